What follows belongs to an exercise in optimizing a design on an open flow for small area, a short achievable clock period and few clock cycles per item; a production flow would make more cautious choices. Where RTL was checked, it was by simulation tests only, not by an equivalence proof against the original. The runs stand in the order in which they began. Some may have run side by side, so a run need not build on the results above it, and the first need not be the original design. Not every run is shown, and edits may drop behaviour that the tests do not exercise. For runs 2 to 5, 9 to 11, 15, 16, 19, 20, 26, 27, 30 to 33, 36 and 37, only the layout was checked, not whether the RTL still works.

$ cat design/flow/design.v
package ifft_pkg;
    localparam int DW   = 8;
    localparam int TW   = 8;
    localparam int NMAX = 64;
    typedef enum logic [1:0] {
        LOAD,
        COMPUTE,
        UNLOAD
    } state_e;
    function automatic logic signed [TW-1:0] tw_cos(input logic [4:0] k);
        case (k)
            5'd0: tw_cos = 8'sd64;
            5'd1: tw_cos = 8'sd64;
            5'd2: tw_cos = 8'sd63;
            5'd3: tw_cos = 8'sd61;
            5'd4: tw_cos = 8'sd59;
            5'd5: tw_cos = 8'sd56;
            5'd6: tw_cos = 8'sd53;
            5'd7: tw_cos = 8'sd49;
            5'd8: tw_cos = 8'sd45;
            5'd9: tw_cos = 8'sd41;
            5'd10: tw_cos = 8'sd36;
            5'd11: tw_cos = 8'sd30;
            5'd12: tw_cos = 8'sd24;
            5'd13: tw_cos = 8'sd19;
            5'd14: tw_cos = 8'sd12;
            5'd15: tw_cos = 8'sd6;
            5'd16: tw_cos = 8'sd0;
            5'd17: tw_cos = -8'sd6;
            5'd18: tw_cos = -8'sd12;
            5'd19: tw_cos = -8'sd19;
            5'd20: tw_cos = -8'sd24;
            5'd21: tw_cos = -8'sd30;
            5'd22: tw_cos = -8'sd36;
            5'd23: tw_cos = -8'sd41;
            5'd24: tw_cos = -8'sd45;
            5'd25: tw_cos = -8'sd49;
            5'd26: tw_cos = -8'sd53;
            5'd27: tw_cos = -8'sd56;
            5'd28: tw_cos = -8'sd59;
            5'd29: tw_cos = -8'sd61;
            5'd30: tw_cos = -8'sd63;
            5'd31: tw_cos = -8'sd64;
            default: tw_cos = '0;
        endcase
    endfunction
    function automatic logic signed [TW-1:0] tw_sin(input logic [4:0] k);
        case (k)
            5'd0: tw_sin = 8'sd0;
            5'd1: tw_sin = 8'sd6;
            5'd2: tw_sin = 8'sd12;
            5'd3: tw_sin = 8'sd19;
            5'd4: tw_sin = 8'sd24;
            5'd5: tw_sin = 8'sd30;
            5'd6: tw_sin = 8'sd36;
            5'd7: tw_sin = 8'sd41;
            5'd8: tw_sin = 8'sd45;
            5'd9: tw_sin = 8'sd49;
            5'd10: tw_sin = 8'sd53;
            5'd11: tw_sin = 8'sd56;
            5'd12: tw_sin = 8'sd59;
            5'd13: tw_sin = 8'sd61;
            5'd14: tw_sin = 8'sd63;
            5'd15: tw_sin = 8'sd64;
            5'd16: tw_sin = 8'sd64;
            5'd17: tw_sin = 8'sd64;
            5'd18: tw_sin = 8'sd63;
            5'd19: tw_sin = 8'sd61;
            5'd20: tw_sin = 8'sd59;
            5'd21: tw_sin = 8'sd56;
            5'd22: tw_sin = 8'sd53;
            5'd23: tw_sin = 8'sd49;
            5'd24: tw_sin = 8'sd45;
            5'd25: tw_sin = 8'sd41;
            5'd26: tw_sin = 8'sd36;
            5'd27: tw_sin = 8'sd30;
            5'd28: tw_sin = 8'sd24;
            5'd29: tw_sin = 8'sd19;
            5'd30: tw_sin = 8'sd12;
            5'd31: tw_sin = 8'sd6;
            default: tw_sin = '0;
        endcase
    endfunction
    function automatic logic [5:0] bitrev(input logic [5:0] v, input int bits);
        logic [5:0] r;
        for (int i = 0; i < 6; i++) begin
            r[i] = v[5-i];
        end
        bitrev = r >> (6 - bits);
    endfunction
endpackage
module ifft_butterfly #(
    parameter int DW   = 8,
    parameter int TW   = 8,
    parameter int FRAC = 6
) (
    input  logic signed [DW-1:0] a_re,
    input  logic signed [DW-1:0] a_im,
    input  logic signed [DW-1:0] b_re,
    input  logic signed [DW-1:0] b_im,
    input  logic signed [TW-1:0] w_re,
    input  logic signed [TW-1:0] w_im,
    output logic signed [DW-1:0] y0_re,
    output logic signed [DW-1:0] y0_im,
    output logic signed [DW-1:0] y1_re,
    output logic signed [DW-1:0] y1_im
);
    localparam int PW = DW + TW;
    localparam int SW = DW + 2;
    localparam logic signed [DW-1:0] OUT_MAX = {1'b0, {(DW-1){1'b1}}};
    localparam logic signed [DW-1:0] OUT_MIN = {1'b1, {(DW-1){1'b0}}};
    function automatic logic signed [DW-1:0] sat(input logic signed [SW-1:0] v);
        if (v > (SW)'(OUT_MAX)) begin
            sat = OUT_MAX;
        end else if (v < (SW)'(OUT_MIN)) begin
            sat = OUT_MIN;
        end else begin
            sat = (DW)'(v);
        end
    endfunction
    logic signed [PW-1:0] p_rr, p_ii, p_ri, p_ir;
    logic signed [PW:0]   acc_re, acc_im;
    logic signed [SW-1:0] t_re, t_im, a_re_x, a_im_x;
    always_comb begin
        p_rr   = (PW)'(b_re) * (PW)'(w_re);
        p_ii   = (PW)'(b_im) * (PW)'(w_im);
        p_ri   = (PW)'(b_re) * (PW)'(w_im);
        p_ir   = (PW)'(b_im) * (PW)'(w_re);
        acc_re = (PW+1)'(p_rr) - (PW+1)'(p_ii);
        acc_im = (PW+1)'(p_ri) + (PW+1)'(p_ir);
        t_re   = (SW)'(acc_re >>> FRAC);
        t_im   = (SW)'(acc_im >>> FRAC);
        a_re_x = (SW)'(a_re);
        a_im_x = (SW)'(a_im);
        y0_re  = sat((a_re_x + t_re) >>> 1);
        y0_im  = sat((a_im_x + t_im) >>> 1);
        y1_re  = sat((a_re_x - t_re) >>> 1);
        y1_im  = sat((a_im_x - t_im) >>> 1);
    end
endmodule
module ifft_core #(
    parameter int N     = 16,
    parameter int LOG2N = 4,
    parameter int DW    = 8,
    parameter int TW    = 8
) (
    input  logic          clk,
    input  logic          rst,
    input  logic          in_valid,
    output logic          in_ready,
    input  logic [DW-1:0] in_re,
    input  logic [DW-1:0] in_im,
    output logic          out_valid,
    input  logic          out_ready,
    output logic [DW-1:0] out_re,
    output logic [DW-1:0] out_im,
    output logic          out_last,
    output logic          busy
);
    localparam int NB = N / 2;
    ifft_pkg::state_e state_q, state_d;
    logic [LOG2N-1:0] in_cnt_q, in_cnt_d;
    logic [LOG2N-1:0] out_cnt_q, out_cnt_d;
    logic [LOG2N-1:0] bfly_q, bfly_d;
    logic [2:0]       stage_q, stage_d;
    logic signed [DW-1:0] buf_re_q [N];
    logic signed [DW-1:0] buf_im_q [N];
    logic signed [DW-1:0] buf_re_d [N];
    logic signed [DW-1:0] buf_im_d [N];
    logic          in_ready_q, in_ready_d;
    logic          busy_q, busy_d;
    logic          out_valid_q, out_valid_d;
    logic          out_last_q, out_last_d;
    logic [DW-1:0] out_re_q, out_re_d;
    logic [DW-1:0] out_im_q, out_im_d;
    logic [LOG2N-1:0] half, pos, i0, i1, k, ld_idx;
    logic [4:0]       tw_idx;
    logic signed [DW-1:0] y0_re, y0_im, y1_re, y1_im;
    always_comb begin
        half   = (LOG2N)'(1) << stage_q;
        pos    = bfly_q & (half - (LOG2N)'(1));
        i0     = ((bfly_q >> stage_q) << (stage_q + 3'd1)) + pos;
        i1     = i0 + half;
        k      = pos << (3'(LOG2N - 1) - stage_q);
        tw_idx = 5'(k) * 5'(ifft_pkg::NMAX / N);
        ld_idx = (LOG2N)'(ifft_pkg::bitrev(6'(in_cnt_q), LOG2N));
    end
    ifft_butterfly #(
        .DW   (DW),
        .TW   (TW),
        .FRAC (6)
    ) u_bfly (
        .a_re  (buf_re_q[i0]),
        .a_im  (buf_im_q[i0]),
        .b_re  (buf_re_q[i1]),
        .b_im  (buf_im_q[i1]),
        .w_re  (ifft_pkg::tw_cos(tw_idx)),
        .w_im  (ifft_pkg::tw_sin(tw_idx)),
        .y0_re (y0_re),
        .y0_im (y0_im),
        .y1_re (y1_re),
        .y1_im (y1_im)
    );
    always_comb begin
        state_d   = state_q;
        in_cnt_d  = in_cnt_q;
        out_cnt_d = out_cnt_q;
        bfly_d    = bfly_q;
        stage_d   = stage_q;
        for (int i = 0; i < N; i++) begin
            buf_re_d[i] = buf_re_q[i];
            buf_im_d[i] = buf_im_q[i];
        end
        case (state_q)
            ifft_pkg::LOAD: begin
                if (in_valid && in_ready_q) begin
                    buf_re_d[ld_idx] = in_re;
                    buf_im_d[ld_idx] = in_im;
                    if (in_cnt_q == (LOG2N)'(N - 1)) begin
                        in_cnt_d = '0;
                        state_d  = ifft_pkg::COMPUTE;
                    end else begin
                        in_cnt_d = in_cnt_q + (LOG2N)'(1);
                    end
                end
            end
            ifft_pkg::COMPUTE: begin
                buf_re_d[i0] = y0_re;
                buf_im_d[i0] = y0_im;
                buf_re_d[i1] = y1_re;
                buf_im_d[i1] = y1_im;
                if (bfly_q == (LOG2N)'(NB - 1)) begin
                    bfly_d = '0;
                    if (stage_q == 3'(LOG2N - 1)) begin
                        stage_d = '0;
                        state_d = ifft_pkg::UNLOAD;
                    end else begin
                        stage_d = stage_q + 3'd1;
                    end
                end else begin
                    bfly_d = bfly_q + (LOG2N)'(1);
                end
            end
            ifft_pkg::UNLOAD: begin
                if (out_valid_q && out_ready) begin
                    if (out_cnt_q == (LOG2N)'(N - 1)) begin
                        out_cnt_d = '0;
                        state_d   = ifft_pkg::LOAD;
                    end else begin
                        out_cnt_d = out_cnt_q + (LOG2N)'(1);
                    end
                end
            end
            default: state_d = ifft_pkg::LOAD;
        endcase
        in_ready_d  = (state_d == ifft_pkg::LOAD);
        busy_d      = (state_d != ifft_pkg::LOAD);
        out_valid_d = (state_d == ifft_pkg::UNLOAD);
        out_last_d  = out_valid_d && (out_cnt_d == (LOG2N)'(N - 1));
        out_re_d    = out_valid_d ? buf_re_d[out_cnt_d] : '0;
        out_im_d    = out_valid_d ? buf_im_d[out_cnt_d] : '0;
    end
    always_ff @(posedge clk or negedge rst) begin
        if (!rst) begin
            state_q     <= ifft_pkg::LOAD;
            in_cnt_q    <= '0;
            out_cnt_q   <= '0;
            bfly_q      <= '0;
            stage_q     <= '0;
            in_ready_q  <= 1'b1;
            busy_q      <= 1'b0;
            out_valid_q <= 1'b0;
            out_last_q  <= 1'b0;
            out_re_q    <= '0;
            out_im_q    <= '0;
            for (int i = 0; i < N; i++) begin
                buf_re_q[i] <= '0;
                buf_im_q[i] <= '0;
            end
        end else begin
            state_q     <= state_d;
            in_cnt_q    <= in_cnt_d;
            out_cnt_q   <= out_cnt_d;
            bfly_q      <= bfly_d;
            stage_q     <= stage_d;
            in_ready_q  <= in_ready_d;
            busy_q      <= busy_d;
            out_valid_q <= out_valid_d;
            out_last_q  <= out_last_d;
            out_re_q    <= out_re_d;
            out_im_q    <= out_im_d;
            for (int i = 0; i < N; i++) begin
                buf_re_q[i] <= buf_re_d[i];
                buf_im_q[i] <= buf_im_d[i];
            end
        end
    end
    assign in_ready  = in_ready_q;
    assign busy      = busy_q;
    assign out_valid = out_valid_q;
    assign out_last  = out_last_q;
    assign out_re    = out_re_q;
    assign out_im    = out_im_q;
endmodule
$ cat design/flow/run.sh
#!/bin/bash
# synth_recipe.tcl (not shown) runs the flow's synth.tcl, then flattens the netlist and writes it again
# the make line also repeats each setting of config.mk as NAME=value (left out here)
make -C /OpenROAD-flow-scripts/flow DESIGN_CONFIG=/design/flow/config.mk WORK_HOME=/design/flow/orfs CLKGATE_MAP_FILE= SYNTH_SCRIPT=/design/flow/synth_recipe.tcl finish
$ cat design/flow/config.mk
export PLATFORM = sky130hd
export DESIGN_NAME = ifft_core
export DESIGN_NICKNAME = ifft_core
export VERILOG_FILES = /design/flow/design.v
export SDC_FILE = /design/flow/constraint.sdc
export NUM_CORES = 4
export LEC_CHECK = 0
export CAP_MARGIN = 20
export CORE_MARGIN = 2
export CORE_UTILIZATION = 25
export PLACE_DENSITY = 0.45
export SLEW_MARGIN = 20
$ cat design/flow/constraint.sdc
create_clock -name core_clock -period 15.0 [get_ports {clk}]
set_input_delay 3.0000 -clock core_clock [delete_from_list [all_inputs] [get_ports {clk}]]
set_output_delay 3.0000 -clock core_clock [all_outputs]
set_load 0.01 [all_outputs]
==> results of run 1 <==
## metal layers
metal,routed length [µm],global-route usage,share of wire,up-vias
met3,42300,0.160,0.13,1411
met4,33300,0.347,0.099,36
li1,-,-,-,17700
met1,128000,0.538,0.38,23500
met5,449,0,0.0013,-
met2,133000,0.605,0.39,4319
## Yosys cell counts (all sizes together), types with 56 or more instances
library cell	count	share of area
nor2	478	0.049
inv	372	0.038
nand3	93	0.013
o211ai	56	0.011
nand2	433	0.045
o22ai	119	0.020
a221oi	64	0.016
xnor2	64	0.015
a22oi	284	0.058
fa	250	0.14
mux2i	59	0.016
clkbuf	305	0.031
a211oi	80	0.016
ha	160	0.055
dfrtp	292	0.20
nor3	109	0.015
o21ai	392	0.054
a21oi	314	0.044
## registers in the layout, summed over array words and instances (netlist names)
register and cells:
buf_im_q 128, buf_re_q 128, out_im_q 8, out_re_q 8, bfly_q 4, in_cnt_q 4
out_cnt_q 4, stage_q 3, state_q 2, busy_q 1, in_ready_q 1, out_last_q 1
out_valid_q 1
## worst max-delay path, delay by kind of cell (launching register included)
family          cells  cell delay (ns)
compound gates     20             3.34
buf+inv            11             1.99
xor+xnor            3             0.63
fa+ha+maj          13             5.13
flops               1             0.44
simple gates       14             2.67
## worst paths after layout
path / endpoint / slack (ns) / depth (start not counted)
max: out_im_q[7]$_DFF_PN0_ / 0.58 / 61
min in group asynchronous: out_im_q[3]$_DFF_PN0_ / 2.26 / 1
max reg2reg: out_im_q[7]$_DFF_PN0_ / 0.58 / 61
min reg2reg: stage_q[0]$_DFFE_PN0P_ / 0.57 / 1
max in group asynchronous: buf_im_q[11][0]$_DFF_PN0_ / 10.53 / 3
min: stage_q[0]$_DFFE_PN0P_ / 0.57 / 1
## layout by cell type (no fill, tap or decap), types with 88 or more instances in the layout
cell type | synthesis | routed
buf_4 | 1 | 520
nor2_1 | 477 | 430
nand2_1 | 431 | 415
inv_1 | 372 | 372
o21ai_0 | 376 | 368
a21oi_1 | 310 | 295
dfrtp_1 | 292 | 292
a22oi_1 | 284 | 284
fa_1 | 250 | 250
ha_1 | 160 | 160
o22ai_1 | 119 | 116
nor3_1 | 107 | 98
nand3_1 | 92 | 88
## area by class of cell
cell class	instances	share of cell area
flip-flops and latches	293	0.164
inverters	375	0.0314
well taps	1917	0.0535
diodes	42	0.00235
clock buffers	63	0.0291
repair buffers	580	0.104
multi-input cells	3683	0.608
clock inverters	18	0.00712
## through the flow
step / area [µm²] / worst slack [ns] / std cells
global route: 44700 / -0.0362 / 6932
CTS: 44300 / 0.108 / 6910
floorplan: 36700 / 0.157 / 4707
finish: 44800 / 0.579 / 6971
global placement: 42600 / -0.00634 / 6829
detailed placement: 42600 / 0.00665 / 6829
## kinds of logic (layout without fill, tap and decap cells)
family / Yosys count / after routing / share of synthesized area
other: 0 / 42 / 0
and+or+nand+nor: 1366 / 1366 / 0.167
adders and majority gates: 416 / 416 / 0.193
AOI/OAI and AO/OA: 1736 / 1736 / 0.319
buffers and inverters: 733 / 1036 / 0.0761
DFF: 293 / 293 / 0.200
muxes: 73 / 73 / 0.0223
xor gates and xnor gates: 90 / 92 / 0.0227
## what timing repair did
action                                  in CTS  in global routing
setup buffers                                0                 14
cloned                                       0                  4
endpoints found under the setup margin       5                 91
pin swaps                                    0                  7
resized for setup                            3                 49
==> flow_summary.toml, run 1 <==
[global_route]
overflow = 0
antenna_found_initial = 62
track_usage = 0.435
grt_start_max_net_pins = 70
grt_pass1_vias = 43900
grt_pass1_wl_um = 438000

[cts]
cts_root_buf = "clkbuf_16"
cts_tree = "done"
clkLatencyLatePin_ns = 0.70
path_clk_slew_ns = 0.06
hold_buffers = 0
clock_sinks = 293
cts_buffers = 45
h-tree-depth = 2
clk_path_buf_depth = 3

[synth]
synth_cells = 4707
syn_area_per_cell_um2 = 7.79
synth_warnings = 10
ys_seq_area_frac = 0.200
yosys.cell_types.count = 111
synth-async-reset-ratio = 1.00
syn_nets = 5137
netlist_area_um2 = 36700
ys_ff_latch = 293
synth_edf_count = 0
synth_top_flop_cell = "dfrtp_1"

[floorplan]
die_w_um = 387
rows = 140
initial_core_util = 0.252
coreArea_um2 = 146000
ios = 40
chipHeight_um = 387
die-area_um2 = 150000

[sta]
skew_ns = 0.0685
post-route-min-period_ns = 14.42
setup_viol = 0
fin_hold_ws_ns = 0.571
tns_ns = 0
period_share = 0.961
final_max_slew_viol_count = 0
slew_headroom = 0.122
fmax_mhz = 69.3
tightest_slew_ns = 1.31
rsz0062_at_grt = "yes"
hold_viol = 0

[cells_and_area]
fin_util = 0.308
fillers = 15700
regArea_um2 = 7330
areaGrowthSynthToFinish_pct = 22.3
layout-drive-gt1-share = 0.170
nets = 5408
multi_input_area_um2 = 27300

[critical_path]
max_stage_delay_ns = 0.61
endpoint_kind = "flip-flop"
crit_top_cell = "buf_4"
path_max_fanout = 14
critical_path_arrival_ns = 14.93
timing.rr.start = "stage_q[0]$_DFFE_PN0P_"
cp-start-kind = "flip-flop"
crit_required_ns = 15.51
critical_path_class = "flip-flop to flip-flop"
setup.worst_path.start = "stage_q[0]$_DFFE_PN0P_"
cp_slowest_cell = "fa_1"

[outcome]
status = "finished clean"

[place]
place_hpwl_um = 243000
io_buffers = 39
place_congestion = 1.09

[drt]
ant_nets = 0
first_pass_iters = 8
drt_iter0_drc = 8568
via_per_inst = 6.74
drt-total-wl_um = 337000
via_count = 47000
avgRoutedWirePerCell_um = 48.4
drc = 0

[worst_hold_path]
hold_class = "flip-flop to flip-flop"
hp-start = "stage_q[0]$_DFFE_PN0P_"

[flow_run]
max-cap-violations = 0
Testbench counts, summed over its fixed seeds: cycles 16,384, frames 256.
Power of run 1 is left out: the tool's default activity adds up to more than one toggle a clock period on the data nets, which glitch-free logic cannot reach.
==> run 2: changes to the inputs <==
==> design/flow/design.v (replaced) <==
package ifft_pkg;
    localparam int DW = 8;
    localparam int TW = 8;
    function automatic logic [15:0] rca(input logic [15:0] x, input logic [15:0] y, input logic ci);
        logic c;
        c = ci;
        for (int i = 0; i < 16; i++) begin
            rca[i] = x[i] ^ y[i] ^ c;
            c = (x[i] & y[i]) | (x[i] & c) | (y[i] & c);
        end
    endfunction
    function automatic logic [15:0] fadd(input logic [15:0] x, input logic [15:0] y, input logic ci);
        fadd = x + y + 16'(ci);
    endfunction
endpackage
module ifft_tw2 (
    input  logic       [7:0] b_re,
    input  logic       [7:0] b_im,
    input  logic             pass,
    input  logic             rot,
    input  logic             m2,
    input  logic             m6,
    output logic       [8:0] u_re,
    output logic       [8:0] u_im,
    output logic             neg,
    output logic             cz
);
    logic [15:0] br, bi, d, s, d5, s5, x, y;
    always_comb begin
        br = 16'($signed(b_re));
        bi = 16'($signed(b_im));
        d  = ifft_pkg::fadd(br, ~bi, 1'b1);
        s  = ifft_pkg::fadd(br, bi, 1'b0);
        d5 = ifft_pkg::fadd(d << 2, d, 1'b0);
        s5 = ifft_pkg::fadd(s << 2, s, 1'b0);
        x  = ifft_pkg::fadd(d5 << 3, d5, 1'b0);
        y  = ifft_pkg::fadd(s5 << 3, s5, 1'b0);
        u_re = ({9{pass}} & br[8:0]) | ({9{rot}} & bi[8:0])
             | ({9{m2}} & x[14:6])   | ({9{m6}} & y[14:6]);
        u_im = ({9{pass}} & bi[8:0]) | ({9{rot}} & br[8:0])
             | ({9{m2}} & y[14:6])   | ({9{m6}} & x[14:6]);
        neg  = rot | m6;
        cz   = m6 && (y[5:0] != 6'd0);
    end
endmodule
module ifft_tw3 (
    input  logic       [7:0] b_re,
    input  logic       [7:0] b_im,
    input  logic             pass,
    input  logic             rot,
    input  logic             mul,
    input  logic             r2,
    input  logic             r3,
    input  logic             sw,
    input  logic             kn,
    output logic       [8:0] u_re,
    output logic       [8:0] u_im,
    output logic             neg,
    output logic             cz
);
    logic [15:0] br, bi, r3x, i3x, r5, i5, r45, i45, r59, i59;
    logic [15:0] a1, b1, a2, b2, x, y, px, py;
    always_comb begin
        br  = 16'($signed(b_re));
        bi  = 16'($signed(b_im));
        r3x = ifft_pkg::fadd(br << 1, br, 1'b0);
        i3x = ifft_pkg::fadd(bi << 1, bi, 1'b0);
        r5  = ifft_pkg::fadd(br << 2, br, 1'b0);
        i5  = ifft_pkg::fadd(bi << 2, bi, 1'b0);
        r45 = ifft_pkg::fadd(r5 << 3, r5, 1'b0);
        i45 = ifft_pkg::fadd(i5 << 3, i5, 1'b0);
        r59 = ifft_pkg::fadd(br << 6, ~r5, 1'b1);
        i59 = ifft_pkg::fadd(bi << 6, ~i5, 1'b1);
        a1 = r2 ? r45 : r59;
        b1 = r2 ? i45 : (i3x << 3);
        a2 = r2 ? r45 : (r3x << 3);
        b2 = r2 ? i45 : i59;
        x  = ifft_pkg::fadd(a1, r3 ? b1 : ~b1, !r3);
        y  = ifft_pkg::fadd(a2, r3 ? ~b2 : b2, r3);
        px = sw ? y : x;
        py = sw ? x : y;
        u_re = ({9{pass}} & br[8:0]) | ({9{rot}} & bi[8:0]) | ({9{mul}} & px[14:6]);
        u_im = ({9{pass}} & bi[8:0]) | ({9{rot}} & br[8:0]) | ({9{mul}} & py[14:6]);
        neg  = rot | (mul & kn);
        cz   = mul && kn && (px[5:0] != 6'd0);
    end
endmodule
module ifft_butterfly (
    input  logic [7:0] a_re,
    input  logic [7:0] a_im,
    input  logic [8:0] u_re,
    input  logic [8:0] u_im,
    input  logic       neg,
    input  logic       cz,
    output logic [7:0] y0_re,
    output logic [7:0] y0_im,
    output logic [7:0] y1_re,
    output logic [7:0] y1_im
);
    function automatic logic [7:0] sat9(input logic [8:0] v);
        if (v[8] != v[7]) sat9 = v[8] ? 8'h80 : 8'h7f;
        else              sat9 = v[7:0];
    endfunction
    logic [15:0] s_re, s_im, d_re, d_im;
    logic [7:0]  p_re, m_re;
    always_comb begin
        s_re  = ifft_pkg::fadd(16'($signed(a_re)), 16'($signed(u_re)), cz);
        d_re  = ifft_pkg::fadd(16'($signed(a_re)), ~(16'($signed(u_re))), !cz);
        s_im  = ifft_pkg::fadd(16'($signed(a_im)), 16'($signed(u_im)), 1'b0);
        d_im  = ifft_pkg::fadd(16'($signed(a_im)), ~(16'($signed(u_im))), 1'b1);
        p_re  = sat9(s_re[9:1]);
        m_re  = sat9(d_re[9:1]);
        y0_re = neg ? m_re : p_re;
        y1_re = neg ? p_re : m_re;
        y0_im = sat9(s_im[9:1]);
        y1_im = sat9(d_im[9:1]);
    end
endmodule
module ifft_core #(
    parameter int N     = 16,
    parameter int LOG2N = 4,
    parameter int DW    = 8,
    parameter int TW    = 8
) (
    input  logic          clk,
    input  logic          rst,
    input  logic          in_valid,
    output logic          in_ready,
    input  logic [DW-1:0] in_re,
    input  logic [DW-1:0] in_im,
    output logic          out_valid,
    input  logic          out_ready,
    output logic [DW-1:0] out_re,
    output logic [DW-1:0] out_im,
    output logic          out_last,
    output logic          busy
);
    localparam int C_X03  = 0;    
    localparam int C_S0   = 1;    
    localparam int C_X12  = 2;    
    localparam int C_S1   = 3;    
    localparam int C_K1   = 4;    
    localparam int C_P2   = 5;    
    localparam int C_R2   = 6;    
    localparam int C_M2   = 7;    
    localparam int C_M6   = 8;    
    localparam int C_S2   = 9;    
    localparam int C_P3   = 10;   
    localparam int C_RO3  = 11;   
    localparam int C_MU3  = 12;   
    localparam int C_Q2   = 13;   
    localparam int C_Q3   = 14;   
    localparam int C_SW3  = 15;   
    localparam int C_KN3  = 16;   
    localparam int C_S3   = 17;   
    localparam int C_OLST = 18;   
    localparam int C_OSEL = 19;   
    localparam int NC     = 20;
    function automatic logic [NC-1:0] ctl(input logic [3:0] n);
        logic [3:0] t0, m12, t1, t2m, t2, t3m, t3;
        logic [2:0] k;
        t0  = n - 4'd7;
        m12 = n - 4'd9;
        t1  = n - 4'd11;
        t2m = n - 4'd14;
        t2  = n - 4'd15;
        t3m = n - 4'd20;
        t3  = n - 4'd21;
        ctl = '0;
        ctl[C_X03] = n[3] & ~n[0];
        ctl[C_S0]  = t0[0];
        ctl[C_X12] = m12[2] & ~m12[1];
        ctl[C_S1]  = t1[1];
        ctl[C_K1]  = t1[0];
        ctl[C_P2]  = ~t2m[2] | (~t2m[1] & ~t2m[0]);
        ctl[C_R2]  = t2m[2] & t2m[1] & ~t2m[0];
        ctl[C_M2]  = t2m[2] & ~t2m[1] & t2m[0];
        ctl[C_M6]  = t2m[2] & t2m[1] & t2m[0];
        ctl[C_S2]  = t2[2];
        k = t3m[2:0];
        ctl[C_P3]  = ~t3m[3] | (k == 3'd0);
        ctl[C_RO3] = t3m[3] & (k == 3'd4);
        ctl[C_MU3] = t3m[3] & (k[1:0] != 2'd0);
        ctl[C_Q2]  = (k[1:0] == 2'd2);
        ctl[C_Q3]  = (k[1:0] == 2'd3);
        ctl[C_SW3] = (k[1:0] == 2'd3) ^ k[2];
        ctl[C_KN3] = k[2];
        ctl[C_S3]  = t3[3];
        ctl[C_OLST] = (n == 4'd12);
        ctl[C_OSEL] = (n == 4'd0) || (n >= 4'd13);
    endfunction
    logic          adv_q, in_ready_q, busy_q;
    logic [3:0]    icnt_q, acnt_q;
    logic          ph_q, f0_q, f1_q, f2_q;
    logic          iv_q, hv_q, sv_q;
    logic [1:0]    nowed_q;
    logic [NC-1:0] c_q;
    logic          adv_d, in_ready_d, busy_d;
    logic [3:0]    icnt_d, acnt_d;
    logic          ph_d, f0_d, f1_d, f2_d;
    logic          iv_d, hv_d, sv_d;
    logic [1:0]    nowed_d;
    logic          accept, ir_take, out_real, ohs, wr, h_from_s, h_from_p, s_from_p;
    always_comb begin
        accept  = in_valid && in_ready_q;
        ohs     = hv_q && out_ready;
        ir_take = adv_q && ((icnt_q == 4'd0) ? iv_q : !ph_q);
        out_real = c_q[C_OSEL] ? f1_q : f2_q;
        wr       = adv_q && out_real;
        iv_d   = accept || (iv_q && !ir_take);
        icnt_d = icnt_q + 4'(adv_q);
        ph_d   = ph_q;
        f0_d   = f0_q;
        f1_d   = f1_q;
        f2_d   = f2_q;
        if (adv_q && (icnt_q == 4'd0)) begin
            ph_d = !iv_q;
            f0_d = iv_q;
            f1_d = f0_q;
            f2_d = f1_q;
        end
        h_from_s = sv_q && ohs;
        h_from_p = !sv_q && wr && !(hv_q && !ohs);
        s_from_p = !sv_q && wr && hv_q && !ohs;
        sv_d     = sv_q ? !ohs : s_from_p;
        hv_d     = sv_q ? 1'b1 : (wr || (hv_q && !ohs));
        acnt_d  = acnt_q + 4'(accept);
        nowed_d = nowed_q + 2'(accept && (acnt_q == 4'd15)) - 2'(ohs && out_last);
        busy_d  = (nowed_d != 2'd0);
        adv_d = !sv_d && ((icnt_d == 4'd0) ? (iv_d || f0_d || f1_d) : (ph_d || iv_d));
        in_ready_d = !iv_d || (!sv_d && ((icnt_d == 4'd0) || !ph_d));
    end
    always_ff @(posedge clk or negedge rst) begin
        if (!rst) begin
            adv_q      <= 1'b0;
            in_ready_q <= 1'b1;
            busy_q     <= 1'b0;
            icnt_q     <= '0;
            acnt_q     <= '0;
            ph_q       <= 1'b0;
            f0_q       <= 1'b0;
            f1_q       <= 1'b0;
            f2_q       <= 1'b0;
            iv_q       <= 1'b0;
            hv_q       <= 1'b0;
            sv_q       <= 1'b0;
            nowed_q    <= '0;
            c_q        <= ctl(4'd0);
        end else begin
            adv_q      <= adv_d;
            in_ready_q <= in_ready_d;
            busy_q     <= busy_d;
            icnt_q     <= icnt_d;
            acnt_q     <= acnt_d;
            ph_q       <= ph_d;
            f0_q       <= f0_d;
            f1_q       <= f1_d;
            f2_q       <= f2_d;
            iv_q       <= iv_d;
            hv_q       <= hv_d;
            sv_q       <= sv_d;
            nowed_q    <= nowed_d;
            if (adv_q) c_q <= ctl(icnt_q + 4'd1);
        end
    end
    logic [7:0] ir_re, ir_im;
    always_ff @(posedge clk) begin
        if (accept) begin
            ir_re <= in_re;
            ir_im <= in_im;
        end
    end
    logic [7:0] dx03_re [7];
    logic [7:0] dx03_im [7];
    logic [7:0] x03_re, x03_im;
    assign x03_re = c_q[C_X03] ? ir_re : dx03_re[6];
    assign x03_im = c_q[C_X03] ? ir_im : dx03_im[6];
    always_ff @(posedge clk) begin
        if (adv_q) begin
            dx03_re[0] <= c_q[C_X03] ? dx03_re[6] : ir_re;
            dx03_im[0] <= c_q[C_X03] ? dx03_im[6] : ir_im;
            for (int i = 1; i < 7; i++) begin
                dx03_re[i] <= dx03_re[i-1];
                dx03_im[i] <= dx03_im[i-1];
            end
        end
    end
    logic [7:0]  dl0_re, dl0_im, r0_re, r0_im;
    logic [15:0] s0_re, s0_im, d0_re, d0_im;
    always_comb begin
        s0_re = ifft_pkg::rca(16'($signed(dl0_re)), 16'($signed(x03_re)), 1'b0);
        s0_im = ifft_pkg::rca(16'($signed(dl0_im)), 16'($signed(x03_im)), 1'b0);
        d0_re = ifft_pkg::rca(16'($signed(dl0_re)), ~(16'($signed(x03_re))), 1'b1);
        d0_im = ifft_pkg::rca(16'($signed(dl0_im)), ~(16'($signed(x03_im))), 1'b1);
    end
    always_ff @(posedge clk) begin
        if (adv_q) begin
            if (c_q[C_S0]) begin
                r0_re  <= s0_re[8:1];
                r0_im  <= s0_im[8:1];
                dl0_re <= d0_re[8:1];
                dl0_im <= d0_im[8:1];
            end else begin
                r0_re  <= dl0_re;
                r0_im  <= dl0_im;
                dl0_re <= x03_re;
                dl0_im <= x03_im;
            end
        end
    end
    logic [7:0] dx12_re [2];
    logic [7:0] dx12_im [2];
    logic [7:0] x12_re, x12_im;
    assign x12_re = c_q[C_X12] ? r0_re : dx12_re[1];
    assign x12_im = c_q[C_X12] ? r0_im : dx12_im[1];
    always_ff @(posedge clk) begin
        if (adv_q) begin
            dx12_re[0] <= c_q[C_X12] ? dx12_re[1] : r0_re;
            dx12_im[0] <= c_q[C_X12] ? dx12_im[1] : r0_im;
            dx12_re[1] <= dx12_re[0];
            dx12_im[1] <= dx12_im[0];
        end
    end
    logic [7:0]  dl1_re [2];
    logic [7:0]  dl1_im [2];
    logic [7:0]  y1_re, y1_im, r1_re, r1_im;
    logic [15:0] s1_re, s1_im, d1_re, d1_im;
    always_comb begin
        y1_re = c_q[C_K1] ? x12_im : x12_re;
        y1_im = c_q[C_K1] ? x12_re : x12_im;
        s1_re = ifft_pkg::rca(16'($signed(dl1_re[1])), 16'($signed(y1_re)), 1'b0);
        s1_im = ifft_pkg::rca(16'($signed(dl1_im[1])), 16'($signed(y1_im)), 1'b0);
        d1_re = ifft_pkg::rca(16'($signed(dl1_re[1])), ~(16'($signed(y1_re))), 1'b1);
        d1_im = ifft_pkg::rca(16'($signed(dl1_im[1])), ~(16'($signed(y1_im))), 1'b1);
    end
    always_ff @(posedge clk) begin
        if (adv_q) begin
            dl1_re[1] <= dl1_re[0];
            dl1_im[1] <= dl1_im[0];
            if (c_q[C_S1]) begin
                r1_re     <= c_q[C_K1] ? d1_re[8:1] : s1_re[8:1];
                r1_im     <= s1_im[8:1];
                dl1_re[0] <= c_q[C_K1] ? s1_re[8:1] : d1_re[8:1];
                dl1_im[0] <= d1_im[8:1];
            end else begin
                r1_re     <= dl1_re[1];
                r1_im     <= dl1_im[1];
                dl1_re[0] <= x12_re;
                dl1_im[0] <= x12_im;
            end
        end
    end
    logic [8:0] w2_re, w2_im, m2_re, m2_im;
    logic       w2_neg, w2_cz, m2_neg, m2_cz;
    ifft_tw2 u_tw2 (
        .b_re (r1_re),
        .b_im (r1_im),
        .pass (c_q[C_P2]),
        .rot  (c_q[C_R2]),
        .m2   (c_q[C_M2]),
        .m6   (c_q[C_M6]),
        .u_re (w2_re),
        .u_im (w2_im),
        .neg  (w2_neg),
        .cz   (w2_cz)
    );
    always_ff @(posedge clk) begin
        if (adv_q) begin
            m2_re  <= w2_re;
            m2_im  <= w2_im;
            m2_neg <= w2_neg;
            m2_cz  <= w2_cz;
        end
    end
    logic [7:0] dl2_re [4];
    logic [7:0] dl2_im [4];
    logic [7:0] a2_re, a2_im, b2_re, b2_im, r2_re, r2_im;
    ifft_butterfly u_bf2 (
        .a_re  (dl2_re[3]),
        .a_im  (dl2_im[3]),
        .u_re  (m2_re),
        .u_im  (m2_im),
        .neg   (m2_neg),
        .cz    (m2_cz),
        .y0_re (a2_re),
        .y0_im (a2_im),
        .y1_re (b2_re),
        .y1_im (b2_im)
    );
    always_ff @(posedge clk) begin
        if (adv_q) begin
            for (int i = 1; i < 4; i++) begin
                dl2_re[i] <= dl2_re[i-1];
                dl2_im[i] <= dl2_im[i-1];
            end
            if (c_q[C_S2]) begin
                r2_re     <= a2_re;
                r2_im     <= a2_im;
                dl2_re[0] <= b2_re;
                dl2_im[0] <= b2_im;
            end else begin
                r2_re     <= dl2_re[3];
                r2_im     <= dl2_im[3];
                dl2_re[0] <= m2_re[7:0];
                dl2_im[0] <= m2_im[7:0];
            end
        end
    end
    logic [8:0] w3_re, w3_im, m3_re, m3_im;
    logic       w3_neg, w3_cz, m3_neg, m3_cz;
    ifft_tw3 u_tw3 (
        .b_re (r2_re),
        .b_im (r2_im),
        .pass (c_q[C_P3]),
        .rot  (c_q[C_RO3]),
        .mul  (c_q[C_MU3]),
        .r2   (c_q[C_Q2]),
        .r3   (c_q[C_Q3]),
        .sw   (c_q[C_SW3]),
        .kn   (c_q[C_KN3]),
        .u_re (w3_re),
        .u_im (w3_im),
        .neg  (w3_neg),
        .cz   (w3_cz)
    );
    always_ff @(posedge clk) begin
        if (adv_q) begin
            m3_re  <= w3_re;
            m3_im  <= w3_im;
            m3_neg <= w3_neg;
            m3_cz  <= w3_cz;
        end
    end
    logic [7:0] dl3_re [8];
    logic [7:0] dl3_im [8];
    logic [7:0] a3_re, a3_im, b3_re, b3_im, o3_re, o3_im;
    ifft_butterfly u_bf3 (
        .a_re  (dl3_re[7]),
        .a_im  (dl3_im[7]),
        .u_re  (m3_re),
        .u_im  (m3_im),
        .neg   (m3_neg),
        .cz    (m3_cz),
        .y0_re (a3_re),
        .y0_im (a3_im),
        .y1_re (b3_re),
        .y1_im (b3_im)
    );
    assign o3_re = c_q[C_S3] ? a3_re : dl3_re[7];
    assign o3_im = c_q[C_S3] ? a3_im : dl3_im[7];
    always_ff @(posedge clk) begin
        if (adv_q) begin
            for (int i = 1; i < 8; i++) begin
                dl3_re[i] <= dl3_re[i-1];
                dl3_im[i] <= dl3_im[i-1];
            end
            dl3_re[0] <= c_q[C_S3] ? b3_re : m3_re[7:0];
            dl3_im[0] <= c_q[C_S3] ? b3_im : m3_im[7:0];
        end
    end
    logic [7:0] h_re, h_im, s_re, s_im;
    logic       h_last, s_last;
    always_ff @(posedge clk) begin
        if (h_from_s) begin
            h_re   <= s_re;
            h_im   <= s_im;
            h_last <= s_last;
        end else if (h_from_p) begin
            h_re   <= o3_re;
            h_im   <= o3_im;
            h_last <= c_q[C_OLST];
        end
        if (s_from_p) begin
            s_re   <= o3_re;
            s_im   <= o3_im;
            s_last <= c_q[C_OLST];
        end
    end
    assign in_ready  = in_ready_q;
    assign busy      = busy_q;
    assign out_valid = hv_q;
    assign out_last  = h_last;
    assign out_re    = h_re;
    assign out_im    = h_im;
endmodule
==> run 2 against run 1 <==
Against the previous run: routed wire length shrank 78%; final cell count shrank 34%; global-route usage shrank 33 points; utilization shrank 2.3 points; via count shrank 56%; maximum frequency grew 140%; register-to-register slack gained 8.3 ns; worst hold slack lost 0.18 ns; largest cell class is now sequential cells.
==> flow_summary.toml, run 2 <==
[cells_and_area]
layout_common_cells = "522 x edfxtp_1, 229 x ha_1, 205 x nor2_1"
layout-drive-gt1-share = 0.0963
fillers = 13600
final_common_cell = "edfxtp_1"
areaGrowthSynthToFinish_pct = 13.4
final-instance-count-excl-fill = 4632
reg_top3 = "dl3_im: 64 flops, dl3_re: 64 flops"
multi_input_area_um2 = 15200
nets = 3160
regArea_um2 = 16700

[synth]
syn_area_per_cell_um2 = 11.8
synth_warnings = 26
synth_top_flop_cell = "edfxtp_1"
netlist_area_um2 = 32900
synth_most_common_cell = "edfxtp_1"
synth-async-reset-ratio = 0.0695
ys_ff_latch = 561
synth.area.top_cells = "edfxtp_1 48%, ha_1 8.7%, fa_1 5.2%, xnor2_1 3.8%, mux2_2 3.7%"
ys_seq_area_frac = 0.506
synth_edf_count = 522
synth_top_area_frac = 0.476
synth_top_area_cell = "edfxtp_1"
yosys.cell_types.count = 80
synth_common_cells = "522 x edfxtp_1, 229 x ha_1, 206 x nor2_1, 198 x inv_1, 192 x a21oi_1"
synth_cells = 2802
syn_nets = 3136

[cts]
clk_path_buf_depth = 3
h-tree-depth = 2
clock_sinks = 561
clkLatencyLatePin_ns = 0.69
path_clk_slew_ns = 0.07
hold_buffers = 0
cts_root_buf = "clkbuf_16"
post-cts-setup-buffer-count = 0
cts_buffers = 60
ctsResizeCount = 0
cts_tree = "done"

[global_route]
grt_pass1_vias = 20600
overflow = 0
grt_start_max_net_pins = 193
track_usage = 0.108
grt_pass1_wl_um = 117000
antenna_found_initial = 3

[flow_run]
max-cap-violations = 0

[drt]
drt_iter0_drc = 1596
via_per_inst = 4.47
drt-total-wl_um = 74100
ant_nets = 0
first_pass_iters = 8
avgRoutedWirePerCell_um = 16.0
drc = 0
via_count = 20700

[worst_hold_path]
hold_class = "flip-flop to flip-flop"
hold_depth = 0
hp-start = "dx12_re[0][3]$_DFFE_PP_"
hold-path-endpoint = "dx12_re[1][3]$_DFFE_PP_"

[sta]
rsz0062_at_grt = "no"
tns_ns = 0
hold_viol = 0
fmax_mhz = 163
post-route-min-period_ns = 6.14
final_max_slew_viol_count = 0
period_share = 0.409
tightest_slew_ns = 1.02
skew_ns = 0.0798
setup_slack_ns = 8.86
slew_headroom = 0.317
setup_viol = 0

[critical_path]
critical_path_class = "flip-flop to flip-flop"
crit_required_ns = 15.34
cp-start-kind = "flip-flop"
r2r.worst_path.cells = 23
rrSetupSlack_ns = 8.86
setup.worst_path.start = "r2_im[0]$_DFFE_PP_"
r2r_end = "m3_im[7]$_DFFE_PP_"
critical_path_arrival_ns = 6.48
endpoint_kind = "flip-flop"
timing.rr.start = "r2_im[0]$_DFFE_PP_"
path_max_fanout = 17

[floorplan]
coreArea_um2 = 131000
ios = 40
die_w_um = 367
initial_core_util = 0.251
die-area_um2 = 135000
rows = 133
chipHeight_um = 367

[outcome]
status = "finished clean"

[place]
place_hpwl_um = 53200
io_buffers = 39
place_inst = 4519
place_congestion = 0.841
pre_cts_ws_ns = 8.94
[run 2: layout make-up]
class | instances | share of cell area
clock inverter | 41 | 0.0124
inverter | 200 | 0.0201
antenna | 1 | 0.0000670
tap | 1755 | 0.0588
clock buffer | 71 | 0.0418
timing repair buffer | 57 | 0.0143
sequential | 561 | 0.446
multi-input combinational | 1946 | 0.406
[run 2: stage by stage]
| stage | util | area [µm²] | hold slack (ns) |
|---|---|---|---|
| final | 0.285 | 37400 | 0.394 |
| after global routing | 0.285 | 37300 | 0.397 |
| after floorplan | - | 32900 | 0.400 |
| after global placement | 0.269 | 35300 | 0.401 |
| after CTS | 0.285 | 37300 | 0.399 |
| after detailed placement | 0.269 | 35300 | 0.405 |
[run 2: worst max path at each step]
stage	to	slack, ns	cells past startpoint
after floorplan	s_im[0]$_DFFE_PP_	1.07	2
after global placement	m3_im[8]$_DFFE_PP_	9.02	24
after detailed placement	m3_im[8]$_DFFE_PP_	8.94	24
after CTS	m3_im[7]$_DFFE_PP_	8.92	23
after global routing	m3_re[8]$_DFFE_PP_	8.52	24
final	m3_im[7]$_DFFE_PP_	8.86	23
[run 2: layer usage]
metal | routed length (µm) | up-vias | GRT usage | share of wire
met1 | 36700 | 10100 | 0.158 | 0.49
met3 | 2670 | 98 | 0.0135 | 0.036
met2 | 33300 | 296 | 0.170 | 0.45
met4 | 1510 | 0 | 0.0250 | 0.020
met5 | 0 | - | 0 | 0
li1 | - | 10200 | - | -
[run 2: kinds of logic (layout without fill, tap and decap cells)]
| group | count (synthesis) | count (layout) | synth area share |
|---|---|---|---|
| AO/OA/AOI/OAI | 659 | 659 | 0.129 |
| multiplexers | 140 | 140 | 0.0467 |
| other | 0 | 1 | 0 |
| flip-flops | 561 | 561 | 0.506 |
| buffers and inverters | 295 | 369 | 0.0338 |
| adder cells (fa/ha/maj) | 319 | 319 | 0.140 |
| AND/OR/NAND/NOR | 632 | 632 | 0.0921 |
| XOR/XNOR | 196 | 196 | 0.0528 |
[run 2: worst max-delay path, cell delays in order (launching register included)]
cell      delay [ns]
edfxtp_1        0.65
ha_1            0.36
fa_1            0.45
xnor2_2         0.40
inv_1           0.13
ha_1            0.29
a21o_1          0.17
a21oi_1         0.19
nor2b_1         0.09
a221o_2         0.40
a21o_2          0.22
a21oi_1         0.18
xnor2_1         0.17
a21oi_1         0.12
xnor2_1         0.18
ha_1            0.37
nand2_1         0.09
o21ai_0         0.40
nor3_1          0.09
a21oi_1         0.25
a21oi_1         0.10
o21ai_0         0.21
xnor2_1         0.18
o221ai_1        0.17
Power of run 2 is left out for the same reason.
==> run 3: changes to the inputs <==
--- a/design/flow/design.v
+++ b/design/flow/design.v
@@ -12,29 +12,41 @@
     function automatic logic [15:0] fadd(input logic [15:0] x, input logic [15:0] y, input logic ci);
         fadd = x + y + 16'(ci);
     endfunction
+    function automatic logic [15:0] sum4(input logic [15:0] a, input logic [15:0] b,
+                                         input logic [15:0] c, input logic [15:0] d,
+                                         input logic i1, input logic i2, input logic i3);
+        logic [15:0] s1, c1, s2, c2;
+        s1 = a ^ b ^ c;
+        c1 = {((a[14:0] & b[14:0]) | (a[14:0] & c[14:0]) | (b[14:0] & c[14:0])), i1};
+        s2 = s1 ^ c1 ^ d;
+        c2 = {((s1[14:0] & c1[14:0]) | (s1[14:0] & d[14:0]) | (c1[14:0] & d[14:0])), i2};
+        sum4 = fadd(s2, c2, i3);
+    endfunction
 endpackage
 module ifft_tw2 (
     input  logic       [7:0] b_re,
     input  logic       [7:0] b_im,
-    input  logic             pass,
-    input  logic             rot,
-    input  logic             m2,
-    input  logic             m6,
+    input  logic             half,
+    input  logic             kq,
+    input  logic             kr,
     output logic       [8:0] u_re,
     output logic       [8:0] u_im,
     output logic             neg,
     output logic             cz
 );
-    logic [15:0] br, bi, d, s, d5, s5, x, y;
+    logic [15:0] br, bi, d, s, x, y;
+    logic        pass, rot, m2, m6;
     always_comb begin
         br = 16'($signed(b_re));
         bi = 16'($signed(b_im));
         d  = ifft_pkg::fadd(br, ~bi, 1'b1);
         s  = ifft_pkg::fadd(br, bi, 1'b0);
-        d5 = ifft_pkg::fadd(d << 2, d, 1'b0);
-        s5 = ifft_pkg::fadd(s << 2, s, 1'b0);
-        x  = ifft_pkg::fadd(d5 << 3, d5, 1'b0);
-        y  = ifft_pkg::fadd(s5 << 3, s5, 1'b0);
+        x  = ifft_pkg::sum4(d << 5, d << 3, d << 2, d, 1'b0, 1'b0, 1'b0);
+        y  = ifft_pkg::sum4(s << 5, s << 3, s << 2, s, 1'b0, 1'b0, 1'b0);
+        pass = !half || (!kq && !kr);
+        rot  = half && kq && !kr;
+        m2   = half && !kq && kr;
+        m6   = half && kq && kr;
         u_re = ({9{pass}} & br[8:0]) | ({9{rot}} & bi[8:0])
              | ({9{m2}} & x[14:6])   | ({9{m6}} & y[14:6]);
         u_im = ({9{pass}} & bi[8:0]) | ({9{rot}} & br[8:0])
@@ -46,43 +58,44 @@
 module ifft_tw3 (
     input  logic       [7:0] b_re,
     input  logic       [7:0] b_im,
-    input  logic             pass,
-    input  logic             rot,
-    input  logic             mul,
-    input  logic             r2,
-    input  logic             r3,
-    input  logic             sw,
-    input  logic             kn,
+    input  logic             half,
+    input  logic       [2:0] k,
     output logic       [8:0] u_re,
     output logic       [8:0] u_im,
     output logic             neg,
     output logic             cz
 );
-    logic [15:0] br, bi, r3x, i3x, r5, i5, r45, i45, r59, i59;
-    logic [15:0] a1, b1, a2, b2, x, y, px, py;
+    logic [15:0] br, bi, r5, i5, px, py;
+    logic        pass, rot, mul;
+    function automatic logic [15:0] prod(input logic [15:0] br, input logic [15:0] bi,
+                                         input logic [15:0] r5, input logic [15:0] i5,
+                                         input logic [1:0] r, input logic isq);
+        logic [15:0] t1, t2, t3, t4;
+        logic        n2, n3, n4;
+        case ({isq, r})
+            3'b0_01: begin t1 = br << 6; t2 = ~r5;      t3 = ~(bi << 4);    t4 = ~(bi << 3); n2 = 1'b1; n3 = 1'b1; n4 = 1'b1; end
+            3'b1_01: begin t1 = br << 4; t2 = br << 3;  t3 = bi << 6;       t4 = ~i5;        n2 = 1'b0; n3 = 1'b0; n4 = 1'b1; end
+            3'b0_10: begin t1 = r5 << 3; t2 = r5;       t3 = ~(i5 << 3);    t4 = ~i5;        n2 = 1'b0; n3 = 1'b1; n4 = 1'b1; end
+            3'b1_10: begin t1 = r5 << 3; t2 = r5;       t3 = i5 << 3;       t4 = i5;         n2 = 1'b0; n3 = 1'b0; n4 = 1'b0; end
+            3'b0_11: begin t1 = br << 4; t2 = br << 3;  t3 = ~(bi << 6);    t4 = i5;         n2 = 1'b0; n3 = 1'b1; n4 = 1'b0; end
+            default: begin t1 = br << 6; t2 = ~r5;      t3 = bi << 4;       t4 = bi << 3;    n2 = 1'b1; n3 = 1'b0; n4 = 1'b0; end
+        endcase
+        prod = ifft_pkg::sum4(t1, t2, t3, t4, n2, n3, n4);
+    endfunction
     always_comb begin
-        br  = 16'($signed(b_re));
-        bi  = 16'($signed(b_im));
-        r3x = ifft_pkg::fadd(br << 1, br, 1'b0);
-        i3x = ifft_pkg::fadd(bi << 1, bi, 1'b0);
-        r5  = ifft_pkg::fadd(br << 2, br, 1'b0);
-        i5  = ifft_pkg::fadd(bi << 2, bi, 1'b0);
-        r45 = ifft_pkg::fadd(r5 << 3, r5, 1'b0);
-        i45 = ifft_pkg::fadd(i5 << 3, i5, 1'b0);
-        r59 = ifft_pkg::fadd(br << 6, ~r5, 1'b1);
-        i59 = ifft_pkg::fadd(bi << 6, ~i5, 1'b1);
-        a1 = r2 ? r45 : r59;
-        b1 = r2 ? i45 : (i3x << 3);
-        a2 = r2 ? r45 : (r3x << 3);
-        b2 = r2 ? i45 : i59;
-        x  = ifft_pkg::fadd(a1, r3 ? b1 : ~b1, !r3);
-        y  = ifft_pkg::fadd(a2, r3 ? ~b2 : b2, r3);
-        px = sw ? y : x;
-        py = sw ? x : y;
+        br = 16'($signed(b_re));
+        bi = 16'($signed(b_im));
+        r5 = ifft_pkg::fadd(br << 2, br, 1'b0);
+        i5 = ifft_pkg::fadd(bi << 2, bi, 1'b0);
+        px = prod(br, bi, r5, i5, k[1:0], k[2]);
+        py = prod(br, bi, r5, i5, k[1:0], !k[2]);
+        pass = !half || (k == 3'd0);
+        rot  = half && (k == 3'd4);
+        mul  = half && (k[1:0] != 2'd0);
         u_re = ({9{pass}} & br[8:0]) | ({9{rot}} & bi[8:0]) | ({9{mul}} & px[14:6]);
         u_im = ({9{pass}} & bi[8:0]) | ({9{rot}} & br[8:0]) | ({9{mul}} & py[14:6]);
-        neg  = rot | (mul & kn);
-        cz   = mul && kn && (px[5:0] != 6'd0);
+        neg  = rot | (mul & k[2]);
+        cz   = mul && k[2] && (px[5:0] != 6'd0);
     end
 endmodule
 module ifft_butterfly (
@@ -140,25 +153,18 @@
     localparam int C_X12  = 2;    
     localparam int C_S1   = 3;    
     localparam int C_K1   = 4;    
-    localparam int C_P2   = 5;    
-    localparam int C_R2   = 6;    
-    localparam int C_M2   = 7;    
-    localparam int C_M6   = 8;    
-    localparam int C_S2   = 9;    
-    localparam int C_P3   = 10;   
-    localparam int C_RO3  = 11;   
-    localparam int C_MU3  = 12;   
-    localparam int C_Q2   = 13;   
-    localparam int C_Q3   = 14;   
-    localparam int C_SW3  = 15;   
-    localparam int C_KN3  = 16;   
-    localparam int C_S3   = 17;   
-    localparam int C_OLST = 18;   
-    localparam int C_OSEL = 19;   
-    localparam int NC     = 20;
+    localparam int C_H2   = 5;    
+    localparam int C_KQ2  = 6;    
+    localparam int C_KR2  = 7;    
+    localparam int C_S2   = 8;    
+    localparam int C_H3   = 9;    
+    localparam int C_K3   = 10;   
+    localparam int C_S3   = 13;   
+    localparam int C_OLST = 14;   
+    localparam int C_OSEL = 15;   
+    localparam int NC     = 16;
     function automatic logic [NC-1:0] ctl(input logic [3:0] n);
         logic [3:0] t0, m12, t1, t2m, t2, t3m, t3;
-        logic [2:0] k;
         t0  = n - 4'd7;
         m12 = n - 4'd9;
         t1  = n - 4'd11;
@@ -172,19 +178,12 @@
         ctl[C_X12] = m12[2] & ~m12[1];
         ctl[C_S1]  = t1[1];
         ctl[C_K1]  = t1[0];
-        ctl[C_P2]  = ~t2m[2] | (~t2m[1] & ~t2m[0]);
-        ctl[C_R2]  = t2m[2] & t2m[1] & ~t2m[0];
-        ctl[C_M2]  = t2m[2] & ~t2m[1] & t2m[0];
-        ctl[C_M6]  = t2m[2] & t2m[1] & t2m[0];
+        ctl[C_H2]  = t2m[2];
+        ctl[C_KQ2] = t2m[1];
+        ctl[C_KR2] = t2m[0];
         ctl[C_S2]  = t2[2];
-        k = t3m[2:0];
-        ctl[C_P3]  = ~t3m[3] | (k == 3'd0);
-        ctl[C_RO3] = t3m[3] & (k == 3'd4);
-        ctl[C_MU3] = t3m[3] & (k[1:0] != 2'd0);
-        ctl[C_Q2]  = (k[1:0] == 2'd2);
-        ctl[C_Q3]  = (k[1:0] == 2'd3);
-        ctl[C_SW3] = (k[1:0] == 2'd3) ^ k[2];
-        ctl[C_KN3] = k[2];
+        ctl[C_H3]  = t3m[3];
+        ctl[C_K3 +: 3] = t3m[2:0];
         ctl[C_S3]  = t3[3];
         ctl[C_OLST] = (n == 4'd12);
         ctl[C_OSEL] = (n == 4'd0) || (n >= 4'd13);
@@ -200,7 +199,7 @@
     logic          ph_d, f0_d, f1_d, f2_d;
     logic          iv_d, hv_d, sv_d;
     logic [1:0]    nowed_d;
-    logic          accept, ir_take, out_real, ohs, wr, h_from_s, h_from_p, s_from_p;
+    logic          accept, ir_take, out_real, ohs, wr, h_en, s_from_p;
     always_comb begin
         accept  = in_valid && in_ready_q;
         ohs     = hv_q && out_ready;
@@ -219,11 +218,10 @@
             f1_d = f0_q;
             f2_d = f1_q;
         end
-        h_from_s = sv_q && ohs;
-        h_from_p = !sv_q && wr && !(hv_q && !ohs);
-        s_from_p = !sv_q && wr && hv_q && !ohs;
-        sv_d     = sv_q ? !ohs : s_from_p;
-        hv_d     = sv_q ? 1'b1 : (wr || (hv_q && !ohs));
+        h_en     = !hv_q || out_ready;
+        s_from_p = !sv_q && wr && hv_q && !out_ready;
+        sv_d     = sv_q ? !h_en : s_from_p;
+        hv_d     = h_en ? (sv_q || wr) : 1'b1;
         acnt_d  = acnt_q + 4'(accept);
         nowed_d = nowed_q + 2'(accept && (acnt_q == 4'd15)) - 2'(ohs && out_last);
         busy_d  = (nowed_d != 2'd0);
@@ -328,10 +326,10 @@
     always_comb begin
         y1_re = c_q[C_K1] ? x12_im : x12_re;
         y1_im = c_q[C_K1] ? x12_re : x12_im;
-        s1_re = ifft_pkg::rca(16'($signed(dl1_re[1])), 16'($signed(y1_re)), 1'b0);
-        s1_im = ifft_pkg::rca(16'($signed(dl1_im[1])), 16'($signed(y1_im)), 1'b0);
-        d1_re = ifft_pkg::rca(16'($signed(dl1_re[1])), ~(16'($signed(y1_re))), 1'b1);
-        d1_im = ifft_pkg::rca(16'($signed(dl1_im[1])), ~(16'($signed(y1_im))), 1'b1);
+        s1_re = ifft_pkg::fadd(16'($signed(dl1_re[1])), 16'($signed(y1_re)), 1'b0);
+        s1_im = ifft_pkg::fadd(16'($signed(dl1_im[1])), 16'($signed(y1_im)), 1'b0);
+        d1_re = ifft_pkg::fadd(16'($signed(dl1_re[1])), ~(16'($signed(y1_re))), 1'b1);
+        d1_im = ifft_pkg::fadd(16'($signed(dl1_im[1])), ~(16'($signed(y1_im))), 1'b1);
     end
     always_ff @(posedge clk) begin
         if (adv_q) begin
@@ -355,10 +353,9 @@
     ifft_tw2 u_tw2 (
         .b_re (r1_re),
         .b_im (r1_im),
-        .pass (c_q[C_P2]),
-        .rot  (c_q[C_R2]),
-        .m2   (c_q[C_M2]),
-        .m6   (c_q[C_M6]),
+        .half (c_q[C_H2]),
+        .kq   (c_q[C_KQ2]),
+        .kr   (c_q[C_KR2]),
         .u_re (w2_re),
         .u_im (w2_im),
         .neg  (w2_neg),
@@ -411,13 +408,8 @@
     ifft_tw3 u_tw3 (
         .b_re (r2_re),
         .b_im (r2_im),
-        .pass (c_q[C_P3]),
-        .rot  (c_q[C_RO3]),
-        .mul  (c_q[C_MU3]),
-        .r2   (c_q[C_Q2]),
-        .r3   (c_q[C_Q3]),
-        .sw   (c_q[C_SW3]),
-        .kn   (c_q[C_KN3]),
+        .half (c_q[C_H3]),
+        .k    (c_q[C_K3 +: 3]),
         .u_re (w3_re),
         .u_im (w3_im),
         .neg  (w3_neg),
@@ -461,14 +453,10 @@
     logic [7:0] h_re, h_im, s_re, s_im;
     logic       h_last, s_last;
     always_ff @(posedge clk) begin
-        if (h_from_s) begin
-            h_re   <= s_re;
-            h_im   <= s_im;
-            h_last <= s_last;
-        end else if (h_from_p) begin
-            h_re   <= o3_re;
-            h_im   <= o3_im;
-            h_last <= c_q[C_OLST];
+        if (h_en) begin
+            h_re   <= sv_q ? s_re : o3_re;
+            h_im   <= sv_q ? s_im : o3_im;
+            h_last <= sv_q ? s_last : c_q[C_OLST];
         end
         if (s_from_p) begin
             s_re   <= o3_re;
==> run 3 against run 2 <==
Against the previous run: still clean on timing, DRC and antenna; first-iteration DRC count shrank 3.3%; non-clock buffer count grew 8; critical path depth decreased by 2; via count rose by 8.7%; sequential cell count shrank 5; count of clock-buffer cells in the layout up 11.
==> flow_summary.toml, run 3 <==
[cells_and_area]
layout_common_cells = "522 x edfxtp_1, 265 x inv_1, 236 x nor2_1"
reg_top3 = "dl3_im: 64 flops, dl3_re: 64 flops"
final_common_cell = "edfxtp_1"
layout-drive-gt1-share = 0.0846
nets = 3424
areaGrowthSynthToFinish_pct = 13.2
final_area_um2 = 38800
final-instance-count-excl-fill = 4903

[floorplan]
ios = 40
die-area_um2 = 140000
initial_core_util = 0.253
die_w_um = 374
chipHeight_um = 374
rows = 135
coreArea_um2 = 136000

[cts]
h-tree-depth = 3
cts_root_buf = "clkbuf_16"
post-cts-setup-buffer-count = 0
hold_buffers = 0
ctsResizeCount = 0
clock_sinks = 556
path_clk_slew_ns = 0.06
cts_tree = "done"
clk_path_buf_depth = 3
clkLatencyLatePin_ns = 0.66
cts_buffers = 66

[critical_path]
cp_slowest_cell = "nor2_1"
path_max_fanout = 73
critical_path_class = "flip-flop to flip-flop"
max_stage_delay_ns = 0.80
endpoint_kind = "flip-flop"
critical_path_arrival_ns = 6.96
cp-start-kind = "flip-flop"
crit_required_ns = 15.37
path_cells = "buf_4 -> inv_1 -> buf_4 -> nor2_1 -> nor2_1 -> inv_2 -> o21ai_0 -> ha_1 -> inv_1 -> fa_1 -> fa_1 -> inv_1 -> fa_1 -> a21o_1 -> a21o_1 -> a21o_1 -> a31oi_1 -> o21ai_0 -> nor2b_1 -> mux2i_1 -> o21ai_0"

[global_route]
overflow = 0
grt_start_max_net_pins = 97
track_usage = 0.116
antenna_found_initial = 3
grt_pass1_vias = 22300
grt_pass1_wl_um = 130000

[drt]
via_count = 22500
drt-total-wl_um = 81400
ant_nets = 0
drc = 0
drt_iter0_drc = 1544
via_per_inst = 4.59
avgRoutedWirePerCell_um = 16.6
first_pass_iters = 6

[worst_hold_path]
hold_class = "flip-flop to flip-flop"

[synth]
syn_nets = 3435
synth-simple-area-share = 0.0916
synth_xor_xnor_area_share = 0.0401
yosys.cell_types.count = 93
synth.area.top_cells = "edfxtp_1 46%, fa_1 7.6%, ha_1 7.5%, o21ai_0 3.0%, xnor2_1 3.0%"
synth_most_common_cell = "edfxtp_1"
synth_cells = 3078
netlist_area_um2 = 34300
synthMuxAreaShare = 0.0353
synth_comb_area_leader = "adder cells"
synthAdderAreaFrac = 0.153
ys_seq_area_frac = 0.482
synth_common_cells = "522 x edfxtp_1, 265 x inv_1, 236 x nor2_1"
synth_warnings = 26
syn_area_per_cell_um2 = 11.1
synth_top_area_frac = 0.457
synth_edf_count = 522
synth_compound_area_frac = 0.152
ys_ff_latch = 556
synth-async-reset-ratio = 0.0612
synth_top_flop_cell = "edfxtp_1"
synth_top_area_cell = "edfxtp_1"

[place]
placed_cell_area_um2 = 36600
place_congestion = 0.894
place_hpwl_um = 58300
io_buffers = 39
place_inst = 4780

[sta]
skew_ns = 0.0462
rsz0062_at_grt = "no"
fin_hold_ws_ns = 0.411
final_max_slew_viol_count = 0
tns_ns = 0
setup_viol = 0
slew_headroom = 0.328
fmax_mhz = 152
tightest_slew_ns = 1.00
hold_viol = 0
post-route-min-period_ns = 6.59
period_share = 0.439

[flow_run]
max-cap-violations = 0

[outcome]
status = "finished clean"
==> run 3: per-stage QoR <==
step	setup slack, ns	util
floorplan	2.84	-
global placement	8.64	0.269
detailed placement	8.55	0.269
CTS	8.50	0.286
global route	7.95	0.286
finish	8.41	0.286
==> run 3: path summary, 6_finish.rpt <==
check                                             from                      to  slack [ns]  cells after the start
worst max-delay path               c_q[10]$_DFFE_PN0P_      m3_re[6]$_DFFE_PP_        8.41                     21
worst min-delay path            dl3_im[4][6]$_DFFE_PP_  dl3_im[5][6]$_DFFE_PP_        0.41                      0
worst max register to register     c_q[10]$_DFFE_PN0P_      m3_re[6]$_DFFE_PP_        8.41                     21
worst min register to register  dl3_im[4][6]$_DFFE_PP_  dl3_im[5][6]$_DFFE_PP_        0.41                      0
max in group asynchronous                          rst         adv_q$_DFF_PN0_       11.75                      1
min in group asynchronous                          rst      c_q[5]$_DFFE_PN0P_        2.49                      1
==> run 3: logic make-up after synthesis <==
| family | after synthesis |
|---|---|
| DFF | 556 |
| AOI/OAI and AO/OA | 811 |
| and+or+nand+nor | 691 |
| xor gates and xnor gates | 157 |
| adders and majority gates | 341 |
| buffers and inverters | 414 |
| muxes | 108 |
==> run 3: area by class of cell <==
cell class,count,area [µm²]
diodes,1,2.50
flip-flops and latches,556,16500
clock inverters,40,504
multi-input cells,2108,16200
inverters,270,1010
repair buffers,65,584
clock buffers,82,1740
well taps,1781,2230
fillers,14100,97000
==> run 3: critical path: cells and delay by family, from the launching register on <==
family                   cells  cell delay [ns]
buffers and inverters        6             1.69
adder cells (fa/ha/maj)      4             1.45
AND/OR/NAND/NOR              3             1.30
AO/OA/AOI/OAI                7             1.28
flip-flops                   1             0.34
multiplexers                 1             0.18
==> run 3: metal layers <==
layer	GRT usage	share of wire	up-vias
li1	-	-	11100
met4	0.0380	0.028	0
met1	0.159	0.48	10900
met5	0	0	-
met3	0.0202	0.036	107
met2	0.186	0.46	366
Power of run 3 is left out for the same reason.
==> run 4: changes to the inputs <==
--- a/design/flow/config.mk
+++ b/design/flow/config.mk
@@ -5,6 +5,7 @@
 export SDC_FILE = /design/flow/constraint.sdc
 export NUM_CORES = 4
 export LEC_CHECK = 0
+export ABC_CLOCK_PERIOD_IN_PS = 4000
 export CAP_MARGIN = 20
 export CORE_MARGIN = 2
 export CORE_UTILIZATION = 25
==> run 4 against run 3 <==
Against the previous run: via count unchanged; still clean on timing, DRC and antenna; utilization unchanged; final cell count unchanged; highest routed layer unchanged; critical endpoint unchanged; worst setup slack unchanged; worst hold slack unchanged; global-route usage unchanged; design area unchanged; synthesized cell count unchanged; largest cell class unchanged; non-clock buffer count unchanged; register-to-register slack about the same; count of clock-buffer cells in the layout unchanged.
==> flow_summary.toml, run 4 <==
[drt]
via_per_inst = 4.59
first_pass_iters = 6
drt_iter0_drc = 1544
avgRoutedWirePerCell_um = 16.6
drt-total-wl_um = 81400
via_count = 22500
ant_nets = 0
drc = 0

[global_route]
grt_pass1_vias = 22300
track_usage = 0.116
grt_start_max_net_pins = 97
grt_pass1_wl_um = 130000
antenna_found_initial = 3
overflow = 0

[cells_and_area]
areaGrowthSynthToFinish_pct = 13.2
layout-drive-gt1-share = 0.0846
final_common_cell = "edfxtp_1"
nets = 3424
final-instance-count-excl-fill = 4903
fillers = 14100
final_area_um2 = 38800
layout_common_cells = "522 x edfxtp_1, 265 x inv_1, 236 x nor2_1"
reg_top3 = "dl3_im: 64 flops, dl3_re: 64 flops"

[synth]
synth_warnings = 26
synth_common_cells = "522 x edfxtp_1, 265 x inv_1, 236 x nor2_1"
yosys.cell_types.count = 93
syn_area_per_cell_um2 = 11.1
synth_edf_count = 522
ys_ff_latch = 556
netlist_area_um2 = 34300
synth.area.top_cells = "edfxtp_1 46%, fa_1 7.6%, ha_1 7.5%, o21ai_0 3.0%, xnor2_1 3.0%"
synth_top_area_frac = 0.457
ys_seq_area_frac = 0.482
synth_most_common_cell = "edfxtp_1"
synth_top_area_cell = "edfxtp_1"
syn_nets = 3435
synth_cells = 3078
synth_top_flop_cell = "edfxtp_1"
synth-async-reset-ratio = 0.0612

[critical_path]
critical_path_arrival_ns = 6.96
crit_required_ns = 15.37
cp-start-kind = "flip-flop"
path_max_fanout = 73
critical_path_class = "flip-flop to flip-flop"
endpoint_kind = "flip-flop"

[cts]
path_clk_slew_ns = 0.06
cts_root_buf = "clkbuf_16"
cts_tree = "done"
cts_buffers = 66
post-cts-setup-buffer-count = 0
ctsResizeCount = 0
clk_path_buf_depth = 3
clock_sinks = 556
h-tree-depth = 3
clkLatencyLatePin_ns = 0.66
hold_buffers = 0

[sta]
final_max_slew_viol_count = 0
rsz0062_at_grt = "no"
setup_viol = 0
tightest_slew_ns = 1.00
fmax_mhz = 152
skew_ns = 0.0462
slew_headroom = 0.328
period_share = 0.439
tns_ns = 0
post-route-min-period_ns = 6.59
hold_viol = 0

[floorplan]
rows = 135
coreArea_um2 = 136000
chipHeight_um = 374
initial_core_util = 0.253
die_w_um = 374
die-area_um2 = 140000
ios = 40

[place]
place_hpwl_um = 58300
place_congestion = 0.894
io_buffers = 39
placed_cell_area_um2 = 36600
place_inst = 4780

[worst_hold_path]
hold_class = "flip-flop to flip-flop"

[flow_run]
max-cap-violations = 0

[outcome]
status = "finished clean"
run 4: cell type report:
cell class                      instances  area, µm²  area share
Antenna cell                            1       2.50   0.0000644
Clock buffer                           82       1740      0.0449
Clock inverter                         40        504      0.0130
Inverter                              270       1010      0.0261
Multi-Input combinational cell       2108      16200       0.418
Sequential cell                       556      16500       0.426
Tap cell                             1781       2230      0.0574
Timing Repair Buffer                   65        584      0.0150
run 4: worst max-delay path, stage by stage, from the launching register on:
cell	delay [ns]
dfrtp_2	0.34
buf_4	0.63
inv_1	0.36
buf_4	0.33
nor2_1	0.80
nor2_1	0.32
inv_2	0.26
o21ai_0	0.12
ha_1	0.30
inv_1	0.05
fa_1	0.51
fa_1	0.19
inv_1	0.06
fa_1	0.45
a21o_1	0.18
a21o_1	0.20
a21o_1	0.19
a31oi_1	0.28
o21ai_0	0.23
nor2b_1	0.18
mux2i_1	0.18
o21ai_0	0.08
run 4: kinds of logic (layout without fill, tap and decap cells):
| group | count (synthesis) | in the layout | share of synthesized area |
|---|---|---|---|
| compound gates | 811 | 811 | 0.152 |
| simple gates | 691 | 691 | 0.0916 |
| flops | 556 | 556 | 0.482 |
| buf+inv | 414 | 457 | 0.0461 |
| fa+ha+maj | 341 | 341 | 0.153 |
| xor+xnor | 157 | 157 | 0.0401 |
| mux | 108 | 108 | 0.0353 |
| other cells | 0 | 1 | 0 |
run 4: path summary, 6_finish.rpt:
kind,startpoint,endpoint,slack (ns),depth (start not counted)
worst min-delay path,dl3_im[4][6]$_DFFE_PP_,dl3_im[5][6]$_DFFE_PP_,0.41,0
worst max-delay path,c_q[10]$_DFFE_PN0P_,m3_re[6]$_DFFE_PP_,8.41,21
worst max register to register,c_q[10]$_DFFE_PN0P_,m3_re[6]$_DFFE_PP_,8.41,21
min in group asynchronous,rst,c_q[5]$_DFFE_PN0P_,2.49,1
worst min register to register,dl3_im[4][6]$_DFFE_PP_,dl3_im[5][6]$_DFFE_PP_,0.41,0
max in group asynchronous,rst,adv_q$_DFF_PN0_,11.75,1
run 4: stage by stage:
step | hold WS, ns | worst slack [ns] | utilization
floorplan | 0.400 | 2.84 | -
global placement | 0.400 | 8.64 | 0.269
detailed placement | 0.405 | 8.55 | 0.269
CTS | 0.411 | 8.50 | 0.286
global route | 0.411 | 7.95 | 0.286
finish | 0.411 | 8.41 | 0.286
run 4: layer usage:
metal | global-route usage | part of all wire | wire length, µm | vias to the layer above
met4 | 0.0380 | 0.028 | 2300 | 0
met3 | 0.0202 | 0.036 | 2910 | 107
met2 | 0.186 | 0.46 | 37400 | 366
met1 | 0.159 | 0.48 | 38800 | 10900
met5 | 0 | 0 | 0 | -
li1 | - | - | - | 11100
Power of run 4 is left out for the same reason.
==> run 5: changes to the inputs <==
--- a/design/flow/config.mk
+++ b/design/flow/config.mk
@@ -6,8 +6,8 @@
 export NUM_CORES = 4
 export LEC_CHECK = 0
 export ABC_CLOCK_PERIOD_IN_PS = 4000
-export CAP_MARGIN = 20
+export CAP_MARGIN = 50
 export CORE_MARGIN = 2
 export CORE_UTILIZATION = 25
 export PLACE_DENSITY = 0.45
-export SLEW_MARGIN = 20
+export SLEW_MARGIN = 70
==> run 5 against run 4 <==
Against the previous run: count of clock-buffer cells in the layout decreased by 3; largest cell class is now multi-input combinational cells; still clean; final cell count increased by 1.1%; via count increased by 1.6%.
==> flow_summary.toml, run 5 <==
[floorplan]
initial_core_util = 0.253
die_w_um = 374
chipHeight_um = 374
ios = 40
die-area_um2 = 140000
rows = 135
coreArea_um2 = 136000

[synth]
yosys.cell_types.count = 93
synth_warnings = 26
synth_top_flop_cell = "edfxtp_1"
synth_top_area_frac = 0.457
synthAdderAreaFrac = 0.153
synth_top_area_cell = "edfxtp_1"
synth.area.top_cells = "edfxtp_1 46%, fa_1 7.6%, ha_1 7.5%, o21ai_0 3.0%, xnor2_1 3.0%"
synth_xor_xnor_area_share = 0.0401
syn_nets = 3435
synth-async-reset-ratio = 0.0612
synthMuxAreaShare = 0.0353
synth_compound_area_frac = 0.152
synth_edf_count = 522
syn_area_per_cell_um2 = 11.1
netlist_area_um2 = 34300
synth-simple-area-share = 0.0916
ys_seq_area_frac = 0.482
synth_common_cells = "522 x edfxtp_1, 265 x inv_1, 236 x nor2_1"
ys_ff_latch = 556
synth_comb_area_leader = "adder cells"
synth_most_common_cell = "edfxtp_1"
synth_cells = 3078

[critical_path]
endpoint_kind = "flip-flop"
max_stage_delay_ns = 0.59
critical_path_class = "flip-flop to flip-flop"
path_cells = "buf_2 -> buf_2 -> fa_1 -> a21oi_1 -> nor2_1 -> nor2_1 -> o21bai_1 -> a21oi_1 -> xor2_2 -> nor2_1 -> a221oi_1 -> clkdlybuf4s50_1 -> fa_1 -> inv_1 -> fa_1 -> ha_1 -> nand4_1 -> nand2_1 -> a41o_1 -> or4_1 -> a31oi_1 -> xor2_1 -> o21ai_1"
cp_slowest_cell = "clkdlybuf4s50_1"
path_max_fanout = 9
rrSetupSlack_ns = 8.66
r2r_end = "m3_im[8]$_DFFE_PP_"
critical_path_arrival_ns = 6.72
timing.rr.start = "r2_re[1]$_DFFE_PP_"
setup.worst_path.start = "r2_re[1]$_DFFE_PP_"
crit_required_ns = 15.38
r2r.worst_path.cells = 23
cp-endpoint = "m3_im[8]$_DFFE_PP_"
cp-start-kind = "flip-flop"

[cells_and_area]
final_common_cell = "edfxtp_1"
reg_top3 = "dl3_im: 64 flops, dl3_re: 64 flops"
layout-drive-gt1-share = 0.129
nets = 3481
areaGrowthSynthToFinish_pct = 16.6
layout_common_cells = "522 x edfxtp_1, 260 x inv_1, 225 x nor2_1"
final_area_um2 = 40000
diodes = 0

[cts]
clock_sinks = 556
cts_root_buf = "clkbuf_16"
h-tree-depth = 3
clkLatencyLatePin_ns = 0.67
cts_tree = "done"
post-cts-setup-buffer-count = 0
clk_path_buf_depth = 3
ctsResizeCount = 0
hold_buffers = 0
cts_buffers = 67
path_clk_slew_ns = 0.06

[drt]
ant_nets = 0
drt_iter0_drc = 1471
via_count = 22900
via_per_inst = 4.61
drt-total-wl_um = 82100
first_pass_iters = 5
avgRoutedWirePerCell_um = 16.6
drc = 0

[sta]
skew_ns = 0.0311
slew_headroom = 0.696
final_max_slew_viol_count = 0
setup_slack_ns = 8.66
post-route-min-period_ns = 6.34
fmax_mhz = 158
period_share = 0.423
fin_hold_ws_ns = 0.400
rsz0062_at_grt = "no"
setup_viol = 0
hold_viol = 0
tns_ns = 0
tightest_slew_ns = 0.453

[place]
io_buffers = 39
placed_cell_area_um2 = 37500
pre_cts_ws_ns = 9.13
place_congestion = 0.894
place_hpwl_um = 60000

[global_route]
grt_pass1_wl_um = 131000
track_usage = 0.117
grt_pass1_vias = 22600
antenna_found_initial = 2
overflow = 0
grt_start_max_net_pins = 69

[outcome]
status = "finished clean"

[flow_run]
max-cap-violations = 0

[worst_hold_path]
hold_class = "flip-flop to flip-flop"
==> run 5: worst min path at each step <==
stage | start | to | slack (ns) | depth (start not counted)
4_1_cts | dl3_im[0][1]$_DFFE_PP_ | dl3_im[1][1]$_DFFE_PP_ | 0.39 | 0
3_3_place_gp | dl3_im[1][1]$_DFFE_PP_ | dl3_im[2][1]$_DFFE_PP_ | 0.40 | 0
5_1_grt | dl3_im[3][0]$_DFFE_PP_ | dl3_im[4][0]$_DFFE_PP_ | 0.41 | 0
6_report | dl3_re[2][4]$_DFFE_PP_ | dl3_re[3][4]$_DFFE_PP_ | 0.40 | 0
3_5_place_dp | dl1_re[0][7]$_DFFE_PP_ | dl1_re[1][7]$_DFFE_PP_ | 0.40 | 0
2_1_floorplan | dl1_im[0][0]$_DFFE_PP_ | dl1_im[1][0]$_DFFE_PP_ | 0.40 | 0
==> run 5: worst max-delay path: cells and delay by family (launching register included) <==
kind                     cells  cell delay (ns)
buffers and inverters        4             1.10
AND/OR/NAND/NOR              6             1.03
XOR/XNOR                     2             0.52
adder cells (fa/ha/maj)      4             1.72
AO/OA/AOI/OAI                7             1.27
flip-flops                   1             0.43
==> run 5: cell families after synthesis <==
logic type / Yosys count
adders and majority gates: 341
muxes: 108
AOI/OAI and AO/OA: 811
and+or+nand+nor: 691
buffers and inverters: 414
DFF: 556
xor gates and xnor gates: 157
==> run 5: layout make-up <==
class                           instances  area (µm²)
Clock buffer                           79        1740
Clock inverter                         43         513
Fill cell                           14000       95800
Inverter                              270        1020
Multi-Input combinational cell       2108       16700
Sequential cell                       556       16600
Tap cell                             1781        2230
Timing Repair Buffer                  121        1270
==> run 5: layer usage <==
metal,track usage,routed length [µm]
met1,0.160,39000
met2,0.188,38100
met5,0,0
met3,0.0208,3020
met4,0.0361,2020
==> run 5: metrics by stage <==
| step | std cells | util |
|---|---|---|
| after global placement | 4780 | 0.269 |
| after detailed placement | 4831 | 0.276 |
| after global routing | 4958 | 0.295 |
| after floorplan | 3078 | - |
| final | 4958 | 0.295 |
| after CTS | 4953 | 0.293 |
Power of run 5 is left out for the same reason.
==> run 6: changes to the inputs <==
--- a/design/flow/design.v
+++ b/design/flow/design.v
@@ -1,6 +1,12 @@
 package ifft_pkg;
     localparam int DW = 8;
     localparam int TW = 8;
+    function automatic logic [15:0] sx(input logic [7:0] v);
+        sx = {{8{v[7]}}, v};
+    endfunction
+    function automatic logic [15:0] sx9(input logic [8:0] v);
+        sx9 = {{7{v[8]}}, v};
+    endfunction
     function automatic logic [15:0] rca(input logic [15:0] x, input logic [15:0] y, input logic ci);
         logic c;
         c = ci;
@@ -12,41 +18,29 @@
     function automatic logic [15:0] fadd(input logic [15:0] x, input logic [15:0] y, input logic ci);
         fadd = x + y + 16'(ci);
     endfunction
-    function automatic logic [15:0] sum4(input logic [15:0] a, input logic [15:0] b,
-                                         input logic [15:0] c, input logic [15:0] d,
-                                         input logic i1, input logic i2, input logic i3);
-        logic [15:0] s1, c1, s2, c2;
-        s1 = a ^ b ^ c;
-        c1 = {((a[14:0] & b[14:0]) | (a[14:0] & c[14:0]) | (b[14:0] & c[14:0])), i1};
-        s2 = s1 ^ c1 ^ d;
-        c2 = {((s1[14:0] & c1[14:0]) | (s1[14:0] & d[14:0]) | (c1[14:0] & d[14:0])), i2};
-        sum4 = fadd(s2, c2, i3);
-    endfunction
 endpackage
 module ifft_tw2 (
     input  logic       [7:0] b_re,
     input  logic       [7:0] b_im,
-    input  logic             half,
-    input  logic             kq,
-    input  logic             kr,
+    input  logic             pass,
+    input  logic             rot,
+    input  logic             m2,
+    input  logic             m6,
     output logic       [8:0] u_re,
     output logic       [8:0] u_im,
     output logic             neg,
     output logic             cz
 );
-    logic [15:0] br, bi, d, s, x, y;
-    logic        pass, rot, m2, m6;
+    logic [15:0] br, bi, d, s, d5, s5, x, y;
     always_comb begin
-        br = 16'($signed(b_re));
-        bi = 16'($signed(b_im));
+        br = ifft_pkg::sx(b_re);
+        bi = ifft_pkg::sx(b_im);
         d  = ifft_pkg::fadd(br, ~bi, 1'b1);
         s  = ifft_pkg::fadd(br, bi, 1'b0);
-        x  = ifft_pkg::sum4(d << 5, d << 3, d << 2, d, 1'b0, 1'b0, 1'b0);
-        y  = ifft_pkg::sum4(s << 5, s << 3, s << 2, s, 1'b0, 1'b0, 1'b0);
-        pass = !half || (!kq && !kr);
-        rot  = half && kq && !kr;
-        m2   = half && !kq && kr;
-        m6   = half && kq && kr;
+        d5 = ifft_pkg::fadd(d << 2, d, 1'b0);
+        s5 = ifft_pkg::fadd(s << 2, s, 1'b0);
+        x  = ifft_pkg::fadd(d5 << 3, d5, 1'b0);
+        y  = ifft_pkg::fadd(s5 << 3, s5, 1'b0);
         u_re = ({9{pass}} & br[8:0]) | ({9{rot}} & bi[8:0])
              | ({9{m2}} & x[14:6])   | ({9{m6}} & y[14:6]);
         u_im = ({9{pass}} & bi[8:0]) | ({9{rot}} & br[8:0])
@@ -58,44 +52,43 @@
 module ifft_tw3 (
     input  logic       [7:0] b_re,
     input  logic       [7:0] b_im,
-    input  logic             half,
-    input  logic       [2:0] k,
+    input  logic             pass,
+    input  logic             rot,
+    input  logic             mul,
+    input  logic             r2,
+    input  logic             r3,
+    input  logic             sw,
+    input  logic             kn,
     output logic       [8:0] u_re,
     output logic       [8:0] u_im,
     output logic             neg,
     output logic             cz
 );
-    logic [15:0] br, bi, r5, i5, px, py;
-    logic        pass, rot, mul;
-    function automatic logic [15:0] prod(input logic [15:0] br, input logic [15:0] bi,
-                                         input logic [15:0] r5, input logic [15:0] i5,
-                                         input logic [1:0] r, input logic isq);
-        logic [15:0] t1, t2, t3, t4;
-        logic        n2, n3, n4;
-        case ({isq, r})
-            3'b0_01: begin t1 = br << 6; t2 = ~r5;      t3 = ~(bi << 4);    t4 = ~(bi << 3); n2 = 1'b1; n3 = 1'b1; n4 = 1'b1; end
-            3'b1_01: begin t1 = br << 4; t2 = br << 3;  t3 = bi << 6;       t4 = ~i5;        n2 = 1'b0; n3 = 1'b0; n4 = 1'b1; end
-            3'b0_10: begin t1 = r5 << 3; t2 = r5;       t3 = ~(i5 << 3);    t4 = ~i5;        n2 = 1'b0; n3 = 1'b1; n4 = 1'b1; end
-            3'b1_10: begin t1 = r5 << 3; t2 = r5;       t3 = i5 << 3;       t4 = i5;         n2 = 1'b0; n3 = 1'b0; n4 = 1'b0; end
-            3'b0_11: begin t1 = br << 4; t2 = br << 3;  t3 = ~(bi << 6);    t4 = i5;         n2 = 1'b0; n3 = 1'b1; n4 = 1'b0; end
-            default: begin t1 = br << 6; t2 = ~r5;      t3 = bi << 4;       t4 = bi << 3;    n2 = 1'b1; n3 = 1'b0; n4 = 1'b0; end
-        endcase
-        prod = ifft_pkg::sum4(t1, t2, t3, t4, n2, n3, n4);
-    endfunction
+    logic [15:0] br, bi, r3x, i3x, r5, i5, r45, i45, r59, i59;
+    logic [15:0] a1, b1, a2, b2, x, y, px, py;
     always_comb begin
-        br = 16'($signed(b_re));
-        bi = 16'($signed(b_im));
-        r5 = ifft_pkg::fadd(br << 2, br, 1'b0);
-        i5 = ifft_pkg::fadd(bi << 2, bi, 1'b0);
-        px = prod(br, bi, r5, i5, k[1:0], k[2]);
-        py = prod(br, bi, r5, i5, k[1:0], !k[2]);
-        pass = !half || (k == 3'd0);
-        rot  = half && (k == 3'd4);
-        mul  = half && (k[1:0] != 2'd0);
+        br  = ifft_pkg::sx(b_re);
+        bi  = ifft_pkg::sx(b_im);
+        r3x = ifft_pkg::fadd(br << 1, br, 1'b0);
+        i3x = ifft_pkg::fadd(bi << 1, bi, 1'b0);
+        r5  = ifft_pkg::fadd(br << 2, br, 1'b0);
+        i5  = ifft_pkg::fadd(bi << 2, bi, 1'b0);
+        r45 = ifft_pkg::fadd(r5 << 3, r5, 1'b0);
+        i45 = ifft_pkg::fadd(i5 << 3, i5, 1'b0);
+        r59 = ifft_pkg::fadd(br << 6, ~r5, 1'b1);
+        i59 = ifft_pkg::fadd(bi << 6, ~i5, 1'b1);
+        a1 = r2 ? r45 : r59;
+        b1 = r2 ? i45 : (i3x << 3);
+        a2 = r2 ? r45 : (r3x << 3);
+        b2 = r2 ? i45 : i59;
+        x  = ifft_pkg::fadd(a1, r3 ? b1 : ~b1, !r3);
+        y  = ifft_pkg::fadd(a2, r3 ? ~b2 : b2, r3);
+        px = sw ? y : x;
+        py = sw ? x : y;
         u_re = ({9{pass}} & br[8:0]) | ({9{rot}} & bi[8:0]) | ({9{mul}} & px[14:6]);
         u_im = ({9{pass}} & bi[8:0]) | ({9{rot}} & br[8:0]) | ({9{mul}} & py[14:6]);
-        neg  = rot | (mul & k[2]);
-        cz   = mul && k[2] && (px[5:0] != 6'd0);
+        neg  = rot | (mul & kn);
+        cz   = mul && kn && (px[5:0] != 6'd0);
     end
 endmodule
 module ifft_butterfly (
@@ -117,10 +110,10 @@
     logic [15:0] s_re, s_im, d_re, d_im;
     logic [7:0]  p_re, m_re;
     always_comb begin
-        s_re  = ifft_pkg::fadd(16'($signed(a_re)), 16'($signed(u_re)), cz);
-        d_re  = ifft_pkg::fadd(16'($signed(a_re)), ~(16'($signed(u_re))), !cz);
-        s_im  = ifft_pkg::fadd(16'($signed(a_im)), 16'($signed(u_im)), 1'b0);
-        d_im  = ifft_pkg::fadd(16'($signed(a_im)), ~(16'($signed(u_im))), 1'b1);
+        s_re  = ifft_pkg::fadd(ifft_pkg::sx(a_re), ifft_pkg::sx9(u_re), cz);
+        d_re  = ifft_pkg::fadd(ifft_pkg::sx(a_re), ~(ifft_pkg::sx9(u_re)), !cz);
+        s_im  = ifft_pkg::fadd(ifft_pkg::sx(a_im), ifft_pkg::sx9(u_im), 1'b0);
+        d_im  = ifft_pkg::fadd(ifft_pkg::sx(a_im), ~(ifft_pkg::sx9(u_im)), 1'b1);
         p_re  = sat9(s_re[9:1]);
         m_re  = sat9(d_re[9:1]);
         y0_re = neg ? m_re : p_re;
@@ -153,18 +146,25 @@
     localparam int C_X12  = 2;    
     localparam int C_S1   = 3;    
     localparam int C_K1   = 4;    
-    localparam int C_H2   = 5;    
-    localparam int C_KQ2  = 6;    
-    localparam int C_KR2  = 7;    
-    localparam int C_S2   = 8;    
-    localparam int C_H3   = 9;    
-    localparam int C_K3   = 10;   
-    localparam int C_S3   = 13;   
-    localparam int C_OLST = 14;   
-    localparam int C_OSEL = 15;   
-    localparam int NC     = 16;
+    localparam int C_P2   = 5;    
+    localparam int C_R2   = 6;    
+    localparam int C_M2   = 7;    
+    localparam int C_M6   = 8;    
+    localparam int C_S2   = 9;    
+    localparam int C_P3   = 10;   
+    localparam int C_RO3  = 11;   
+    localparam int C_MU3  = 12;   
+    localparam int C_Q2   = 13;   
+    localparam int C_Q3   = 14;   
+    localparam int C_SW3  = 15;   
+    localparam int C_KN3  = 16;   
+    localparam int C_S3   = 17;   
+    localparam int C_OLST = 18;   
+    localparam int C_OSEL = 19;   
+    localparam int NC     = 20;
     function automatic logic [NC-1:0] ctl(input logic [3:0] n);
         logic [3:0] t0, m12, t1, t2m, t2, t3m, t3;
+        logic [2:0] k;
         t0  = n - 4'd7;
         m12 = n - 4'd9;
         t1  = n - 4'd11;
@@ -178,12 +178,19 @@
         ctl[C_X12] = m12[2] & ~m12[1];
         ctl[C_S1]  = t1[1];
         ctl[C_K1]  = t1[0];
-        ctl[C_H2]  = t2m[2];
-        ctl[C_KQ2] = t2m[1];
-        ctl[C_KR2] = t2m[0];
+        ctl[C_P2]  = ~t2m[2] | (~t2m[1] & ~t2m[0]);
+        ctl[C_R2]  = t2m[2] & t2m[1] & ~t2m[0];
+        ctl[C_M2]  = t2m[2] & ~t2m[1] & t2m[0];
+        ctl[C_M6]  = t2m[2] & t2m[1] & t2m[0];
         ctl[C_S2]  = t2[2];
-        ctl[C_H3]  = t3m[3];
-        ctl[C_K3 +: 3] = t3m[2:0];
+        k = t3m[2:0];
+        ctl[C_P3]  = ~t3m[3] | (k == 3'd0);
+        ctl[C_RO3] = t3m[3] & (k == 3'd4);
+        ctl[C_MU3] = t3m[3] & (k[1:0] != 2'd0);
+        ctl[C_Q2]  = (k[1:0] == 2'd2);
+        ctl[C_Q3]  = (k[1:0] == 2'd3);
+        ctl[C_SW3] = (k[1:0] == 2'd3) ^ k[2];
+        ctl[C_KN3] = k[2];
         ctl[C_S3]  = t3[3];
         ctl[C_OLST] = (n == 4'd12);
         ctl[C_OSEL] = (n == 4'd0) || (n >= 4'd13);
@@ -199,7 +206,7 @@
     logic          ph_d, f0_d, f1_d, f2_d;
     logic          iv_d, hv_d, sv_d;
     logic [1:0]    nowed_d;
-    logic          accept, ir_take, out_real, ohs, wr, h_en, s_from_p;
+    logic          accept, ir_take, out_real, ohs, wr, h_from_s, h_from_p, s_from_p;
     always_comb begin
         accept  = in_valid && in_ready_q;
         ohs     = hv_q && out_ready;
@@ -218,10 +225,11 @@
             f1_d = f0_q;
             f2_d = f1_q;
         end
-        h_en     = !hv_q || out_ready;
-        s_from_p = !sv_q && wr && hv_q && !out_ready;
-        sv_d     = sv_q ? !h_en : s_from_p;
-        hv_d     = h_en ? (sv_q || wr) : 1'b1;
+        h_from_s = sv_q && ohs;
+        h_from_p = !sv_q && wr && !(hv_q && !ohs);
+        s_from_p = !sv_q && wr && hv_q && !ohs;
+        sv_d     = sv_q ? !ohs : s_from_p;
+        hv_d     = sv_q ? 1'b1 : (wr || (hv_q && !ohs));
         acnt_d  = acnt_q + 4'(accept);
         nowed_d = nowed_q + 2'(accept && (acnt_q == 4'd15)) - 2'(ohs && out_last);
         busy_d  = (nowed_d != 2'd0);
@@ -286,10 +294,10 @@
     logic [7:0]  dl0_re, dl0_im, r0_re, r0_im;
     logic [15:0] s0_re, s0_im, d0_re, d0_im;
     always_comb begin
-        s0_re = ifft_pkg::rca(16'($signed(dl0_re)), 16'($signed(x03_re)), 1'b0);
-        s0_im = ifft_pkg::rca(16'($signed(dl0_im)), 16'($signed(x03_im)), 1'b0);
-        d0_re = ifft_pkg::rca(16'($signed(dl0_re)), ~(16'($signed(x03_re))), 1'b1);
-        d0_im = ifft_pkg::rca(16'($signed(dl0_im)), ~(16'($signed(x03_im))), 1'b1);
+        s0_re = ifft_pkg::rca(ifft_pkg::sx(dl0_re), ifft_pkg::sx(x03_re), 1'b0);
+        s0_im = ifft_pkg::rca(ifft_pkg::sx(dl0_im), ifft_pkg::sx(x03_im), 1'b0);
+        d0_re = ifft_pkg::rca(ifft_pkg::sx(dl0_re), ~(ifft_pkg::sx(x03_re)), 1'b1);
+        d0_im = ifft_pkg::rca(ifft_pkg::sx(dl0_im), ~(ifft_pkg::sx(x03_im)), 1'b1);
     end
     always_ff @(posedge clk) begin
         if (adv_q) begin
@@ -326,10 +334,10 @@
     always_comb begin
         y1_re = c_q[C_K1] ? x12_im : x12_re;
         y1_im = c_q[C_K1] ? x12_re : x12_im;
-        s1_re = ifft_pkg::fadd(16'($signed(dl1_re[1])), 16'($signed(y1_re)), 1'b0);
-        s1_im = ifft_pkg::fadd(16'($signed(dl1_im[1])), 16'($signed(y1_im)), 1'b0);
-        d1_re = ifft_pkg::fadd(16'($signed(dl1_re[1])), ~(16'($signed(y1_re))), 1'b1);
-        d1_im = ifft_pkg::fadd(16'($signed(dl1_im[1])), ~(16'($signed(y1_im))), 1'b1);
+        s1_re = ifft_pkg::rca(ifft_pkg::sx(dl1_re[1]), ifft_pkg::sx(y1_re), 1'b0);
+        s1_im = ifft_pkg::rca(ifft_pkg::sx(dl1_im[1]), ifft_pkg::sx(y1_im), 1'b0);
+        d1_re = ifft_pkg::rca(ifft_pkg::sx(dl1_re[1]), ~(ifft_pkg::sx(y1_re)), 1'b1);
+        d1_im = ifft_pkg::rca(ifft_pkg::sx(dl1_im[1]), ~(ifft_pkg::sx(y1_im)), 1'b1);
     end
     always_ff @(posedge clk) begin
         if (adv_q) begin
@@ -353,9 +361,10 @@
     ifft_tw2 u_tw2 (
         .b_re (r1_re),
         .b_im (r1_im),
-        .half (c_q[C_H2]),
-        .kq   (c_q[C_KQ2]),
-        .kr   (c_q[C_KR2]),
+        .pass (c_q[C_P2]),
+        .rot  (c_q[C_R2]),
+        .m2   (c_q[C_M2]),
+        .m6   (c_q[C_M6]),
         .u_re (w2_re),
         .u_im (w2_im),
         .neg  (w2_neg),
@@ -408,8 +417,13 @@
     ifft_tw3 u_tw3 (
         .b_re (r2_re),
         .b_im (r2_im),
-        .half (c_q[C_H3]),
-        .k    (c_q[C_K3 +: 3]),
+        .pass (c_q[C_P3]),
+        .rot  (c_q[C_RO3]),
+        .mul  (c_q[C_MU3]),
+        .r2   (c_q[C_Q2]),
+        .r3   (c_q[C_Q3]),
+        .sw   (c_q[C_SW3]),
+        .kn   (c_q[C_KN3]),
         .u_re (w3_re),
         .u_im (w3_im),
         .neg  (w3_neg),
@@ -453,10 +467,14 @@
     logic [7:0] h_re, h_im, s_re, s_im;
     logic       h_last, s_last;
     always_ff @(posedge clk) begin
-        if (h_en) begin
-            h_re   <= sv_q ? s_re : o3_re;
-            h_im   <= sv_q ? s_im : o3_im;
-            h_last <= sv_q ? s_last : c_q[C_OLST];
+        if (h_from_s) begin
+            h_re   <= s_re;
+            h_im   <= s_im;
+            h_last <= s_last;
+        end else if (h_from_p) begin
+            h_re   <= o3_re;
+            h_im   <= o3_im;
+            h_last <= c_q[C_OLST];
         end
         if (s_from_p) begin
             s_re   <= o3_re;
==> design/flow/config.mk (replaced) <==
export PLATFORM = sky130hd
export DESIGN_NAME = ifft_core
export DESIGN_NICKNAME = ifft_core
export VERILOG_FILES = /design/flow/design.v
export SDC_FILE = /design/flow/constraint.sdc
export NUM_CORES = 4
export LEC_CHECK = 0
export CAP_MARGIN = 20
export CORE_MARGIN = 2
export CORE_UTILIZATION = 25
export PLACE_DENSITY = 0.45
export SLEW_MARGIN = 20
==> run 6 against run 5 <==
Against the previous run: register-to-register slack better by 0.49 ns; design area fell by 7.5%; clock skew rose by 0.021 ns; worst hold slack worse by 0.022 ns; worst setup slack better by 0.49 ns; still clean on timing, DRC and antenna; via count fell by 11%; count of clock-buffer cells in the layout is 2 lower; maximum frequency is 8.3% higher; non-clock buffer count decreased by 64; critical path depth down 1; die area is 5.1% lower; first-iteration DRC count shrank 2.9%.
==> flow_summary.toml, run 6 <==
[drt]
drc = 0
via_per_inst = 4.45
avgRoutedWirePerCell_um = 16.0
via_count = 20300
drt_iter0_drc = 1428
drt-total-wl_um = 72900
ant_nets = 0
first_pass_iters = 7

[floorplan]
ios = 40
die_w_um = 365
rows = 132
initial_core_util = 0.252
coreArea_um2 = 129000
chipHeight_um = 365
die-area_um2 = 133000

[global_route]
antenna_found_initial = 2
grt.busiest_layer = "met2"
grt_pass1_vias = 20200
grtUsageMet2 = 0.174
use_met3 = 0.0167
grt_pass1_wl_um = 117000
grt_start_max_net_pins = 88
gr-usage-met1 = 0.157
overflow = 0
track_usage = 0.109

[cts]
cts_buffers = 60
cts_tree = "done"
post-cts-setup-buffer-count = 0
clkLatencyLatePin_ns = 0.66
path_clk_slew_ns = 0.06
ctsResizeCount = 0
clk_path_buf_depth = 3
clock_sinks = 561
cts_root_buf = "clkbuf_16"
hold_buffers = 0
h-tree-depth = 2

[synth]
syn_area_per_cell_um2 = 11.9
synth_most_common_cell = "edfxtp_1"
synth_cells = 2734
ys_seq_area_frac = 0.512
synth_warnings = 26
netlist_area_um2 = 32500
synth_common_cells = "522 x edfxtp_1, 229 x ha_1, 215 x inv_1, 203 x a21oi_1, 201 x nor2_1"
synth_edf_count = 522
ys_ff_latch = 561
syn_nets = 3068
synth_top_area_frac = 0.482
synth_top_area_cell = "edfxtp_1"
synth.area.top_cells = "edfxtp_1 48%, ha_1 8.8%, fa_1 5.2%, xnor2_1 3.7%, mux2_2 3.5%"
synth_top_flop_cell = "edfxtp_1"
synth-async-reset-ratio = 0.0695
yosys.cell_types.count = 86

[critical_path]
path_max_fanout = 16
critPathBufInv = 1
cp_slowest_cell = "edfxtp_1"
max_stage_delay_ns = 0.78
cp-start-kind = "flip-flop"
critical_path_arrival_ns = 6.22
crit_required_ns = 15.36
crit_top_cell = "xnor2_1"
endpoint_kind = "flip-flop"
critical_path_class = "flip-flop to flip-flop"
path_cells = "ha_1 -> a211oi_2 -> o21ba_2 -> or2_0 -> inv_1 -> ha_1 -> a21oi_1 -> nor2b_1 -> a221o_1 -> a21o_1 -> a21oi_1 -> xnor2_1 -> mux2i_1 -> xnor2_1 -> ha_1 -> a21oi_1 -> o21ai_0 -> o31a_1 -> nor2_1 -> xnor2_1 -> xnor2_1 -> o221ai_1"
crit_family = "compound AO/OA/AOI/OAI gates"

[cells_and_area]
fin_util = 0.286
nets = 3095
final_common_cell = "edfxtp_1"
fillers = 13300
reg_top3 = "dl3_im: 64 flops, dl3_re: 64 flops"
final-instance-count-excl-fill = 4554
final_area_um2 = 37000
areaGrowthSynthToFinish_pct = 13.7
layout_common_cells = "522 x edfxtp_1, 229 x ha_1, 215 x inv_1"
layout-drive-gt1-share = 0.0964
diodes = 0

[sta]
period_share = 0.390
slew_headroom = 0.275
post-route-min-period_ns = 5.86
tightest_slew_ns = 1.09
tns_ns = 0
fmax_mhz = 171
hold_viol = 0
rsz0062_at_grt = "no"
skew_ns = 0.0521
final_max_slew_viol_count = 0
setup_viol = 0

[place]
place_inst = 4440
io_buffers = 39
place_congestion = 0.849
place_hpwl_um = 52400
placed_cell_area_um2 = 34900

[worst_hold_path]
hold_class = "flip-flop to flip-flop"

[flow_run]
max-cap-violations = 0

[outcome]
status = "finished clean"
==> run 6: cell count changes after synthesis, moves of 21 or more <==
cell and delta:
nand2_1 -70, nor2_1 -35, a211oi_1 -22, a22oi_1 -28, clkbuf_1 -35, inv_1 -50
ha_1 +22, fa_1 -45, nor3_1 -21, o21ai_0 -58, o211ai_1 -33
==> run 6: worst paths after layout <==
kind,startpoint,to,slack [ns],cells past startpoint
max in group asynchronous,rst,adv_q$_DFF_PN0_,11.83,1
worst min-delay path,dl3_re[4][7]$_DFFE_PP_,dl3_re[5][7]$_DFFE_PP_,0.38,0
worst max register to register,r2_im[1]$_DFFE_PP_,m3_im[8]$_DFFE_PP_,9.14,22
min in group asynchronous,rst,c_q[0]$_DFFE_PN0P_,2.50,1
worst min register to register,dl3_re[4][7]$_DFFE_PP_,dl3_re[5][7]$_DFFE_PP_,0.38,0
worst max-delay path,r2_im[1]$_DFFE_PP_,m3_im[8]$_DFFE_PP_,9.14,22
==> run 6: area by class of cell <==
| class | count | area (µm²) | share of cell area |
|---|---|---|---|
| multi-input combinational | 1863 | 14700 | 0.398 |
| tap | 1742 | 2180 | 0.0589 |
| inverter | 218 | 818 | 0.0221 |
| timing repair buffer | 57 | 536 | 0.0145 |
| clock inverter | 36 | 459 | 0.0124 |
| clock buffer | 77 | 1630 | 0.0440 |
| sequential | 561 | 16700 | 0.450 |
==> run 6: layer usage <==
metal  share of wire  wire length (µm)
met5         0.00012                 9
met4           0.016              1130
met3           0.032              2350
met2            0.45             33000
met1            0.50             36400
==> run 6: cell families (layout without fill, tap and decap cells) <==
family / count (synthesis) / in the layout / synth area share
AND/OR/NAND/NOR: 544 / 544 / 0.0778
flip-flops: 561 / 561 / 0.512
AO/OA/AOI/OAI: 677 / 677 / 0.135
multiplexers: 134 / 134 / 0.0451
adder cells (fa/ha/maj): 319 / 319 / 0.142
buffers and inverters: 310 / 388 / 0.0364
XOR/XNOR: 189 / 189 / 0.0515
==> run 6: through the flow <==
stage	hold WS [ns]	worst slack (ns)
after floorplan	0.400	0.756
after global placement	0.400	9.17
after detailed placement	0.405	9.12
after CTS	0.373	9.14
after global routing	0.378	8.66
final	0.378	9.14
Testbench counts for the RTL of run 6, summed over its fixed seeds: cycles 4,344, frames 256.
Power of run 6 is left out for the same reason.
==> run 7: changes to the inputs <==
==> design/flow/flow/run.sh (new file) <==
#!/bin/bash
# Standard layout, with timing repair asked to leave SETUP_SLACK_MARGIN ns of
# setup slack at the design's clock (so it works towards a shorter period).
# The synthesis is the standard one, unchanged. Each step's output goes to a log here.
set -euo pipefail
MARGIN=$(cat flow/margin.txt)
bash standard.sh synth > synth.log 2>&1
bash standard.sh SETUP_SLACK_MARGIN="$MARGIN" finish > layout.log 2>&1
==> design/flow/flow/margin.txt (new file) <==
10.5
==> design/flow/standard.sh (new file) <==
#!/bin/bash
# synth_recipe.tcl (not shown) runs the flow's synth.tcl, then flattens the netlist and writes it again
# the make line also repeats each setting of config.mk as NAME=value (left out here)
make -C /OpenROAD-flow-scripts/flow DESIGN_CONFIG=/design/flow/config.mk WORK_HOME=/design/flow/orfs CLKGATE_MAP_FILE= SYNTH_SCRIPT=/design/flow/synth_recipe.tcl "${@:-finish}"
removed: design/flow/run.sh
==> run 7 against run 6 <==
Against the previous run: sequential cell count did not move; maximum frequency rose by 15%; count of clock-buffer cells in the layout rose by 2; critical path depth fell by 3; worst setup slack improved by 0.78 ns; worst hold slack improved by 0.030 ns; largest cell class unchanged; register-to-register slack improved by 0.78 ns; die area did not move; utilization rose by 1.8 points; still clean; clock skew fell by 0.0058 ns; routed wire length rose by 4.8%; sequential share of layout area fell by 2.6 points.
==> flow_summary.toml, run 7 <==
[synth]
synth_top_area_frac = 0.482
synth_most_common_cell = "edfxtp_1"
synth-async-reset-ratio = 0.0695
netlist_area_um2 = 32500
synth_warnings = 26
synth.area.top_cells = "edfxtp_1 48%, ha_1 8.8%, fa_1 5.2%, xnor2_1 3.7%, mux2_2 3.5%"
ys_ff_latch = 561
yosys.cell_types.count = 86
synth_top_area_cell = "edfxtp_1"
synth_edf_count = 522
syn_nets = 3068
ys_seq_area_frac = 0.512
synth_common_cells = "522 x edfxtp_1, 229 x ha_1, 215 x inv_1, 203 x a21oi_1, 201 x nor2_1"
synth_top_flop_cell = "edfxtp_1"
synth_cells = 2734
syn_area_per_cell_um2 = 11.9

[global_route]
grt_start_max_net_pins = 191
grt_pass1_wl_um = 118000
antenna_found_initial = 5
track_usage = 0.111
grt_pass1_vias = 21000
overflow = 0

[critical_path]
critical_path_arrival_ns = 5.52
critical_path_class = "flip-flop to flip-flop"
cp-start-kind = "flip-flop"
path_max_fanout = 4
endpoint_kind = "flip-flop"
crit_required_ns = 15.44

[floorplan]
initial_core_util = 0.252
rows = 132
ios = 40
die-area_um2 = 133000
die_w_um = 365
chipHeight_um = 365
coreArea_um2 = 129000

[drt]
drt-total-wl_um = 76400
dr.max_layer_used = "met4"
met2RoutedLength_um = 35300
met1_length_um = 37100
dr_wl_met3_um = 2530
via_count = 21000
avgRoutedWirePerCell_um = 16.3
drt_iter0_drc = 1650
ant_nets = 0
via_per_inst = 4.49
drc = 0
first_pass_iters = 9

[cts]
cts_buffers = 59
clkLatencyLatePin_ns = 0.66
clk_path_buf_depth = 3
clock_sinks = 561
path_clk_slew_ns = 0.08
cts_tree = "done"
cts_root_buf = "clkbuf_16"
hold_buffers = 0
h-tree-depth = 2

[place]
io_buffers = 39
place_congestion = 0.843
place_hpwl_um = 52000
placed_cell_area_um2 = 35100

[flow_run]
max-cap-violations = 0

[cells_and_area]
diodes = 0
reg_top3 = "dl3_im: 64 flops, dl3_re: 64 flops"
layout_common_cells = "522 x edfxtp_1, 202 x inv_1, 195 x ha_1"
areaGrowthSynthToFinish_pct = 20.7
final_common_cell = "edfxtp_1"
nets = 3219
final_area_um2 = 39300
layout-drive-gt1-share = 0.200
fillers = 13200

[sta]
final_max_slew_viol_count = 0
setup_viol = 0
fmax_mhz = 197
hold_viol = 0
rsz0062_at_grt = "yes"
tns_ns = 0
post-route-min-period_ns = 5.08
slew_headroom = 0.298
skew_ns = 0.0463
period_share = 0.339
tightest_slew_ns = 1.05

[worst_hold_path]
hold_class = "flip-flop to flip-flop"

[outcome]
status = "finished clean"
[run 7: cell count changes in the layout (fill, tap and decap cells not counted), moves of 16 or more]
| cell | delta |
|---|---|
| o21ai_0 | -29 |
| o21ai_1 | +16 |
| clkdlybuf4s50_1 | -20 |
| dlygate4sd2_1 | +18 |
| xnor2_2 | +19 |
| buf_4 | +107 |
| a21oi_2 | +30 |
| ha_4 | +25 |
| xnor2_1 | -25 |
| a21oi_1 | -36 |
| ha_1 | -34 |
[run 7: path summary, 6_finish.rpt]
kind	slack, ns	end	depth (start not counted)	startpoint
max in group asynchronous	12.10	c_q[13]$_DFFE_PN0P_	2	rst
min in group asynchronous	2.39	busy_q$_DFF_PN0_	2	rst
hold / removal	0.41	dl2_im[3][0]$_DFFE_PP_	0	dl2_im[2][0]$_DFFE_PP_
hold reg to reg	0.41	dl2_im[3][0]$_DFFE_PP_	0	dl2_im[2][0]$_DFFE_PP_
setup / recovery	9.92	m3_im[7]$_DFFE_PP_	19	r2_im[2]$_DFFE_PP_
setup reg to reg	9.92	m3_im[7]$_DFFE_PP_	19	r2_im[2]$_DFFE_PP_
[run 7: metrics by stage]
| step | hold slack, ns | util | std cells | setup WS [ns] |
|---|---|---|---|---|
| 6_report | 0.408 | 0.304 | 4678 | 9.92 |
| 5_1_grt | 0.421 | 0.304 | 4678 | 9.61 |
| 4_1_cts | 0.416 | 0.297 | 4640 | 9.90 |
| 3_5_place_dp | 0.405 | 0.271 | 4439 | 9.34 |
| 3_3_place_gp | 0.401 | 0.271 | 4439 | 9.47 |
| 2_1_floorplan | 0.400 | - | 2734 | 9.35 |
[run 7: cell families after synthesis]
kind of cell,synth area share
AO/OA/AOI/OAI,0.135
flip-flops,0.512
AND/OR/NAND/NOR,0.0778
adder cells (fa/ha/maj),0.142
buffers and inverters,0.0364
XOR/XNOR,0.0515
multiplexers,0.0451
[run 7: final cells by class]
cell class	instances	area [µm²]	share of cell area
Sequential cell	561	16700	0.424
Multi-Input combinational cell	1863	16000	0.408
Tap cell	1742	2180	0.0555
Clock buffer	79	1660	0.0421
Timing Repair Buffer	181	1600	0.0406
Inverter	218	836	0.0213
Clock inverter	33	292	0.00742
Timing Repair inverter	1	5.00	0.000127
[run 7: per-layer routing]
layer / global-route usage / up-vias
met4: 0.0264 / 0
met5: 0 / -
met2: 0.179 / 260
li1: - / 10300
met1: 0.158 / 10400
met3: 0.0159 / 88
[run 7: timing repair]
action / in CTS / in global routing
setup buffers: 89 / 35
gates resized for setup: 174 / 116
cloned: 0 / 3
pin swaps: 110 / 117
setup endpoints to repair: 78 / 49
[run 7: critical path: stages, from the launching register on]
cell	delay, ns
edfxtp_1	0.48
ha_4	0.22
fa_2	0.45
a21o_1	0.19
a21oi_2	0.16
xnor2_2	0.17
inv_2	0.08
ha_4	0.25
a31o_1	0.19
maj3_2	0.31
maj3_2	0.36
a31oi_2	0.17
xnor2_1	0.17
o21ai_1	0.11
xnor2_1	0.27
ha_1	0.34
and3_4	0.17
a221o_1	0.38
mux2_4	0.32
o211ai_1	0.11
Power of run 7 is left out for the same reason.
==> run 8: changes to the inputs <==
==> design/flow/flow/margin.txt (replaced) <==
11.0
==> run 8 against run 7 <==
Against the previous run: utilization grew 0.46 points; count of clock-buffer cells in the layout down 16; synthesized cell count unchanged; sequential cell count is the same; worst hold slack improved by 0.0070 ns.
==> flow_summary.toml, run 8 <==
[place]
io_buffers = 39
place_hpwl_um = 52300
place_inst = 4438
place_congestion = 0.825

[critical_path]
cp_slowest_cell = "edfxtp_1"
cp-start-kind = "flip-flop"
max_stage_delay_ns = 0.43
crit_required_ns = 15.38
critical_path_class = "flip-flop to flip-flop"
endpoint_kind = "flip-flop"
path_cells = "ha_2 -> fa_2 -> buf_12 -> xor2_4 -> ha_1 -> a21o_1 -> a21oi_2 -> nor2b_4 -> a221o_1 -> a21o_1 -> a21oi_2 -> xnor2_2 -> mux2i_1 -> xnor2_1 -> ha_1 -> buf_4 -> a21oi_2 -> o21ai_2 -> o31a_1 -> nor2_1 -> xnor2_1 -> xnor2_1 -> o221ai_1"
critical_path_arrival_ns = 5.43
crit_family = "compound AO/OA/AOI/OAI gates"
critPathBufInv = 2
path_max_fanout = 3

[cts]
clock_sinks = 561
clkLatencyLatePin_ns = 0.67
cts_tree = "done"
h-tree-depth = 2
cts_buffers = 59
hold_buffers = 0
clk_path_buf_depth = 3
path_clk_slew_ns = 0.07
cts_root_buf = "clkbuf_16"

[cells_and_area]
final-instance-count-excl-fill = 4700
nets = 3242
final_common_cell = "edfxtp_1"
fin_util = 0.308
diodes = 0
layout_common_cells = "522 x edfxtp_1, 197 x inv_1, 191 x ha_1"
layout-drive-gt1-share = 0.244
reg_top3 = "dl3_im: 64 flops, dl3_re: 64 flops"
areaGrowthSynthToFinish_pct = 22.6

[sta]
tightest_slew_ns = 1.06
hold_viol = 0
setup_viol = 0
period_share = 0.337
fmax_mhz = 198
rsz0062_at_grt = "yes"
skew_ns = 0.0472
final_max_slew_viol_count = 0
tns_ns = 0
post-route-min-period_ns = 5.05
slew_headroom = 0.295

[synth]
ys_ff_latch = 561
synth-async-reset-ratio = 0.0695
synth_top_flop_cell = "edfxtp_1"
synth_most_common_cell = "edfxtp_1"
yosys.cell_types.count = 86
synth_top_area_cell = "edfxtp_1"
netlist_area_um2 = 32500
synth.area.top_cells = "edfxtp_1 48%, ha_1 8.8%, fa_1 5.2%, xnor2_1 3.7%, mux2_2 3.5%"
synth_edf_count = 522
synth_cells = 2734
ys_seq_area_frac = 0.512
synth_top_area_frac = 0.482
synth_warnings = 26
synth_common_cells = "522 x edfxtp_1, 229 x ha_1, 215 x inv_1, 203 x a21oi_1, 201 x nor2_1"
syn_nets = 3068
syn_area_per_cell_um2 = 11.9

[drt]
via_per_inst = 4.45
first_pass_iters = 5
avgRoutedWirePerCell_um = 16.3
via_count = 20900
ant_nets = 0
drt-total-wl_um = 76400
drt_iter0_drc = 1250
drc = 0

[floorplan]
chipHeight_um = 365
coreArea_um2 = 129000
die-area_um2 = 133000
rows = 132
ios = 40
die_w_um = 365
initial_core_util = 0.252

[global_route]
grt_pass1_wl_um = 120000
track_usage = 0.113
overflow = 0
antenna_found_initial = 1
grt_start_max_net_pins = 170
grt_pass1_vias = 21100

[outcome]
status = "finished clean"

[worst_hold_path]
hold_class = "flip-flop to flip-flop"

[flow_run]
max-cap-violations = 0
==> run 8: cell counts after synthesis <==
Identical to the previous run, type by type.
==> run 8: cells by family (layout without fill, tap and decap cells) <==
family | Yosys count | after routing | share of synthesized area
simple gates | 544 | 544 | 0.0778
buf+inv | 310 | 534 | 0.0364
fa+ha+maj | 319 | 319 | 0.142
mux | 134 | 134 | 0.0451
flops | 561 | 561 | 0.512
compound gates | 677 | 677 | 0.135
xor+xnor | 189 | 189 | 0.0515
==> run 8: worst reg2reg max path: stages (launching register included) <==
cell and delay [ns]:
edfxtp_1 0.43, ha_2 0.22, fa_2 0.38, buf_12 0.15, xor2_4 0.19, ha_1 0.30
a21o_1 0.17, a21oi_2 0.19, nor2b_4 0.06, a221o_1 0.37, a21o_1 0.19, a21oi_2 0.17
xnor2_2 0.15, mux2i_1 0.11, xnor2_1 0.16, ha_1 0.34, buf_4 0.15, a21oi_2 0.15
o21ai_2 0.08, o31a_1 0.23, nor2_1 0.12, xnor2_1 0.15, xnor2_1 0.19, o221ai_1 0.15
==> run 8: area by class of cell <==
cell class | instances | area [µm²]
inverters | 218 | 840
clock inverters | 48 | 551
flip-flops and latches | 561 | 16700
fillers | 13100 | 89500
well taps | 1742 | 2180
repair buffers | 203 | 1820
repair inverters | 2 | 10.0
clock buffers | 63 | 1490
multi-input cells | 1863 | 16300
==> run 8: path summary, 6_finish.rpt <==
| path | slack (ns) | cells after the start | start | to |
|---|---|---|---|---|
| max | 9.95 | 23 | r2_im[2]$_DFFE_PP_ | m3_re[8]$_DFFE_PP_ |
| min | 0.42 | 0 | dl3_im[4][0]$_DFFE_PP_ | dl3_im[5][0]$_DFFE_PP_ |
| min reg2reg | 0.42 | 0 | dl3_im[4][0]$_DFFE_PP_ | dl3_im[5][0]$_DFFE_PP_ |
| min in group asynchronous | 2.47 | 1 | rst | c_q[6]$_DFFE_PN0P_ |
| max reg2reg | 9.95 | 23 | r2_im[2]$_DFFE_PP_ | m3_re[8]$_DFFE_PP_ |
| max in group asynchronous | 11.85 | 1 | rst | adv_q$_DFF_PN0_ |
==> run 8: timing repair <==
action | 4_1_cts | 5_1_grt
setup buffers | 101 | 40
pin swaps | 112 | 111
setup endpoints to repair | 124 | 109
gates resized for setup | 267 | 106
cloned | 6 | 3
==> run 8: per-layer routing <==
metal | up-vias | GRT usage | part of all wire
met5 | - | 0 | 0.00021
met3 | 86 | 0.0156 | 0.031
met4 | 2 | 0.0246 | 0.017
li1 | 10300 | - | -
met1 | 10200 | 0.159 | 0.49
met2 | 255 | 0.183 | 0.46
==> run 8: through the flow <==
step                hold slack [ns]  setup WS (ns)  cell area [µm²]
finish                        0.415           9.95            39900
global route                  0.417           9.69            39900
CTS                           0.415          10.02            39100
detailed placement            0.405           9.30            35400
global placement              0.400           9.42            35400
floorplan                     0.400           9.35            33100
Power of run 8 is left out for the same reason.
==> run 9: changes to the inputs <==
--- a/design/flow/design.v
+++ b/design/flow/design.v
@@ -18,29 +18,41 @@
     function automatic logic [15:0] fadd(input logic [15:0] x, input logic [15:0] y, input logic ci);
         fadd = x + y + 16'(ci);
     endfunction
+    function automatic logic [15:0] sum4(input logic [15:0] a, input logic [15:0] b,
+                                         input logic [15:0] c, input logic [15:0] d,
+                                         input logic i1, input logic i2, input logic i3);
+        logic [15:0] s1, c1, s2, c2;
+        s1 = a ^ b ^ c;
+        c1 = {((a[14:0] & b[14:0]) | (a[14:0] & c[14:0]) | (b[14:0] & c[14:0])), i1};
+        s2 = s1 ^ c1 ^ d;
+        c2 = {((s1[14:0] & c1[14:0]) | (s1[14:0] & d[14:0]) | (c1[14:0] & d[14:0])), i2};
+        sum4 = fadd(s2, c2, i3);
+    endfunction
 endpackage
 module ifft_tw2 (
     input  logic       [7:0] b_re,
     input  logic       [7:0] b_im,
-    input  logic             pass,
-    input  logic             rot,
-    input  logic             m2,
-    input  logic             m6,
+    input  logic             half,
+    input  logic             kq,
+    input  logic             kr,
     output logic       [8:0] u_re,
     output logic       [8:0] u_im,
     output logic             neg,
     output logic             cz
 );
-    logic [15:0] br, bi, d, s, d5, s5, x, y;
+    logic [15:0] br, bi, d, s, x, y;
+    logic        pass, rot, m2, m6;
     always_comb begin
         br = ifft_pkg::sx(b_re);
         bi = ifft_pkg::sx(b_im);
         d  = ifft_pkg::fadd(br, ~bi, 1'b1);
         s  = ifft_pkg::fadd(br, bi, 1'b0);
-        d5 = ifft_pkg::fadd(d << 2, d, 1'b0);
-        s5 = ifft_pkg::fadd(s << 2, s, 1'b0);
-        x  = ifft_pkg::fadd(d5 << 3, d5, 1'b0);
-        y  = ifft_pkg::fadd(s5 << 3, s5, 1'b0);
+        x  = ifft_pkg::sum4(d << 5, d << 3, d << 2, d, 1'b0, 1'b0, 1'b0);
+        y  = ifft_pkg::sum4(s << 5, s << 3, s << 2, s, 1'b0, 1'b0, 1'b0);
+        pass = !half || (!kq && !kr);
+        rot  = half && kq && !kr;
+        m2   = half && !kq && kr;
+        m6   = half && kq && kr;
         u_re = ({9{pass}} & br[8:0]) | ({9{rot}} & bi[8:0])
              | ({9{m2}} & x[14:6])   | ({9{m6}} & y[14:6]);
         u_im = ({9{pass}} & bi[8:0]) | ({9{rot}} & br[8:0])
@@ -52,43 +64,44 @@
 module ifft_tw3 (
     input  logic       [7:0] b_re,
     input  logic       [7:0] b_im,
-    input  logic             pass,
-    input  logic             rot,
-    input  logic             mul,
-    input  logic             r2,
-    input  logic             r3,
-    input  logic             sw,
-    input  logic             kn,
+    input  logic             half,
+    input  logic       [2:0] k,
     output logic       [8:0] u_re,
     output logic       [8:0] u_im,
     output logic             neg,
     output logic             cz
 );
-    logic [15:0] br, bi, r3x, i3x, r5, i5, r45, i45, r59, i59;
-    logic [15:0] a1, b1, a2, b2, x, y, px, py;
+    logic [15:0] br, bi, r5, i5, px, py;
+    logic        pass, rot, mul;
+    function automatic logic [15:0] prod(input logic [15:0] br, input logic [15:0] bi,
+                                         input logic [15:0] r5, input logic [15:0] i5,
+                                         input logic [1:0] r, input logic isq);
+        logic [15:0] t1, t2, t3, t4;
+        logic        n2, n3, n4;
+        case ({isq, r})
+            3'b0_01: begin t1 = br << 6; t2 = ~r5;      t3 = ~(bi << 4);    t4 = ~(bi << 3); n2 = 1'b1; n3 = 1'b1; n4 = 1'b1; end
+            3'b1_01: begin t1 = br << 4; t2 = br << 3;  t3 = bi << 6;       t4 = ~i5;        n2 = 1'b0; n3 = 1'b0; n4 = 1'b1; end
+            3'b0_10: begin t1 = r5 << 3; t2 = r5;       t3 = ~(i5 << 3);    t4 = ~i5;        n2 = 1'b0; n3 = 1'b1; n4 = 1'b1; end
+            3'b1_10: begin t1 = r5 << 3; t2 = r5;       t3 = i5 << 3;       t4 = i5;         n2 = 1'b0; n3 = 1'b0; n4 = 1'b0; end
+            3'b0_11: begin t1 = br << 4; t2 = br << 3;  t3 = ~(bi << 6);    t4 = i5;         n2 = 1'b0; n3 = 1'b1; n4 = 1'b0; end
+            default: begin t1 = br << 6; t2 = ~r5;      t3 = bi << 4;       t4 = bi << 3;    n2 = 1'b1; n3 = 1'b0; n4 = 1'b0; end
+        endcase
+        prod = ifft_pkg::sum4(t1, t2, t3, t4, n2, n3, n4);
+    endfunction
     always_comb begin
-        br  = ifft_pkg::sx(b_re);
-        bi  = ifft_pkg::sx(b_im);
-        r3x = ifft_pkg::fadd(br << 1, br, 1'b0);
-        i3x = ifft_pkg::fadd(bi << 1, bi, 1'b0);
-        r5  = ifft_pkg::fadd(br << 2, br, 1'b0);
-        i5  = ifft_pkg::fadd(bi << 2, bi, 1'b0);
-        r45 = ifft_pkg::fadd(r5 << 3, r5, 1'b0);
-        i45 = ifft_pkg::fadd(i5 << 3, i5, 1'b0);
-        r59 = ifft_pkg::fadd(br << 6, ~r5, 1'b1);
-        i59 = ifft_pkg::fadd(bi << 6, ~i5, 1'b1);
-        a1 = r2 ? r45 : r59;
-        b1 = r2 ? i45 : (i3x << 3);
-        a2 = r2 ? r45 : (r3x << 3);
-        b2 = r2 ? i45 : i59;
-        x  = ifft_pkg::fadd(a1, r3 ? b1 : ~b1, !r3);
-        y  = ifft_pkg::fadd(a2, r3 ? ~b2 : b2, r3);
-        px = sw ? y : x;
-        py = sw ? x : y;
+        br = ifft_pkg::sx(b_re);
+        bi = ifft_pkg::sx(b_im);
+        r5 = ifft_pkg::fadd(br << 2, br, 1'b0);
+        i5 = ifft_pkg::fadd(bi << 2, bi, 1'b0);
+        px = prod(br, bi, r5, i5, k[1:0], k[2]);
+        py = prod(br, bi, r5, i5, k[1:0], !k[2]);
+        pass = !half || (k == 3'd0);
+        rot  = half && (k == 3'd4);
+        mul  = half && (k[1:0] != 2'd0);
         u_re = ({9{pass}} & br[8:0]) | ({9{rot}} & bi[8:0]) | ({9{mul}} & px[14:6]);
         u_im = ({9{pass}} & bi[8:0]) | ({9{rot}} & br[8:0]) | ({9{mul}} & py[14:6]);
-        neg  = rot | (mul & kn);
-        cz   = mul && kn && (px[5:0] != 6'd0);
+        neg  = rot | (mul & k[2]);
+        cz   = mul && k[2] && (px[5:0] != 6'd0);
     end
 endmodule
 module ifft_butterfly (
@@ -146,25 +159,18 @@
     localparam int C_X12  = 2;    
     localparam int C_S1   = 3;    
     localparam int C_K1   = 4;    
-    localparam int C_P2   = 5;    
-    localparam int C_R2   = 6;    
-    localparam int C_M2   = 7;    
-    localparam int C_M6   = 8;    
-    localparam int C_S2   = 9;    
-    localparam int C_P3   = 10;   
-    localparam int C_RO3  = 11;   
-    localparam int C_MU3  = 12;   
-    localparam int C_Q2   = 13;   
-    localparam int C_Q3   = 14;   
-    localparam int C_SW3  = 15;   
-    localparam int C_KN3  = 16;   
-    localparam int C_S3   = 17;   
-    localparam int C_OLST = 18;   
-    localparam int C_OSEL = 19;   
-    localparam int NC     = 20;
+    localparam int C_H2   = 5;    
+    localparam int C_KQ2  = 6;    
+    localparam int C_KR2  = 7;    
+    localparam int C_S2   = 8;    
+    localparam int C_H3   = 9;    
+    localparam int C_K3   = 10;   
+    localparam int C_S3   = 13;   
+    localparam int C_OLST = 14;   
+    localparam int C_OSEL = 15;   
+    localparam int NC     = 16;
     function automatic logic [NC-1:0] ctl(input logic [3:0] n);
         logic [3:0] t0, m12, t1, t2m, t2, t3m, t3;
-        logic [2:0] k;
         t0  = n - 4'd7;
         m12 = n - 4'd9;
         t1  = n - 4'd11;
@@ -178,19 +184,12 @@
         ctl[C_X12] = m12[2] & ~m12[1];
         ctl[C_S1]  = t1[1];
         ctl[C_K1]  = t1[0];
-        ctl[C_P2]  = ~t2m[2] | (~t2m[1] & ~t2m[0]);
-        ctl[C_R2]  = t2m[2] & t2m[1] & ~t2m[0];
-        ctl[C_M2]  = t2m[2] & ~t2m[1] & t2m[0];
-        ctl[C_M6]  = t2m[2] & t2m[1] & t2m[0];
+        ctl[C_H2]  = t2m[2];
+        ctl[C_KQ2] = t2m[1];
+        ctl[C_KR2] = t2m[0];
         ctl[C_S2]  = t2[2];
-        k = t3m[2:0];
-        ctl[C_P3]  = ~t3m[3] | (k == 3'd0);
-        ctl[C_RO3] = t3m[3] & (k == 3'd4);
-        ctl[C_MU3] = t3m[3] & (k[1:0] != 2'd0);
-        ctl[C_Q2]  = (k[1:0] == 2'd2);
-        ctl[C_Q3]  = (k[1:0] == 2'd3);
-        ctl[C_SW3] = (k[1:0] == 2'd3) ^ k[2];
-        ctl[C_KN3] = k[2];
+        ctl[C_H3]  = t3m[3];
+        ctl[C_K3 +: 3] = t3m[2:0];
         ctl[C_S3]  = t3[3];
         ctl[C_OLST] = (n == 4'd12);
         ctl[C_OSEL] = (n == 4'd0) || (n >= 4'd13);
@@ -206,7 +205,7 @@
     logic          ph_d, f0_d, f1_d, f2_d;
     logic          iv_d, hv_d, sv_d;
     logic [1:0]    nowed_d;
-    logic          accept, ir_take, out_real, ohs, wr, h_from_s, h_from_p, s_from_p;
+    logic          accept, ir_take, out_real, ohs, wr, h_en, s_from_p;
     always_comb begin
         accept  = in_valid && in_ready_q;
         ohs     = hv_q && out_ready;
@@ -225,11 +224,10 @@
             f1_d = f0_q;
             f2_d = f1_q;
         end
-        h_from_s = sv_q && ohs;
-        h_from_p = !sv_q && wr && !(hv_q && !ohs);
-        s_from_p = !sv_q && wr && hv_q && !ohs;
-        sv_d     = sv_q ? !ohs : s_from_p;
-        hv_d     = sv_q ? 1'b1 : (wr || (hv_q && !ohs));
+        h_en     = !hv_q || out_ready;
+        s_from_p = !sv_q && wr && hv_q && !out_ready;
+        sv_d     = sv_q ? !h_en : s_from_p;
+        hv_d     = h_en ? (sv_q || wr) : 1'b1;
         acnt_d  = acnt_q + 4'(accept);
         nowed_d = nowed_q + 2'(accept && (acnt_q == 4'd15)) - 2'(ohs && out_last);
         busy_d  = (nowed_d != 2'd0);
@@ -334,10 +332,10 @@
     always_comb begin
         y1_re = c_q[C_K1] ? x12_im : x12_re;
         y1_im = c_q[C_K1] ? x12_re : x12_im;
-        s1_re = ifft_pkg::rca(ifft_pkg::sx(dl1_re[1]), ifft_pkg::sx(y1_re), 1'b0);
-        s1_im = ifft_pkg::rca(ifft_pkg::sx(dl1_im[1]), ifft_pkg::sx(y1_im), 1'b0);
-        d1_re = ifft_pkg::rca(ifft_pkg::sx(dl1_re[1]), ~(ifft_pkg::sx(y1_re)), 1'b1);
-        d1_im = ifft_pkg::rca(ifft_pkg::sx(dl1_im[1]), ~(ifft_pkg::sx(y1_im)), 1'b1);
+        s1_re = ifft_pkg::fadd(ifft_pkg::sx(dl1_re[1]), ifft_pkg::sx(y1_re), 1'b0);
+        s1_im = ifft_pkg::fadd(ifft_pkg::sx(dl1_im[1]), ifft_pkg::sx(y1_im), 1'b0);
+        d1_re = ifft_pkg::fadd(ifft_pkg::sx(dl1_re[1]), ~(ifft_pkg::sx(y1_re)), 1'b1);
+        d1_im = ifft_pkg::fadd(ifft_pkg::sx(dl1_im[1]), ~(ifft_pkg::sx(y1_im)), 1'b1);
     end
     always_ff @(posedge clk) begin
         if (adv_q) begin
@@ -361,10 +359,9 @@
     ifft_tw2 u_tw2 (
         .b_re (r1_re),
         .b_im (r1_im),
-        .pass (c_q[C_P2]),
-        .rot  (c_q[C_R2]),
-        .m2   (c_q[C_M2]),
-        .m6   (c_q[C_M6]),
+        .half (c_q[C_H2]),
+        .kq   (c_q[C_KQ2]),
+        .kr   (c_q[C_KR2]),
         .u_re (w2_re),
         .u_im (w2_im),
         .neg  (w2_neg),
@@ -417,13 +414,8 @@
     ifft_tw3 u_tw3 (
         .b_re (r2_re),
         .b_im (r2_im),
-        .pass (c_q[C_P3]),
-        .rot  (c_q[C_RO3]),
-        .mul  (c_q[C_MU3]),
-        .r2   (c_q[C_Q2]),
-        .r3   (c_q[C_Q3]),
-        .sw   (c_q[C_SW3]),
-        .kn   (c_q[C_KN3]),
+        .half (c_q[C_H3]),
+        .k    (c_q[C_K3 +: 3]),
         .u_re (w3_re),
         .u_im (w3_im),
         .neg  (w3_neg),
@@ -467,14 +459,10 @@
     logic [7:0] h_re, h_im, s_re, s_im;
     logic       h_last, s_last;
     always_ff @(posedge clk) begin
-        if (h_from_s) begin
-            h_re   <= s_re;
-            h_im   <= s_im;
-            h_last <= s_last;
-        end else if (h_from_p) begin
-            h_re   <= o3_re;
-            h_im   <= o3_im;
-            h_last <= c_q[C_OLST];
+        if (h_en) begin
+            h_re   <= sv_q ? s_re : o3_re;
+            h_im   <= sv_q ? s_im : o3_im;
+            h_last <= sv_q ? s_last : c_q[C_OLST];
         end
         if (s_from_p) begin
             s_re   <= o3_re;
==> run 9 against run 8 <==
Against the previous run: global-route usage is 0.78 points higher; worst hold slack got worse by 0.020 ns; critical path depth down 2; first-iteration DRC count is 22% higher; clock skew increased by 0.0082 ns; synthesized cell count rose by 8.8%; via count increased by 9.1%; register-to-register slack improved by 0.099 ns; final cell count increased by 5.1%; routed wire length grew 11%; synthesized area up 3.9%; utilization increased by 0.22 points; critical path type unchanged; largest cell class is now multi-input combinational cells.
==> flow_summary.toml, run 9 <==
[outcome]
status = "finished clean"

[synth]
synth_common_cells = "522 x edfxtp_1, 253 x inv_1, 232 x nor2_1, 205 x a21oi_1, 205 x ha_1"
synth-simple-area-share = 0.0916
syn_area_per_cell_um2 = 11.4
synth_top_area_cell = "edfxtp_1"
yosys.cell_types.count = 84
synth_top_flop_cell = "edfxtp_1"
synth_cells = 2974
synth_edf_count = 522
synth_top_area_frac = 0.464
synth_warnings = 26
syn_nets = 3329
synth_comb_area_leader = "adder cells"
synthAdderAreaFrac = 0.154
synth_xor_xnor_area_share = 0.0394
ys_seq_area_frac = 0.489
synthMuxAreaShare = 0.0402
synth_most_common_cell = "edfxtp_1"
synth_compound_area_frac = 0.142
synth.area.top_cells = "edfxtp_1 46%, fa_1 7.7%, ha_1 7.6%, a21oi_1 3.0%, xnor2_1 3.0%"
synth-async-reset-ratio = 0.0612
ys_ff_latch = 556
netlist_area_um2 = 33800

[global_route]
grt_start_max_net_pins = 159
overflow = 0
track_usage = 0.121
use_met3 = 0.0163
grt_pass1_vias = 22600
grtUsageMet2 = 0.194
antenna_found_initial = 0
gr-usage-met1 = 0.170
grt.busiest_layer = "met2"
grt_pass1_wl_um = 132000

[sta]
slew_headroom = 0.355
fin_hold_ws_ns = 0.396
post-route-min-period_ns = 4.95
hold_viol = 0
tightest_slew_ns = 0.968
final_max_slew_viol_count = 0
skew_ns = 0.0554
fmax_mhz = 202
setup_viol = 0
tns_ns = 0
rsz0062_at_grt = "yes"
period_share = 0.330

[floorplan]
chipHeight_um = 372
die-area_um2 = 138000
die_w_um = 372
ios = 40
coreArea_um2 = 134000
rows = 134
initial_core_util = 0.253

[worst_hold_path]
hold_class = "flip-flop to flip-flop"

[critical_path]
crit_required_ns = 15.38
path_max_fanout = 6
critical_path_arrival_ns = 5.33
endpoint_kind = "flip-flop"
critical_path_class = "flip-flop to flip-flop"
cp-start-kind = "flip-flop"

[cts]
cts_root_buf = "clkbuf_16"
clock_sinks = 556
cts_buffers = 61
clkLatencyLatePin_ns = 0.67
path_clk_slew_ns = 0.06
cts_tree = "done"
hold_buffers = 0
clk_path_buf_depth = 3
h-tree-depth = 2

[drt]
avgRoutedWirePerCell_um = 17.1
first_pass_iters = 5
drt-total-wl_um = 84500
via_per_inst = 4.61
via_count = 22800
drt_iter0_drc = 1522
ant_nets = 0
drc = 0

[place]
place_congestion = 0.864
place_inst = 4673
io_buffers = 39
placed_cell_area_um2 = 36600
place_hpwl_um = 57000

[cells_and_area]
areaGrowthSynthToFinish_pct = 22.9
nets = 3472
final-instance-count-excl-fill = 4938
final_area_um2 = 41500
final_common_cell = "edfxtp_1"
layout_common_cells = "522 x edfxtp_1, 234 x inv_1, 212 x nor2_1"
reg_top3 = "dl3_im: 64 flops, dl3_re: 64 flops"
diodes = 0
layout-drive-gt1-share = 0.223

[flow_run]
max-cap-violations = 0
## run 9: timing repair
action	CTS	global route
endpoints found under the setup margin	160	140
gates resized for setup	268	117
hold endpoints to repair	0	0
pin swaps	133	118
setup buffers	93	48
gates cloned	8	0
## run 9: layout make-up
type,count,area (µm²)
tap,1768,2210
clock buffer,68,1550
clock inverter,48,589
sequential,556,16600
multi-input combinational,2030,17700
fill,13700,92300
inverter,260,1010
timing repair buffer,208,1970
## run 9: logic make-up after synthesis
logic type,after synthesis
AO/OA/AOI/OAI,743
AND/OR/NAND/NOR,673
flip-flops,556
buffers and inverters,389
adder cells (fa/ha/maj),339
XOR/XNOR,152
multiplexers,122
## run 9: worst max-delay path, stage by stage, from the launching register on
cell      delay, ns
edfxtp_1       0.47
buf_4          0.18
ha_2           0.17
inv_1          0.13
o21bai_4       0.07
a21oi_2        0.16
o21bai_1       0.11
a21oi_2        0.28
o21bai_1       0.15
a21oi_2        0.25
xor2_2         0.13
fa_1           0.57
inv_2          0.04
fa_1           0.55
inv_2          0.05
ha_4           0.18
or4_4          0.41
o311a_4        0.15
a31oi_4        0.22
o21ai_1        0.16
nand3_1        0.12
o211ai_1       0.13
## run 9: worst paths after layout
| path | from | endpoint | slack [ns] | depth (start not counted) |
|---|---|---|---|---|
| worst min register to register | dl3_im[3][6]$_DFFE_PP_ | dl3_im[4][6]$_DFFE_PP_ | 0.40 | 0 |
| min in group asynchronous | rst | acnt_q[1]$_DFF_PN0_ | 2.46 | 1 |
| worst max register to register | r1_re[0]$_DFFE_PP_ | m2_im[8]$_DFFE_PP_ | 10.05 | 21 |
| worst min-delay path | dl3_im[3][6]$_DFFE_PP_ | dl3_im[4][6]$_DFFE_PP_ | 0.40 | 0 |
| worst max-delay path | r1_re[0]$_DFFE_PP_ | m2_im[8]$_DFFE_PP_ | 10.05 | 21 |
| max in group asynchronous | rst | c_q[11]$_DFFE_PN0P_ | 11.83 | 1 |
## run 9: through the flow
step                      utilization  setup slack (ns)
after detailed placement        0.274              9.00
final                           0.310             10.05
after global placement          0.274              9.11
after global routing            0.310              9.83
after CTS                       0.303              9.92
after floorplan                     -             10.02
## run 9: per-layer routing
metal / part of all wire / wire [µm] / up-vias
met1: 0.48 / 40400 / 11200
met4: 0.024 / 2010 / 0
li1: - / - / 11000
met2: 0.46 / 39100 / 390
met3: 0.036 / 3040 / 130
met5: 0 / 0 / -
Power of run 9 is left out for the same reason.
==> run 10: changes to the inputs <==
--- a/design/flow/design.v
+++ b/design/flow/design.v
@@ -29,41 +29,73 @@
         sum4 = fadd(s2, c2, i3);
     endfunction
 endpackage
-module ifft_tw2 (
-    input  logic       [7:0] b_re,
-    input  logic       [7:0] b_im,
-    input  logic             half,
-    input  logic             kq,
-    input  logic             kr,
-    output logic       [8:0] u_re,
-    output logic       [8:0] u_im,
-    output logic             neg,
-    output logic             cz
+module ifft_tw2a (
+    input  logic [7:0] b_re,
+    input  logic [7:0] b_im,
+    input  logic       mul,
+    output logic [9:0] va,
+    output logic [9:0] vb
 );
-    logic [15:0] br, bi, d, s, x, y;
-    logic        pass, rot, m2, m6;
+    logic [15:0] br, bi, d, s;
     always_comb begin
         br = ifft_pkg::sx(b_re);
         bi = ifft_pkg::sx(b_im);
         d  = ifft_pkg::fadd(br, ~bi, 1'b1);
         s  = ifft_pkg::fadd(br, bi, 1'b0);
-        x  = ifft_pkg::sum4(d << 5, d << 3, d << 2, d, 1'b0, 1'b0, 1'b0);
-        y  = ifft_pkg::sum4(s << 5, s << 3, s << 2, s, 1'b0, 1'b0, 1'b0);
-        pass = !half || (!kq && !kr);
-        rot  = half && kq && !kr;
-        m2   = half && !kq && kr;
-        m6   = half && kq && kr;
-        u_re = ({9{pass}} & br[8:0]) | ({9{rot}} & bi[8:0])
-             | ({9{m2}} & x[14:6])   | ({9{m6}} & y[14:6]);
-        u_im = ({9{pass}} & bi[8:0]) | ({9{rot}} & br[8:0])
-             | ({9{m2}} & y[14:6])   | ({9{m6}} & x[14:6]);
-        neg  = rot | m6;
-        cz   = m6 && (y[5:0] != 6'd0);
+        va = mul ? d[9:0] : br[9:0];
+        vb = mul ? s[9:0] : bi[9:0];
+    end
+endmodule
+module ifft_tw2b (
+    input  logic [9:0] va,
+    input  logic [9:0] vb,
+    input  logic       half,
+    input  logic       kq,
+    input  logic       kr,
+    output logic [8:0] u_re,
+    output logic [8:0] u_im,
+    output logic       neg,
+    output logic       cz
+);
+    logic [15:0] a, b, x, y;
+    logic [8:0]  v1, v2;
+    logic        mul, sw;
+    always_comb begin
+        a  = {{6{va[9]}}, va};
+        b  = {{6{vb[9]}}, vb};
+        x  = ifft_pkg::sum4(a << 5, a << 3, a << 2, a, 1'b0, 1'b0, 1'b0);
+        y  = ifft_pkg::sum4(b << 5, b << 3, b << 2, b, 1'b0, 1'b0, 1'b0);
+        mul = half && kr;
+        sw  = half && kq;
+        v1  = mul ? x[14:6] : a[8:0];
+        v2  = mul ? y[14:6] : b[8:0];
+        u_re = sw ? v2 : v1;
+        u_im = sw ? v1 : v2;
+        neg  = sw;
+        cz   = sw && mul && (y[5:0] != 6'd0);
     end
 endmodule
-module ifft_tw3 (
+module ifft_tw3a (
+    input  logic [7:0] b_re,
+    input  logic [7:0] b_im,
+    output logic [8:0] r5,
+    output logic [8:0] i5
+);
+    logic [15:0] br, bi, r, i;
+    always_comb begin
+        br = ifft_pkg::sx(b_re);
+        bi = ifft_pkg::sx(b_im);
+        r  = ifft_pkg::fadd(br << 2, br, 1'b0);
+        i  = ifft_pkg::fadd(bi << 2, bi, 1'b0);
+        r5 = r[10:2];
+        i5 = i[10:2];
+    end
+endmodule
+module ifft_tw3b (
     input  logic       [7:0] b_re,
     input  logic       [7:0] b_im,
+    input  logic       [8:0] b5_re,
+    input  logic       [8:0] b5_im,
     input  logic             half,
     input  logic       [2:0] k,
     output logic       [8:0] u_re,
@@ -91,8 +123,8 @@
     always_comb begin
         br = ifft_pkg::sx(b_re);
         bi = ifft_pkg::sx(b_im);
-        r5 = ifft_pkg::fadd(br << 2, br, 1'b0);
-        i5 = ifft_pkg::fadd(bi << 2, bi, 1'b0);
+        r5 = {{5{b5_re[8]}}, b5_re, b_re[1:0]};
+        i5 = {{5{b5_im[8]}}, b5_im, b_im[1:0]};
         px = prod(br, bi, r5, i5, k[1:0], k[2]);
         py = prod(br, bi, r5, i5, k[1:0], !k[2]);
         pass = !half || (k == 3'd0);
@@ -159,31 +191,34 @@
     localparam int C_X12  = 2;    
     localparam int C_S1   = 3;    
     localparam int C_K1   = 4;    
-    localparam int C_H2   = 5;    
-    localparam int C_KQ2  = 6;    
-    localparam int C_KR2  = 7;    
-    localparam int C_S2   = 8;    
-    localparam int C_H3   = 9;    
-    localparam int C_K3   = 10;   
-    localparam int C_S3   = 13;   
-    localparam int C_OLST = 14;   
-    localparam int C_OSEL = 15;   
-    localparam int NC     = 16;
+    localparam int C_MA2  = 5;    
+    localparam int C_H2   = 6;    
+    localparam int C_KQ2  = 7;    
+    localparam int C_KR2  = 8;    
+    localparam int C_S2   = 9;    
+    localparam int C_H3   = 10;   
+    localparam int C_K3   = 11;   
+    localparam int C_S3   = 14;   
+    localparam int C_OLST = 15;   
+    localparam int C_OSEL = 16;   
+    localparam int NC     = 17;
     function automatic logic [NC-1:0] ctl(input logic [3:0] n);
-        logic [3:0] t0, m12, t1, t2m, t2, t3m, t3;
+        logic [3:0] t0, m12, t1, t2a, t2m, t2, t3m, t3;
         t0  = n - 4'd7;
         m12 = n - 4'd9;
         t1  = n - 4'd11;
-        t2m = n - 4'd14;
-        t2  = n - 4'd15;
-        t3m = n - 4'd20;
-        t3  = n - 4'd21;
+        t2a = n - 4'd14;
+        t2m = n - 4'd15;
+        t2  = n - 4'd16;
+        t3m = n - 4'd22;
+        t3  = n - 4'd23;
         ctl = '0;
         ctl[C_X03] = n[3] & ~n[0];
         ctl[C_S0]  = t0[0];
         ctl[C_X12] = m12[2] & ~m12[1];
         ctl[C_S1]  = t1[1];
         ctl[C_K1]  = t1[0];
+        ctl[C_MA2] = t2a[2] & t2a[0];
         ctl[C_H2]  = t2m[2];
         ctl[C_KQ2] = t2m[1];
         ctl[C_KR2] = t2m[0];
@@ -191,8 +226,8 @@
         ctl[C_H3]  = t3m[3];
         ctl[C_K3 +: 3] = t3m[2:0];
         ctl[C_S3]  = t3[3];
-        ctl[C_OLST] = (n == 4'd12);
-        ctl[C_OSEL] = (n == 4'd0) || (n >= 4'd13);
+        ctl[C_OLST] = (n == 4'd14);
+        ctl[C_OSEL] = (n == 4'd0) || (n >= 4'd15);
     endfunction
     logic          adv_q, in_ready_q, busy_q;
     logic [3:0]    icnt_q, acnt_q;
@@ -354,11 +389,25 @@
             end
         end
     end
-    logic [8:0] w2_re, w2_im, m2_re, m2_im;
-    logic       w2_neg, w2_cz, m2_neg, m2_cz;
-    ifft_tw2 u_tw2 (
+    logic [9:0] v2a, v2b, n2a, n2b;
+    ifft_tw2a u_tw2a (
         .b_re (r1_re),
         .b_im (r1_im),
+        .mul  (c_q[C_MA2]),
+        .va   (v2a),
+        .vb   (v2b)
+    );
+    always_ff @(posedge clk) begin
+        if (adv_q) begin
+            n2a <= v2a;
+            n2b <= v2b;
+        end
+    end
+    logic [8:0] w2_re, w2_im, m2_re, m2_im;
+    logic       w2_neg, w2_cz, m2_neg, m2_cz;
+    ifft_tw2b u_tw2b (
+        .va   (n2a),
+        .vb   (n2b),
         .half (c_q[C_H2]),
         .kq   (c_q[C_KQ2]),
         .kr   (c_q[C_KR2]),
@@ -409,17 +458,35 @@
             end
         end
     end
-    logic [8:0] w3_re, w3_im, m3_re, m3_im;
-    logic       w3_neg, w3_cz, m3_neg, m3_cz;
-    ifft_tw3 u_tw3 (
+    logic [8:0] v3_re5, v3_im5, n3_re5, n3_im5;
+    logic [7:0] n3_re, n3_im;
+    ifft_tw3a u_tw3a (
         .b_re (r2_re),
         .b_im (r2_im),
-        .half (c_q[C_H3]),
-        .k    (c_q[C_K3 +: 3]),
-        .u_re (w3_re),
-        .u_im (w3_im),
-        .neg  (w3_neg),
-        .cz   (w3_cz)
+        .r5   (v3_re5),
+        .i5   (v3_im5)
+    );
+    always_ff @(posedge clk) begin
+        if (adv_q) begin
+            n3_re  <= r2_re;
+            n3_im  <= r2_im;
+            n3_re5 <= v3_re5;
+            n3_im5 <= v3_im5;
+        end
+    end
+    logic [8:0] w3_re, w3_im, m3_re, m3_im;
+    logic       w3_neg, w3_cz, m3_neg, m3_cz;
+    ifft_tw3b u_tw3b (
+        .b_re  (n3_re),
+        .b_im  (n3_im),
+        .b5_re (n3_re5),
+        .b5_im (n3_im5),
+        .half  (c_q[C_H3]),
+        .k     (c_q[C_K3 +: 3]),
+        .u_re  (w3_re),
+        .u_im  (w3_im),
+        .neg   (w3_neg),
+        .cz    (w3_cz)
     );
     always_ff @(posedge clk) begin
         if (adv_q) begin
==> run 10 against run 9 <==
Against the previous run: die area is 8.0% higher; via count is 7.1% higher; critical path type unchanged; critical path depth is 5 lower.
==> flow_summary.toml, run 10 <==
[outcome]
status = "finished clean"

[synth]
netlist_area_um2 = 36500
synth_top_flop_cell = "edfxtp_1"
synth_comb_area_leader = "adder cells"
synth-simple-area-share = 0.0899
synth_cells = 3240
synthMuxAreaShare = 0.0454
ys_ff_latch = 607
synth_most_common_cell = "edfxtp_1"
yosys.cell_types.count = 87
synthAdderAreaFrac = 0.146
synth_warnings = 29
synth_compound_area_frac = 0.141
synth.area.top_cells = "edfxtp_1 47%, ha_1 7.2%, fa_1 6.8%, a21oi_1 3.0%, inv_1 2.9%"
synth_top_area_cell = "edfxtp_1"
synth_xor_xnor_area_share = 0.0360
synth_edf_count = 573
synth_common_cells = "573 x edfxtp_1, 284 x inv_1, 242 x nor2_1, 220 x a21oi_1, 215 x nand2_1"
ys_seq_area_frac = 0.494
synth_top_area_frac = 0.471
syn_area_per_cell_um2 = 11.3
syn_nets = 3594
synth-async-reset-ratio = 0.0560

[drt]
via_count = 24400
via_per_inst = 4.61
ant_nets = 0
drt-total-wl_um = 89600
avgRoutedWirePerCell_um = 16.9
drt_iter0_drc = 1643
drc = 0
first_pass_iters = 6

[floorplan]
coreArea_um2 = 145000
rows = 140
chipHeight_um = 386
die_w_um = 386
initial_core_util = 0.251
die-area_um2 = 149000
ios = 40

[global_route]
track_usage = 0.120
grt_pass1_wl_um = 141000
overflow = 0
grt_start_max_net_pins = 188
antenna_found_initial = 1
grt_pass1_vias = 24300

[cts]
path_clk_slew_ns = 0.06
clk_path_buf_depth = 3
cts_buffers = 71
cts_root_buf = "clkbuf_16"
hold_buffers = 0
h-tree-depth = 3
clock_sinks = 607
cts_tree = "done"
clkLatencyLatePin_ns = 0.69

[worst_hold_path]
hold_class = "flip-flop to flip-flop"
hp-start = "dl3_im[2][3]$_DFFE_PP_"
hold-path-endpoint = "dl3_im[3][3]$_DFFE_PP_"
hold_depth = 0

[critical_path]
critical_path_arrival_ns = 4.77
endpoint_kind = "flip-flop"
critPathBufInv = 3
crit_top_cell = "fa_1"
r2r.worst_path.cells = 16
path_max_fanout = 7
timing.rr.start = "c_q[12]$_DFFE_PN1P_"
critical_path_class = "flip-flop to flip-flop"
crit_family = "compound AO/OA/AOI/OAI gates"
crit_required_ns = 15.39
r2r_end = "m3_re[8]$_DFFE_PP_"
cp_slowest_cell = "dfstp_2"
rrSetupSlack_ns = 10.62
path_cells = "buf_12 -> buf_8 -> nand2b_1 -> nand3_4 -> o31ai_4 -> a22oi_2 -> fa_1 -> fa_1 -> inv_2 -> ha_4 -> a21o_1 -> or3_4 -> a211o_1 -> a31oi_1 -> xnor2_1 -> o21ai_1"
max_stage_delay_ns = 0.55
cp-start-kind = "flip-flop"

[flow_run]
max-cap-violations = 0

[place]
placed_cell_area_um2 = 39200
place_inst = 5052
io_buffers = 39
place_congestion = 0.871
place_hpwl_um = 59800

[cells_and_area]
areaGrowthSynthToFinish_pct = 18.9
diodes = 0
final-instance-count-excl-fill = 5292
nets = 3673
layout_common_cells = "573 x edfxtp_1, 273 x inv_1, 227 x nor2_1"
layout-drive-gt1-share = 0.173
final_area_um2 = 43400
fillers = 14900
reg_top3 = "dl3_im: 64 flops, dl3_re: 64 flops"
final_common_cell = "edfxtp_1"

[sta]
fmax_mhz = 228
hold_viol = 0
post-route-min-period_ns = 4.38
skew_ns = 0.0497
tightest_slew_ns = 1.18
setup_viol = 0
tns_ns = 0
rsz0062_at_grt = "yes"
final_max_slew_viol_count = 0
period_share = 0.292
slew_headroom = 0.212
==> run 10: what timing repair did <==
item	4_1_cts	5_1_grt
setup buffers	61	38
gates cloned	11	1
pin swaps	64	49
setup endpoints to repair	75	84
gates resized for setup	222	82
==> run 10: cell type report <==
cell class,instances,area [µm²],share of cell area
multi-input cells,2177,17700,0.408
clock inverters,43,480,0.0111
flip-flops and latches,607,18100,0.416
repair inverters,2,32.5,0.000749
repair buffers,171,1730,0.0399
inverters,289,1120,0.0258
well taps,1917,2400,0.0552
clock buffers,86,1840,0.0424
==> run 10: worst max path at each step <==
stage | from | to | cells after the start
after floorplan | adv_q$_DFF_PN0_ | adv_q$_DFF_PN0_ | 7
after global placement | c_q[13]$_DFFE_PN0P_ | m3_re[8]$_DFFE_PP_ | 15
after detailed placement | c_q[11]$_DFFE_PN0P_ | m3_re[4]$_DFFE_PP_ | 17
after CTS | in_ready_q$_DFF_PN1_ | in_ready | 1
after global routing | c_q[12]$_DFFE_PN1P_ | m3_re[8]$_DFFE_PP_ | 16
final | c_q[12]$_DFFE_PN1P_ | m3_re[8]$_DFFE_PP_ | 16
==> run 10: per-stage QoR <==
stage	hold slack [ns]	setup WS [ns]	util
2_1_floorplan	0.400	9.71	-
3_3_place_gp	0.400	9.51	0.269
4_1_cts	0.414	10.58	0.294
6_report	0.412	10.62	0.299
3_5_place_dp	0.405	9.53	0.269
5_1_grt	0.417	10.50	0.299
==> run 10: cells by family after synthesis <==
kind of cell / after synthesis
compound gates: 802
fa+ha+maj: 357
buf+inv: 456
flops: 607
simple gates: 719
xor+xnor: 150
mux: 149
==> run 10: per-layer routing <==
metal | part of all wire | vias to the layer above | GRT usage
met5 | 0 | - | 0
li1 | - | 11900 | -
met1 | 0.47 | 11800 | 0.163
met3 | 0.044 | 178 | 0.0223
met2 | 0.45 | 551 | 0.189
met4 | 0.036 | 0 | 0.0434
Power of run 10 is left out for the same reason.
==> run 11: changes to the inputs <==
==> design/flow/flow/margin.txt (replaced) <==
10.6
==> run 11 against run 10 <==
Against the previous run: maximum frequency is 0.48% higher; final cell count is 0.94% lower; worst hold slack worse by 0.039 ns; synthesized cell count stayed put; clock skew is 0.013 ns higher.
==> flow_summary.toml, run 11 <==
[outcome]
status = "finished clean"

[synth]
synth-async-reset-ratio = 0.0560
synth.area.top_cells = "edfxtp_1 47%, ha_1 7.2%, fa_1 6.8%, a21oi_1 3.0%, inv_1 2.9%"
synth_edf_count = 573
syn_area_per_cell_um2 = 11.3
synth_most_common_cell = "edfxtp_1"
ys_ff_latch = 607
synth_top_area_frac = 0.471
ys_seq_area_frac = 0.494
netlist_area_um2 = 36500
syn_nets = 3594
synth_warnings = 29
yosys.cell_types.count = 87
synth_top_area_cell = "edfxtp_1"
synth_top_flop_cell = "edfxtp_1"
synth_cells = 3240
synth_common_cells = "573 x edfxtp_1, 284 x inv_1, 242 x nor2_1, 220 x a21oi_1, 215 x nand2_1"

[global_route]
grt_pass1_vias = 23900
grt_start_max_net_pins = 84
overflow = 0
grt_pass1_wl_um = 139000
antenna_found_initial = 1
track_usage = 0.118

[floorplan]
initial_core_util = 0.251
ios = 40
coreArea_um2 = 145000
chipHeight_um = 386
rows = 140
die_w_um = 386
die-area_um2 = 149000

[drt]
drc = 0
via_per_inst = 4.60
via_count = 24100
first_pass_iters = 5
drt_iter0_drc = 1591
drt-total-wl_um = 87700
ant_nets = 0
avgRoutedWirePerCell_um = 16.7

[critical_path]
cp_slowest_cell = "fa_1"
endpoint_kind = "flip-flop"
critical_path_arrival_ns = 4.74
crit_top_cell = "fa_1"
r2r_end = "m3_re[8]$_DFFE_PP_"
r2r.worst_path.cells = 15
timing.rr.start = "c_q[13]$_DFFE_PN0P_"
path_cells = "buf_4 -> bufbuf_16 -> nor2b_1 -> nand3b_1 -> o31ai_1 -> a22oi_2 -> fa_1 -> fa_1 -> inv_1 -> ha_1 -> or3_4 -> a211o_1 -> a31oi_1 -> xnor2_1 -> o21ai_0"
rrSetupSlack_ns = 10.64
crit_required_ns = 15.38
critical_path_class = "flip-flop to flip-flop"
path_max_fanout = 16
cp-start-kind = "flip-flop"
max_stage_delay_ns = 0.51

[sta]
period_share = 0.291
final_max_slew_viol_count = 0
post-route-min-period_ns = 4.36
slew_headroom = 0.291
fmax_mhz = 229
hold_viol = 0
rsz0062_at_grt = "yes"
tightest_slew_ns = 1.06
skew_ns = 0.0625
setup_viol = 0
tns_ns = 0

[place]
place_inst = 5052
place_hpwl_um = 59000
place_congestion = 0.859
io_buffers = 39

[cts]
path_clk_slew_ns = 0.06
h-tree-depth = 3
cts_buffers = 71
cts_tree = "done"
clkLatencyLatePin_ns = 0.69
hold_buffers = 0
clk_path_buf_depth = 3
cts_root_buf = "clkbuf_16"
clock_sinks = 607

[cells_and_area]
final-instance-count-excl-fill = 5242
layout_common_cells = "573 x edfxtp_1, 282 x inv_1, 237 x nor2_1"
nets = 3624
diodes = 0
layout-drive-gt1-share = 0.131
areaGrowthSynthToFinish_pct = 16.7
reg_top3 = "dl3_im: 64 flops, dl3_re: 64 flops"
final_common_cell = "edfxtp_1"
fillers = 15000

[worst_hold_path]
hold-path-endpoint = "dl3_re[5][6]$_DFFE_PP_"
hp-start = "dl3_re[4][6]$_DFFE_PP_"
hold_class = "flip-flop to flip-flop"
hold_depth = 0

[flow_run]
max-cap-violations = 0
-- run 11: cell counts after synthesis --
No cell type changed its count.
-- run 11: cells by family (layout without fill, tap and decap cells) --
| logic type | after synthesis | after routing | share of synthesized area |
|---|---|---|---|
| AOI/OAI and AO/OA | 802 | 802 | 0.141 |
| and+or+nand+nor | 719 | 719 | 0.0899 |
| DFF | 607 | 607 | 0.494 |
| buffers and inverters | 456 | 541 | 0.0473 |
| adders and majority gates | 357 | 357 | 0.146 |
| xor gates and xnor gates | 150 | 150 | 0.0360 |
| muxes | 149 | 149 | 0.0454 |
-- run 11: final cells by class --
type                            instances  area, µm²  area share
Timing Repair Buffer                  122       1290      0.0304
Sequential cell                       607      18100       0.424
Clock buffer                           86       1850      0.0435
Tap cell                             1917       2400      0.0563
Clock inverter                         42        573      0.0134
Inverter                              289       1120      0.0262
Multi-Input combinational cell       2177      17300       0.405
Timing Repair inverter                  2       27.5    0.000646
-- run 11: worst max path at each step --
stage / from / endpoint / slack, ns
floorplan: adv_q$_DFF_PN0_ / adv_q$_DFF_PN0_ / 9.71
global placement: c_q[12]$_DFFE_PN1P_ / m3_im[8]$_DFFE_PP_ / 9.05
detailed placement: c_q[12]$_DFFE_PN1P_ / m3_im[8]$_DFFE_PP_ / 8.97
CTS: c_q[12]$_DFFE_PN1P_ / m3_re[8]$_DFFE_PP_ / 10.48
global route: c_q[12]$_DFFE_PN1P_ / m3_re[8]$_DFFE_PP_ / 10.48
finish: c_q[13]$_DFFE_PN0P_ / m3_re[8]$_DFFE_PP_ / 10.64
-- run 11: repair_timing --
action / in CTS / in global routing
endpoints found under the hold margin: 0 / 0
setup endpoints to repair: 49 / 34
pin swaps: 13 / 28
gates resized for setup: 117 / 55
setup buffers: 38 / 14
cloned: 9 / 1
-- run 11: per-layer routing --
metal	routed length [µm]	track usage	share of wire	vias up
met1	41700	0.163	0.48	11800
met4	2620	0.0374	0.030	0
met3	3470	0.0211	0.040	139
met2	39900	0.187	0.46	460
met5	0	0	0	-
li1	-	-	-	11700
-- run 11: critical path: cells and delay by family, from the launching register on --
kind	cells	cell delay (ns)
fa+ha+maj	3	1.22
compound gates	5	1.06
simple gates	3	0.71
buf+inv	3	0.50
flops	1	0.42
xor+xnor	1	0.14
-- run 11: metrics by stage --
step	area [µm²]	util	setup slack, ns	hold slack (ns)
3_3_place_gp	39000	0.268	9.05	0.401
2_1_floorplan	36700	-	9.71	0.400
3_5_place_dp	39000	0.268	8.97	0.405
5_1_grt	42600	0.293	10.48	0.388
4_1_cts	42300	0.291	10.48	0.372
6_report	42600	0.293	10.64	0.373
Power of run 11 is left out for the same reason.
==> run 12: changes to the inputs <==
--- a/design/flow/design.v
+++ b/design/flow/design.v
@@ -103,30 +103,30 @@
     output logic             neg,
     output logic             cz
 );
-    logic [15:0] br, bi, r5, i5, px, py;
-    logic        pass, rot, mul;
-    function automatic logic [15:0] prod(input logic [15:0] br, input logic [15:0] bi,
-                                         input logic [15:0] r5, input logic [15:0] i5,
-                                         input logic [1:0] r, input logic isq);
-        logic [15:0] t1, t2, t3, t4;
-        logic        n2, n3, n4;
-        case ({isq, r})
-            3'b0_01: begin t1 = br << 6; t2 = ~r5;      t3 = ~(bi << 4);    t4 = ~(bi << 3); n2 = 1'b1; n3 = 1'b1; n4 = 1'b1; end
-            3'b1_01: begin t1 = br << 4; t2 = br << 3;  t3 = bi << 6;       t4 = ~i5;        n2 = 1'b0; n3 = 1'b0; n4 = 1'b1; end
-            3'b0_10: begin t1 = r5 << 3; t2 = r5;       t3 = ~(i5 << 3);    t4 = ~i5;        n2 = 1'b0; n3 = 1'b1; n4 = 1'b1; end
-            3'b1_10: begin t1 = r5 << 3; t2 = r5;       t3 = i5 << 3;       t4 = i5;         n2 = 1'b0; n3 = 1'b0; n4 = 1'b0; end
-            3'b0_11: begin t1 = br << 4; t2 = br << 3;  t3 = ~(bi << 6);    t4 = i5;         n2 = 1'b0; n3 = 1'b1; n4 = 1'b0; end
-            default: begin t1 = br << 6; t2 = ~r5;      t3 = bi << 4;       t4 = bi << 3;    n2 = 1'b1; n3 = 1'b0; n4 = 1'b0; end
-        endcase
-        prod = ifft_pkg::sum4(t1, t2, t3, t4, n2, n3, n4);
-    endfunction
+    logic [15:0] br, bi, r5, i5, x, y, px, py;
+    logic        pass, rot, mul, r1, r2, r3, sw;
+    logic [15:0] x1, x2, x3, x4, y1, y2, y3, y4;
     always_comb begin
         br = ifft_pkg::sx(b_re);
         bi = ifft_pkg::sx(b_im);
         r5 = {{5{b5_re[8]}}, b5_re, b_re[1:0]};
         i5 = {{5{b5_im[8]}}, b5_im, b_im[1:0]};
-        px = prod(br, bi, r5, i5, k[1:0], k[2]);
-        py = prod(br, bi, r5, i5, k[1:0], !k[2]);
+        r1 = (k[1:0] == 2'd1);
+        r2 = (k[1:0] == 2'd2);
+        r3 = (k[1:0] == 2'd3);
+        x1 = r2 ? (r5 << 3) : (br << 6);
+        x2 = r2 ? r5 : ~r5;
+        x3 = (r2 ? (i5 << 3) : (bi << 4)) ^ {16{!r3}};
+        x4 = (r2 ? i5 : (bi << 3)) ^ {16{!r3}};
+        x  = ifft_pkg::sum4(x1, x2, x3, x4, !r2, !r3, !r3);
+        y1 = r2 ? (r5 << 3) : (br << 4);
+        y2 = r2 ? r5 : (br << 3);
+        y3 = (r2 ? (i5 << 3) : (bi << 6)) ^ {16{r3}};
+        y4 = r1 ? ~i5 : i5;
+        y  = ifft_pkg::sum4(y1, y2, y3, y4, 1'b0, r3, r1);
+        sw = r3 ^ k[2];
+        px = sw ? y : x;
+        py = sw ? x : y;
         pass = !half || (k == 3'd0);
         rot  = half && (k == 3'd4);
         mul  = half && (k[1:0] != 2'd0);
==> design/flow/flow/margin.txt (replaced) <==
11.0
==> run 12 against run 11 <==
Against the previous run: still clean; clock skew shrank 0.024 ns; routed wire length decreased by 11%; register-to-register slack worse by 0.02 ns; critical path depth is 14 lower; first-iteration DRC count shrank 17%; critical path type is now flip-flop to primary output.
==> flow_summary.toml, run 12 <==
[outcome]
status = "finished clean"

[cts]
clock_sinks = 607
path_clk_slew_ns = 0.06
clkLatencyLatePin_ns = 0.67
cts_tree = "done"
h-tree-depth = 3
clk_path_buf_depth = 3
cts_buffers = 74
cts_root_buf = "clkbuf_16"
hold_buffers = 0

[global_route]
track_usage = 0.111
antenna_found_initial = 2
grt_start_max_net_pins = 143
grt_pass1_vias = 21400
grt_pass1_wl_um = 124000
overflow = 0

[cells_and_area]
diodes = 0
nets = 3332
fillers = 13900
multi_input_area_um2 = 16400
reg_top3 = "dl3_im: 64 flops, dl3_re: 64 flops"
layout-drive-gt1-share = 0.187
layout_common_cells = "573 x edfxtp_1, 248 x inv_1, 199 x nor2_1"
regArea_um2 = 18100
final_common_cell = "edfxtp_1"
areaGrowthSynthToFinish_pct = 20.0

[sta]
setup_viol = 0
hold_viol = 0
skew_ns = 0.0388
post-route-min-period_ns = 4.43
fmax_mhz = 226
slew_headroom = 0.338
rsz0062_at_grt = "yes"
period_share = 0.295
tns_ns = 0
tightest_slew_ns = 0.993
final_max_slew_viol_count = 0

[floorplan]
chipHeight_um = 376
die_w_um = 376
ios = 40
coreArea_um2 = 137000
initial_core_util = 0.252
rows = 136
die-area_um2 = 142000

[worst_hold_path]
hold-path-endpoint = "dl2_im[3][0]$_DFFE_PP_"
hold_depth = 0
hp-start = "dl2_im[2][0]$_DFFE_PP_"
hold_class = "flip-flop to flip-flop"

[synth]
netlist_area_um2 = 34600
synth_warnings = 29
syn_area_per_cell_um2 = 12.2
synth_top_area_frac = 0.497
yosys.cell_types.count = 97
ys_ff_latch = 607
syn_nets = 3201
synth_edf_count = 573
synth_top_area_cell = "edfxtp_1"
synth_most_common_cell = "edfxtp_1"
synth-async-reset-ratio = 0.0560
synth_top_flop_cell = "edfxtp_1"
synth.area.top_cells = "edfxtp_1 50%, ha_1 7.7%, fa_1 7.1%, mux2_2 3.0%, a21oi_1 2.9%"
ys_seq_area_frac = 0.522
synth_cells = 2844
synth_common_cells = "573 x edfxtp_1, 262 x inv_1, 214 x ha_1, 206 x nor2_1, 198 x a21oi_1"

[drt]
avgRoutedWirePerCell_um = 16.2
drt_iter0_drc = 1328
drc = 0
drt-total-wl_um = 78300
ant_nets = 0
first_pass_iters = 5
via_per_inst = 4.43
via_count = 21400

[critical_path]
cp_slowest_cell = "dfstp_2"
critical_path_arrival_ns = 1.43
cp-start-kind = "flip-flop"
path_cells = "buf_6"
crit_family = "flip-flops"
timing.rr.start = "c_q[12]$_DFFE_PN1P_"
path_max_fanout = 2
r2r_end = "m3_im[8]$_DFFE_PP_"
crit_required_ns = 12.00
max_stage_delay_ns = 0.62
r2r.worst_path.cells = 17
endpoint_kind = "primary output"
critical_path_class = "flip-flop to primary output"
rrSetupSlack_ns = 10.62
critPathBufInv = 1

[place]
place_congestion = 0.804
place_hpwl_um = 53300
io_buffers = 39

[flow_run]
max-cap-violations = 0
## run 12: changes by cell type after synthesis, moves of 19 or more
| cell | previous run | this run |
|---|---|---|
| o221ai_1 | 24 | 4 |
| o22ai_1 | 29 | 10 |
| nand2_1 | 215 | 124 |
| a21oi_1 | 220 | 198 |
| o21ai_0 | 198 | 160 |
| nand3_1 | 44 | 25 |
| a31oi_1 | 39 | 19 |
| nor2_1 | 242 | 206 |
| clkbuf_1 | 135 | 73 |
| inv_1 | 284 | 262 |
## run 12: area by class of cell
cell class,count,area share
tap,1794,0.0540
multi-input combinational,1874,0.393
inverter,263,0.0241
clock buffer,91,0.0468
clock inverter,42,0.0102
sequential,607,0.435
timing repair buffer,155,0.0364
## run 12: logic make-up after synthesis
| family | count (synthesis) | share of synthesized area |
|---|---|---|
| simple gates | 566 | 0.0773 |
| buf+inv | 363 | 0.0398 |
| fa+ha+maj | 344 | 0.150 |
| mux | 152 | 0.0484 |
| compound gates | 656 | 0.122 |
| xor+xnor | 156 | 0.0400 |
| flops | 607 | 0.522 |
## run 12: layer usage
metal	part of all wire	wire length [µm]	track usage
met1	0.48	37800	0.153
met2	0.46	35700	0.173
met3	0.035	2750	0.0220
met4	0.027	2140	0.0354
met5	0	0	0
## run 12: stage by stage
step	std cells	util	area [µm²]	hold WS, ns	worst slack, ns
finish	4826	0.302	41600	0.386	10.57
CTS	4793	0.297	40900	0.389	10.49
global route	4826	0.302	41600	0.411	10.51
detailed placement	4601	0.273	37500	0.405	9.96
global placement	4601	0.273	37500	0.400	9.99
floorplan	2844	-	35100	0.400	9.69
## run 12: how the worst max path moves through the flow
stage	startpoint	depth (start not counted)	end
5_1_grt	in_ready_q$_DFF_PN1_	1	in_ready
4_1_cts	in_ready_q$_DFF_PN1_	1	in_ready
6_report	in_ready_q$_DFF_PN1_	1	in_ready
3_5_place_dp	c_q[12]$_DFFE_PN1P_	15	m3_im[8]$_DFFE_PP_
3_3_place_gp	c_q[12]$_DFFE_PN1P_	15	m3_im[8]$_DFFE_PP_
2_1_floorplan	adv_q$_DFF_PN0_	8	adv_q$_DFF_PN0_
## run 12: repair_timing
action	CTS	global route
setup buffers	55	31
resized for setup	204	83
cloned	4	2
endpoints found under the setup margin	80	62
hold endpoints to repair	0	0
pin swaps	51	66
Testbench counts for the RTL of run 12, summed over its fixed seeds: cycles 4,360, frames 256.
Power of run 12 is left out for the same reason.
==> run 13: changes to the inputs <==
==> design/flow/flow/margin.txt (replaced) <==
10.3
==> run 13 against run 12 <==
Against the previous run: still clean; register-to-register slack worse by 0.19 ns; design area fell by 4.1%; die area unchanged; count of clock-buffer cells in the layout shrank 6; routed wire length decreased by 4.2%; non-clock buffer count fell by 88; critical path depth stayed put; final cell count is 1.7% lower; maximum frequency decreased by 3.1%; highest routed layer is now met5.
==> flow_summary.toml, run 13 <==
[synth]
synth_top_area_frac = 0.497
yosys.cell_types.count = 97
synth_warnings = 29
synth_most_common_cell = "edfxtp_1"
syn_area_per_cell_um2 = 12.2
synth-async-reset-ratio = 0.0560
ys_seq_area_frac = 0.522
synth_common_cells = "573 x edfxtp_1, 262 x inv_1, 214 x ha_1, 206 x nor2_1, 198 x a21oi_1"
netlist_area_um2 = 34600
synth.area.top_cells = "edfxtp_1 50%, ha_1 7.7%, fa_1 7.1%, mux2_2 3.0%, a21oi_1 2.9%"
synth_top_flop_cell = "edfxtp_1"
synth_top_area_cell = "edfxtp_1"
synth_edf_count = 573
ys_ff_latch = 607
syn_nets = 3201
synth_cells = 2844

[sta]
post-route-min-period_ns = 4.57
hold_viol = 0
final_max_slew_viol_count = 0
setup_viol = 0
skew_ns = 0.0457
tns_ns = 0
fmax_mhz = 219
tightest_slew_ns = 1.02
slew_headroom = 0.318
period_share = 0.305
rsz0062_at_grt = "yes"

[critical_path]
crit_required_ns = 12.00
cp.depth = 1
critical_path_class = "flip-flop to primary output"
path_cells = "clkdlybuf4s50_1"
path_max_fanout = 2
cp-start-kind = "flip-flop"
rrSetupSlack_ns = 10.43
r2r.worst_path.cells = 16
endpoint_kind = "primary output"
cp_slowest_cell = "clkdlybuf4s50_1"
critPathBufInv = 1
critical_path_arrival_ns = 1.57
crit_family = "buffers and inverters"
max_stage_delay_ns = 0.54

[cts]
clock_sinks = 607
clk_path_buf_depth = 3
cts_buffers = 74
clkLatencyLatePin_ns = 0.68
path_clk_slew_ns = 0.06
cts_tree = "done"
h-tree-depth = 3
hold_buffers = 0
cts_root_buf = "clkbuf_16"

[drt]
avgRoutedWirePerCell_um = 15.8
met2RoutedLength_um = 34400
ant_nets = 0
via_count = 20900
via_per_inst = 4.41
drt-total-wl_um = 75000
first_pass_iters = 6
drc = 0
dr_wl_met3_um = 2370
met1_length_um = 36700
dr.max_layer_used = "met5"
drt_iter0_drc = 1387

[floorplan]
coreArea_um2 = 137000
die-area_um2 = 142000
die_w_um = 376
initial_core_util = 0.252
rows = 136
chipHeight_um = 376
ios = 40

[global_route]
grt_start_max_net_pins = 167
antenna_found_initial = 1
grt_pass1_wl_um = 119000
track_usage = 0.106
overflow = 0
grt_pass1_vias = 20900

[place]
place_congestion = 0.805
place_hpwl_um = 53200
io_buffers = 39

[flow_run]
max-cap-violations = 0

[cells_and_area]
nets = 3244
layout_common_cells = "573 x edfxtp_1, 262 x inv_1, 213 x ha_1"
reg_top3 = "dl3_im: 64 flops, dl3_re: 64 flops"
areaGrowthSynthToFinish_pct = 15.0
layout-drive-gt1-share = 0.110
final_common_cell = "edfxtp_1"

[outcome]
status = "finished clean"

[worst_hold_path]
hold_depth = 0
hold_class = "flip-flop to flip-flop"
==> run 13: worst paths after layout <==
check,from,endpoint
hold / removal,dl3_re[0][2]$_DFFE_PP_,dl3_re[1][2]$_DFFE_PP_
min in group asynchronous,rst,c_q[15]$_DFFE_PN0P_
setup reg to reg,c_q[12]$_DFFE_PN1P_,m3_re[6]$_DFFE_PP_
max in group asynchronous,rst,adv_q$_DFF_PN0_
setup / recovery,h_last$_DFFE_PN_,out_last
hold reg to reg,dl3_re[0][2]$_DFFE_PP_,dl3_re[1][2]$_DFFE_PP_
==> run 13: kinds of logic (layout without fill, tap and decap cells) <==
family	Yosys count	in the layout	share of synthesized area
compound gates	656	656	0.122
flops	607	607	0.522
mux	152	152	0.0484
xor+xnor	156	156	0.0400
buf+inv	363	468	0.0398
simple gates	566	566	0.0773
other cells	0	1	0
fa+ha+maj	344	344	0.150
==> run 13: final cells by class <==
class,instances,area [µm²]
fill,14100,97700
sequential,607,18100
multi-input combinational,1874,15300
tap,1794,2240
clock buffer,85,1920
inverter,263,987
timing repair buffer,67,692
clock inverter,53,602
antenna,1,2.50
==> run 13: stage by stage <==
stage | area, µm² | hold WS [ns] | std cells | util | setup slack (ns)
floorplan | 34700 | 0.400 | 2844 | - | 9.69
global placement | 37100 | 0.400 | 4597 | 0.270 | 9.65
CTS | 39800 | 0.403 | 4741 | 0.289 | 10.31
global route | 39800 | 0.403 | 4743 | 0.290 | 10.27
finish | 39800 | 0.396 | 4744 | 0.290 | 10.43
detailed placement | 37100 | 0.405 | 4597 | 0.270 | 9.56
==> run 13: repair_timing <==
action | in CTS | in global routing
cloned | 2 | 0
endpoints found under the setup margin | 25 | 15
gates resized for setup | 16 | 15
endpoints found under the hold margin | 0 | 0
pin swaps | 1 | 1
setup buffers | 4 | 2
==> run 13: layer usage <==
metal	up-vias	track usage
li1	10400	-
met1	10200	0.146
met2	265	0.170
met3	91	0.0194
met4	2	0.0311
met5	-	0
Power of run 13 is left out for the same reason.
==> run 14: changes to the inputs <==
==> design/flow/flow/margin.txt (replaced) <==
10.6
==> run 14 against run 13 <==
Against the previous run: still clean on timing, DRC and antenna; design area rose by 1.4%; final cell count rose by 0.53%; sequential cell count did not move.
==> flow_summary.toml, run 14 <==
[drt]
first_pass_iters = 5
drt_iter0_drc = 1372
ant_nets = 0
avgRoutedWirePerCell_um = 16.1
drc = 0
via_count = 21000
drt-total-wl_um = 76700
via_per_inst = 4.41

[sta]
period_share = 0.294
skew_ns = 0.0476
setup_viol = 0
final_max_slew_viol_count = 0
post-route-min-period_ns = 4.41
hold_viol = 0
tightest_slew_ns = 1.05
rsz0062_at_grt = "yes"
tns_ns = 0
fmax_mhz = 227
slew_headroom = 0.300

[cts]
clock_sinks = 607
clkLatencyLatePin_ns = 0.69
clk_path_buf_depth = 3
path_clk_slew_ns = 0.06
cts_root_buf = "clkbuf_16"
h-tree-depth = 3
cts_buffers = 71
cts_tree = "done"

[cells_and_area]
final_common_cell = "edfxtp_1"
reg_top3 = "dl3_im: 64 flops, dl3_re: 64 flops"
layout-drive-gt1-share = 0.135
fillers = 14000
areaGrowthSynthToFinish_pct = 16.6
final_area_um2 = 40400
layout_common_cells = "573 x edfxtp_1, 257 x inv_1, 205 x ha_1"
nets = 3275
fin_util = 0.294
diodes = 0

[global_route]
antenna_found_initial = 1
track_usage = 0.109
grt_pass1_wl_um = 122000
grt_pass1_vias = 21300
overflow = 0
grt_start_max_net_pins = 173

[synth]
synth_xor_xnor_area_share = 0.0400
ys_ff_latch = 607
synth_common_cells = "573 x edfxtp_1, 262 x inv_1, 214 x ha_1, 206 x nor2_1, 198 x a21oi_1"
synth_compound_area_frac = 0.122
synth_top_area_cell = "edfxtp_1"
ys_seq_area_frac = 0.522
synth_cells = 2844
synth_warnings = 29
synth-async-reset-ratio = 0.0560
synth_edf_count = 573
netlist_area_um2 = 34600
synthMuxAreaShare = 0.0484
synth_top_area_frac = 0.497
synthAdderAreaFrac = 0.150
yosys.cell_types.count = 97
syn_area_per_cell_um2 = 12.2
synth_top_flop_cell = "edfxtp_1"
syn_nets = 3201
synth.area.top_cells = "edfxtp_1 50%, ha_1 7.7%, fa_1 7.1%, mux2_2 3.0%, a21oi_1 2.9%"
synth_comb_area_leader = "adder cells"
synth_most_common_cell = "edfxtp_1"
synth-simple-area-share = 0.0773

[floorplan]
die_w_um = 376
chipHeight_um = 376
rows = 136
ios = 40
coreArea_um2 = 137000
die-area_um2 = 142000
initial_core_util = 0.252

[critical_path]
cp-start-kind = "flip-flop"
setup.worst_path.start = "c_q[12]$_DFFE_PN1P_"
path_max_fanout = 8
r2r.worst_path.cells = 16
crit_required_ns = 15.41
critical_path_arrival_ns = 4.81
critical_path_class = "flip-flop to flip-flop"
timing.rr.start = "c_q[12]$_DFFE_PN1P_"
endpoint_kind = "flip-flop"

[worst_hold_path]
hold_depth = 0
hold_class = "flip-flop to flip-flop"
hp-start = "dl3_im[6][4]$_DFFE_PP_"

[place]
place_hpwl_um = 53000
place_congestion = 0.801
io_buffers = 39
placed_cell_area_um2 = 37100

[flow_run]
max-cap-violations = 0

[outcome]
status = "finished clean"
-- run 14: cell counts after synthesis --
No cell type changed its count.
-- run 14: logic make-up after synthesis --
| kind of cell | count (synthesis) |
|---|---|
| buffers and inverters | 363 |
| flip-flops | 607 |
| multiplexers | 152 |
| AO/OA/AOI/OAI | 656 |
| adder cells (fa/ha/maj) | 344 |
| AND/OR/NAND/NOR | 566 |
| XOR/XNOR | 156 |
-- run 14: timing repair --
| item | CTS | global route |
|---|---|---|
| pin swaps | 16 | 30 |
| gates cloned | 3 | 1 |
| setup buffers | 23 | 16 |
| resized for setup | 86 | 56 |
| hold buffers | 0 | 0 |
| endpoints found under the setup margin | 101 | 79 |
-- run 14: layout make-up --
class | count | area [µm²] | area share
Tap cell | 1794 | 2240 | 0.0556
Multi-Input combinational cell | 1874 | 15700 | 0.388
Clock buffer | 79 | 1820 | 0.0450
Clock inverter | 51 | 553 | 0.0137
Inverter | 263 | 991 | 0.0245
Timing Repair Buffer | 101 | 1030 | 0.0255
Sequential cell | 607 | 18100 | 0.448
-- run 14: per-layer routing --
layer / vias up / part of all wire / wire (µm) / global-route usage
li1: 10400 / - / - / -
met1: 10200 / 0.49 / 37400 / 0.151
met2: 304 / 0.45 / 34200 / 0.168
met3: 125 / 0.034 / 2630 / 0.0208
met4: 2 / 0.031 / 2380 / 0.0383
met5: - / 0.00023 / 18 / 0
-- run 14: metrics by stage --
step	instances	setup WS, ns	hold slack (ns)
finish	4769	10.59	0.387
global route	4769	10.44	0.392
CTS	4752	10.55	0.386
detailed placement	4596	9.74	0.405
global placement	4596	9.75	0.400
floorplan	2844	9.69	0.400
-- run 14: critical path, cell delays in order, from the launching register on --
cell       delay (ns)
dfstp_4          0.64
nor2b_4          0.21
buf_6            0.14
buf_16           0.13
a21oi_4          0.06
buf_6            0.12
fa_1             0.46
fa_1             0.53
inv_2            0.05
ha_4             0.29
o2111ai_4        0.12
and4_4           0.22
o41ai_4          0.35
nand2_1          0.15
a211o_1          0.36
mux2_4           0.21
nand3b_1         0.08
-- run 14: final timing paths --
path                                           to  slack [ns]
setup / recovery               m3_re[8]$_DFFE_PP_       10.59
hold / removal             dl3_im[7][4]$_DFFE_PP_        0.39
setup reg to reg               m3_re[8]$_DFFE_PP_       10.59
hold reg to reg            dl3_im[7][4]$_DFFE_PP_        0.39
max in group asynchronous      c_q[2]$_DFFE_PN0P_       11.82
min in group asynchronous     c_q[15]$_DFFE_PN0P_        2.45
Power of run 14 is left out for the same reason.
==> run 15: changes to the inputs <==
--- a/design/flow/design.v
+++ b/design/flow/design.v
@@ -16,7 +16,9 @@
         end
     endfunction
     function automatic logic [15:0] fadd(input logic [15:0] x, input logic [15:0] y, input logic ci);
-        fadd = x + y + 16'(ci);
+        logic [16:0] t;
+        t = {x, 1'b1} + {y, ci};
+        fadd = t[16:1];
     endfunction
     function automatic logic [15:0] sum4(input logic [15:0] a, input logic [15:0] b,
                                          input logic [15:0] c, input logic [15:0] d,
--- a/design/flow/config.mk
+++ b/design/flow/config.mk
@@ -7,6 +7,6 @@
 export LEC_CHECK = 0
 export CAP_MARGIN = 20
 export CORE_MARGIN = 2
-export CORE_UTILIZATION = 25
-export PLACE_DENSITY = 0.45
+export CORE_UTILIZATION = 50
+export PLACE_DENSITY = 0.7
 export SLEW_MARGIN = 20
==> run 15 against run 14 <==
Against the previous run: still clean; global-route usage increased by 9.8 points; worst hold slack better by 0.016 ns; maximum frequency shrank 1.2%; routed wire length shrank 5.4%; first-iteration DRC count down 1.5%; critical path depth is the same; synthesized area decreased by 0.66%; largest cell class unchanged; highest routed layer is now met4.
==> flow_summary.toml, run 15 <==
[floorplan]
chipHeight_um = 266
die-area_um2 = 70900
ios = 40
coreArea_um2 = 68300
die_w_um = 266
rows = 96
initial_core_util = 0.503

[cells_and_area]
final-instance-count-excl-fill = 3847
layout-drive-gt1-share = 0.119
nets = 3264
layout_common_cells = "573 x edfxtp_1, 277 x inv_1, 212 x a21oi_1"
areaGrowthSynthToFinish_pct = 12.3
reg_top3 = "dl3_im: 64 flops, dl3_re: 64 flops"
final_common_cell = "edfxtp_1"

[synth]
synth.area.top_cells = "edfxtp_1 50%, ha_1 7.9%, fa_1 6.7%, a21oi_1 3.3%, xnor2_1 3.2%"
synth_top_area_frac = 0.500
synth-async-reset-ratio = 0.0560
syn_nets = 3201
synth_cells = 2849
netlist_area_um2 = 34400
ys_seq_area_frac = 0.525
synth_top_area_cell = "edfxtp_1"
synth_warnings = 29
syn_area_per_cell_um2 = 12.1
synth_top_flop_cell = "edfxtp_1"
ys_ff_latch = 607
synth_common_cells = "573 x edfxtp_1, 280 x inv_1, 224 x a21oi_1, 216 x ha_1, 181 x nor2_1"
synth_most_common_cell = "edfxtp_1"
yosys.cell_types.count = 86
synth_edf_count = 573

[sta]
tns_ns = 0
slew_headroom = 0.305
fin_hold_ws_ns = 0.402
final_max_slew_viol_count = 0
fmax_mhz = 224
period_share = 0.297
skew_ns = 0.0279
setup_slack_ns = 10.54
setup_viol = 0
tightest_slew_ns = 1.04
rsz0062_at_grt = "yes"
post-route-min-period_ns = 4.46
hold_viol = 0

[global_route]
antenna_found_initial = 1
overflow = 0
grt_start_max_net_pins = 98
grt_pass1_vias = 22100
track_usage = 0.206
grt_pass1_wl_um = 117000

[drt]
drc = 0
via_per_inst = 5.64
ant_nets = 0
via_count = 21700
avgRoutedWirePerCell_um = 18.8
first_pass_iters = 5
drt_iter0_drc = 1352
drt-total-wl_um = 72500

[place]
pre_cts_ws_ns = 9.38
place_inst = 3689
place_congestion = 0.879
place_hpwl_um = 50200
io_buffers = 39

[worst_hold_path]
hold_class = "flip-flop to flip-flop"

[cts]
clk_path_buf_depth = 3
clock_sinks = 607
cts_buffers = 67
cts_root_buf = "clkbuf_16"
cts_tree = "done"
clkLatencyLatePin_ns = 0.61
h-tree-depth = 3
path_clk_slew_ns = 0.07

[critical_path]
endpoint_kind = "flip-flop"
critical_path_arrival_ns = 4.77
critical_path_class = "flip-flop to flip-flop"
cp-start-kind = "flip-flop"
path_max_fanout = 7
crit_required_ns = 15.31

[outcome]
status = "finished clean"

[flow_run]
max-cap-violations = 0
## run 15: cell count changes after synthesis, moves of 9 or more
cell	before	now
a21oi_1	198	224
nor2_1	206	181
o221ai_1	4	29
nand2_1	124	144
inv_1	262	280
a22o_1	15	0
clkbuf_1	73	87
xnor2_1	111	125
o21a_1	26	13
o21ai_1	12	2
buf_1	17	8
mux2_2	93	84
## run 15: kinds of logic after synthesis
| group | share of synthesized area |
|---|---|
| AND/OR/NAND/NOR | 0.0740 |
| buffers and inverters | 0.0415 |
| adder cells (fa/ha/maj) | 0.147 |
| multiplexers | 0.0439 |
| XOR/XNOR | 0.0423 |
| flip-flops | 0.525 |
| AO/OA/AOI/OAI | 0.127 |
## run 15: worst paths after layout
check                                             from                      to  slack, ns  cells past startpoint
worst max-delay path               c_q[11]$_DFFE_PN0P_      m3_im[8]$_DFFE_PP_      10.54                     16
worst min-delay path            dl3_im[4][5]$_DFFE_PP_  dl3_im[5][5]$_DFFE_PP_       0.40                      0
worst max register to register     c_q[11]$_DFFE_PN0P_      m3_im[8]$_DFFE_PP_      10.54                     16
worst min register to register  dl3_im[4][5]$_DFFE_PP_  dl3_im[5][5]$_DFFE_PP_       0.40                      0
max in group asynchronous                          rst         adv_q$_DFF_PN0_      11.89                      1
min in group asynchronous                          rst      c_q[7]$_DFFE_PN0P_       2.49                      1
## run 15: timing repair
action | in CTS | in global routing
pin swaps | 10 | 12
hold buffers | 0 | 0
setup endpoints to repair | 47 | 37
setup buffers | 18 | 12
gates cloned | 4 | 1
gates resized for setup | 79 | 35
## run 15: metal layers
layer	up-vias	GRT usage	wire [µm]
met1	10800	0.281	33000
met5	-	0	0
li1	10400	-	-
met3	104	0.0291	2590
met4	0	0.0524	1500
met2	414	0.349	35400
## run 15: critical path, stage by stage (launching register included)
cell and delay (ns):
dfrtp_2 0.44, buf_4 0.19, buf_4 0.18, nor2_4 0.28
a21oi_2 0.12, fa_1 0.50, fa_1 0.49, inv_1 0.06
ha_4 0.23, a21o_1 0.18, or3_1 0.31, or3_4 0.36
a31o_4 0.25, a21oi_4 0.15, o21ai_1 0.10, xnor2_1 0.20
o221ai_1 0.13
## run 15: area by class of cell
cell class | instances | area, µm²
Timing Repair Buffer | 89 | 848
Fill cell | 5490 | 29700
Clock inverter | 35 | 423
Clock buffer | 86 | 1780
Tap cell | 882 | 1100
Multi-Input combinational cell | 1866 | 15300
Sequential cell | 607 | 18100
Inverter | 281 | 1070
Antenna cell | 1 | 2.50
## run 15: per-stage QoR
stage                     utilization  cell area [µm²]
after floorplan                     -            34500
after global placement          0.523            35700
after detailed placement        0.523            35700
after CTS                       0.560            38300
after global routing            0.565            38600
final                           0.565            38600
Power of run 15 is left out for the same reason.
==> run 16: changes to the inputs <==
==> design/flow/flow/run.sh (replaced) <==
#!/bin/bash
# Standard layout, with timing repair asked to leave SETUP_SLACK_MARGIN ns of
# setup slack at the design's clock (so it works towards a shorter period),
# and a clock tree of smaller buffers without dummy balancing loads.
# The synthesis is the standard one, unchanged. Each step's output goes to a log here.
set -euo pipefail
MARGIN=$(cat flow/margin.txt)
CTS="$(cat flow/cts_args.txt)"
bash standard.sh synth > synth.log 2>&1
bash standard.sh SETUP_SLACK_MARGIN="$MARGIN" CTS_ARGS="$CTS" finish > layout.log 2>&1
==> design/flow/flow/cts_args.txt (new file) <==
-sink_clustering_enable -repair_clock_nets -dont_use_dummy_load -sink_clustering_size 24 -buf_list sky130_fd_sc_hd__clkbuf_8
--- a/design/flow/config.mk
+++ b/design/flow/config.mk
@@ -7,6 +7,6 @@
 export LEC_CHECK = 0
 export CAP_MARGIN = 20
 export CORE_MARGIN = 2
-export CORE_UTILIZATION = 50
-export PLACE_DENSITY = 0.7
+export CORE_UTILIZATION = 25
+export PLACE_DENSITY = 0.45
 export SLEW_MARGIN = 20
==> run 16 against run 15 <==
Against the previous run: maximum frequency grew 0.33%; sequential share of layout area shrank 0.80 points; count of clock-buffer cells in the layout grew 23; via count shrank 1.7%; final cell count grew 24%; sequential cell count is the same; clock skew grew 0.086 ns; register-to-register slack is essentially flat; critical path type unchanged; largest cell class unchanged; highest routed layer unchanged.
==> flow_summary.toml, run 16 <==
[synth]
synth_top_area_cell = "edfxtp_1"
ys_ff_latch = 607
synth_top_flop_cell = "edfxtp_1"
syn_nets = 3201
yosys.cell_types.count = 86
netlist_area_um2 = 34400
ys_seq_area_frac = 0.525
synth-async-reset-ratio = 0.0560
synth.area.top_cells = "edfxtp_1 50%, ha_1 7.9%, fa_1 6.7%, a21oi_1 3.3%, xnor2_1 3.2%"
synth_most_common_cell = "edfxtp_1"
synth_top_area_frac = 0.500
syn_area_per_cell_um2 = 12.1
synth_cells = 2849
synth_edf_count = 573
synth_warnings = 29
synth_common_cells = "573 x edfxtp_1, 280 x inv_1, 224 x a21oi_1, 216 x ha_1, 181 x nor2_1"

[cts]
clock_sinks = 607
clk_path_buf_depth = 3
hold_buffers = 0
path_clk_slew_ns = 0.06
h-tree-depth = 3
cts_buffers = 109
cts_tree = "done"
cts_root_buf = "clkbuf_8"
clkLatencyLatePin_ns = 0.83

[floorplan]
initial_core_util = 0.251
chipHeight_um = 375
die_w_um = 375
coreArea_um2 = 137000
rows = 136
ios = 40
die-area_um2 = 141000

[worst_hold_path]
hp-start = "dl3_re[0][4]$_DFFE_PP_"
hold_depth = 0
hold_class = "flip-flop to flip-flop"
hold-path-endpoint = "dl3_re[1][4]$_DFFE_PP_"

[critical_path]
setup.worst_path.start = "c_q[12]$_DFFE_PN1P_"
critical_path_arrival_ns = 4.87
r2r_end = "m3_re[6]$_DFFE_PP_"
cp-start-kind = "flip-flop"
path_max_fanout = 7
r2r.worst_path.cells = 17
rrSetupSlack_ns = 10.55
critical_path_class = "flip-flop to flip-flop"
crit_required_ns = 15.43
endpoint_kind = "flip-flop"
timing.rr.start = "c_q[12]$_DFFE_PN1P_"

[global_route]
antenna_found_initial = 3
overflow = 0
grt_start_max_net_pins = 130
grt_pass1_vias = 21300
grt_pass1_wl_um = 123000
track_usage = 0.110

[place]
place_congestion = 0.832
place_hpwl_um = 53600
io_buffers = 39
placed_cell_area_um2 = 36900

[sta]
tns_ns = 0
setup_viol = 0
fmax_mhz = 225
skew_ns = 0.114
rsz0062_at_grt = "yes"
final_max_slew_viol_count = 0
hold_viol = 0
post-route-min-period_ns = 4.45
tightest_slew_ns = 0.967
slew_headroom = 0.348
period_share = 0.296

[cells_and_area]
fin_util = 0.287
fillers = 14000
final_area_um2 = 39300
final_common_cell = "edfxtp_1"
areaGrowthSynthToFinish_pct = 14.3
layout-drive-gt1-share = 0.139
reg_top3 = "dl3_im: 64 flops, dl3_re: 64 flops"
layout_common_cells = "573 x edfxtp_1, 277 x inv_1, 212 x a21oi_1"
nets = 3324

[flow_run]
max-cap-violations = 0

[drt]
avgRoutedWirePerCell_um = 16.3
first_pass_iters = 7
drt-total-wl_um = 77800
via_per_inst = 4.47
ant_nets = 0
drc = 0
via_count = 21300
drt_iter0_drc = 1284

[outcome]
status = "finished clean"
run 16: cell counts after synthesis:
Identical to the previous run, type by type.
run 16: repair_timing:
item                                    4_1_cts  5_1_grt
pin swaps                                    18       12
setup buffers                                37       12
endpoints found under the setup margin       51       29
resized for setup                           134       51
cloned                                        5        1
run 16: critical path, stage by stage, from the launching register on:
cell and delay [ns]:
dfstp_4 0.68, inv_8 0.07, nor2_4 0.15, buf_6 0.12
nor2b_2 0.04, a21oi_2 0.16, fa_1 0.45, fa_1 0.51
inv_2 0.05, ha_4 0.23, a21o_1 0.18, or3_1 0.30
or3_4 0.34, a31o_4 0.24, a21oi_4 0.15, buf_6 0.13
xor2_4 0.17, o221ai_2 0.11
run 16: how the worst max path moves through the flow:
stage / endpoint / slack (ns)
6_report: m3_re[6]$_DFFE_PP_ / 10.55
5_1_grt: m3_re[6]$_DFFE_PP_ / 10.37
4_1_cts: in_ready / 10.47
3_5_place_dp: m3_im[8]$_DFFE_PP_ / 9.40
3_3_place_gp: m3_re[8]$_DFFE_PP_ / 9.50
2_1_floorplan: adv_q$_DFF_PN0_ / 9.66
run 16: logic make-up after synthesis:
logic type	count (synthesis)	synth area share
compound gates	683	0.127
flops	607	0.525
simple gates	542	0.0740
buf+inv	379	0.0415
fa+ha+maj	334	0.147
xor+xnor	166	0.0423
mux	138	0.0439
run 16: stage by stage:
stage | cells | setup WS (ns) | hold WS (ns)
floorplan | 2849 | 9.66 | 0.400
global placement | 4600 | 9.50 | 0.400
detailed placement | 4600 | 9.40 | 0.405
CTS | 4751 | 10.47 | 0.396
global route | 4769 | 10.37 | 0.410
finish | 4770 | 10.55 | 0.398
run 16: area by class of cell:
type / count / area (µm²) / share of cell area
repair buffers: 106 / 982 / 0.0250
flip-flops and latches: 607 / 18100 / 0.460
inverters: 281 / 1070 / 0.0271
diodes: 6 / 15.0 / 0.000382
multi-input cells: 1866 / 15400 / 0.392
well taps: 1794 / 2240 / 0.0571
clock buffers: 109 / 1500 / 0.0382
repair inverters: 1 / 5.00 / 0.000127
run 16: routing by layer:
metal / vias to the layer above / global-route usage / routed length (µm)
li1: 10500 / - / -
met1: 10400 / 0.148 / 36700
met2: 332 / 0.176 / 36100
met3: 126 / 0.0212 / 2880
met4: 0 / 0.0372 / 2120
met5: - / 0 / 0
Power of run 16 is left out for the same reason.
==> run 17: changes to the inputs <==
--- a/design/flow/design.v
+++ b/design/flow/design.v
@@ -60,7 +60,6 @@
     output logic       cz
 );
     logic [15:0] a, b, x, y;
-    logic [8:0]  v1, v2;
     logic        mul, sw;
     always_comb begin
         a  = {{6{va[9]}}, va};
@@ -69,10 +68,10 @@
         y  = ifft_pkg::sum4(b << 5, b << 3, b << 2, b, 1'b0, 1'b0, 1'b0);
         mul = half && kr;
         sw  = half && kq;
-        v1  = mul ? x[14:6] : a[8:0];
-        v2  = mul ? y[14:6] : b[8:0];
-        u_re = sw ? v2 : v1;
-        u_im = sw ? v1 : v2;
+        u_re = ({9{!sw && !mul}} & a[8:0]) | ({9{!sw && mul}} & x[14:6])
+             | ({9{sw && !mul}} & b[8:0])  | ({9{sw && mul}} & y[14:6]);
+        u_im = ({9{!sw && !mul}} & b[8:0]) | ({9{!sw && mul}} & y[14:6])
+             | ({9{sw && !mul}} & a[8:0])  | ({9{sw && mul}} & x[14:6]);
         neg  = sw;
         cz   = sw && mul && (y[5:0] != 6'd0);
     end
@@ -105,7 +104,7 @@
     output logic             neg,
     output logic             cz
 );
-    logic [15:0] br, bi, r5, i5, x, y, px, py;
+    logic [15:0] br, bi, r5, i5, x, y;
     logic        pass, rot, mul, r1, r2, r3, sw;
     logic [15:0] x1, x2, x3, x4, y1, y2, y3, y4;
     always_comb begin
@@ -127,15 +126,15 @@
         y4 = r1 ? ~i5 : i5;
         y  = ifft_pkg::sum4(y1, y2, y3, y4, 1'b0, r3, r1);
         sw = r3 ^ k[2];
-        px = sw ? y : x;
-        py = sw ? x : y;
         pass = !half || (k == 3'd0);
         rot  = half && (k == 3'd4);
         mul  = half && (k[1:0] != 2'd0);
-        u_re = ({9{pass}} & br[8:0]) | ({9{rot}} & bi[8:0]) | ({9{mul}} & px[14:6]);
-        u_im = ({9{pass}} & bi[8:0]) | ({9{rot}} & br[8:0]) | ({9{mul}} & py[14:6]);
+        u_re = ({9{pass}} & br[8:0]) | ({9{rot}} & bi[8:0])
+             | ({9{mul && !sw}} & x[14:6]) | ({9{mul && sw}} & y[14:6]);
+        u_im = ({9{pass}} & bi[8:0]) | ({9{rot}} & br[8:0])
+             | ({9{mul && !sw}} & y[14:6]) | ({9{mul && sw}} & x[14:6]);
         neg  = rot | (mul & k[2]);
-        cz   = mul && k[2] && (px[5:0] != 6'd0);
+        cz   = mul && k[2] && ((sw ? y[5:0] : x[5:0]) != 6'd0);
     end
 endmodule
 module ifft_butterfly (
--- a/design/flow/config.mk
+++ b/design/flow/config.mk
@@ -7,6 +7,6 @@
 export LEC_CHECK = 0
 export CAP_MARGIN = 20
 export CORE_MARGIN = 2
-export CORE_UTILIZATION = 25
-export PLACE_DENSITY = 0.45
+export CORE_UTILIZATION = 50
+export PLACE_DENSITY = 0.7
 export SLEW_MARGIN = 20
==> run 17 against run 16 <==
Against the previous run: still clean on timing, DRC and antenna; maximum frequency down 2.0%; register-to-register slack worse by 0.09 ns; synthesized area down 0.84%; count of clock-buffer cells in the layout down 8; clock skew down 0.0079 ns; sequential share of layout area up 2.2 points; non-clock buffer count down 21; utilization up 27 points; highest routed layer unchanged.
==> flow_summary.toml, run 17 <==
[outcome]
status = "finished clean"

[sta]
period_share = 0.302
fmax_mhz = 220
skew_ns = 0.106
rsz0062_at_grt = "yes"
hold_viol = 0
post-route-min-period_ns = 4.54
setup_viol = 0
tightest_slew_ns = 1.18
fin_hold_ws_ns = 0.366
final_max_slew_viol_count = 0
slew_headroom = 0.216
tns_ns = 0

[cells_and_area]
layout_common_cells = "573 x edfxtp_1, 267 x inv_1, 203 x ha_1"
regArea_um2 = 18100
final-instance-count-excl-fill = 3774
final_common_cell = "edfxtp_1"
multi_input_area_um2 = 15100
reg_top3 = "dl3_im: 64 flops, dl3_re: 64 flops"
areaGrowthSynthToFinish_pct = 10.0
fillers = 5529
layout-drive-gt1-share = 0.122
nets = 3252

[place]
place_hpwl_um = 48800
place_inst = 3644
io_buffers = 39
place_congestion = 0.870

[synth]
synth_top_area_cell = "edfxtp_1"
synth_top_area_frac = 0.504
ys_seq_area_frac = 0.530
syn_area_per_cell_um2 = 12.1
yosys.cell_types.count = 79
synth_cells = 2814
synth.area.top_cells = "edfxtp_1 50%, ha_1 8.0%, fa_1 6.7%, mux2_2 3.1%, xnor2_1 3.1%"
syn_nets = 3166
synth_common_cells = "573 x edfxtp_1, 270 x inv_1, 217 x ha_1, 201 x nor2_1, 198 x a21oi_1"
synth-async-reset-ratio = 0.0560
ys_ff_latch = 607
synth_edf_count = 573
netlist_area_um2 = 34100
synth_most_common_cell = "edfxtp_1"
synth_warnings = 29
synth_top_flop_cell = "edfxtp_1"

[global_route]
grt_pass1_vias = 21400
grt_pass1_wl_um = 113000
grt_start_max_net_pins = 206
track_usage = 0.200
overflow = 0
antenna_found_initial = 1

[critical_path]
crit_required_ns = 15.34
cp-start-kind = "flip-flop"
endpoint_kind = "flip-flop"
path_max_fanout = 6
critical_path_class = "flip-flop to flip-flop"
critical_path_arrival_ns = 4.88

[cts]
path_clk_slew_ns = 0.06
clk_path_buf_depth = 3
h-tree-depth = 3
cts_root_buf = "clkbuf_8"
cts_buffers = 101
clock_sinks = 607
cts_tree = "done"
clkLatencyLatePin_ns = 0.74
hold_buffers = 0

[floorplan]
die_w_um = 265
initial_core_util = 0.506
chipHeight_um = 265
die-area_um2 = 70300
ios = 40
rows = 95
coreArea_um2 = 67400

[drt]
drt_iter0_drc = 1614
via_per_inst = 5.65
ant_nets = 0
avgRoutedWirePerCell_um = 18.5
drc = 0
first_pass_iters = 6
via_count = 21300
drt-total-wl_um = 70000

[flow_run]
max-cap-violations = 0

[worst_hold_path]
hold_class = "flip-flop to flip-flop"
==> run 17: cell types whose count changed after synthesis, moves of 10 or more <==
cell	change
mux2_2	+11
o22ai_1	+18
buf_2	+11
a21oi_1	-26
nor2_1	+20
a21o_1	+15
clkbuf_1	-13
inv_1	-10
mux2i_1	-18
nand3_1	+10
==> run 17: kinds of logic after synthesis <==
| family | count (synthesis) | share of synthesized area |
|---|---|---|
| fa+ha+maj | 334 | 0.148 |
| simple gates | 544 | 0.0725 |
| compound gates | 657 | 0.123 |
| flops | 607 | 0.530 |
| mux | 131 | 0.0427 |
| xor+xnor | 167 | 0.0429 |
| buf+inv | 374 | 0.0416 |
==> run 17: area by class of cell <==
type | instances | area share
clock buffers | 101 | 0.0370
diodes | 3 | 0.000200
flip-flops and latches | 607 | 0.482
inverters | 272 | 0.0272
well taps | 873 | 0.0291
multi-input cells | 1833 | 0.402
repair buffers | 85 | 0.0228
==> run 17: final timing paths <==
path	slack, ns	from	depth (start not counted)	endpoint
setup / recovery	10.46	c_q[12]$_DFFE_PN1P_	16	m3_im[7]$_DFFE_PP_
hold / removal	0.37	dl2_re[1][6]$_DFFE_PP_	0	dl2_re[2][6]$_DFFE_PP_
setup reg to reg	10.46	c_q[12]$_DFFE_PN1P_	16	m3_im[7]$_DFFE_PP_
hold reg to reg	0.37	dl2_re[1][6]$_DFFE_PP_	0	dl2_re[2][6]$_DFFE_PP_
max in group asynchronous	12.00	rst	1	c_q[0]$_DFFE_PN0P_
min in group asynchronous	2.41	rst	1	acnt_q[2]$_DFF_PN0_
==> run 17: per-layer routing <==
| metal | up-vias | routed length (µm) | part of all wire | track usage |
|---|---|---|---|---|
| met5 | - | 0 | 0 | 0 |
| met4 | 0 | 1690 | 0.024 | 0.0631 |
| met3 | 123 | 2500 | 0.036 | 0.0264 |
| met2 | 450 | 35000 | 0.50 | 0.344 |
| met1 | 10500 | 30800 | 0.44 | 0.264 |
| li1 | 10200 | - | - | - |
==> run 17: critical path: stages (launching register included) <==
cell and delay, ns:
dfstp_4 0.63, nor2b_4 0.18, buf_6 0.15, nor2b_2 0.05, a21o_1 0.18, fa_1 0.47
fa_1 0.56, ha_4 0.21, and2_4 0.17, a221o_1 0.31, o21ai_2 0.16, a21oi_2 0.09
o211ai_1 0.20, nand3b_1 0.15, a221oi_2 0.32, xor2_1 0.27, o221ai_1 0.15
==> run 17: per-stage QoR <==
stage	setup WS, ns	utilization	cell area [µm²]
after floorplan	9.74	-	34300
after global placement	9.43	0.527	35500
after detailed placement	9.35	0.527	35500
after CTS	10.49	0.554	37300
after global routing	10.27	0.557	37500
final	10.46	0.557	37500
==> run 17: timing repair <==
| item | CTS | global route |
|---|---|---|
| setup buffers | 18 | 6 |
| endpoints found under the setup margin | 47 | 18 |
| pin swaps | 26 | 23 |
| gates cloned | 2 | 0 |
| resized for setup | 74 | 41 |
Testbench counts for the RTL of run 17, summed over its fixed seeds: cycles 4,360, frames 256.
Power of run 17 is left out for the same reason.
==> run 18: changes to the inputs <==
--- a/design/flow/config.mk
+++ b/design/flow/config.mk
@@ -7,6 +7,6 @@
 export LEC_CHECK = 0
 export CAP_MARGIN = 20
 export CORE_MARGIN = 2
-export CORE_UTILIZATION = 50
-export PLACE_DENSITY = 0.7
+export CORE_UTILIZATION = 25
+export PLACE_DENSITY = 0.45
 export SLEW_MARGIN = 20
==> run 18 against run 17 <==
Against the previous run: clock skew rose by 0.0082 ns; first-iteration DRC count fell by 32%; final cell count rose by 25%; utilization fell by 27 points; register-to-register slack improved by 0.15 ns; sequential share of layout area fell by 1.7 points; die area rose by 98%; synthesized cell count did not move; design area rose by 3.7%; critical endpoint is now in_ready; largest cell class unchanged.
==> flow_summary.toml, run 18 <==
[outcome]
status = "finished clean"

[sta]
tns_ns = 0
final_max_slew_viol_count = 0
hold_viol = 0
fmax_mhz = 223
post-route-min-period_ns = 4.48
period_share = 0.299
rsz0062_at_grt = "yes"
setup_viol = 0
tightest_slew_ns = 1.22
skew_ns = 0.115
slew_headroom = 0.187

[cells_and_area]
layout_common_cells = "573 x edfxtp_1, 265 x inv_1, 202 x ha_1"
final_area_um2 = 38900
final_common_cell = "edfxtp_1"
fin_util = 0.287
areaGrowthSynthToFinish_pct = 14.1
nets = 3275
layout-drive-gt1-share = 0.140
fillers = 13900
reg_top3 = "dl3_im: 64 flops, dl3_re: 64 flops"

[place]
place_congestion = 0.823
placed_cell_area_um2 = 36600
place_hpwl_um = 52200
io_buffers = 39

[critical_path]
critical_path_class = "flip-flop to primary output"
path_max_fanout = 2
path_cells = "buf_6"
max_stage_delay_ns = 0.60
cp.depth = 1
crit_family = "flip-flops"
setup.worst_path.start = "in_ready_q$_DFF_PN1_"
critPathBufInv = 1
rrSetupSlack_ns = 10.61
endpoint_kind = "primary output"
cp-endpoint = "in_ready"
cp_slowest_cell = "dfstp_2"
cp-start-kind = "flip-flop"
r2r_end = "m3_re[7]$_DFFE_PP_"
r2r.worst_path.cells = 16
critical_path_arrival_ns = 1.48
crit_required_ns = 12.00
timing.rr.start = "c_q[12]$_DFFE_PN1P_"

[drt]
via_count = 20900
drt_iter0_drc = 1098
via_per_inst = 4.45
ant_nets = 0
drt-total-wl_um = 75300
avgRoutedWirePerCell_um = 16.0
drc = 0
first_pass_iters = 6

[worst_hold_path]
hp-start = "dl3_im[3][0]$_DFFE_PP_"
hold_class = "flip-flop to flip-flop"

[cts]
clock_sinks = 607
cts_root_buf = "clkbuf_8"
clkLatencyLatePin_ns = 0.79
path_clk_slew_ns = 0.06
clk_path_buf_depth = 3
h-tree-depth = 3
cts_buffers = 106
cts_tree = "done"

[floorplan]
die-area_um2 = 139000
coreArea_um2 = 135000
chipHeight_um = 373
ios = 40
die_w_um = 373
initial_core_util = 0.252
rows = 135

[global_route]
track_usage = 0.108
grt_pass1_wl_um = 121000
overflow = 0
gr-usage-met1 = 0.147
antenna_found_initial = 2
grt.busiest_layer = "met2"
grt_pass1_vias = 21300
grtUsageMet2 = 0.172
use_met3 = 0.0233
grt_start_max_net_pins = 196

[synth]
synth_top_area_cell = "edfxtp_1"
synth_top_area_frac = 0.504
netlist_area_um2 = 34100
syn_area_per_cell_um2 = 12.1
synth_edf_count = 573
synth_warnings = 29
ys_seq_area_frac = 0.530
ys_ff_latch = 607
synth_top_flop_cell = "edfxtp_1"
synth.area.top_cells = "edfxtp_1 50%, ha_1 8.0%, fa_1 6.7%, mux2_2 3.1%, xnor2_1 3.1%"
synth_most_common_cell = "edfxtp_1"
synth_cells = 2814
yosys.cell_types.count = 79
syn_nets = 3166
synth_common_cells = "573 x edfxtp_1, 270 x inv_1, 217 x ha_1, 201 x nor2_1, 198 x a21oi_1"
synth-async-reset-ratio = 0.0560

[flow_run]
max-cap-violations = 0
## run 18: through the flow
stage / setup WS, ns / hold WS, ns / cells
floorplan: 9.74 / 0.400 / 2814
detailed placement: 9.74 / 0.405 / 4552
global placement: 9.73 / 0.400 / 4552
finish: 10.52 / 0.356 / 4706
CTS: 10.40 / 0.353 / 4686
global route: 10.39 / 0.377 / 4706
## run 18: how the worst min path moves through the flow
stage / depth (start not counted) / to / slack (ns)
6_report: 0 / dl3_im[4][0]$_DFFE_PP_ / 0.36
5_1_grt: 0 / dl2_re[2][1]$_DFFE_PP_ / 0.38
4_1_cts: 0 / dl3_im[4][0]$_DFFE_PP_ / 0.35
3_5_place_dp: 0 / dl3_re[3][6]$_DFFE_PP_ / 0.40
3_3_place_gp: 0 / dx12_re[1][3]$_DFFE_PP_ / 0.40
2_1_floorplan: 0 / dl1_im[1][0]$_DFFE_PP_ / 0.40
## run 18: cell type report
type	instances	area, µm²	share of cell area
tap	1781	2230	0.0573
clock buffer	106	1460	0.0375
antenna	4	10.0	0.000257
multi-input combinational	1833	15100	0.389
sequential	607	18100	0.464
inverter	272	1020	0.0262
timing repair buffer	103	995	0.0256
## run 18: logic make-up after synthesis
group | after synthesis | synth area share
xor+xnor | 167 | 0.0429
simple gates | 544 | 0.0725
compound gates | 657 | 0.123
mux | 131 | 0.0427
buf+inv | 374 | 0.0416
flops | 607 | 0.530
fa+ha+maj | 334 | 0.148
## run 18: what timing repair did
| item | 4_1_cts | 5_1_grt |
|---|---|---|
| endpoints found under the setup margin | 59 | 23 |
| gates resized for setup | 136 | 37 |
| setup buffers | 23 | 16 |
| pin swaps | 37 | 27 |
| cloned | 5 | 0 |
| hold buffers | 0 | 0 |
## run 18: per-layer routing
| layer | vias up | part of all wire | wire length, µm |
|---|---|---|---|
| li1 | 10300 | - | - |
| met1 | 10200 | 0.48 | 35900 |
| met2 | 344 | 0.46 | 34500 |
| met3 | 114 | 0.044 | 3310 |
| met4 | 0 | 0.022 | 1680 |
| met5 | - | 0 | 0 |
Power of run 18 is left out for the same reason.
==> run 19: changes to the inputs <==
--- a/design/flow/design.v
+++ b/design/flow/design.v
@@ -20,6 +20,13 @@
         t = {x, 1'b1} + {y, ci};
         fadd = t[16:1];
     endfunction
+    function automatic logic [15:0] csel(input logic [15:0] x, input logic [15:0] y, input logic ci);
+        logic [15:0] lo, h0, h1;
+        lo   = rca({11'd0, x[4:0]}, {11'd0, y[4:0]}, ci);
+        h0   = rca({5'd0, x[15:5]}, {5'd0, y[15:5]}, 1'b0);
+        h1   = rca({5'd0, x[15:5]}, {5'd0, y[15:5]}, 1'b1);
+        csel = {lo[5] ? h1[10:0] : h0[10:0], lo[4:0]};
+    endfunction
     function automatic logic [15:0] sum4(input logic [15:0] a, input logic [15:0] b,
                                          input logic [15:0] c, input logic [15:0] d,
                                          input logic i1, input logic i2, input logic i3);
@@ -42,8 +49,8 @@
     always_comb begin
         br = ifft_pkg::sx(b_re);
         bi = ifft_pkg::sx(b_im);
-        d  = ifft_pkg::fadd(br, ~bi, 1'b1);
-        s  = ifft_pkg::fadd(br, bi, 1'b0);
+        d  = ifft_pkg::csel(br, ~bi, 1'b1);
+        s  = ifft_pkg::csel(br, bi, 1'b0);
         va = mul ? d[9:0] : br[9:0];
         vb = mul ? s[9:0] : bi[9:0];
     end
@@ -86,8 +93,8 @@
     always_comb begin
         br = ifft_pkg::sx(b_re);
         bi = ifft_pkg::sx(b_im);
-        r  = ifft_pkg::fadd(br << 2, br, 1'b0);
-        i  = ifft_pkg::fadd(bi << 2, bi, 1'b0);
+        r  = ifft_pkg::csel(br << 2, br, 1'b0);
+        i  = ifft_pkg::csel(bi << 2, bi, 1'b0);
         r5 = r[10:2];
         i5 = i[10:2];
     end
@@ -156,10 +163,10 @@
     logic [15:0] s_re, s_im, d_re, d_im;
     logic [7:0]  p_re, m_re;
     always_comb begin
-        s_re  = ifft_pkg::fadd(ifft_pkg::sx(a_re), ifft_pkg::sx9(u_re), cz);
-        d_re  = ifft_pkg::fadd(ifft_pkg::sx(a_re), ~(ifft_pkg::sx9(u_re)), !cz);
-        s_im  = ifft_pkg::fadd(ifft_pkg::sx(a_im), ifft_pkg::sx9(u_im), 1'b0);
-        d_im  = ifft_pkg::fadd(ifft_pkg::sx(a_im), ~(ifft_pkg::sx9(u_im)), 1'b1);
+        s_re  = ifft_pkg::csel(ifft_pkg::sx(a_re), ifft_pkg::sx9(u_re), cz);
+        d_re  = ifft_pkg::csel(ifft_pkg::sx(a_re), ~(ifft_pkg::sx9(u_re)), !cz);
+        s_im  = ifft_pkg::csel(ifft_pkg::sx(a_im), ifft_pkg::sx9(u_im), 1'b0);
+        d_im  = ifft_pkg::csel(ifft_pkg::sx(a_im), ~(ifft_pkg::sx9(u_im)), 1'b1);
         p_re  = sat9(s_re[9:1]);
         m_re  = sat9(d_re[9:1]);
         y0_re = neg ? m_re : p_re;
==> run 19 against run 18 <==
Against the previous run: sequential cell count increased by 3; highest routed layer unchanged; critical path type is now flip-flop to flip-flop; largest cell class unchanged; critical path depth up 15; first-iteration DRC count fell by 4.0%; utilization increased by 0.18 points; critical endpoint is now m3_im[8]$_DFFE_PP_.
==> flow_summary.toml, run 19 <==
[outcome]
status = "finished clean"

[place]
place_hpwl_um = 49400
place_congestion = 0.794
placed_cell_area_um2 = 36200
io_buffers = 39

[global_route]
grt_start_max_net_pins = 157
grt_pass1_vias = 19900
grt_pass1_wl_um = 115000
antenna_found_initial = 4
track_usage = 0.106
overflow = 0

[critical_path]
endpoint_kind = "flip-flop"
cp-start-kind = "flip-flop"
critical_path_arrival_ns = 4.89
path_max_fanout = 5
r2r.worst_path.cells = 16
crit_required_ns = 15.45
critical_path_class = "flip-flop to flip-flop"

[sta]
hold_viol = 0
period_share = 0.296
setup_viol = 0
slew_headroom = 0.349
tightest_slew_ns = 0.973
rsz0062_at_grt = "yes"
final_max_slew_viol_count = 0
skew_ns = 0.0760
fmax_mhz = 225
tns_ns = 0
post-route-min-period_ns = 4.44

[drt]
drt_iter0_drc = 1054
drc = 0
drt-total-wl_um = 72700
via_per_inst = 4.37
via_count = 19900
avgRoutedWirePerCell_um = 15.9
ant_nets = 0
first_pass_iters = 5

[cells_and_area]
fillers = 13600
final_common_cell = "edfxtp_1"
reg_top3 = "dl3_im: 64 flops, dl3_re: 64 flops"
nets = 3149
final_area_um2 = 38600
regArea_um2 = 18200
fin_util = 0.289
multi_input_area_um2 = 15000
layout_common_cells = "576 x edfxtp_1, 215 x nor2_1, 212 x inv_1"
areaGrowthSynthToFinish_pct = 14.7
layout-drive-gt1-share = 0.155

[synth]
synth_warnings = 29
synth_cells = 2673
synth_top_area_cell = "edfxtp_1"
synth_common_cells = "576 x edfxtp_1, 220 x nor2_1, 217 x inv_1, 202 x a21oi_1, 181 x ha_1"
netlist_area_um2 = 33700
synth-async-reset-ratio = 0.0557
syn_area_per_cell_um2 = 12.6
synth_top_area_frac = 0.513
synth_top_flop_cell = "edfxtp_1"
ys_seq_area_frac = 0.539
ys_ff_latch = 610
synth.area.top_cells = "edfxtp_1 51%, fa_1 9.3%, ha_1 6.7%, mux2_2 3.3%, a21oi_1 3.0%"
synth_edf_count = 576
yosys.cell_types.count = 89
syn_nets = 3030
synth_most_common_cell = "edfxtp_1"

[cts]
clock_sinks = 610
clk_path_buf_depth = 3
cts_tree = "done"
path_clk_slew_ns = 0.07
h-tree-depth = 3
clkLatencyLatePin_ns = 0.74
cts_root_buf = "clkbuf_8"
cts_buffers = 101
hold_buffers = 0

[worst_hold_path]
hold_depth = 0
hold_class = "flip-flop to flip-flop"

[floorplan]
die-area_um2 = 138000
die_w_um = 371
ios = 40
chipHeight_um = 371
coreArea_um2 = 134000
rows = 134
initial_core_util = 0.252

[flow_run]
max-cap-violations = 0
## run 19: cell types whose count changed in the layout (fill, tap and decap cells not counted), moves of 16 or more
cell | previous run | this run
o21ai_0 | 150 | 114
a21o_1 | 36 | 14
nor2_1 | 198 | 215
ha_1 | 202 | 164
inv_1 | 265 | 212
o21bai_1 | 32 | 15
xnor2_1 | 118 | 92
nor3_1 | 36 | 13
nor2b_1 | 43 | 27
fa_1 | 101 | 144
## run 19: layer usage
| layer | up-vias | part of all wire | track usage | wire (µm) |
|---|---|---|---|---|
| met1 | 9723 | 0.46 | 0.139 | 33400 |
| met5 | - | 0 | 0 | 0 |
| met2 | 287 | 0.48 | 0.174 | 34700 |
| li1 | 9795 | - | - | - |
| met4 | 0 | 0.027 | 0.0320 | 1970 |
| met3 | 119 | 0.036 | 0.0227 | 2600 |
## run 19: kinds of logic (layout without fill, tap and decap cells)
group / count (synthesis) / after routing / share of synthesized area
adders and majority gates: 339 / 339 / 0.160
DFF: 610 / 610 / 0.539
muxes: 140 / 140 / 0.0460
xor gates and xnor gates: 145 / 145 / 0.0377
buffers and inverters: 312 / 429 / 0.0352
and+or+nand+nor: 542 / 542 / 0.0733
other: 0 / 1 / 0
AOI/OAI and AO/OA: 585 / 585 / 0.109
## run 19: worst max-delay path: stages (launching register included)
cell        delay [ns]
dfstp_4           0.63
clkinvlp_4        0.10
nor2_4            0.17
buf_6             0.16
buf_16            0.13
ha_4              0.16
fa_1              0.41
fa_1              0.56
ha_4              0.21
a21o_1            0.18
a21oi_4           0.18
buf_6             0.11
a311oi_1          0.08
or3_4             0.40
o41ai_4           0.34
xnor2_2           0.19
o221ai_1          0.14
## run 19: final timing paths
kind	from	end	slack, ns
setup / recovery	c_q[12]$_DFFE_PN1P_	m3_im[8]$_DFFE_PP_	10.56
hold / removal	dx12_im[0][2]$_DFFE_PP_	dx12_im[1][2]$_DFFE_PP_	0.39
setup reg to reg	c_q[12]$_DFFE_PN1P_	m3_im[8]$_DFFE_PP_	10.56
hold reg to reg	dx12_im[0][2]$_DFFE_PP_	dx12_im[1][2]$_DFFE_PP_	0.39
max in group asynchronous	rst	c_q[11]$_DFFE_PN0P_	11.95
min in group asynchronous	rst	f2_q$_DFFE_PN0P_	2.38
## run 19: final cells by class
class / count / area share
flip-flops and latches: 610 / 0.470
multi-input cells: 1751 / 0.388
well taps: 1768 / 0.0572
clock buffers: 101 / 0.0360
repair buffers: 109 / 0.0266
inverters: 219 / 0.0214
diodes: 1 / 0.0000648
## run 19: repair_timing
item / 4_1_cts / 5_1_grt
endpoints found under the setup margin: 97 / 76
resized for setup: 124 / 85
pin swaps: 26 / 30
setup buffers: 28 / 16
cloned: 3 / 2
## run 19: stage by stage
| step | hold WS, ns | setup WS (ns) | cells |
|---|---|---|---|
| after floorplan | 0.400 | 9.70 | 2673 |
| after global routing | 0.405 | 10.43 | 4559 |
| after global placement | 0.400 | 9.73 | 4407 |
| after detailed placement | 0.405 | 9.73 | 4407 |
| final | 0.392 | 10.56 | 4559 |
| after CTS | 0.386 | 10.50 | 4539 |
Power of run 19 is left out for the same reason.
==> run 20: changes to the inputs <==
--- a/design/flow/design.v
+++ b/design/flow/design.v
@@ -20,13 +20,6 @@
         t = {x, 1'b1} + {y, ci};
         fadd = t[16:1];
     endfunction
-    function automatic logic [15:0] csel(input logic [15:0] x, input logic [15:0] y, input logic ci);
-        logic [15:0] lo, h0, h1;
-        lo   = rca({11'd0, x[4:0]}, {11'd0, y[4:0]}, ci);
-        h0   = rca({5'd0, x[15:5]}, {5'd0, y[15:5]}, 1'b0);
-        h1   = rca({5'd0, x[15:5]}, {5'd0, y[15:5]}, 1'b1);
-        csel = {lo[5] ? h1[10:0] : h0[10:0], lo[4:0]};
-    endfunction
     function automatic logic [15:0] sum4(input logic [15:0] a, input logic [15:0] b,
                                          input logic [15:0] c, input logic [15:0] d,
                                          input logic i1, input logic i2, input logic i3);
@@ -49,8 +42,8 @@
     always_comb begin
         br = ifft_pkg::sx(b_re);
         bi = ifft_pkg::sx(b_im);
-        d  = ifft_pkg::csel(br, ~bi, 1'b1);
-        s  = ifft_pkg::csel(br, bi, 1'b0);
+        d  = ifft_pkg::fadd(br, ~bi, 1'b1);
+        s  = ifft_pkg::fadd(br, bi, 1'b0);
         va = mul ? d[9:0] : br[9:0];
         vb = mul ? s[9:0] : bi[9:0];
     end
@@ -58,23 +51,19 @@
 module ifft_tw2b (
     input  logic [9:0] va,
     input  logic [9:0] vb,
-    input  logic       half,
-    input  logic       kq,
-    input  logic       kr,
+    input  logic       mul,    
+    input  logic       sw,     
     output logic [8:0] u_re,
     output logic [8:0] u_im,
     output logic       neg,
     output logic       cz
 );
     logic [15:0] a, b, x, y;
-    logic        mul, sw;
     always_comb begin
         a  = {{6{va[9]}}, va};
         b  = {{6{vb[9]}}, vb};
         x  = ifft_pkg::sum4(a << 5, a << 3, a << 2, a, 1'b0, 1'b0, 1'b0);
         y  = ifft_pkg::sum4(b << 5, b << 3, b << 2, b, 1'b0, 1'b0, 1'b0);
-        mul = half && kr;
-        sw  = half && kq;
         u_re = ({9{!sw && !mul}} & a[8:0]) | ({9{!sw && mul}} & x[14:6])
              | ({9{sw && !mul}} & b[8:0])  | ({9{sw && mul}} & y[14:6]);
         u_im = ({9{!sw && !mul}} & b[8:0]) | ({9{!sw && mul}} & y[14:6])
@@ -93,8 +82,8 @@
     always_comb begin
         br = ifft_pkg::sx(b_re);
         bi = ifft_pkg::sx(b_im);
-        r  = ifft_pkg::csel(br << 2, br, 1'b0);
-        i  = ifft_pkg::csel(bi << 2, bi, 1'b0);
+        r  = ifft_pkg::fadd(br << 2, br, 1'b0);
+        i  = ifft_pkg::fadd(bi << 2, bi, 1'b0);
         r5 = r[10:2];
         i5 = i[10:2];
     end
@@ -104,24 +93,26 @@
     input  logic       [7:0] b_im,
     input  logic       [8:0] b5_re,
     input  logic       [8:0] b5_im,
-    input  logic             half,
-    input  logic       [2:0] k,
+    input  logic             r1,     
+    input  logic             r2,     
+    input  logic             r3,     
+    input  logic             pass,   
+    input  logic             rot,    
+    input  logic             mx,     
+    input  logic             my,     
+    input  logic             neg,    
+    input  logic             cze,    
     output logic       [8:0] u_re,
     output logic       [8:0] u_im,
-    output logic             neg,
     output logic             cz
 );
     logic [15:0] br, bi, r5, i5, x, y;
-    logic        pass, rot, mul, r1, r2, r3, sw;
     logic [15:0] x1, x2, x3, x4, y1, y2, y3, y4;
     always_comb begin
         br = ifft_pkg::sx(b_re);
         bi = ifft_pkg::sx(b_im);
         r5 = {{5{b5_re[8]}}, b5_re, b_re[1:0]};
         i5 = {{5{b5_im[8]}}, b5_im, b_im[1:0]};
-        r1 = (k[1:0] == 2'd1);
-        r2 = (k[1:0] == 2'd2);
-        r3 = (k[1:0] == 2'd3);
         x1 = r2 ? (r5 << 3) : (br << 6);
         x2 = r2 ? r5 : ~r5;
         x3 = (r2 ? (i5 << 3) : (bi << 4)) ^ {16{!r3}};
@@ -132,16 +123,11 @@
         y3 = (r2 ? (i5 << 3) : (bi << 6)) ^ {16{r3}};
         y4 = r1 ? ~i5 : i5;
         y  = ifft_pkg::sum4(y1, y2, y3, y4, 1'b0, r3, r1);
-        sw = r3 ^ k[2];
-        pass = !half || (k == 3'd0);
-        rot  = half && (k == 3'd4);
-        mul  = half && (k[1:0] != 2'd0);
         u_re = ({9{pass}} & br[8:0]) | ({9{rot}} & bi[8:0])
-             | ({9{mul && !sw}} & x[14:6]) | ({9{mul && sw}} & y[14:6]);
+             | ({9{mx}} & x[14:6]) | ({9{my}} & y[14:6]);
         u_im = ({9{pass}} & bi[8:0]) | ({9{rot}} & br[8:0])
-             | ({9{mul && !sw}} & y[14:6]) | ({9{mul && sw}} & x[14:6]);
-        neg  = rot | (mul & k[2]);
-        cz   = mul && k[2] && ((sw ? y[5:0] : x[5:0]) != 6'd0);
+             | ({9{mx}} & y[14:6]) | ({9{my}} & x[14:6]);
+        cz   = cze && ((my ? y[5:0] : x[5:0]) != 6'd0);
     end
 endmodule
 module ifft_butterfly (
@@ -163,10 +149,10 @@
     logic [15:0] s_re, s_im, d_re, d_im;
     logic [7:0]  p_re, m_re;
     always_comb begin
-        s_re  = ifft_pkg::csel(ifft_pkg::sx(a_re), ifft_pkg::sx9(u_re), cz);
-        d_re  = ifft_pkg::csel(ifft_pkg::sx(a_re), ~(ifft_pkg::sx9(u_re)), !cz);
-        s_im  = ifft_pkg::csel(ifft_pkg::sx(a_im), ifft_pkg::sx9(u_im), 1'b0);
-        d_im  = ifft_pkg::csel(ifft_pkg::sx(a_im), ~(ifft_pkg::sx9(u_im)), 1'b1);
+        s_re  = ifft_pkg::fadd(ifft_pkg::sx(a_re), ifft_pkg::sx9(u_re), cz);
+        d_re  = ifft_pkg::fadd(ifft_pkg::sx(a_re), ~(ifft_pkg::sx9(u_re)), !cz);
+        s_im  = ifft_pkg::fadd(ifft_pkg::sx(a_im), ifft_pkg::sx9(u_im), 1'b0);
+        d_im  = ifft_pkg::fadd(ifft_pkg::sx(a_im), ~(ifft_pkg::sx9(u_im)), 1'b1);
         p_re  = sat9(s_re[9:1]);
         m_re  = sat9(d_re[9:1]);
         y0_re = neg ? m_re : p_re;
@@ -200,18 +186,26 @@
     localparam int C_S1   = 3;    
     localparam int C_K1   = 4;    
     localparam int C_MA2  = 5;    
-    localparam int C_H2   = 6;    
-    localparam int C_KQ2  = 7;    
-    localparam int C_KR2  = 8;    
-    localparam int C_S2   = 9;    
-    localparam int C_H3   = 10;   
-    localparam int C_K3   = 11;   
-    localparam int C_S3   = 14;   
-    localparam int C_OLST = 15;   
-    localparam int C_OSEL = 16;   
-    localparam int NC     = 17;
+    localparam int C_MU2  = 6;    
+    localparam int C_SW2  = 7;    
+    localparam int C_S2   = 8;    
+    localparam int C_R13  = 9;    
+    localparam int C_R23  = 10;   
+    localparam int C_R33  = 11;   
+    localparam int C_PA3  = 12;   
+    localparam int C_RO3  = 13;   
+    localparam int C_MX3  = 14;   
+    localparam int C_MY3  = 15;   
+    localparam int C_NG3  = 16;   
+    localparam int C_CZ3  = 17;   
+    localparam int C_S3   = 18;   
+    localparam int C_OLST = 19;   
+    localparam int C_OSEL = 20;   
+    localparam int NC     = 21;
     function automatic logic [NC-1:0] ctl(input logic [3:0] n);
         logic [3:0] t0, m12, t1, t2a, t2m, t2, t3m, t3;
+        logic [2:0] k;
+        logic       h, mul, sw;
         t0  = n - 4'd7;
         m12 = n - 4'd9;
         t1  = n - 4'd11;
@@ -227,30 +221,40 @@
         ctl[C_S1]  = t1[1];
         ctl[C_K1]  = t1[0];
         ctl[C_MA2] = t2a[2] & t2a[0];
-        ctl[C_H2]  = t2m[2];
-        ctl[C_KQ2] = t2m[1];
-        ctl[C_KR2] = t2m[0];
+        ctl[C_MU2] = t2m[2] & t2m[0];
+        ctl[C_SW2] = t2m[2] & t2m[1];
         ctl[C_S2]  = t2[2];
-        ctl[C_H3]  = t3m[3];
-        ctl[C_K3 +: 3] = t3m[2:0];
+        k = t3m[2:0];
+        h = t3m[3];
+        mul = h & (k[1:0] != 2'd0);
+        sw  = (k[1:0] == 2'd3) ^ k[2];
+        ctl[C_R13] = (k[1:0] == 2'd1);
+        ctl[C_R23] = (k[1:0] == 2'd2);
+        ctl[C_R33] = (k[1:0] == 2'd3);
+        ctl[C_PA3] = ~h | (k == 3'd0);
+        ctl[C_RO3] = h & (k == 3'd4);
+        ctl[C_MX3] = mul & ~sw;
+        ctl[C_MY3] = mul & sw;
+        ctl[C_NG3] = h & k[2];
+        ctl[C_CZ3] = mul & k[2];
         ctl[C_S3]  = t3[3];
         ctl[C_OLST] = (n == 4'd14);
         ctl[C_OSEL] = (n == 4'd0) || (n >= 4'd15);
     endfunction
-    logic          adv_q, in_ready_q, busy_q;
+    logic          adv_q, in_ready_n_q, busy_q;
     logic [3:0]    icnt_q, acnt_q;
     logic          ph_q, f0_q, f1_q, f2_q;
     logic          iv_q, hv_q, sv_q;
     logic [1:0]    nowed_q;
     logic [NC-1:0] c_q;
     logic          adv_d, in_ready_d, busy_d;
-    logic [3:0]    icnt_d, acnt_d;
+    logic [3:0]    icnt_d;
     logic          ph_d, f0_d, f1_d, f2_d;
     logic          iv_d, hv_d, sv_d;
     logic [1:0]    nowed_d;
     logic          accept, ir_take, out_real, ohs, wr, h_en, s_from_p;
     always_comb begin
-        accept  = in_valid && in_ready_q;
+        accept  = in_valid && !in_ready_n_q;
         ohs     = hv_q && out_ready;
         ir_take = adv_q && ((icnt_q == 4'd0) ? iv_q : !ph_q);
         out_real = c_q[C_OSEL] ? f1_q : f2_q;
@@ -271,7 +275,6 @@
         s_from_p = !sv_q && wr && hv_q && !out_ready;
         sv_d     = sv_q ? !h_en : s_from_p;
         hv_d     = h_en ? (sv_q || wr) : 1'b1;
-        acnt_d  = acnt_q + 4'(accept);
         nowed_d = nowed_q + 2'(accept && (acnt_q == 4'd15)) - 2'(ohs && out_last);
         busy_d  = (nowed_d != 2'd0);
         adv_d = !sv_d && ((icnt_d == 4'd0) ? (iv_d || f0_d || f1_d) : (ph_d || iv_d));
@@ -280,10 +283,9 @@
     always_ff @(posedge clk or negedge rst) begin
         if (!rst) begin
             adv_q      <= 1'b0;
-            in_ready_q <= 1'b1;
+            in_ready_n_q <= 1'b0;
             busy_q     <= 1'b0;
             icnt_q     <= '0;
-            acnt_q     <= '0;
             ph_q       <= 1'b0;
             f0_q       <= 1'b0;
             f1_q       <= 1'b0;
@@ -295,10 +297,9 @@
             c_q        <= ctl(4'd0);
         end else begin
             adv_q      <= adv_d;
-            in_ready_q <= in_ready_d;
+            in_ready_n_q <= !in_ready_d;
             busy_q     <= busy_d;
             icnt_q     <= icnt_d;
-            acnt_q     <= acnt_d;
             ph_q       <= ph_d;
             f0_q       <= f0_d;
             f1_q       <= f1_d;
@@ -310,6 +311,13 @@
             if (adv_q) c_q <= ctl(icnt_q + 4'd1);
         end
     end
+    always_ff @(posedge clk or negedge rst) begin
+        if (!rst) begin
+            acnt_q <= '0;
+        end else if (accept) begin
+            acnt_q <= acnt_q + 4'd1;
+        end
+    end
     logic [7:0] ir_re, ir_im;
     always_ff @(posedge clk) begin
         if (accept) begin
@@ -416,9 +424,8 @@
     ifft_tw2b u_tw2b (
         .va   (n2a),
         .vb   (n2b),
-        .half (c_q[C_H2]),
-        .kq   (c_q[C_KQ2]),
-        .kr   (c_q[C_KR2]),
+        .mul  (c_q[C_MU2]),
+        .sw   (c_q[C_SW2]),
         .u_re (w2_re),
         .u_im (w2_im),
         .neg  (w2_neg),
@@ -483,24 +490,30 @@
         end
     end
     logic [8:0] w3_re, w3_im, m3_re, m3_im;
-    logic       w3_neg, w3_cz, m3_neg, m3_cz;
+    logic       w3_cz, m3_neg, m3_cz;
     ifft_tw3b u_tw3b (
         .b_re  (n3_re),
         .b_im  (n3_im),
         .b5_re (n3_re5),
         .b5_im (n3_im5),
-        .half  (c_q[C_H3]),
-        .k     (c_q[C_K3 +: 3]),
+        .r1    (c_q[C_R13]),
+        .r2    (c_q[C_R23]),
+        .r3    (c_q[C_R33]),
+        .pass  (c_q[C_PA3]),
+        .rot   (c_q[C_RO3]),
+        .mx    (c_q[C_MX3]),
+        .my    (c_q[C_MY3]),
+        .neg   (c_q[C_NG3]),
+        .cze   (c_q[C_CZ3]),
         .u_re  (w3_re),
         .u_im  (w3_im),
-        .neg   (w3_neg),
         .cz    (w3_cz)
     );
     always_ff @(posedge clk) begin
         if (adv_q) begin
             m3_re  <= w3_re;
             m3_im  <= w3_im;
-            m3_neg <= w3_neg;
+            m3_neg <= c_q[C_NG3];
             m3_cz  <= w3_cz;
         end
     end
@@ -545,7 +558,7 @@
             s_last <= c_q[C_OLST];
         end
     end
-    assign in_ready  = in_ready_q;
+    assign in_ready  = !in_ready_n_q;
     assign busy      = busy_q;
     assign out_valid = hv_q;
     assign out_last  = h_last;
==> run 20 against run 19 <==
Against the previous run: count of clock-buffer cells in the layout up 8; design area up 2.3%; critical path depth shrank 15; highest routed layer unchanged.
==> flow_summary.toml, run 20 <==
[outcome]
status = "finished clean"

[synth]
ys_seq_area_frac = 0.524
synth-async-reset-ratio = 0.0653
synth.area.top_cells = "edfxtp_1 50%, ha_1 7.8%, fa_1 6.7%, xnor2_1 3.8%, mux2_2 3.2%"
yosys.cell_types.count = 86
ys_ff_latch = 613
synth_top_area_cell = "edfxtp_1"
synth_common_cells = "573 x edfxtp_1, 292 x inv_1, 216 x a21oi_1, 216 x ha_1, 170 x nor2_1"
synth_cells = 2838
synth_top_flop_cell = "edfxtp_1"
synth_most_common_cell = "edfxtp_1"
syn_nets = 3190
syn_area_per_cell_um2 = 12.2
synth_top_area_frac = 0.495
synth_edf_count = 573
netlist_area_um2 = 34700
synth_warnings = 29

[global_route]
track_usage = 0.109
grt_pass1_wl_um = 122000
grt_pass1_vias = 21400
overflow = 0
antenna_found_initial = 2
grt_start_max_net_pins = 191

[floorplan]
initial_core_util = 0.252
coreArea_um2 = 138000
chipHeight_um = 377
ios = 40
die_w_um = 377
rows = 136
die-area_um2 = 142000

[sta]
slew_headroom = 0.382
tns_ns = 0
fmax_mhz = 227
tightest_slew_ns = 0.927
period_share = 0.294
post-route-min-period_ns = 4.41
final_max_slew_viol_count = 0
skew_ns = 0.118
rsz0062_at_grt = "yes"
hold_viol = 0
setup_viol = 0

[drt]
first_pass_iters = 5
drc = 0
via_count = 21200
via_per_inst = 4.46
drt_iter0_drc = 1153
ant_nets = 0
avgRoutedWirePerCell_um = 16.3
drt-total-wl_um = 77600

[cts]
clkLatencyLatePin_ns = 0.79
clock_sinks = 613
cts_root_buf = "clkbuf_8"
path_clk_slew_ns = 0.05
h-tree-depth = 3
cts_buffers = 109
clk_path_buf_depth = 3
cts_tree = "done"
hold_buffers = 0

[critical_path]
max_stage_delay_ns = 0.46
critical_path_class = "flip-flop to primary output"
cp-start-kind = "flip-flop"
crit_family = "flip-flops"
path_cells = "buf_6"
critPathBufInv = 1
crit_required_ns = 12.00
cp_slowest_cell = "dfrtp_2"
critical_path_arrival_ns = 1.41
path_max_fanout = 1
endpoint_kind = "primary output"

[cells_and_area]
layout-drive-gt1-share = 0.142
final_common_cell = "edfxtp_1"
fillers = 14200
nets = 3309
areaGrowthSynthToFinish_pct = 13.8
reg_top3 = "dl3_im: 64 flops, dl3_re: 64 flops"
layout_common_cells = "573 x edfxtp_1, 289 x inv_1, 206 x ha_1"

[place]
place_congestion = 0.843
io_buffers = 39
place_hpwl_um = 53900

[worst_hold_path]
hold_class = "flip-flop to flip-flop"

[flow_run]
max-cap-violations = 0
## run 20: final cells by class
| cell class | instances | area, µm² | area share |
|---|---|---|---|
| inverters | 297 | 1110 | 0.0282 |
| clock buffers | 109 | 1500 | 0.0379 |
| well taps | 1794 | 2240 | 0.0568 |
| multi-input cells | 1834 | 15500 | 0.391 |
| diodes | 7 | 17.5 | 0.000443 |
| repair buffers | 102 | 988 | 0.0250 |
| flip-flops and latches | 613 | 18200 | 0.461 |
## run 20: timing repair
action	in CTS	in global routing
setup buffers	15	23
pin swaps	5	33
setup endpoints to repair	48	23
resized for setup	106	73
gates cloned	3	1
## run 20: through the flow
| stage | worst slack (ns) | utilization | hold WS [ns] | cells | cell area, µm² |
|---|---|---|---|---|---|
| after floorplan | 9.36 | - | 0.400 | 2838 | 34900 |
| final | 10.59 | 0.287 | 0.360 | 4756 | 39500 |
| after global routing | 10.47 | 0.287 | 0.375 | 4755 | 39500 |
| after global placement | 10.06 | 0.270 | 0.400 | 4597 | 37200 |
| after CTS | 10.48 | 0.283 | 0.348 | 4724 | 38900 |
| after detailed placement | 9.96 | 0.270 | 0.405 | 4597 | 37200 |
## run 20: path summary, 6_finish.rpt
path / end / startpoint / cells past startpoint / slack, ns
max: busy / busy_q$_DFF_PN0_ / 1 / 10.59
min: dl3_im[5][5]$_DFFE_PP_ / dl3_im[4][5]$_DFFE_PP_ / 0 / 0.36
max reg2reg: m3_re[5]$_DFFE_PP_ / c_q[10]$_DFFE_PN1P_ / 18 / 10.61
min reg2reg: dl3_im[5][5]$_DFFE_PP_ / dl3_im[4][5]$_DFFE_PP_ / 0 / 0.36
max in group asynchronous: c_q[11]$_DFFE_PN0P_ / rst / 2 / 12.09
min in group asynchronous: c_q[3]$_DFFE_PN0P_ / rst / 2 / 2.36
## run 20: kinds of logic after synthesis
logic type | Yosys count | synth area share
AOI/OAI and AO/OA | 586 | 0.110
adders and majority gates | 338 | 0.146
muxes | 150 | 0.0525
DFF | 613 | 0.524
buffers and inverters | 391 | 0.0426
and+or+nand+nor | 567 | 0.0760
xor gates and xnor gates | 193 | 0.0487
## run 20: per-layer routing
layer	vias to the layer above	global-route usage	share of wire
met5	-	0	0
met4	0	0.0374	0.028
met3	134	0.0249	0.046
met2	346	0.174	0.46
met1	10400	0.146	0.47
li1	10400	-	-
Power of run 20 is left out for the same reason.
==> run 21: changes to the inputs <==
==> design/flow/design.v: back to that of run 17 <==
==> design/flow/flow/margin.txt (replaced) <==
10.8
==> run 21 against run 20 <==
Against the previous run: global-route usage fell by 0.14 points; final cell count fell by 1.5%; non-clock buffer count fell by 18; clock skew fell by 0.020 ns; highest routed layer unchanged; via count fell by 2.1%; critical path depth rose by 15; sequential share of layout area rose by 0.72 points; register-to-register slack got worse by 0.13 ns; sequential cell count fell by 6.
==> flow_summary.toml, run 21 <==
[synth]
synth_top_flop_cell = "edfxtp_1"
synth_top_area_frac = 0.504
syn_area_per_cell_um2 = 12.1
synth.area.top_cells = "edfxtp_1 50%, ha_1 8.0%, fa_1 6.7%, mux2_2 3.1%, xnor2_1 3.1%"
yosys.cell_types.count = 79
syn_nets = 3166
synth_edf_count = 573
synth_warnings = 29
synth_common_cells = "573 x edfxtp_1, 270 x inv_1, 217 x ha_1, 201 x nor2_1, 198 x a21oi_1"
ys_seq_area_frac = 0.530
netlist_area_um2 = 34100
ys_ff_latch = 607
synth_top_area_cell = "edfxtp_1"
synth_cells = 2814
synth_most_common_cell = "edfxtp_1"
synth-async-reset-ratio = 0.0560

[drt]
via_count = 20800
drt-total-wl_um = 75300
drt_iter0_drc = 1192
first_pass_iters = 5
avgRoutedWirePerCell_um = 16.1
drc = 0
ant_nets = 0
via_per_inst = 4.44

[global_route]
track_usage = 0.108
grt_pass1_vias = 21000
grt_pass1_wl_um = 120000
overflow = 0
grt_start_max_net_pins = 87
antenna_found_initial = 2

[sta]
rsz0062_at_grt = "yes"
final_max_slew_viol_count = 0
setup_viol = 0
fmax_mhz = 221
tns_ns = 0
period_share = 0.301
skew_ns = 0.0974
tightest_slew_ns = 0.886
post-route-min-period_ns = 4.52
hold_viol = 0
slew_headroom = 0.409

[critical_path]
critical_path_arrival_ns = 4.91
cp-start-kind = "flip-flop"
critical_path_class = "flip-flop to flip-flop"
path_max_fanout = 22
endpoint_kind = "flip-flop"
crit_required_ns = 15.39

[cts]
cts_buffers = 104
path_clk_slew_ns = 0.06
clock_sinks = 607
h-tree-depth = 3
cts_root_buf = "clkbuf_8"
cts_tree = "done"
clk_path_buf_depth = 3
clkLatencyLatePin_ns = 0.77

[flow_run]
max-cap-violations = 0

[place]
place_hpwl_um = 52200
place_congestion = 0.812
io_buffers = 39

[cells_and_area]
reg_top3 = "dl3_im: 64 flops, dl3_re: 64 flops"
fillers = 13900
areaGrowthSynthToFinish_pct = 13.2
nets = 3254
regArea_um2 = 18100
final_common_cell = "edfxtp_1"
layout_common_cells = "573 x edfxtp_1, 269 x inv_1, 211 x ha_1"
multi_input_area_um2 = 15000
layout-drive-gt1-share = 0.131

[outcome]
status = "finished clean"

[worst_hold_path]
hold_class = "flip-flop to flip-flop"

[floorplan]
die-area_um2 = 139000
chipHeight_um = 373
initial_core_util = 0.252
coreArea_um2 = 135000
die_w_um = 373
ios = 40
rows = 135
-- run 21: changes by cell type in the layout (fill, tap and decap cells not counted), moves of 17 or more --
| cell | before | now |
|---|---|---|
| a22oi_1 | 0 | 20 |
| nor2_1 | 168 | 200 |
| a21oi_1 | 203 | 186 |
| o21ai_0 | 94 | 148 |
| nand2_1 | 166 | 142 |
| inv_1 | 289 | 269 |
| xnor2_1 | 144 | 117 |
| buf_4 | 48 | 30 |
-- run 21: metal layers --
metal	track usage	share of wire
met1	0.147	0.48
met2	0.172	0.46
met3	0.0231	0.034
met4	0.0306	0.021
met5	0	0
-- run 21: through the flow --
stage                     hold WS, ns  utilization  setup slack (ns)  area (µm²)  instances
after floorplan                 0.400            -              9.74       34400       2814
after global placement          0.400        0.271              9.71       36700       4555
after detailed placement        0.405        0.271              9.70       36700       4555
after CTS                       0.333        0.284             10.47       38400       4672
after global routing            0.353        0.285             10.25       38600       4685
final                           0.359        0.285             10.48       38600       4685
-- run 21: kinds of logic after synthesis --
| logic type | count (synthesis) | synth area share |
|---|---|---|
| adders and majority gates | 334 | 0.148 |
| xor gates and xnor gates | 167 | 0.0429 |
| buffers and inverters | 374 | 0.0416 |
| muxes | 131 | 0.0427 |
| DFF | 607 | 0.530 |
| AOI/OAI and AO/OA | 657 | 0.123 |
| and+or+nand+nor | 544 | 0.0725 |
-- run 21: critical path: stages (launching register included) --
cell and delay, ns:
dfrtp_2 0.42, buf_12 0.16, nor2b_4 0.18, buf_12 0.16, xnor2_1 0.15, fa_1 0.47
fa_1 0.52, ha_4 0.22, or3_1 0.36, o221a_2 0.28, a21o_1 0.19, a21oi_2 0.17
o21bai_1 0.09, a21o_1 0.22, a21oi_2 0.15, mux2i_1 0.24, o221ai_1 0.15
-- run 21: path summary, 6_finish.rpt --
check	cells past startpoint	slack, ns	startpoint	to
worst max-delay path	16	10.48	c_q[11]$_DFFE_PN0P_	m3_re[7]$_DFFE_PP_
worst min-delay path	0	0.36	dl3_re[4][2]$_DFFE_PP_	dl3_re[5][2]$_DFFE_PP_
worst max register to register	16	10.48	c_q[11]$_DFFE_PN0P_	m3_re[7]$_DFFE_PP_
worst min register to register	0	0.36	dl3_re[4][2]$_DFFE_PP_	dl3_re[5][2]$_DFFE_PP_
max in group asynchronous	1	11.93	rst	adv_q$_DFF_PN0_
min in group asynchronous	1	2.35	rst	icnt_q[0]$_DFF_PN0_
-- run 21: repair_timing --
| action | in CTS | in global routing |
|---|---|---|
| gates resized for setup | 121 | 24 |
| endpoints found under the hold margin | 0 | 0 |
| cloned | 4 | 0 |
| setup buffers | 9 | 9 |
| pin swaps | 12 | 19 |
| hold buffers | 0 | 0 |
| endpoints found under the setup margin | 192 | 181 |
-- run 21: cell type report --
type / count / area share
sequential: 607 / 0.468
multi-input combinational: 1833 / 0.388
tap: 1781 / 0.0577
clock buffer: 104 / 0.0371
inverter: 272 / 0.0265
timing repair buffer: 84 / 0.0219
antenna: 4 / 0.000259
Testbench counts for the RTL of run 21, summed over its fixed seeds: cycles 4,360, frames 256.
Power of run 21 is left out for the same reason.
==> run 22: changes to the inputs <==
==> design/flow/flow/cts_args.txt (replaced) <==
-sink_clustering_enable -repair_clock_nets -dont_use_dummy_load -sink_clustering_size 20 -sink_clustering_max_diameter 100 -buf_list sky130_fd_sc_hd__clkbuf_16
==> design/flow/flow/margin.txt (replaced) <==
10.6
==> run 22 against run 21 <==
Against the previous run: clock skew about the same; register-to-register slack gained 0.09 ns; sequential share of layout area is essentially flat; critical path depth did not move; still clean on timing, DRC and antenna; synthesized cell count unchanged; die area is the same; synthesized area unchanged; via count shrank 0.49%; utilization is essentially flat; maximum frequency grew 2.0%; critical path type unchanged; sequential cell count unchanged; count of clock-buffer cells in the layout fell by 65.
==> flow_summary.toml, run 22 <==
[outcome]
status = "finished clean"

[cts]
cts_tree = "done"
path_clk_slew_ns = 0.09
cts_buffers = 39
cts_root_buf = "clkbuf_16"
clock_sinks = 607
h-tree-depth = 2
clkLatencyLatePin_ns = 0.64
clk_path_buf_depth = 3

[synth]
synth_top_area_cell = "edfxtp_1"
syn_area_per_cell_um2 = 12.1
synth_top_area_frac = 0.504
synth_common_cells = "573 x edfxtp_1, 270 x inv_1, 217 x ha_1, 201 x nor2_1, 198 x a21oi_1"
synth_cells = 2814
synth.area.top_cells = "edfxtp_1 50%, ha_1 8.0%, fa_1 6.7%, mux2_2 3.1%, xnor2_1 3.1%"
synth_top_flop_cell = "edfxtp_1"
syn_nets = 3166
netlist_area_um2 = 34100
ys_seq_area_frac = 0.530
synth_most_common_cell = "edfxtp_1"
ys_ff_latch = 607
yosys.cell_types.count = 79
synth_edf_count = 573
synth-async-reset-ratio = 0.0560
synth_warnings = 29

[global_route]
track_usage = 0.106
grt_pass1_vias = 20800
grt_start_max_net_pins = 196
overflow = 0
grt_pass1_wl_um = 119000
antenna_found_initial = 0

[sta]
skew_ns = 0.0971
fmax_mhz = 226
tightest_slew_ns = 1.17
post-route-min-period_ns = 4.43
setup_viol = 0
period_share = 0.295
final_max_slew_viol_count = 0
hold_viol = 0
rsz0062_at_grt = "yes"
slew_headroom = 0.223
tns_ns = 0
fin_hold_ws_ns = 0.364

[critical_path]
path_cells = "nor2b_4 -> buf_6 -> buf_16 -> ha_4 -> fa_1 -> fa_1 -> ha_4 -> and2_4 -> buf_4 -> a221oi_4 -> a31oi_2 -> a41o_1 -> o41ai_4 -> buf_4 -> xor2_2 -> o221ai_1"
r2r_end = "m3_re[6]$_DFFE_PP_"
max_stage_delay_ns = 0.57
critPathBufInv = 4
cp-start-kind = "flip-flop"
cp_slowest_cell = "fa_1"
critical_path_class = "flip-flop to flip-flop"
r2r.worst_path.cells = 16
crit_family = "adder cells"
crit_required_ns = 15.27
cp.depth = 16
timing.rr.start = "c_q[12]$_DFFE_PN1P_"
endpoint_kind = "flip-flop"
rrSetupSlack_ns = 10.57
critical_path_arrival_ns = 4.70
path_max_fanout = 5

[cells_and_area]
layout_common_cells = "573 x edfxtp_1, 261 x inv_1, 201 x ha_1"
diodes = 0
areaGrowthSynthToFinish_pct = 13.3
nets = 3217
reg_top3 = "dl3_im: 64 flops, dl3_re: 64 flops"
final_common_cell = "edfxtp_1"
layout-drive-gt1-share = 0.120
final-instance-count-excl-fill = 4644

[drt]
via_count = 20700
ant_nets = 0
via_per_inst = 4.45
drt_iter0_drc = 1236
avgRoutedWirePerCell_um = 16.0
first_pass_iters = 5
drt-total-wl_um = 74500
drc = 0

[place]
place_congestion = 0.823
place_hpwl_um = 52200
io_buffers = 39
place_inst = 4552

[worst_hold_path]
hold_depth = 0
hold-path-endpoint = "dl2_re[2][1]$_DFFE_PP_"
hp-start = "dl2_re[1][1]$_DFFE_PP_"
hold_class = "flip-flop to flip-flop"

[floorplan]
rows = 135
initial_core_util = 0.252
die-area_um2 = 139000
ios = 40
die_w_um = 373
chipHeight_um = 373
coreArea_um2 = 135000

[flow_run]
max-cap-violations = 0
==> run 22: cell counts after synthesis <==
Identical to the previous run, type by type.
==> run 22: metal layers <==
| metal | share of wire | track usage | vias to the layer above |
|---|---|---|---|
| met1 | 0.48 | 0.147 | 10200 |
| met3 | 0.032 | 0.0145 | 72 |
| met5 | 0 | 0 | - |
| met4 | 0.019 | 0.0251 | 0 |
| met2 | 0.47 | 0.174 | 257 |
| li1 | - | - | 10200 |
==> run 22: cells by family after synthesis <==
family | synth area share
adder cells (fa/ha/maj) | 0.148
AND/OR/NAND/NOR | 0.0725
flip-flops | 0.530
AO/OA/AOI/OAI | 0.123
buffers and inverters | 0.0416
multiplexers | 0.0427
XOR/XNOR | 0.0429
==> run 22: worst max path at each step <==
stage                              startpoint                 end  slack [ns]
after floorplan               adv_q$_DFF_PN0_   s_im[0]$_DFFE_PP_        9.74
after global placement              out_ready   s_im[5]$_DFFE_PP_        9.73
after detailed placement            out_ready   s_im[5]$_DFFE_PP_        9.74
after CTS                 c_q[12]$_DFFE_PN1P_  m3_im[8]$_DFFE_PP_       10.54
after global routing      c_q[12]$_DFFE_PN1P_  m3_im[7]$_DFFE_PP_       10.37
final                     c_q[12]$_DFFE_PN1P_  m3_re[6]$_DFFE_PP_       10.57
==> run 22: repair_timing <==
item | 4_1_cts | 5_1_grt
hold buffers | 0 | 0
pin swaps | 37 | 26
setup buffers | 29 | 17
cloned | 7 | 0
setup endpoints to repair | 65 | 25
gates resized for setup | 88 | 44
==> run 22: area by class of cell <==
| class | count | area, µm² |
|---|---|---|
| Clock buffer | 39 | 976 |
| Fill cell | 13900 | 96800 |
| Inverter | 272 | 1020 |
| Multi-Input combinational cell | 1833 | 15200 |
| Sequential cell | 607 | 18100 |
| Tap cell | 1781 | 2230 |
| Timing Repair Buffer | 112 | 1180 |
==> run 22: worst register-to-register path: cells and delay by family, from the launching register on <==
family                   cells  cell delay [ns]
XOR/XNOR                     1             0.17
AND/OR/NAND/NOR              2             0.37
buffers and inverters        4             0.57
adder cells (fa/ha/maj)      4             1.38
flip-flops                   1             0.56
AO/OA/AOI/OAI                5             1.08
==> run 22: stage by stage <==
| stage | utilization | area, µm² | worst slack, ns |
|---|---|---|---|
| finish | 0.285 | 38600 | 10.57 |
| detailed placement | 0.270 | 36600 | 9.74 |
| global route | 0.285 | 38600 | 10.37 |
| CTS | 0.283 | 38400 | 10.54 |
| global placement | 0.270 | 36600 | 9.73 |
| floorplan | - | 34300 | 9.74 |
Power of run 22 is left out for the same reason.
==> run 23: changes to the inputs <==
==> design/flow/flow/cts_args.txt (replaced) <==
-sink_clustering_enable -repair_clock_nets -dont_use_dummy_load -sink_clustering_size 16 -sink_clustering_max_diameter 120 -buf_list sky130_fd_sc_hd__clkbuf_8
==> run 23 against run 22 <==
Against the previous run: still clean on timing, DRC and antenna; worst setup slack worse by 0.086 ns; routed wire length up 0.99%; non-clock buffer count up 4; critical path depth down 15.
==> flow_summary.toml, run 23 <==
[cts]
clkLatencyLatePin_ns = 0.72
cts_tree = "done"
cts_root_buf = "clkbuf_8"
path_clk_slew_ns = 0.11
cts_buffers = 45
hold_buffers = 0
clock_sinks = 607
h-tree-depth = 2
clk_path_buf_depth = 3

[synth]
synth_most_common_cell = "edfxtp_1"
synth.area.top_cells = "edfxtp_1 50%, ha_1 8.0%, fa_1 6.7%, mux2_2 3.1%, xnor2_1 3.1%"
netlist_area_um2 = 34100
ys_seq_area_frac = 0.530
syn_area_per_cell_um2 = 12.1
synth_top_area_cell = "edfxtp_1"
synth_common_cells = "573 x edfxtp_1, 270 x inv_1, 217 x ha_1, 201 x nor2_1, 198 x a21oi_1"
syn_nets = 3166
synth_edf_count = 573
synth_top_area_frac = 0.504
synth_warnings = 29
synth_cells = 2814
synth_top_flop_cell = "edfxtp_1"
ys_ff_latch = 607
yosys.cell_types.count = 79
synth-async-reset-ratio = 0.0560

[cells_and_area]
final-instance-count-excl-fill = 4655
nets = 3227
final_area_um2 = 38400
fin_util = 0.283
final_common_cell = "edfxtp_1"
reg_top3 = "dl3_im: 64 flops, dl3_re: 64 flops"
layout_common_cells = "573 x edfxtp_1, 263 x inv_1, 202 x ha_1"
layout-drive-gt1-share = 0.123
areaGrowthSynthToFinish_pct = 12.5

[global_route]
antenna_found_initial = 1
grt_start_max_net_pins = 196
grt_pass1_wl_um = 120000
grt_pass1_vias = 20900
track_usage = 0.107
overflow = 0

[floorplan]
initial_core_util = 0.252
coreArea_um2 = 135000
die-area_um2 = 139000
rows = 135
chipHeight_um = 373
ios = 40
die_w_um = 373

[sta]
final_max_slew_viol_count = 0
post-route-min-period_ns = 4.51
tightest_slew_ns = 1.14
rsz0062_at_grt = "yes"
skew_ns = 0.130
slew_headroom = 0.242
hold_viol = 0
setup_viol = 0
period_share = 0.301
fmax_mhz = 222
tns_ns = 0

[drt]
ant_nets = 0
first_pass_iters = 5
drt-total-wl_um = 75200
drt_iter0_drc = 1244
via_count = 20800
drc = 0
via_per_inst = 4.47
avgRoutedWirePerCell_um = 16.2

[place]
placed_cell_area_um2 = 36600
io_buffers = 39
place_inst = 4552
place_congestion = 0.823
place_hpwl_um = 52200

[critical_path]
path_max_fanout = 2
r2r_end = "m3_re[7]$_DFFE_PP_"
endpoint_kind = "primary output"
rrSetupSlack_ns = 10.50
crit_required_ns = 12.00
path_cells = "buf_6"
critical_path_arrival_ns = 1.51
critPathBufInv = 1
critical_path_class = "flip-flop to primary output"
cp-start-kind = "flip-flop"
cp_slowest_cell = "dfstp_2"
crit_family = "flip-flops"
r2r.worst_path.cells = 17
max_stage_delay_ns = 0.64
timing.rr.start = "c_q[12]$_DFFE_PN1P_"

[worst_hold_path]
hold_depth = 0
hp-start = "dl3_re[0][7]$_DFFE_PP_"
hold-path-endpoint = "dl3_re[1][7]$_DFFE_PP_"
hold_class = "flip-flop to flip-flop"

[outcome]
status = "finished clean"

[flow_run]
max-cap-violations = 0
-- run 23: changes by cell type in the layout (fill, tap and decap cells not counted), moves of 3 or more --
cell,change
buf_6,+5
o21ai_0,-3
clkbuf_16,-39
clkdlybuf4s15_1,+12
dlygate4sd2_1,-12
clkbuf_8,+45
-- run 23: routing by layer --
layer,track usage,vias to the layer above,share of wire,wire length (µm)
met3,0.0149,78,0.033,2520
met5,0,-,0,0
li1,-,10200,-,-
met4,0.0249,0,0.019,1460
met1,0.148,10300,0.48,36100
met2,0.176,262,0.47,35100
-- run 23: what timing repair did --
action,4_1_cts,5_1_grt
cloned,7,0
endpoints found under the setup margin,62,32
resized for setup,102,52
setup buffers,33,17
pin swaps,40,25
-- run 23: how the worst max path moves through the flow --
stage | start | slack, ns | endpoint | cells after the start
2_1_floorplan | adv_q$_DFF_PN0_ | 9.74 | s_im[0]$_DFFE_PP_ | 4
3_3_place_gp | out_ready | 9.73 | s_im[5]$_DFFE_PP_ | 3
3_5_place_dp | out_ready | 9.74 | s_im[5]$_DFFE_PP_ | 3
4_1_cts | in_ready_q$_DFF_PN1_ | 10.38 | in_ready | 1
5_1_grt | c_q[12]$_DFFE_PN1P_ | 10.31 | m3_re[7]$_DFFE_PP_ | 16
6_report | in_ready_q$_DFF_PN1_ | 10.49 | in_ready | 1
-- run 23: logic make-up (layout without fill, tap and decap cells) --
group                      after synthesis  count (layout)  share of synthesized area
adders and majority gates              334             334                      0.148
DFF                                    607             607                      0.530
other                                    0               1                          0
and+or+nand+nor                        544             544                     0.0725
xor gates and xnor gates               167             167                     0.0429
buffers and inverters                  374             433                     0.0416
AOI/OAI and AO/OA                      657             657                      0.123
muxes                                  131             131                     0.0427
-- run 23: cell type report --
class / instances / area, µm²
antenna: 1 / 2.50
clock buffer: 45 / 619
fill: 14000 / 97100
inverter: 272 / 1020
multi-input combinational: 1833 / 15200
sequential: 607 / 18100
tap: 1781 / 2230
timing repair buffer: 116 / 1270
-- run 23: per-stage QoR --
stage / setup slack (ns) / hold slack [ns]
after detailed placement: 9.74 / 0.405
after global routing: 10.31 / 0.338
final: 10.49 / 0.355
after global placement: 9.73 / 0.400
after CTS: 10.38 / 0.332
after floorplan: 9.74 / 0.400
Power of run 23 is left out for the same reason.
==> run 24: changes to the inputs <==
==> design/flow/flow/cts_args.txt (replaced) <==
-sink_clustering_enable -repair_clock_nets -dont_use_dummy_load -sink_clustering_size 24 -buf_list sky130_fd_sc_hd__clkbuf_8
--- a/design/flow/config.mk
+++ b/design/flow/config.mk
@@ -7,6 +7,6 @@
 export LEC_CHECK = 0
 export CAP_MARGIN = 20
 export CORE_MARGIN = 2
-export CORE_UTILIZATION = 25
-export PLACE_DENSITY = 0.45
+export CORE_UTILIZATION = 35
+export PLACE_DENSITY = 0.55
 export SLEW_MARGIN = 20
==> run 24 against run 23 <==
Against the previous run: critical endpoint is now m3_re[7]$_DFFE_PP_; routed wire length decreased by 3.0%; non-clock buffer count is 14 lower; die area is 28% lower; critical path depth is 17 higher; utilization increased by 11 points; worst setup slack got worse by 0.080 ns; clock skew fell by 0.028 ns; register-to-register slack worse by 0.09 ns.
==> flow_summary.toml, run 24 <==
[place]
place_hpwl_um = 50700
place_congestion = 0.876
io_buffers = 39
pre_cts_ws_ns = 9.64

[drt]
ant_nets = 0
via_count = 21400
first_pass_iters = 5
avgRoutedWirePerCell_um = 17.4
drt_iter0_drc = 1179
drc = 0
via_per_inst = 5.09
drt-total-wl_um = 72900

[synth]
synth_most_common_cell = "edfxtp_1"
syn_nets = 3166
netlist_area_um2 = 34100
yosys.cell_types.count = 79
synth-async-reset-ratio = 0.0560
synth_top_area_frac = 0.504
synth_top_flop_cell = "edfxtp_1"
synth_edf_count = 573
ys_ff_latch = 607
syn_area_per_cell_um2 = 12.1
synth_common_cells = "573 x edfxtp_1, 270 x inv_1, 217 x ha_1, 201 x nor2_1, 198 x a21oi_1"
synth_warnings = 29
synth_top_area_cell = "edfxtp_1"
synth_cells = 2814
synth.area.top_cells = "edfxtp_1 50%, ha_1 8.0%, fa_1 6.7%, mux2_2 3.1%, xnor2_1 3.1%"
ys_seq_area_frac = 0.530

[global_route]
use_met3 = 0.0277
track_usage = 0.147
grt_start_max_net_pins = 90
grt_pass1_wl_um = 118000
overflow = 0
grt.busiest_layer = "met2"
grt_pass1_vias = 22000
antenna_found_initial = 2
gr-usage-met1 = 0.190
grtUsageMet2 = 0.245

[cts]
cts_root_buf = "clkbuf_8"
cts_tree = "done"
clock_sinks = 607
path_clk_slew_ns = 0.06
clk_path_buf_depth = 3
cts_buffers = 103
hold_buffers = 0
h-tree-depth = 3
clkLatencyLatePin_ns = 0.73

[critical_path]
crit_required_ns = 15.35
rrSetupSlack_ns = 10.41
critical_path_class = "flip-flop to flip-flop"
cp-start-kind = "flip-flop"
r2r.worst_path.cells = 18
endpoint_kind = "flip-flop"
path_max_fanout = 7
critical_path_arrival_ns = 4.95

[cells_and_area]
fin_util = 0.396
final_common_cell = "edfxtp_1"
areaGrowthSynthToFinish_pct = 12.2
layout-drive-gt1-share = 0.136
regArea_um2 = 18100
reg_top3 = "dl3_im: 64 flops, dl3_re: 64 flops"
multi_input_area_um2 = 15100
layout_common_cells = "573 x edfxtp_1, 266 x inv_1, 201 x ha_1"
nets = 3271
fillers = 9141

[floorplan]
die_w_um = 316
rows = 114
die-area_um2 = 100000
coreArea_um2 = 96700
initial_core_util = 0.353
chipHeight_um = 316
ios = 40

[sta]
tns_ns = 0
slew_headroom = 0.284
post-route-min-period_ns = 4.59
fin_hold_ws_ns = 0.375
rsz0062_at_grt = "yes"
hold_viol = 0
final_max_slew_viol_count = 0
skew_ns = 0.102
fmax_mhz = 218
setup_viol = 0
setup_slack_ns = 10.41
tightest_slew_ns = 1.07
period_share = 0.306

[worst_hold_path]
hold_class = "flip-flop to flip-flop"
hold_depth = 0

[outcome]
status = "finished clean"

[flow_run]
max-cap-violations = 0
==> run 24: cell counts after synthesis <==
No cell type changed its count.
==> run 24: metrics by stage <==
stage,instances,area (µm²)
after floorplan,2814,34300
after global placement,4048,36000
after detailed placement,4048,36000
after global routing,4196,38300
after CTS,4182,38000
final,4196,38300
==> run 24: cell type report <==
class / count / area share
inverter: 272 / 0.0267
clock buffer: 103 / 0.0370
antenna: 3 / 0.000196
timing repair buffer: 102 / 0.0264
multi-input combinational: 1833 / 0.395
tap: 1276 / 0.0417
sequential: 607 / 0.472
==> run 24: worst paths after layout <==
kind                                              from                     end
worst max-delay path               c_q[12]$_DFFE_PN1P_      m3_re[7]$_DFFE_PP_
worst min-delay path            dl2_re[1][7]$_DFFE_PP_  dl2_re[2][7]$_DFFE_PP_
worst max register to register     c_q[12]$_DFFE_PN1P_      m3_re[7]$_DFFE_PP_
worst min register to register  dl2_re[1][7]$_DFFE_PP_  dl2_re[2][7]$_DFFE_PP_
max in group asynchronous                          rst         adv_q$_DFF_PN0_
min in group asynchronous                          rst     acnt_q[0]$_DFF_PN0_
==> run 24: cells by family (layout without fill, tap and decap cells) <==
group	count (synthesis)	count (layout)	share of synthesized area
compound gates	657	657	0.123
other cells	0	3	0
simple gates	544	544	0.0725
fa+ha+maj	334	334	0.148
flops	607	607	0.530
buf+inv	374	477	0.0416
xor+xnor	167	167	0.0429
mux	131	131	0.0427
==> run 24: metal layers <==
metal | vias up | part of all wire
li1 | 10300 | -
met1 | 10600 | 0.45
met2 | 386 | 0.48
met3 | 150 | 0.036
met4 | 0 | 0.031
met5 | - | 0
==> run 24: worst max-delay path, stage by stage (launching register included) <==
cell,delay [ns]
dfstp_4,0.62
nor2b_4,0.20
buf_6,0.13
buf_12,0.09
buf_16,0.11
ha_1,0.22
inv_1,0.06
ha_1,0.23
fa_1,0.49
ha_2,0.30
or3_1,0.36
o221a_2,0.16
a21o_1,0.18
a21oi_2,0.17
o21bai_1,0.10
a21o_1,0.22
a21oi_2,0.18
mux2i_2,0.27
o221ai_1,0.15
==> run 24: timing repair <==
action / in CTS / in global routing
cloned: 4 / 0
setup buffers: 27 / 11
gates resized for setup: 112 / 43
pin swaps: 25 / 28
hold endpoints to repair: 0 / 0
endpoints found under the setup margin: 47 / 31
Power of run 24 is left out for the same reason.
==> run 25: changes to the inputs <==
--- a/design/flow/config.mk
+++ b/design/flow/config.mk
@@ -7,6 +7,7 @@
 export LEC_CHECK = 0
 export CAP_MARGIN = 20
 export CORE_MARGIN = 2
-export CORE_UTILIZATION = 35
-export PLACE_DENSITY = 0.55
+export CORE_UTILIZATION = 25
+export GPL_TIMING_DRIVEN = 1
+export PLACE_DENSITY = 0.45
 export SLEW_MARGIN = 20
==> run 25 against run 24 <==
Against the previous run: critical path type is now flip-flop to primary output; worst setup slack improved by 0.12 ns; clock skew rose by 0.013 ns; non-clock buffer count rose by 1; still clean on timing, DRC and antenna; worst hold slack got worse by 0.019 ns; critical path depth fell by 17; routed wire length rose by 3.3%.
==> flow_summary.toml, run 25 <==
[cts]
cts_buffers = 106
clk_path_buf_depth = 3
hold_buffers = 0
clock_sinks = 607
cts_root_buf = "clkbuf_8"
h-tree-depth = 3
clkLatencyLatePin_ns = 0.79
cts_tree = "done"
path_clk_slew_ns = 0.06

[cells_and_area]
final_area_um2 = 38900
nets = 3275
areaGrowthSynthToFinish_pct = 14.1
layout_common_cells = "573 x edfxtp_1, 265 x inv_1, 202 x ha_1"
layout-drive-gt1-share = 0.140
final_common_cell = "edfxtp_1"
reg_top3 = "dl3_im: 64 flops, dl3_re: 64 flops"

[synth]
synth_most_common_cell = "edfxtp_1"
synth.area.top_cells = "edfxtp_1 50%, ha_1 8.0%, fa_1 6.7%, mux2_2 3.1%, xnor2_1 3.1%"
synth_common_cells = "573 x edfxtp_1, 270 x inv_1, 217 x ha_1, 201 x nor2_1, 198 x a21oi_1"
synth_top_area_cell = "edfxtp_1"
synth_top_flop_cell = "edfxtp_1"
syn_area_per_cell_um2 = 12.1
synth_top_area_frac = 0.504
synth-async-reset-ratio = 0.0560
ys_ff_latch = 607
synth_warnings = 29
ys_seq_area_frac = 0.530
synth_edf_count = 573
syn_nets = 3166
netlist_area_um2 = 34100
synth_cells = 2814
yosys.cell_types.count = 79

[sta]
final_max_slew_viol_count = 0
tightest_slew_ns = 1.22
fmax_mhz = 223
hold_viol = 0
rsz0062_at_grt = "yes"
tns_ns = 0
post-route-min-period_ns = 4.48
setup_viol = 0
slew_headroom = 0.187
skew_ns = 0.115
period_share = 0.299

[critical_path]
crit_family = "flip-flops"
critical_path_class = "flip-flop to primary output"
endpoint_kind = "primary output"
max_stage_delay_ns = 0.60
cp_slowest_cell = "dfstp_2"
path_cells = "buf_6"
critical_path_arrival_ns = 1.48
critPathBufInv = 1
path_max_fanout = 2
crit_required_ns = 12.00
cp-start-kind = "flip-flop"

[floorplan]
coreArea_um2 = 135000
die_w_um = 373
die-area_um2 = 139000
rows = 135
chipHeight_um = 373
initial_core_util = 0.252
ios = 40

[drt]
drt_iter0_drc = 1098
drt-total-wl_um = 75300
via_per_inst = 4.45
via_count = 20900
ant_nets = 0
first_pass_iters = 6
avgRoutedWirePerCell_um = 16.0
drc = 0

[global_route]
grt_start_max_net_pins = 196
grt_pass1_vias = 21300
overflow = 0
grt_pass1_wl_um = 121000
track_usage = 0.108
antenna_found_initial = 2

[place]
placed_cell_area_um2 = 36600
place_congestion = 0.823
place_hpwl_um = 52200
io_buffers = 39

[worst_hold_path]
hold_class = "flip-flop to flip-flop"

[flow_run]
max-cap-violations = 0

[outcome]
status = "finished clean"
==> run 25: cell count changes in the layout (fill, tap and decap cells not counted), moves of 3 or more <==
| cell | previous run | this run |
|---|---|---|
| buf_6 | 7 | 3 |
| a21oi_4 | 3 | 0 |
| buf_2 | 5 | 20 |
| a21oi_1 | 182 | 186 |
| mux2i_2 | 3 | 0 |
| o21ai_1 | 11 | 7 |
| o21ai_0 | 146 | 150 |
| buf_12 | 4 | 8 |
| clkbuf_8 | 103 | 106 |
| clkdlybuf4s15_1 | 12 | 0 |
==> run 25: final timing paths <==
check	start	endpoint	slack [ns]	depth (start not counted)
setup / recovery	in_ready_q$_DFF_PN1_	in_ready	10.52	1
hold / removal	dl3_im[3][0]$_DFFE_PP_	dl3_im[4][0]$_DFFE_PP_	0.36	0
setup reg to reg	c_q[12]$_DFFE_PN1P_	m3_re[7]$_DFFE_PP_	10.61	16
hold reg to reg	dl3_im[3][0]$_DFFE_PP_	dl3_im[4][0]$_DFFE_PP_	0.36	0
max in group asynchronous	rst	adv_q$_DFF_PN0_	11.94	1
min in group asynchronous	rst	c_q[0]$_DFFE_PN0P_	2.33	1
==> run 25: layout make-up <==
class,count,area (µm²)
diodes,4,10.0
clock buffers,106,1460
fillers,13900,96500
inverters,272,1020
multi-input cells,1833,15100
flip-flops and latches,607,18100
well taps,1781,2230
repair buffers,103,995
==> run 25: cell families after synthesis <==
logic type | after synthesis | share of synthesized area
simple gates | 544 | 0.0725
buf+inv | 374 | 0.0416
compound gates | 657 | 0.123
flops | 607 | 0.530
xor+xnor | 167 | 0.0429
fa+ha+maj | 334 | 0.148
mux | 131 | 0.0427
==> run 25: timing repair <==
action / 4_1_cts / 5_1_grt
resized for setup: 136 / 37
setup buffers: 23 / 16
endpoints found under the hold margin: 0 / 0
gates cloned: 5 / 0
pin swaps: 37 / 27
endpoints found under the setup margin: 59 / 23
==> run 25: routing by layer <==
metal  wire length, µm  vias up  part of all wire  track usage
li1                  -    10300                 -            -
met1             35900    10200              0.48        0.147
met2             34500      344              0.46        0.172
met3              3310      114             0.044       0.0233
met4              1680        0             0.022       0.0329
met5                 0        -                 0            0
==> run 25: stage by stage <==
step,util,hold WS (ns),setup slack [ns],cells
floorplan,-,0.400,9.74,2814
CTS,0.285,0.353,10.40,4686
finish,0.287,0.356,10.52,4706
global route,0.287,0.377,10.39,4706
global placement,0.270,0.400,9.73,4552
detailed placement,0.270,0.405,9.74,4552
==> run 25: worst register-to-register path, stage by stage (launching register included) <==
cell      delay (ns)
dfstp_2         0.55
nor2b_4         0.22
buf_12          0.15
nor2b_4         0.04
a21o_1          0.18
fa_1            0.53
fa_1            0.45
ha_4            0.26
and2_4          0.15
a221o_1         0.30
o21ai_2         0.17
a21oi_2         0.08
o211ai_1        0.16
nand3b_1        0.14
a221oi_2        0.30
xor2_1          0.24
o221ai_1        0.15
Power of run 25 is left out for the same reason.
==> run 26: changes to the inputs <==
--- a/design/flow/design.v
+++ b/design/flow/design.v
@@ -230,20 +230,20 @@
         ctl[C_OLST] = (n == 4'd14);
         ctl[C_OSEL] = (n == 4'd0) || (n >= 4'd15);
     endfunction
-    logic          adv_q, in_ready_q, busy_q;
+    logic          adv_q, in_ready_n_q, busy_q;
     logic [3:0]    icnt_q, acnt_q;
     logic          ph_q, f0_q, f1_q, f2_q;
     logic          iv_q, hv_q, sv_q;
     logic [1:0]    nowed_q;
     logic [NC-1:0] c_q;
     logic          adv_d, in_ready_d, busy_d;
-    logic [3:0]    icnt_d, acnt_d;
+    logic [3:0]    icnt_d;
     logic          ph_d, f0_d, f1_d, f2_d;
     logic          iv_d, hv_d, sv_d;
     logic [1:0]    nowed_d;
     logic          accept, ir_take, out_real, ohs, wr, h_en, s_from_p;
     always_comb begin
-        accept  = in_valid && in_ready_q;
+        accept  = in_valid && !in_ready_n_q;
         ohs     = hv_q && out_ready;
         ir_take = adv_q && ((icnt_q == 4'd0) ? iv_q : !ph_q);
         out_real = c_q[C_OSEL] ? f1_q : f2_q;
@@ -264,7 +264,6 @@
         s_from_p = !sv_q && wr && hv_q && !out_ready;
         sv_d     = sv_q ? !h_en : s_from_p;
         hv_d     = h_en ? (sv_q || wr) : 1'b1;
-        acnt_d  = acnt_q + 4'(accept);
         nowed_d = nowed_q + 2'(accept && (acnt_q == 4'd15)) - 2'(ohs && out_last);
         busy_d  = (nowed_d != 2'd0);
         adv_d = !sv_d && ((icnt_d == 4'd0) ? (iv_d || f0_d || f1_d) : (ph_d || iv_d));
@@ -273,10 +272,9 @@
     always_ff @(posedge clk or negedge rst) begin
         if (!rst) begin
             adv_q      <= 1'b0;
-            in_ready_q <= 1'b1;
+            in_ready_n_q <= 1'b0;
             busy_q     <= 1'b0;
             icnt_q     <= '0;
-            acnt_q     <= '0;
             ph_q       <= 1'b0;
             f0_q       <= 1'b0;
             f1_q       <= 1'b0;
@@ -288,10 +286,9 @@
             c_q        <= ctl(4'd0);
         end else begin
             adv_q      <= adv_d;
-            in_ready_q <= in_ready_d;
+            in_ready_n_q <= !in_ready_d;
             busy_q     <= busy_d;
             icnt_q     <= icnt_d;
-            acnt_q     <= acnt_d;
             ph_q       <= ph_d;
             f0_q       <= f0_d;
             f1_q       <= f1_d;
@@ -303,6 +300,13 @@
             if (adv_q) c_q <= ctl(icnt_q + 4'd1);
         end
     end
+    always_ff @(posedge clk or negedge rst) begin
+        if (!rst) begin
+            acnt_q <= '0;
+        end else if (accept) begin
+            acnt_q <= acnt_q + 4'd1;
+        end
+    end
     logic [7:0] ir_re, ir_im;
     always_ff @(posedge clk) begin
         if (accept) begin
@@ -538,7 +542,7 @@
             s_last <= c_q[C_OLST];
         end
     end
-    assign in_ready  = in_ready_q;
+    assign in_ready  = !in_ready_n_q;
     assign busy      = busy_q;
     assign out_valid = hv_q;
     assign out_last  = h_last;
--- a/design/flow/config.mk
+++ b/design/flow/config.mk
@@ -8,6 +8,5 @@
 export CAP_MARGIN = 20
 export CORE_MARGIN = 2
 export CORE_UTILIZATION = 25
-export GPL_TIMING_DRIVEN = 1
 export PLACE_DENSITY = 0.45
 export SLEW_MARGIN = 20
==> run 26 against run 25 <==
Against the previous run: non-clock buffer count up 8; sequential share of layout area down 0.40 points; clock skew up 0.021 ns; final cell count up 0.66%; synthesized area up 0.88%; worst hold slack worse by 0.054 ns; maximum frequency down 0.72%; register-to-register slack worse by 0.12 ns; largest cell class unchanged.
==> flow_summary.toml, run 26 <==
[outcome]
status = "finished clean"

[drt]
dr_wl_met3_um = 2880
via_per_inst = 4.50
via_count = 21300
ant_nets = 0
drt-total-wl_um = 77500
met2RoutedLength_um = 35700
first_pass_iters = 6
met1_length_um = 37000
drt_iter0_drc = 1306
dr.max_layer_used = "met4"
drc = 0
avgRoutedWirePerCell_um = 16.4

[cts]
clk_path_buf_depth = 3
clkLatencyLatePin_ns = 0.82
cts_root_buf = "clkbuf_8"
clock_sinks = 607
cts_tree = "done"
cts_buffers = 105
hold_buffers = 0
h-tree-depth = 3
path_clk_slew_ns = 0.06

[global_route]
grt_pass1_vias = 21400
track_usage = 0.110
overflow = 0
grt_pass1_wl_um = 123000
antenna_found_initial = 2
grt_start_max_net_pins = 183

[floorplan]
ios = 40
rows = 136
die_w_um = 375
initial_core_util = 0.251
coreArea_um2 = 137000
chipHeight_um = 375
die-area_um2 = 141000

[critical_path]
endpoint_kind = "flip-flop"
path_cells = "inv_8 -> nor2_4 -> buf_4 -> buf_6 -> nor2b_1 -> a21o_1 -> inv_1 -> fa_1 -> fa_1 -> inv_1 -> ha_4 -> and3_4 -> nand2_1 -> a21oi_4 -> o41ai_4 -> o21ai_2 -> a2111o_1 -> nand3_1 -> a221o_1"
path_max_fanout = 5
critical_path_arrival_ns = 5.09
max_stage_delay_ns = 0.67
cp_slowest_cell = "dfstp_4"
crit_required_ns = 15.58
critical_path_class = "flip-flop to flip-flop"
cp-start-kind = "flip-flop"

[synth]
ys_seq_area_frac = 0.525
syn_nets = 3175
synth_top_area_frac = 0.500
synth_cells = 2825
synth_most_common_cell = "edfxtp_1"
synth-async-reset-ratio = 0.0560
syn_area_per_cell_um2 = 12.2
synth.area.top_cells = "edfxtp_1 50%, ha_1 7.8%, fa_1 6.7%, xnor2_1 3.3%, a21oi_1 3.0%"
synth_warnings = 29
synth_edf_count = 573
netlist_area_um2 = 34400
synth_common_cells = "573 x edfxtp_1, 253 x inv_1, 215 x ha_1, 204 x a21oi_1, 184 x nor2_1"
yosys.cell_types.count = 95
synth_top_flop_cell = "edfxtp_1"
synth_top_area_cell = "edfxtp_1"
ys_ff_latch = 607

[sta]
tightest_slew_ns = 1.04
period_share = 0.301
setup_slack_ns = 10.49
slew_headroom = 0.309
setup_viol = 0
hold_viol = 0
post-route-min-period_ns = 4.51
tns_ns = 0
skew_ns = 0.136
fmax_mhz = 222
final_max_slew_viol_count = 0
rsz0062_at_grt = "yes"

[place]
placed_cell_area_um2 = 36900
io_buffers = 39
place_inst = 4576
pre_cts_ws_ns = 9.13
place_hpwl_um = 53600
place_congestion = 0.828

[cells_and_area]
nets = 3293
reg_top3 = "dl3_im: 64 flops, dl3_re: 64 flops"
final_common_cell = "edfxtp_1"
layout_common_cells = "573 x edfxtp_1, 251 x inv_1, 205 x ha_1"
final-instance-count-excl-fill = 4737
areaGrowthSynthToFinish_pct = 14.1
final_area_um2 = 39300
fillers = 14000
layout-drive-gt1-share = 0.149

[flow_run]
max-cap-violations = 0

[worst_hold_path]
hold_class = "flip-flop to flip-flop"
## run 26: logic make-up after synthesis
kind of cell / Yosys count / synth area share
adder cells (fa/ha/maj): 335 / 0.147
AO/OA/AOI/OAI: 688 / 0.130
buffers and inverters: 359 / 0.0400
flip-flops: 607 / 0.525
multiplexers: 130 / 0.0425
AND/OR/NAND/NOR: 542 / 0.0739
XOR/XNOR: 164 / 0.0417
## run 26: cell type report
class / count / area [µm²] / area share
clock buffers: 105 / 1450 / 0.0368
flip-flops and latches: 607 / 18100 / 0.460
well taps: 1794 / 2240 / 0.0571
diodes: 2 / 5.00 / 0.000127
multi-input cells: 1862 / 15500 / 0.395
inverters: 256 / 976 / 0.0248
repair buffers: 111 / 991 / 0.0252
## run 26: stage by stage
stage / utilization / hold WS, ns
after floorplan: - / 0.400
after global placement: 0.270 / 0.401
after detailed placement: 0.270 / 0.405
after CTS: 0.284 / 0.280
after global routing: 0.287 / 0.304
final: 0.287 / 0.302
## run 26: metal layers
layer | global-route usage | vias up
li1 | - | 10400
met1 | 0.148 | 10400
met2 | 0.178 | 351
met3 | 0.0197 | 141
met4 | 0.0385 | 0
met5 | 0 | -
## run 26: worst paths after layout
path / slack, ns / depth (start not counted) / from / endpoint
max: 10.49 / 19 / c_q[12]$_DFFE_PN1P_ / m3_re[8]$_DFFE_PP_
min: 0.30 / 0 / dx03_im[4][2]$_DFFE_PP_ / dx03_im[5][2]$_DFFE_PP_
max reg2reg: 10.49 / 19 / c_q[12]$_DFFE_PN1P_ / m3_re[8]$_DFFE_PP_
min reg2reg: 0.30 / 0 / dx03_im[4][2]$_DFFE_PP_ / dx03_im[5][2]$_DFFE_PP_
max in group asynchronous: 11.83 / 1 / rst / adv_q$_DFF_PN0_
min in group asynchronous: 2.34 / 1 / rst / in_ready_n_q$_DFF_PN0_
## run 26: timing repair
action                     in CTS  in global routing
resized for setup             152                 47
setup endpoints to repair      51                 40
setup buffers                  36                 13
gates cloned                    2                  1
pin swaps                      20                 18
## run 26: worst max-delay path, delay by kind of cell (launching register included)
| family | cells | cell delay, ns |
|---|---|---|
| flip-flops | 1 | 0.67 |
| buffers and inverters | 5 | 0.44 |
| AO/OA/AOI/OAI | 6 | 1.44 |
| AND/OR/NAND/NOR | 5 | 0.57 |
| adder cells (fa/ha/maj) | 3 | 1.14 |
Power of run 26 is left out for the same reason.
==> run 27: changes to the inputs <==
==> design/flow/design.v: back to that of run 20 <==
==> design/flow/flow/margin.txt (replaced) <==
10.75
==> run 27 against run 26 <==
Against the previous run: non-clock buffer count up 6; utilization is 0.31 points higher; synthesized cell count is 0.46% higher; critical endpoint is now in_ready.
==> flow_summary.toml, run 27 <==
[outcome]
status = "finished clean"

[flow_run]
max-cap-violations = 0

[cells_and_area]
nets = 3325
fillers = 14100
layout-drive-gt1-share = 0.156
multi_input_area_um2 = 15600
reg_top3 = "dl3_im: 64 flops, dl3_re: 64 flops"
layout_common_cells = "573 x edfxtp_1, 286 x inv_1, 199 x a21oi_1"
regArea_um2 = 18200
final_common_cell = "edfxtp_1"
areaGrowthSynthToFinish_pct = 14.9

[critical_path]
timing.rr.start = "c_q[10]$_DFFE_PN1P_"
cp-start-kind = "flip-flop"
r2r_end = "m3_im[7]$_DFFE_PP_"
path_max_fanout = 2
critical_path_arrival_ns = 1.38
rrSetupSlack_ns = 10.69
crit_required_ns = 12.00
r2r.worst_path.cells = 17
critical_path_class = "flip-flop to primary output"
endpoint_kind = "primary output"

[worst_hold_path]
hp-start = "dl3_im[2][2]$_DFFE_PP_"
hold_depth = 0
hold_class = "flip-flop to flip-flop"
hold-path-endpoint = "dl3_im[3][2]$_DFFE_PP_"

[cts]
cts_buffers = 110
cts_tree = "done"
clkLatencyLatePin_ns = 0.76
h-tree-depth = 3
clock_sinks = 613
cts_root_buf = "clkbuf_8"
clk_path_buf_depth = 3
hold_buffers = 0
path_clk_slew_ns = 0.06

[global_route]
overflow = 0
track_usage = 0.108
grt_pass1_wl_um = 122000
grt_pass1_vias = 21600
antenna_found_initial = 5
grt_start_max_net_pins = 193

[sta]
setup_viol = 0
tns_ns = 0
setup_slack_ns = 10.62
fmax_mhz = 228
post-route-min-period_ns = 4.38
skew_ns = 0.113
rsz0062_at_grt = "yes"
slew_headroom = 0.267
hold_viol = 0
period_share = 0.292
tightest_slew_ns = 1.10
final_max_slew_viol_count = 0

[synth]
synth_top_area_cell = "edfxtp_1"
netlist_area_um2 = 34700
synth_top_flop_cell = "edfxtp_1"
synth_warnings = 29
syn_area_per_cell_um2 = 12.2
synth_cells = 2838
ys_ff_latch = 613
yosys.cell_types.count = 86
synth.area.top_cells = "edfxtp_1 50%, ha_1 7.8%, fa_1 6.7%, xnor2_1 3.8%, mux2_2 3.2%"
synth_edf_count = 573
synth-async-reset-ratio = 0.0653
syn_nets = 3190
synth_common_cells = "573 x edfxtp_1, 292 x inv_1, 216 x a21oi_1, 216 x ha_1, 170 x nor2_1"
synth_most_common_cell = "edfxtp_1"
synth_top_area_frac = 0.495
ys_seq_area_frac = 0.524

[place]
place_congestion = 0.834
place_hpwl_um = 53100
pre_cts_ws_ns = 9.69
io_buffers = 39

[drt]
ant_nets = 0
drt_iter0_drc = 1202
via_count = 21100
avgRoutedWirePerCell_um = 16.2
via_per_inst = 4.43
drc = 0
drt-total-wl_um = 77000
first_pass_iters = 8

[floorplan]
coreArea_um2 = 138000
die-area_um2 = 142000
initial_core_util = 0.252
ios = 40
chipHeight_um = 377
rows = 136
die_w_um = 377
[run 27: cell count changes in the layout (fill, tap and decap cells not counted), moves of 10 or more]
cell      change
nor3_1       +13
mux4_2       +12
o21ai_0      -53
nor2_1       -11
inv_1        +35
xnor2_1      +16
a22oi_1      -21
o21ai_1      -10
nand2_1      +29
a21oi_1      +11
mux2_2       +13
o221ai_1     -12
[run 27: repair_timing]
item,4_1_cts,5_1_grt
endpoints found under the setup margin,63,67
gates resized for setup,151,53
hold endpoints to repair,0,0
setup buffers,34,17
cloned,6,2
pin swaps,41,48
[run 27: how the worst max path moves through the flow]
stage	startpoint	to	slack (ns)	cells after the start
2_1_floorplan	adv_q$_DFF_PN0_	adv_q$_DFF_PN0_	9.36	5
3_3_place_gp	out_ready	s_im[2]$_DFFE_PP_	9.67	3
3_5_place_dp	out_ready	s_im[3]$_DFFE_PP_	9.69	3
4_1_cts	in_ready_n_q$_DFF_PN0_	in_ready	10.46	2
5_1_grt	in_ready_n_q$_DFF_PN0_	in_ready	10.46	2
6_report	in_ready_n_q$_DFF_PN0_	in_ready	10.62	2
[run 27: kinds of logic (layout without fill, tap and decap cells)]
kind of cell,after synthesis,in the layout,share of synthesized area
flip-flops,613,613,0.524
AO/OA/AOI/OAI,586,586,0.110
AND/OR/NAND/NOR,567,567,0.0760
buffers and inverters,391,524,0.0426
adder cells (fa/ha/maj),338,338,0.146
XOR/XNOR,193,193,0.0487
multiplexers,150,150,0.0525
other,0,2,0
[run 27: metal layers]
| layer | global-route usage | routed length (µm) | share of wire | up-vias |
|---|---|---|---|---|
| li1 | - | - | - | 10400 |
| met1 | 0.142 | 35800 | 0.47 | 10200 |
| met2 | 0.176 | 35500 | 0.46 | 368 |
| met3 | 0.0205 | 3130 | 0.041 | 148 |
| met4 | 0.0440 | 2580 | 0.033 | 0 |
| met5 | 0 | 0 | 0 | - |
[run 27: layout make-up]
| type | instances | share of cell area |
|---|---|---|
| Antenna cell | 2 | 0.000125 |
| Clock buffer | 110 | 0.0379 |
| Inverter | 297 | 0.0280 |
| Multi-Input combinational cell | 1834 | 0.392 |
| Sequential cell | 613 | 0.457 |
| Tap cell | 1794 | 0.0563 |
| Timing Repair Buffer | 117 | 0.0289 |
[run 27: critical path: stages, from the launching register on]
cell and delay (ns):
dfrtp_1 0.42, inv_1 0.07, buf_2 0.12
[run 27: stage by stage]
step                      cells  cell area, µm²  hold WS (ns)  utilization
after global routing       4767           39900         0.380        0.290
final                      4767           39900         0.367        0.290
after global placement     4596           37300         0.400        0.271
after floorplan            2838           34900         0.400            -
after detailed placement   4596           37300         0.405        0.271
after CTS                  4746           39500         0.370        0.287
Power of run 27 is left out for the same reason.
==> run 28: changes to the inputs <==
==> design/flow/design.v: back to that of run 17 <==
==> design/flow/flow/cts_args.txt (replaced) <==
-sink_clustering_enable -repair_clock_nets -dont_use_dummy_load -sink_clustering_size 12 -sink_clustering_max_diameter 80 -buf_list {sky130_fd_sc_hd__clkbuf_4 sky130_fd_sc_hd__clkbuf_16}
==> design/flow/flow/margin.txt (replaced) <==
10.6
==> run 28 against run 27 <==
Against the previous run: maximum frequency shrank 2.9%; die area decreased by 1.8%; clock skew decreased by 0.014 ns; sequential share of layout area rose by 0.64 points; largest cell class unchanged.
==> flow_summary.toml, run 28 <==
[cts]
cts_tree = "done"
cts_root_buf = "clkbuf_16"
clkLatencyLatePin_ns = 0.68
h-tree-depth = 2
clk_path_buf_depth = 3
clock_sinks = 607
cts_buffers = 60
path_clk_slew_ns = 0.06

[sta]
tightest_slew_ns = 1.21
period_share = 0.301
slew_headroom = 0.196
post-route-min-period_ns = 4.51
setup_viol = 0
final_max_slew_viol_count = 0
tns_ns = 0
hold_viol = 0
fmax_mhz = 222
skew_ns = 0.0989
rsz0062_at_grt = "yes"

[cells_and_area]
fillers = 13900
regArea_um2 = 18100
reg_top3 = "dl3_im: 64 flops, dl3_re: 64 flops"
multi_input_area_um2 = 15100
nets = 3230
areaGrowthSynthToFinish_pct = 14.4
layout-drive-gt1-share = 0.119
layout_common_cells = "573 x edfxtp_1, 265 x inv_1, 206 x ha_1"
final_common_cell = "edfxtp_1"
diodes = 0

[synth]
synth_cells = 2814
syn_nets = 3166
ys_seq_area_frac = 0.530
syn_area_per_cell_um2 = 12.1
synth_warnings = 29
synth_top_area_frac = 0.504
synth.area.top_cells = "edfxtp_1 50%, ha_1 8.0%, fa_1 6.7%, mux2_2 3.1%, xnor2_1 3.1%"
netlist_area_um2 = 34100
synth_top_area_cell = "edfxtp_1"
synth_edf_count = 573
synth_top_flop_cell = "edfxtp_1"
synth-async-reset-ratio = 0.0560
synth_common_cells = "573 x edfxtp_1, 270 x inv_1, 217 x ha_1, 201 x nor2_1, 198 x a21oi_1"
yosys.cell_types.count = 79
ys_ff_latch = 607
synth_most_common_cell = "edfxtp_1"

[place]
place_hpwl_um = 52200
place_congestion = 0.823
io_buffers = 39

[floorplan]
coreArea_um2 = 135000
ios = 40
initial_core_util = 0.252
die-area_um2 = 139000
rows = 135
chipHeight_um = 373
die_w_um = 373

[critical_path]
critical_path_class = "flip-flop to flip-flop"
critPathBufInv = 5
crit_family = "adder cells"
endpoint_kind = "flip-flop"
path_max_fanout = 8
cp-endpoint = "m3_re[6]$_DFFE_PP_"
cp.depth = 17
critical_path_arrival_ns = 4.82
r2r_end = "m3_re[6]$_DFFE_PP_"
timing.rr.start = "c_q[12]$_DFFE_PN1P_"
max_stage_delay_ns = 0.56
cp_slowest_cell = "dfstp_2"
r2r.worst_path.cells = 17
setup.worst_path.start = "c_q[12]$_DFFE_PN1P_"
cp-start-kind = "flip-flop"
crit_required_ns = 15.31
path_cells = "nor2b_4 -> buf_6 -> buf_16 -> a21oi_4 -> fa_1 -> fa_1 -> inv_2 -> ha_4 -> and2_4 -> buf_4 -> a221oi_4 -> a31oi_2 -> a41o_1 -> o41ai_4 -> buf_4 -> xor2_2 -> o221ai_1"
rrSetupSlack_ns = 10.49

[outcome]
status = "finished clean"

[global_route]
antenna_found_initial = 1
grt_pass1_vias = 21000
grt_pass1_wl_um = 120000
grt_start_max_net_pins = 196
track_usage = 0.107
overflow = 0

[drt]
ant_nets = 0
via_per_inst = 4.46
drt-total-wl_um = 74900
first_pass_iters = 5
via_count = 20800
drt_iter0_drc = 1220
avgRoutedWirePerCell_um = 16.1
drc = 0

[flow_run]
max-cap-violations = 0

[worst_hold_path]
hold_class = "flip-flop to flip-flop"
==> run 28: changes by cell type after synthesis, moves of 18 or more <==
cell / previous run / this run
a22oi_1: 0 / 20
nor2_1: 170 / 201
inv_1: 292 / 270
o21ai_0: 102 / 157
xnor2_1: 151 / 119
a21oi_1: 216 / 198
nand2_1: 169 / 144
==> run 28: timing repair <==
action | in CTS | in global routing
setup buffers | 29 | 11
pin swaps | 37 | 16
gates cloned | 5 | 0
resized for setup | 85 | 39
hold buffers | 0 | 0
setup endpoints to repair | 60 | 23
==> run 28: kinds of logic after synthesis <==
| kind of cell | Yosys count | synth area share |
|---|---|---|
| DFF | 607 | 0.530 |
| and+or+nand+nor | 544 | 0.0725 |
| muxes | 131 | 0.0427 |
| buffers and inverters | 374 | 0.0416 |
| AOI/OAI and AO/OA | 657 | 0.123 |
| adders and majority gates | 334 | 0.148 |
| xor gates and xnor gates | 167 | 0.0429 |
==> run 28: metal layers <==
metal / vias to the layer above / GRT usage / routed length (µm)
li1: 10200 / - / -
met4: 2 / 0.0260 / 1450
met5: - / 0 / 13
met3: 93 / 0.0161 / 2430
met2: 273 / 0.174 / 34800
met1: 10200 / 0.148 / 36200
==> run 28: per-stage QoR <==
| stage | worst slack, ns | instances | hold slack (ns) | cell area, µm² | util |
|---|---|---|---|---|---|
| 3_3_place_gp | 9.73 | 4552 | 0.400 | 36600 | 0.270 |
| 2_1_floorplan | 9.74 | 2814 | 0.400 | 34300 | - |
| 3_5_place_dp | 9.74 | 4552 | 0.405 | 36600 | 0.270 |
| 4_1_cts | 10.53 | 4646 | 0.359 | 38800 | 0.286 |
| 6_report | 10.49 | 4657 | 0.352 | 39000 | 0.288 |
| 5_1_grt | 10.36 | 4657 | 0.363 | 39000 | 0.288 |
==> run 28: how the worst min path moves through the flow <==
stage	from	cells after the start	slack [ns]	end
2_1_floorplan	dl1_im[0][0]$_DFFE_PP_	0	0.40	dl1_im[1][0]$_DFFE_PP_
3_3_place_gp	dx12_re[0][3]$_DFFE_PP_	0	0.40	dx12_re[1][3]$_DFFE_PP_
3_5_place_dp	dl3_re[2][6]$_DFFE_PP_	0	0.40	dl3_re[3][6]$_DFFE_PP_
4_1_cts	dl1_re[0][3]$_DFFE_PP_	0	0.36	dl1_re[1][3]$_DFFE_PP_
5_1_grt	dl2_re[1][1]$_DFFE_PP_	0	0.36	dl2_re[2][1]$_DFFE_PP_
6_report	dl2_re[1][1]$_DFFE_PP_	0	0.35	dl2_re[2][1]$_DFFE_PP_
==> run 28: final cells by class <==
type	count	area share
Tap cell	1781	0.0571
Clock buffer	60	0.0385
Multi-Input combinational cell	1833	0.387
Timing Repair Buffer	104	0.0276
Sequential cell	607	0.463
Inverter	272	0.0263
Testbench counts for the RTL of run 28, summed over its fixed seeds: cycles 4,360, frames 256.
Power of run 28 is left out for the same reason.
==> run 29: changes to the inputs <==
==> design/flow/flow/cts_args.txt (replaced) <==
-sink_clustering_enable -repair_clock_nets -dont_use_dummy_load -sink_clustering_size 10 -sink_clustering_max_diameter 60 -buf_list sky130_fd_sc_hd__clkbuf_4
==> run 29 against run 28 <==
Against the previous run: largest cell class unchanged; critical endpoint is now in_ready; die area stayed put; sequential share of layout area is 0.99 points higher; register-to-register slack worse by 0.03 ns; highest routed layer is now met4.
==> flow_summary.toml, run 29 <==
[global_route]
track_usage = 0.108
grt_pass1_vias = 21200
overflow = 0
grt_pass1_wl_um = 121000
antenna_found_initial = 3
grt_start_max_net_pins = 196

[sta]
setup_viol = 0
tns_ns = 0
slew_headroom = 0.211
final_max_slew_viol_count = 0
tightest_slew_ns = 1.18
setup_slack_ns = 10.33
hold_viol = 0
skew_ns = 0.161
rsz0062_at_grt = "yes"
post-route-min-period_ns = 4.67
fmax_mhz = 214
period_share = 0.311

[critical_path]
critical_path_arrival_ns = 1.67
max_stage_delay_ns = 0.62
cp-endpoint = "in_ready"
cp_slowest_cell = "dfstp_2"
path_cells = "buf_6"
crit_family = "flip-flops"
cp-start-kind = "flip-flop"
path_max_fanout = 2
rrSetupSlack_ns = 10.46
cp.depth = 1
critical_path_class = "flip-flop to primary output"
timing.rr.start = "c_q[12]$_DFFE_PN1P_"
endpoint_kind = "primary output"
critPathBufInv = 1
r2r_end = "m3_re[7]$_DFFE_PP_"
crit_required_ns = 12.00
r2r.worst_path.cells = 16
setup.worst_path.start = "in_ready_q$_DFF_PN1_"

[cts]
clkLatencyLatePin_ns = 1.00
h-tree-depth = 3
clk_path_buf_depth = 3
cts_root_buf = "clkbuf_4"
path_clk_slew_ns = 0.11
clock_sinks = 607
cts_buffers = 81
cts_tree = "done"
hold_buffers = 0

[floorplan]
initial_core_util = 0.252
die_w_um = 373
ios = 40
die-area_um2 = 139000
chipHeight_um = 373
rows = 135
coreArea_um2 = 135000

[drt]
avgRoutedWirePerCell_um = 16.0
ant_nets = 0
first_pass_iters = 5
via_per_inst = 4.45
drt-total-wl_um = 75100
via_count = 20800
drt_iter0_drc = 1265
drc = 0

[place]
pre_cts_ws_ns = 9.74
place_inst = 4552
io_buffers = 39
place_hpwl_um = 52200
place_congestion = 0.823

[flow_run]
max-cap-violations = 0

[synth]
yosys.cell_types.count = 79
synth_common_cells = "573 x edfxtp_1, 270 x inv_1, 217 x ha_1, 201 x nor2_1, 198 x a21oi_1"
synth_cells = 2814
ys_ff_latch = 607
ys_seq_area_frac = 0.530
netlist_area_um2 = 34100
synth_top_flop_cell = "edfxtp_1"
synth-async-reset-ratio = 0.0560
synth.area.top_cells = "edfxtp_1 50%, ha_1 8.0%, fa_1 6.7%, mux2_2 3.1%, xnor2_1 3.1%"
synth_top_area_cell = "edfxtp_1"
syn_area_per_cell_um2 = 12.1
synth_top_area_frac = 0.504
syn_nets = 3166
synth_most_common_cell = "edfxtp_1"
synth_warnings = 29
synth_edf_count = 573

[cells_and_area]
layout-drive-gt1-share = 0.136
nets = 3251
layout_common_cells = "573 x edfxtp_1, 267 x inv_1, 203 x ha_1"
final_common_cell = "edfxtp_1"
fin_util = 0.282
final-instance-count-excl-fill = 4683
reg_top3 = "dl3_im: 64 flops, dl3_re: 64 flops"
areaGrowthSynthToFinish_pct = 12.0

[worst_hold_path]
hold_class = "flip-flop to flip-flop"

[outcome]
status = "finished clean"
[run 29: worst min-delay path by stage]
stage	startpoint	to	cells after the start
6_report	dl2_re[0][0]$_DFFE_PP_	dl2_re[1][0]$_DFFE_PP_	0
5_1_grt	dl2_re[0][0]$_DFFE_PP_	dl2_re[1][0]$_DFFE_PP_	0
4_1_cts	dl2_re[0][0]$_DFFE_PP_	dl2_re[1][0]$_DFFE_PP_	0
3_5_place_dp	dl3_re[2][6]$_DFFE_PP_	dl3_re[3][6]$_DFFE_PP_	0
3_3_place_gp	dx12_re[0][3]$_DFFE_PP_	dx12_re[1][3]$_DFFE_PP_	0
2_1_floorplan	dl1_im[0][0]$_DFFE_PP_	dl1_im[1][0]$_DFFE_PP_	0
[run 29: final cells by class]
type / instances / area, µm²
Sequential cell: 607 / 18100
Tap cell: 1781 / 2230
Timing Repair Buffer: 104 / 1050
Antenna cell: 5 / 12.5
Fill cell: 14000 / 97300
Clock buffer: 81 / 608
Inverter: 272 / 1020
Multi-Input combinational cell: 1833 / 15200
[run 29: per-stage QoR]
stage / instance area, µm² / hold WS [ns]
final: 38200 / 0.308
after global placement: 36600 / 0.400
after floorplan: 34300 / 0.400
after detailed placement: 36600 / 0.405
after CTS: 37900 / 0.301
after global routing: 38200 / 0.337
[run 29: logic make-up after synthesis]
logic type	Yosys count	synth area share
xor+xnor	167	0.0429
buf+inv	374	0.0416
flops	607	0.530
simple gates	544	0.0725
fa+ha+maj	334	0.148
compound gates	657	0.123
mux	131	0.0427
[run 29: repair_timing]
item,4_1_cts,5_1_grt
setup buffers,29,11
endpoints found under the setup margin,47,46
gates cloned,5,0
pin swaps,38,27
gates resized for setup,158,40
[run 29: per-layer routing]
layer  GRT usage  vias up  part of all wire
met4      0.0281        0             0.021
li1            -    10300                 -
met3      0.0219      107             0.036
met5           0        -                 0
met1       0.147    10200              0.48
met2       0.175      276              0.46
Power of run 29 is left out for the same reason.
==> run 30: changes to the inputs <==
--- a/design/flow/design.v
+++ b/design/flow/design.v
@@ -51,23 +51,19 @@
 module ifft_tw2b (
     input  logic [9:0] va,
     input  logic [9:0] vb,
-    input  logic       half,
-    input  logic       kq,
-    input  logic       kr,
+    input  logic       mul,    
+    input  logic       sw,     
     output logic [8:0] u_re,
     output logic [8:0] u_im,
     output logic       neg,
     output logic       cz
 );
     logic [15:0] a, b, x, y;
-    logic        mul, sw;
     always_comb begin
         a  = {{6{va[9]}}, va};
         b  = {{6{vb[9]}}, vb};
         x  = ifft_pkg::sum4(a << 5, a << 3, a << 2, a, 1'b0, 1'b0, 1'b0);
         y  = ifft_pkg::sum4(b << 5, b << 3, b << 2, b, 1'b0, 1'b0, 1'b0);
-        mul = half && kr;
-        sw  = half && kq;
         u_re = ({9{!sw && !mul}} & a[8:0]) | ({9{!sw && mul}} & x[14:6])
              | ({9{sw && !mul}} & b[8:0])  | ({9{sw && mul}} & y[14:6]);
         u_im = ({9{!sw && !mul}} & b[8:0]) | ({9{!sw && mul}} & y[14:6])
@@ -97,24 +93,26 @@
     input  logic       [7:0] b_im,
     input  logic       [8:0] b5_re,
     input  logic       [8:0] b5_im,
-    input  logic             half,
-    input  logic       [2:0] k,
+    input  logic             r1,     
+    input  logic             r2,     
+    input  logic             r3,     
+    input  logic             pass,   
+    input  logic             rot,    
+    input  logic             mx,     
+    input  logic             my,     
+    input  logic             neg,    
+    input  logic             cze,    
     output logic       [8:0] u_re,
     output logic       [8:0] u_im,
-    output logic             neg,
     output logic             cz
 );
     logic [15:0] br, bi, r5, i5, x, y;
-    logic        pass, rot, mul, r1, r2, r3, sw;
     logic [15:0] x1, x2, x3, x4, y1, y2, y3, y4;
     always_comb begin
         br = ifft_pkg::sx(b_re);
         bi = ifft_pkg::sx(b_im);
         r5 = {{5{b5_re[8]}}, b5_re, b_re[1:0]};
         i5 = {{5{b5_im[8]}}, b5_im, b_im[1:0]};
-        r1 = (k[1:0] == 2'd1);
-        r2 = (k[1:0] == 2'd2);
-        r3 = (k[1:0] == 2'd3);
         x1 = r2 ? (r5 << 3) : (br << 6);
         x2 = r2 ? r5 : ~r5;
         x3 = (r2 ? (i5 << 3) : (bi << 4)) ^ {16{!r3}};
@@ -125,16 +123,11 @@
         y3 = (r2 ? (i5 << 3) : (bi << 6)) ^ {16{r3}};
         y4 = r1 ? ~i5 : i5;
         y  = ifft_pkg::sum4(y1, y2, y3, y4, 1'b0, r3, r1);
-        sw = r3 ^ k[2];
-        pass = !half || (k == 3'd0);
-        rot  = half && (k == 3'd4);
-        mul  = half && (k[1:0] != 2'd0);
         u_re = ({9{pass}} & br[8:0]) | ({9{rot}} & bi[8:0])
-             | ({9{mul && !sw}} & x[14:6]) | ({9{mul && sw}} & y[14:6]);
+             | ({9{mx}} & x[14:6]) | ({9{my}} & y[14:6]);
         u_im = ({9{pass}} & bi[8:0]) | ({9{rot}} & br[8:0])
-             | ({9{mul && !sw}} & y[14:6]) | ({9{mul && sw}} & x[14:6]);
-        neg  = rot | (mul & k[2]);
-        cz   = mul && k[2] && ((sw ? y[5:0] : x[5:0]) != 6'd0);
+             | ({9{mx}} & y[14:6]) | ({9{my}} & x[14:6]);
+        cz   = cze && ((my ? y[5:0] : x[5:0]) != 6'd0);
     end
 endmodule
 module ifft_butterfly (
@@ -193,26 +186,34 @@
     localparam int C_S1   = 3;    
     localparam int C_K1   = 4;    
     localparam int C_MA2  = 5;    
-    localparam int C_H2   = 6;    
-    localparam int C_KQ2  = 7;    
-    localparam int C_KR2  = 8;    
-    localparam int C_S2   = 9;    
-    localparam int C_H3   = 10;   
-    localparam int C_K3   = 11;   
-    localparam int C_S3   = 14;   
-    localparam int C_OLST = 15;   
-    localparam int C_OSEL = 16;   
-    localparam int NC     = 17;
+    localparam int C_MU2  = 6;    
+    localparam int C_SW2  = 7;    
+    localparam int C_S2   = 8;    
+    localparam int C_R13  = 9;    
+    localparam int C_R23  = 10;   
+    localparam int C_R33  = 11;   
+    localparam int C_PA3  = 12;   
+    localparam int C_RO3  = 13;   
+    localparam int C_MX3  = 14;   
+    localparam int C_MY3  = 15;   
+    localparam int C_NG3  = 16;   
+    localparam int C_CZ3  = 17;   
+    localparam int C_S3   = 18;   
+    localparam int C_OLST = 19;   
+    localparam int C_OSEL = 20;   
+    localparam int NC     = 21;
     function automatic logic [NC-1:0] ctl(input logic [3:0] n);
         logic [3:0] t0, m12, t1, t2a, t2m, t2, t3m, t3;
+        logic [2:0] k;
+        logic       h, mul, sw;
         t0  = n - 4'd7;
         m12 = n - 4'd9;
         t1  = n - 4'd11;
         t2a = n - 4'd14;
         t2m = n - 4'd15;
         t2  = n - 4'd16;
-        t3m = n - 4'd22;
-        t3  = n - 4'd23;
+        t3m = n - 4'd21;
+        t3  = n - 4'd22;
         ctl = '0;
         ctl[C_X03] = n[3] & ~n[0];
         ctl[C_S0]  = t0[0];
@@ -220,30 +221,40 @@
         ctl[C_S1]  = t1[1];
         ctl[C_K1]  = t1[0];
         ctl[C_MA2] = t2a[2] & t2a[0];
-        ctl[C_H2]  = t2m[2];
-        ctl[C_KQ2] = t2m[1];
-        ctl[C_KR2] = t2m[0];
+        ctl[C_MU2] = t2m[2] & t2m[0];
+        ctl[C_SW2] = t2m[2] & t2m[1];
         ctl[C_S2]  = t2[2];
-        ctl[C_H3]  = t3m[3];
-        ctl[C_K3 +: 3] = t3m[2:0];
+        k = t3m[2:0];
+        h = t3m[3];
+        mul = h & (k[1:0] != 2'd0);
+        sw  = (k[1:0] == 2'd3) ^ k[2];
+        ctl[C_R13] = (k[1:0] == 2'd1);
+        ctl[C_R23] = (k[1:0] == 2'd2);
+        ctl[C_R33] = (k[1:0] == 2'd3);
+        ctl[C_PA3] = ~h | (k == 3'd0);
+        ctl[C_RO3] = h & (k == 3'd4);
+        ctl[C_MX3] = mul & ~sw;
+        ctl[C_MY3] = mul & sw;
+        ctl[C_NG3] = h & k[2];
+        ctl[C_CZ3] = mul & k[2];
         ctl[C_S3]  = t3[3];
-        ctl[C_OLST] = (n == 4'd14);
-        ctl[C_OSEL] = (n == 4'd0) || (n >= 4'd15);
+        ctl[C_OLST] = (n == 4'd13);
+        ctl[C_OSEL] = (n == 4'd0) || (n >= 4'd14);
     endfunction
-    logic          adv_q, in_ready_q, busy_q;
+    logic          adv_q, in_ready_n_q, busy_q;
     logic [3:0]    icnt_q, acnt_q;
     logic          ph_q, f0_q, f1_q, f2_q;
     logic          iv_q, hv_q, sv_q;
     logic [1:0]    nowed_q;
     logic [NC-1:0] c_q;
     logic          adv_d, in_ready_d, busy_d;
-    logic [3:0]    icnt_d, acnt_d;
+    logic [3:0]    icnt_d;
     logic          ph_d, f0_d, f1_d, f2_d;
     logic          iv_d, hv_d, sv_d;
     logic [1:0]    nowed_d;
     logic          accept, ir_take, out_real, ohs, wr, h_en, s_from_p;
     always_comb begin
-        accept  = in_valid && in_ready_q;
+        accept  = in_valid && !in_ready_n_q;
         ohs     = hv_q && out_ready;
         ir_take = adv_q && ((icnt_q == 4'd0) ? iv_q : !ph_q);
         out_real = c_q[C_OSEL] ? f1_q : f2_q;
@@ -264,7 +275,6 @@
         s_from_p = !sv_q && wr && hv_q && !out_ready;
         sv_d     = sv_q ? !h_en : s_from_p;
         hv_d     = h_en ? (sv_q || wr) : 1'b1;
-        acnt_d  = acnt_q + 4'(accept);
         nowed_d = nowed_q + 2'(accept && (acnt_q == 4'd15)) - 2'(ohs && out_last);
         busy_d  = (nowed_d != 2'd0);
         adv_d = !sv_d && ((icnt_d == 4'd0) ? (iv_d || f0_d || f1_d) : (ph_d || iv_d));
@@ -273,10 +283,9 @@
     always_ff @(posedge clk or negedge rst) begin
         if (!rst) begin
             adv_q      <= 1'b0;
-            in_ready_q <= 1'b1;
+            in_ready_n_q <= 1'b0;
             busy_q     <= 1'b0;
             icnt_q     <= '0;
-            acnt_q     <= '0;
             ph_q       <= 1'b0;
             f0_q       <= 1'b0;
             f1_q       <= 1'b0;
@@ -288,10 +297,9 @@
             c_q        <= ctl(4'd0);
         end else begin
             adv_q      <= adv_d;
-            in_ready_q <= in_ready_d;
+            in_ready_n_q <= !in_ready_d;
             busy_q     <= busy_d;
             icnt_q     <= icnt_d;
-            acnt_q     <= acnt_d;
             ph_q       <= ph_d;
             f0_q       <= f0_d;
             f1_q       <= f1_d;
@@ -303,6 +311,13 @@
             if (adv_q) c_q <= ctl(icnt_q + 4'd1);
         end
     end
+    always_ff @(posedge clk or negedge rst) begin
+        if (!rst) begin
+            acnt_q <= '0;
+        end else if (accept) begin
+            acnt_q <= acnt_q + 4'd1;
+        end
+    end
     logic [7:0] ir_re, ir_im;
     always_ff @(posedge clk) begin
         if (accept) begin
@@ -409,9 +424,8 @@
     ifft_tw2b u_tw2b (
         .va   (n2a),
         .vb   (n2b),
-        .half (c_q[C_H2]),
-        .kq   (c_q[C_KQ2]),
-        .kr   (c_q[C_KR2]),
+        .mul  (c_q[C_MU2]),
+        .sw   (c_q[C_SW2]),
         .u_re (w2_re),
         .u_im (w2_im),
         .neg  (w2_neg),
@@ -428,6 +442,8 @@
     logic [7:0] dl2_re [4];
     logic [7:0] dl2_im [4];
     logic [7:0] a2_re, a2_im, b2_re, b2_im, r2_re, r2_im;
+    assign r2_re = c_q[C_S2] ? a2_re : dl2_re[3];
+    assign r2_im = c_q[C_S2] ? a2_im : dl2_im[3];
     ifft_butterfly u_bf2 (
         .a_re  (dl2_re[3]),
         .a_im  (dl2_im[3]),
@@ -446,17 +462,8 @@
                 dl2_re[i] <= dl2_re[i-1];
                 dl2_im[i] <= dl2_im[i-1];
             end
-            if (c_q[C_S2]) begin
-                r2_re     <= a2_re;
-                r2_im     <= a2_im;
-                dl2_re[0] <= b2_re;
-                dl2_im[0] <= b2_im;
-            end else begin
-                r2_re     <= dl2_re[3];
-                r2_im     <= dl2_im[3];
-                dl2_re[0] <= m2_re[7:0];
-                dl2_im[0] <= m2_im[7:0];
-            end
+            dl2_re[0] <= c_q[C_S2] ? b2_re : m2_re[7:0];
+            dl2_im[0] <= c_q[C_S2] ? b2_im : m2_im[7:0];
         end
     end
     logic [8:0] v3_re5, v3_im5, n3_re5, n3_im5;
@@ -476,24 +483,30 @@
         end
     end
     logic [8:0] w3_re, w3_im, m3_re, m3_im;
-    logic       w3_neg, w3_cz, m3_neg, m3_cz;
+    logic       w3_cz, m3_neg, m3_cz;
     ifft_tw3b u_tw3b (
         .b_re  (n3_re),
         .b_im  (n3_im),
         .b5_re (n3_re5),
         .b5_im (n3_im5),
-        .half  (c_q[C_H3]),
-        .k     (c_q[C_K3 +: 3]),
+        .r1    (c_q[C_R13]),
+        .r2    (c_q[C_R23]),
+        .r3    (c_q[C_R33]),
+        .pass  (c_q[C_PA3]),
+        .rot   (c_q[C_RO3]),
+        .mx    (c_q[C_MX3]),
+        .my    (c_q[C_MY3]),
+        .neg   (c_q[C_NG3]),
+        .cze   (c_q[C_CZ3]),
         .u_re  (w3_re),
         .u_im  (w3_im),
-        .neg   (w3_neg),
         .cz    (w3_cz)
     );
     always_ff @(posedge clk) begin
         if (adv_q) begin
             m3_re  <= w3_re;
             m3_im  <= w3_im;
-            m3_neg <= w3_neg;
+            m3_neg <= c_q[C_NG3];
             m3_cz  <= w3_cz;
         end
     end
@@ -538,7 +551,7 @@
             s_last <= c_q[C_OLST];
         end
     end
-    assign in_ready  = in_ready_q;
+    assign in_ready  = !in_ready_n_q;
     assign busy      = busy_q;
     assign out_valid = hv_q;
     assign out_last  = h_last;
==> design/flow/flow/cts_args.txt (replaced) <==
-sink_clustering_enable -repair_clock_nets -dont_use_dummy_load -sink_clustering_size 24 -buf_list sky130_fd_sc_hd__clkbuf_8
==> design/flow/flow/margin.txt (replaced) <==
10.75
==> run 30 against run 29 <==
Against the previous run: utilization up 1.6 points; first-iteration DRC count down 8.5%; critical endpoint is now n3_re5[6]$_DFFE_PP_; still clean; maximum frequency up 4.7%; highest routed layer unchanged; critical path depth up 23; synthesized cell count about the same; routed wire length up 3.6%; largest cell class unchanged; die area up 0.61%; count of clock-buffer cells in the layout up 20; design area up 5.9%; synthesized area up 0.61%; sequential cell count down 10; worst setup slack better by 0.21 ns.
==> flow_summary.toml, run 30 <==
[place]
place_congestion = 0.797
place_hpwl_um = 53500
io_buffers = 39
pre_cts_ws_ns = 9.95

[global_route]
antenna_found_initial = 3
track_usage = 0.108
grt_pass1_vias = 21200
grt_pass1_wl_um = 121000
grt_start_max_net_pins = 192
overflow = 0

[critical_path]
endpoint_kind = "flip-flop"
max_stage_delay_ns = 0.43
r2r_end = "n3_re5[6]$_DFFE_PP_"
cp.depth = 24
crit_family = "compound AO/OA/AOI/OAI gates"
r2r.worst_path.cells = 24
path_max_fanout = 7
critPathBufInv = 3
rrSetupSlack_ns = 10.54
path_cells = "ha_1 -> nand2b_4 -> a21oi_4 -> o21bai_4 -> a21oi_4 -> a221oi_4 -> nor2_1 -> nor2_2 -> xor2_2 -> ha_4 -> inv_4 -> o22ai_4 -> a41oi_4 -> nand3b_1 -> a31oi_4 -> ha_2 -> inv_2 -> fa_2 -> inv_2 -> a21oi_2 -> o21bai_1 -> a21o_1 -> a21oi_2 -> xnor2_1"
critical_path_class = "flip-flop to flip-flop"
cp-endpoint = "n3_re5[6]$_DFFE_PP_"
timing.rr.start = "dl2_re[3][0]$_DFFE_PP_"
cp-start-kind = "flip-flop"
cp_slowest_cell = "edfxtp_1"
setup.worst_path.start = "dl2_re[3][0]$_DFFE_PP_"
critical_path_arrival_ns = 4.90
crit_required_ns = 15.44

[synth]
synth_most_common_cell = "edfxtp_1"
synth_warnings = 29
ys_seq_area_frac = 0.517
synth_top_flop_cell = "edfxtp_1"
synth-async-reset-ratio = 0.0670
netlist_area_um2 = 34300
synth_cells = 2816
ys_ff_latch = 597
yosys.cell_types.count = 91
synth_common_cells = "557 x edfxtp_1, 286 x inv_1, 221 x ha_1, 197 x a21oi_1, 185 x nor2_1"
synth.area.top_cells = "edfxtp_1 49%, ha_1 8.1%, fa_1 6.7%, xnor2_1 3.8%, inv_1 3.1%"
synth_top_area_frac = 0.487
synth_top_area_cell = "edfxtp_1"
syn_area_per_cell_um2 = 12.2
synth_edf_count = 557
syn_nets = 3172

[cells_and_area]
layout_common_cells = "557 x edfxtp_1, 274 x inv_1, 192 x ha_1"
final_common_cell = "edfxtp_1"
layout-drive-gt1-share = 0.205
nets = 3354
areaGrowthSynthToFinish_pct = 17.9
reg_top3 = "dl3_im: 64 flops, dl3_re: 64 flops"
fin_util = 0.298

[sta]
hold_viol = 0
final_max_slew_viol_count = 0
period_share = 0.297
skew_ns = 0.112
fmax_mhz = 224
setup_slack_ns = 10.54
slew_headroom = 0.276
setup_viol = 0
tightest_slew_ns = 1.09
rsz0062_at_grt = "yes"
post-route-min-period_ns = 4.46
tns_ns = 0

[cts]
path_clk_slew_ns = 0.06
cts_tree = "done"
cts_buffers = 101
cts_root_buf = "clkbuf_8"
h-tree-depth = 3
clk_path_buf_depth = 3
clkLatencyLatePin_ns = 0.79
clock_sinks = 597
hold_buffers = 0

[worst_hold_path]
hold_class = "flip-flop to flip-flop"

[floorplan]
initial_core_util = 0.253
die_w_um = 375
chipHeight_um = 375
die-area_um2 = 140000
coreArea_um2 = 136000
rows = 135
ios = 40

[drt]
drt_iter0_drc = 1157
avgRoutedWirePerCell_um = 16.3
drc = 0
drt-total-wl_um = 77800
via_per_inst = 4.45
via_count = 21300
ant_nets = 0
first_pass_iters = 5

[flow_run]
max-cap-violations = 0

[outcome]
status = "finished clean"
[run 30: per-layer routing]
| metal | track usage | up-vias | share of wire |
|---|---|---|---|
| li1 | - | 10400 | - |
| met4 | 0.0307 | 0 | 0.025 |
| met1 | 0.152 | 10400 | 0.49 |
| met5 | 0 | - | 0 |
| met3 | 0.0216 | 122 | 0.036 |
| met2 | 0.168 | 311 | 0.45 |
[run 30: logic make-up after synthesis]
group | Yosys count | synth area share
AO/OA/AOI/OAI | 627 | 0.120
flip-flops | 597 | 0.517
AND/OR/NAND/NOR | 546 | 0.0741
buffers and inverters | 382 | 0.0424
adder cells (fa/ha/maj) | 347 | 0.151
XOR/XNOR | 184 | 0.0472
multiplexers | 133 | 0.0489
[run 30: what timing repair did]
action | CTS | global route
pin swaps | 39 | 77
gates resized for setup | 172 | 188
setup endpoints to repair | 65 | 82
setup buffers | 45 | 64
cloned | 1 | 3
[run 30: layout make-up]
cell class                 count  area (µm²)
tap                         1781        2230
timing repair buffer         168        1500
fill                       14000       95400
timing repair inverter         1        11.3
inverter                     292        1130
antenna                        2        5.00
clock buffer                 101        1390
sequential                   597       17800
multi-input combinational   1837       16400
[run 30: worst min path at each step]
stage	startpoint	to	slack, ns	cells past startpoint
after floorplan	dl1_im[0][0]$_DFFE_PP_	dl1_im[1][0]$_DFFE_PP_	0.40	0
after global placement	dl3_im[5][6]$_DFFE_PP_	dl3_im[6][6]$_DFFE_PP_	0.40	0
after detailed placement	dl2_re[1][2]$_DFFE_PP_	dl2_re[2][2]$_DFFE_PP_	0.40	0
after CTS	dl1_re[0][7]$_DFFE_PP_	dl1_re[1][7]$_DFFE_PP_	0.35	0
after global routing	dx12_re[0][5]$_DFFE_PP_	dx12_re[1][5]$_DFFE_PP_	0.37	0
final	dx12_re[0][5]$_DFFE_PP_	dx12_re[1][5]$_DFFE_PP_	0.35	0
[run 30: per-stage QoR]
stage                     instance area [µm²]  instances  hold WS (ns)
final                                   40500       4779         0.353
after global routing                    40500       4778         0.369
after CTS                               39000       4710         0.348
after floorplan                         34600       2816         0.400
after detailed placement                36900       4563         0.405
after global placement                  36900       4563         0.400
[run 30: worst reg2reg max path, delay by kind of cell (launching register included)]
family	cells	cell delay [ns]
buffers and inverters	3	0.17
AND/OR/NAND/NOR	4	0.58
XOR/XNOR	2	0.31
AO/OA/AOI/OAI	11	1.60
flip-flops	1	0.43
adder cells (fa/ha/maj)	4	1.11
Power of run 30 is left out for the same reason.
==> run 31: changes to the inputs <==
==> design/flow/flow/margin.txt (replaced) <==
10.6
==> run 31 against run 30 <==
Against the previous run: maximum frequency rose by 1.0%; critical path depth fell by 22; worst setup slack improved by 0.046 ns; synthesized area did not move; worst hold slack improved by 0.0033 ns; clock skew barely moved; sequential cell count did not move; utilization fell by 0.69 points; count of clock-buffer cells in the layout rose by 3.
==> flow_summary.toml, run 31 <==
[outcome]
status = "finished clean"

[cts]
cts_tree = "done"
clk_path_buf_depth = 3
clock_sinks = 597
path_clk_slew_ns = 0.05
cts_buffers = 104
clkLatencyLatePin_ns = 0.76
cts_root_buf = "clkbuf_8"
hold_buffers = 0
h-tree-depth = 3

[floorplan]
die-area_um2 = 140000
rows = 135
coreArea_um2 = 136000
die_w_um = 375
ios = 40
initial_core_util = 0.253
chipHeight_um = 375

[global_route]
antenna_found_initial = 2
overflow = 0
grt_pass1_vias = 21100
grt_start_max_net_pins = 86
grt_pass1_wl_um = 121000
track_usage = 0.109

[cells_and_area]
reg_top3 = "dl3_im: 64 flops, dl3_re: 64 flops"
fillers = 14000
final_area_um2 = 39500
nets = 3323
areaGrowthSynthToFinish_pct = 15.1
layout_common_cells = "557 x edfxtp_1, 279 x inv_1, 209 x ha_1"
layout-drive-gt1-share = 0.166
final_common_cell = "edfxtp_1"
fin_util = 0.291

[critical_path]
crit_required_ns = 12.00
path_max_fanout = 2
timing.rr.start = "dl2_re[3][0]$_DFFE_PP_"
r2r.worst_path.cells = 25
r2r_end = "n3_re5[6]$_DFFE_PP_"
cp-start-kind = "flip-flop"
critical_path_class = "flip-flop to primary output"
endpoint_kind = "primary output"
rrSetupSlack_ns = 10.63
critical_path_arrival_ns = 1.42

[worst_hold_path]
hold_class = "flip-flop to flip-flop"
hp-start = "dl3_im[0][5]$_DFFE_PP_"
hold-path-endpoint = "dl3_im[1][5]$_DFFE_PP_"
hold_depth = 0

[synth]
ys_ff_latch = 597
yosys.cell_types.count = 91
synth_top_flop_cell = "edfxtp_1"
synth.area.top_cells = "edfxtp_1 49%, ha_1 8.1%, fa_1 6.7%, xnor2_1 3.8%, inv_1 3.1%"
syn_nets = 3172
netlist_area_um2 = 34300
synth_cells = 2816
synth_common_cells = "557 x edfxtp_1, 286 x inv_1, 221 x ha_1, 197 x a21oi_1, 185 x nor2_1"
synth_warnings = 29
synth_top_area_cell = "edfxtp_1"
synth_edf_count = 557
synth_top_area_frac = 0.487
ys_seq_area_frac = 0.517
synth_most_common_cell = "edfxtp_1"
synth-async-reset-ratio = 0.0670
syn_area_per_cell_um2 = 12.2

[flow_run]
max-cap-violations = 0

[sta]
post-route-min-period_ns = 4.42
period_share = 0.294
tightest_slew_ns = 0.935
rsz0062_at_grt = "yes"
fmax_mhz = 226
hold_viol = 0
slew_headroom = 0.377
final_max_slew_viol_count = 0
setup_viol = 0
setup_slack_ns = 10.58
tns_ns = 0
skew_ns = 0.112

[drt]
drt-total-wl_um = 76800
drt_iter0_drc = 1296
avgRoutedWirePerCell_um = 16.2
ant_nets = 0
via_count = 21100
via_per_inst = 4.45
drc = 0
first_pass_iters = 6

[place]
io_buffers = 39
place_congestion = 0.803
placed_cell_area_um2 = 36900
pre_cts_ws_ns = 9.93
place_hpwl_um = 53600
-- run 31: critical path, stage by stage, from the launching register on --
cell	delay, ns
dfrtp_2	0.48
inv_2	0.08
buf_6	0.09
-- run 31: area by class of cell --
type / count / area (µm²) / area share
Tap cell: 1781 / 2230 / 0.0564
Clock buffer: 104 / 1430 / 0.0362
Timing Repair Buffer: 135 / 1150 / 0.0292
Antenna cell: 2 / 5.00 / 0.000127
Sequential cell: 597 / 17700 / 0.449
Multi-Input combinational cell: 1837 / 15900 / 0.401
Inverter: 292 / 1110 / 0.0280
-- run 31: what timing repair did --
item	CTS	global route
gates resized for setup	107	94
endpoints found under the hold margin	0	0
pin swaps	17	38
gates cloned	1	1
setup buffers	24	49
endpoints found under the setup margin	56	35
-- run 31: cells by family (layout without fill, tap and decap cells) --
logic type                 after synthesis  count (layout)  synth area share
muxes                                  133             133            0.0489
and+or+nand+nor                        546             546            0.0741
buffers and inverters                  382             531            0.0424
xor gates and xnor gates               184             184            0.0472
other                                    0               2                 0
DFF                                    597             597             0.517
AOI/OAI and AO/OA                      627             627             0.120
adders and majority gates              347             347             0.151
-- run 31: how the worst max path moves through the flow --
stage	from	to	slack, ns	depth (start not counted)
after floorplan	adv_q$_DFF_PN0_	adv_q$_DFF_PN0_	9.17	6
after global placement	c_q[11]$_DFFE_PN1P_	m3_re[7]$_DFFE_PP_	10.0	14
after detailed placement	c_q[11]$_DFFE_PN1P_	m3_im[7]$_DFFE_PP_	9.93	14
after CTS	in_ready_n_q$_DFF_PN0_	in_ready	10.45	2
after global routing	dl2_re[3][0]$_DFFE_PP_	n3_re5[6]$_DFFE_PP_	10.35	25
final	in_ready_n_q$_DFF_PN0_	in_ready	10.58	2
-- run 31: stage by stage --
step | instances | hold WS, ns
6_report | 4748 | 0.356
5_1_grt | 4747 | 0.376
4_1_cts | 4695 | 0.355
3_5_place_dp | 4566 | 0.405
3_3_place_gp | 4566 | 0.400
2_1_floorplan | 2816 | 0.400
-- run 31: per-layer routing --
layer  GRT usage  wire length, µm  vias to the layer above
li1            -                -                    10400
met1       0.152            37400                    10400
met2       0.174            35500                      286
met3      0.0199             2450                      114
met4      0.0245             1490                        0
met5           0                0                        -
Power of run 31 is left out for the same reason.
==> run 32: changes to the inputs <==
==> design/flow/flow/margin.txt (replaced) <==
11.0
==> run 32 against run 31 <==
Against the previous run: still clean; synthesized cell count stayed put; first-iteration DRC count is 6.5% lower; count of clock-buffer cells in the layout is 4 lower; worst setup slack worse by 0.047 ns; utilization is 1.5 points higher; non-clock buffer count is 92 higher; design area is 5.2% higher; sequential share of layout area is 2.2 points lower; via count is 2.4% higher; final cell count is 1.9% higher; critical path depth is 1 lower; critical path type unchanged; highest routed layer unchanged.
==> flow_summary.toml, run 32 <==
[synth]
synth_most_common_cell = "edfxtp_1"
synth_cells = 2816
synth_edf_count = 557
netlist_area_um2 = 34300
ys_seq_area_frac = 0.517
yosys.cell_types.count = 91
syn_nets = 3172
synth_warnings = 29
synth_common_cells = "557 x edfxtp_1, 286 x inv_1, 221 x ha_1, 197 x a21oi_1, 185 x nor2_1"
synth.area.top_cells = "edfxtp_1 49%, ha_1 8.1%, fa_1 6.7%, xnor2_1 3.8%, inv_1 3.1%"
synth-async-reset-ratio = 0.0670
syn_area_per_cell_um2 = 12.2
synth_top_area_cell = "edfxtp_1"
synth_top_area_frac = 0.487
ys_ff_latch = 597
synth_top_flop_cell = "edfxtp_1"

[cts]
h-tree-depth = 3
clkLatencyLatePin_ns = 0.78
clk_path_buf_depth = 3
cts_buffers = 100
path_clk_slew_ns = 0.06
cts_tree = "done"
cts_root_buf = "clkbuf_8"
clock_sinks = 597

[cells_and_area]
reg_top3 = "dl3_im: 64 flops, dl3_re: 64 flops"
areaGrowthSynthToFinish_pct = 21.1
layout_common_cells = "557 x edfxtp_1, 265 x inv_1, 181 x ha_1"
final_common_cell = "edfxtp_1"
nets = 3413
fin_util = 0.306
layout-drive-gt1-share = 0.240

[critical_path]
critical_path_arrival_ns = 1.46
crit_family = "flip-flops"
crit_required_ns = 12.00
critical_path_class = "flip-flop to primary output"
max_stage_delay_ns = 0.48
path_cells = "buf_2"
endpoint_kind = "primary output"
critPathBufInv = 1
path_max_fanout = 2
cp_slowest_cell = "edfxtp_1"
cp-start-kind = "flip-flop"

[global_route]
grt_start_max_net_pins = 196
track_usage = 0.112
grt_pass1_wl_um = 124000
grt_pass1_vias = 21700
antenna_found_initial = 2
overflow = 0

[sta]
tns_ns = 0
period_share = 0.297
setup_slack_ns = 10.54
slew_headroom = 0.205
hold_viol = 0
tightest_slew_ns = 1.19
post-route-min-period_ns = 4.46
fmax_mhz = 224
final_max_slew_viol_count = 0
setup_viol = 0
skew_ns = 0.0903
rsz0062_at_grt = "yes"

[floorplan]
die_w_um = 375
die-area_um2 = 140000
ios = 40
rows = 135
chipHeight_um = 375
initial_core_util = 0.253
coreArea_um2 = 136000

[drt]
drt_iter0_drc = 1212
drc = 0
ant_nets = 0
via_count = 21600
avgRoutedWirePerCell_um = 16.5
via_per_inst = 4.47
first_pass_iters = 6
drt-total-wl_um = 80000

[place]
io_buffers = 39
place_hpwl_um = 52900
pre_cts_ws_ns = 9.82
place_congestion = 0.799

[worst_hold_path]
hold_class = "flip-flop to flip-flop"

[outcome]
status = "finished clean"

[flow_run]
max-cap-violations = 0
[run 32: cell counts after synthesis]
No cell type changed its count.
[run 32: cell families after synthesis]
group,count (synthesis),share of synthesized area
compound gates,627,0.120
xor+xnor,184,0.0472
fa+ha+maj,347,0.151
buf+inv,382,0.0424
flops,597,0.517
mux,133,0.0489
simple gates,546,0.0741
[run 32: final timing paths]
check	start	to	slack, ns	cells past startpoint
max in group asynchronous	rst	c_q[10]$_DFFE_PN0P_	12.14	2
max reg2reg	m2_re[0]$_DFFE_PP_	n3_re5[6]$_DFFE_PP_	10.58	25
min in group asynchronous	rst	c_q[5]$_DFFE_PN0P_	2.34	2
min	dx03_im[0][4]$_DFFE_PP_	dx03_im[1][4]$_DFFE_PP_	0.33	0
max	h_last$_DFFE_PN_	out_last	10.54	1
min reg2reg	dx03_im[0][4]$_DFFE_PP_	dx03_im[1][4]$_DFFE_PP_	0.33	0
[run 32: layer usage]
metal / part of all wire / global-route usage / up-vias
met3: 0.036 / 0.0198 / 126
met5: 0 / 0 / -
li1: - / - / 10600
met2: 0.46 / 0.178 / 309
met4: 0.022 / 0.0318 / 0
met1: 0.49 / 0.155 / 10600
[run 32: through the flow]
step	std cells	hold WS, ns	instance area (µm²)
global placement	4560	0.401	37100
finish	4839	0.328	41600
global route	4839	0.324	41600
floorplan	2816	0.400	34900
detailed placement	4560	0.405	37100
CTS	4804	0.317	40700
[run 32: cell type report]
type                       count  area [µm²]
fill                       13700       94200
sequential                   597       17700
multi-input combinational   1838       16900
tap                         1781        2230
timing repair buffer         227        2160
clock buffer                 100        1380
inverter                     292        1120
timing repair inverter         1        11.3
antenna                        3        7.51
[run 32: timing repair]
| action | in CTS | in global routing |
|---|---|---|
| hold buffers | 0 | 0 |
| pin swaps | 118 | 81 |
| gates resized for setup | 306 | 128 |
| cloned | 5 | 1 |
| setup buffers | 139 | 31 |
| setup endpoints to repair | 109 | 72 |
| hold endpoints to repair | 0 | 0 |
Power of run 32 is left out for the same reason.
==> run 33: changes to the inputs <==
--- a/design/flow/design.v
+++ b/design/flow/design.v
@@ -212,8 +212,8 @@
         t2a = n - 4'd14;
         t2m = n - 4'd15;
         t2  = n - 4'd16;
-        t3m = n - 4'd21;
-        t3  = n - 4'd22;
+        t3m = n - 4'd22;
+        t3  = n - 4'd23;
         ctl = '0;
         ctl[C_X03] = n[3] & ~n[0];
         ctl[C_S0]  = t0[0];
@@ -238,8 +238,8 @@
         ctl[C_NG3] = h & k[2];
         ctl[C_CZ3] = mul & k[2];
         ctl[C_S3]  = t3[3];
-        ctl[C_OLST] = (n == 4'd13);
-        ctl[C_OSEL] = (n == 4'd0) || (n >= 4'd14);
+        ctl[C_OLST] = (n == 4'd14);
+        ctl[C_OSEL] = (n == 4'd0) || (n >= 4'd15);
     endfunction
     logic          adv_q, in_ready_n_q, busy_q;
     logic [3:0]    icnt_q, acnt_q;
@@ -442,8 +442,6 @@
     logic [7:0] dl2_re [4];
     logic [7:0] dl2_im [4];
     logic [7:0] a2_re, a2_im, b2_re, b2_im, r2_re, r2_im;
-    assign r2_re = c_q[C_S2] ? a2_re : dl2_re[3];
-    assign r2_im = c_q[C_S2] ? a2_im : dl2_im[3];
     ifft_butterfly u_bf2 (
         .a_re  (dl2_re[3]),
         .a_im  (dl2_im[3]),
@@ -462,8 +460,17 @@
                 dl2_re[i] <= dl2_re[i-1];
                 dl2_im[i] <= dl2_im[i-1];
             end
-            dl2_re[0] <= c_q[C_S2] ? b2_re : m2_re[7:0];
-            dl2_im[0] <= c_q[C_S2] ? b2_im : m2_im[7:0];
+            if (c_q[C_S2]) begin
+                r2_re     <= a2_re;
+                r2_im     <= a2_im;
+                dl2_re[0] <= b2_re;
+                dl2_im[0] <= b2_im;
+            end else begin
+                r2_re     <= dl2_re[3];
+                r2_im     <= dl2_im[3];
+                dl2_re[0] <= m2_re[7:0];
+                dl2_im[0] <= m2_im[7:0];
+            end
         end
     end
     logic [8:0] v3_re5, v3_im5, n3_re5, n3_im5;
==> run 33 against run 32 <==
Against the previous run: count of clock-buffer cells in the layout rose by 11; critical path depth stayed put; die area up 1.2%; worst setup slack better by 0.0064 ns; clock skew increased by 0.053 ns; utilization shrank 1.3 points; sequential share of layout area up 2.5 points; final cell count is 0.87% lower; maximum frequency grew 0.14%; global-route usage down 0.14 points; design area fell by 3.0%; sequential cell count increased by 16.
==> flow_summary.toml, run 33 <==
[outcome]
status = "finished clean"

[global_route]
grt_pass1_vias = 21200
antenna_found_initial = 2
overflow = 0
grt_pass1_wl_um = 123000
track_usage = 0.110
grt_start_max_net_pins = 189

[synth]
synth_common_cells = "573 x edfxtp_1, 292 x inv_1, 216 x a21oi_1, 216 x ha_1, 170 x nor2_1"
synth_top_flop_cell = "edfxtp_1"
synth-async-reset-ratio = 0.0653
synth_cells = 2838
syn_nets = 3190
synth_most_common_cell = "edfxtp_1"
synth_edf_count = 573
syn_area_per_cell_um2 = 12.2
ys_ff_latch = 613
netlist_area_um2 = 34700
synth_warnings = 29
yosys.cell_types.count = 86
synth.area.top_cells = "edfxtp_1 50%, ha_1 7.8%, fa_1 6.7%, xnor2_1 3.8%, mux2_2 3.2%"
synth_top_area_frac = 0.495
ys_seq_area_frac = 0.524
synth_top_area_cell = "edfxtp_1"

[critical_path]
crit_required_ns = 12.00
cp_slowest_cell = "edfxtp_1"
endpoint_kind = "primary output"
r2r_end = "m3_im[5]$_DFFE_PP_"
cp-start-kind = "flip-flop"
critPathBufInv = 1
critical_path_arrival_ns = 1.46
crit_family = "flip-flops"
max_stage_delay_ns = 0.49
critical_path_class = "flip-flop to primary output"
path_cells = "buf_2"
path_max_fanout = 1
r2r.worst_path.cells = 18
timing.rr.start = "c_q[10]$_DFFE_PN1P_"
rrSetupSlack_ns = 10.73

[cells_and_area]
fillers = 14000
multi_input_area_um2 = 15800
regArea_um2 = 18200
layout-drive-gt1-share = 0.177
layout_common_cells = "573 x edfxtp_1, 277 x inv_1, 197 x ha_1"
reg_top3 = "dl3_im: 64 flops, dl3_re: 64 flops"
final_common_cell = "edfxtp_1"
areaGrowthSynthToFinish_pct = 16.1
nets = 3355

[drt]
drc = 0
avgRoutedWirePerCell_um = 16.4
first_pass_iters = 5
drt_iter0_drc = 1305
ant_nets = 0
via_count = 21300
via_per_inst = 4.45
drt-total-wl_um = 78500

[flow_run]
max-cap-violations = 0

[cts]
cts_tree = "done"
path_clk_slew_ns = 0.06
clk_path_buf_depth = 3
clock_sinks = 613
h-tree-depth = 3
clkLatencyLatePin_ns = 0.87
cts_buffers = 111
hold_buffers = 0
cts_root_buf = "clkbuf_8"

[floorplan]
ios = 40
initial_core_util = 0.252
coreArea_um2 = 138000
chipHeight_um = 377
die-area_um2 = 142000
die_w_um = 377
rows = 136

[sta]
skew_ns = 0.143
fmax_mhz = 224
final_max_slew_viol_count = 0
tightest_slew_ns = 1.09
slew_headroom = 0.272
tns_ns = 0
setup_slack_ns = 10.54
rsz0062_at_grt = "yes"
setup_viol = 0
post-route-min-period_ns = 4.46
hold_viol = 0
period_share = 0.297

[worst_hold_path]
hold_class = "flip-flop to flip-flop"
hp-start = "dx03_im[0][3]$_DFFE_PP_"
hold-path-endpoint = "dx03_im[1][3]$_DFFE_PP_"
hold_depth = 0

[place]
pre_cts_ws_ns = 9.66
place_congestion = 0.828
place_hpwl_um = 52800
io_buffers = 39
run 33: how the worst max path moves through the flow:
| stage | depth (start not counted) | slack (ns) | start | to |
|---|---|---|---|---|
| after global routing | 1 | 10.46 | h_im[2]$_DFFE_PN_ | out_im[2] |
| after global placement | 3 | 9.70 | out_ready | s_re[4]$_DFFE_PP_ |
| after CTS | 1 | 10.41 | h_im[2]$_DFFE_PN_ | out_im[2] |
| final | 1 | 10.54 | h_im[2]$_DFFE_PN_ | out_im[2] |
| after floorplan | 5 | 9.36 | adv_q$_DFF_PN0_ | adv_q$_DFF_PN0_ |
| after detailed placement | 3 | 9.66 | out_ready | s_re[4]$_DFFE_PP_ |
run 33: cell type report:
class | count | area share
Timing Repair Buffer | 145 | 0.0339
Inverter | 297 | 0.0276
Multi-Input combinational cell | 1835 | 0.393
Clock buffer | 111 | 0.0379
Antenna cell | 2 | 0.000124
Tap cell | 1794 | 0.0557
Sequential cell | 613 | 0.452
run 33: cell families (layout without fill, tap and decap cells):
| group | Yosys count | count (layout) | synth area share |
|---|---|---|---|
| flops | 613 | 613 | 0.524 |
| compound gates | 586 | 586 | 0.110 |
| simple gates | 567 | 568 | 0.0760 |
| buf+inv | 391 | 553 | 0.0426 |
| fa+ha+maj | 338 | 338 | 0.146 |
| xor+xnor | 193 | 193 | 0.0487 |
| mux | 150 | 150 | 0.0525 |
| other cells | 0 | 2 | 0 |
run 33: routing by layer:
metal / GRT usage / wire [µm]
met1: 0.152 / 37700
met5: 0 / 0
met3: 0.0186 / 2880
met4: 0.0383 / 2020
met2: 0.174 / 35900
run 33: metrics by stage:
step / std cells / hold slack, ns / instance area [µm²] / util
floorplan: 2838 / 0.400 / 35200 / -
global placement: 4594 / 0.401 / 37500 / 0.272
detailed placement: 4594 / 0.405 / 37500 / 0.272
CTS: 4768 / 0.324 / 39900 / 0.290
global route: 4796 / 0.327 / 40300 / 0.293
finish: 4797 / 0.331 / 40300 / 0.293
run 33: what timing repair did:
| item | in CTS | in global routing |
|---|---|---|
| setup buffers | 57 | 27 |
| pin swaps | 54 | 69 |
| endpoints found under the setup margin | 84 | 54 |
| hold endpoints to repair | 0 | 0 |
| gates cloned | 6 | 0 |
| resized for setup | 149 | 55 |
Power of run 33 is left out for the same reason.
==> run 34: changes to the inputs <==
==> design/flow/design.v: back to that of run 17 <==
==> design/flow/flow/margin.txt (replaced) <==
10.6
--- a/design/flow/config.mk
+++ b/design/flow/config.mk
@@ -8,5 +8,5 @@
 export CAP_MARGIN = 20
 export CORE_MARGIN = 2
 export CORE_UTILIZATION = 25
-export PLACE_DENSITY = 0.45
+export PLACE_DENSITY = 0.6
 export SLEW_MARGIN = 20
==> run 34 against run 33 <==
Against the previous run: synthesized area decreased by 1.8%; critical path type is now flip-flop to flip-flop; via count decreased by 1.1%; critical path depth is 15 higher; still clean on timing, DRC and antenna; critical endpoint is now m3_re[7]$_DFFE_PP_; sequential cell count is 6 lower; clock skew decreased by 0.034 ns; sequential share of layout area grew 1.7 points; count of clock-buffer cells in the layout down 13; synthesized cell count down 0.85%; final cell count decreased by 2.4%; maximum frequency down 1.9%; non-clock buffer count is 59 lower; utilization down 0.83 points.
==> flow_summary.toml, run 34 <==
[cts]
clkLatencyLatePin_ns = 0.78
clk_path_buf_depth = 3
clock_sinks = 607
cts_buffers = 98
hold_buffers = 0
cts_tree = "done"
h-tree-depth = 3
cts_root_buf = "clkbuf_8"
path_clk_slew_ns = 0.05

[synth]
synth_common_cells = "573 x edfxtp_1, 270 x inv_1, 217 x ha_1, 201 x nor2_1, 198 x a21oi_1"
ys_ff_latch = 607
yosys.cell_types.count = 79
synth_cells = 2814
synth_top_area_cell = "edfxtp_1"
synth_top_flop_cell = "edfxtp_1"
synth-async-reset-ratio = 0.0560
ys_seq_area_frac = 0.530
syn_area_per_cell_um2 = 12.1
netlist_area_um2 = 34100
synth.area.top_cells = "edfxtp_1 50%, ha_1 8.0%, fa_1 6.7%, mux2_2 3.1%, xnor2_1 3.1%"
synth_top_area_frac = 0.504
synth_warnings = 29
synth_edf_count = 573
synth_most_common_cell = "edfxtp_1"
syn_nets = 3166

[floorplan]
rows = 135
ios = 40
chipHeight_um = 373
die-area_um2 = 139000
initial_core_util = 0.252
die_w_um = 373
coreArea_um2 = 135000

[cells_and_area]
fillers = 13900
layout-drive-gt1-share = 0.122
reg_top3 = "dl3_im: 64 flops, dl3_re: 64 flops"
final_area_um2 = 38600
areaGrowthSynthToFinish_pct = 13.0
nets = 3250
layout_common_cells = "573 x edfxtp_1, 269 x inv_1, 209 x ha_1"
final_common_cell = "edfxtp_1"

[sta]
tightest_slew_ns = 1.06
fmax_mhz = 220
hold_viol = 0
slew_headroom = 0.295
setup_viol = 0
final_max_slew_viol_count = 0
post-route-min-period_ns = 4.54
skew_ns = 0.109
period_share = 0.303
tns_ns = 0
rsz0062_at_grt = "yes"

[global_route]
overflow = 0
grt_start_max_net_pins = 203
antenna_found_initial = 2
grt_pass1_wl_um = 111000
grt_pass1_vias = 20700
track_usage = 0.0973

[drt]
ant_nets = 0
drc = 0
via_count = 21100
first_pass_iters = 6
drt_iter0_drc = 1377
via_per_inst = 4.51
drt-total-wl_um = 68800
avgRoutedWirePerCell_um = 14.7

[critical_path]
crit_family = "compound AO/OA/AOI/OAI gates"
endpoint_kind = "flip-flop"
critPathBufInv = 2
path_max_fanout = 6
cp-start-kind = "flip-flop"
critical_path_class = "flip-flop to flip-flop"
crit_top_cell = "fa_1"
critical_path_arrival_ns = 4.95
path_cells = "nor2b_4 -> buf_12 -> buf_4 -> a21o_1 -> fa_1 -> fa_1 -> ha_4 -> and2_4 -> a221o_1 -> o21ai_2 -> a21oi_1 -> o211ai_1 -> nand3b_1 -> a221oi_2 -> xor2_1 -> o221ai_1"
crit_required_ns = 15.41
max_stage_delay_ns = 0.65
cp_slowest_cell = "dfstp_4"

[place]
place_hpwl_um = 47000
placed_cell_area_um2 = 36600
place_congestion = 0.831
io_buffers = 39

[worst_hold_path]
hold_class = "flip-flop to flip-flop"

[flow_run]
max-cap-violations = 0

[outcome]
status = "finished clean"
==> run 34: changes by cell type in the layout (fill, tap and decap cells not counted), sizes merged, moves of 24 or more <==
cell	previous run	this run
xnor2	151	119
inv	293	269
nor2	170	201
nand2	169	144
o21ai	103	159
buf	125	56
==> run 34: final cells by class <==
class                   count  area, µm²  area share
flip-flops and latches    607      18100       0.469
multi-input cells        1833      15000       0.389
clock buffers              98       1350      0.0350
repair buffers             86        872      0.0226
diodes                      3       7.51    0.000195
well taps                1781       2230      0.0578
inverters                 272       1020      0.0266
==> run 34: per-layer routing <==
metal  GRT usage  share of wire  wire length (µm)  up-vias
met5           0              0                 0        -
met4      0.0332          0.026              1760        0
met3      0.0212          0.046              3190      120
met2       0.154           0.46             31600      426
met1       0.131           0.47             32200    10300
li1            -              -                 -    10300
==> run 34: worst reg2reg max path, stage by stage, from the launching register on <==
cell      delay [ns]
dfstp_4         0.65
nor2b_4         0.21
buf_12          0.15
buf_4           0.15
a21o_1          0.16
fa_1            0.43
fa_1            0.53
ha_4            0.22
and2_4          0.18
a221o_1         0.34
o21ai_2         0.15
a21oi_1         0.10
o211ai_1        0.19
nand3b_1        0.15
a221oi_2        0.29
xor2_1          0.22
o221ai_1        0.15
==> run 34: repair_timing <==
item,CTS,global route
cloned,3,0
setup buffers,8,18
setup endpoints to repair,64,32
pin swaps,8,14
gates resized for setup,79,46
==> run 34: worst paths after layout <==
check / slack [ns] / end / start / depth (start not counted)
max in group asynchronous: 11.94 / adv_q$_DFF_PN0_ / rst / 1
worst max-delay path: 10.46 / m3_re[7]$_DFFE_PP_ / c_q[12]$_DFFE_PN1P_ / 16
worst max register to register: 10.46 / m3_re[7]$_DFFE_PP_ / c_q[12]$_DFFE_PN1P_ / 16
worst min register to register: 0.36 / dl2_re[3][4]$_DFFE_PP_ / dl2_re[2][4]$_DFFE_PP_ / 0
worst min-delay path: 0.36 / dl2_re[3][4]$_DFFE_PP_ / dl2_re[2][4]$_DFFE_PP_ / 0
min in group asynchronous: 2.36 / c_q[7]$_DFFE_PN0P_ / rst / 1
==> run 34: logic make-up after synthesis <==
group           after synthesis  share of synthesized area
mux                         131                     0.0427
buf+inv                     374                     0.0416
compound gates              657                      0.123
simple gates                544                     0.0725
xor+xnor                    167                     0.0429
flops                       607                      0.530
fa+ha+maj                   334                      0.148
==> run 34: through the flow <==
step | utilization | worst slack, ns | hold slack [ns] | instances
global placement | 0.270 | 9.80 | 0.400 | 4549
floorplan | - | 9.74 | 0.400 | 2814
global route | 0.285 | 10.31 | 0.349 | 4680
finish | 0.285 | 10.46 | 0.357 | 4680
detailed placement | 0.270 | 9.65 | 0.405 | 4549
CTS | 0.282 | 10.48 | 0.360 | 4658
Testbench counts for the RTL of run 34, summed over its fixed seeds: cycles 4,360, frames 256.
Power of run 34 is left out for the same reason.
==> run 35: changes to the inputs <==
--- a/design/flow/config.mk
+++ b/design/flow/config.mk
@@ -8,5 +8,5 @@
 export CAP_MARGIN = 20
 export CORE_MARGIN = 2
 export CORE_UTILIZATION = 25
-export PLACE_DENSITY = 0.6
+export PLACE_DENSITY = 0.35
 export SLEW_MARGIN = 20
==> run 35 against run 34 <==
Against the previous run: synthesized area unchanged; sequential share of layout area down 0.43 points; final cell count rose by 0.51%; design area rose by 0.92%; global-route usage is 2.3 points higher; highest routed layer unchanged; worst setup slack lost 0.090 ns.
==> flow_summary.toml, run 35 <==
[worst_hold_path]
hold_class = "flip-flop to flip-flop"

[synth]
synth_top_area_frac = 0.504
synth_comb_area_leader = "adder cells"
synthMuxAreaShare = 0.0427
yosys.cell_types.count = 79
synth_warnings = 29
synth-async-reset-ratio = 0.0560
synth_edf_count = 573
netlist_area_um2 = 34100
ys_seq_area_frac = 0.530
synth_xor_xnor_area_share = 0.0429
synth_top_area_cell = "edfxtp_1"
synth-simple-area-share = 0.0725
syn_nets = 3166
synthAdderAreaFrac = 0.148
syn_area_per_cell_um2 = 12.1
synth_common_cells = "573 x edfxtp_1, 270 x inv_1, 217 x ha_1, 201 x nor2_1, 198 x a21oi_1"
synth_top_flop_cell = "edfxtp_1"
synth.area.top_cells = "edfxtp_1 50%, ha_1 8.0%, fa_1 6.7%, mux2_2 3.1%, xnor2_1 3.1%"
ys_ff_latch = 607
synth_compound_area_frac = 0.123
synth_most_common_cell = "edfxtp_1"
synth_cells = 2814

[sta]
rsz0062_at_grt = "yes"
post-route-min-period_ns = 4.63
period_share = 0.309
hold_viol = 0
tns_ns = 0
slew_headroom = 0.304
tightest_slew_ns = 1.04
fmax_mhz = 216
final_max_slew_viol_count = 0
setup_viol = 0
skew_ns = 0.110

[critical_path]
crit_required_ns = 15.44
cp-start-kind = "flip-flop"
critical_path_arrival_ns = 5.07
endpoint_kind = "flip-flop"
critical_path_class = "flip-flop to flip-flop"
path_max_fanout = 5

[drt]
avgRoutedWirePerCell_um = 17.9
ant_nets = 0
drt-total-wl_um = 84100
first_pass_iters = 7
via_count = 21200
drc = 0
via_per_inst = 4.52
drt_iter0_drc = 1151

[cells_and_area]
final_common_cell = "edfxtp_1"
layout-drive-gt1-share = 0.137
nets = 3275
fillers = 13900
areaGrowthSynthToFinish_pct = 14.1
reg_top3 = "dl3_im: 64 flops, dl3_re: 64 flops"
regArea_um2 = 18100
multi_input_area_um2 = 15100
layout_common_cells = "573 x edfxtp_1, 266 x inv_1, 205 x ha_1"

[floorplan]
rows = 135
initial_core_util = 0.252
ios = 40
die-area_um2 = 139000
chipHeight_um = 373
die_w_um = 373
coreArea_um2 = 135000

[cts]
path_clk_slew_ns = 0.06
cts_root_buf = "clkbuf_8"
clk_path_buf_depth = 3
h-tree-depth = 3
cts_buffers = 114
clkLatencyLatePin_ns = 0.79
clock_sinks = 607
cts_tree = "done"

[outcome]
status = "finished clean"

[flow_run]
max-cap-violations = 0

[global_route]
grt_pass1_wl_um = 132000
grtUsageMet2 = 0.193
grt_start_max_net_pins = 80
use_met3 = 0.0217
grt.busiest_layer = "met2"
grt_pass1_vias = 22200
antenna_found_initial = 1
gr-usage-met1 = 0.162
overflow = 0
track_usage = 0.121

[place]
place_congestion = 0.808
place_hpwl_um = 57900
io_buffers = 39
-- run 35: cell counts after synthesis --
Identical to the previous run, type by type.
-- run 35: repair_timing --
item,CTS,global route
resized for setup,142,26
hold buffers,0,0
setup endpoints to repair,59,109
setup buffers,25,4
cloned,4,0
pin swaps,25,19
-- run 35: path summary, 6_finish.rpt --
kind	start	to	cells after the start	slack, ns
worst max-delay path	c_q[12]$_DFFE_PN1P_	m3_im[7]$_DFFE_PP_	16	10.37
worst min-delay path	dl1_re[0][0]$_DFFE_PP_	dl1_re[1][0]$_DFFE_PP_	0	0.35
worst max register to register	c_q[12]$_DFFE_PN1P_	m3_im[7]$_DFFE_PP_	16	10.37
worst min register to register	dl1_re[0][0]$_DFFE_PP_	dl1_re[1][0]$_DFFE_PP_	0	0.35
max in group asynchronous	rst	adv_q$_DFF_PN0_	1	11.97
min in group asynchronous	rst	c_q[13]$_DFFE_PN0P_	1	2.36
-- run 35: cell families (layout without fill, tap and decap cells) --
group | count (synthesis) | count (layout)
AO/OA/AOI/OAI | 657 | 657
XOR/XNOR | 167 | 167
adder cells (fa/ha/maj) | 334 | 334
buffers and inverters | 374 | 481
flip-flops | 607 | 607
multiplexers | 131 | 131
other | 0 | 2
AND/OR/NAND/NOR | 544 | 544
-- run 35: cell type report --
| type | count | area share |
|---|---|---|
| antenna | 2 | 0.000129 |
| clock buffer | 114 | 0.0403 |
| inverter | 272 | 0.0265 |
| multi-input combinational | 1833 | 0.388 |
| sequential | 607 | 0.465 |
| tap | 1781 | 0.0573 |
| timing repair buffer | 95 | 0.0234 |
-- run 35: worst max-delay path, cell delays in order (launching register included) --
cell and delay, ns:
dfstp_4 0.62, nor2b_4 0.25, buf_12 0.17, nor2b_4 0.04, a21o_1 0.17, fa_1 0.47, fa_1 0.59, ha_4 0.22
and2_4 0.17, a221o_1 0.31, o21ai_2 0.17, a21oi_2 0.09, o211ai_1 0.19, nand3b_1 0.16, a221oi_2 0.31, xor2_1 0.21
o221ai_1 0.14
-- run 35: per-layer routing --
metal	vias up	part of all wire
li1	10300	-
met1	10400	0.47
met2	364	0.46
met3	153	0.036
met4	0	0.031
met5	-	0
-- run 35: metrics by stage --
stage / area, µm² / utilization / setup slack (ns) / cells / hold slack (ns)
after floorplan: 34300 / - / 9.74 / 2814 / 0.400
after global placement: 36600 / 0.270 / 9.44 / 4555 / 0.401
after detailed placement: 36600 / 0.270 / 9.39 / 4555 / 0.405
after CTS: 38800 / 0.286 / 10.34 / 4698 / 0.362
after global routing: 38900 / 0.287 / 10.18 / 4704 / 0.390
final: 38900 / 0.287 / 10.37 / 4704 / 0.353
Power of run 35 is left out for the same reason.
==> run 36: changes to the inputs <==
--- a/design/flow/design.v
+++ b/design/flow/design.v
@@ -211,8 +211,8 @@
         t2a = n - 4'd14;
         t2m = n - 4'd15;
         t2  = n - 4'd16;
-        t3m = n - 4'd22;
-        t3  = n - 4'd23;
+        t3m = n - 4'd21;
+        t3  = n - 4'd22;
         ctl = '0;
         ctl[C_X03] = n[3] & ~n[0];
         ctl[C_S0]  = t0[0];
@@ -227,8 +227,8 @@
         ctl[C_H3]  = t3m[3];
         ctl[C_K3 +: 3] = t3m[2:0];
         ctl[C_S3]  = t3[3];
-        ctl[C_OLST] = (n == 4'd14);
-        ctl[C_OSEL] = (n == 4'd0) || (n >= 4'd15);
+        ctl[C_OLST] = (n == 4'd13);
+        ctl[C_OSEL] = (n == 4'd0) || (n >= 4'd14);
     endfunction
     logic          adv_q, in_ready_q, busy_q;
     logic [3:0]    icnt_q, acnt_q;
@@ -428,6 +428,8 @@
     logic [7:0] dl2_re [4];
     logic [7:0] dl2_im [4];
     logic [7:0] a2_re, a2_im, b2_re, b2_im, r2_re, r2_im;
+    assign r2_re = c_q[C_S2] ? a2_re : dl2_re[3];
+    assign r2_im = c_q[C_S2] ? a2_im : dl2_im[3];
     ifft_butterfly u_bf2 (
         .a_re  (dl2_re[3]),
         .a_im  (dl2_im[3]),
@@ -446,17 +448,8 @@
                 dl2_re[i] <= dl2_re[i-1];
                 dl2_im[i] <= dl2_im[i-1];
             end
-            if (c_q[C_S2]) begin
-                r2_re     <= a2_re;
-                r2_im     <= a2_im;
-                dl2_re[0] <= b2_re;
-                dl2_im[0] <= b2_im;
-            end else begin
-                r2_re     <= dl2_re[3];
-                r2_im     <= dl2_im[3];
-                dl2_re[0] <= m2_re[7:0];
-                dl2_im[0] <= m2_im[7:0];
-            end
+            dl2_re[0] <= c_q[C_S2] ? b2_re : m2_re[7:0];
+            dl2_im[0] <= c_q[C_S2] ? b2_im : m2_im[7:0];
         end
     end
     logic [8:0] v3_re5, v3_im5, n3_re5, n3_im5;
--- a/design/flow/config.mk
+++ b/design/flow/config.mk
@@ -8,5 +8,5 @@
 export CAP_MARGIN = 20
 export CORE_MARGIN = 2
 export CORE_UTILIZATION = 25
-export PLACE_DENSITY = 0.35
+export PLACE_DENSITY = 0.45
 export SLEW_MARGIN = 20
==> run 36 against run 35 <==
Against the previous run: synthesized cell count is essentially flat; clock skew grew 0.0011 ns; first-iteration DRC count grew 22%; still clean on timing, DRC and antenna; critical path type unchanged; global-route usage shrank 0.77 points; non-clock buffer count grew 33; worst hold slack lost 0.0075 ns; worst setup slack gained 0.16 ns; final cell count grew 0.26%; largest cell class unchanged; count of clock-buffer cells in the layout shrank 12; design area grew 0.52%; routed wire length shrank 6.3%; synthesized area shrank 1.0%.
==> flow_summary.toml, run 36 <==
[cells_and_area]
final_common_cell = "edfxtp_1"
layout_common_cells = "557 x edfxtp_1, 254 x inv_1, 209 x nor2_1"
areaGrowthSynthToFinish_pct = 15.8
reg_top3 = "dl3_im: 64 flops, dl3_re: 64 flops"
layout-drive-gt1-share = 0.168
nets = 3306
fillers = 13800
fin_util = 0.292

[sta]
setup_viol = 0
slew_headroom = 0.272
setup_slack_ns = 10.53
post-route-min-period_ns = 4.47
tightest_slew_ns = 1.09
rsz0062_at_grt = "yes"
period_share = 0.298
tns_ns = 0
fin_hold_ws_ns = 0.346
final_max_slew_viol_count = 0
hold_viol = 0
skew_ns = 0.111
fmax_mhz = 224

[floorplan]
chipHeight_um = 371
rows = 134
die-area_um2 = 138000
coreArea_um2 = 134000
ios = 40
die_w_um = 371
initial_core_util = 0.252

[flow_run]
max-cap-violations = 0

[synth]
synth_cells = 2813
netlist_area_um2 = 33800
synth_top_area_frac = 0.495
ys_seq_area_frac = 0.520
syn_nets = 3171
syn_area_per_cell_um2 = 12.0
synth_common_cells = "557 x edfxtp_1, 262 x inv_1, 223 x ha_1, 218 x a21oi_1, 217 x nor2_1"
synth_most_common_cell = "edfxtp_1"
yosys.cell_types.count = 90
synth_top_area_cell = "edfxtp_1"
ys_ff_latch = 590
synth-async-reset-ratio = 0.0559
synth_edf_count = 557
synth_warnings = 29
synth.area.top_cells = "edfxtp_1 50%, ha_1 8.3%, fa_1 6.8%, a21oi_1 3.2%, inv_1 2.9%"
synth_top_flop_cell = "edfxtp_1"

[worst_hold_path]
hold_class = "flip-flop to flip-flop"

[global_route]
grtUsageMet2 = 0.185
grt_start_max_net_pins = 191
gr-usage-met1 = 0.152
grt_pass1_vias = 21300
grt.busiest_layer = "met2"
use_met3 = 0.0221
track_usage = 0.113
grt_pass1_wl_um = 123000
overflow = 0
antenna_found_initial = 2

[place]
place_hpwl_um = 53200
io_buffers = 39
place_congestion = 0.824
pre_cts_ws_ns = 9.73

[cts]
clk_path_buf_depth = 3
cts_root_buf = "clkbuf_8"
clock_sinks = 590
hold_buffers = 0
h-tree-depth = 3
clkLatencyLatePin_ns = 0.77
cts_buffers = 102
path_clk_slew_ns = 0.06
cts_tree = "done"

[drt]
via_per_inst = 4.51
via_count = 21300
ant_nets = 0
avgRoutedWirePerCell_um = 16.7
drt-total-wl_um = 78800
drt_iter0_drc = 1404
first_pass_iters = 10
drc = 0

[critical_path]
critical_path_class = "flip-flop to flip-flop"
endpoint_kind = "flip-flop"
path_max_fanout = 6
cp-start-kind = "flip-flop"
critical_path_arrival_ns = 4.87
crit_required_ns = 15.41

[outcome]
status = "finished clean"
run 36: changes by cell type in the layout (fill, tap and decap cells not counted), sizes merged, moves of 15 or more:
cell and change:
a21oi +20, edfxtp -16, o21a +15, buf +23, nor2 +16, o22ai -18
run 36: final cells by class:
type | instances | area [µm²] | area share
inverters | 263 | 991 | 0.0253
multi-input cells | 1863 | 15700 | 0.401
diodes | 2 | 5.00 | 0.000128
clock buffers | 102 | 1400 | 0.0359
flip-flops and latches | 590 | 17600 | 0.449
well taps | 1768 | 2210 | 0.0566
repair buffers | 128 | 1250 | 0.0320
run 36: timing repair:
action                     CTS  global route
setup buffers               40            24
cloned                       4             3
pin swaps                   32            62
setup endpoints to repair   58            36
resized for setup          147           108
run 36: path summary, 6_finish.rpt:
check	startpoint	endpoint	slack, ns	cells past startpoint
max	dl2_re[3][0]$_DFFE_PP_	n3_re5[7]$_DFFE_PP_	10.53	21
min	dl3_re[1][1]$_DFFE_PP_	dl3_re[2][1]$_DFFE_PP_	0.35	0
max reg2reg	dl2_re[3][0]$_DFFE_PP_	n3_re5[7]$_DFFE_PP_	10.53	21
min reg2reg	dl3_re[1][1]$_DFFE_PP_	dl3_re[2][1]$_DFFE_PP_	0.35	0
max in group asynchronous	rst	adv_q$_DFF_PN0_	12.04	1
min in group asynchronous	rst	iv_q$_DFF_PN0_	2.38	1
run 36: metal layers:
metal / vias up / share of wire
met2: 328 / 0.47
met3: 128 / 0.037
met1: 10500 / 0.47
li1: 10400 / -
met5: - / 0
met4: 0 / 0.023
run 36: cells by family after synthesis:
group,Yosys count,synth area share
compound gates,669,0.127
xor+xnor,161,0.0418
fa+ha+maj,343,0.152
buf+inv,361,0.0407
flops,590,0.520
mux,121,0.0401
simple gates,568,0.0783
run 36: worst max-delay path, cell delays in order (launching register included):
cell and delay [ns]:
edfxtp_1 0.44, ha_4 0.24, nand2b_4 0.15, a21oi_4 0.17, o31ai_4 0.09, a2111oi_4 0.41, nor3_2 0.11, xor2_1 0.21
ha_4 0.31, nand3b_1 0.08, o31a_1 0.40, o21a_1 0.17, mux2i_2 0.21, a21oi_2 0.09, ha_1 0.29, a21o_1 0.19
a21oi_2 0.15, o21bai_1 0.09, a21oi_2 0.15, nor2b_1 0.06, o21ai_1 0.12, nand2b_1 0.06
run 36: through the flow:
step	cell area [µm²]	cells
6_report	39100	4716
5_1_grt	39100	4715
4_1_cts	38400	4687
3_5_place_dp	36300	4541
3_3_place_gp	36300	4541
2_1_floorplan	34000	2813
Power of run 36 is left out for the same reason.
==> run 37: changes to the inputs <==
==> design/flow/flow/margin.txt (replaced) <==
10.5
==> run 37 against run 36 <==
Against the previous run: still clean; first-iteration DRC count shrank 9.8%; sequential cell count stayed put; die area is the same; global-route usage is 0.11 points lower; worst setup slack improved by 0.014 ns; register-to-register slack better by 0.05 ns; via count shrank 0.26%; critical path depth is 20 lower; synthesized area stayed put; critical path type is now flip-flop to primary output; largest cell class unchanged.
==> flow_summary.toml, run 37 <==
[outcome]
status = "finished clean"

[cts]
clock_sinks = 590
cts_root_buf = "clkbuf_8"
cts_buffers = 102
hold_buffers = 0
path_clk_slew_ns = 0.05
h-tree-depth = 3
clk_path_buf_depth = 3
cts_tree = "done"
clkLatencyLatePin_ns = 0.82

[flow_run]
max-cap-violations = 0

[drt]
ant_nets = 0
drc = 0
avgRoutedWirePerCell_um = 16.3
first_pass_iters = 6
via_per_inst = 4.49
via_count = 21200
drt-total-wl_um = 76800
drt_iter0_drc = 1267

[critical_path]
critPathBufInv = 1
crit_family = "flip-flops"
setup.worst_path.start = "in_ready_q$_DFF_PN1_"
endpoint_kind = "primary output"
rrSetupSlack_ns = 10.58
max_stage_delay_ns = 0.54
cp-start-kind = "flip-flop"
cp_slowest_cell = "dfstp_2"
critical_path_class = "flip-flop to primary output"
r2r_end = "n3_re5[6]$_DFFE_PP_"
timing.rr.start = "dl2_re[3][0]$_DFFE_PP_"
crit_required_ns = 12.00
r2r.worst_path.cells = 22
path_cells = "buf_6"
cp-endpoint = "in_ready"
path_max_fanout = 2
critical_path_arrival_ns = 1.45
cp.depth = 1

[synth]
synth_most_common_cell = "edfxtp_1"
yosys.cell_types.count = 90
synth_cells = 2813
ys_ff_latch = 590
syn_nets = 3171
synth_top_flop_cell = "edfxtp_1"
syn_area_per_cell_um2 = 12.0
synth_warnings = 29
synth-async-reset-ratio = 0.0559
synth_top_area_frac = 0.495
synth_common_cells = "557 x edfxtp_1, 262 x inv_1, 223 x ha_1, 218 x a21oi_1, 217 x nor2_1"
synth_edf_count = 557
ys_seq_area_frac = 0.520
synth_top_area_cell = "edfxtp_1"
synth.area.top_cells = "edfxtp_1 50%, ha_1 8.3%, fa_1 6.8%, a21oi_1 3.2%, inv_1 2.9%"
netlist_area_um2 = 33800

[place]
place_congestion = 0.825
place_hpwl_um = 52200
placed_cell_area_um2 = 36200
io_buffers = 39

[cells_and_area]
layout-drive-gt1-share = 0.160
final_area_um2 = 39100
final_common_cell = "edfxtp_1"
areaGrowthSynthToFinish_pct = 15.9
layout_common_cells = "557 x edfxtp_1, 255 x inv_1, 211 x nor2_1"
nets = 3316
reg_top3 = "dl3_im: 64 flops, dl3_re: 64 flops"

[floorplan]
ios = 40
chipHeight_um = 371
rows = 134
die-area_um2 = 138000
die_w_um = 371
initial_core_util = 0.252
coreArea_um2 = 134000

[global_route]
use_met3 = 0.0233
grt.busiest_layer = "met2"
gr-usage-met1 = 0.148
grt_start_max_net_pins = 78
track_usage = 0.112
grt_pass1_vias = 21400
antenna_found_initial = 3
overflow = 0
grtUsageMet2 = 0.182
grt_pass1_wl_um = 121000

[sta]
skew_ns = 0.138
post-route-min-period_ns = 4.45
slew_headroom = 0.319
setup_viol = 0
tightest_slew_ns = 1.02
final_max_slew_viol_count = 0
rsz0062_at_grt = "yes"
tns_ns = 0
hold_viol = 0
period_share = 0.297
fmax_mhz = 225

[worst_hold_path]
hold_class = "flip-flop to flip-flop"
run 37: repair_timing:
action | CTS | global route
pin swaps | 26 | 47
setup buffers | 43 | 30
resized for setup | 116 | 94
setup endpoints to repair | 72 | 34
cloned | 4 | 2
run 37: cell families (layout without fill, tap and decap cells):
kind of cell / Yosys count / in the layout / share of synthesized area
compound gates: 669 / 669 / 0.127
xor+xnor: 161 / 161 / 0.0418
fa+ha+maj: 343 / 343 / 0.152
buf+inv: 361 / 502 / 0.0407
flops: 590 / 590 / 0.520
mux: 121 / 121 / 0.0401
other cells: 0 / 2 / 0
simple gates: 568 / 570 / 0.0783
run 37: worst register-to-register path: stages, from the launching register on:
cell and delay, ns:
edfxtp_1 0.39, ha_1 0.30, nand2b_4 0.16, a21oi_4 0.18
o31ai_4 0.09, a2111oi_4 0.36, nor3_2 0.10, xor2_1 0.27
ha_4 0.25, nand3b_1 0.08, o31a_1 0.23, o21a_1 0.17
mux2i_1 0.08, a21oi_2 0.24, ha_2 0.22, inv_2 0.04
fa_2 0.35, inv_2 0.06, a21o_1 0.11, a21oi_2 0.07
o21bai_1 0.17, a21oi_2 0.08, xnor2_1 0.12
run 37: cell type report:
| class | instances | area (µm²) |
|---|---|---|
| diodes | 2 | 5.00 |
| repair buffers | 137 | 1340 |
| fillers | 13800 | 94700 |
| well taps | 1768 | 2210 |
| multi-input cells | 1864 | 15600 |
| clock buffers | 102 | 1400 |
| inverters | 263 | 991 |
| flip-flops and latches | 590 | 17600 |
run 37: metal layers:
layer  vias to the layer above  wire length, µm  part of all wire
met3                       124             3100             0.040
met1                     10300            35900              0.47
met4                         0             1990             0.026
li1                      10400                -                 -
met2                       374            35800              0.47
met5                         -                0                 0
run 37: worst min-delay path by stage:
| stage | cells past startpoint | from | slack, ns | to |
|---|---|---|---|---|
| 5_1_grt | 0 | dx03_re[5][6]$_DFFE_PP_ | 0.35 | dx03_re[6][6]$_DFFE_PP_ |
| 3_3_place_gp | 0 | dl3_re[1][5]$_DFFE_PP_ | 0.40 | dl3_re[2][5]$_DFFE_PP_ |
| 4_1_cts | 0 | dx03_re[5][6]$_DFFE_PP_ | 0.34 | dx03_re[6][6]$_DFFE_PP_ |
| 2_1_floorplan | 0 | dl1_im[0][0]$_DFFE_PP_ | 0.40 | dl1_im[1][0]$_DFFE_PP_ |
| 3_5_place_dp | 0 | dl3_im[0][5]$_DFFE_PP_ | 0.40 | dl3_im[1][5]$_DFFE_PP_ |
| 6_report | 0 | dx03_re[5][6]$_DFFE_PP_ | 0.35 | dx03_re[6][6]$_DFFE_PP_ |
run 37: metrics by stage:
step | cells | setup slack (ns) | hold WS [ns] | utilization
floorplan | 2813 | 9.81 | 0.400 | -
global placement | 4543 | 9.38 | 0.400 | 0.270
detailed placement | 4543 | 9.41 | 0.405 | 0.270
CTS | 4692 | 10.42 | 0.335 | 0.287
global route | 4726 | 10.34 | 0.352 | 0.292
finish | 4726 | 10.55 | 0.354 | 0.292
Power of run 37 is left out for the same reason.
==> run 38: changes to the inputs <==
--- a/design/flow/design.v
+++ b/design/flow/design.v
@@ -211,8 +211,8 @@
         t2a = n - 4'd14;
         t2m = n - 4'd15;
         t2  = n - 4'd16;
-        t3m = n - 4'd21;
-        t3  = n - 4'd22;
+        t3m = n - 4'd22;
+        t3  = n - 4'd23;
         ctl = '0;
         ctl[C_X03] = n[3] & ~n[0];
         ctl[C_S0]  = t0[0];
@@ -227,8 +227,8 @@
         ctl[C_H3]  = t3m[3];
         ctl[C_K3 +: 3] = t3m[2:0];
         ctl[C_S3]  = t3[3];
-        ctl[C_OLST] = (n == 4'd13);
-        ctl[C_OSEL] = (n == 4'd0) || (n >= 4'd14);
+        ctl[C_OLST] = (n == 4'd14);
+        ctl[C_OSEL] = (n == 4'd0) || (n >= 4'd15);
     endfunction
     logic          adv_q, in_ready_q, busy_q;
     logic [3:0]    icnt_q, acnt_q;
@@ -428,8 +428,6 @@
     logic [7:0] dl2_re [4];
     logic [7:0] dl2_im [4];
     logic [7:0] a2_re, a2_im, b2_re, b2_im, r2_re, r2_im;
-    assign r2_re = c_q[C_S2] ? a2_re : dl2_re[3];
-    assign r2_im = c_q[C_S2] ? a2_im : dl2_im[3];
     ifft_butterfly u_bf2 (
         .a_re  (dl2_re[3]),
         .a_im  (dl2_im[3]),
@@ -448,8 +446,17 @@
                 dl2_re[i] <= dl2_re[i-1];
                 dl2_im[i] <= dl2_im[i-1];
             end
-            dl2_re[0] <= c_q[C_S2] ? b2_re : m2_re[7:0];
-            dl2_im[0] <= c_q[C_S2] ? b2_im : m2_im[7:0];
+            if (c_q[C_S2]) begin
+                r2_re     <= a2_re;
+                r2_im     <= a2_im;
+                dl2_re[0] <= b2_re;
+                dl2_im[0] <= b2_im;
+            end else begin
+                r2_re     <= dl2_re[3];
+                r2_im     <= dl2_im[3];
+                dl2_re[0] <= m2_re[7:0];
+                dl2_im[0] <= m2_im[7:0];
+            end
         end
     end
     logic [8:0] v3_re5, v3_im5, n3_re5, n3_im5;
==> design/flow/flow/run.sh (replaced) <==
#!/bin/bash
# Standard layout. Placement runs with the standard settings; clock tree
# synthesis and global routing then run with timing repair asked to leave
# SETUP_SLACK_MARGIN ns of setup slack at the design's clock (so it works
# towards a shorter period), and a clock tree of smaller buffers without dummy
# balancing loads. The synthesis is the standard one, unchanged.
# Each step's output goes to a log file here.
set -euo pipefail
MARGIN=$(cat flow/margin.txt)
CTS="$(cat flow/cts_args.txt)"
bash standard.sh synth > synth.log 2>&1
bash standard.sh place > place.log 2>&1
bash standard.sh SETUP_SLACK_MARGIN="$MARGIN" CTS_ARGS="$CTS" finish > layout.log 2>&1
==> design/flow/flow/margin.txt (replaced) <==
10.6
==> run 38 against run 37 <==
Against the previous run: die area is 1.0% higher; non-clock buffer count is 30 lower; global-route usage is 0.25 points lower; sequential share of layout area is 1.5 points higher; worst hold slack worse by 0.052 ns; register-to-register slack worse by 0.18 ns; routed wire length is 0.46% lower; clock skew is 0.0084 ns lower; design area is 0.42% lower; maximum frequency is 3.3% lower; critical endpoint is now m3_im[7]$_DFFE_PP_; largest cell class unchanged.
==> flow_summary.toml, run 38 <==
[outcome]
status = "finished clean"

[synth]
synth_common_cells = "573 x edfxtp_1, 270 x inv_1, 217 x ha_1, 201 x nor2_1, 198 x a21oi_1"
yosys.cell_types.count = 79
synth.area.top_cells = "edfxtp_1 50%, ha_1 8.0%, fa_1 6.7%, mux2_2 3.1%, xnor2_1 3.1%"
synth_top_area_cell = "edfxtp_1"
synth_top_area_frac = 0.504
netlist_area_um2 = 34100
synth_warnings = 29
syn_nets = 3166
syn_area_per_cell_um2 = 12.1
synth_top_flop_cell = "edfxtp_1"
ys_seq_area_frac = 0.530
synth_most_common_cell = "edfxtp_1"
synth-async-reset-ratio = 0.0560
synth_edf_count = 573
synth_cells = 2814
ys_ff_latch = 607

[drt]
drc = 0
avgRoutedWirePerCell_um = 16.2
drt-total-wl_um = 76500
via_per_inst = 4.49
via_count = 21100
first_pass_iters = 5
drt_iter0_drc = 1159
ant_nets = 0

[place]
io_buffers = 39
place_hpwl_um = 51800
place_congestion = 0.821
pre_cts_ws_ns = 9.37

[critical_path]
r2r.worst_path.cells = 18
cp-endpoint = "m3_im[7]$_DFFE_PP_"
critical_path_class = "flip-flop to flip-flop"
critPathBufInv = 4
r2r_end = "m3_im[7]$_DFFE_PP_"
timing.rr.start = "c_q[12]$_DFFE_PN1P_"
critical_path_arrival_ns = 5.04
crit_required_ns = 15.43
crit_family = "compound AO/OA/AOI/OAI gates"
endpoint_kind = "flip-flop"
max_stage_delay_ns = 0.64
setup.worst_path.start = "c_q[12]$_DFFE_PN1P_"
rrSetupSlack_ns = 10.40
path_max_fanout = 6
path_cells = "nor2b_4 -> buf_12 -> buf_8 -> nor2b_4 -> a21oi_2 -> fa_1 -> fa_1 -> inv_2 -> ha_4 -> buf_12 -> a221o_1 -> o21ai_2 -> a21oi_2 -> o211ai_1 -> nand3b_1 -> a221oi_2 -> xor2_1 -> o221ai_1"
cp_slowest_cell = "dfstp_4"
cp.depth = 18
cp-start-kind = "flip-flop"

[sta]
fmax_mhz = 217
period_share = 0.307
setup_slack_ns = 10.40
rsz0062_at_grt = "yes"
slew_headroom = 0.304
post-route-min-period_ns = 4.60
tightest_slew_ns = 1.04
tns_ns = 0
skew_ns = 0.129
hold_viol = 0
setup_viol = 0
final_max_slew_viol_count = 0

[floorplan]
initial_core_util = 0.252
chipHeight_um = 373
coreArea_um2 = 135000
rows = 135
ios = 40
die-area_um2 = 139000
die_w_um = 373

[cts]
clk_path_buf_depth = 3
cts_buffers = 106
cts_tree = "done"
path_clk_slew_ns = 0.05
clock_sinks = 607
h-tree-depth = 3
clkLatencyLatePin_ns = 0.82
cts_root_buf = "clkbuf_8"
hold_buffers = 0

[cells_and_area]
reg_top3 = "dl3_im: 64 flops, dl3_re: 64 flops"
final_common_cell = "edfxtp_1"
nets = 3279
fillers = 13900
layout-drive-gt1-share = 0.142
areaGrowthSynthToFinish_pct = 14.2
layout_common_cells = "573 x edfxtp_1, 268 x inv_1, 206 x ha_1"

[global_route]
antenna_found_initial = 2
grt_start_max_net_pins = 180
grt_pass1_vias = 21200
track_usage = 0.109
grt_pass1_wl_um = 122000
overflow = 0

[flow_run]
max-cap-violations = 0

[worst_hold_path]
hold_class = "flip-flop to flip-flop"
[run 38: changes by cell type after synthesis, moves of 11 or more]
cell,previous run,this run
o22ai_1,7,25
nor2_1,217,201
o21a_1,28,13
xnor2_1,106,119
o221ai_1,38,26
buf_1,26,15
a21oi_1,218,198
edfxtp_1,557,573
[run 38: area by class of cell]
cell class,instances,area [µm²],share of cell area
Antenna cell,5,12.5,0.000321
Clock buffer,106,1460,0.0375
Inverter,272,1020,0.0262
Multi-Input combinational cell,1833,15100,0.388
Sequential cell,607,18100,0.464
Tap cell,1781,2230,0.0572
Timing Repair Buffer,107,1030,0.0265
[run 38: repair_timing]
action	CTS	global route
pin swaps	48	31
setup endpoints to repair	52	27
gates resized for setup	178	23
cloned	4	0
setup buffers	35	6
[run 38: worst min path at each step]
stage	from	endpoint	slack, ns	cells past startpoint
CTS	dx03_im[5][0]$_DFFE_PP_	dx03_im[6][0]$_DFFE_PP_	0.29	0
global route	dx03_im[5][0]$_DFFE_PP_	dx03_im[6][0]$_DFFE_PP_	0.31	0
detailed placement	dl2_re[0][4]$_DFFE_PP_	dl2_re[1][4]$_DFFE_PP_	0.40	0
global placement	dl2_im[1][7]$_DFFE_PP_	dl2_im[2][7]$_DFFE_PP_	0.40	0
floorplan	dl1_im[0][0]$_DFFE_PP_	dl1_im[1][0]$_DFFE_PP_	0.40	0
finish	dx03_im[5][0]$_DFFE_PP_	dx03_im[6][0]$_DFFE_PP_	0.30	0
[run 38: cell families after synthesis]
logic type | share of synthesized area
buffers and inverters | 0.0416
adders and majority gates | 0.148
and+or+nand+nor | 0.0725
xor gates and xnor gates | 0.0429
muxes | 0.0427
DFF | 0.530
AOI/OAI and AO/OA | 0.123
[run 38: per-stage QoR]
step                std cells  instance area (µm²)  hold slack [ns]   util
finish                   4711                39000            0.301  0.288
floorplan                2814                34100            0.400      -
CTS                      4700                38800            0.286  0.286
global placement         4555                36500            0.400  0.270
detailed placement       4555                36500            0.405  0.270
global route             4711                39000            0.306  0.288
[run 38: routing by layer]
layer | vias to the layer above | track usage | part of all wire
li1 | 10300 | - | -
met1 | 10300 | 0.147 | 0.47
met2 | 381 | 0.176 | 0.47
met3 | 135 | 0.0221 | 0.038
met4 | 0 | 0.0341 | 0.025
met5 | - | 0 | 0
Testbench counts for the RTL of run 38, summed over its fixed seeds: cycles 4,360, frames 256.
Power of run 38 is left out for the same reason.
==> run 39: changes to the inputs <==
==> design/flow/flow/run.sh (replaced) <==
#!/bin/bash
# Standard layout, with timing repair asked to leave SETUP_SLACK_MARGIN ns of
# setup slack at the design's clock (so it works towards a shorter period),
# and a clock tree of smaller buffers without dummy balancing loads.
# The synthesis is the standard one, unchanged. Each step's output goes to a log here.
set -euo pipefail
MARGIN=$(cat flow/margin.txt)
CTS="$(cat flow/cts_args.txt)"
bash standard.sh synth > synth.log 2>&1
bash standard.sh SETUP_SLACK_MARGIN="$MARGIN" CTS_ARGS="$CTS" finish > layout.log 2>&1
==> design/flow/flow/margin.txt (replaced) <==
10.55
==> run 39 against run 38 <==
Against the previous run: critical path depth shrank 1; count of clock-buffer cells in the layout fell by 1; routed wire length down 1.9%; via count shrank 0.61%; worst hold slack improved by 0.068 ns; clock skew decreased by 0.0059 ns; utilization is 0.059 points higher; synthesized cell count unchanged; highest routed layer unchanged.
==> flow_summary.toml, run 39 <==
[cts]
hold_buffers = 0
cts_tree = "done"
clock_sinks = 607
clk_path_buf_depth = 3
clkLatencyLatePin_ns = 0.79
cts_buffers = 105
path_clk_slew_ns = 0.07
h-tree-depth = 3
cts_root_buf = "clkbuf_8"

[synth]
ys_ff_latch = 607
synth_edf_count = 573
synth_top_area_frac = 0.504
synth.area.top_cells = "edfxtp_1 50%, ha_1 8.0%, fa_1 6.7%, mux2_2 3.1%, xnor2_1 3.1%"
syn_nets = 3166
synth_most_common_cell = "edfxtp_1"
synth_top_area_cell = "edfxtp_1"
yosys.cell_types.count = 79
ys_seq_area_frac = 0.530
synth-async-reset-ratio = 0.0560
synth_top_flop_cell = "edfxtp_1"
synth_common_cells = "573 x edfxtp_1, 270 x inv_1, 217 x ha_1, 201 x nor2_1, 198 x a21oi_1"
netlist_area_um2 = 34100
synth_cells = 2814
syn_area_per_cell_um2 = 12.1
synth_warnings = 29

[critical_path]
timing.rr.start = "c_q[12]$_DFFE_PN1P_"
rrSetupSlack_ns = 10.44
path_max_fanout = 6
cp_slowest_cell = "dfstp_2"
path_cells = "nor2b_4 -> buf_12 -> buf_8 -> a21oi_2 -> fa_1 -> fa_1 -> inv_1 -> ha_4 -> and2_4 -> a221o_1 -> o21ai_2 -> a21oi_2 -> o211ai_1 -> nand3b_1 -> a221oi_2 -> xor2_1 -> o221ai_1"
endpoint_kind = "flip-flop"
max_stage_delay_ns = 0.56
r2r.worst_path.cells = 17
critical_path_arrival_ns = 4.93
crit_required_ns = 15.37
cp-start-kind = "flip-flop"
r2r_end = "m3_im[7]$_DFFE_PP_"
critical_path_class = "flip-flop to flip-flop"

[place]
io_buffers = 39
place_hpwl_um = 51800
place_inst = 4553
place_congestion = 0.828

[floorplan]
coreArea_um2 = 135000
ios = 40
chipHeight_um = 373
initial_core_util = 0.252
rows = 135
die_w_um = 373
die-area_um2 = 139000

[sta]
slew_headroom = 0.323
period_share = 0.304
setup_viol = 0
skew_ns = 0.123
post-route-min-period_ns = 4.56
rsz0062_at_grt = "yes"
tns_ns = 0
hold_viol = 0
tightest_slew_ns = 1.02
final_max_slew_viol_count = 0
fmax_mhz = 219

[drt]
dr_wl_met3_um = 3000
via_per_inst = 4.46
via_count = 21000
met2RoutedLength_um = 34700
drc = 0
drt_iter0_drc = 1069
first_pass_iters = 6
avgRoutedWirePerCell_um = 15.9
dr.max_layer_used = "met4"
met1_length_um = 35300
ant_nets = 0
drt-total-wl_um = 75000

[cells_and_area]
layout-drive-gt1-share = 0.136
fillers = 13900
final-instance-count-excl-fill = 4710
final_common_cell = "edfxtp_1"
reg_top3 = "dl3_im: 64 flops, dl3_re: 64 flops"
nets = 3278
areaGrowthSynthToFinish_pct = 14.4
layout_common_cells = "573 x edfxtp_1, 268 x inv_1, 202 x ha_1"

[global_route]
grt_start_max_net_pins = 190
grt_pass1_vias = 21200
antenna_found_initial = 3
track_usage = 0.106
overflow = 0
grt_pass1_wl_um = 119000

[flow_run]
max-cap-violations = 0

[worst_hold_path]
hp-start = "dl3_re[4][4]$_DFFE_PP_"
hold_depth = 0
hold_class = "flip-flop to flip-flop"
hold-path-endpoint = "dl3_re[5][4]$_DFFE_PP_"

[outcome]
status = "finished clean"
run 39: changes by cell type in the layout (fill, tap and decap cells not counted), moves of 4 or more:
cell | previous run | this run
buf_6 | 8 | 2
fa_2 | 18 | 8
ha_1 | 206 | 202
clkdlybuf4s15_1 | 0 | 8
buf_2 | 20 | 7
fa_1 | 97 | 107
ha_4 | 10 | 14
run 39: worst max path at each step:
stage / start / to / slack, ns / depth (start not counted)
floorplan: adv_q$_DFF_PN0_ / s_im[0]$_DFFE_PP_ / 9.74 / 4
global placement: out_ready / s_im[6]$_DFFE_PP_ / 9.74 / 3
detailed placement: out_ready / s_im[6]$_DFFE_PP_ / 9.69 / 3
CTS: in_ready_q$_DFF_PN1_ / in_ready / 10.33 / 1
global route: c_q[12]$_DFFE_PN1P_ / m3_im[7]$_DFFE_PP_ / 10.22 / 17
finish: c_q[12]$_DFFE_PN1P_ / m3_im[7]$_DFFE_PP_ / 10.44 / 17
run 39: logic make-up (layout without fill, tap and decap cells):
family	count (synthesis)	count (layout)	share of synthesized area
compound gates	657	657	0.123
flops	607	607	0.530
simple gates	544	544	0.0725
buf+inv	374	484	0.0416
fa+ha+maj	334	334	0.148
xor+xnor	167	167	0.0429
mux	131	131	0.0427
other cells	0	5	0
run 39: area by class of cell:
| class | instances | area [µm²] | area share |
|---|---|---|---|
| antenna | 5 | 12.5 | 0.000321 |
| clock buffer | 105 | 1450 | 0.0370 |
| inverter | 272 | 1020 | 0.0262 |
| multi-input combinational | 1833 | 15200 | 0.388 |
| sequential | 607 | 18100 | 0.463 |
| tap | 1781 | 2230 | 0.0571 |
| timing repair buffer | 107 | 1090 | 0.0279 |
run 39: critical path: cells and delay by family, from the launching register on:
| kind | cells | cell delay [ns] |
|---|---|---|
| compound gates | 7 | 1.27 |
| xor+xnor | 1 | 0.26 |
| fa+ha+maj | 3 | 1.25 |
| buf+inv | 3 | 0.30 |
| flops | 1 | 0.56 |
| simple gates | 3 | 0.49 |
run 39: timing repair:
action | in CTS | in global routing
pin swaps | 39 | 24
setup buffers | 24 | 18
setup endpoints to repair | 60 | 32
gates resized for setup | 115 | 42
cloned | 3 | 1
endpoints found under the hold margin | 0 | 0
run 39: stage by stage:
stage          hold WS, ns  setup WS, ns  utilization  instance area, µm²
3_3_place_gp         0.401          9.74        0.270               36600
2_1_floorplan        0.400          9.74            -               34300
5_1_grt              0.385         10.22        0.288               39000
4_1_cts              0.372         10.33        0.285               38600
3_5_place_dp         0.405          9.69        0.270               36600
6_report             0.369         10.44        0.288               39000
run 39: per-layer routing:
metal	global-route usage	vias to the layer above
li1	-	10300
met1	0.142	10200
met2	0.172	331
met3	0.0222	139
met4	0.0341	0
met5	0	-
Power of run 39 is left out for the same reason.
==> run 40: changes to the inputs <==
==> design/flow/flow/margin.txt (replaced) <==
10.65
==> run 40 against run 39 <==
Against the previous run: highest routed layer unchanged; critical endpoint is now m3_re[8]$_DFFE_PP_; worst hold slack got worse by 0.029 ns; sequential share of layout area rose by 0.17 points; via count shrank 0.27%; sequential cell count unchanged; non-clock buffer count shrank 7; still clean; routed wire length grew 0.75%.
==> flow_summary.toml, run 40 <==
[sta]
final_max_slew_viol_count = 0
fmax_mhz = 220
hold_viol = 0
period_share = 0.304
post-route-min-period_ns = 4.55
rsz0062_at_grt = "yes"
tns_ns = 0
slew_headroom = 0.315
tightest_slew_ns = 1.03
setup_viol = 0
skew_ns = 0.138

[cts]
clkLatencyLatePin_ns = 0.80
path_clk_slew_ns = 0.06
cts_buffers = 104
clk_path_buf_depth = 3
hold_buffers = 0
cts_tree = "done"
cts_root_buf = "clkbuf_8"
h-tree-depth = 3
clock_sinks = 607

[cells_and_area]
layout_common_cells = "573 x edfxtp_1, 269 x inv_1, 205 x ha_1"
reg_top3 = "dl3_im: 64 flops, dl3_re: 64 flops"
layout-drive-gt1-share = 0.136
nets = 3270
regArea_um2 = 18100
fillers = 13900
final_area_um2 = 38900
areaGrowthSynthToFinish_pct = 14.0
final_common_cell = "edfxtp_1"
multi_input_area_um2 = 15100

[floorplan]
die-area_um2 = 139000
rows = 135
ios = 40
die_w_um = 373
chipHeight_um = 373
coreArea_um2 = 135000
initial_core_util = 0.252

[drt]
avgRoutedWirePerCell_um = 16.1
drt-total-wl_um = 75500
via_per_inst = 4.46
drt_iter0_drc = 1171
ant_nets = 0
via_count = 21000
drc = 0
first_pass_iters = 5

[worst_hold_path]
hold_class = "flip-flop to flip-flop"
hp-start = "dl1_im[0][6]$_DFFE_PP_"
hold-path-endpoint = "dl1_im[1][6]$_DFFE_PP_"
hold_depth = 0

[global_route]
grt_pass1_wl_um = 120000
track_usage = 0.108
grtUsageMet2 = 0.175
grt_pass1_vias = 21100
overflow = 0
grt_start_max_net_pins = 80
use_met3 = 0.0226
antenna_found_initial = 2
grt.busiest_layer = "met2"
gr-usage-met1 = 0.143

[synth]
ys_ff_latch = 607
synth_most_common_cell = "edfxtp_1"
synth_cells = 2814
synth_top_flop_cell = "edfxtp_1"
netlist_area_um2 = 34100
synth_top_area_frac = 0.504
synth_edf_count = 573
synth_top_area_cell = "edfxtp_1"
syn_nets = 3166
synth_warnings = 29
ys_seq_area_frac = 0.530
synth.area.top_cells = "edfxtp_1 50%, ha_1 8.0%, fa_1 6.7%, mux2_2 3.1%, xnor2_1 3.1%"
syn_area_per_cell_um2 = 12.1
synth_common_cells = "573 x edfxtp_1, 270 x inv_1, 217 x ha_1, 201 x nor2_1, 198 x a21oi_1"
synth-async-reset-ratio = 0.0560
yosys.cell_types.count = 79

[critical_path]
critical_path_arrival_ns = 4.98
rrSetupSlack_ns = 10.45
crit_required_ns = 15.43
timing.rr.start = "c_q[12]$_DFFE_PN1P_"
critical_path_class = "flip-flop to flip-flop"
endpoint_kind = "flip-flop"
cp-start-kind = "flip-flop"
path_max_fanout = 19
r2r.worst_path.cells = 17
r2r_end = "m3_re[8]$_DFFE_PP_"

[place]
io_buffers = 39
place_hpwl_um = 51800
place_congestion = 0.798
placed_cell_area_um2 = 36700

[outcome]
status = "finished clean"

[flow_run]
max-cap-violations = 0
## run 40: cell counts after synthesis
No cell type changed its count.
## run 40: cell type report
type / count / share of cell area
repair buffers: 100 / 0.0257
multi-input cells: 1833 / 0.389
flip-flops and latches: 607 / 0.465
well taps: 1781 / 0.0573
inverters: 272 / 0.0263
clock buffers: 104 / 0.0368
diodes: 3 / 0.000193
## run 40: worst max-delay path by stage
stage,start,end,slack [ns],cells after the start
floorplan,adv_q$_DFF_PN0_,s_im[0]$_DFFE_PP_,9.74,4
global placement,out_ready,s_im[6]$_DFFE_PP_,9.74,3
detailed placement,out_ready,s_im[5]$_DFFE_PP_,9.73,3
CTS,in_ready_q$_DFF_PN1_,in_ready,10.35,1
global route,c_q[12]$_DFFE_PN1P_,m3_re[7]$_DFFE_PP_,10.28,16
finish,c_q[12]$_DFFE_PN1P_,m3_re[8]$_DFFE_PP_,10.45,17
## run 40: logic make-up (layout without fill, tap and decap cells)
family	after synthesis	count (layout)	synth area share
xor+xnor	167	167	0.0429
mux	131	131	0.0427
compound gates	657	657	0.123
simple gates	544	544	0.0725
fa+ha+maj	334	334	0.148
flops	607	607	0.530
other cells	0	3	0
buf+inv	374	476	0.0416
## run 40: worst max-delay path: stages (launching register included)
cell       delay, ns
dfstp_2         0.55
nor2b_4         0.26
buf_4           0.16
buf_12          0.09
bufbuf_16       0.29
a21oi_1         0.10
fa_1            0.48
fa_1            0.50
inv_1           0.06
ha_4            0.23
o21a_1          0.18
nor2_1          0.09
a31oi_1         0.07
a41o_1          0.29
o41ai_4         0.30
o21ai_1         0.12
xnor2_1         0.23
o221ai_1        0.16
## run 40: stage by stage
stage | utilization | worst slack, ns | cells | hold WS, ns
2_1_floorplan | - | 9.74 | 2814 | 0.400
3_3_place_gp | 0.271 | 9.74 | 4555 | 0.400
3_5_place_dp | 0.271 | 9.73 | 4555 | 0.405
4_1_cts | 0.285 | 10.35 | 4689 | 0.324
5_1_grt | 0.287 | 10.28 | 4700 | 0.333
6_report | 0.287 | 10.45 | 4700 | 0.341
## run 40: per-layer routing
layer | vias up | routed length, µm
met1 | 10200 | 35500
met2 | 330 | 35300
met3 | 120 | 2820
met5 | - | 0
li1 | 10300 | -
met4 | 0 | 1900
## run 40: timing repair
action	4_1_cts	5_1_grt
cloned	5	1
gates resized for setup	143	25
setup buffers	25	7
endpoints found under the setup margin	64	29
pin swaps	34	16
Power of run 40 is left out for the same reason.

==> re-timing with driven ports <==
Ports are ideal in the flow. The routed layouts listed here were re-timed in OpenROAD.
Step 1 assumes that a clkbuf_16 drives the clock port and a buf_2 every other input.
Step 2 times the ports against the registers' clock, not the clock port: input delays grow and output delays shrink by t, the midpoint of the rising clock arrivals with the driver on.
Three values: ideal, step 1, step 2; two values: the first two.
| run | t, ns | slack for setup (ns) | worst hold slack (ns) | worst setup path at the end | latest minus earliest clock arrival (ns) |
|---|---|---|---|---|---|
| run 1 | 0.742 | 0.579 / 0.579 / 0.579 | 0.571 / 0.571 / 0.571 | register to register | 0.069 / 0.069 |
| run 2 | 0.706 | 8.865 / 8.865 / 8.865 | 0.394 / 0.394 / 0.394 | register to register | 0.083 / 0.083 |
| run 3 | 0.711 | 8.409 / 8.409 / 8.409 | 0.411 / 0.411 / 0.411 | register to register | 0.052 / 0.053 |
| run 4 | 0.711 | 8.409 / 8.409 / 8.409 | 0.411 / 0.411 / 0.411 | register to register | 0.052 / 0.053 |
| run 5 | 0.720 | 8.657 / 8.657 / 8.657 | 0.400 / 0.400 / 0.400 | register to register | 0.043 / 0.043 |
| run 6 | 0.698 | 9.144 / 9.144 / 9.144 | 0.378 / 0.378 / 0.378 | register to register | 0.052 / 0.052 |
| run 7 | 0.700 | 9.919 / 9.919 / 9.866 | 0.408 / 0.408 / 0.408 | input to register | 0.052 / 0.052 |
| run 8 | 0.711 | 9.948 / 9.948 / 9.948 | 0.415 / 0.415 / 0.415 | register to register | 0.052 / 0.051 |
| run 9 | 0.706 | 10.047 / 10.047 / 10.047 | 0.396 / 0.396 / 0.396 | register to register | 0.060 / 0.060 |
| run 10 | 0.733 | 10.619 / 10.614 / 10.367 | 0.412 / 0.412 / 0.412 | input to register | 0.058 / 0.058 |
| run 11 | 0.726 | 10.640 / 10.591 / 10.013 | 0.373 / 0.373 / 0.373 | input to register | 0.072 / 0.072 |
| run 12 | 0.724 | 10.569 / 10.501 / 10.295 | 0.386 / 0.386 / 0.386 | input to register | 0.040 / 0.040 |
| run 13 | 0.726 | 10.429 / 10.361 / 9.824 | 0.396 / 0.396 / 0.396 | input to register | 0.054 / 0.054 |
| run 14 | 0.730 | 10.593 / 10.549 / 10.139 | 0.387 / 0.387 / 0.387 | input to register | 0.053 / 0.053 |
| run 15 | 0.660 | 10.540 / 10.540 / 10.066 | 0.402 / 0.402 / 0.402 | input to register | 0.030 / 0.030 |
| run 16 | 0.827 | 10.555 / 10.539 / 9.935 | 0.398 / 0.398 / 0.398 | input to register | 0.139 / 0.138 |
| run 17 | 0.726 | 10.464 / 10.464 / 9.982 | 0.366 / 0.366 / 0.366 | input to register | 0.142 / 0.141 |
| run 18 | 0.811 | 10.522 / 10.457 / 9.879 | 0.356 / 0.356 / 0.356 | input to register | 0.164 / 0.163 |
| run 19 | 0.769 | 10.558 / 10.547 / 10.125 | 0.392 / 0.392 / 0.392 | input to register | 0.076 / 0.076 |
| run 20 | 0.832 | 10.592 / 10.524 / 10.141 | 0.360 / 0.360 / 0.360 | input to register | 0.173 / 0.173 |
| run 21 | 0.801 | 10.483 / 10.483 / 10.182 | 0.359 / 0.359 / 0.359 | input to register | 0.126 / 0.125 |
| run 22 | 0.655 | 10.572 / 10.572 / 10.096 | 0.364 / 0.364 / 0.364 | input to register | 0.104 / 0.104 |
| run 23 | 0.724 | 10.486 / 10.420 / 10.103 | 0.355 / 0.355 / 0.355 | input to register | 0.149 / 0.149 |
| run 24 | 0.766 | 10.406 / 10.406 / 10.019 | 0.375 / 0.375 / 0.375 | input to register | 0.153 / 0.154 |
| run 25 | 0.811 | 10.522 / 10.457 / 9.879 | 0.356 / 0.356 / 0.356 | input to register | 0.164 / 0.163 |
| run 26 | 0.822 | 10.489 / 10.489 / 9.998 | 0.302 / 0.302 / 0.302 | input to register | 0.138 / 0.138 |
| run 27 | 0.807 | 10.619 / 10.551 / 10.173 | 0.367 / 0.367 / 0.367 | input to register | 0.177 / 0.178 |
| run 28 | 0.701 | 10.489 / 10.489 / 10.074 | 0.352 / 0.352 / 0.352 | input to register | 0.104 / 0.104 |
| run 29 | 0.985 | 10.331 / 10.266 / 9.771 | 0.308 / 0.308 / 0.308 | input to register | 0.170 / 0.170 |
| run 30 | 0.799 | 10.538 / 10.538 / 10.147 | 0.353 / 0.353 / 0.353 | input to register | 0.113 / 0.113 |
| run 31 | 0.775 | 10.584 / 10.523 / 10.006 | 0.356 / 0.356 / 0.356 | input to register | 0.121 / 0.121 |
| run 32 | 0.795 | 10.538 / 10.477 / 10.286 | 0.328 / 0.328 / 0.328 | input to register | 0.108 / 0.108 |
| run 33 | 0.843 | 10.544 / 10.477 / 10.275 | 0.331 / 0.331 / 0.331 | input to register | 0.182 / 0.182 |
| run 34 | 0.778 | 10.459 / 10.459 / 10.086 | 0.357 / 0.357 / 0.357 | input to register | 0.147 / 0.147 |
| run 35 | 0.809 | 10.369 / 10.369 / 10.072 | 0.353 / 0.353 / 0.353 | input to register | 0.135 / 0.135 |
| run 36 | 0.769 | 10.534 / 10.533 / 9.967 | 0.346 / 0.346 / 0.346 | input to register | 0.127 / 0.127 |
| run 37 | 0.817 | 10.547 / 10.478 / 9.906 | 0.354 / 0.354 / 0.354 | input to register | 0.141 / 0.141 |
| run 38 | 0.821 | 10.397 / 10.397 / 9.873 | 0.301 / 0.301 / 0.301 | input to register | 0.140 / 0.140 |
| run 39 | 0.809 | 10.438 / 10.372 / 9.982 | 0.369 / 0.369 / 0.369 | input to register | 0.155 / 0.155 |
| run 40 | 0.813 | 10.447 / 10.447 / 9.951 | 0.341 / 0.341 / 0.341 | input to register | 0.176 / 0.176 |
After both steps setup and hold are still met in every run listed.
